Background: an optimization exercise with open tools, aiming at small area and a short achievable clock period. Do not read the settings as production practice. Where RTL was checked, it was by simulation tests only, not by an equivalence proof against the original. The runs stand in the order in which they began. Some may have run side by side, so a run need not build on the results above it, and the first need not be the original design. The series may have gaps, and a smaller design here may also do less where the tests do not look. No functional check of the RTL was part of runs 3 to 12, 15, 16, 21 and 31 to 36. No activity file was given, so power comes from the tool's default toggle rates.

==> flow/design.v <==
`default_nettype none
package dadda_mul_pkg;
    typedef logic [32-1:0]     op_t;
    typedef logic [16-1:0]   half_t;
    typedef logic [2*16-1:0] quarter_t;
    typedef logic [4-1:0][2*16-1:0] quarter_arr_t;
    typedef logic [2*32-1:0] product_t;
    function automatic logic fa_sum(input logic x, input logic y, input logic z);
        fa_sum = x ^ y ^ z;
    endfunction
    function automatic logic fa_carry(input logic x, input logic y, input logic z);
        fa_carry = (x & y) | (x & z) | (y & z);
    endfunction
    function automatic logic ha_sum(input logic x, input logic y);
        ha_sum = x ^ y;
    endfunction
    function automatic logic ha_carry(input logic x, input logic y);
        ha_carry = x & y;
    endfunction
endpackage
`default_nettype wire
`default_nettype none
module dadda_8
(
    input  logic [8-1:0]   a,
    input  logic [8-1:0]   b,
    output logic [2*8-1:0] y
);
    logic [8-1:0][8-1:0] pp;
    logic [5:0]  s1, c1;
    logic [13:0] s2, c2;
    logic [9:0]  s3, c3;
    logic [11:0] s4, c4;
    logic [14:0] row_a;
    logic [14:1] row_b;
    logic [15:2] rc;
    function automatic logic [1:0] fa3(input logic p, input logic q, input logic r);
        fa3 = {dadda_mul_pkg::fa_carry(p, q, r), dadda_mul_pkg::fa_sum(p, q, r)};
    endfunction
    function automatic logic [1:0] ha2(input logic p, input logic q);
        ha2 = {dadda_mul_pkg::ha_carry(p, q), dadda_mul_pkg::ha_sum(p, q)};
    endfunction
    always_comb begin
        for (int i = 0; i < 8; i++) begin
            for (int j = 0; j < 8; j++) begin
                pp[i][j] = a[j] & b[i];
            end
        end
    end
    assign {c1[0], s1[0]} = ha2(pp[6][0], pp[5][1]);
    assign {c1[1], s1[1]} = fa3(pp[7][0], pp[6][1], pp[5][2]);
    assign {c1[2], s1[2]} = ha2(pp[4][3], pp[3][4]);
    assign {c1[3], s1[3]} = fa3(pp[7][1], pp[6][2], pp[5][3]);
    assign {c1[4], s1[4]} = ha2(pp[4][4], pp[3][5]);
    assign {c1[5], s1[5]} = fa3(pp[7][2], pp[6][3], pp[5][4]);
    assign {c2[0], s2[0]}   = ha2(pp[4][0], pp[3][1]);
    assign {c2[1], s2[1]}   = fa3(pp[5][0], pp[4][1], pp[3][2]);
    assign {c2[2], s2[2]}   = ha2(pp[2][3], pp[1][4]);
    assign {c2[3], s2[3]}   = fa3(s1[0], pp[4][2], pp[3][3]);
    assign {c2[4], s2[4]}   = fa3(pp[2][4], pp[1][5], pp[0][6]);
    assign {c2[5], s2[5]}   = fa3(s1[1], s1[2], c1[0]);
    assign {c2[6], s2[6]}   = fa3(pp[2][5], pp[1][6], pp[0][7]);
    assign {c2[7], s2[7]}   = fa3(s1[3], s1[4], c1[1]);
    assign {c2[8], s2[8]}   = fa3(c1[2], pp[2][6], pp[1][7]);
    assign {c2[9], s2[9]}   = fa3(s1[5], c1[3], c1[4]);
    assign {c2[10], s2[10]} = fa3(pp[4][5], pp[3][6], pp[2][7]);
    assign {c2[11], s2[11]} = fa3(pp[7][3], pp[6][4], c1[5]);
    assign {c2[12], s2[12]} = fa3(pp[5][5], pp[4][6], pp[3][7]);
    assign {c2[13], s2[13]} = fa3(pp[7][4], pp[6][5], pp[5][6]);
    assign {c3[0], s3[0]} = ha2(pp[3][0], pp[2][1]);
    assign {c3[1], s3[1]} = fa3(s2[0], pp[2][2], pp[1][3]);
    assign {c3[2], s3[2]} = fa3(s2[1], s2[2], c2[0]);
    assign {c3[3], s3[3]} = fa3(s2[3], c2[1], c2[2]);
    assign {c3[4], s3[4]} = fa3(s2[5], c2[3], c2[4]);
    assign {c3[5], s3[5]} = fa3(s2[7], c2[5], c2[6]);
    assign {c3[6], s3[6]} = fa3(s2[9], c2[7], c2[8]);
    assign {c3[7], s3[7]} = fa3(s2[11], c2[9], c2[10]);
    assign {c3[8], s3[8]} = fa3(s2[13], c2[11], c2[12]);
    assign {c3[9], s3[9]} = fa3(pp[7][5], pp[6][6], pp[5][7]);
    assign {c4[0], s4[0]}   = ha2(pp[2][0], pp[1][1]);
    assign {c4[1], s4[1]}   = fa3(s3[0], pp[1][2], pp[0][3]);
    assign {c4[2], s4[2]}   = fa3(s3[1], c3[0], pp[0][4]);
    assign {c4[3], s4[3]}   = fa3(s3[2], c3[1], pp[0][5]);
    assign {c4[4], s4[4]}   = fa3(s3[3], c3[2], s2[4]);
    assign {c4[5], s4[5]}   = fa3(s3[4], c3[3], s2[6]);
    assign {c4[6], s4[6]}   = fa3(s3[5], c3[4], s2[8]);
    assign {c4[7], s4[7]}   = fa3(s3[6], c3[5], s2[10]);
    assign {c4[8], s4[8]}   = fa3(s3[7], c3[6], s2[12]);
    assign {c4[9], s4[9]}   = fa3(s3[8], c3[7], pp[4][7]);
    assign {c4[10], s4[10]} = fa3(s3[9], c3[8], c2[13]);
    assign {c4[11], s4[11]} = fa3(pp[7][6], pp[6][7], c3[9]);
    assign row_a = {pp[7][7], s4, pp[1][0], pp[0][0]};
    assign row_b = {c4, pp[0][2], pp[0][1]};
    assign y[0]  = row_a[0];
    assign y[1]  = dadda_mul_pkg::ha_sum(row_a[1], row_b[1]);
    assign rc[2] = dadda_mul_pkg::ha_carry(row_a[1], row_b[1]);
    for (genvar k = 2; k < 15; k++) begin : g_ripple
        assign y[k]    = dadda_mul_pkg::fa_sum(row_a[k], row_b[k], rc[k]);
        assign rc[k+1] = dadda_mul_pkg::fa_carry(row_a[k], row_b[k], rc[k]);
    end
    assign y[15] = rc[15];
endmodule
`default_nettype wire
`default_nettype none
module quarter_combiner
#(
    parameter int half_w = 16
) (
    input  logic [2*half_w-1:0] q0,
    input  logic [2*half_w-1:0] q1,
    input  logic [2*half_w-1:0] q2,
    input  logic [2*half_w-1:0] q3,
    output logic [4*half_w-1:0] y
);
    logic [2*half_w-1:0] row_x;
    logic [2*half_w-1:0] s;
    logic [2*half_w-1:0] c;
    logic [3*half_w:2] rc;
    assign row_x = {q3[half_w-1:0], q0[2*half_w-1:half_w]};
    for (genvar j = 0; j < 2*half_w; j++) begin : g_csa
        assign s[j] = dadda_mul_pkg::fa_sum(row_x[j], q1[j], q2[j]);
        assign c[j] = dadda_mul_pkg::fa_carry(row_x[j], q1[j], q2[j]);
    end
    assign y[half_w-1:0] = q0[half_w-1:0];
    assign y[half_w]     = s[0];
    assign y[half_w+1]   = dadda_mul_pkg::ha_sum(s[1], c[0]);
    assign rc[2]         = dadda_mul_pkg::ha_carry(s[1], c[0]);
    for (genvar j = 2; j < 2*half_w; j++) begin : g_ripple
        assign y[half_w+j] = dadda_mul_pkg::fa_sum(s[j], c[j-1], rc[j]);
        assign rc[j+1]     = dadda_mul_pkg::fa_carry(s[j], c[j-1], rc[j]);
    end
    assign y[3*half_w]    = dadda_mul_pkg::fa_sum(q3[half_w], c[2*half_w-1], rc[2*half_w]);
    assign rc[2*half_w+1] = dadda_mul_pkg::fa_carry(q3[half_w], c[2*half_w-1], rc[2*half_w]);
    for (genvar j = 2*half_w + 1; j < 3*half_w; j++) begin : g_tail
        assign y[half_w+j] = dadda_mul_pkg::ha_sum(q3[j-half_w], rc[j]);
        assign rc[j+1]     = dadda_mul_pkg::ha_carry(q3[j-half_w], rc[j]);
    end
endmodule
`default_nettype wire
`default_nettype none
module dadda_16
(
    input  logic [16-1:0]    a,
    input  logic [16-1:0]    b,
    output logic [2*16-1:0] y
);
    logic [8-1:0] a_lo;
    logic [8-1:0] a_hi;
    logic [8-1:0] b_lo;
    logic [8-1:0] b_hi;
    logic [2*8-1:0] p_ll;
    logic [2*8-1:0] p_lh;
    logic [2*8-1:0] p_hl;
    logic [2*8-1:0] p_hh;
    assign a_lo = a[8-1:0];
    assign a_hi = a[2*8-1:8];
    assign b_lo = b[8-1:0];
    assign b_hi = b[2*8-1:8];
    dadda_8 tile_ll (.a(a_lo), .b(b_lo), .y(p_ll));
    dadda_8 tile_lh (.a(a_lo), .b(b_hi), .y(p_lh));
    dadda_8 tile_hl (.a(a_hi), .b(b_lo), .y(p_hl));
    dadda_8 tile_hh (.a(a_hi), .b(b_hi), .y(p_hh));
    quarter_combiner #(
        .half_w(8)
    ) comb_i (
        .q0(p_ll),
        .q1(p_lh),
        .q2(p_hl),
        .q3(p_hh),
        .y (y)
    );
endmodule
`default_nettype wire
`default_nettype none
module product_assembler
(
    input  logic         clk,
    input  logic         arst_n,
    input  logic [4-1:0][2*16-1:0] quarters,
    output logic [2*32-1:0]     y
);
    logic [4-1:0][2*16-1:0] quarters_q;
    always_ff @(posedge clk or negedge arst_n) begin
        if (!arst_n) begin
            quarters_q <= '0;
        end else begin
            quarters_q <= quarters;
        end
    end
    quarter_combiner #(
        .half_w(16)
    ) comb_i (
        .q0(quarters_q[0]),
        .q1(quarters_q[1]),
        .q2(quarters_q[2]),
        .q3(quarters_q[3]),
        .y (y)
    );
endmodule
`default_nettype wire
`default_nettype none
module dadda_mul_top
(
    input  logic     clk,
    input  logic     arst_n,
    input  logic [32-1:0]      a,
    input  logic [32-1:0]      b,
    output logic [2*32-1:0] y
);
    logic [1:0][16-1:0] a_half;
    logic [1:0][16-1:0] b_half;
    logic [4-1:0][2*16-1:0] quarters;
    assign a_half = a;
    assign b_half = b;
    for (genvar q = 0; q < 4; q++) begin : g_lane
        dadda_16 mul_i (
            .a(a_half[q/2]),
            .b(b_half[q%2]),
            .y(quarters[q])
        );
    end
    product_assembler asm_i (
        .clk     (clk),
        .arst_n  (arst_n),
        .quarters(quarters),
        .y       (y)
    );
endmodule
`default_nettype wire
==> flow/run.sh <==
#!/bin/bash
# synth_recipe.tcl (not shown) runs the flow's synth.tcl, then flattens the netlist and writes it again
# the make line also repeats each setting of config.mk as NAME=value (left out here)
make -C /OpenROAD-flow-scripts/flow DESIGN_CONFIG=/design/flow/config.mk WORK_HOME=/design/flow/orfs CLKGATE_MAP_FILE= SYNTH_SCRIPT=/design/flow/synth_recipe.tcl finish
==> flow/config.mk <==
export PLATFORM = sky130hd
export DESIGN_NAME = dadda_mul_top
export DESIGN_NICKNAME = dadda_mul_top
export VERILOG_FILES = /design/flow/design.v
export SDC_FILE = /design/flow/constraint.sdc
export NUM_CORES = 4
export LEC_CHECK = 0
export CAP_MARGIN = 20
export CORE_MARGIN = 2
export CORE_UTILIZATION = 40
export SLEW_MARGIN = 20
==> flow/constraint.sdc <==
create_clock -name core_clock -period 22.0 [get_ports {clk}]
set_input_delay 4.4000 -clock core_clock [delete_from_list [all_inputs] [get_ports {clk}]]
set_output_delay 4.4000 -clock core_clock [all_outputs]
set_load 0.01 [all_outputs]
==> impl_metrics.env, run 1 <==
export IMPL_cts_buffers=17
export IMPL_design_area_um2=37700
export IMPL_power_density_nw_per_um2=150
export IMPL_cp_arrival_ns=16.91
export IMPL_holdWs_ns=3.92
export IMPL_status="finished clean"
export IMPL_dp_hpwl_um=60200
export IMPL_final_nets=4665
export IMPL_ctsHoldBuffers=0
export IMPL_clk_pin_slew_worst_paths_ns=0.07
export IMPL_reg_top3="asm_i.quarters_q x128"
export IMPL_fp_dieH_um=302
export IMPL_hold_viol_final=0
export IMPL_seq_area_frac_synth=0.0901
export IMPL_start_util=0.403
export IMPL_antenna_found_initial=7
export IMPL_max_stage_delay_ns=0.53
export IMPL_ys_ff_latch=128
export IMPL_max_cap_violations=0
export IMPL_drv_slew=0
export IMPL_setup_violations=0
export IMPL_core_area_um2=88200
export IMPL_synthesis_instances=3519
export IMPL_largest_reg_flops=128
export IMPL_drt_wl_total_um=80800
export IMPL_crit_slowest_cell="fa_1"
export IMPL_vias=21600
export IMPL_grt_pass1_wl_um=134000
export IMPL_drive_gt1_frac=0.0287
export IMPL_gr_total_overflow=0
export IMPL_cts_root_buffer="clkbuf_16"
export IMPL_drtIter0Drc=833
export IMPL_antenna_left=0
export IMPL_grt_max_degree=66
export IMPL_post_route_period_util=0.969
export IMPL_placement_io_buffers=129
export IMPL_gp_congestion=0.777
export IMPL_max_freq_ghz=0.0469
export IMPL_dr_pass1_iters=5
export IMPL_leakage_nw=18.4
export IMPL_synthTopCellsByArea="fa_1, and2_1, inv_1"
export IMPL_drc=0
export IMPL_synth_top_area_frac=0.538
export IMPL_yosys_warnings=4
export IMPL_dpl_cell_area_um2=37100
export IMPL_top_register="asm_i.quarters_q"
export IMPL_tightest_slew_ns=0.873
export IMPL_crit_path_max_fanout=1
export IMPL_cp_start_kind="register"
export IMPL_post_route_min_period_ns=21.31
export IMPL_end_kind="primary output"
export IMPL_io_pin_count=130
export IMPL_cts_setup_buffers=0
export IMPL_crit_path_frequent_cell="fa_1"
export IMPL_wire_per_inst_um=17.3
export IMPL_netlist_area_um2=35600
export IMPL_rsz0062_at_grt="no"
export IMPL_synthDistinctLibCells=11
export IMPL_required_ns=17.60
export IMPL_hold_class="in -> async"
export IMPL_core_rowCount=109
export IMPL_area_delta_synth_final_pct=6.13
export IMPL_syn_nets=4711
export IMPL_die_area_um2=91300
export IMPL_vias_per_cell=4.64
export IMPL_relSlewSlack=0.418
export IMPL_clock_sinks=128
export IMPL_totalNegativeSetupSlack_ns=0
export IMPL_path_class="reg -> out"
export IMPL_ir_worst_vdd_mv=0.185
export IMPL_synth_area_per_cell_um2=10.1
export IMPL_htreeDepth=4
export IMPL_track_usage=0.193
export IMPL_cts_buffer_depth=2
export IMPL_yosysTopAreaCell="fa_1"
export IMPL_die_w_um=302
export IMPL_cts_tree="built"
export IMPL_finish_utilization=0.428
export IMPL_grt_pass1_vias=23900
-- where the power goes --
group / switching [mW] / total [mW] / leakage [nW] / internal, mW
Clock: 0.129 / 0.303 / 0.302 / 0.174
Combinational: 2.63 / 4.83 / 16.6 / 2.20
Sequential: 0.0652 / 0.510 / 1.51 / 0.444
-- layout by cell type, fill, tap and decap left out --
master	n
inv_8	3
dlymetal6s2s_1	1
clkinv_4	2
clkbuf_16	17
dfrtp_1	128
inv_1	980
ha_1	171
and2_1	760
diode_2	4
xor2_1	5
clkdlybuf4s50_1	122
clkinv_2	1
inv_6	6
clkbuf_8	1
fa_1	955
buf_4	62
buf_6	1
bufinv_16	2
buf_2	5
nand2_1	264
-- path summary, 6_finish.rpt --
path / slack (ns) / depth (start not counted) / start / endpoint
hold / removal: 3.92 / 1 / arst_n / asm_i.quarters_q[118]
min in group core_clock: 4.54 / 3 / a[16] / asm_i.quarters_q[64]
max in group asynchronous: 16.68 / 2 / arst_n / asm_i.quarters_q[13]
setup / recovery: 0.69 / 52 / asm_i.quarters_q[17] / y[62]
-- area by class of cell --
type	count	area (µm²)
inverter	980	3680
clock buffer	18	439
tap	1165	1460
clock inverter	14	169
sequential	128	3200
antenna	4	10.0
multi-input combinational	2155	27000
fill	8560	50500
timing repair buffer	191	1740
-- cells by family after synthesis --
family / share of synthesized area
flip-flops: 0.0901
buffers and inverters: 0.149
adder cells (fa/ha/maj): 0.598
AND/OR/NAND/NOR: 0.162
XOR/XNOR: 0.00123
-- metal layers --
layer,up-vias,wire [µm],GRT usage,share of wire
met3,66,3610,0.0240,0.045
met4,2,1560,0.0464,0.019
li1,9439,-,-,-
met2,437,38100,0.310,0.47
met5,-,11,0,0.00014
met1,11600,37500,0.280,0.46
-- worst max-delay path: cells and delay by family (launching register included) --
family     cells  cell delay [ns]
fa+ha+maj     47            15.37
flops          1             0.32
buf+inv        5             0.75
-- cell usage after synthesis --
| cell | count |
|---|---|
| nand2_1 | 264 |
| buf_4 | 80 |
| dfrtp_1 | 128 |
| ha_1 | 171 |
| xor2_1 | 5 |
| fa_1 | 955 |
| buf_2 | 107 |
| inv_1 | 980 |
| clkbuf_2 | 45 |
| buf_6 | 24 |
| and2_1 | 760 |
-- timing repair --
action                                  4_1_cts  5_1_grt
endpoints found under the setup margin        0        1
resized for setup                             0        1
endpoints found under the hold margin         0        0
-- metrics by stage --
stage / std cells / power, mW / worst slack (ns)
final: 4655 / 5.64 / 0.688
after global routing: 4652 / 6.41 / 0.00207
after CTS: 4651 / 5.84 / 0.296
after detailed placement: 4619 / 5.48 / 0.881
after global placement: 4619 / 5.43 / 0.927
after floorplan: 3519 / 3.58 / 2.21
## Run 2: large edit since run 1, in outline
flow/design.v: 229 -> 3487 lines; modules unchanged: 0
  mul_fa: new, 11 lines
  mul_ha: new, 10 lines
  dadda_mul_top: edited, 27 -> 3441 lines, shown in part
  removed: dadda_8, quarter_combiner, dadda_16, product_assembler
  code outside the modules changed too, not shown
==> module mul_fa as of run 2 <==
module mul_fa
(
    input  logic a,
    input  logic b,
    input  logic c,
    output logic s,
    output logic co
);
    assign s  = a ^ b ^ c;
    assign co = (a & b) | (a & c) | (b & c);
endmodule
==> module mul_ha as of run 2 <==
module mul_ha
(
    input  logic a,
    input  logic b,
    output logic s,
    output logic co
);
    assign s  = a ^ b;
    assign co = a & b;
endmodule
==> module dadda_mul_top, changes in run 2, first 92 of 3464 lines <==
@@ -1,27 +1,3441 @@
 module dadda_mul_top
 (
-    input  logic     clk,
-    input  logic     arst_n,
-    input  logic [32-1:0]      a,
-    input  logic [32-1:0]      b,
-    output logic [2*32-1:0] y
+    input  logic        clk,
+    input  logic        arst_n,
+    input  logic [31:0] a,
+    input  logic [31:0] b,
+    output logic [63:0] y
 );
-    logic [1:0][16-1:0] a_half;
-    logic [1:0][16-1:0] b_half;
-    logic [4-1:0][2*16-1:0] quarters;
-    assign a_half = a;
-    assign b_half = b;
-    for (genvar q = 0; q < 4; q++) begin : g_lane
-        dadda_16 mul_i (
-            .a(a_half[q/2]),
-            .b(b_half[q%2]),
-            .y(quarters[q])
-        );
+    logic bo0;
+    logic bt0;
+    logic bn0;
+    logic bo1;
+    logic bt1;
+    logic bn1;
+    logic bo2;
+    logic bt2;
+    logic bn2;
+    logic bo3;
+    logic bt3;
+    logic bn3;
+    logic bo4;
+    logic bt4;
+    logic bn4;
+    logic bo5;
+    logic bt5;
+    logic bn5;
+    logic bo6;
+    logic bt6;
+    logic bn6;
+    logic bo7;
+    logic bt7;
+    logic bn7;
+    logic bo8;
+    logic bt8;
+    logic bn8;
+    logic bo9;
+    logic bt9;
+    logic bn9;
+    logic bo10;
+    logic bt10;
+    logic bn10;
+    logic bo11;
+    logic bt11;
+    logic bn11;
+    logic bo12;
+    logic bt12;
+    logic bn12;
+    logic bo13;
+    logic bt13;
+    logic bn13;
+    logic bo14;
+    logic bt14;
+    logic bn14;
+    logic bo15;
+    logic bt15;
+    logic bn15;
+    logic pp1;
+    logic pp2;
+    logic pp3;
+    logic pp4;
+    logic pp5;
+    logic pp6;
+    logic pp7;
+    logic pp8;
+    logic pp9;
+    logic pp10;
+    logic pp11;
+    logic pp12;
+    logic pp13;
+    logic pp14;
+    logic pp15;
+    logic pp16;
+    logic pp17;
+    logic pp18;
+    logic pp19;
--- a/flow/config.mk
+++ b/flow/config.mk
@@ -6,6 +6,10 @@
 export NUM_CORES = 4
 export LEC_CHECK = 0
+export ABC_AREA = 1
+export ABC_CLOCK_PERIOD_IN_PS = 22000
 export CAP_MARGIN = 20
 export CORE_MARGIN = 2
 export CORE_UTILIZATION = 40
 export SLEW_MARGIN = 20
+export SYNTH_HIERARCHICAL = 1
+export SYNTH_MINIMUM_KEEP_SIZE = 0
==> impl_metrics.env, run 2 <==
export IMPL_vias_per_cell=6.05
export IMPL_n_fill_cell=5844
export IMPL_io_pin_count=130
export IMPL_hold_class="in -> async"
export IMPL_cp_start_kind="input port"
export IMPL_setup_violations=0
export IMPL_totalNegativeSetupSlack_ns=0
export IMPL_yosysTopAreaCell="fa_1"
export IMPL_cts_buffer_depth=2
export IMPL_mostFrequentLayoutCells="xor2_1, fa_1, o22ai_1"
export IMPL_max_cap_violations=0
export IMPL_post_route_period_util=0.427
export IMPL_synthTopCellsByArea="fa_1, xor2_1, o22ai_1"
export IMPL_ctsHoldBuffers=0
export IMPL_top_register="hx_q"
export IMPL_power_density_nw_per_um2=179
export IMPL_drive_gt1_frac=0.0616
export IMPL_max_freq_ghz=0.106
export IMPL_synthesis_instances=2449
export IMPL_ir_worst_vdd_mv=0.201
export IMPL_end_kind="register"
export IMPL_combPwrFrac=0.867
export IMPL_rsz0062_at_grt="no"
export IMPL_yosys_warnings=19
export IMPL_synthDistinctLibCells=31
export IMPL_setup_ws_ns=12.60
export IMPL_final_common_cell="xor2_1"
export IMPL_synth_common_cells="xor2_1, fa_1, o22ai_1, nand2_1, inv_1"
export IMPL_pwr_share_clk=0.037
export IMPL_dr_pass1_iters=5
export IMPL_drt_wl_total_um=83100
export IMPL_clk_pin_slew_worst_paths_ns=0.09
export IMPL_p_sw_frac=0.500
export IMPL_drc=0
export IMPL_final_nets=3052
export IMPL_cts_root_buffer="clkbuf_16"
export IMPL_gr_total_overflow=0
export IMPL_die_area_um2=64200
export IMPL_finish_utilization=0.436
export IMPL_antenna_found_initial=3
export IMPL_die_w_um=253
export IMPL_start_util=0.404
export IMPL_crit_path_max_fanout=38
export IMPL_synth_edf_count=0
export IMPL_largest_reg_flops=56
export IMPL_status="finished clean"
export IMPL_synth_area_per_cell_um2=10.2
export IMPL_relSlewSlack=0.285
export IMPL_vias=19600
export IMPL_grt_pass1_wl_um=127000
export IMPL_synth_main_ff_cell="dfrtp_1"
export IMPL_gp_congestion=0.961
export IMPL_synth_top_area_frac=0.417
export IMPL_netlist_area_um2=24900
export IMPL_clock_sinks=108
export IMPL_wire_per_inst_um=25.6
export IMPL_drv_slew=0
export IMPL_fp_dieH_um=253
export IMPL_antenna_left=0
export IMPL_track_usage=0.264
export IMPL_leakage_nw=11.4
export IMPL_synth_most_common_cell="xor2_1"
export IMPL_syn_nets=3102
export IMPL_ys_ff_latch=108
export IMPL_area_delta_synth_final_pct=7.99
export IMPL_cts_buffers=9
export IMPL_internal_power_mw=2.40
export IMPL_core_area_um2=61600
export IMPL_postSynth_asyncResetShare=1.00
export IMPL_post_route_min_period_ns=9.40
export IMPL_dp_hpwl_um=57900
export IMPL_tightest_slew_ns=1.07
export IMPL_drtIter0Drc=2088
export IMPL_p_seq_frac=0.096
export IMPL_cts_tree="built"
export IMPL_grt_pass1_vias=20600
export IMPL_placement_io_buffers=129
export IMPL_holdWs_ns=4.01
export IMPL_p_sw_mw=2.40
export IMPL_cts_setup_buffers=0
export IMPL_core_rowCount=91
export IMPL_required_ns=22.29
export IMPL_grt_max_degree=61
export IMPL_hold_viol_final=0
export IMPL_post_cts_resized=0
export IMPL_path_class="in -> reg"
export IMPL_htreeDepth=3
export IMPL_cp_arrival_ns=9.69
export IMPL_seq_area_frac_synth=0.109
export IMPL_dp_slack_ns=12.24
export IMPL_reg_top3="hx_q x56, hy_q x44, lo_q x8"
==> run 2: cell type report <==
type	count	area [µm²]	share of cell area
Clock buffer	9	225	0.00838
Multi-Input combinational cell	1926	20500	0.762
Inverter	154	578	0.0215
Sequential cell	108	2700	0.101
Antenna cell	1	2.50	0.0000931
Tap cell	837	1050	0.0390
Timing Repair Buffer	200	1740	0.0649
Clock inverter	7	88.8	0.00331
==> run 2: critical path: stages <==
cell	delay (ns)
buf_2	0.08
buf_4	0.56
nor2_1	0.21
a21oi_4	0.83
o22ai_1	0.18
xor2_1	0.21
fa_1	0.55
fa_1	0.43
fa_1	0.40
fa_1	0.41
fa_1	0.46
fa_1	0.51
fa_1	0.40
==> run 2: path summary, 6_finish.rpt <==
check,startpoint,end,slack [ns]
worst max-delay path,b[11],hx_q[20],12.60
worst min-delay path,arst_n,hy_q[36],4.01
max in group asynchronous,arst_n,hx_q[16],16.79
min in group core_clock,b[31],hx_q[55],4.65
==> run 2: kinds of logic (layout without fill, tap and decap cells) <==
group,count (synthesis),in the layout,share of synthesized area
other cells,0,1,0
simple gates,244,244,0.0397
xor+xnor,540,540,0.190
compound gates,555,555,0.141
fa+ha+maj,587,587,0.451
buf+inv,415,370,0.0696
flops,108,108,0.109
==> run 2: layer usage <==
layer / vias to the layer above / part of all wire / global-route usage
met5: - / 0 / 0
met4: 0 / 0.048 / 0.128
met3: 232 / 0.10 / 0.0622
met2: 1296 / 0.46 / 0.404
met1: 10000 / 0.39 / 0.351
li1: 8040 / - / -
==> run 2: through the flow <==
step	total power [mW]	cell area [µm²]	std cells
finish	4.80	26900	3242
global route	5.32	26900	3241
CTS	4.84	26900	3241
detailed placement	4.62	26600	3225
global placement	4.56	26600	3225
floorplan	2.98	24900	2449
==> run 2: power groups by stage <==
stage / Clock [mW] / Combinational (mW) / Sequential [mW]
after detailed placement: 0 / 4.15 / 0.466
after global routing: 0.190 / 4.65 / 0.474
after CTS: 0.184 / 4.19 / 0.463
after floorplan: 0 / 2.52 / 0.453
after global placement: 0 / 4.09 / 0.463
final: 0.177 / 4.16 / 0.461
==> run 2: modules after synthesis (local to each module, per instance) <==
module | flops+latches | cell area (µm²) | copies in the design
dadda_mul_top | 108 | 14700 | 1
mul_fa | 0 | 20.0 | 499
mul_ha | 0 | 12.5 | 19
## Run 3: large edit since run 2, in outline
flow/design.v: 3487 -> 3506 lines; modules unchanged: 2
  dadda_mul_top: edited, 3441 -> 3460 lines, shown in part
==> module dadda_mul_top as of run 3, first 112 of 3460 lines <==
module dadda_mul_top
(
    input  logic        clk,
    input  logic        arst_n,
    input  logic [31:0] a,
    input  logic [31:0] b,
    output logic [63:0] y
);
    logic bo0;
    logic bt0;
    logic bn0;
    logic bo1;
    logic bt1;
    logic bn1;
    logic bo2;
    logic bt2;
    logic bn2;
    logic bo3;
    logic bt3;
    logic bn3;
    logic bo4;
    logic bt4;
    logic bn4;
    logic bo5;
    logic bt5;
    logic bn5;
    logic bo6;
    logic bt6;
    logic bn6;
    logic bo7;
    logic bt7;
    logic bn7;
    logic bo8;
    logic bt8;
    logic bn8;
    logic bo9;
    logic bt9;
    logic bn9;
    logic bo10;
    logic bt10;
    logic bn10;
    logic bo11;
    logic bt11;
    logic bn11;
    logic bo12;
    logic bt12;
    logic bn12;
    logic bo13;
    logic bt13;
    logic bn13;
    logic bo14;
    logic bt14;
    logic bn14;
    logic bo15;
    logic bt15;
    logic bn15;
    logic pp1;
    logic pp2;
    logic pp3;
    logic pp4;
    logic pp5;
    logic pp6;
    logic pp7;
    logic pp8;
    logic pp9;
    logic pp10;
    logic pp11;
    logic pp12;
    logic pp13;
    logic pp14;
    logic pp15;
    logic pp16;
    logic pp17;
    logic pp18;
    logic pp19;
    logic pp20;
    logic pp21;
    logic pp22;
    logic pp23;
    logic pp24;
    logic pp25;
    logic pp26;
    logic pp27;
    logic pp28;
    logic pp29;
    logic pp30;
    logic pp31;
    logic pp32;
    logic pp33;
    logic ns34;
    logic pp35;
    logic pp36;
    logic pp37;
    logic pp38;
    logic pp39;
    logic pp40;
    logic pp41;
    logic pp42;
    logic pp43;
    logic pp44;
    logic pp45;
    logic pp46;
    logic pp47;
    logic pp48;
    logic pp49;
    logic pp50;
    logic pp51;
    logic pp52;
    logic pp53;
    logic pp54;
    logic pp55;
    logic pp56;
==> impl_metrics.env, run 3 <==
export IMPL_status="finished clean"
export IMPL_combPwrFrac=0.818
export IMPL_post_cts_resized=0
export IMPL_drv_slew=0
export IMPL_crit_family="adder cells"
export IMPL_setup_violations=0
export IMPL_cts_tree="built"
export IMPL_p_sw_mw=2.12
export IMPL_area_delta_synth_final_pct=9.38
export IMPL_required_ns=22.37
export IMPL_hold_viol_final=0
export IMPL_ctsHoldBuffers=0
export IMPL_design_area_um2=27900
export IMPL_max_freq_ghz=0.110
export IMPL_drtIter0Drc=2457
export IMPL_synth_main_ff_cell="dfrtp_1"
export IMPL_pwr_share_clk=0.073
export IMPL_clk_pin_slew_worst_paths_ns=0.06
export IMPL_p_sw_frac=0.471
export IMPL_cts_root_buffer="clkbuf_16"
export IMPL_crit_path_max_fanout=35
export IMPL_start_util=0.405
export IMPL_cts_setup_buffers=0
export IMPL_synth_most_common_cell="xor2_1"
export IMPL_placement_io_buffers=129
export IMPL_diodes=0
export IMPL_use_met2=0.423
export IMPL_rsz0062_at_grt="no"
export IMPL_core_rowCount=92
export IMPL_die_w_um=257
export IMPL_ir_worst_vdd_mv=0.109
export IMPL_ys_ff_latch=122
export IMPL_post_route_period_util=0.413
export IMPL_p_seq_frac=0.109
export IMPL_drt_wl_total_um=86800
export IMPL_antenna_left=0
export IMPL_wire_per_inst_um=26.0
export IMPL_relSlewSlack=0.309
export IMPL_track_usage=0.268
export IMPL_leakage_nw=12.0
export IMPL_gp_congestion=0.943
export IMPL_synthDistinctLibCells=34
export IMPL_cp_start_kind="input port"
export IMPL_max_stage_delay_ns=0.62
export IMPL_totalNegativeSetupSlack_ns=0
export IMPL_internal_power_mw=2.38
export IMPL_syn_nets=3186
export IMPL_synth_area_per_cell_um2=10.1
export IMPL_vias_per_cell=6.14
export IMPL_yosysTopAreaCell="fa_1"
export IMPL_netlist_area_um2=25600
export IMPL_grt_max_degree=66
export IMPL_dp_hpwl_um=59000
export IMPL_clock_sinks=122
export IMPL_cts_buffer_depth=2
export IMPL_post_route_min_period_ns=9.09
export IMPL_reg_top3="hx_q x57, hy_q x57, lo_q x7"
export IMPL_power_density_nw_per_um2=161
export IMPL_seq_area_frac_synth=0.119
export IMPL_gr_total_overflow=0
export IMPL_core_area_um2=63100
export IMPL_synthesis_instances=2520
export IMPL_vias=20500
export IMPL_crit_chain="buf_2 -> buf_4 -> nand2_1 -> inv_1 -> nor2_1 -> inv_2 -> o22ai_1 -> xor2_1 -> fa_1 -> fa_1 -> fa_1 -> fa_1 -> fa_1 -> fa_1"
export IMPL_antenna_found_initial=1
export IMPL_grt_pass1_wl_um=134000
export IMPL_synthTopCellsByArea="fa_1, xor2_1, o22ai_1"
export IMPL_grt_busiest_layer="met2"
export IMPL_grtUsageMet1=0.348
export IMPL_max_cap_violations=0
export IMPL_met3_usage=0.0642
export IMPL_dpl_cell_area_um2=27300
export IMPL_yosys_warnings=7
export IMPL_critPathBufInv=4
export IMPL_grt_pass1_vias=22000
export IMPL_drive_gt1_frac=0.0714
export IMPL_startpoint="b[13]"
export IMPL_synth_top_area_frac=0.403
export IMPL_final_common_cell="xor2_1"
export IMPL_final_nets=3146
export IMPL_synth_common_cells="xor2_1, fa_1, o22ai_1, nand2_1, inv_1"
export IMPL_crit_path_frequent_cell="fa_1"
export IMPL_htreeDepth=4
export IMPL_mostFrequentLayoutCells="xor2_1, fa_1, o22ai_1"
export IMPL_drc=0
export IMPL_path_class="in -> reg"
export IMPL_cp_arrival_ns=9.46
export IMPL_die_area_um2=65900
export IMPL_hold_class="in -> async"
export IMPL_tightest_slew_ns=1.03
export IMPL_synth_edf_count=0
export IMPL_crit_slowest_cell="buf_4"
export IMPL_dr_pass1_iters=8
export IMPL_cts_buffers=17
export IMPL_postSynth_asyncResetShare=1.00
export IMPL_fp_dieH_um=257
export IMPL_end_kind="register"
export IMPL_io_pin_count=130
export IMPL_holdWs_ns=3.88
[run 3: power groups by stage]
stage | logic, mW | clock network, mW | registers, mW
floorplan | 2.40 | 0 | 0.477
global placement | 3.60 | 0 | 0.494
detailed placement | 3.70 | 0 | 0.495
CTS | 3.73 | 0.336 | 0.492
global route | 4.15 | 0.345 | 0.505
finish | 3.68 | 0.329 | 0.490
[run 3: worst max path at each step]
stage          endpoint  slack [ns]  cells after the start
3_5_place_dp   hy_q[26]       12.53                     11
2_1_floorplan  hy_q[26]       13.79                     13
4_1_cts        hy_q[26]       13.04                     11
5_1_grt        hy_q[26]       12.91                     14
6_report       hy_q[26]       12.91                     14
3_3_place_gp   hy_q[26]       12.56                     11
[run 3: per-stage QoR]
stage          utilization  instances  setup slack (ns)  total power [mW]
2_1_floorplan            -       2520             13.79              2.88
3_3_place_gp         0.432       3306             12.56              4.09
3_5_place_dp         0.432       3306             12.53              4.19
4_1_cts              0.443       3338             13.04              4.56
5_1_grt              0.443       3339             12.91              5.00
6_report             0.443       3339             12.91              4.50
[run 3: cell type report]
cell class	count	area, µm²
Fill cell	6050	35100
Multi-Input combinational cell	1961	20700
Sequential cell	122	3050
Timing Repair Buffer	202	1780
Tap cell	846	1060
Inverter	176	661
Clock buffer	19	453
Clock inverter	13	214
[run 3: metal layers]
| metal | share of wire | vias up |
|---|---|---|
| li1 | - | 8279 |
| met1 | 0.38 | 10500 |
| met2 | 0.47 | 1476 |
| met3 | 0.10 | 282 |
| met4 | 0.050 | 2 |
| met5 | 0.00015 | - |
[run 3: logic make-up after synthesis]
| family | Yosys count | synth area share |
|---|---|---|
| flip-flops | 122 | 0.119 |
| buffers and inverters | 437 | 0.0699 |
| adder cells (fa/ha/maj) | 600 | 0.445 |
| AND/OR/NAND/NOR | 256 | 0.0414 |
| AO/OA/AOI/OAI | 565 | 0.139 |
| XOR/XNOR | 540 | 0.185 |
[run 3: Yosys stat by module (local to each module, per instance)]
module         cells inside  copies in the design
mul_ha                    1                    32
mul_fa                    1                   485
dadda_mul_top          2003                     1
==> inputs of run 4 (changes only) <==
==> flow/flow/run.sh (new file) <==
#!/bin/bash
# standard layout, with the resizer's setup repair aiming for extra slack
set -euo pipefail
bash standard.sh SETUP_SLACK_MARGIN=13.6 finish > standard_make.log 2>&1
==> flow/standard.sh (new file) <==
#!/bin/bash
# synth_recipe.tcl (not shown) runs the flow's synth.tcl, then flattens the netlist and writes it again
# the make line also repeats each setting of config.mk as NAME=value (left out here)
make -C /OpenROAD-flow-scripts/flow DESIGN_CONFIG=/design/flow/config.mk WORK_HOME=/design/flow/orfs CLKGATE_MAP_FILE= SYNTH_SCRIPT=/design/flow/synth_recipe.tcl "${@:-finish}"
removed: flow/run.sh
==> impl_metrics.env, run 4 <==
export IMPL_leakage_nw=12.5
export IMPL_n_fill_cell=5969
export IMPL_p_sw_mw=2.12
export IMPL_multi_input_area_um2=21000
export IMPL_final_nets=3170
export IMPL_grt_max_degree=66
export IMPL_path_class="in -> reg"
export IMPL_synth_most_common_cell="xor2_1"
export IMPL_ir_worst_vdd_mv=0.0972
export IMPL_rsz0062_at_grt="no"
export IMPL_io_pin_count=130
export IMPL_antenna_left=0
export IMPL_cts_buffers=17
export IMPL_gr_total_overflow=0
export IMPL_max_cap_violations=0
export IMPL_post_route_period_util=0.381
export IMPL_synth_area_per_cell_um2=10.1
export IMPL_gp_congestion=0.943
export IMPL_grt_pass1_wl_um=135000
export IMPL_combPwrFrac=0.819
export IMPL_p_total_mw=4.51
export IMPL_antenna_found_initial=1
export IMPL_hold_class="in -> async"
export IMPL_routed_wl_met2_um=40800
export IMPL_grt_pass1_vias=22100
export IMPL_ys_ff_latch=122
export IMPL_syn_nets=3186
export IMPL_end_kind="register"
export IMPL_yosys_warnings=7
export IMPL_postSynth_asyncResetShare=1.00
export IMPL_totalNegativeSetupSlack_ns=0
export IMPL_drtIter0Drc=2479
export IMPL_wl_met3_um=9220
export IMPL_startpoint="a[28]"
export IMPL_ctsHoldBuffers=0
export IMPL_die_area_um2=65900
export IMPL_internal_power_mw=2.39
export IMPL_crit_path_max_fanout=32
export IMPL_setup_violations=0
export IMPL_synth_common_cells="xor2_1, fa_1, o22ai_1, nand2_1, inv_1"
export IMPL_dr_pass1_iters=6
export IMPL_yosysTopAreaCell="fa_1"
export IMPL_drive_gt1_frac=0.0989
export IMPL_clk_pin_slew_worst_paths_ns=0.06
export IMPL_synth_main_ff_cell="dfrtp_1"
export IMPL_power_density_nw_per_um2=156
export IMPL_core_rowCount=92
export IMPL_seqCellArea_um2=3050
export IMPL_vias=20600
export IMPL_synthDistinctLibCells=34
export IMPL_mostFrequentLayoutCells="xor2_1, fa_1, o22ai_1"
export IMPL_synthTopCellsByArea="fa_1, xor2_1, o22ai_1"
export IMPL_routed_top_layer="met5"
export IMPL_die_w_um=257
export IMPL_crit_end="hy_q[29]"
export IMPL_cp_arrival_ns=8.75
export IMPL_required_ns=22.37
export IMPL_max_freq_ghz=0.119
export IMPL_netlist_area_um2=25600
export IMPL_clock_sinks=122
export IMPL_track_usage=0.271
export IMPL_relSlewSlack=0.424
export IMPL_synthesis_instances=2520
export IMPL_wire_per_inst_um=26.2
export IMPL_diodes=0
export IMPL_synth_top_area_frac=0.403
export IMPL_cts_buffer_depth=2
export IMPL_dpl_cell_area_um2=27300
export IMPL_tightest_slew_ns=0.864
export IMPL_wl_met1_um=33300
export IMPL_final_common_cell="xor2_1"
export IMPL_dp_hpwl_um=59000
export IMPL_status="finished clean"
export IMPL_p_seq_frac=0.109
export IMPL_synth_edf_count=0
export IMPL_vias_per_cell=6.12
export IMPL_drv_slew=0
export IMPL_post_route_min_period_ns=8.38
export IMPL_cp_start_kind="input port"
export IMPL_dp_cells=3306
export IMPL_start_util=0.405
export IMPL_hold_viol_final=0
export IMPL_design_area_um2=28900
export IMPL_seq_area_frac_synth=0.119
export IMPL_htreeDepth=4
export IMPL_drc=0
export IMPL_core_area_um2=63100
export IMPL_area_delta_synth_final_pct=13.2
export IMPL_instances_no_fill=3363
export IMPL_placement_io_buffers=129
export IMPL_drt_wl_total_um=88000
export IMPL_p_sw_frac=0.471
export IMPL_cts_root_buffer="clkbuf_16"
export IMPL_pwr_share_clk=0.073
export IMPL_reg_top3="hx_q x57, hy_q x57, lo_q x7"
export IMPL_fp_dieH_um=257
export IMPL_cts_tree="built"
-- run 4: cells by family (layout without fill, tap and decap cells) --
logic type	count (synthesis)	in the layout	share of synthesized area
flops	122	122	0.119
xor+xnor	540	540	0.185
fa+ha+maj	600	600	0.445
compound gates	565	566	0.139
buf+inv	437	433	0.0699
simple gates	256	256	0.0414
-- run 4: per-module statistics from Yosys, one instance, submodules excluded --
module | cell area, µm² | flops+latches | cells inside
mul_fa | 20.0 | 0 | 1
mul_ha | 12.5 | 0 | 1
dadda_mul_top | 15400 | 122 | 2003
-- run 4: layout make-up --
class / instances / area share
timing repair buffer: 224 / 0.0791
timing repair inverter: 1 / 0.000303
tap: 846 / 0.0366
multi-input combinational: 1962 / 0.727
clock inverter: 13 / 0.00740
sequential: 122 / 0.106
inverter: 176 / 0.0280
clock buffer: 19 / 0.0157
-- run 4: worst min path at each step --
stage | endpoint | depth (start not counted) | slack, ns | start
2_1_floorplan | ci_q | 0 | 4.10 | arst_n
3_3_place_gp | hy_q[2] | 1 | 4.41 | arst_n
3_5_place_dp | hx_q[4] | 1 | 4.42 | arst_n
4_1_cts | hx_q[4] | 1 | 3.89 | arst_n
5_1_grt | hy_q[3] | 1 | 3.91 | arst_n
6_report | hy_q[3] | 1 | 3.88 | arst_n
-- run 4: per-layer routing --
| metal | global-route usage | up-vias |
|---|---|---|
| li1 | - | 8341 |
| met1 | 0.353 | 10500 |
| met2 | 0.423 | 1421 |
| met3 | 0.0645 | 282 |
| met4 | 0.133 | 2 |
| met5 | 0 | - |
-- run 4: worst max-delay path, cell delays in order --
cell and delay, ns:
clkdlybuf4s50_1 0.47, inv_1 0.08, buf_4 0.42, o22ai_1 0.18, xor2_1 0.34, fa_1 0.50
fa_1 0.54, fa_2 0.45, fa_1 0.39, fa_1 0.51, fa_1 0.41
-- run 4: through the flow --
stage | utilization | setup WS [ns] | hold WS [ns]
after floorplan | - | 13.79 | 4.10
after global placement | 0.432 | 12.56 | 4.41
after detailed placement | 0.432 | 12.53 | 4.42
after CTS | 0.448 | 13.59 | 3.89
after global routing | 0.458 | 13.59 | 3.91
final | 0.458 | 13.62 | 3.88
-- run 4: power by group through the flow --
stage                     logic [mW]  registers (mW)  clock network (mW)
after floorplan                 2.40           0.477                   0
after global placement          3.60           0.494                   0
after detailed placement        3.70           0.495                   0
after CTS                       3.74           0.492               0.336
after global routing            4.17           0.505               0.345
final                           3.70           0.490               0.329
-- run 4: repair_timing --
action	in CTS	in global routing
gates cloned	2	3
pin swaps	3	15
setup endpoints to repair	66	59
resized for setup	59	130
setup buffers	5	15
hold endpoints to repair	0	0
==> inputs of run 5 (changes only) <==
==> flow/flow/run.sh (replaced) <==
#!/bin/bash
# standard layout with buf_2 port buffers and the resizer's setup repair aiming for extra slack
set -euo pipefail
bash standard.sh "BUFFER_PORTS_ARGS=-buffer_cell sky130_fd_sc_hd__buf_2" SETUP_SLACK_MARGIN=13.9 finish > standard_make.log 2>&1
==> impl_metrics.env, run 5 <==
export IMPL_status="finished clean"
export IMPL_post_route_period_util=0.369
export IMPL_synth_edf_count=0
export IMPL_drtIter0Drc=2796
export IMPL_internal_power_mw=2.19
export IMPL_n_fill_cell=5782
export IMPL_cp_start_kind="input port"
export IMPL_drc=0
export IMPL_core_rowCount=92
export IMPL_dr_pass1_iters=8
export IMPL_p_sw_mw=2.17
export IMPL_power_density_nw_per_um2=147
export IMPL_max_freq_ghz=0.123
export IMPL_postSynth_asyncResetShare=1.00
export IMPL_synth_area_per_cell_um2=10.1
export IMPL_holdWs_ns=3.88
export IMPL_ctsHoldBuffers=0
export IMPL_seq_area_frac_synth=0.119
export IMPL_htreeDepth=4
export IMPL_grt_pass1_wl_um=140000
export IMPL_ys_ff_latch=122
export IMPL_drv_slew=0
export IMPL_critPathBufInv=5
export IMPL_dp_slack_ns=12.29
export IMPL_drive_gt1_frac=0.199
export IMPL_io_pin_count=130
export IMPL_start_util=0.405
export IMPL_p_seq_frac=0.113
export IMPL_required_ns=22.35
export IMPL_hold_class="in -> async"
export IMPL_yosys_warnings=7
export IMPL_multi_input_area_um2=21500
export IMPL_vias_per_cell=6.19
export IMPL_clock_sinks=122
export IMPL_combPwrFrac=0.824
export IMPL_seqCellArea_um2=3050
export IMPL_core_area_um2=63100
export IMPL_design_area_um2=29700
export IMPL_syn_nets=3186
export IMPL_wire_per_inst_um=27.4
export IMPL_die_w_um=257
export IMPL_setup_violations=0
export IMPL_crit_path_frequent_cell="fa_2"
export IMPL_synth_main_ff_cell="dfrtp_1"
export IMPL_tightest_slew_ns=0.922
export IMPL_die_area_um2=65900
export IMPL_post_route_min_period_ns=8.11
export IMPL_final_common_cell="xor2_1"
export IMPL_leakage_nw=12.9
export IMPL_relSlewSlack=0.385
export IMPL_crit_chain="buf_6 -> buf_12 -> nand2_4 -> inv_1 -> nor2_4 -> clkinv_8 -> buf_12 -> o22ai_4 -> xor2_2 -> fa_2 -> fa_2 -> fa_2 -> fa_2 -> fa_1 -> fa_1"
export IMPL_mostFrequentLayoutCells="xor2_1, fa_1, o22ai_1"
export IMPL_synthTopCellsByArea="fa_1, xor2_1, o22ai_1"
export IMPL_path_class="in -> reg"
export IMPL_antenna_left=0
export IMPL_area_delta_synth_final_pct=16.4
export IMPL_setup_ws_ns=13.89
export IMPL_crit_slowest_cell="fa_2"
export IMPL_netlist_area_um2=25600
export IMPL_dp_hpwl_um=62600
export IMPL_drt_wl_total_um=94200
export IMPL_ir_worst_vdd_mv=0.0733
export IMPL_synthesis_instances=2520
export IMPL_cts_tree="built"
export IMPL_grt_pass1_vias=22800
export IMPL_diodes=0
export IMPL_yosysTopAreaCell="fa_1"
export IMPL_synth_common_cells="xor2_1, fa_1, o22ai_1, nand2_1, inv_1"
export IMPL_hold_viol_final=0
export IMPL_fp_dieH_um=257
export IMPL_grt_max_degree=66
export IMPL_synth_most_common_cell="xor2_1"
export IMPL_max_cap_violations=0
export IMPL_synth_top_area_frac=0.403
export IMPL_end_kind="register"
export IMPL_gp_congestion=0.987
export IMPL_clk_pin_slew_worst_paths_ns=0.06
export IMPL_totalNegativeSetupSlack_ns=0
export IMPL_cts_buffers=17
export IMPL_rsz0062_at_grt="yes"
export IMPL_synthDistinctLibCells=34
export IMPL_vias=21300
export IMPL_crit_family="adder cells"
export IMPL_gr_total_overflow=0
export IMPL_crit_path_max_fanout=6
export IMPL_p_sw_frac=0.497
export IMPL_final_nets=3250
export IMPL_cts_buffer_depth=2
export IMPL_p_total_mw=4.36
export IMPL_cp_arrival_ns=8.46
export IMPL_antenna_found_initial=0
export IMPL_pwr_share_clk=0.062
export IMPL_dpl_cell_area_um2=26900
export IMPL_reg_top3="hx_q x57, hy_q x57, lo_q x7"
export IMPL_max_stage_delay_ns=0.56
export IMPL_track_usage=0.282
export IMPL_placement_io_buffers=129
export IMPL_cts_root_buffer="clkbuf_16"
==> run 5: cell counts after synthesis <==
Identical to the previous run, type by type.
==> run 5: worst paths after layout <==
path                       slack, ns        to  cells after the start   start
min in group core_clock         4.34  hx_q[55]                      3   a[30]
max                            13.89  hy_q[30]                     15   b[11]
min                             3.88   hy_q[0]                      1  arst_n
max in group asynchronous      16.93  hy_q[28]                      2  arst_n
==> run 5: Yosys stat by module (local to each module, per instance) <==
module / cell area [µm²] / cells / flops+latches / copies in the design
mul_fa: 20.0 / 1 / 0 / 485
dadda_mul_top: 15400 / 2003 / 122 / 1
mul_ha: 12.5 / 1 / 0 / 32
==> run 5: routing by layer <==
| layer | GRT usage | vias up | part of all wire |
|---|---|---|---|
| met5 | 0 | - | 0 |
| met4 | 0.175 | 0 | 0.066 |
| met3 | 0.0963 | 376 | 0.13 |
| met2 | 0.430 | 1597 | 0.45 |
| met1 | 0.345 | 10800 | 0.36 |
| li1 | - | 8500 | - |
==> run 5: cell type report <==
class	instances	area share
Multi-Input combinational cell	1963	0.724
Sequential cell	122	0.103
Timing Repair Buffer	298	0.0897
Tap cell	846	0.0356
Inverter	176	0.0282
Clock buffer	19	0.0146
Clock inverter	13	0.00400
Timing Repair inverter	6	0.00177
==> run 5: cells by family (layout without fill, tap and decap cells) <==
kind of cell | after synthesis | after routing | synth area share
buffers and inverters | 437 | 512 | 0.0699
AO/OA/AOI/OAI | 565 | 567 | 0.139
adder cells (fa/ha/maj) | 600 | 600 | 0.445
flip-flops | 122 | 122 | 0.119
AND/OR/NAND/NOR | 256 | 256 | 0.0414
XOR/XNOR | 540 | 540 | 0.185
==> run 5: repair_timing <==
action                                 4_1_cts  5_1_grt
pin swaps                                    9       52
gates resized for setup                    124      117
setup endpoints to repair                   70       63
gates cloned                                13       13
setup buffers                               13       70
endpoints found under the hold margin        0        0
==> run 5: power by group through the flow <==
stage | logic (mW) | clock network, mW | registers, mW
2_1_floorplan | 2.43 | 0 | 0.477
3_3_place_gp | 3.43 | 0 | 0.497
3_5_place_dp | 3.52 | 0 | 0.499
4_1_cts | 3.60 | 0.283 | 0.497
5_1_grt | 4.13 | 0.291 | 0.510
6_report | 3.60 | 0.272 | 0.495
==> run 5: through the flow <==
| step | util | instances |
|---|---|---|
| 6_report | 0.471 | 3443 |
| 5_1_grt | 0.471 | 3443 |
| 3_5_place_dp | 0.426 | 3302 |
| 3_3_place_gp | 0.426 | 3302 |
| 4_1_cts | 0.451 | 3360 |
| 2_1_floorplan | - | 2520 |
==> inputs of run 6 (changes only) <==
==> flow/flow/run.sh (replaced) <==
#!/bin/bash
# standard layout with buf_2 port buffers and the resizer's setup repair aiming for extra slack
set -euo pipefail
bash standard.sh "BUFFER_PORTS_ARGS=-buffer_cell sky130_fd_sc_hd__buf_2" SETUP_SLACK_MARGIN=14.2 finish > standard_make.log 2>&1
==> impl_metrics.env, run 6 <==
export IMPL_yosys_warnings=7
export IMPL_cts_root_buffer="clkbuf_16"
export IMPL_ir_worst_vdd_mv=0.139
export IMPL_status="finished clean"
export IMPL_ys_ff_latch=122
export IMPL_crit_slowest_cell="fa_1"
export IMPL_area_delta_synth_final_pct=24.0
export IMPL_synth_edf_count=0
export IMPL_crit_path_max_fanout=31
export IMPL_cp_arrival_ns=8.41
export IMPL_mostFrequentLayoutCells="xor2_1, o22ai_1, fa_1"
export IMPL_power_density_nw_per_um2=149
export IMPL_netlist_area_um2=25600
export IMPL_max_stage_delay_ns=0.53
export IMPL_n_fill_cell=5519
export IMPL_grt_pass1_wl_um=142000
export IMPL_totalNegativeSetupSlack_ns=0
export IMPL_vias=21900
export IMPL_cts_tree="built"
export IMPL_drv_slew=0
export IMPL_cp_start_kind="input port"
export IMPL_gp_congestion=0.960
export IMPL_setup_violations=0
export IMPL_die_area_um2=65900
export IMPL_final_nets=3322
export IMPL_drt_wl_total_um=96700
export IMPL_yosysTopAreaCell="fa_1"
export IMPL_die_w_um=257
export IMPL_wire_per_inst_um=27.5
export IMPL_synthDistinctLibCells=34
export IMPL_core_rowCount=92
export IMPL_antenna_left=0
export IMPL_leakage_nw=13.6
export IMPL_grt_max_degree=71
export IMPL_seq_area_frac_synth=0.119
export IMPL_antenna_found_initial=5
export IMPL_clk_pin_slew_worst_paths_ns=0.06
export IMPL_p_sw_mw=2.30
export IMPL_drtIter0Drc=3152
export IMPL_internal_power_mw=2.41
export IMPL_hold_viol_final=0
export IMPL_gr_total_overflow=0
export IMPL_clock_sinks=122
export IMPL_fp_dieH_um=257
export IMPL_synth_main_ff_cell="dfrtp_1"
export IMPL_crit_family="adder cells"
export IMPL_end_kind="register"
export IMPL_cts_buffer_depth=2
export IMPL_htreeDepth=4
export IMPL_core_area_um2=63100
export IMPL_p_seq_frac=0.104
export IMPL_path_class="in -> reg"
export IMPL_synthesis_instances=2520
export IMPL_placement_io_buffers=129
export IMPL_io_pin_count=130
export IMPL_pwr_share_clk=0.062
export IMPL_critPathBufInv=4
export IMPL_tightest_slew_ns=0.932
export IMPL_rsz0062_at_grt="yes"
export IMPL_p_sw_frac=0.488
export IMPL_post_route_period_util=0.366
export IMPL_dr_pass1_iters=6
export IMPL_relSlewSlack=0.378
export IMPL_max_cap_violations=0
export IMPL_start_util=0.405
export IMPL_track_usage=0.287
export IMPL_cts_buffers=17
export IMPL_ctsHoldBuffers=0
export IMPL_multi_input_area_um2=22400
export IMPL_post_route_min_period_ns=8.05
export IMPL_hold_class="in -> async"
export IMPL_synthTopCellsByArea="fa_1, xor2_1, o22ai_1"
export IMPL_finish_utilization=0.502
export IMPL_vias_per_cell=6.24
export IMPL_max_freq_ghz=0.124
export IMPL_dp_hpwl_um=61400
export IMPL_syn_nets=3186
export IMPL_drc=0
export IMPL_required_ns=22.36
export IMPL_combPwrFrac=0.834
export IMPL_grt_pass1_vias=22900
export IMPL_postSynth_asyncResetShare=1.00
export IMPL_crit_chain="buf_2 -> buf_12 -> nand2_1 -> inv_1 -> nor2_2 -> bufinv_16 -> o22ai_1 -> xor2_1 -> fa_1 -> fa_1 -> fa_2 -> fa_2 -> fa_1 -> fa_2"
export IMPL_synth_top_area_frac=0.403
export IMPL_synth_common_cells="xor2_1, fa_1, o22ai_1, nand2_1, inv_1"
export IMPL_synth_area_per_cell_um2=10.1
export IMPL_synth_most_common_cell="xor2_1"
export IMPL_final_common_cell="xor2_1"
export IMPL_seqCellArea_um2=3050
export IMPL_reg_top3="hx_q x57, hy_q x57, lo_q x7"
export IMPL_drive_gt1_frac=0.284
==> run 6: power by group through the flow <==
stage | logic, mW | clock network, mW | registers [mW]
after floorplan | 2.47 | 0 | 0.477
final | 3.93 | 0.292 | 0.487
after global placement | 3.55 | 0 | 0.488
after global routing | 4.47 | 0.311 | 0.502
after CTS | 3.83 | 0.301 | 0.489
after detailed placement | 3.62 | 0 | 0.492
==> run 6: logic make-up after synthesis <==
logic type | synth area share
AOI/OAI and AO/OA | 0.139
xor gates and xnor gates | 0.185
and+or+nand+nor | 0.0414
DFF | 0.119
adders and majority gates | 0.445
buffers and inverters | 0.0699
==> run 6: worst max path at each step <==
stage / from / cells past startpoint / end / slack (ns)
after floorplan: b[9] / 13 / hy_q[29] / 13.88
after global placement: b[1] / 11 / hy_q[22] / 12.65
after detailed placement: b[1] / 11 / hy_q[26] / 12.61
after CTS: ci_q / 20 / y[61] / 14.01
after global routing: b[17] / 14 / hy_q[30] / 13.92
final: b[17] / 14 / hy_q[28] / 13.95
==> run 6: metal layers <==
layer  part of all wire  wire length (µm)  vias to the layer above  global-route usage
met3               0.14             13100                      431              0.0961
met5                  0                 0                        -                   0
met2               0.45             43000                     1796               0.434
li1                   -                 -                     8637                   -
met1               0.35             34300                    11100               0.364
met4              0.065              6270                        0               0.154
==> run 6: cell type report <==
cell class / count / share of cell area
Multi-Input combinational cell: 1962 / 0.706
Clock buffer: 18 / 0.0139
Tap cell: 846 / 0.0334
Inverter: 176 / 0.0274
Sequential cell: 122 / 0.0964
Antenna cell: 3 / 0.000237
Clock inverter: 14 / 0.00494
Timing Repair Buffer: 366 / 0.115
Timing Repair inverter: 11 / 0.00253
==> run 6: what timing repair did <==
| action | in CTS | in global routing |
|---|---|---|
| gates cloned | 26 | 8 |
| setup buffers | 94 | 55 |
| endpoints found under the setup margin | 114 | 90 |
| resized for setup | 267 | 208 |
| pin swaps | 86 | 117 |
==> run 6: stage by stage <==
| stage | instances | setup WS [ns] | hold WS, ns | cell area (µm²) | power (mW) |
|---|---|---|---|---|---|
| floorplan | 2520 | 13.88 | 4.10 | 26200 | 2.95 |
| global placement | 3300 | 12.65 | 4.38 | 27100 | 4.04 |
| detailed placement | 3300 | 12.61 | 4.38 | 27100 | 4.12 |
| CTS | 3452 | 14.01 | 3.85 | 30100 | 4.62 |
| global route | 3517 | 13.92 | 3.87 | 31700 | 5.28 |
| finish | 3518 | 13.95 | 3.84 | 31700 | 4.71 |
==> run 6: Yosys stat by module, one instance, submodules excluded <==
module | copies in the design | cells inside | flip-flops and latches | cell area (µm²)
dadda_mul_top | 1 | 2003 | 122 | 15400
mul_fa | 485 | 1 | 0 | 20.0
mul_ha | 32 | 1 | 0 | 12.5
==> inputs of run 7 (changes only) <==
==> flow/flow/run.sh (replaced) <==
#!/bin/bash
# standard layout with buf_2 port buffers and the resizer's setup repair aiming for extra slack
set -euo pipefail
bash standard.sh "BUFFER_PORTS_ARGS=-buffer_cell sky130_fd_sc_hd__buf_2" SETUP_SLACK_MARGIN=13.9 finish > standard_make.log 2>&1
--- a/flow/config.mk
+++ b/flow/config.mk
@@ -10,5 +10,5 @@
 export CAP_MARGIN = 20
 export CORE_MARGIN = 2
-export CORE_UTILIZATION = 40
+export CORE_UTILIZATION = 55
 export SLEW_MARGIN = 20
 export SYNTH_HIERARCHICAL = 1
==> impl_metrics.env, run 7 <==
export IMPL_crit_slowest_cell="fa_2"
export IMPL_drive_gt1_frac=0.190
export IMPL_antenna_left=0
export IMPL_hold_class="in -> async"
export IMPL_synthesis_instances=2520
export IMPL_die_area_um2=48200
export IMPL_drt_wl_total_um=94600
export IMPL_wire_per_inst_um=29.7
export IMPL_dp_hpwl_um=60800
export IMPL_area_delta_synth_final_pct=15.3
export IMPL_cts_buffer_depth=2
export IMPL_tightest_slew_ns=0.884
export IMPL_ctsHoldBuffers=0
export IMPL_mostFrequentLayoutCells="xor2_1, fa_1, o22ai_1"
export IMPL_relSlewSlack=0.408
export IMPL_leakage_nw=13.0
export IMPL_gr_total_overflow=0
export IMPL_postSynth_asyncResetShare=1.00
export IMPL_clk_pin_slew_worst_paths_ns=0.07
export IMPL_setup_violations=0
export IMPL_fp_dieH_um=220
export IMPL_synth_main_ff_cell="dfrtp_1"
export IMPL_diodes=0
export IMPL_drv_slew=0
export IMPL_dr_pass1_iters=6
export IMPL_path_class="in -> reg"
export IMPL_drtIter0Drc=2724
export IMPL_post_route_period_util=0.372
export IMPL_core_rowCount=78
export IMPL_final_nets=3242
export IMPL_seq_area_frac_synth=0.119
export IMPL_hold_viol_final=0
export IMPL_core_area_um2=45600
export IMPL_drc=0
export IMPL_cp_start_kind="input port"
export IMPL_synthDistinctLibCells=34
export IMPL_cts_tree="built"
export IMPL_p_total_mw=4.45
export IMPL_end_kind="register"
export IMPL_power_density_nw_per_um2=151
export IMPL_htreeDepth=4
export IMPL_cp_arrival_ns=8.54
export IMPL_track_usage=0.398
export IMPL_synth_common_cells="xor2_1, fa_1, o22ai_1, nand2_1, inv_1"
export IMPL_vias_per_cell=6.76
export IMPL_grt_pass1_wl_um=139000
export IMPL_synth_most_common_cell="xor2_1"
export IMPL_gp_congestion=0.941
export IMPL_rsz0062_at_grt="yes"
export IMPL_max_cap_violations=0
export IMPL_start_util=0.561
export IMPL_reg_top3="hx_q x57, hy_q x57, lo_q x7"
export IMPL_final_common_cell="xor2_1"
export IMPL_antenna_found_initial=1
export IMPL_yosys_warnings=7
export IMPL_clock_sinks=122
export IMPL_synth_area_per_cell_um2=10.1
export IMPL_cts_buffers=17
export IMPL_max_freq_ghz=0.122
export IMPL_synth_edf_count=0
export IMPL_post_route_min_period_ns=8.18
export IMPL_vias=21500
export IMPL_die_w_um=220
export IMPL_yosysTopAreaCell="fa_1"
export IMPL_crit_chain="buf_2 -> buf_12 -> nand2_1 -> inv_1 -> nor2_4 -> bufinv_16 -> o22ai_2 -> xor2_1 -> fa_1 -> fa_2 -> fa_2 -> fa_2 -> fa_1 -> fa_1"
export IMPL_cts_root_buffer="clkbuf_16"
export IMPL_io_pin_count=130
export IMPL_ys_ff_latch=122
export IMPL_syn_nets=3186
export IMPL_grt_max_degree=63
export IMPL_grt_pass1_vias=22200
export IMPL_ir_worst_vdd_mv=0.165
export IMPL_required_ns=22.36
export IMPL_max_stage_delay_ns=0.58
export IMPL_synth_top_area_frac=0.403
export IMPL_netlist_area_um2=25600
export IMPL_placement_io_buffers=129
export IMPL_crit_path_max_fanout=31
export IMPL_synthTopCellsByArea="fa_1, xor2_1, o22ai_1"
export IMPL_status="finished clean"
export IMPL_totalNegativeSetupSlack_ns=0
run 7: kinds of logic after synthesis:
group	Yosys count	share of synthesized area
AND/OR/NAND/NOR	256	0.0414
AO/OA/AOI/OAI	565	0.139
flip-flops	122	0.119
adder cells (fa/ha/maj)	600	0.445
XOR/XNOR	540	0.185
buffers and inverters	437	0.0699
run 7: where the power goes:
group | leakage [nW] | switching [mW] | internal (mW) | total [mW]
clock network | 0.294 | 0.134 | 0.163 | 0.297
registers | 1.43 | 0.0662 | 0.423 | 0.490
logic | 11.3 | 2.03 | 1.64 | 3.66
total | 13.0 | 2.23 | 2.22 | 4.45
run 7: worst max-delay path: cells and delay by family:
kind | cells | cell delay [ns]
compound gates | 1 | 0.10
simple gates | 2 | 0.14
xor+xnor | 1 | 0.19
buf+inv | 4 | 0.70
fa+ha+maj | 6 | 2.96
run 7: per-layer routing:
layer / track usage / up-vias / wire (µm)
li1: - / 8470 / -
met1: 0.533 / 11000 / 35200
met2: 0.578 / 1688 / 40600
met3: 0.130 / 416 / 12700
met4: 0.210 / 2 / 5990
met5: 0 / - / 73
run 7: Yosys stat by module (local to each module, per instance):
module,flip-flops and latches,cells inside,area (µm²)
mul_fa,0,1,20.0
mul_ha,0,1,12.5
dadda_mul_top,122,2003,15400
run 7: path summary, 6_finish.rpt:
kind | from | endpoint | cells after the start
hold / removal | arst_n | hx_q[48] | 1
min in group core_clock | a[30] | hx_q[55] | 3
setup / recovery | b[15] | hy_q[30] | 14
max in group asynchronous | arst_n | hx_q[27] | 2
run 7: what timing repair did:
action / 4_1_cts / 5_1_grt
pin swaps: 10 / 30
setup buffers: 17 / 58
gates resized for setup: 125 / 116
cloned: 15 / 10
setup endpoints to repair: 86 / 58
run 7: area by class of cell:
class / instances / area, µm²
flip-flops and latches: 122 / 3050
repair buffers: 292 / 2760
repair inverters: 6 / 52.6
multi-input cells: 1961 / 21400
clock inverters: 14 / 150
clock buffers: 18 / 439
fillers: 3611 / 16100
inverters: 176 / 817
well taps: 600 / 751
run 7: metrics by stage:
stage	setup slack (ns)	cells	hold WS, ns	area, µm²	utilization
finish	13.82	3189	3.72	29500	0.646
global route	13.81	3189	3.72	29500	0.646
CTS	13.89	3121	3.69	28300	0.621
detailed placement	12.56	3057	4.24	26600	0.583
global placement	12.44	3056	4.24	26600	0.583
floorplan	13.87	2520	4.10	25900	-
==> inputs of run 8 (changes only) <==
--- a/flow/config.mk
+++ b/flow/config.mk
@@ -10,5 +10,5 @@
 export CAP_MARGIN = 20
 export CORE_MARGIN = 2
-export CORE_UTILIZATION = 55
+export CORE_UTILIZATION = 70
 export SLEW_MARGIN = 20
 export SYNTH_HIERARCHICAL = 1
==> impl_metrics.env, run 8 <==
export IMPL_cts_tree="built"
export IMPL_crit_chain="buf_4 -> buf_12 -> nand2_2 -> inv_1 -> nor2_4 -> clkinv_8 -> o22ai_4 -> xor2_2 -> fa_1 -> fa_1 -> fa_1 -> fa_2 -> fa_1 -> fa_1"
export IMPL_setup_ws_ns=13.86
export IMPL_drt_wl_total_um=91400
export IMPL_tightest_slew_ns=0.908
export IMPL_io_pin_count=130
export IMPL_drv_slew=0
export IMPL_synth_most_common_cell="xor2_1"
export IMPL_status="finished clean"
export IMPL_power_density_nw_per_um2=157
export IMPL_max_cap_violations=0
export IMPL_rsz0062_at_grt="no"
export IMPL_yosys_warnings=7
export IMPL_antenna_found_initial=1
export IMPL_leakage_nw=12.9
export IMPL_grtUsageMet1=0.606
export IMPL_core_rowCount=69
export IMPL_grt_max_degree=67
export IMPL_wire_per_inst_um=30.1
export IMPL_cts_buffers=17
export IMPL_instances_no_fill=3030
export IMPL_dr_pass1_iters=10
export IMPL_vias=22400
export IMPL_crit_path_max_fanout=6
export IMPL_crit_family="adder cells"
export IMPL_final_common_cell="xor2_1"
export IMPL_postSynth_asyncResetShare=1.00
export IMPL_max_stage_delay_ns=0.59
export IMPL_met3_usage=0.183
export IMPL_cts_root_buffer="clkbuf_16"
export IMPL_die_w_um=195
export IMPL_synth_top_area_frac=0.403
export IMPL_reg_top3="hx_q x57, hy_q x57, lo_q x7"
export IMPL_dp_slack_ns=12.58
export IMPL_drtIter0Drc=3824
export IMPL_setup_violations=0
export IMPL_relSlewSlack=0.393
export IMPL_synthesis_instances=2520
export IMPL_netlist_area_um2=25600
export IMPL_grt_busiest_layer="met2"
export IMPL_crit_path_frequent_cell="fa_1"
export IMPL_required_ns=22.33
export IMPL_max_freq_ghz=0.123
export IMPL_placement_io_buffers=129
export IMPL_vias_per_cell=7.39
export IMPL_gp_congestion=0.975
export IMPL_p_total_mw=4.58
export IMPL_start_util=0.715
export IMPL_dp_hpwl_um=55900
export IMPL_hold_viol_final=0
export IMPL_final_nets=3221
export IMPL_totalNegativeSetupSlack_ns=0
export IMPL_ir_worst_vdd_mv=0.162
export IMPL_hold_class="in -> async"
export IMPL_critPathBufInv=4
export IMPL_synth_edf_count=0
export IMPL_path_class="in -> reg"
export IMPL_crit_slowest_cell="fa_1"
export IMPL_use_met2=0.696
export IMPL_synthDistinctLibCells=34
export IMPL_clock_sinks=122
export IMPL_ctsHoldBuffers=0
export IMPL_fp_dieH_um=195
export IMPL_htreeDepth=4
export IMPL_gr_total_overflow=0
export IMPL_drive_gt1_frac=0.188
export IMPL_track_usage=0.481
export IMPL_core_area_um2=35700
export IMPL_post_route_period_util=0.370
export IMPL_antenna_left=0
export IMPL_holdWs_ns=3.89
export IMPL_post_route_min_period_ns=8.14
export IMPL_cts_buffer_depth=2
export IMPL_grt_pass1_wl_um=136000
export IMPL_seq_area_frac_synth=0.119
export IMPL_cp_start_kind="input port"
export IMPL_clk_pin_slew_worst_paths_ns=0.06
export IMPL_synthTopCellsByArea="fa_1, xor2_1, o22ai_1"
export IMPL_synth_area_per_cell_um2=10.1
export IMPL_synth_main_ff_cell="dfrtp_1"
export IMPL_end_kind="register"
export IMPL_dp_cells=2916
export IMPL_area_delta_synth_final_pct=13.9
export IMPL_drc=0
export IMPL_synth_common_cells="xor2_1, fa_1, o22ai_1, nand2_1, inv_1"
export IMPL_grt_pass1_vias=23200
export IMPL_n_fill_cell=2193
export IMPL_cp_arrival_ns=8.47
export IMPL_mostFrequentLayoutCells="xor2_1, fa_1, o22ai_1"
export IMPL_die_area_um2=38000
export IMPL_ys_ff_latch=122
export IMPL_syn_nets=3186
export IMPL_yosysTopAreaCell="fa_1"
run 8: routing by layer:
metal  share of wire  vias to the layer above
li1                -                     8460
met1            0.33                    10800
met2            0.42                     2364
met3            0.16                      722
met4           0.091                        0
met5               0                        -
run 8: where the power goes:
part / total (mW) / switching (mW) / internal (mW)
clock: 0.294 / 0.117 / 0.178
combinational: 3.80 / 2.12 / 1.68
sequential: 0.486 / 0.0622 / 0.424
total: 4.58 / 2.30 / 2.28
run 8: final timing paths:
kind	startpoint	to	slack (ns)	cells past startpoint
worst max-delay path	b[1]	hy_q[27]	13.86	14
min in group core_clock	a[30]	hy_q[56]	4.37	3
worst min-delay path	arst_n	hx_q[26]	3.89	1
max in group asynchronous	arst_n	hy_q[40]	16.84	2
run 8: area by class of cell:
class                           instances  area [µm²]  area share
Antenna cell                            1        2.50   0.0000860
Clock buffer                           21         440      0.0151
Clock inverter                         11         146     0.00503
Inverter                              176         852      0.0293
Multi-Input combinational cell       1962       21500       0.737
Sequential cell                       122        3050       0.105
Tap cell                              461         577      0.0198
Timing Repair Buffer                  270        2520      0.0867
Timing Repair inverter                  6        50.0     0.00172
run 8: kinds of logic (layout without fill, tap and decap cells):
family                     count (synthesis)  after routing  share of synthesized area
other                                      0              1                          0
adders and majority gates                600            600                      0.445
AOI/OAI and AO/OA                        565            566                      0.139
and+or+nand+nor                          256            256                     0.0414
xor gates and xnor gates                 540            540                      0.185
buffers and inverters                    437            484                     0.0699
DFF                                      122            122                      0.119
run 8: per-module statistics from Yosys, one instance, submodules excluded:
module | cell area, µm² | copies in the design | flip-flops and latches
dadda_mul_top | 15400 | 1 | 122
mul_fa | 20.0 | 485 | 0
mul_ha | 12.5 | 32 | 0
run 8: metrics by stage:
step           area, µm²   util
3_3_place_gp       26400  0.739
3_5_place_dp       26400  0.739
2_1_floorplan      25900      -
5_1_grt            29100  0.814
6_report           29100  0.814
4_1_cts            28300  0.792
run 8: repair_timing:
item,in CTS,in global routing
gates cloned,19,6
resized for setup,141,94
pin swaps,22,42
setup buffers,25,31
setup endpoints to repair,85,52
==> inputs of run 9 (changes only) <==
--- a/flow/config.mk
+++ b/flow/config.mk
@@ -10,5 +10,6 @@
 export CAP_MARGIN = 20
 export CORE_MARGIN = 2
-export CORE_UTILIZATION = 70
+export CORE_UTILIZATION = 40
+export CTS_BUF_LIST = sky130_fd_sc_hd__clkbuf_4 sky130_fd_sc_hd__clkbuf_8
 export SLEW_MARGIN = 20
 export SYNTH_HIERARCHICAL = 1
==> impl_metrics.env, run 9 <==
export IMPL_status="finished clean"
export IMPL_gr_total_overflow=0
export IMPL_cts_buffer_depth=2
export IMPL_dr_pass1_iters=8
export IMPL_power_density_nw_per_um2=147
export IMPL_clock_sinks=122
export IMPL_antenna_left=0
export IMPL_combPwrFrac=0.837
export IMPL_path_class="in -> reg"
export IMPL_holdWs_ns=3.81
export IMPL_crit_path_max_fanout=8
export IMPL_drtIter0Drc=2483
export IMPL_dpl_cell_area_um2=26900
export IMPL_cp_arrival_ns=8.55
export IMPL_p_seq_frac=0.116
export IMPL_ir_worst_vdd_mv=0.0737
export IMPL_final_common_cell="xor2_1"
export IMPL_vias=21300
export IMPL_crit_slowest_cell="fa_1"
export IMPL_tightest_slew_ns=0.992
export IMPL_core_rowCount=92
export IMPL_leakage_nw=12.7
export IMPL_max_stage_delay_ns=0.59
export IMPL_syn_nets=3186
export IMPL_end_kind="register"
export IMPL_drv_slew=0
export IMPL_start_util=0.405
export IMPL_wire_per_inst_um=27.2
export IMPL_synth_top_area_frac=0.403
export IMPL_hold_class="in -> async"
export IMPL_cp_start_kind="input port"
export IMPL_p_sw_mw=2.15
export IMPL_antenna_found_initial=1
export IMPL_relSlewSlack=0.338
export IMPL_io_pin_count=130
export IMPL_rsz0062_at_grt="yes"
export IMPL_area_delta_synth_final_pct=14.0
export IMPL_final_nets=3235
export IMPL_grt_pass1_wl_um=139000
export IMPL_n_fill_cell=5865
export IMPL_max_cap_violations=0
export IMPL_core_area_um2=63100
export IMPL_totalNegativeSetupSlack_ns=0
export IMPL_reg_top3="hx_q x57, hy_q x57, lo_q x7"
export IMPL_gp_congestion=0.987
export IMPL_internal_power_mw=2.13
export IMPL_pwr_share_clk=0.047
export IMPL_clk_pin_slew_worst_paths_ns=0.07
export IMPL_die_area_um2=65900
export IMPL_cts_root_buffer="clkbuf_8"
export IMPL_die_w_um=257
export IMPL_hold_viol_final=0
export IMPL_placement_io_buffers=129
export IMPL_crit_path_frequent_cell="fa_1"
export IMPL_yosys_warnings=7
export IMPL_design_area_um2=29100
export IMPL_setup_violations=0
export IMPL_fp_dieH_um=257
export IMPL_drive_gt1_frac=0.186
export IMPL_synthDistinctLibCells=34
export IMPL_synth_common_cells="xor2_1, fa_1, o22ai_1, nand2_1, inv_1"
export IMPL_grt_max_degree=66
export IMPL_seq_area_frac_synth=0.119
export IMPL_drt_wl_total_um=93100
export IMPL_synth_area_per_cell_um2=10.1
export IMPL_grt_pass1_vias=22600
export IMPL_ys_ff_latch=122
export IMPL_synth_main_ff_cell="dfrtp_1"
export IMPL_synthTopCellsByArea="fa_1, xor2_1, o22ai_1"
export IMPL_synth_edf_count=0
export IMPL_cts_buffers=17
export IMPL_postSynth_asyncResetShare=1.00
export IMPL_netlist_area_um2=25600
export IMPL_post_route_min_period_ns=8.12
export IMPL_max_freq_ghz=0.123
export IMPL_ctsHoldBuffers=0
export IMPL_yosysTopAreaCell="fa_1"
export IMPL_cts_tree="built"
export IMPL_htreeDepth=4
export IMPL_track_usage=0.279
export IMPL_synthesis_instances=2520
export IMPL_p_sw_frac=0.503
export IMPL_synth_most_common_cell="xor2_1"
export IMPL_required_ns=22.43
export IMPL_crit_chain="buf_4 -> buf_12 -> nand2_2 -> inv_1 -> nor2_4 -> clkinv_8 -> buf_12 -> buf_4 -> o22ai_1 -> xor2_1 -> fa_1 -> fa_1 -> fa_1 -> fa_2 -> fa_1 -> fa_1"
export IMPL_dp_hpwl_um=62600
export IMPL_vias_per_cell=6.20
export IMPL_drc=0
export IMPL_mostFrequentLayoutCells="xor2_1, fa_1, o22ai_1"
export IMPL_startpoint="b[7]"
export IMPL_post_route_period_util=0.369
-- run 9: cell counts after synthesis --
No cell type changed its count.
-- run 9: cells by family (layout without fill, tap and decap cells) --
kind of cell / after synthesis / after routing / synth area share
DFF: 122 / 122 / 0.119
xor gates and xnor gates: 540 / 540 / 0.185
adders and majority gates: 600 / 600 / 0.445
buffers and inverters: 437 / 497 / 0.0699
and+or+nand+nor: 256 / 256 / 0.0414
AOI/OAI and AO/OA: 565 / 567 / 0.139
other: 0 / 1 / 0
-- run 9: worst max-delay path by stage --
stage | end | depth (start not counted)
global placement | hy_q[29] | 13
floorplan | hy_q[29] | 13
finish | hy_q[24] | 16
CTS | hy_q[29] | 13
global route | hy_q[24] | 16
detailed placement | hy_q[29] | 13
-- run 9: repair_timing --
item,4_1_cts,5_1_grt
cloned,8,13
setup buffers,11,62
endpoints found under the setup margin,79,55
pin swaps,6,40
resized for setup,85,107
-- run 9: layout make-up --
cell class | instances | area (µm²) | area share
Sequential cell | 122 | 3050 | 0.105
Clock inverter | 13 | 119 | 0.00408
Timing Repair Buffer | 285 | 2410 | 0.0829
Clock buffer | 19 | 249 | 0.00855
Antenna cell | 1 | 2.50 | 0.0000859
Multi-Input combinational cell | 1963 | 21400 | 0.733
Tap cell | 846 | 1060 | 0.0363
Timing Repair inverter | 4 | 35.0 | 0.00120
Inverter | 176 | 836 | 0.0287
-- run 9: per-module statistics from Yosys, one instance, submodules excluded --
module | flip-flops and latches | cells
dadda_mul_top | 122 | 2003
mul_fa | 0 | 1
mul_ha | 0 | 1
-- run 9: worst max-delay path: cells and delay by family --
family                     cells  cell delay (ns)
adders and majority gates      6             2.80
xor gates and xnor gates       1             0.11
and+or+nand+nor                2             0.28
AOI/OAI and AO/OA              1             0.17
buffers and inverters          6             0.77
-- run 9: power by group through the flow --
stage	registers, mW	logic (mW)	clock network [mW]
2_1_floorplan	0.477	2.43	0
3_3_place_gp	0.497	3.43	0
3_5_place_dp	0.499	3.52	0
4_1_cts	0.496	3.59	0.213
5_1_grt	0.509	4.12	0.219
6_report	0.495	3.58	0.202
-- run 9: metrics by stage --
step | total power, mW | worst slack, ns | utilization | std cells
after CTS | 4.30 | 13.88 | 0.442 | 3353
final | 4.28 | 13.88 | 0.462 | 3429
after detailed placement | 4.02 | 12.29 | 0.426 | 3302
after floorplan | 2.91 | 13.87 | - | 2520
after global routing | 4.85 | 13.82 | 0.462 | 3429
after global placement | 3.93 | 12.32 | 0.426 | 3302
-- run 9: layer usage --
| metal | vias up | wire length (µm) | GRT usage |
|---|---|---|---|
| met3 | 376 | 11800 | 0.0845 |
| met1 | 10800 | 33500 | 0.349 |
| met2 | 1593 | 42000 | 0.430 |
| met5 | - | 0 | 0 |
| li1 | 8465 | - | - |
| met4 | 0 | 5800 | 0.161 |
==> inputs of run 10 (changes only) <==
==> flow/flow/run.sh (replaced) <==
#!/bin/bash
# standard layout with buf_2 port buffers; the resizer's setup repair aims for extra slack
# up to clock tree synthesis, and only for the plain constraints after global routing
set -euo pipefail
P="BUFFER_PORTS_ARGS=-buffer_cell sky130_fd_sc_hd__buf_2"
bash standard.sh "$P" SETUP_SLACK_MARGIN=13.9 cts > standard_make_cts.log 2>&1
bash standard.sh "$P" SETUP_SLACK_MARGIN=0 finish > standard_make_finish.log 2>&1
--- a/flow/config.mk
+++ b/flow/config.mk
@@ -11,5 +11,4 @@
 export CORE_MARGIN = 2
 export CORE_UTILIZATION = 40
-export CTS_BUF_LIST = sky130_fd_sc_hd__clkbuf_4 sky130_fd_sc_hd__clkbuf_8
 export SLEW_MARGIN = 20
 export SYNTH_HIERARCHICAL = 1
==> impl_metrics.env, run 10 <==
export IMPL_tightest_slew_ns=0.930
export IMPL_io_pin_count=130
export IMPL_synthDistinctLibCells=34
export IMPL_die_w_um=257
export IMPL_synthTopCellsByArea="fa_1, xor2_1, o22ai_1"
export IMPL_post_route_min_period_ns=8.24
export IMPL_grt_busiest_layer="met2"
export IMPL_drtIter0Drc=2194
export IMPL_gp_congestion=0.987
export IMPL_cp_arrival_ns=8.58
export IMPL_synth_most_common_cell="xor2_1"
export IMPL_fp_dieH_um=257
export IMPL_grt_max_degree=66
export IMPL_setup_violations=0
export IMPL_power_density_nw_per_um2=151
export IMPL_crit_slowest_cell="fa_1"
export IMPL_drv_slew=0
export IMPL_netlist_area_um2=25600
export IMPL_core_area_um2=63100
export IMPL_max_cap_violations=0
export IMPL_clock_sinks=122
export IMPL_use_met2=0.430
export IMPL_yosysTopAreaCell="fa_1"
export IMPL_cp_start_kind="input port"
export IMPL_cts_buffers=17
export IMPL_required_ns=22.34
export IMPL_wire_per_inst_um=27.0
export IMPL_antenna_found_initial=0
export IMPL_rsz0062_at_grt="no"
export IMPL_placement_io_buffers=129
export IMPL_hold_viol_final=0
export IMPL_n_fill_cell=5942
export IMPL_totalNegativeSetupSlack_ns=0
export IMPL_ctsHoldBuffers=0
export IMPL_ir_worst_vdd_mv=0.0730
export IMPL_synth_main_ff_cell="dfrtp_1"
export IMPL_crit_path_max_fanout=32
export IMPL_drive_gt1_frac=0.150
export IMPL_synthesis_instances=2520
export IMPL_setup_ws_ns=13.76
export IMPL_postSynth_asyncResetShare=1.00
export IMPL_drt_wl_total_um=90800
export IMPL_dp_hpwl_um=62600
export IMPL_ys_ff_latch=122
export IMPL_cts_tree="built"
export IMPL_reg_top3="hx_q x57, hy_q x57, lo_q x7"
export IMPL_synth_top_area_frac=0.403
export IMPL_leakage_nw=12.4
export IMPL_final_nets=3167
export IMPL_diodes=0
export IMPL_yosys_warnings=7
export IMPL_seq_area_frac_synth=0.119
export IMPL_core_rowCount=92
export IMPL_gr_total_overflow=0
export IMPL_antenna_left=0
export IMPL_grt_pass1_wl_um=140000
export IMPL_crit_path_frequent_cell="fa_1"
export IMPL_synth_common_cells="xor2_1, fa_1, o22ai_1, nand2_1, inv_1"
export IMPL_final_common_cell="xor2_1"
export IMPL_vias=20700
export IMPL_grtUsageMet1=0.345
export IMPL_crit_chain="buf_4 -> nor2_1 -> a21oi_2 -> buf_6 -> o22ai_1 -> xor2_1 -> fa_2 -> fa_1 -> fa_1 -> fa_2 -> fa_1 -> fa_1"
export IMPL_area_delta_synth_final_pct=11.4
export IMPL_synth_area_per_cell_um2=10.1
export IMPL_clk_pin_slew_worst_paths_ns=0.06
export IMPL_drc=0
export IMPL_relSlewSlack=0.380
export IMPL_dp_slack_ns=12.29
export IMPL_dr_pass1_iters=6
export IMPL_post_route_period_util=0.374
export IMPL_max_stage_delay_ns=0.60
export IMPL_grt_pass1_vias=22800
export IMPL_hold_class="in -> async"
export IMPL_htreeDepth=4
export IMPL_track_usage=0.282
export IMPL_max_freq_ghz=0.121
export IMPL_die_area_um2=65900
export IMPL_synth_edf_count=0
export IMPL_path_class="in -> reg"
export IMPL_start_util=0.405
export IMPL_vias_per_cell=6.16
export IMPL_met3_usage=0.0963
export IMPL_syn_nets=3186
export IMPL_cts_root_buffer="clkbuf_16"
export IMPL_mostFrequentLayoutCells="xor2_1, fa_1, o22ai_1"
export IMPL_cts_buffer_depth=2
export IMPL_end_kind="register"
export IMPL_status="finished clean"
-- run 10: changes by cell type in the layout (fill, tap and decap cells not counted), sizes merged --
cell    change
clkinv      -1
buf        -56
bufinv      -1
diode       -1
clkbuf     -13
bufbuf      +5
inv         -2
-- run 10: layer usage --
layer	routed length [µm]	up-vias
li1	-	8336
met1	33100	10500
met2	40800	1463
met3	10900	348
met4	6060	0
met5	0	-
-- run 10: stage by stage --
step	instances	util	instance area [µm²]	power [mW]	hold WS, ns
after floorplan	2520	-	25900	2.91	4.10
after global placement	3302	0.426	26900	3.93	4.42
after detailed placement	3302	0.426	26900	4.02	4.42
after CTS	3360	0.451	28500	4.38	3.89
after global routing	3360	0.451	28500	4.87	3.93
final	3360	0.451	28500	4.29	3.88
-- run 10: cells by family (layout without fill, tap and decap cells) --
| group | count (synthesis) | after routing | synth area share |
|---|---|---|---|
| buf+inv | 437 | 429 | 0.0699 |
| flops | 122 | 122 | 0.119 |
| compound gates | 565 | 567 | 0.139 |
| simple gates | 256 | 256 | 0.0414 |
| fa+ha+maj | 600 | 600 | 0.445 |
| xor+xnor | 540 | 540 | 0.185 |
-- run 10: critical path: cells and delay by family --
family                     cells  cell delay [ns]
AOI/OAI and AO/OA              2             0.31
xor gates and xnor gates       1             0.19
adders and majority gates      6             2.83
buffers and inverters          2             0.66
and+or+nand+nor                1             0.14
-- run 10: worst paths after layout --
kind	start	end	slack, ns	cells after the start
worst max-delay path	b[19]	hy_q[29]	13.76	12
worst min-delay path	arst_n	hy_q[0]	3.88	1
max in group asynchronous	arst_n	hy_q[28]	16.93	2
min in group core_clock	a[30]	hx_q[55]	4.35	3
-- run 10: cell type report --
type / instances / area, µm² / share of cell area
clock buffers: 19 / 433 / 0.0152
clock inverters: 13 / 119 / 0.00418
inverters: 176 / 805 / 0.0283
multi-input cells: 1963 / 21100 / 0.743
flip-flops and latches: 122 / 3050 / 0.107
well taps: 846 / 1060 / 0.0372
repair buffers: 221 / 1850 / 0.0652
-- run 10: repair_timing --
action,CTS,global route
gates resized for setup,124,0
hold endpoints to repair,0,0
setup endpoints to repair,70,0
setup buffers,13,0
-- run 10: modules after synthesis (local to each module, per instance) --
module	cells	flops+latches	copies in the design
dadda_mul_top	2003	122	1
mul_fa	1	0	485
mul_ha	1	0	32
-- run 10: where the power goes --
group / switching, mW / internal [mW] / total (mW)
clock: 0.117 / 0.155 / 0.272
sequential: 0.0712 / 0.424 / 0.495
combinational: 1.95 / 1.58 / 3.53
==> inputs of run 11 (changes only) <==
--- a/flow/design.v
+++ b/flow/design.v
@@ -2887,254 +2887,136 @@
     logic [56:0] hy_q;
     logic ci_q;
+    logic vld_q;
+    logic [63:0] sum;
     always_ff @(posedge clk or negedge arst_n) begin
-        if (!arst_n) begin
-            lo_q[0] <= 1'b0;
-            lo_q[1] <= 1'b0;
-            lo_q[2] <= 1'b0;
-            lo_q[3] <= 1'b0;
-            lo_q[4] <= 1'b0;
-            lo_q[5] <= 1'b0;
-            lo_q[6] <= 1'b0;
-            hx_q[0] <= 1'b0;
-            hy_q[0] <= 1'b0;
-            hx_q[1] <= 1'b0;
-            hy_q[1] <= 1'b0;
-            hx_q[2] <= 1'b0;
-            hy_q[2] <= 1'b0;
-            hx_q[3] <= 1'b0;
-            hy_q[3] <= 1'b0;
-            hx_q[4] <= 1'b0;
-            hy_q[4] <= 1'b0;
-            hx_q[5] <= 1'b0;
-            hy_q[5] <= 1'b0;
-            hx_q[6] <= 1'b0;
-            hy_q[6] <= 1'b0;
-            hx_q[7] <= 1'b0;
-            hy_q[7] <= 1'b0;
-            hx_q[8] <= 1'b0;
-            hy_q[8] <= 1'b0;
-            hx_q[9] <= 1'b0;
-            hy_q[9] <= 1'b0;
-            hx_q[10] <= 1'b0;
-            hy_q[10] <= 1'b0;
-            hx_q[11] <= 1'b0;
-            hy_q[11] <= 1'b0;
-            hx_q[12] <= 1'b0;
-            hy_q[12] <= 1'b0;
-            hx_q[13] <= 1'b0;
-            hy_q[13] <= 1'b0;
-            hx_q[14] <= 1'b0;
-            hy_q[14] <= 1'b0;
-            hx_q[15] <= 1'b0;
-            hy_q[15] <= 1'b0;
-            hx_q[16] <= 1'b0;
-            hy_q[16] <= 1'b0;
-            hx_q[17] <= 1'b0;
-            hy_q[17] <= 1'b0;
-            hx_q[18] <= 1'b0;
-            hy_q[18] <= 1'b0;
-            hx_q[19] <= 1'b0;
-            hy_q[19] <= 1'b0;
-            hx_q[20] <= 1'b0;
-            hy_q[20] <= 1'b0;
-            hx_q[21] <= 1'b0;
-            hy_q[21] <= 1'b0;
-            hx_q[22] <= 1'b0;
-            hy_q[22] <= 1'b0;
-            hx_q[23] <= 1'b0;
-            hy_q[23] <= 1'b0;
-            hx_q[24] <= 1'b0;
-            hy_q[24] <= 1'b0;
-            hx_q[25] <= 1'b0;
-            hy_q[25] <= 1'b0;
-            hx_q[26] <= 1'b0;
-            hy_q[26] <= 1'b0;
-            hx_q[27] <= 1'b0;
-            hy_q[27] <= 1'b0;
-            hx_q[28] <= 1'b0;
-            hy_q[28] <= 1'b0;
-            hx_q[29] <= 1'b0;
-            hy_q[29] <= 1'b0;
-            hx_q[30] <= 1'b0;
-            hy_q[30] <= 1'b0;
-            hx_q[31] <= 1'b0;
-            hy_q[31] <= 1'b0;
-            hx_q[32] <= 1'b0;
-            hy_q[32] <= 1'b0;
-            hx_q[33] <= 1'b0;
-            hy_q[33] <= 1'b0;
-            hx_q[34] <= 1'b0;
-            hy_q[34] <= 1'b0;
-            hx_q[35] <= 1'b0;
-            hy_q[35] <= 1'b0;
-            hx_q[36] <= 1'b0;
-            hy_q[36] <= 1'b0;
-            hx_q[37] <= 1'b0;
-            hy_q[37] <= 1'b0;
-            hx_q[38] <= 1'b0;
-            hy_q[38] <= 1'b0;
-            hx_q[39] <= 1'b0;
-            hy_q[39] <= 1'b0;
-            hx_q[40] <= 1'b0;
-            hy_q[40] <= 1'b0;
-            hx_q[41] <= 1'b0;
-            hy_q[41] <= 1'b0;
-            hx_q[42] <= 1'b0;
-            hy_q[42] <= 1'b0;
-            hx_q[43] <= 1'b0;
-            hy_q[43] <= 1'b0;
-            hx_q[44] <= 1'b0;
-            hy_q[44] <= 1'b0;
-            hx_q[45] <= 1'b0;
-            hy_q[45] <= 1'b0;
-            hx_q[46] <= 1'b0;
-            hy_q[46] <= 1'b0;
-            hx_q[47] <= 1'b0;
-            hy_q[47] <= 1'b0;
-            hx_q[48] <= 1'b0;
-            hy_q[48] <= 1'b0;
-            hx_q[49] <= 1'b0;
-            hy_q[49] <= 1'b0;
-            hx_q[50] <= 1'b0;
-            hy_q[50] <= 1'b0;
-            hx_q[51] <= 1'b0;
-            hy_q[51] <= 1'b0;
-            hx_q[52] <= 1'b0;
-            hy_q[52] <= 1'b0;
-            hx_q[53] <= 1'b0;
-            hy_q[53] <= 1'b0;
-            hx_q[54] <= 1'b0;
-            hy_q[54] <= 1'b0;
-            hx_q[55] <= 1'b0;
-            hy_q[55] <= 1'b0;
-            hx_q[56] <= 1'b0;
-            hy_q[56] <= 1'b0;
-            ci_q <= 1'b0;
-        end else begin
-            lo_q[0] <= ls1612;
-            lo_q[1] <= ls1614;
-            lo_q[2] <= ls1616;
-            lo_q[3] <= ls1618;
-            lo_q[4] <= ls1620;
-            lo_q[5] <= ls1622;
-            lo_q[6] <= ls1624;
-            hx_q[0] <= sc1498;
-            hy_q[0] <= s1499;
-            hx_q[1] <= sc1500;
-            hy_q[1] <= s1501;
-            hx_q[2] <= sc1502;
-            hy_q[2] <= s1503;
-            hx_q[3] <= sc1504;
-            hy_q[3] <= s1505;
-            hx_q[4] <= sc1506;
-            hy_q[4] <= s1507;
-            hx_q[5] <= sc1508;
-            hy_q[5] <= s1509;
-            hx_q[6] <= sc1510;
-            hy_q[6] <= s1511;
-            hx_q[7] <= sc1512;
-            hy_q[7] <= s1513;
-            hx_q[8] <= sc1514;
-            hy_q[8] <= s1515;
-            hx_q[9] <= sc1516;
-            hy_q[9] <= s1517;
-            hx_q[10] <= sc1518;
-            hy_q[10] <= s1519;
-            hx_q[11] <= sc1520;
-            hy_q[11] <= s1521;
-            hx_q[12] <= sc1522;
-            hy_q[12] <= s1523;
-            hx_q[13] <= sc1524;
-            hy_q[13] <= s1525;
-            hx_q[14] <= sc1526;
-            hy_q[14] <= s1527;
-            hx_q[15] <= sc1528;
-            hy_q[15] <= s1529;
-            hx_q[16] <= sc1530;
-            hy_q[16] <= s1531;
-            hx_q[17] <= sc1532;
-            hy_q[17] <= s1533;
-            hx_q[18] <= sc1534;
-            hy_q[18] <= s1535;
-            hx_q[19] <= sc1536;
-            hy_q[19] <= s1537;
-            hx_q[20] <= sc1538;
-            hy_q[20] <= s1539;
-            hx_q[21] <= sc1540;
-            hy_q[21] <= s1541;
-            hx_q[22] <= sc1542;
-            hy_q[22] <= s1543;
-            hx_q[23] <= sc1544;
-            hy_q[23] <= s1545;
-            hx_q[24] <= sc1546;
-            hy_q[24] <= s1547;
-            hx_q[25] <= sc1548;
-            hy_q[25] <= s1549;
-            hx_q[26] <= sc1550;
-            hy_q[26] <= s1551;
-            hx_q[27] <= sc1552;
-            hy_q[27] <= s1553;
-            hx_q[28] <= sc1554;
-            hy_q[28] <= s1555;
-            hx_q[29] <= sc1556;
-            hy_q[29] <= s1557;
-            hx_q[30] <= sc1558;
-            hy_q[30] <= s1559;
-            hx_q[31] <= sc1560;
-            hy_q[31] <= s1561;
-            hx_q[32] <= sc1562;
-            hy_q[32] <= s1563;
-            hx_q[33] <= sc1564;
-            hy_q[33] <= s1565;
-            hx_q[34] <= sc1566;
-            hy_q[34] <= s1567;
-            hx_q[35] <= sc1568;
-            hy_q[35] <= s1569;
-            hx_q[36] <= sc1570;
-            hy_q[36] <= s1571;
-            hx_q[37] <= s1573;
-            hy_q[37] <= sc1572;
-            hx_q[38] <= sc1574;
-            hy_q[38] <= s1575;
-            hx_q[39] <= sc1576;
-            hy_q[39] <= s1577;
-            hx_q[40] <= sc1578;
-            hy_q[40] <= s1579;
-            hx_q[41] <= sc1580;
-            hy_q[41] <= s1581;
-            hx_q[42] <= sc1582;
-            hy_q[42] <= s1583;
-            hx_q[43] <= sc1584;
-            hy_q[43] <= s1585;
-            hx_q[44] <= sc1586;
-            hy_q[44] <= s1587;
-            hx_q[45] <= s1589;
-            hy_q[45] <= sc1588;
-            hx_q[46] <= sc1590;
-            hy_q[46] <= s1591;
-            hx_q[47] <= sc1592;
-            hy_q[47] <= s1593;
-            hx_q[48] <= sc1594;
-            hy_q[48] <= s1595;
-            hx_q[49] <= sc1596;
-            hy_q[49] <= s1597;
-            hx_q[50] <= s1599;
-            hy_q[50] <= sc1598;
-            hx_q[51] <= sc1600;
-            hy_q[51] <= s1601;
-            hx_q[52] <= sc1602;
-            hy_q[52] <= s1603;
-            hx_q[53] <= s1605;
-            hy_q[53] <= sc1604;
-            hx_q[54] <= sc1606;
-            hy_q[54] <= s1607;
-            hx_q[55] <= s1609;
-            hy_q[55] <= sc1608;
-            hx_q[56] <= s1611;
-            hy_q[56] <= sc1610;
-            ci_q <= lsc1625;
-        end
+        if (!arst_n) vld_q <= 1'b0;
+        else         vld_q <= 1'b1;
     end
-    assign y[6:0] = lo_q;
+    always_ff @(posedge clk) begin
+        lo_q[0] <= ls1612;
+        lo_q[1] <= ls1614;
+        lo_q[2] <= ls1616;
+        lo_q[3] <= ls1618;
+        lo_q[4] <= ls1620;
+        lo_q[5] <= ls1622;
+        lo_q[6] <= ls1624;
+        hx_q[0] <= sc1498;
+        hy_q[0] <= s1499;
+        hx_q[1] <= sc1500;
+        hy_q[1] <= s1501;
+        hx_q[2] <= sc1502;
+        hy_q[2] <= s1503;
+        hx_q[3] <= sc1504;
+        hy_q[3] <= s1505;
+        hx_q[4] <= sc1506;
+        hy_q[4] <= s1507;
+        hx_q[5] <= sc1508;
+        hy_q[5] <= s1509;
+        hx_q[6] <= sc1510;
+        hy_q[6] <= s1511;
+        hx_q[7] <= sc1512;
+        hy_q[7] <= s1513;
+        hx_q[8] <= sc1514;
+        hy_q[8] <= s1515;
+        hx_q[9] <= sc1516;
+        hy_q[9] <= s1517;
+        hx_q[10] <= sc1518;
+        hy_q[10] <= s1519;
+        hx_q[11] <= sc1520;
+        hy_q[11] <= s1521;
+        hx_q[12] <= sc1522;
+        hy_q[12] <= s1523;
+        hx_q[13] <= sc1524;
+        hy_q[13] <= s1525;
+        hx_q[14] <= sc1526;
+        hy_q[14] <= s1527;
+        hx_q[15] <= sc1528;
+        hy_q[15] <= s1529;
+        hx_q[16] <= sc1530;
+        hy_q[16] <= s1531;
+        hx_q[17] <= sc1532;
+        hy_q[17] <= s1533;
+        hx_q[18] <= sc1534;
+        hy_q[18] <= s1535;
+        hx_q[19] <= sc1536;
+        hy_q[19] <= s1537;
+        hx_q[20] <= sc1538;
+        hy_q[20] <= s1539;
+        hx_q[21] <= sc1540;
+        hy_q[21] <= s1541;
+        hx_q[22] <= sc1542;
+        hy_q[22] <= s1543;
+        hx_q[23] <= sc1544;
+        hy_q[23] <= s1545;
+        hx_q[24] <= sc1546;
+        hy_q[24] <= s1547;
+        hx_q[25] <= sc1548;
+        hy_q[25] <= s1549;
+        hx_q[26] <= sc1550;
+        hy_q[26] <= s1551;
+        hx_q[27] <= sc1552;
+        hy_q[27] <= s1553;
+        hx_q[28] <= sc1554;
+        hy_q[28] <= s1555;
+        hx_q[29] <= sc1556;
+        hy_q[29] <= s1557;
+        hx_q[30] <= sc1558;
+        hy_q[30] <= s1559;
+        hx_q[31] <= sc1560;
+        hy_q[31] <= s1561;
+        hx_q[32] <= sc1562;
+        hy_q[32] <= s1563;
+        hx_q[33] <= sc1564;
+        hy_q[33] <= s1565;
+        hx_q[34] <= sc1566;
+        hy_q[34] <= s1567;
+        hx_q[35] <= sc1568;
+        hy_q[35] <= s1569;
+        hx_q[36] <= sc1570;
+        hy_q[36] <= s1571;
+        hx_q[37] <= s1573;
+        hy_q[37] <= sc1572;
+        hx_q[38] <= sc1574;
+        hy_q[38] <= s1575;
+        hx_q[39] <= sc1576;
+        hy_q[39] <= s1577;
+        hx_q[40] <= sc1578;
+        hy_q[40] <= s1579;
+        hx_q[41] <= sc1580;
+        hy_q[41] <= s1581;
+        hx_q[42] <= sc1582;
+        hy_q[42] <= s1583;
+        hx_q[43] <= sc1584;
+        hy_q[43] <= s1585;
+        hx_q[44] <= sc1586;
+        hy_q[44] <= s1587;
+        hx_q[45] <= s1589;
+        hy_q[45] <= sc1588;
+        hx_q[46] <= sc1590;
+        hy_q[46] <= s1591;
+        hx_q[47] <= sc1592;
+        hy_q[47] <= s1593;
+        hx_q[48] <= sc1594;
+        hy_q[48] <= s1595;
+        hx_q[49] <= sc1596;
+        hy_q[49] <= s1597;
+        hx_q[50] <= s1599;
+        hy_q[50] <= sc1598;
+        hx_q[51] <= sc1600;
+        hy_q[51] <= s1601;
+        hx_q[52] <= sc1602;
+        hy_q[52] <= s1603;
+        hx_q[53] <= s1605;
+        hy_q[53] <= sc1604;
+        hx_q[54] <= sc1606;
+        hy_q[54] <= s1607;
+        hx_q[55] <= s1609;
+        hy_q[55] <= sc1608;
+        hx_q[56] <= s1611;
+        hy_q[56] <= sc1610;
+        ci_q <= lsc1625;
+    end
+    assign y = sum & {64{vld_q}};
+    assign sum[6:0] = lo_q;
     logic [56:0] pg_p, pg_g;
     assign pg_p = hx_q ^ hy_q;
@@ -3446,61 +3328,61 @@
     logic pr_g104;
     assign pr_g104 = pg_g[56] | (pg_p[56] & pr_g57);
-    assign y[7] = pg_p[0] ^ ci_q;
-    assign y[8] = pg_p[1] ^ pg_g0c;
-    assign y[9] = pg_p[2] ^ pr_g1;
-    assign y[10] = pg_p[3] ^ pr_g77;
-    assign y[11] = pg_p[4] ^ pr_g29;
-    assign y[12] = pg_p[5] ^ pr_g78;
-    assign y[13] = pg_p[6] ^ pr_g64;
-    assign y[14] = pg_p[7] ^ pr_g79;
-    assign y[15] = pg_p[8] ^ pr_g43;
-    assign y[16] = pg_p[9] ^ pr_g80;
-    assign y[17] = pg_p[10] ^ pr_g65;
-    assign y[18] = pg_p[11] ^ pr_g81;
-    assign y[19] = pg_p[12] ^ pr_g58;
-    assign y[20] = pg_p[13] ^ pr_g82;
-    assign y[21] = pg_p[14] ^ pr_g66;
-    assign y[22] = pg_p[15] ^ pr_g83;
-    assign y[23] = pg_p[16] ^ pr_g50;
-    assign y[24] = pg_p[17] ^ pr_g84;
-    assign y[25] = pg_p[18] ^ pr_g67;
-    assign y[26] = pg_p[19] ^ pr_g85;
-    assign y[27] = pg_p[20] ^ pr_g59;
-    assign y[28] = pg_p[21] ^ pr_g86;
-    assign y[29] = pg_p[22] ^ pr_g68;
-    assign y[30] = pg_p[23] ^ pr_g87;
-    assign y[31] = pg_p[24] ^ pr_g55;
-    assign y[32] = pg_p[25] ^ pr_g88;
-    assign y[33] = pg_p[26] ^ pr_g69;
-    assign y[34] = pg_p[27] ^ pr_g89;
-    assign y[35] = pg_p[28] ^ pr_g60;
-    assign y[36] = pg_p[29] ^ pr_g90;
-    assign y[37] = pg_p[30] ^ pr_g70;
-    assign y[38] = pg_p[31] ^ pr_g91;
-    assign y[39] = pg_p[32] ^ pr_g53;
-    assign y[40] = pg_p[33] ^ pr_g92;
-    assign y[41] = pg_p[34] ^ pr_g71;
-    assign y[42] = pg_p[35] ^ pr_g93;
-    assign y[43] = pg_p[36] ^ pr_g61;
-    assign y[44] = pg_p[37] ^ pr_g94;
-    assign y[45] = pg_p[38] ^ pr_g72;
-    assign y[46] = pg_p[39] ^ pr_g95;
-    assign y[47] = pg_p[40] ^ pr_g56;
-    assign y[48] = pg_p[41] ^ pr_g96;
-    assign y[49] = pg_p[42] ^ pr_g73;
-    assign y[50] = pg_p[43] ^ pr_g97;
-    assign y[51] = pg_p[44] ^ pr_g62;
-    assign y[52] = pg_p[45] ^ pr_g98;
-    assign y[53] = pg_p[46] ^ pr_g74;
-    assign y[54] = pg_p[47] ^ pr_g99;
-    assign y[55] = pg_p[48] ^ pr_g54;
-    assign y[56] = pg_p[49] ^ pr_g100;
-    assign y[57] = pg_p[50] ^ pr_g75;
-    assign y[58] = pg_p[51] ^ pr_g101;
-    assign y[59] = pg_p[52] ^ pr_g63;
-    assign y[60] = pg_p[53] ^ pr_g102;
-    assign y[61] = pg_p[54] ^ pr_g76;
-    assign y[62] = pg_p[55] ^ pr_g103;
-    assign y[63] = pg_p[56] ^ pr_g57;
+    assign sum[7] = pg_p[0] ^ ci_q;
+    assign sum[8] = pg_p[1] ^ pg_g0c;
+    assign sum[9] = pg_p[2] ^ pr_g1;
+    assign sum[10] = pg_p[3] ^ pr_g77;
+    assign sum[11] = pg_p[4] ^ pr_g29;
+    assign sum[12] = pg_p[5] ^ pr_g78;
+    assign sum[13] = pg_p[6] ^ pr_g64;
+    assign sum[14] = pg_p[7] ^ pr_g79;
+    assign sum[15] = pg_p[8] ^ pr_g43;
+    assign sum[16] = pg_p[9] ^ pr_g80;
+    assign sum[17] = pg_p[10] ^ pr_g65;
+    assign sum[18] = pg_p[11] ^ pr_g81;
+    assign sum[19] = pg_p[12] ^ pr_g58;
+    assign sum[20] = pg_p[13] ^ pr_g82;
+    assign sum[21] = pg_p[14] ^ pr_g66;
+    assign sum[22] = pg_p[15] ^ pr_g83;
+    assign sum[23] = pg_p[16] ^ pr_g50;
+    assign sum[24] = pg_p[17] ^ pr_g84;
+    assign sum[25] = pg_p[18] ^ pr_g67;
+    assign sum[26] = pg_p[19] ^ pr_g85;
+    assign sum[27] = pg_p[20] ^ pr_g59;
+    assign sum[28] = pg_p[21] ^ pr_g86;
+    assign sum[29] = pg_p[22] ^ pr_g68;
+    assign sum[30] = pg_p[23] ^ pr_g87;
+    assign sum[31] = pg_p[24] ^ pr_g55;
+    assign sum[32] = pg_p[25] ^ pr_g88;
+    assign sum[33] = pg_p[26] ^ pr_g69;
+    assign sum[34] = pg_p[27] ^ pr_g89;
+    assign sum[35] = pg_p[28] ^ pr_g60;
+    assign sum[36] = pg_p[29] ^ pr_g90;
+    assign sum[37] = pg_p[30] ^ pr_g70;
+    assign sum[38] = pg_p[31] ^ pr_g91;
+    assign sum[39] = pg_p[32] ^ pr_g53;
+    assign sum[40] = pg_p[33] ^ pr_g92;
+    assign sum[41] = pg_p[34] ^ pr_g71;
+    assign sum[42] = pg_p[35] ^ pr_g93;
+    assign sum[43] = pg_p[36] ^ pr_g61;
+    assign sum[44] = pg_p[37] ^ pr_g94;
+    assign sum[45] = pg_p[38] ^ pr_g72;
+    assign sum[46] = pg_p[39] ^ pr_g95;
+    assign sum[47] = pg_p[40] ^ pr_g56;
+    assign sum[48] = pg_p[41] ^ pr_g96;
+    assign sum[49] = pg_p[42] ^ pr_g73;
+    assign sum[50] = pg_p[43] ^ pr_g97;
+    assign sum[51] = pg_p[44] ^ pr_g62;
+    assign sum[52] = pg_p[45] ^ pr_g98;
+    assign sum[53] = pg_p[46] ^ pr_g74;
+    assign sum[54] = pg_p[47] ^ pr_g99;
+    assign sum[55] = pg_p[48] ^ pr_g54;
+    assign sum[56] = pg_p[49] ^ pr_g100;
+    assign sum[57] = pg_p[50] ^ pr_g75;
+    assign sum[58] = pg_p[51] ^ pr_g101;
+    assign sum[59] = pg_p[52] ^ pr_g63;
+    assign sum[60] = pg_p[53] ^ pr_g102;
+    assign sum[61] = pg_p[54] ^ pr_g76;
+    assign sum[62] = pg_p[55] ^ pr_g103;
+    assign sum[63] = pg_p[56] ^ pr_g57;
 endmodule
 `default_nettype wire
--- a/flow/config.mk
+++ b/flow/config.mk
@@ -11,4 +11,5 @@
 export CORE_MARGIN = 2
 export CORE_UTILIZATION = 40
+export CTS_BUF_LIST = sky130_fd_sc_hd__clkbuf_4 sky130_fd_sc_hd__clkbuf_8
 export SLEW_MARGIN = 20
 export SYNTH_HIERARCHICAL = 1
==> impl_metrics.env, run 11 <==
export IMPL_drv_slew=0
export IMPL_crit_family="adder cells"
export IMPL_hold_class="in -> async"
export IMPL_crit_slowest_cell="fa_1"
export IMPL_seq_area_frac_synth=0.0978
export IMPL_hold_viol_final=0
export IMPL_synth_edf_count=0
export IMPL_synth_main_ff_cell="dfxtp_1"
export IMPL_grt_pass1_wl_um=136000
export IMPL_clock_sinks=123
export IMPL_grtUsageMet1=0.370
export IMPL_core_rowCount=92
export IMPL_rsz0062_at_grt="no"
export IMPL_track_usage=0.283
export IMPL_multi_input_area_um2=21200
export IMPL_drive_gt1_frac=0.130
export IMPL_leakage_nw=12.0
export IMPL_max_cap_violations=0
export IMPL_cts_buffer_depth=2
export IMPL_drtIter0Drc=2399
export IMPL_area_delta_synth_final_pct=8.43
export IMPL_synthTopCellsByArea="fa_1, xor2_1, o22ai_1"
export IMPL_netlist_area_um2=25200
export IMPL_cts_buffers=17
export IMPL_final_common_cell="xor2_1"
export IMPL_end_kind="register"
export IMPL_status="finished clean"
export IMPL_grt_max_degree=40
export IMPL_io_pin_count=130
export IMPL_max_stage_delay_ns=0.57
export IMPL_syn_nets=3274
export IMPL_met3_usage=0.0695
export IMPL_synthDistinctLibCells=37
export IMPL_ys_ff_latch=123
export IMPL_use_met2=0.440
export IMPL_cts_root_buffer="clkbuf_8"
export IMPL_n_fill_cell=6023
export IMPL_p_total_mw=4.02
export IMPL_vias_per_cell=6.06
export IMPL_critPathBufInv=3
export IMPL_seqCellArea_um2=2470
export IMPL_die_w_um=255
export IMPL_mostFrequentLayoutCells="xor2_1, fa_1, o22ai_1"
export IMPL_crit_path_frequent_cell="fa_1"
export IMPL_tightest_slew_ns=0.796
export IMPL_dp_cells=3385
export IMPL_cp_arrival_ns=8.67
export IMPL_crit_path_max_fanout=38
export IMPL_postSynth_asyncResetShare=0.00813
export IMPL_gr_total_overflow=0
export IMPL_drc=0
export IMPL_post_route_min_period_ns=8.25
export IMPL_path_class="in -> reg"
export IMPL_post_route_period_util=0.375
export IMPL_core_area_um2=62700
export IMPL_start_util=0.402
export IMPL_max_freq_ghz=0.121
export IMPL_cts_tree="built"
export IMPL_clk_pin_slew_worst_paths_ns=0.08
export IMPL_vias=20800
export IMPL_ir_worst_vdd_mv=0.120
export IMPL_ctsHoldBuffers=0
export IMPL_holdWs_ns=3.59
export IMPL_yosysTopAreaCell="fa_1"
export IMPL_design_area_um2=27400
export IMPL_reg_top3="hx_q x57, hy_q x57, lo_q x7"
export IMPL_htreeDepth=4
export IMPL_synth_top_area_frac=0.408
export IMPL_crit_chain="buf_2 -> buf_8 -> nor2_1 -> a21oi_4 -> buf_6 -> o22ai_1 -> xor2_1 -> fa_1 -> fa_1 -> fa_1 -> fa_2 -> fa_1 -> fa_1"
export IMPL_dp_hpwl_um=60400
export IMPL_wire_per_inst_um=26.3
export IMPL_power_density_nw_per_um2=147
export IMPL_gp_congestion=0.947
export IMPL_relSlewSlack=0.469
export IMPL_cp_start_kind="input port"
export IMPL_yosys_warnings=7
export IMPL_drt_wl_total_um=90200
export IMPL_setup_ws_ns=13.75
export IMPL_placement_io_buffers=129
export IMPL_setup_violations=0
export IMPL_grt_busiest_layer="met2"
export IMPL_fp_dieH_um=255
export IMPL_instances_no_fill=3423
export IMPL_dr_pass1_iters=6
export IMPL_dpl_cell_area_um2=26600
export IMPL_synth_most_common_cell="xor2_1"
export IMPL_antenna_left=0
export IMPL_synthesis_instances=2608
export IMPL_totalNegativeSetupSlack_ns=0
export IMPL_finish_utilization=0.436
export IMPL_die_area_um2=65100
export IMPL_grt_pass1_vias=21900
export IMPL_antenna_found_initial=3
export IMPL_required_ns=22.43
export IMPL_final_nets=3230
export IMPL_dp_slack_ns=12.71
export IMPL_synth_common_cells="xor2_1, fa_1, o22ai_1, inv_1, nand2_1"
export IMPL_synth_area_per_cell_um2=9.67
-- run 11: cell count changes in the layout (fill, tap and decap cells not counted), moves of 8 or more --
| cell | delta |
|---|---|
| dfrtp_1 | -122 |
| dfxtp_1 | +122 |
| nor2_1 | +39 |
| buf_4 | -21 |
| inv_1 | +21 |
| clkbuf_8 | +20 |
| clkbuf_16 | -17 |
| a21oi_1 | +15 |
| nand2_1 | +14 |
| o21ai_0 | +12 |
| nor2_4 | -11 |
| inv_6 | -9 |
| buf_6 | +8 |
| bufbuf_16 | -8 |
-- run 11: cell families (layout without fill, tap and decap cells) --
logic type      count (synthesis)  after routing  share of synthesized area
flops                         123            123                     0.0978
xor+xnor                      526            526                      0.183
compound gates                593            593                      0.145
simple gates                  301            301                     0.0506
fa+ha+maj                     600            600                      0.451
buf+inv                       464            432                     0.0736
other cells                     1              2                   0.000149
-- run 11: final timing paths --
check | startpoint | end | slack [ns] | cells past startpoint
setup / recovery | b[21] | hy_q[29] | 13.75 | 13
hold / removal | arst_n | vld_q | 3.59 | 1
max in group asynchronous | arst_n | vld_q | 18.31 | 1
min in group core_clock | a[30] | hx_q[55] | 4.25 | 3
-- run 11: power by group --
group          internal [mW]  switching [mW]  total (mW)  leakage (nW)
Combinational           1.46            1.84        3.31          10.7
Sequential             0.423          0.0757       0.499          1.04
Clock                  0.113           0.101       0.214         0.202
-- run 11: area by class of cell --
class                      count  share of cell area
antenna                        1           0.0000915
multi-input combinational   2021               0.773
clock buffer                  24              0.0112
sequential                   123              0.0902
inverter                     197              0.0282
tap                          846              0.0387
clock inverter                 7             0.00329
timing repair buffer         204              0.0549
-- run 11: Yosys stat by module (local to each module, per instance) --
module	cells inside	flip-flops and latches
dadda_mul_top	2091	123
mul_ha	1	0
mul_fa	1	0
-- run 11: metal layers --
layer,vias up,wire (µm)
met2,1427,41400
li1,8534,-
met3,251,9270
met5,-,23
met1,10500,35100
met4,4,4330
-- run 11: what timing repair did --
item / CTS / global route
setup buffers: 3 / 0
endpoints found under the hold margin: 0 / 0
setup endpoints to repair: 63 / 0
gates resized for setup: 73 / 0
==> inputs of run 12 (changes only) <==
--- a/flow/flow/run.sh
+++ b/flow/flow/run.sh
@@ -4,4 +4,4 @@
 set -euo pipefail
 P="BUFFER_PORTS_ARGS=-buffer_cell sky130_fd_sc_hd__buf_2"
-bash standard.sh "$P" SETUP_SLACK_MARGIN=13.9 cts > standard_make_cts.log 2>&1
+bash standard.sh "$P" SETUP_SLACK_MARGIN=14.1 cts > standard_make_cts.log 2>&1
 bash standard.sh "$P" SETUP_SLACK_MARGIN=0 finish > standard_make_finish.log 2>&1
==> impl_metrics.env, run 12 <==
export IMPL_ctsHoldBuffers=0
export IMPL_core_rowCount=92
export IMPL_grt_max_degree=43
export IMPL_mostFrequentLayoutCells="xor2_1, fa_1, o22ai_1"
export IMPL_grt_pass1_wl_um=146000
export IMPL_cts_root_buffer="clkbuf_8"
export IMPL_n_fill_cell=5757
export IMPL_cts_buffer_depth=2
export IMPL_tightest_slew_ns=0.748
export IMPL_fp_dieH_um=255
export IMPL_leakage_nw=12.8
export IMPL_p_sw_mw=2.11
export IMPL_dr_pass1_iters=8
export IMPL_synth_common_cells="xor2_1, fa_1, o22ai_1, inv_1, nand2_1"
export IMPL_yosysTopAreaCell="fa_1"
export IMPL_clk_pin_slew_worst_paths_ns=0.08
export IMPL_status="finished clean"
export IMPL_gr_total_overflow=0
export IMPL_vias_per_cell=6.24
export IMPL_seq_area_frac_synth=0.0978
export IMPL_area_delta_synth_final_pct=15.7
export IMPL_placement_io_buffers=129
export IMPL_p_sw_frac=0.502
export IMPL_track_usage=0.304
export IMPL_grt_pass1_vias=23100
export IMPL_dp_hpwl_um=60500
export IMPL_gp_congestion=0.951
export IMPL_internal_power_mw=2.09
export IMPL_postSynth_asyncResetShare=0.00813
export IMPL_synthTopCellsByArea="fa_1, xor2_1, o22ai_1"
export IMPL_wire_per_inst_um=27.6
export IMPL_die_area_um2=65100
export IMPL_relSlewSlack=0.500
export IMPL_synthesis_instances=2608
export IMPL_setup_violations=0
export IMPL_drtIter0Drc=2631
export IMPL_reg_top3="hx_q x57, hy_q x57, lo_q x7"
export IMPL_antenna_found_initial=3
export IMPL_hold_viol_final=0
export IMPL_synth_most_common_cell="xor2_1"
export IMPL_totalNegativeSetupSlack_ns=0
export IMPL_finish_utilization=0.465
export IMPL_htreeDepth=4
export IMPL_synth_top_area_frac=0.408
export IMPL_combPwrFrac=0.830
export IMPL_p_seq_frac=0.118
export IMPL_start_util=0.402
export IMPL_vias=21900
export IMPL_ir_worst_vdd_mv=0.0969
export IMPL_rsz0062_at_grt="no"
export IMPL_netlist_area_um2=25200
export IMPL_final_nets=3312
export IMPL_setup_ws_ns=13.84
export IMPL_ys_ff_latch=123
export IMPL_required_ns=22.42
export IMPL_synth_main_ff_cell="dfxtp_1"
export IMPL_yosys_warnings=7
export IMPL_cts_buffers=17
export IMPL_io_pin_count=130
export IMPL_die_w_um=255
export IMPL_synthDistinctLibCells=37
export IMPL_antenna_left=0
export IMPL_design_area_um2=29200
export IMPL_drv_slew=0
export IMPL_dp_slack_ns=12.69
export IMPL_max_freq_ghz=0.122
export IMPL_drc=0
export IMPL_crit_path_max_fanout=31
export IMPL_cp_arrival_ns=8.58
export IMPL_cts_tree="built"
export IMPL_cp_start_kind="input port"
export IMPL_clock_sinks=123
export IMPL_path_class="in -> reg"
export IMPL_drive_gt1_frac=0.182
export IMPL_final_common_cell="xor2_1"
export IMPL_dpl_cell_area_um2=26800
export IMPL_max_cap_violations=0
export IMPL_synth_edf_count=0
export IMPL_synth_area_per_cell_um2=9.67
export IMPL_post_route_min_period_ns=8.16
export IMPL_post_route_period_util=0.371
export IMPL_syn_nets=3274
export IMPL_power_density_nw_per_um2=144
export IMPL_hold_class="in -> async"
export IMPL_drt_wl_total_um=96700
export IMPL_end_kind="register"
export IMPL_pwr_share_clk=0.051
export IMPL_core_area_um2=62700
-- run 12: cell counts after synthesis --
No cell type changed its count.
-- run 12: cells by family (layout without fill, tap and decap cells) --
family,count (synthesis),in the layout,share of synthesized area
compound gates,593,593,0.145
simple gates,301,301,0.0506
fa+ha+maj,600,600,0.451
buf+inv,464,513,0.0736
xor+xnor,526,526,0.183
flops,123,123,0.0978
other cells,1,2,0.000149
-- run 12: area by class of cell --
class | instances | area [µm²] | share of cell area
flip-flops and latches | 123 | 2470 | 0.0846
well taps | 846 | 1060 | 0.0363
clock inverters | 7 | 91.3 | 0.00313
clock buffers | 23 | 298 | 0.0102
repair inverters | 8 | 67.6 | 0.00231
inverters | 197 | 971 | 0.0333
repair buffers | 278 | 2660 | 0.0913
diodes | 1 | 2.50 | 0.0000857
multi-input cells | 2021 | 21600 | 0.739
-- run 12: power groups by stage --
stage	clock network, mW	registers, mW	logic (mW)
detailed placement	0	0.500	3.36
global route	0.228	0.510	3.91
finish	0.215	0.498	3.49
CTS	0.219	0.497	3.48
global placement	0	0.500	3.23
floorplan	0	0.472	2.34
-- run 12: timing repair --
item                                    CTS  global route
endpoints found under the hold margin     0             0
setup buffers                            63             0
endpoints found under the setup margin   90             0
resized for setup                       176             0
-- run 12: modules after synthesis, one instance, submodules excluded --
module | cells | copies in the design | area [µm²] | flip-flops and latches
dadda_mul_top | 2091 | 1 | 15100 | 123
mul_fa | 1 | 485 | 20.0 | 0
mul_ha | 1 | 32 | 12.5 | 0
-- run 12: through the flow --
stage | hold slack, ns | cells | total power [mW]
final | 3.61 | 3504 | 4.20
after floorplan | 4.10 | 2608 | 2.81
after CTS | 3.59 | 3503 | 4.19
after global placement | 4.18 | 3383 | 3.73
after global routing | 3.59 | 3504 | 4.65
after detailed placement | 4.18 | 3383 | 3.86
-- run 12: critical path: stages --
cell and delay, ns:
buf_2 0.23, buf_12 0.25, nor2_1 0.12, nor2_1 0.15
bufinv_8 0.27, o22ai_1 0.21, xor2_1 0.47, fa_1 0.58
fa_1 0.51, fa_1 0.41, fa_1 0.53, fa_1 0.41
-- run 12: routing by layer --
layer  vias up  wire, µm  track usage
li1       8721         -            -
met1     10900     35900        0.382
met2      1753     42300        0.454
met3       446     11500       0.0935
met4         4      7000        0.191
met5         -        18            0
-- run 12: final timing paths --
check                       start       end  slack (ns)  depth (start not counted)
max in group asynchronous  arst_n     vld_q       18.30                          1
min in group core_clock     a[30]  hx_q[55]        4.27                          3
max                         b[21]  hy_q[18]       13.84                         12
min                        arst_n     vld_q        3.61                          1
==> run 13: too many edits to list; what changed since run 12 <==
flow/design.v: 3388 -> 3420 lines; modules unchanged: 2
  dadda_mul_top: edited, 3342 -> 3374 lines, shown in part
==> module dadda_mul_top, changes in run 13, first 42 of 1166 lines <==
@@ -1686,590 +1686,622 @@
     assign bo1 = b[2] ^ b[1];
     assign bt1 = (b[3] & ~b[2] & ~b[1]) | (~b[3] & b[2] & b[1]);
-    assign bn1 = b[3];
+    assign bn1 = b[3] & ~(b[2] & b[1]);
     assign bo2 = b[4] ^ b[3];
     assign bt2 = (b[5] & ~b[4] & ~b[3]) | (~b[5] & b[4] & b[3]);
-    assign bn2 = b[5];
+    assign bn2 = b[5] & ~(b[4] & b[3]);
     assign bo3 = b[6] ^ b[5];
     assign bt3 = (b[7] & ~b[6] & ~b[5]) | (~b[7] & b[6] & b[5]);
-    assign bn3 = b[7];
+    assign bn3 = b[7] & ~(b[6] & b[5]);
     assign bo4 = b[8] ^ b[7];
     assign bt4 = (b[9] & ~b[8] & ~b[7]) | (~b[9] & b[8] & b[7]);
-    assign bn4 = b[9];
+    assign bn4 = b[9] & ~(b[8] & b[7]);
     assign bo5 = b[10] ^ b[9];
     assign bt5 = (b[11] & ~b[10] & ~b[9]) | (~b[11] & b[10] & b[9]);
-    assign bn5 = b[11];
+    assign bn5 = b[11] & ~(b[10] & b[9]);
     assign bo6 = b[12] ^ b[11];
     assign bt6 = (b[13] & ~b[12] & ~b[11]) | (~b[13] & b[12] & b[11]);
-    assign bn6 = b[13];
+    assign bn6 = b[13] & ~(b[12] & b[11]);
     assign bo7 = b[14] ^ b[13];
     assign bt7 = (b[15] & ~b[14] & ~b[13]) | (~b[15] & b[14] & b[13]);
-    assign bn7 = b[15];
+    assign bn7 = b[15] & ~(b[14] & b[13]);
     assign bo8 = b[16] ^ b[15];
     assign bt8 = (b[17] & ~b[16] & ~b[15]) | (~b[17] & b[16] & b[15]);
-    assign bn8 = b[17];
+    assign bn8 = b[17] & ~(b[16] & b[15]);
     assign bo9 = b[18] ^ b[17];
     assign bt9 = (b[19] & ~b[18] & ~b[17]) | (~b[19] & b[18] & b[17]);
-    assign bn9 = b[19];
+    assign bn9 = b[19] & ~(b[18] & b[17]);
     assign bo10 = b[20] ^ b[19];
     assign bt10 = (b[21] & ~b[20] & ~b[19]) | (~b[21] & b[20] & b[19]);
-    assign bn10 = b[21];
+    assign bn10 = b[21] & ~(b[20] & b[19]);
     assign bo11 = b[22] ^ b[21];
--- a/flow/flow/run.sh
+++ b/flow/flow/run.sh
@@ -4,4 +4,4 @@
 set -euo pipefail
 P="BUFFER_PORTS_ARGS=-buffer_cell sky130_fd_sc_hd__buf_2"
-bash standard.sh "$P" SETUP_SLACK_MARGIN=14.1 cts > standard_make_cts.log 2>&1
+bash standard.sh "$P" SETUP_SLACK_MARGIN=13.6 cts > standard_make_cts.log 2>&1
 bash standard.sh "$P" SETUP_SLACK_MARGIN=0 finish > standard_make_finish.log 2>&1
==> impl_metrics.env, run 13 <==
export IMPL_reg_top3="hx_q x57, hy_q x57, lo_q x7"
export IMPL_yosys_warnings=7
export IMPL_critPathBufInv=3
export IMPL_required_ns=22.44
export IMPL_syn_nets=3193
export IMPL_drv_slew=0
export IMPL_gr_total_overflow=0
export IMPL_clk_pin_slew_worst_paths_ns=0.08
export IMPL_crit_path_frequent_cell="fa_1"
export IMPL_post_route_min_period_ns=8.43
export IMPL_antenna_found_initial=7
export IMPL_crit_chain="buf_2 -> buf_6 -> ha_1 -> nor2_4 -> buf_6 -> xnor2_1 -> o22ai_1 -> fa_1 -> fa_1 -> fa_1 -> fa_1 -> fa_1 -> fa_1"
export IMPL_grt_max_degree=41
export IMPL_dp_hpwl_um=61900
export IMPL_cts_setup_buffers=0
export IMPL_drt_wl_total_um=81300
export IMPL_dp_cells=3319
export IMPL_synth_area_per_cell_um2=10.0
export IMPL_start_util=0.407
export IMPL_fp_dieH_um=255
export IMPL_power_density_nw_per_um2=151
export IMPL_cts_buffers=17
export IMPL_p_total_mw=4.03
export IMPL_post_cts_resized=3
export IMPL_placement_io_buffers=129
export IMPL_synth_edf_count=0
export IMPL_track_usage=0.259
export IMPL_max_stage_delay_ns=0.58
export IMPL_core_area_um2=61900
export IMPL_area_delta_synth_final_pct=6.20
export IMPL_synth_most_common_cell="o22ai_1"
export IMPL_vias=19800
export IMPL_grt_pass1_wl_um=126000
export IMPL_crit_family="adder cells"
export IMPL_drive_gt1_frac=0.102
export IMPL_final_nets=3182
export IMPL_dr_pass1_iters=5
export IMPL_htreeDepth=4
export IMPL_cp_arrival_ns=8.86
export IMPL_synthDistinctLibCells=35
export IMPL_die_area_um2=65000
export IMPL_setup_violations=0
export IMPL_hold_viol_final=0
export IMPL_relSlewSlack=0.447
export IMPL_antenna_left=0
export IMPL_postSynth_asyncResetShare=0.00813
export IMPL_ys_ff_latch=123
export IMPL_ir_worst_vdd_mv=0.0875
export IMPL_holdWs_ns=3.59
export IMPL_cts_tree="built"
export IMPL_status="finished clean"
export IMPL_crit_path_max_fanout=40
export IMPL_drtIter0Drc=2041
export IMPL_vias_per_cell=5.90
export IMPL_synth_main_ff_cell="dfxtp_1"
export IMPL_clock_sinks=123
export IMPL_grt_pass1_vias=21000
export IMPL_instances_no_fill=3354
export IMPL_gp_congestion=0.960
export IMPL_seq_area_frac_synth=0.0980
export IMPL_wire_per_inst_um=24.3
export IMPL_max_freq_ghz=0.119
export IMPL_netlist_area_um2=25200
export IMPL_synth_top_area_frac=0.409
export IMPL_core_rowCount=91
export IMPL_max_cap_violations=0
export IMPL_finish_utilization=0.432
export IMPL_cp_start_kind="input port"
export IMPL_mostFrequentLayoutCells="o22ai_1, fa_1, xnor2_1"
export IMPL_yosysTopAreaCell="fa_1"
export IMPL_synth_common_cells="o22ai_1, fa_1, xnor2_1, nand2_1, inv_1"
export IMPL_tightest_slew_ns=0.829
export IMPL_synthesis_instances=2512
export IMPL_synthTopCellsByArea="fa_1, xnor2_1, o22ai_1"
export IMPL_drc=0
export IMPL_end_kind="register"
export IMPL_post_route_period_util=0.383
export IMPL_leakage_nw=10.5
export IMPL_io_pin_count=130
export IMPL_final_common_cell="o22ai_1"
export IMPL_cts_buffer_depth=2
export IMPL_hold_class="in -> async"
export IMPL_totalNegativeSetupSlack_ns=0
export IMPL_crit_slowest_cell="fa_1"
export IMPL_ctsHoldBuffers=0
export IMPL_die_w_um=255
export IMPL_cts_root_buffer="clkbuf_8"
export IMPL_path_class="in -> reg"
export IMPL_rsz0062_at_grt="no"
==> run 13: where the power goes <==
part / switching, mW / total [mW] / internal, mW
Sequential: 0.0614 / 0.485 / 0.423
Clock: 0.112 / 0.230 / 0.118
Combinational: 1.85 / 3.31 / 1.46
==> run 13: per-layer routing <==
metal / vias to the layer above / track usage / routed length (µm)
met3: 196 / 0.0626 / 7610
met1: 9934 / 0.353 / 34100
met5: - / 0 / 84
li1: 8557 / - / -
met2: 1100 / 0.400 / 36600
met4: 12 / 0.0941 / 2880
==> run 13: modules after synthesis, one instance, submodules excluded <==
module	flops+latches	cell area, µm²	copies in the design	cells
mul_ha	0	12.5	32	1
dadda_mul_top	123	15100	1	1995
mul_fa	0	20.0	485	1
==> run 13: per-stage QoR <==
step	instance area, µm²	worst slack, ns
floorplan	25200	13.76
global placement	26300	12.89
detailed placement	26300	12.85
CTS	26700	13.67
global route	26700	13.47
finish	26700	13.57
==> run 13: cell type report <==
cell class,count,area (µm²)
antenna,4,10.0
clock buffer,20,269
clock inverter,11,144
fill,5990,35200
inverter,164,616
multi-input combinational,2006,21100
sequential,123,2470
tap,837,1050
timing repair buffer,189,1100
==> run 13: cells by family after synthesis <==
group,after synthesis,share of synthesized area
AOI/OAI and AO/OA,612,0.150
DFF,123,0.0980
xor gates and xnor gates,525,0.183
buffers and inverters,383,0.0675
adders and majority gates,615,0.459
other,1,0.000149
and+or+nand+nor,253,0.0430
==> run 13: how the worst max path moves through the flow <==
stage / from / end / slack (ns) / depth (start not counted)
finish: b[1] / hy_q[25] / 13.57 / 13
global route: b[11] / hy_q[26] / 13.47 / 12
CTS: b[1] / hy_q[25] / 13.67 / 13
detailed placement: b[1] / hy_q[25] / 12.85 / 13
global placement: b[1] / hy_q[26] / 12.89 / 13
floorplan: b[3] / hy_q[31] / 13.76 / 10
==> inputs of run 14 (changes only) <==
--- a/flow/flow/run.sh
+++ b/flow/flow/run.sh
@@ -4,4 +4,4 @@
 set -euo pipefail
 P="BUFFER_PORTS_ARGS=-buffer_cell sky130_fd_sc_hd__buf_2"
-bash standard.sh "$P" SETUP_SLACK_MARGIN=13.6 cts > standard_make_cts.log 2>&1
+bash standard.sh "$P" SETUP_SLACK_MARGIN=13.9 cts > standard_make_cts.log 2>&1
 bash standard.sh "$P" SETUP_SLACK_MARGIN=0 finish > standard_make_finish.log 2>&1
==> impl_metrics.env, run 14 <==
export IMPL_antenna_found_initial=7
export IMPL_gp_congestion=0.973
export IMPL_crit_slowest_cell="fa_1"
export IMPL_cts_tree="built"
export IMPL_synthDistinctLibCells=35
export IMPL_dp_cells=3313
export IMPL_crit_family="adder cells"
export IMPL_crit_chain="buf_2 -> ha_1 -> nor2_4 -> buf_6 -> xnor2_1 -> o22ai_1 -> fa_1 -> fa_1 -> fa_1 -> fa_1 -> fa_1 -> fa_1"
export IMPL_ctsHoldBuffers=0
export IMPL_design_area_um2=26900
export IMPL_instances_no_fill=3350
export IMPL_wire_per_inst_um=24.6
export IMPL_area_delta_synth_final_pct=6.71
export IMPL_die_area_um2=65000
export IMPL_netlist_area_um2=25200
export IMPL_cp_start_kind="input port"
export IMPL_grt_pass1_vias=21200
export IMPL_synth_common_cells="o22ai_1, fa_1, xnor2_1, nand2_1, inv_1"
export IMPL_hold_class="in -> async"
export IMPL_synthTopCellsByArea="fa_1, xnor2_1, o22ai_1"
export IMPL_final_nets=3179
export IMPL_setup_violations=0
export IMPL_status="finished clean"
export IMPL_leakage_nw=10.5
export IMPL_drive_gt1_frac=0.104
export IMPL_cts_buffer_depth=2
export IMPL_relSlewSlack=0.417
export IMPL_cp_arrival_ns=8.70
export IMPL_gr_total_overflow=0
export IMPL_drtIter0Drc=2262
export IMPL_required_ns=22.45
export IMPL_die_w_um=255
export IMPL_finish_utilization=0.434
export IMPL_max_stage_delay_ns=0.57
export IMPL_synth_area_per_cell_um2=10.0
export IMPL_placement_io_buffers=129
export IMPL_cts_root_buffer="clkbuf_8"
export IMPL_totalNegativeSetupSlack_ns=0
export IMPL_max_freq_ghz=0.121
export IMPL_crit_path_max_fanout=34
export IMPL_tightest_slew_ns=0.875
export IMPL_mostFrequentLayoutCells="o22ai_1, fa_1, xnor2_1"
export IMPL_fp_dieH_um=255
export IMPL_drv_slew=0
export IMPL_dp_hpwl_um=61900
export IMPL_crit_path_frequent_cell="fa_1"
export IMPL_grt_max_degree=41
export IMPL_yosys_warnings=7
export IMPL_synth_main_ff_cell="dfxtp_1"
export IMPL_postSynth_asyncResetShare=0.00813
export IMPL_hold_viol_final=0
export IMPL_vias=19900
export IMPL_path_class="in -> reg"
export IMPL_max_cap_violations=0
export IMPL_post_route_period_util=0.375
export IMPL_yosysTopAreaCell="fa_1"
export IMPL_ys_ff_latch=123
export IMPL_power_density_nw_per_um2=152
export IMPL_drt_wl_total_um=82500
export IMPL_dpl_cell_area_um2=26300
export IMPL_cts_buffers=17
export IMPL_synth_edf_count=0
export IMPL_synthesis_instances=2512
export IMPL_vias_per_cell=5.93
export IMPL_seq_area_frac_synth=0.0980
export IMPL_antenna_left=0
export IMPL_htreeDepth=4
export IMPL_rsz0062_at_grt="no"
export IMPL_final_common_cell="o22ai_1"
export IMPL_synth_most_common_cell="o22ai_1"
export IMPL_drc=0
export IMPL_grt_pass1_wl_um=127000
export IMPL_reg_top3="hx_q x57, hy_q x57, lo_q x7"
export IMPL_end_kind="register"
export IMPL_track_usage=0.261
export IMPL_dp_slack_ns=12.87
export IMPL_clock_sinks=123
export IMPL_clk_pin_slew_worst_paths_ns=0.08
export IMPL_dr_pass1_iters=7
export IMPL_io_pin_count=130
export IMPL_syn_nets=3193
export IMPL_core_area_um2=61900
export IMPL_post_route_min_period_ns=8.25
export IMPL_start_util=0.407
export IMPL_synth_top_area_frac=0.409
export IMPL_ir_worst_vdd_mv=0.0874
export IMPL_setup_ws_ns=13.75
export IMPL_core_rowCount=91
export IMPL_critPathBufInv=2
## run 14: stage by stage
step	total power [mW]	hold WS, ns
2_1_floorplan	2.82	4.10
3_3_place_gp	3.72	4.17
3_5_place_dp	3.81	4.18
4_1_cts	4.13	3.54
5_1_grt	4.62	3.54
6_report	4.08	3.58
## run 14: routing by layer
metal  part of all wire  GRT usage  vias to the layer above
li1                   -          -                     8548
met5            0.00080          0                        -
met4              0.036     0.0986                       10
met1               0.41      0.348                     9943
met3               0.10     0.0737                      186
met2               0.45      0.405                     1175
## run 14: repair_timing
item | 4_1_cts | 5_1_grt
setup endpoints to repair | 45 | 0
setup buffers | 3 | 0
gates resized for setup | 28 | 0
## run 14: cell type report
cell class                 instances  area [µm²]
sequential                       123        2470
inverter                         164         619
tap                              837        1050
timing repair buffer             186        1150
multi-input combinational       2006       21100
antenna                            2        5.00
clock buffer                      20         269
clock inverter                    12         184
fill                            5983       35100
## run 14: final timing paths
check / cells after the start / start / to
max in group asynchronous: 1 / arst_n / vld_q
hold / removal: 1 / arst_n / vld_q
setup / recovery: 12 / b[11] / hy_q[26]
min in group core_clock: 3 / b[1] / lo_q[0]
## run 14: cell families after synthesis
kind of cell,share of synthesized area
AOI/OAI and AO/OA,0.150
xor gates and xnor gates,0.183
adders and majority gates,0.459
buffers and inverters,0.0675
DFF,0.0980
other,0.000149
and+or+nand+nor,0.0430
## run 14: power breakdown
| group | internal, mW | switching, mW |
|---|---|---|
| sequential | 0.423 | 0.0627 |
| combinational | 1.48 | 1.86 |
| clock | 0.132 | 0.115 |
| total | 2.04 | 2.04 |
## run 14: Yosys stat by module, one instance, submodules excluded
module | cells inside | flops+latches
dadda_mul_top | 1995 | 123
mul_fa | 1 | 0
mul_ha | 1 | 0
==> inputs of run 15 (changes only) <==
--- a/flow/design.v
+++ b/flow/design.v
@@ -1775,6 +1775,6 @@
     assign bn15 = b[31] & ~(b[30] & b[29]);
     logic [31:0] bu0;
-    assign bu0 = a ^ {32{bn0}};
-    assign pp1 = (bo0 & bu0[0]) | (bt0 & bn0);
+    assign bu0 = a ^ {32{b[1]}};
+    assign pp1 = (bo0 & bu0[0]) | (bt0 & b[1]);
     assign pp2 = (bo0 & bu0[1]) | (bt0 & bu0[0]);
     assign pp3 = (bo0 & bu0[2]) | (bt0 & bu0[1]);
@@ -1808,9 +1808,9 @@
     assign pp31 = (bo0 & bu0[30]) | (bt0 & bu0[29]);
     assign pp32 = (bo0 & bu0[31]) | (bt0 & bu0[30]);
-    assign pp33 = (bo0 & bn0) | (bt0 & bu0[31]);
+    assign pp33 = (bo0 & b[1]) | (bt0 & bu0[31]);
     assign ns34 = ~bn0;
     logic [31:0] bu1;
-    assign bu1 = a ^ {32{bn1}};
-    assign pp35 = (bo1 & bu1[0]) | (bt1 & bn1);
+    assign bu1 = a ^ {32{b[3]}};
+    assign pp35 = (bo1 & bu1[0]) | (bt1 & b[3]);
     assign pp36 = (bo1 & bu1[1]) | (bt1 & bu1[0]);
     assign pp37 = (bo1 & bu1[2]) | (bt1 & bu1[1]);
@@ -1844,9 +1844,9 @@
     assign pp65 = (bo1 & bu1[30]) | (bt1 & bu1[29]);
     assign pp66 = (bo1 & bu1[31]) | (bt1 & bu1[30]);
-    assign pp67 = (bo1 & bn1) | (bt1 & bu1[31]);
+    assign pp67 = (bo1 & b[3]) | (bt1 & bu1[31]);
     assign ns68 = ~bn1;
     logic [31:0] bu2;
-    assign bu2 = a ^ {32{bn2}};
-    assign pp69 = (bo2 & bu2[0]) | (bt2 & bn2);
+    assign bu2 = a ^ {32{b[5]}};
+    assign pp69 = (bo2 & bu2[0]) | (bt2 & b[5]);
     assign pp70 = (bo2 & bu2[1]) | (bt2 & bu2[0]);
     assign pp71 = (bo2 & bu2[2]) | (bt2 & bu2[1]);
@@ -1880,9 +1880,9 @@
     assign pp99 = (bo2 & bu2[30]) | (bt2 & bu2[29]);
     assign pp100 = (bo2 & bu2[31]) | (bt2 & bu2[30]);
-    assign pp101 = (bo2 & bn2) | (bt2 & bu2[31]);
+    assign pp101 = (bo2 & b[5]) | (bt2 & bu2[31]);
     assign ns102 = ~bn2;
     logic [31:0] bu3;
-    assign bu3 = a ^ {32{bn3}};
-    assign pp103 = (bo3 & bu3[0]) | (bt3 & bn3);
+    assign bu3 = a ^ {32{b[7]}};
+    assign pp103 = (bo3 & bu3[0]) | (bt3 & b[7]);
     assign pp104 = (bo3 & bu3[1]) | (bt3 & bu3[0]);
     assign pp105 = (bo3 & bu3[2]) | (bt3 & bu3[1]);
@@ -1916,9 +1916,9 @@
     assign pp133 = (bo3 & bu3[30]) | (bt3 & bu3[29]);
     assign pp134 = (bo3 & bu3[31]) | (bt3 & bu3[30]);
-    assign pp135 = (bo3 & bn3) | (bt3 & bu3[31]);
+    assign pp135 = (bo3 & b[7]) | (bt3 & bu3[31]);
     assign ns136 = ~bn3;
     logic [31:0] bu4;
-    assign bu4 = a ^ {32{bn4}};
-    assign pp137 = (bo4 & bu4[0]) | (bt4 & bn4);
+    assign bu4 = a ^ {32{b[9]}};
+    assign pp137 = (bo4 & bu4[0]) | (bt4 & b[9]);
     assign pp138 = (bo4 & bu4[1]) | (bt4 & bu4[0]);
     assign pp139 = (bo4 & bu4[2]) | (bt4 & bu4[1]);
@@ -1952,9 +1952,9 @@
     assign pp167 = (bo4 & bu4[30]) | (bt4 & bu4[29]);
     assign pp168 = (bo4 & bu4[31]) | (bt4 & bu4[30]);
-    assign pp169 = (bo4 & bn4) | (bt4 & bu4[31]);
+    assign pp169 = (bo4 & b[9]) | (bt4 & bu4[31]);
     assign ns170 = ~bn4;
     logic [31:0] bu5;
-    assign bu5 = a ^ {32{bn5}};
-    assign pp171 = (bo5 & bu5[0]) | (bt5 & bn5);
+    assign bu5 = a ^ {32{b[11]}};
+    assign pp171 = (bo5 & bu5[0]) | (bt5 & b[11]);
     assign pp172 = (bo5 & bu5[1]) | (bt5 & bu5[0]);
     assign pp173 = (bo5 & bu5[2]) | (bt5 & bu5[1]);
@@ -1988,9 +1988,9 @@
     assign pp201 = (bo5 & bu5[30]) | (bt5 & bu5[29]);
     assign pp202 = (bo5 & bu5[31]) | (bt5 & bu5[30]);
-    assign pp203 = (bo5 & bn5) | (bt5 & bu5[31]);
+    assign pp203 = (bo5 & b[11]) | (bt5 & bu5[31]);
     assign ns204 = ~bn5;
     logic [31:0] bu6;
-    assign bu6 = a ^ {32{bn6}};
-    assign pp205 = (bo6 & bu6[0]) | (bt6 & bn6);
+    assign bu6 = a ^ {32{b[13]}};
+    assign pp205 = (bo6 & bu6[0]) | (bt6 & b[13]);
     assign pp206 = (bo6 & bu6[1]) | (bt6 & bu6[0]);
     assign pp207 = (bo6 & bu6[2]) | (bt6 & bu6[1]);
@@ -2024,9 +2024,9 @@
     assign pp235 = (bo6 & bu6[30]) | (bt6 & bu6[29]);
     assign pp236 = (bo6 & bu6[31]) | (bt6 & bu6[30]);
-    assign pp237 = (bo6 & bn6) | (bt6 & bu6[31]);
+    assign pp237 = (bo6 & b[13]) | (bt6 & bu6[31]);
     assign ns238 = ~bn6;
     logic [31:0] bu7;
-    assign bu7 = a ^ {32{bn7}};
-    assign pp239 = (bo7 & bu7[0]) | (bt7 & bn7);
+    assign bu7 = a ^ {32{b[15]}};
+    assign pp239 = (bo7 & bu7[0]) | (bt7 & b[15]);
     assign pp240 = (bo7 & bu7[1]) | (bt7 & bu7[0]);
     assign pp241 = (bo7 & bu7[2]) | (bt7 & bu7[1]);
@@ -2060,9 +2060,9 @@
     assign pp269 = (bo7 & bu7[30]) | (bt7 & bu7[29]);
     assign pp270 = (bo7 & bu7[31]) | (bt7 & bu7[30]);
-    assign pp271 = (bo7 & bn7) | (bt7 & bu7[31]);
+    assign pp271 = (bo7 & b[15]) | (bt7 & bu7[31]);
     assign ns272 = ~bn7;
     logic [31:0] bu8;
-    assign bu8 = a ^ {32{bn8}};
-    assign pp273 = (bo8 & bu8[0]) | (bt8 & bn8);
+    assign bu8 = a ^ {32{b[17]}};
+    assign pp273 = (bo8 & bu8[0]) | (bt8 & b[17]);
     assign pp274 = (bo8 & bu8[1]) | (bt8 & bu8[0]);
     assign pp275 = (bo8 & bu8[2]) | (bt8 & bu8[1]);
@@ -2096,9 +2096,9 @@
     assign pp303 = (bo8 & bu8[30]) | (bt8 & bu8[29]);
     assign pp304 = (bo8 & bu8[31]) | (bt8 & bu8[30]);
-    assign pp305 = (bo8 & bn8) | (bt8 & bu8[31]);
+    assign pp305 = (bo8 & b[17]) | (bt8 & bu8[31]);
     assign ns306 = ~bn8;
     logic [31:0] bu9;
-    assign bu9 = a ^ {32{bn9}};
-    assign pp307 = (bo9 & bu9[0]) | (bt9 & bn9);
+    assign bu9 = a ^ {32{b[19]}};
+    assign pp307 = (bo9 & bu9[0]) | (bt9 & b[19]);
     assign pp308 = (bo9 & bu9[1]) | (bt9 & bu9[0]);
     assign pp309 = (bo9 & bu9[2]) | (bt9 & bu9[1]);
@@ -2132,9 +2132,9 @@
     assign pp337 = (bo9 & bu9[30]) | (bt9 & bu9[29]);
     assign pp338 = (bo9 & bu9[31]) | (bt9 & bu9[30]);
-    assign pp339 = (bo9 & bn9) | (bt9 & bu9[31]);
+    assign pp339 = (bo9 & b[19]) | (bt9 & bu9[31]);
     assign ns340 = ~bn9;
     logic [31:0] bu10;
-    assign bu10 = a ^ {32{bn10}};
-    assign pp341 = (bo10 & bu10[0]) | (bt10 & bn10);
+    assign bu10 = a ^ {32{b[21]}};
+    assign pp341 = (bo10 & bu10[0]) | (bt10 & b[21]);
     assign pp342 = (bo10 & bu10[1]) | (bt10 & bu10[0]);
     assign pp343 = (bo10 & bu10[2]) | (bt10 & bu10[1]);
@@ -2168,9 +2168,9 @@
     assign pp371 = (bo10 & bu10[30]) | (bt10 & bu10[29]);
     assign pp372 = (bo10 & bu10[31]) | (bt10 & bu10[30]);
-    assign pp373 = (bo10 & bn10) | (bt10 & bu10[31]);
+    assign pp373 = (bo10 & b[21]) | (bt10 & bu10[31]);
     assign ns374 = ~bn10;
     logic [31:0] bu11;
-    assign bu11 = a ^ {32{bn11}};
-    assign pp375 = (bo11 & bu11[0]) | (bt11 & bn11);
+    assign bu11 = a ^ {32{b[23]}};
+    assign pp375 = (bo11 & bu11[0]) | (bt11 & b[23]);
     assign pp376 = (bo11 & bu11[1]) | (bt11 & bu11[0]);
     assign pp377 = (bo11 & bu11[2]) | (bt11 & bu11[1]);
@@ -2204,9 +2204,9 @@
     assign pp405 = (bo11 & bu11[30]) | (bt11 & bu11[29]);
     assign pp406 = (bo11 & bu11[31]) | (bt11 & bu11[30]);
-    assign pp407 = (bo11 & bn11) | (bt11 & bu11[31]);
+    assign pp407 = (bo11 & b[23]) | (bt11 & bu11[31]);
     assign ns408 = ~bn11;
     logic [31:0] bu12;
-    assign bu12 = a ^ {32{bn12}};
-    assign pp409 = (bo12 & bu12[0]) | (bt12 & bn12);
+    assign bu12 = a ^ {32{b[25]}};
+    assign pp409 = (bo12 & bu12[0]) | (bt12 & b[25]);
     assign pp410 = (bo12 & bu12[1]) | (bt12 & bu12[0]);
     assign pp411 = (bo12 & bu12[2]) | (bt12 & bu12[1]);
@@ -2240,9 +2240,9 @@
     assign pp439 = (bo12 & bu12[30]) | (bt12 & bu12[29]);
     assign pp440 = (bo12 & bu12[31]) | (bt12 & bu12[30]);
-    assign pp441 = (bo12 & bn12) | (bt12 & bu12[31]);
+    assign pp441 = (bo12 & b[25]) | (bt12 & bu12[31]);
     assign ns442 = ~bn12;
     logic [31:0] bu13;
-    assign bu13 = a ^ {32{bn13}};
-    assign pp443 = (bo13 & bu13[0]) | (bt13 & bn13);
+    assign bu13 = a ^ {32{b[27]}};
+    assign pp443 = (bo13 & bu13[0]) | (bt13 & b[27]);
     assign pp444 = (bo13 & bu13[1]) | (bt13 & bu13[0]);
     assign pp445 = (bo13 & bu13[2]) | (bt13 & bu13[1]);
@@ -2276,9 +2276,9 @@
     assign pp473 = (bo13 & bu13[30]) | (bt13 & bu13[29]);
     assign pp474 = (bo13 & bu13[31]) | (bt13 & bu13[30]);
-    assign pp475 = (bo13 & bn13) | (bt13 & bu13[31]);
+    assign pp475 = (bo13 & b[27]) | (bt13 & bu13[31]);
     assign ns476 = ~bn13;
     logic [31:0] bu14;
-    assign bu14 = a ^ {32{bn14}};
-    assign pp477 = (bo14 & bu14[0]) | (bt14 & bn14);
+    assign bu14 = a ^ {32{b[29]}};
+    assign pp477 = (bo14 & bu14[0]) | (bt14 & b[29]);
     assign pp478 = (bo14 & bu14[1]) | (bt14 & bu14[0]);
     assign pp479 = (bo14 & bu14[2]) | (bt14 & bu14[1]);
@@ -2312,9 +2312,9 @@
     assign pp507 = (bo14 & bu14[30]) | (bt14 & bu14[29]);
     assign pp508 = (bo14 & bu14[31]) | (bt14 & bu14[30]);
-    assign pp509 = (bo14 & bn14) | (bt14 & bu14[31]);
+    assign pp509 = (bo14 & b[29]) | (bt14 & bu14[31]);
     assign ns510 = ~bn14;
     logic [31:0] bu15;
-    assign bu15 = a ^ {32{bn15}};
-    assign pp511 = (bo15 & bu15[0]) | (bt15 & bn15);
+    assign bu15 = a ^ {32{b[31]}};
+    assign pp511 = (bo15 & bu15[0]) | (bt15 & b[31]);
     assign pp512 = (bo15 & bu15[1]) | (bt15 & bu15[0]);
     assign pp513 = (bo15 & bu15[2]) | (bt15 & bu15[1]);
@@ -2348,5 +2348,5 @@
     assign pp541 = (bo15 & bu15[30]) | (bt15 & bu15[29]);
     assign pp542 = (bo15 & bu15[31]) | (bt15 & bu15[30]);
-    assign pp543 = (bo15 & bn15) | (bt15 & bu15[31]);
+    assign pp543 = (bo15 & b[31]) | (bt15 & bu15[31]);
     assign ns544 = ~bn15;
     assign pl545 = b[31] & a[0];
==> impl_metrics.env, run 15 <==
export IMPL_totalNegativeSetupSlack_ns=0
export IMPL_core_area_um2=62700
export IMPL_post_route_min_period_ns=8.23
export IMPL_gr_total_overflow=0
export IMPL_ir_worst_vdd_mv=0.0865
export IMPL_cts_buffers=17
export IMPL_crit_slowest_cell="fa_1"
export IMPL_design_area_um2=27500
export IMPL_synth_edf_count=0
export IMPL_max_freq_ghz=0.122
export IMPL_dr_pass1_iters=5
export IMPL_core_rowCount=92
export IMPL_post_route_period_util=0.374
export IMPL_dp_hpwl_um=72500
export IMPL_placement_io_buffers=129
export IMPL_drv_slew=0
export IMPL_reg_top3="hx_q x57, hy_q x57, lo_q x7"
export IMPL_grt_pass1_wl_um=140000
export IMPL_final_nets=3231
export IMPL_drc=0
export IMPL_synth_main_ff_cell="dfxtp_1"
export IMPL_ctsHoldBuffers=0
export IMPL_tightest_slew_ns=0.894
export IMPL_wire_per_inst_um=27.4
export IMPL_synth_common_cells="fa_1, o22ai_1, xnor2_1, inv_1, ha_1"
export IMPL_yosys_warnings=7
export IMPL_clk_pin_slew_worst_paths_ns=0.08
export IMPL_track_usage=0.289
export IMPL_finish_utilization=0.438
export IMPL_cts_tree="built"
export IMPL_final_common_cell="fa_1"
export IMPL_mostFrequentLayoutCells="fa_1, o22ai_1, xnor2_1"
export IMPL_netlist_area_um2=25300
export IMPL_routed_top_layer="met5"
export IMPL_hold_viol_final=0
export IMPL_antenna_found_initial=3
export IMPL_crit_path_max_fanout=35
export IMPL_cp_start_kind="input port"
export IMPL_dp_cells=3317
export IMPL_yosysTopAreaCell="fa_1"
export IMPL_start_util=0.403
export IMPL_grt_pass1_vias=21900
export IMPL_holdWs_ns=3.58
export IMPL_max_stage_delay_ns=0.52
export IMPL_clock_sinks=123
export IMPL_area_delta_synth_final_pct=8.85
export IMPL_synthesis_instances=2515
export IMPL_instances_no_fill=3379
export IMPL_required_ns=22.45
export IMPL_dp_slack_ns=12.56
export IMPL_vias=20300
export IMPL_setup_violations=0
export IMPL_cts_buffer_depth=2
export IMPL_routed_wl_met2_um=43600
export IMPL_ys_ff_latch=123
export IMPL_max_cap_violations=0
export IMPL_antenna_left=0
export IMPL_path_class="in -> reg"
export IMPL_relSlewSlack=0.402
export IMPL_gp_congestion=0.964
export IMPL_synth_most_common_cell="fa_1"
export IMPL_drtIter0Drc=2022
export IMPL_drive_gt1_frac=0.126
export IMPL_crit_chain="buf_8 -> ha_1 -> clkinvlp_4 -> buf_4 -> o22ai_1 -> fa_1 -> fa_1 -> fa_1 -> fa_1 -> fa_1 -> fa_1"
export IMPL_leakage_nw=11.0
export IMPL_power_density_nw_per_um2=143
export IMPL_setup_ws_ns=13.77
export IMPL_drt_wl_total_um=92600
export IMPL_p_total_mw=3.93
export IMPL_n_fill_cell=6025
export IMPL_synth_area_per_cell_um2=10.0
export IMPL_die_w_um=255
export IMPL_cts_root_buffer="clkbuf_8"
export IMPL_status="finished clean"
export IMPL_synthTopCellsByArea="fa_1, xnor2_1, o22ai_1"
export IMPL_synth_top_area_frac=0.407
export IMPL_synthDistinctLibCells=37
export IMPL_wl_met1_um=35700
export IMPL_wl_met3_um=8860
export IMPL_syn_nets=3228
export IMPL_htreeDepth=4
export IMPL_crit_path_frequent_cell="fa_1"
export IMPL_fp_dieH_um=255
export IMPL_die_area_um2=65200
export IMPL_vias_per_cell=6.01
export IMPL_hold_class="in -> async"
export IMPL_end_kind="register"
export IMPL_dpl_cell_area_um2=26400
export IMPL_seq_area_frac_synth=0.0976
export IMPL_cp_arrival_ns=8.68
export IMPL_io_pin_count=130
export IMPL_rsz0062_at_grt="no"
export IMPL_grt_max_degree=41
export IMPL_postSynth_asyncResetShare=0.00813
-- run 15: per-module statistics from Yosys (local to each module, per instance) --
module	cell area, µm²	times used	cells inside
mul_ha	12.5	32	1
dadda_mul_top	15200	1	1998
mul_fa	20.0	485	1
-- run 15: layout make-up --
type                            instances  area [µm²]  share of cell area
Clock buffer                           18         241             0.00878
Multi-Input combinational cell       1974       21200               0.770
Clock inverter                         14         219             0.00796
Timing Repair Buffer                  209        1540              0.0559
Timing Repair inverter                  1        5.00            0.000182
Antenna cell                            2        5.00            0.000182
Tap cell                              846        1060              0.0385
Inverter                              192         785              0.0285
Sequential cell                       123        2470              0.0897
-- run 15: path summary, 6_finish.rpt --
| check | from | to | slack, ns | cells after the start |
|---|---|---|---|---|
| hold / removal | arst_n | vld_q | 3.58 | 1 |
| max in group asynchronous | arst_n | vld_q | 18.33 | 1 |
| setup / recovery | b[9] | hy_q[28] | 13.77 | 11 |
| min in group core_clock | b[30] | hx_q[56] | 4.54 | 5 |
-- run 15: kinds of logic after synthesis --
family,count (synthesis),share of synthesized area
adders and majority gates,647,0.473
other,1,0.000148
xor gates and xnor gates,493,0.171
and+or+nand+nor,236,0.0440
buffers and inverters,418,0.0686
DFF,123,0.0976
AOI/OAI and AO/OA,597,0.146
-- run 15: per-layer routing --
layer	GRT usage	up-vias
li1	-	8545
met1	0.363	10400
met2	0.466	1101
met3	0.0777	255
met4	0.131	2
met5	0	-
-- run 15: repair_timing --
item | CTS | global route
setup buffers | 25 | 0
resized for setup | 93 | 0
setup endpoints to repair | 70 | 0
-- run 15: power by group --
part           internal, mW  leakage (nW)  total, mW  switching, mW
Combinational          1.38          9.78       3.21           1.82
Sequential            0.408          1.04      0.475         0.0672
Clock                 0.136         0.227      0.248          0.112
Total                  1.93          11.0       3.93           2.00
-- run 15: worst max-delay path, delay by kind of cell --
| family | cells | cell delay, ns |
|---|---|---|
| buf+inv | 3 | 0.80 |
| compound gates | 1 | 0.30 |
| fa+ha+maj | 7 | 3.13 |
==> inputs of run 16 (changes only) <==
--- a/flow/flow/run.sh
+++ b/flow/flow/run.sh
@@ -4,4 +4,4 @@
 set -euo pipefail
 P="BUFFER_PORTS_ARGS=-buffer_cell sky130_fd_sc_hd__buf_2"
-bash standard.sh "$P" SETUP_SLACK_MARGIN=13.9 cts > standard_make_cts.log 2>&1
+bash standard.sh "$P" SETUP_SLACK_MARGIN=14.2 cts > standard_make_cts.log 2>&1
 bash standard.sh "$P" SETUP_SLACK_MARGIN=0 finish > standard_make_finish.log 2>&1
==> impl_metrics.env, run 16 <==
export IMPL_cts_buffer_depth=2
export IMPL_dp_hpwl_um=65800
export IMPL_drtIter0Drc=1557
export IMPL_hold_class="in -> async"
export IMPL_tightest_slew_ns=0.944
export IMPL_totalNegativeSetupSlack_ns=0
export IMPL_wire_per_inst_um=25.6
export IMPL_die_area_um2=65200
export IMPL_grt_pass1_vias=22100
export IMPL_core_area_um2=62700
export IMPL_clk_pin_slew_worst_paths_ns=0.08
export IMPL_yosysTopAreaCell="fa_1"
export IMPL_yosys_warnings=7
export IMPL_cp_arrival_ns=8.39
export IMPL_max_freq_ghz=0.126
export IMPL_ir_worst_vdd_mv=0.0938
export IMPL_relSlewSlack=0.371
export IMPL_area_delta_synth_final_pct=12.5
export IMPL_cts_root_buffer="clkbuf_8"
export IMPL_start_util=0.403
export IMPL_synthDistinctLibCells=37
export IMPL_hold_viol_final=0
export IMPL_drive_gt1_frac=0.182
export IMPL_drt_wl_total_um=86500
export IMPL_track_usage=0.270
export IMPL_synth_top_area_frac=0.407
export IMPL_setup_ws_ns=14.05
export IMPL_vias=19900
export IMPL_synth_main_ff_cell="dfxtp_1"
export IMPL_final_common_cell="fa_1"
export IMPL_holdWs_ns=3.60
export IMPL_ctsHoldBuffers=0
export IMPL_dp_slack_ns=12.46
export IMPL_antenna_found_initial=4
export IMPL_power_density_nw_per_um2=133
export IMPL_synth_most_common_cell="fa_1"
export IMPL_post_route_min_period_ns=7.95
export IMPL_core_rowCount=92
export IMPL_max_cap_violations=0
export IMPL_grt_max_degree=39
export IMPL_synthTopCellsByArea="fa_1, xnor2_1, o22ai_1"
export IMPL_synth_common_cells="fa_1, o22ai_1, xnor2_1, inv_1, ha_1"
export IMPL_htreeDepth=4
export IMPL_syn_nets=3228
export IMPL_postSynth_asyncResetShare=0.00813
export IMPL_required_ns=22.44
export IMPL_die_w_um=255
export IMPL_rsz0062_at_grt="no"
export IMPL_cts_tree="built"
export IMPL_gr_total_overflow=0
export IMPL_leakage_nw=11.4
export IMPL_grt_pass1_wl_um=133000
export IMPL_cp_start_kind="input port"
export IMPL_io_pin_count=130
export IMPL_placement_io_buffers=129
export IMPL_gp_congestion=0.975
export IMPL_antenna_left=0
export IMPL_post_route_period_util=0.361
export IMPL_drv_slew=0
export IMPL_dr_pass1_iters=5
export IMPL_end_kind="register"
export IMPL_cts_buffers=17
export IMPL_setup_violations=0
export IMPL_final_nets=3234
export IMPL_reg_top3="hx_q x57, hy_q x57, lo_q x7"
export IMPL_vias_per_cell=5.87
export IMPL_crit_path_max_fanout=32
export IMPL_drc=0
export IMPL_status="finished clean"
export IMPL_synthesis_instances=2515
export IMPL_fp_dieH_um=255
export IMPL_synth_area_per_cell_um2=10.0
export IMPL_synth_edf_count=0
export IMPL_netlist_area_um2=25300
export IMPL_seq_area_frac_synth=0.0976
export IMPL_clock_sinks=123
export IMPL_mostFrequentLayoutCells="fa_1, o22ai_1, xnor2_1"
export IMPL_ys_ff_latch=123
export IMPL_path_class="in -> reg"
run 16: worst max path at each step:
stage / slack (ns) / end / cells after the start / startpoint
floorplan: 14.10 / hy_q[26] / 14 / b[3]
global placement: 12.50 / hy_q[31] / 10 / b[15]
detailed placement: 12.46 / hy_q[31] / 10 / b[15]
CTS: 14.00 / y[45] / 21 / ci_q
global route: 13.87 / y[46] / 21 / ci_q
finish: 14.05 / hy_q[28] / 15 / b[19]
run 16: logic make-up after synthesis:
| logic type | synth area share |
|---|---|
| AOI/OAI and AO/OA | 0.146 |
| xor gates and xnor gates | 0.171 |
| adders and majority gates | 0.473 |
| buffers and inverters | 0.0686 |
| DFF | 0.0976 |
| other | 0.000148 |
| and+or+nand+nor | 0.0440 |
run 16: report_power, final:
| group | switching, mW | internal (mW) |
|---|---|---|
| combinational | 1.69 | 1.39 |
| sequential | 0.0708 | 0.409 |
| clock | 0.114 | 0.0936 |
run 16: timing repair:
action / in CTS / in global routing
gates resized for setup: 139 / 0
setup buffers: 41 / 0
setup endpoints to repair: 103 / 0
run 16: worst max-delay path, cell delays in order:
cell and delay, ns:
buf_2 0.15, buf_12 0.18, inv_1 0.18, nor2_4 0.07
nand2_2 0.14, nand2_1 0.07, inv_1 0.08, buf_8 0.24
o22ai_1 0.14, fa_1 0.46, fa_1 0.41, fa_1 0.41
fa_1 0.47, fa_1 0.55, fa_1 0.42
run 16: area by class of cell:
type                            count  area (µm²)
Clock inverter                     13         120
Timing Repair Buffer              207        1710
Tap cell                          846        1060
Clock buffer                       19         255
Inverter                          192         847
Timing Repair inverter              6        45.0
Fill cell                        5865       34300
Antenna cell                        3        7.51
Sequential cell                   123        2470
Multi-Input combinational cell   1974       21900
run 16: Yosys stat by module (local to each module, per instance):
module | times used | area (µm²) | flops+latches | cells inside
mul_ha | 32 | 12.5 | 0 | 1
mul_fa | 485 | 20.0 | 0 | 1
dadda_mul_top | 1 | 15200 | 123 | 1998
run 16: through the flow:
step	total power, mW	util	area (µm²)	cells
global route	4.26	0.453	28400	3381
global placement	3.43	0.428	26900	3295
floorplan	2.63	-	26300	2515
finish	3.77	0.453	28400	3383
CTS	3.84	0.453	28400	3379
detailed placement	3.51	0.428	26900	3295
run 16: metal layers:
layer	routed length, µm	global-route usage	up-vias
met5	46	0	-
met4	4120	0.129	8
met3	6540	0.0671	268
met2	42100	0.456	867
met1	33700	0.323	10200
li1	-	-	8557
==> inputs of run 17 (changes only) <==
==> flow/design.v: back to that of run 13 <==
==> flow/flow/run.sh (replaced) <==
#!/bin/bash
# standard layout with buf_2 port buffers; the resizer's setup repair aims for extra slack
# in the floorplan step only (sizing before placement), then plain constraints
set -euo pipefail
P="BUFFER_PORTS_ARGS=-buffer_cell sky130_fd_sc_hd__buf_2"
bash standard.sh "$P" SETUP_SLACK_MARGIN=14.2 floorplan > standard_make_fp.log 2>&1
bash standard.sh "$P" SETUP_SLACK_MARGIN=0 finish > standard_make_finish.log 2>&1
==> impl_metrics.env, run 17 <==
export IMPL_status="finished clean"
export IMPL_cts_buffer_depth=2
export IMPL_netlist_area_um2=25200
export IMPL_seq_area_frac_synth=0.0980
export IMPL_synth_edf_count=0
export IMPL_relSlewSlack=0.365
export IMPL_grt_max_degree=41
export IMPL_hold_class="in -> async"
export IMPL_die_area_um2=65000
export IMPL_drt_wl_total_um=82300
export IMPL_max_stage_delay_ns=0.60
export IMPL_cts_buffers=17
export IMPL_gp_congestion=0.917
export IMPL_ctsHoldBuffers=0
export IMPL_grt_pass1_wl_um=128000
export IMPL_reg_top3="hx_q x57, hy_q x57, lo_q x7"
export IMPL_cp_arrival_ns=8.86
export IMPL_cts_root_buffer="clkbuf_8"
export IMPL_crit_family="adder cells"
export IMPL_syn_nets=3193
export IMPL_routed_wl_met2_um=39600
export IMPL_synth_comb_area_leader="adder cells"
export IMPL_max_cap_violations=0
export IMPL_grt_pass1_vias=21500
export IMPL_rsz0062_at_grt="no"
export IMPL_wire_per_inst_um=24.6
export IMPL_placement_io_buffers=129
export IMPL_power_density_nw_per_um2=150
export IMPL_wl_met1_um=32200
export IMPL_required_ns=22.43
export IMPL_synth_simple_area_share=0.0430
export IMPL_vias=20000
export IMPL_synthDistinctLibCells=35
export IMPL_dp_hpwl_um=61900
export IMPL_crit_path_max_fanout=40
export IMPL_path_class="in -> reg"
export IMPL_cp_start_kind="input port"
export IMPL_antenna_left=0
export IMPL_diodes=0
export IMPL_core_area_um2=61900
export IMPL_clock_sinks=123
export IMPL_totalNegativeSetupSlack_ns=0
export IMPL_clk_pin_slew_worst_paths_ns=0.08
export IMPL_postSynth_asyncResetShare=0.00813
export IMPL_ir_worst_vdd_mv=0.110
export IMPL_synthesis_instances=2512
export IMPL_cts_tree="built"
export IMPL_synthAdderAreaFrac=0.459
export IMPL_holdWs_ns=3.61
export IMPL_io_pin_count=130
export IMPL_p_total_mw=4.12
export IMPL_yosys_warnings=7
export IMPL_synth_common_cells="o22ai_1, fa_1, xnor2_1, nand2_1, inv_1"
export IMPL_finish_utilization=0.442
export IMPL_yosysTopAreaCell="fa_1"
export IMPL_post_cts_resized=0
export IMPL_crit_slowest_cell="fa_1"
export IMPL_core_rowCount=91
export IMPL_synth_compound_area_frac=0.150
export IMPL_critPathBufInv=3
export IMPL_dpl_cell_area_um2=26900
export IMPL_vias_per_cell=5.98
export IMPL_synth_most_common_cell="o22ai_1"
export IMPL_cts_setup_buffers=0
export IMPL_max_freq_ghz=0.119
export IMPL_track_usage=0.262
export IMPL_drtIter0Drc=1806
export IMPL_final_common_cell="o22ai_1"
export IMPL_dr_pass1_iters=6
export IMPL_crit_path_frequent_cell="fa_1"
export IMPL_mostFrequentLayoutCells="o22ai_1, xnor2_1, fa_1"
export IMPL_synth_top_area_frac=0.409
export IMPL_synthMuxAreaShare=0
export IMPL_post_route_min_period_ns=8.43
export IMPL_hold_viol_final=0
export IMPL_crit_chain="buf_2 -> buf_4 -> ha_4 -> nor2_4 -> buf_4 -> xnor2_1 -> o22ai_2 -> fa_1 -> fa_1 -> fa_2 -> fa_2 -> fa_1 -> fa_1"
export IMPL_gr_total_overflow=0
export IMPL_drc=0
export IMPL_drive_gt1_frac=0.147
export IMPL_wl_met3_um=6800
export IMPL_leakage_nw=10.7
export IMPL_start_util=0.407
export IMPL_antenna_found_initial=1
export IMPL_synth_main_ff_cell="dfxtp_1"
export IMPL_design_area_um2=27400
export IMPL_post_route_period_util=0.383
export IMPL_end_kind="register"
export IMPL_fp_dieH_um=255
export IMPL_routed_top_layer="met4"
export IMPL_area_delta_synth_final_pct=8.75
export IMPL_final_nets=3175
export IMPL_setup_violations=0
export IMPL_die_w_um=255
export IMPL_ys_ff_latch=123
export IMPL_synthXorXnorAreaFrac=0.183
export IMPL_tightest_slew_ns=0.952
export IMPL_drv_slew=0
export IMPL_synth_area_per_cell_um2=10.0
export IMPL_htreeDepth=4
export IMPL_synthTopCellsByArea="fa_1, xnor2_1, o22ai_1"
-- run 17: changes by cell type after synthesis, moves of 5 or more --
cell,change
buf_1,+42
buf_2,-56
buf_4,+45
clkbuf_1,-38
ha_1,-32
inv_1,-26
nand2_1,+56
nand2_4,-5
nand3_1,-17
nor2_1,-25
nor2_2,+15
o22ai_1,+15
xnor2_1,+32
-- run 17: kinds of logic after synthesis --
kind of cell / Yosys count
compound gates: 612
xor+xnor: 525
fa+ha+maj: 615
buf+inv: 383
flops: 123
other cells: 1
simple gates: 253
-- run 17: metal layers --
layer,GRT usage,vias to the layer above
met3,0.0580,246
li1,-,8566
met1,0.330,10100
met4,0.121,0
met5,0,-
met2,0.432,1060
-- run 17: Yosys stat by module, one instance, submodules excluded --
module	area, µm²	cells inside
dadda_mul_top	15100	1995
mul_ha	12.5	1
mul_fa	20.0	1
-- run 17: through the flow --
step           instances  setup slack, ns
6_report            3344            13.57
5_1_grt             3344            13.39
4_1_cts             3344            13.62
3_5_place_dp        3312            13.02
3_3_place_gp        3312            13.06
2_1_floorplan       2512            13.99
-- run 17: how the worst max path moves through the flow --
stage               from       end  slack (ns)  cells past startpoint
floorplan           b[9]  hy_q[30]       13.99                     11
global placement    b[1]  hy_q[24]       13.06                     13
detailed placement  b[1]  hy_q[26]       13.02                     13
CTS                 b[1]  hy_q[26]       13.62                     13
global route        b[1]  hy_q[26]       13.39                     13
finish              b[1]  hy_q[26]       13.57                     13
-- run 17: layout make-up --
type	count	area, µm²
Inverter	164	618
Fill cell	5984	34600
Clock inverter	14	218
Timing Repair Buffer	182	1040
Clock buffer	18	248
Multi-Input combinational cell	2006	21700
Tap cell	837	1050
Sequential cell	123	2470
-- run 17: report_power, final --
group	total, mW	internal [mW]	leakage (nW)	switching (mW)
combinational	3.37	1.53	9.38	1.84
sequential	0.493	0.423	1.04	0.0700
clock	0.253	0.138	0.237	0.115
==> inputs of run 18 (changes only) <==
==> flow/flow/run.sh (replaced) <==
#!/bin/bash
# standard layout with buf_2 port buffers; the resizer's setup repair aims for extra slack
# up to clock tree synthesis, and only for the plain constraints after global routing
set -euo pipefail
P="BUFFER_PORTS_ARGS=-buffer_cell sky130_fd_sc_hd__buf_2"
bash standard.sh "$P" SETUP_SLACK_MARGIN=13.9 cts > standard_make_cts.log 2>&1
bash standard.sh "$P" SETUP_SLACK_MARGIN=0 finish > standard_make_finish.log 2>&1
--- a/flow/config.mk
+++ b/flow/config.mk
@@ -12,4 +12,6 @@
 export CORE_UTILIZATION = 40
 export CTS_BUF_LIST = sky130_fd_sc_hd__clkbuf_4 sky130_fd_sc_hd__clkbuf_8
+export CTS_CLUSTER_DIAMETER = 150
+export CTS_CLUSTER_SIZE = 30
 export SLEW_MARGIN = 20
 export SYNTH_HIERARCHICAL = 1
==> impl_metrics.env, run 18 <==
export IMPL_status="finished clean"
export IMPL_dp_hpwl_um=61900
export IMPL_synthesis_instances=2512
export IMPL_ctsHoldBuffers=0
export IMPL_required_ns=22.45
export IMPL_synth_area_per_cell_um2=10.0
export IMPL_cts_buffers=17
export IMPL_clk_pin_slew_worst_paths_ns=0.08
export IMPL_syn_nets=3193
export IMPL_io_pin_count=130
export IMPL_final_common_cell="o22ai_1"
export IMPL_core_area_um2=61900
export IMPL_hold_class="in -> async"
export IMPL_ys_ff_latch=123
export IMPL_synth_common_cells="o22ai_1, fa_1, xnor2_1, nand2_1, inv_1"
export IMPL_grt_max_degree=41
export IMPL_vias_per_cell=5.93
export IMPL_yosysTopAreaCell="fa_1"
export IMPL_fp_dieH_um=255
export IMPL_placement_io_buffers=129
export IMPL_tightest_slew_ns=0.875
export IMPL_cp_start_kind="input port"
export IMPL_hold_viol_final=0
export IMPL_synth_top_area_frac=0.409
export IMPL_die_area_um2=65000
export IMPL_netlist_area_um2=25200
export IMPL_setup_ws_ns=13.75
export IMPL_grt_pass1_vias=21200
export IMPL_drtIter0Drc=2262
export IMPL_end_kind="register"
export IMPL_cts_root_buffer="clkbuf_8"
export IMPL_leakage_nw=10.5
export IMPL_p_total_mw=4.08
export IMPL_synthDistinctLibCells=35
export IMPL_synthTopCellsByArea="fa_1, xnor2_1, o22ai_1"
export IMPL_max_cap_violations=0
export IMPL_htreeDepth=4
export IMPL_grt_pass1_wl_um=127000
export IMPL_totalNegativeSetupSlack_ns=0
export IMPL_start_util=0.407
export IMPL_relSlewSlack=0.417
export IMPL_die_w_um=255
export IMPL_postSynth_asyncResetShare=0.00813
export IMPL_path_class="in -> reg"
export IMPL_crit_path_max_fanout=34
export IMPL_post_route_period_util=0.375
export IMPL_dp_cells=3313
export IMPL_antenna_left=0
export IMPL_gp_congestion=0.973
export IMPL_dr_pass1_iters=7
export IMPL_holdWs_ns=3.58
export IMPL_clock_sinks=123
export IMPL_rsz0062_at_grt="no"
export IMPL_drc=0
export IMPL_vias=19900
export IMPL_setup_violations=0
export IMPL_mostFrequentLayoutCells="o22ai_1, fa_1, xnor2_1"
export IMPL_drv_slew=0
export IMPL_max_freq_ghz=0.121
export IMPL_synth_main_ff_cell="dfxtp_1"
export IMPL_core_rowCount=91
export IMPL_yosys_warnings=7
export IMPL_post_route_min_period_ns=8.25
export IMPL_dp_slack_ns=12.87
export IMPL_antenna_found_initial=7
export IMPL_synth_edf_count=0
export IMPL_ir_worst_vdd_mv=0.0874
export IMPL_reg_top3="hx_q x57, hy_q x57, lo_q x7"
export IMPL_area_delta_synth_final_pct=6.71
export IMPL_drive_gt1_frac=0.104
export IMPL_cts_buffer_depth=2
export IMPL_cts_tree="built"
export IMPL_power_density_nw_per_um2=152
export IMPL_instances_no_fill=3350
export IMPL_drt_wl_total_um=82500
export IMPL_n_fill_cell=5983
export IMPL_wire_per_inst_um=24.6
export IMPL_seq_area_frac_synth=0.0980
export IMPL_synth_most_common_cell="o22ai_1"
export IMPL_final_nets=3179
export IMPL_cp_arrival_ns=8.70
export IMPL_track_usage=0.261
export IMPL_gr_total_overflow=0
==> run 18: cell counts after synthesis <==
No cell type changed its count.
==> run 18: cell type report <==
class,instances,area (µm²),share of cell area
Inverter,164,619,0.0230
Timing Repair Buffer,186,1150,0.0428
Antenna cell,2,5.00,0.000186
Tap cell,837,1050,0.0390
Clock inverter,12,184,0.00684
Sequential cell,123,2470,0.0919
Clock buffer,20,269,0.0100
Multi-Input combinational cell,2006,21100,0.786
==> run 18: cell families (layout without fill, tap and decap cells) <==
family | Yosys count | after routing | synth area share
AOI/OAI and AO/OA | 612 | 612 | 0.150
xor gates and xnor gates | 525 | 525 | 0.183
adders and majority gates | 615 | 615 | 0.459
buffers and inverters | 383 | 382 | 0.0675
DFF | 123 | 123 | 0.0980
other | 1 | 3 | 0.000149
and+or+nand+nor | 253 | 253 | 0.0430
==> run 18: final timing paths <==
check,from,end,slack [ns],depth (start not counted)
worst max-delay path,b[11],hy_q[26],13.75,12
worst min-delay path,arst_n,vld_q,3.58,1
min in group core_clock,b[1],lo_q[0],4.43,3
max in group asynchronous,arst_n,vld_q,18.32,1
==> run 18: report_power, final <==
part           switching (mW)  internal [mW]  leakage (nW)
registers              0.0627          0.423          1.04
logic                    1.86           1.48          9.26
clock network           0.115          0.132         0.224
==> run 18: modules after synthesis, one instance, submodules excluded <==
module         flops+latches  copies in the design  cells  cell area, µm²
dadda_mul_top            123                     1   1995           15100
mul_fa                     0                   485      1            20.0
mul_ha                     0                    32      1            12.5
==> run 18: metrics by stage <==
step                      utilization  area, µm²
final                           0.434      26900
after global routing            0.434      26900
after CTS                       0.434      26900
after detailed placement        0.424      26300
after global placement          0.424      26300
after floorplan                     -      25300
==> run 18: per-layer routing <==
| metal | track usage | wire [µm] | vias up |
|---|---|---|---|
| met2 | 0.405 | 37400 | 1175 |
| met3 | 0.0737 | 8620 | 186 |
| met4 | 0.0986 | 2970 | 10 |
| li1 | - | - | 8548 |
| met1 | 0.348 | 33400 | 9943 |
| met5 | 0 | 66 | - |
==> run 18: critical path: stages <==
cell	delay (ns)
buf_2	0.12
ha_1	0.23
nor2_4	0.11
buf_6	0.40
xnor2_1	0.28
o22ai_1	0.16
fa_1	0.52
fa_1	0.56
fa_1	0.47
fa_1	0.41
fa_1	0.57
fa_1	0.43
==> run 18: repair_timing <==
item	4_1_cts	5_1_grt
gates resized for setup	28	0
setup buffers	3	0
endpoints found under the setup margin	45	0
==> inputs of run 19 (changes only) <==
==> flow/flow/run.sh (replaced) <==
#!/bin/bash
# standard layout with buf_2 port buffers; the resizer's setup repair aims for extra slack
# up to clock tree synthesis, for a little less after global routing, and for the plain
# constraints in the rest
set -euo pipefail
P="BUFFER_PORTS_ARGS=-buffer_cell sky130_fd_sc_hd__buf_2"
bash standard.sh "$P" SETUP_SLACK_MARGIN=13.9 cts > standard_make_cts.log 2>&1
bash standard.sh "$P" SETUP_SLACK_MARGIN=13.7 grt > standard_make_grt.log 2>&1
bash standard.sh "$P" SETUP_SLACK_MARGIN=0 finish > standard_make_finish.log 2>&1
--- a/flow/config.mk
+++ b/flow/config.mk
@@ -12,6 +12,4 @@
 export CORE_UTILIZATION = 40
 export CTS_BUF_LIST = sky130_fd_sc_hd__clkbuf_4 sky130_fd_sc_hd__clkbuf_8
-export CTS_CLUSTER_DIAMETER = 150
-export CTS_CLUSTER_SIZE = 30
 export SLEW_MARGIN = 20
 export SYNTH_HIERARCHICAL = 1
==> impl_metrics.env, run 19 <==
export IMPL_status="finished clean"
export IMPL_gr_total_overflow=0
export IMPL_ctsHoldBuffers=0
export IMPL_synth_edf_count=0
export IMPL_placement_io_buffers=129
export IMPL_htreeDepth=4
export IMPL_cp_arrival_ns=8.65
export IMPL_dpl_cell_area_um2=26300
export IMPL_grt_max_degree=41
export IMPL_core_area_um2=61900
export IMPL_area_delta_synth_final_pct=6.78
export IMPL_grt_pass1_vias=21200
export IMPL_instances_no_fill=3350
export IMPL_die_area_um2=65000
export IMPL_synth_common_cells="o22ai_1, fa_1, xnor2_1, nand2_1, inv_1"
export IMPL_fp_dieH_um=255
export IMPL_required_ns=22.45
export IMPL_dp_hpwl_um=61900
export IMPL_end_kind="register"
export IMPL_netlist_area_um2=25200
export IMPL_yosysTopAreaCell="fa_1"
export IMPL_seq_area_frac_synth=0.0980
export IMPL_mostFrequentLayoutCells="o22ai_1, fa_1, xnor2_1"
export IMPL_synthTopCellsByArea="fa_1, xnor2_1, o22ai_1"
export IMPL_antenna_found_initial=7
export IMPL_max_stage_delay_ns=0.56
export IMPL_track_usage=0.261
export IMPL_drc=0
export IMPL_crit_path_max_fanout=34
export IMPL_synth_area_per_cell_um2=10.0
export IMPL_crit_chain="buf_2 -> ha_1 -> nor2_4 -> buf_6 -> xnor2_1 -> o22ai_1 -> fa_1 -> fa_1 -> fa_1 -> fa_1 -> fa_1 -> fa_1"
export IMPL_power_density_nw_per_um2=152
export IMPL_hold_class="in -> async"
export IMPL_dp_cells=3313
export IMPL_cts_tree="built"
export IMPL_gp_congestion=0.973
export IMPL_drive_gt1_frac=0.105
export IMPL_cp_start_kind="input port"
export IMPL_max_cap_violations=0
export IMPL_synthesis_instances=2512
export IMPL_reg_top3="hx_q x57, hy_q x57, lo_q x7"
export IMPL_cts_buffer_depth=2
export IMPL_tightest_slew_ns=0.885
export IMPL_vias_per_cell=5.91
export IMPL_rsz0062_at_grt="yes"
export IMPL_postSynth_asyncResetShare=0.00813
export IMPL_final_common_cell="o22ai_1"
export IMPL_syn_nets=3193
export IMPL_core_rowCount=91
export IMPL_clk_pin_slew_worst_paths_ns=0.08
export IMPL_crit_slowest_cell="fa_1"
export IMPL_crit_path_frequent_cell="fa_1"
export IMPL_antenna_left=0
export IMPL_io_pin_count=130
export IMPL_setup_violations=0
export IMPL_design_area_um2=26900
export IMPL_wire_per_inst_um=24.6
export IMPL_synth_top_area_frac=0.409
export IMPL_synth_most_common_cell="o22ai_1"
export IMPL_post_route_period_util=0.373
export IMPL_vias=19800
export IMPL_hold_viol_final=0
export IMPL_yosys_warnings=7
export IMPL_start_util=0.407
export IMPL_synthDistinctLibCells=35
export IMPL_path_class="in -> reg"
export IMPL_drt_wl_total_um=82500
export IMPL_relSlewSlack=0.410
export IMPL_clock_sinks=123
export IMPL_ir_worst_vdd_mv=0.0876
export IMPL_cts_buffers=17
export IMPL_holdWs_ns=3.58
export IMPL_post_route_min_period_ns=8.20
export IMPL_finish_utilization=0.434
export IMPL_leakage_nw=10.5
export IMPL_drv_slew=0
export IMPL_synth_main_ff_cell="dfxtp_1"
export IMPL_ys_ff_latch=123
export IMPL_max_freq_ghz=0.122
export IMPL_dr_pass1_iters=6
export IMPL_drtIter0Drc=2238
export IMPL_cts_root_buffer="clkbuf_8"
export IMPL_final_nets=3179
export IMPL_grt_pass1_wl_um=127000
export IMPL_totalNegativeSetupSlack_ns=0
export IMPL_die_w_um=255
==> run 19: power breakdown <==
part / switching [mW] / internal, mW
Clock: 0.115 / 0.132
Sequential: 0.0627 / 0.423
Combinational: 1.87 / 1.49
==> run 19: logic make-up (layout without fill, tap and decap cells) <==
| group | Yosys count | count (layout) | share of synthesized area |
|---|---|---|---|
| adders and majority gates | 615 | 615 | 0.459 |
| AOI/OAI and AO/OA | 612 | 612 | 0.150 |
| xor gates and xnor gates | 525 | 525 | 0.183 |
| buffers and inverters | 383 | 382 | 0.0675 |
| and+or+nand+nor | 253 | 253 | 0.0430 |
| DFF | 123 | 123 | 0.0980 |
| other | 1 | 3 | 0.000149 |
==> run 19: critical path: cells and delay by family <==
family	cells	cell delay, ns
adder cells (fa/ha/maj)	7	3.16
buffers and inverters	2	0.52
XOR/XNOR	1	0.27
AO/OA/AOI/OAI	1	0.15
AND/OR/NAND/NOR	1	0.11
==> run 19: path summary, 6_finish.rpt <==
path,start,to,depth (start not counted)
max,b[11],hy_q[26],12
max in group asynchronous,arst_n,vld_q,1
min in group core_clock,b[1],lo_q[0],3
min,arst_n,vld_q,1
==> run 19: what timing repair did <==
| item | 4_1_cts | 5_1_grt |
|---|---|---|
| pin swaps | 1 | 0 |
| setup buffers | 3 | 0 |
| setup endpoints to repair | 45 | 5 |
| hold endpoints to repair | 0 | 0 |
| resized for setup | 28 | 3 |
==> run 19: per-stage QoR <==
stage	setup slack [ns]	power [mW]
floorplan	13.90	2.82
global placement	12.88	3.72
detailed placement	12.87	3.81
CTS	13.86	4.13
global route	13.69	4.63
finish	13.80	4.09
==> run 19: layout make-up <==
class	instances	area [µm²]
inverter	164	619
multi-input combinational	2006	21100
timing repair buffer	186	1150
clock buffer	20	269
sequential	123	2470
antenna	2	5.00
tap	837	1050
fill	5981	35000
clock inverter	12	184
==> run 19: modules after synthesis (local to each module, per instance) <==
| module | flops+latches | area [µm²] | times used |
|---|---|---|---|
| dadda_mul_top | 123 | 15100 | 1 |
| mul_fa | 0 | 20.0 | 485 |
| mul_ha | 0 | 12.5 | 32 |
==> run 19: layer usage <==
layer,wire length [µm],share of wire,vias up,global-route usage
li1,-,-,8535,-
met1,33500,0.41,9940,0.348
met2,37500,0.45,1136,0.405
met3,8620,0.10,179,0.0737
met4,2850,0.034,10,0.0986
met5,66,0.00080,-,0
==> inputs of run 20 (changes only) <==
==> flow/flow/run.sh (replaced) <==
#!/bin/bash
# standard layout with buf_2 port buffers, a clock tree without dummy loads, and the
# resizer's setup repair aiming for extra slack up to clock tree synthesis
set -euo pipefail
P="BUFFER_PORTS_ARGS=-buffer_cell sky130_fd_sc_hd__buf_2"
C="CTS_ARGS=-sink_clustering_enable -repair_clock_nets -dont_use_dummy_load -sink_clustering_size 30 -buf_list {sky130_fd_sc_hd__clkbuf_4 sky130_fd_sc_hd__clkbuf_8}"
bash standard.sh "$P" "$C" SETUP_SLACK_MARGIN=13.9 cts > standard_make_cts.log 2>&1
bash standard.sh "$P" "$C" SETUP_SLACK_MARGIN=0 finish > standard_make_finish.log 2>&1
==> impl_metrics.env, run 20 <==
export IMPL_final_nets=3180
export IMPL_core_area_um2=61900
export IMPL_synth_edf_count=0
export IMPL_synthesis_instances=2512
export IMPL_leakage_nw=10.4
export IMPL_tightest_slew_ns=0.883
export IMPL_syn_nets=3193
export IMPL_yosysTopAreaCell="fa_1"
export IMPL_wl_met1_um=33700
export IMPL_start_util=0.407
export IMPL_area_delta_synth_final_pct=5.98
export IMPL_routed_top_layer="met5"
export IMPL_wire_per_inst_um=24.7
export IMPL_seq_area_frac_synth=0.0980
export IMPL_gp_congestion=0.973
export IMPL_cp_start_kind="input port"
export IMPL_synthAdderAreaFrac=0.459
export IMPL_reg_top3="hx_q x57, hy_q x57, lo_q x7"
export IMPL_cts_root_buffer="clkbuf_8"
export IMPL_drt_wl_total_um=82500
export IMPL_crit_path_frequent_cell="fa_1"
export IMPL_drtIter0Drc=2121
export IMPL_synth_area_per_cell_um2=10.0
export IMPL_status="finished clean"
export IMPL_antenna_left=0
export IMPL_synth_simple_area_share=0.0430
export IMPL_mostFrequentLayoutCells="o22ai_1, fa_1, xnor2_1"
export IMPL_grt_pass1_wl_um=127000
export IMPL_dp_hpwl_um=61900
export IMPL_cp_depth=11
export IMPL_postSynth_asyncResetShare=0.00813
export IMPL_synth_top_area_frac=0.409
export IMPL_yosys_warnings=7
export IMPL_grt_pass1_vias=21200
export IMPL_totalNegativeSetupSlack_ns=0
export IMPL_vias_per_cell=5.93
export IMPL_p_sw_mw=2.01
export IMPL_synthMuxAreaShare=0
export IMPL_synth_most_common_cell="o22ai_1"
export IMPL_synth_compound_area_frac=0.150
export IMPL_grt_max_degree=41
export IMPL_post_route_period_util=0.374
export IMPL_crit_chain="buf_2 -> ha_1 -> clkinvlp_4 -> buf_8 -> o22ai_1 -> fa_1 -> fa_1 -> fa_1 -> fa_1 -> fa_1 -> fa_1"
export IMPL_placement_io_buffers=129
export IMPL_track_usage=0.261
export IMPL_holdWs_ns=3.59
export IMPL_netlist_area_um2=25200
export IMPL_synthXorXnorAreaFrac=0.183
export IMPL_post_route_min_period_ns=8.23
export IMPL_antenna_found_initial=7
export IMPL_dr_pass1_iters=5
export IMPL_setup_violations=0
export IMPL_htreeDepth=4
export IMPL_synth_main_ff_cell="dfxtp_1"
export IMPL_max_cap_violations=0
export IMPL_synthDistinctLibCells=35
export IMPL_cts_tree="built"
export IMPL_ys_ff_latch=123
export IMPL_crit_family="adder cells"
export IMPL_fp_dieH_um=255
export IMPL_cts_buffer_depth=2
export IMPL_clk_pin_slew_worst_paths_ns=0.07
export IMPL_synth_common_cells="o22ai_1, fa_1, xnor2_1, nand2_1, inv_1"
export IMPL_cts_buffers=17
export IMPL_path_class="in -> reg"
export IMPL_rsz0062_at_grt="no"
export IMPL_crit_path_max_fanout=19
export IMPL_synthTopCellsByArea="fa_1, xnor2_1, o22ai_1"
export IMPL_power_density_nw_per_um2=149
export IMPL_drc=0
export IMPL_synth_comb_area_leader="adder cells"
export IMPL_p_seq_frac=0.122
export IMPL_required_ns=22.43
export IMPL_relSlewSlack=0.412
export IMPL_wl_met3_um=8440
export IMPL_cp_arrival_ns=8.66
export IMPL_gr_total_overflow=0
export IMPL_internal_power_mw=1.97
export IMPL_drv_slew=0
export IMPL_p_sw_frac=0.505
export IMPL_end_kind="register"
export IMPL_die_w_um=255
export IMPL_die_area_um2=65000
export IMPL_ir_worst_vdd_mv=0.0866
export IMPL_drive_gt1_frac=0.0989
export IMPL_max_stage_delay_ns=0.58
export IMPL_hold_class="in -> async"
export IMPL_core_rowCount=91
export IMPL_final_common_cell="o22ai_1"
export IMPL_max_freq_ghz=0.121
export IMPL_io_pin_count=130
export IMPL_ctsHoldBuffers=0
export IMPL_vias=19800
export IMPL_hold_viol_final=0
export IMPL_dp_cells=3313
export IMPL_crit_slowest_cell="fa_1"
export IMPL_critPathBufInv=3
export IMPL_pwr_share_clk=0.041
export IMPL_routed_wl_met2_um=37400
export IMPL_clock_sinks=123
export IMPL_instances_no_fill=3336
export IMPL_combPwrFrac=0.837
[run 20: logic make-up after synthesis]
family | Yosys count
other | 1
AND/OR/NAND/NOR | 253
flip-flops | 123
buffers and inverters | 383
adder cells (fa/ha/maj) | 615
XOR/XNOR | 525
AO/OA/AOI/OAI | 612
[run 20: layout make-up]
class                      count  area [µm²]
antenna                        2        5.00
clock buffer                  17         234
fill                        5995       35300
inverter                     164         619
multi-input combinational   2006       21100
sequential                   123        2470
tap                          837        1050
timing repair buffer         187        1190
[run 20: modules after synthesis (local to each module, per instance)]
module         copies in the design  cells inside
dadda_mul_top                     1          1995
mul_fa                          485             1
mul_ha                           32             1
[run 20: layer usage]
layer | global-route usage | vias to the layer above
met4 | 0.103 | 10
met3 | 0.0737 | 189
li1 | - | 8524
met5 | 0 | -
met1 | 0.347 | 9907
met2 | 0.404 | 1146
[run 20: worst max-delay path by stage]
stage | start | to | slack [ns]
2_1_floorplan | b[3] | hy_q[31] | 13.90
3_3_place_gp | b[1] | hy_q[26] | 12.88
3_5_place_dp | b[1] | hy_q[26] | 12.87
4_1_cts | b[7] | hy_q[26] | 13.87
5_1_grt | hx_q[0] | y[38] | 13.62
6_report | b[7] | hy_q[26] | 13.77
[run 20: timing repair]
action / in CTS / in global routing
gates resized for setup: 29 / 0
setup buffers: 3 / 0
setup endpoints to repair: 46 / 0
[run 20: power by group through the flow]
stage                     sequential (mW)  clock (mW)  combinational [mW]
after floorplan                     0.472           0                2.35
after global placement              0.489           0                3.24
after detailed placement            0.490           0                3.32
after CTS                           0.487       0.169                3.39
after global routing                0.499       0.176                3.86
final                               0.486       0.163                3.34
[run 20: stage by stage]
stage / util / setup WS, ns / power [mW] / area, µm²
final: 0.431 / 13.77 / 3.99 / 26700
after global routing: 0.431 / 13.62 / 4.54 / 26700
after CTS: 0.431 / 13.87 / 4.05 / 26700
after detailed placement: 0.424 / 12.87 / 3.81 / 26300
after global placement: 0.424 / 12.88 / 3.72 / 26300
after floorplan: - / 13.90 / 2.82 / 25300
==> inputs of run 21 (changes only) <==
--- a/flow/design.v
+++ b/flow/design.v
@@ -3167,254 +3167,474 @@
     assign pr_p28 = pg_p[55] & pg_p[54];
     logic pr_g29;
-    assign pr_g29 = pr_g2 | (pr_p2 & pr_g1);
+    assign pr_g29 = pg_g[2] | (pg_p[2] & pr_g1);
     logic pr_g30;
-    assign pr_g30 = pr_g4 | (pr_p4 & pr_g3);
-    logic pr_p30;
-    assign pr_p30 = pr_p4 & pr_p3;
+    assign pr_g30 = pr_g2 | (pr_p2 & pr_g1);
     logic pr_g31;
-    assign pr_g31 = pr_g6 | (pr_p6 & pr_g5);
+    assign pr_g31 = pg_g[6] | (pg_p[6] & pr_g3);
     logic pr_p31;
-    assign pr_p31 = pr_p6 & pr_p5;
+    assign pr_p31 = pg_p[6] & pr_p3;
     logic pr_g32;
-    assign pr_g32 = pr_g8 | (pr_p8 & pr_g7);
+    assign pr_g32 = pr_g4 | (pr_p4 & pr_g3);
     logic pr_p32;
-    assign pr_p32 = pr_p8 & pr_p7;
+    assign pr_p32 = pr_p4 & pr_p3;
     logic pr_g33;
-    assign pr_g33 = pr_g10 | (pr_p10 & pr_g9);
+    assign pr_g33 = pg_g[10] | (pg_p[10] & pr_g5);
     logic pr_p33;
-    assign pr_p33 = pr_p10 & pr_p9;
+    assign pr_p33 = pg_p[10] & pr_p5;
     logic pr_g34;
-    assign pr_g34 = pr_g12 | (pr_p12 & pr_g11);
+    assign pr_g34 = pr_g6 | (pr_p6 & pr_g5);
     logic pr_p34;
-    assign pr_p34 = pr_p12 & pr_p11;
+    assign pr_p34 = pr_p6 & pr_p5;
     logic pr_g35;
-    assign pr_g35 = pr_g14 | (pr_p14 & pr_g13);
+    assign pr_g35 = pg_g[14] | (pg_p[14] & pr_g7);
     logic pr_p35;
-    assign pr_p35 = pr_p14 & pr_p13;
+    assign pr_p35 = pg_p[14] & pr_p7;
     logic pr_g36;
-    assign pr_g36 = pr_g16 | (pr_p16 & pr_g15);
+    assign pr_g36 = pr_g8 | (pr_p8 & pr_g7);
     logic pr_p36;
-    assign pr_p36 = pr_p16 & pr_p15;
+    assign pr_p36 = pr_p8 & pr_p7;
     logic pr_g37;
-    assign pr_g37 = pr_g18 | (pr_p18 & pr_g17);
+    assign pr_g37 = pg_g[18] | (pg_p[18] & pr_g9);
     logic pr_p37;
-    assign pr_p37 = pr_p18 & pr_p17;
+    assign pr_p37 = pg_p[18] & pr_p9;
     logic pr_g38;
-    assign pr_g38 = pr_g20 | (pr_p20 & pr_g19);
+    assign pr_g38 = pr_g10 | (pr_p10 & pr_g9);
     logic pr_p38;
-    assign pr_p38 = pr_p20 & pr_p19;
+    assign pr_p38 = pr_p10 & pr_p9;
     logic pr_g39;
-    assign pr_g39 = pr_g22 | (pr_p22 & pr_g21);
+    assign pr_g39 = pg_g[22] | (pg_p[22] & pr_g11);
     logic pr_p39;
-    assign pr_p39 = pr_p22 & pr_p21;
+    assign pr_p39 = pg_p[22] & pr_p11;
     logic pr_g40;
-    assign pr_g40 = pr_g24 | (pr_p24 & pr_g23);
+    assign pr_g40 = pr_g12 | (pr_p12 & pr_g11);
     logic pr_p40;
-    assign pr_p40 = pr_p24 & pr_p23;
+    assign pr_p40 = pr_p12 & pr_p11;
     logic pr_g41;
-    assign pr_g41 = pr_g26 | (pr_p26 & pr_g25);
+    assign pr_g41 = pg_g[26] | (pg_p[26] & pr_g13);
     logic pr_p41;
-    assign pr_p41 = pr_p26 & pr_p25;
+    assign pr_p41 = pg_p[26] & pr_p13;
     logic pr_g42;
-    assign pr_g42 = pr_g28 | (pr_p28 & pr_g27);
+    assign pr_g42 = pr_g14 | (pr_p14 & pr_g13);
     logic pr_p42;
-    assign pr_p42 = pr_p28 & pr_p27;
+    assign pr_p42 = pr_p14 & pr_p13;
     logic pr_g43;
-    assign pr_g43 = pr_g30 | (pr_p30 & pr_g29);
+    assign pr_g43 = pg_g[30] | (pg_p[30] & pr_g15);
+    logic pr_p43;
+    assign pr_p43 = pg_p[30] & pr_p15;
     logic pr_g44;
-    assign pr_g44 = pr_g32 | (pr_p32 & pr_g31);
+    assign pr_g44 = pr_g16 | (pr_p16 & pr_g15);
     logic pr_p44;
-    assign pr_p44 = pr_p32 & pr_p31;
+    assign pr_p44 = pr_p16 & pr_p15;
     logic pr_g45;
-    assign pr_g45 = pr_g34 | (pr_p34 & pr_g33);
+    assign pr_g45 = pg_g[34] | (pg_p[34] & pr_g17);
     logic pr_p45;
-    assign pr_p45 = pr_p34 & pr_p33;
+    assign pr_p45 = pg_p[34] & pr_p17;
     logic pr_g46;
-    assign pr_g46 = pr_g36 | (pr_p36 & pr_g35);
+    assign pr_g46 = pr_g18 | (pr_p18 & pr_g17);
     logic pr_p46;
-    assign pr_p46 = pr_p36 & pr_p35;
+    assign pr_p46 = pr_p18 & pr_p17;
     logic pr_g47;
-    assign pr_g47 = pr_g38 | (pr_p38 & pr_g37);
+    assign pr_g47 = pg_g[38] | (pg_p[38] & pr_g19);
     logic pr_p47;
-    assign pr_p47 = pr_p38 & pr_p37;
+    assign pr_p47 = pg_p[38] & pr_p19;
     logic pr_g48;
-    assign pr_g48 = pr_g40 | (pr_p40 & pr_g39);
+    assign pr_g48 = pr_g20 | (pr_p20 & pr_g19);
     logic pr_p48;
-    assign pr_p48 = pr_p40 & pr_p39;
+    assign pr_p48 = pr_p20 & pr_p19;
     logic pr_g49;
-    assign pr_g49 = pr_g42 | (pr_p42 & pr_g41);
+    assign pr_g49 = pg_g[42] | (pg_p[42] & pr_g21);
     logic pr_p49;
-    assign pr_p49 = pr_p42 & pr_p41;
+    assign pr_p49 = pg_p[42] & pr_p21;
     logic pr_g50;
-    assign pr_g50 = pr_g44 | (pr_p44 & pr_g43);
+    assign pr_g50 = pr_g22 | (pr_p22 & pr_g21);
+    logic pr_p50;
+    assign pr_p50 = pr_p22 & pr_p21;
     logic pr_g51;
-    assign pr_g51 = pr_g46 | (pr_p46 & pr_g45);
+    assign pr_g51 = pg_g[46] | (pg_p[46] & pr_g23);
     logic pr_p51;
-    assign pr_p51 = pr_p46 & pr_p45;
+    assign pr_p51 = pg_p[46] & pr_p23;
     logic pr_g52;
-    assign pr_g52 = pr_g48 | (pr_p48 & pr_g47);
+    assign pr_g52 = pr_g24 | (pr_p24 & pr_g23);
     logic pr_p52;
-    assign pr_p52 = pr_p48 & pr_p47;
+    assign pr_p52 = pr_p24 & pr_p23;
     logic pr_g53;
-    assign pr_g53 = pr_g51 | (pr_p51 & pr_g50);
+    assign pr_g53 = pg_g[50] | (pg_p[50] & pr_g25);
+    logic pr_p53;
+    assign pr_p53 = pg_p[50] & pr_p25;
     logic pr_g54;
-    assign pr_g54 = pr_g52 | (pr_p52 & pr_g53);
+    assign pr_g54 = pr_g26 | (pr_p26 & pr_g25);
+    logic pr_p54;
+    assign pr_p54 = pr_p26 & pr_p25;
     logic pr_g55;
-    assign pr_g55 = pr_g45 | (pr_p45 & pr_g50);
+    assign pr_g55 = pg_g[54] | (pg_p[54] & pr_g27);
+    logic pr_p55;
+    assign pr_p55 = pg_p[54] & pr_p27;
     logic pr_g56;
-    assign pr_g56 = pr_g47 | (pr_p47 & pr_g53);
+    assign pr_g56 = pr_g28 | (pr_p28 & pr_g27);
+    logic pr_p56;
+    assign pr_p56 = pr_p28 & pr_p27;
     logic pr_g57;
-    assign pr_g57 = pr_g49 | (pr_p49 & pr_g54);
+    assign pr_g57 = pg_g[4] | (pg_p[4] & pr_g30);
     logic pr_g58;
-    assign pr_g58 = pr_g31 | (pr_p31 & pr_g43);
+    assign pr_g58 = pr_g3 | (pr_p3 & pr_g30);
     logic pr_g59;
-    assign pr_g59 = pr_g33 | (pr_p33 & pr_g50);
+    assign pr_g59 = pr_g31 | (pr_p31 & pr_g30);
     logic pr_g60;
-    assign pr_g60 = pr_g35 | (pr_p35 & pr_g55);
+    assign pr_g60 = pr_g32 | (pr_p32 & pr_g30);
     logic pr_g61;
-    assign pr_g61 = pr_g37 | (pr_p37 & pr_g53);
+    assign pr_g61 = pg_g[12] | (pg_p[12] & pr_g34);
+    logic pr_p61;
+    assign pr_p61 = pg_p[12] & pr_p34;
     logic pr_g62;
-    assign pr_g62 = pr_g39 | (pr_p39 & pr_g56);
+    assign pr_g62 = pr_g7 | (pr_p7 & pr_g34);
+    logic pr_p62;
+    assign pr_p62 = pr_p7 & pr_p34;
     logic pr_g63;
-    assign pr_g63 = pr_g41 | (pr_p41 & pr_g54);
+    assign pr_g63 = pr_g35 | (pr_p35 & pr_g34);
+    logic pr_p63;
+    assign pr_p63 = pr_p35 & pr_p34;
     logic pr_g64;
-    assign pr_g64 = pr_g3 | (pr_p3 & pr_g29);
+    assign pr_g64 = pr_g36 | (pr_p36 & pr_g34);
+    logic pr_p64;
+    assign pr_p64 = pr_p36 & pr_p34;
     logic pr_g65;
-    assign pr_g65 = pr_g5 | (pr_p5 & pr_g43);
+    assign pr_g65 = pg_g[20] | (pg_p[20] & pr_g38);
+    logic pr_p65;
+    assign pr_p65 = pg_p[20] & pr_p38;
     logic pr_g66;
-    assign pr_g66 = pr_g7 | (pr_p7 & pr_g58);
+    assign pr_g66 = pr_g11 | (pr_p11 & pr_g38);
+    logic pr_p66;
+    assign pr_p66 = pr_p11 & pr_p38;
     logic pr_g67;
-    assign pr_g67 = pr_g9 | (pr_p9 & pr_g50);
+    assign pr_g67 = pr_g39 | (pr_p39 & pr_g38);
+    logic pr_p67;
+    assign pr_p67 = pr_p39 & pr_p38;
     logic pr_g68;
-    assign pr_g68 = pr_g11 | (pr_p11 & pr_g59);
+    assign pr_g68 = pr_g40 | (pr_p40 & pr_g38);
+    logic pr_p68;
+    assign pr_p68 = pr_p40 & pr_p38;
     logic pr_g69;
-    assign pr_g69 = pr_g13 | (pr_p13 & pr_g55);
+    assign pr_g69 = pg_g[28] | (pg_p[28] & pr_g42);
+    logic pr_p69;
+    assign pr_p69 = pg_p[28] & pr_p42;
     logic pr_g70;
-    assign pr_g70 = pr_g15 | (pr_p15 & pr_g60);
+    assign pr_g70 = pr_g15 | (pr_p15 & pr_g42);
+    logic pr_p70;
+    assign pr_p70 = pr_p15 & pr_p42;
     logic pr_g71;
-    assign pr_g71 = pr_g17 | (pr_p17 & pr_g53);
+    assign pr_g71 = pr_g43 | (pr_p43 & pr_g42);
+    logic pr_p71;
+    assign pr_p71 = pr_p43 & pr_p42;
     logic pr_g72;
-    assign pr_g72 = pr_g19 | (pr_p19 & pr_g61);
+    assign pr_g72 = pr_g44 | (pr_p44 & pr_g42);
+    logic pr_p72;
+    assign pr_p72 = pr_p44 & pr_p42;
     logic pr_g73;
-    assign pr_g73 = pr_g21 | (pr_p21 & pr_g56);
+    assign pr_g73 = pg_g[36] | (pg_p[36] & pr_g46);
+    logic pr_p73;
+    assign pr_p73 = pg_p[36] & pr_p46;
     logic pr_g74;
-    assign pr_g74 = pr_g23 | (pr_p23 & pr_g62);
+    assign pr_g74 = pr_g19 | (pr_p19 & pr_g46);
+    logic pr_p74;
+    assign pr_p74 = pr_p19 & pr_p46;
     logic pr_g75;
-    assign pr_g75 = pr_g25 | (pr_p25 & pr_g54);
+    assign pr_g75 = pr_g47 | (pr_p47 & pr_g46);
+    logic pr_p75;
+    assign pr_p75 = pr_p47 & pr_p46;
     logic pr_g76;
-    assign pr_g76 = pr_g27 | (pr_p27 & pr_g63);
+    assign pr_g76 = pr_g48 | (pr_p48 & pr_g46);
+    logic pr_p76;
+    assign pr_p76 = pr_p48 & pr_p46;
     logic pr_g77;
-    assign pr_g77 = pg_g[2] | (pg_p[2] & pr_g1);
+    assign pr_g77 = pg_g[44] | (pg_p[44] & pr_g50);
+    logic pr_p77;
+    assign pr_p77 = pg_p[44] & pr_p50;
     logic pr_g78;
-    assign pr_g78 = pg_g[4] | (pg_p[4] & pr_g29);
+    assign pr_g78 = pr_g23 | (pr_p23 & pr_g50);
+    logic pr_p78;
+    assign pr_p78 = pr_p23 & pr_p50;
     logic pr_g79;
-    assign pr_g79 = pg_g[6] | (pg_p[6] & pr_g64);
+    assign pr_g79 = pr_g51 | (pr_p51 & pr_g50);
+    logic pr_p79;
+    assign pr_p79 = pr_p51 & pr_p50;
     logic pr_g80;
-    assign pr_g80 = pg_g[8] | (pg_p[8] & pr_g43);
+    assign pr_g80 = pr_g52 | (pr_p52 & pr_g50);
+    logic pr_p80;
+    assign pr_p80 = pr_p52 & pr_p50;
     logic pr_g81;
-    assign pr_g81 = pg_g[10] | (pg_p[10] & pr_g65);
+    assign pr_g81 = pg_g[52] | (pg_p[52] & pr_g54);
+    logic pr_p81;
+    assign pr_p81 = pg_p[52] & pr_p54;
     logic pr_g82;
-    assign pr_g82 = pg_g[12] | (pg_p[12] & pr_g58);
+    assign pr_g82 = pr_g27 | (pr_p27 & pr_g54);
+    logic pr_p82;
+    assign pr_p82 = pr_p27 & pr_p54;
     logic pr_g83;
-    assign pr_g83 = pg_g[14] | (pg_p[14] & pr_g66);
+    assign pr_g83 = pr_g55 | (pr_p55 & pr_g54);
+    logic pr_p83;
+    assign pr_p83 = pr_p55 & pr_p54;
     logic pr_g84;
-    assign pr_g84 = pg_g[16] | (pg_p[16] & pr_g50);
+    assign pr_g84 = pr_g56 | (pr_p56 & pr_g54);
+    logic pr_p84;
+    assign pr_p84 = pr_p56 & pr_p54;
     logic pr_g85;
-    assign pr_g85 = pg_g[18] | (pg_p[18] & pr_g67);
+    assign pr_g85 = pg_g[8] | (pg_p[8] & pr_g60);
     logic pr_g86;
-    assign pr_g86 = pg_g[20] | (pg_p[20] & pr_g59);
+    assign pr_g86 = pr_g5 | (pr_p5 & pr_g60);
     logic pr_g87;
-    assign pr_g87 = pg_g[22] | (pg_p[22] & pr_g68);
+    assign pr_g87 = pr_g33 | (pr_p33 & pr_g60);
     logic pr_g88;
-    assign pr_g88 = pg_g[24] | (pg_p[24] & pr_g55);
+    assign pr_g88 = pr_g34 | (pr_p34 & pr_g60);
     logic pr_g89;
-    assign pr_g89 = pg_g[26] | (pg_p[26] & pr_g69);
+    assign pr_g89 = pr_g61 | (pr_p61 & pr_g60);
     logic pr_g90;
-    assign pr_g90 = pg_g[28] | (pg_p[28] & pr_g60);
+    assign pr_g90 = pr_g62 | (pr_p62 & pr_g60);
     logic pr_g91;
-    assign pr_g91 = pg_g[30] | (pg_p[30] & pr_g70);
+    assign pr_g91 = pr_g63 | (pr_p63 & pr_g60);
     logic pr_g92;
-    assign pr_g92 = pg_g[32] | (pg_p[32] & pr_g53);
+    assign pr_g92 = pr_g64 | (pr_p64 & pr_g60);
     logic pr_g93;
-    assign pr_g93 = pg_g[34] | (pg_p[34] & pr_g71);
+    assign pr_g93 = pg_g[24] | (pg_p[24] & pr_g68);
+    logic pr_p93;
+    assign pr_p93 = pg_p[24] & pr_p68;
     logic pr_g94;
-    assign pr_g94 = pg_g[36] | (pg_p[36] & pr_g61);
+    assign pr_g94 = pr_g13 | (pr_p13 & pr_g68);
+    logic pr_p94;
+    assign pr_p94 = pr_p13 & pr_p68;
     logic pr_g95;
-    assign pr_g95 = pg_g[38] | (pg_p[38] & pr_g72);
+    assign pr_g95 = pr_g41 | (pr_p41 & pr_g68);
+    logic pr_p95;
+    assign pr_p95 = pr_p41 & pr_p68;
     logic pr_g96;
-    assign pr_g96 = pg_g[40] | (pg_p[40] & pr_g56);
+    assign pr_g96 = pr_g42 | (pr_p42 & pr_g68);
+    logic pr_p96;
+    assign pr_p96 = pr_p42 & pr_p68;
     logic pr_g97;
-    assign pr_g97 = pg_g[42] | (pg_p[42] & pr_g73);
+    assign pr_g97 = pr_g69 | (pr_p69 & pr_g68);
+    logic pr_p97;
+    assign pr_p97 = pr_p69 & pr_p68;
     logic pr_g98;
-    assign pr_g98 = pg_g[44] | (pg_p[44] & pr_g62);
+    assign pr_g98 = pr_g70 | (pr_p70 & pr_g68);
+    logic pr_p98;
+    assign pr_p98 = pr_p70 & pr_p68;
     logic pr_g99;
-    assign pr_g99 = pg_g[46] | (pg_p[46] & pr_g74);
+    assign pr_g99 = pr_g71 | (pr_p71 & pr_g68);
+    logic pr_p99;
+    assign pr_p99 = pr_p71 & pr_p68;
     logic pr_g100;
-    assign pr_g100 = pg_g[48] | (pg_p[48] & pr_g54);
+    assign pr_g100 = pr_g72 | (pr_p72 & pr_g68);
+    logic pr_p100;
+    assign pr_p100 = pr_p72 & pr_p68;
     logic pr_g101;
-    assign pr_g101 = pg_g[50] | (pg_p[50] & pr_g75);
+    assign pr_g101 = pg_g[40] | (pg_p[40] & pr_g76);
+    logic pr_p101;
+    assign pr_p101 = pg_p[40] & pr_p76;
     logic pr_g102;
-    assign pr_g102 = pg_g[52] | (pg_p[52] & pr_g63);
+    assign pr_g102 = pr_g21 | (pr_p21 & pr_g76);
+    logic pr_p102;
+    assign pr_p102 = pr_p21 & pr_p76;
     logic pr_g103;
-    assign pr_g103 = pg_g[54] | (pg_p[54] & pr_g76);
+    assign pr_g103 = pr_g49 | (pr_p49 & pr_g76);
+    logic pr_p103;
+    assign pr_p103 = pr_p49 & pr_p76;
     logic pr_g104;
-    assign pr_g104 = pg_g[56] | (pg_p[56] & pr_g57);
+    assign pr_g104 = pr_g50 | (pr_p50 & pr_g76);
+    logic pr_p104;
+    assign pr_p104 = pr_p50 & pr_p76;
+    logic pr_g105;
+    assign pr_g105 = pr_g77 | (pr_p77 & pr_g76);
+    logic pr_p105;
+    assign pr_p105 = pr_p77 & pr_p76;
+    logic pr_g106;
+    assign pr_g106 = pr_g78 | (pr_p78 & pr_g76);
+    logic pr_p106;
+    assign pr_p106 = pr_p78 & pr_p76;
+    logic pr_g107;
+    assign pr_g107 = pr_g79 | (pr_p79 & pr_g76);
+    logic pr_p107;
+    assign pr_p107 = pr_p79 & pr_p76;
+    logic pr_g108;
+    assign pr_g108 = pr_g80 | (pr_p80 & pr_g76);
+    logic pr_p108;
+    assign pr_p108 = pr_p80 & pr_p76;
+    logic pr_g109;
+    assign pr_g109 = pg_g[56] | (pg_p[56] & pr_g84);
+    logic pr_p109;
+    assign pr_p109 = pg_p[56] & pr_p84;
+    logic pr_g110;
+    assign pr_g110 = pg_g[16] | (pg_p[16] & pr_g92);
+    logic pr_g111;
+    assign pr_g111 = pr_g9 | (pr_p9 & pr_g92);
+    logic pr_g112;
+    assign pr_g112 = pr_g37 | (pr_p37 & pr_g92);
+    logic pr_g113;
+    assign pr_g113 = pr_g38 | (pr_p38 & pr_g92);
+    logic pr_g114;
+    assign pr_g114 = pr_g65 | (pr_p65 & pr_g92);
+    logic pr_g115;
+    assign pr_g115 = pr_g66 | (pr_p66 & pr_g92);
+    logic pr_g116;
+    assign pr_g116 = pr_g67 | (pr_p67 & pr_g92);
+    logic pr_g117;
+    assign pr_g117 = pr_g68 | (pr_p68 & pr_g92);
+    logic pr_g118;
+    assign pr_g118 = pr_g93 | (pr_p93 & pr_g92);
+    logic pr_g119;
+    assign pr_g119 = pr_g94 | (pr_p94 & pr_g92);
+    logic pr_g120;
+    assign pr_g120 = pr_g95 | (pr_p95 & pr_g92);
+    logic pr_g121;
+    assign pr_g121 = pr_g96 | (pr_p96 & pr_g92);
+    logic pr_g122;
+    assign pr_g122 = pr_g97 | (pr_p97 & pr_g92);
+    logic pr_g123;
+    assign pr_g123 = pr_g98 | (pr_p98 & pr_g92);
+    logic pr_g124;
+    assign pr_g124 = pr_g99 | (pr_p99 & pr_g92);
+    logic pr_g125;
+    assign pr_g125 = pr_g100 | (pr_p100 & pr_g92);
+    logic pr_g126;
+    assign pr_g126 = pg_g[48] | (pg_p[48] & pr_g108);
+    logic pr_p126;
+    assign pr_p126 = pg_p[48] & pr_p108;
+    logic pr_g127;
+    assign pr_g127 = pr_g25 | (pr_p25 & pr_g108);
+    logic pr_p127;
+    assign pr_p127 = pr_p25 & pr_p108;
+    logic pr_g128;
+    assign pr_g128 = pr_g53 | (pr_p53 & pr_g108);
+    logic pr_p128;
+    assign pr_p128 = pr_p53 & pr_p108;
+    logic pr_g129;
+    assign pr_g129 = pr_g54 | (pr_p54 & pr_g108);
+    logic pr_p129;
+    assign pr_p129 = pr_p54 & pr_p108;
+    logic pr_g130;
+    assign pr_g130 = pr_g81 | (pr_p81 & pr_g108);
+    logic pr_p130;
+    assign pr_p130 = pr_p81 & pr_p108;
+    logic pr_g131;
+    assign pr_g131 = pr_g82 | (pr_p82 & pr_g108);
+    logic pr_p131;
+    assign pr_p131 = pr_p82 & pr_p108;
+    logic pr_g132;
+    assign pr_g132 = pr_g83 | (pr_p83 & pr_g108);
+    logic pr_p132;
+    assign pr_p132 = pr_p83 & pr_p108;
+    logic pr_g133;
+    assign pr_g133 = pr_g84 | (pr_p84 & pr_g108);
+    logic pr_p133;
+    assign pr_p133 = pr_p84 & pr_p108;
+    logic pr_g134;
+    assign pr_g134 = pr_g109 | (pr_p109 & pr_g108);
+    logic pr_p134;
+    assign pr_p134 = pr_p109 & pr_p108;
+    logic pr_g135;
+    assign pr_g135 = pg_g[32] | (pg_p[32] & pr_g125);
+    logic pr_g136;
+    assign pr_g136 = pr_g17 | (pr_p17 & pr_g125);
+    logic pr_g137;
+    assign pr_g137 = pr_g45 | (pr_p45 & pr_g125);
+    logic pr_g138;
+    assign pr_g138 = pr_g46 | (pr_p46 & pr_g125);
+    logic pr_g139;
+    assign pr_g139 = pr_g73 | (pr_p73 & pr_g125);
+    logic pr_g140;
+    assign pr_g140 = pr_g74 | (pr_p74 & pr_g125);
+    logic pr_g141;
+    assign pr_g141 = pr_g75 | (pr_p75 & pr_g125);
+    logic pr_g142;
+    assign pr_g142 = pr_g76 | (pr_p76 & pr_g125);
+    logic pr_g143;
+    assign pr_g143 = pr_g101 | (pr_p101 & pr_g125);
+    logic pr_g144;
+    assign pr_g144 = pr_g102 | (pr_p102 & pr_g125);
+    logic pr_g145;
+    assign pr_g145 = pr_g103 | (pr_p103 & pr_g125);
+    logic pr_g146;
+    assign pr_g146 = pr_g104 | (pr_p104 & pr_g125);
+    logic pr_g147;
+    assign pr_g147 = pr_g105 | (pr_p105 & pr_g125);
+    logic pr_g148;
+    assign pr_g148 = pr_g106 | (pr_p106 & pr_g125);
+    logic pr_g149;
+    assign pr_g149 = pr_g107 | (pr_p107 & pr_g125);
+    logic pr_g150;
+    assign pr_g150 = pr_g108 | (pr_p108 & pr_g125);
+    logic pr_g151;
+    assign pr_g151 = pr_g126 | (pr_p126 & pr_g125);
+    logic pr_g152;
+    assign pr_g152 = pr_g127 | (pr_p127 & pr_g125);
+    logic pr_g153;
+    assign pr_g153 = pr_g128 | (pr_p128 & pr_g125);
+    logic pr_g154;
+    assign pr_g154 = pr_g129 | (pr_p129 & pr_g125);
+    logic pr_g155;
+    assign pr_g155 = pr_g130 | (pr_p130 & pr_g125);
+    logic pr_g156;
+    assign pr_g156 = pr_g131 | (pr_p131 & pr_g125);
+    logic pr_g157;
+    assign pr_g157 = pr_g132 | (pr_p132 & pr_g125);
+    logic pr_g158;
+    assign pr_g158 = pr_g133 | (pr_p133 & pr_g125);
+    logic pr_g159;
+    assign pr_g159 = pr_g134 | (pr_p134 & pr_g125);
     assign sum[7] = pg_p[0] ^ ci_q;
     assign sum[8] = pg_p[1] ^ pg_g0c;
     assign sum[9] = pg_p[2] ^ pr_g1;
-    assign sum[10] = pg_p[3] ^ pr_g77;
-    assign sum[11] = pg_p[4] ^ pr_g29;
-    assign sum[12] = pg_p[5] ^ pr_g78;
-    assign sum[13] = pg_p[6] ^ pr_g64;
-    assign sum[14] = pg_p[7] ^ pr_g79;
-    assign sum[15] = pg_p[8] ^ pr_g43;
-    assign sum[16] = pg_p[9] ^ pr_g80;
-    assign sum[17] = pg_p[10] ^ pr_g65;
-    assign sum[18] = pg_p[11] ^ pr_g81;
-    assign sum[19] = pg_p[12] ^ pr_g58;
-    assign sum[20] = pg_p[13] ^ pr_g82;
-    assign sum[21] = pg_p[14] ^ pr_g66;
-    assign sum[22] = pg_p[15] ^ pr_g83;
-    assign sum[23] = pg_p[16] ^ pr_g50;
-    assign sum[24] = pg_p[17] ^ pr_g84;
-    assign sum[25] = pg_p[18] ^ pr_g67;
-    assign sum[26] = pg_p[19] ^ pr_g85;
-    assign sum[27] = pg_p[20] ^ pr_g59;
-    assign sum[28] = pg_p[21] ^ pr_g86;
-    assign sum[29] = pg_p[22] ^ pr_g68;
-    assign sum[30] = pg_p[23] ^ pr_g87;
-    assign sum[31] = pg_p[24] ^ pr_g55;
-    assign sum[32] = pg_p[25] ^ pr_g88;
-    assign sum[33] = pg_p[26] ^ pr_g69;
-    assign sum[34] = pg_p[27] ^ pr_g89;
-    assign sum[35] = pg_p[28] ^ pr_g60;
-    assign sum[36] = pg_p[29] ^ pr_g90;
-    assign sum[37] = pg_p[30] ^ pr_g70;
-    assign sum[38] = pg_p[31] ^ pr_g91;
-    assign sum[39] = pg_p[32] ^ pr_g53;
-    assign sum[40] = pg_p[33] ^ pr_g92;
-    assign sum[41] = pg_p[34] ^ pr_g71;
-    assign sum[42] = pg_p[35] ^ pr_g93;
-    assign sum[43] = pg_p[36] ^ pr_g61;
-    assign sum[44] = pg_p[37] ^ pr_g94;
-    assign sum[45] = pg_p[38] ^ pr_g72;
-    assign sum[46] = pg_p[39] ^ pr_g95;
-    assign sum[47] = pg_p[40] ^ pr_g56;
-    assign sum[48] = pg_p[41] ^ pr_g96;
-    assign sum[49] = pg_p[42] ^ pr_g73;
-    assign sum[50] = pg_p[43] ^ pr_g97;
-    assign sum[51] = pg_p[44] ^ pr_g62;
-    assign sum[52] = pg_p[45] ^ pr_g98;
-    assign sum[53] = pg_p[46] ^ pr_g74;
-    assign sum[54] = pg_p[47] ^ pr_g99;
-    assign sum[55] = pg_p[48] ^ pr_g54;
-    assign sum[56] = pg_p[49] ^ pr_g100;
-    assign sum[57] = pg_p[50] ^ pr_g75;
-    assign sum[58] = pg_p[51] ^ pr_g101;
-    assign sum[59] = pg_p[52] ^ pr_g63;
-    assign sum[60] = pg_p[53] ^ pr_g102;
-    assign sum[61] = pg_p[54] ^ pr_g76;
-    assign sum[62] = pg_p[55] ^ pr_g103;
-    assign sum[63] = pg_p[56] ^ pr_g57;
+    assign sum[10] = pg_p[3] ^ pr_g29;
+    assign sum[11] = pg_p[4] ^ pr_g30;
+    assign sum[12] = pg_p[5] ^ pr_g57;
+    assign sum[13] = pg_p[6] ^ pr_g58;
+    assign sum[14] = pg_p[7] ^ pr_g59;
+    assign sum[15] = pg_p[8] ^ pr_g60;
+    assign sum[16] = pg_p[9] ^ pr_g85;
+    assign sum[17] = pg_p[10] ^ pr_g86;
+    assign sum[18] = pg_p[11] ^ pr_g87;
+    assign sum[19] = pg_p[12] ^ pr_g88;
+    assign sum[20] = pg_p[13] ^ pr_g89;
+    assign sum[21] = pg_p[14] ^ pr_g90;
+    assign sum[22] = pg_p[15] ^ pr_g91;
+    assign sum[23] = pg_p[16] ^ pr_g92;
+    assign sum[24] = pg_p[17] ^ pr_g110;
+    assign sum[25] = pg_p[18] ^ pr_g111;
+    assign sum[26] = pg_p[19] ^ pr_g112;
+    assign sum[27] = pg_p[20] ^ pr_g113;
+    assign sum[28] = pg_p[21] ^ pr_g114;
+    assign sum[29] = pg_p[22] ^ pr_g115;
+    assign sum[30] = pg_p[23] ^ pr_g116;
+    assign sum[31] = pg_p[24] ^ pr_g117;
+    assign sum[32] = pg_p[25] ^ pr_g118;
+    assign sum[33] = pg_p[26] ^ pr_g119;
+    assign sum[34] = pg_p[27] ^ pr_g120;
+    assign sum[35] = pg_p[28] ^ pr_g121;
+    assign sum[36] = pg_p[29] ^ pr_g122;
+    assign sum[37] = pg_p[30] ^ pr_g123;
+    assign sum[38] = pg_p[31] ^ pr_g124;
+    assign sum[39] = pg_p[32] ^ pr_g125;
+    assign sum[40] = pg_p[33] ^ pr_g135;
+    assign sum[41] = pg_p[34] ^ pr_g136;
+    assign sum[42] = pg_p[35] ^ pr_g137;
+    assign sum[43] = pg_p[36] ^ pr_g138;
+    assign sum[44] = pg_p[37] ^ pr_g139;
+    assign sum[45] = pg_p[38] ^ pr_g140;
+    assign sum[46] = pg_p[39] ^ pr_g141;
+    assign sum[47] = pg_p[40] ^ pr_g142;
+    assign sum[48] = pg_p[41] ^ pr_g143;
+    assign sum[49] = pg_p[42] ^ pr_g144;
+    assign sum[50] = pg_p[43] ^ pr_g145;
+    assign sum[51] = pg_p[44] ^ pr_g146;
+    assign sum[52] = pg_p[45] ^ pr_g147;
+    assign sum[53] = pg_p[46] ^ pr_g148;
+    assign sum[54] = pg_p[47] ^ pr_g149;
+    assign sum[55] = pg_p[48] ^ pr_g150;
+    assign sum[56] = pg_p[49] ^ pr_g151;
+    assign sum[57] = pg_p[50] ^ pr_g152;
+    assign sum[58] = pg_p[51] ^ pr_g153;
+    assign sum[59] = pg_p[52] ^ pr_g154;
+    assign sum[60] = pg_p[53] ^ pr_g155;
+    assign sum[61] = pg_p[54] ^ pr_g156;
+    assign sum[62] = pg_p[55] ^ pr_g157;
+    assign sum[63] = pg_p[56] ^ pr_g158;
 endmodule
 `default_nettype wire
==> impl_metrics.env, run 21 <==
export IMPL_status="finished clean"
export IMPL_synthesis_instances=2716
export IMPL_p_seq_frac=0.116
export IMPL_gr_total_overflow=0
export IMPL_cts_buffer_depth=2
export IMPL_synth_top_area_frac=0.385
export IMPL_power_density_nw_per_um2=152
export IMPL_htreeDepth=4
export IMPL_max_stage_delay_ns=0.56
export IMPL_crit_chain="buf_2 -> buf_4 -> inv_1 -> nor2_4 -> buf_4 -> xnor2_1 -> o22ai_1 -> fa_1 -> fa_1 -> fa_1 -> fa_1 -> fa_1"
export IMPL_totalNegativeSetupSlack_ns=0
export IMPL_cp_start_kind="input port"
export IMPL_max_freq_ghz=0.122
export IMPL_synth_area_per_cell_um2=9.41
export IMPL_postSynth_asyncResetShare=0.00813
export IMPL_die_area_um2=66000
export IMPL_seq_area_frac_synth=0.0965
export IMPL_grt_max_degree=47
export IMPL_combPwrFrac=0.845
export IMPL_syn_nets=3375
export IMPL_post_route_min_period_ns=8.21
export IMPL_drt_wl_total_um=88700
export IMPL_p_sw_mw=2.12
export IMPL_pwr_share_clk=0.039
export IMPL_synthDistinctLibCells=39
export IMPL_grt_pass1_wl_um=137000
export IMPL_drv_slew=0
export IMPL_leakage_nw=10.7
export IMPL_track_usage=0.273
export IMPL_dpl_cell_area_um2=26700
export IMPL_design_area_um2=27100
export IMPL_placement_io_buffers=129
export IMPL_critPathBufInv=4
export IMPL_gp_congestion=0.931
export IMPL_vias_per_cell=6.04
export IMPL_area_delta_synth_final_pct=5.80
export IMPL_dr_pass1_iters=6
export IMPL_synth_common_cells="o22ai_1, xnor2_1, fa_1, nand2_1, inv_1"
export IMPL_antenna_found_initial=1
export IMPL_antenna_left=0
export IMPL_cts_tree="built"
export IMPL_wire_per_inst_um=25.1
export IMPL_drive_gt1_frac=0.0895
export IMPL_startpoint="b[31]"
export IMPL_cp_arrival_ns=8.66
export IMPL_setup_violations=0
export IMPL_grt_pass1_vias=22400
export IMPL_crit_path_frequent_cell="fa_1"
export IMPL_multi_input_area_um2=21500
export IMPL_crit_slowest_cell="buf_4"
export IMPL_p_total_mw=4.11
export IMPL_hold_viol_final=0
export IMPL_synth_main_ff_cell="dfxtp_1"
export IMPL_cts_buffers=17
export IMPL_synth_most_common_cell="o22ai_1"
export IMPL_p_sw_frac=0.515
export IMPL_crit_family="adder cells"
export IMPL_synthTopCellsByArea="fa_1, xnor2_1, o22ai_1"
export IMPL_required_ns=22.45
export IMPL_setup_ws_ns=13.79
export IMPL_post_route_period_util=0.373
export IMPL_hold_class="in -> async"
export IMPL_crit_end="hy_q[25]"
export IMPL_dp_hpwl_um=64800
export IMPL_mostFrequentLayoutCells="o22ai_1, xnor2_1, fa_1"
export IMPL_rsz0062_at_grt="no"
export IMPL_cts_root_buffer="clkbuf_8"
export IMPL_die_w_um=257
export IMPL_internal_power_mw=1.99
export IMPL_core_rowCount=92
export IMPL_path_class="in -> reg"
export IMPL_final_nets=3354
export IMPL_tightest_slew_ns=0.914
export IMPL_clk_pin_slew_worst_paths_ns=0.07
export IMPL_dp_slack_ns=12.62
export IMPL_drc=0
export IMPL_drtIter0Drc=2342
export IMPL_start_util=0.405
export IMPL_synth_edf_count=0
export IMPL_dp_cells=3519
export IMPL_max_cap_violations=0
export IMPL_crit_path_max_fanout=34
export IMPL_ir_worst_vdd_mv=0.0894
export IMPL_vias=21400
export IMPL_end_kind="register"
export IMPL_fp_dieH_um=257
export IMPL_final_common_cell="o22ai_1"
export IMPL_ys_ff_latch=123
export IMPL_relSlewSlack=0.391
export IMPL_yosys_warnings=7
export IMPL_reg_top3="hx_q x57, hy_q x57, lo_q x7"
export IMPL_netlist_area_um2=25600
export IMPL_instances_no_fill=3540
export IMPL_n_fill_cell=6236
export IMPL_ctsHoldBuffers=0
export IMPL_seqCellArea_um2=2470
export IMPL_clock_sinks=123
export IMPL_core_area_um2=63100
export IMPL_cp_depth=12
export IMPL_io_pin_count=130
export IMPL_yosysTopAreaCell="fa_1"
## run 21: cell type report
cell class,instances,share of cell area
multi-input cells,2185,0.794
flip-flops and latches,123,0.0913
repair buffers,180,0.0403
well taps,846,0.0391
inverters,187,0.0261
clock buffers,17,0.00865
repair inverters,1,0.000185
diodes,1,0.0000925
## run 21: cells by family after synthesis
kind of cell,count (synthesis),synth area share
AND/OR/NAND/NOR,421,0.0690
buffers and inverters,408,0.0665
AO/OA/AOI/OAI,650,0.155
adder cells (fa/ha/maj),593,0.435
XOR/XNOR,520,0.178
flip-flops,123,0.0965
other,1,0.000147
## run 21: Yosys stat by module (local to each module, per instance)
module         cells inside  copies in the design  cell area [µm²]  flops+latches
dadda_mul_top          2199                     1            15500            123
mul_fa                    1                   485             20.0              0
mul_ha                    1                    32             12.5              0
## run 21: timing repair
item	4_1_cts	5_1_grt
setup buffers	2	0
endpoints found under the setup margin	49	0
hold endpoints to repair	0	0
resized for setup	19	0
## run 21: power by group through the flow
stage / clock network [mW] / registers (mW) / logic (mW)
2_1_floorplan: 0 / 0.456 / 2.49
3_3_place_gp: 0 / 0.482 / 3.35
3_5_place_dp: 0 / 0.480 / 3.45
4_1_cts: 0.169 / 0.477 / 3.50
5_1_grt: 0.174 / 0.488 / 3.98
6_report: 0.160 / 0.477 / 3.47
## run 21: per-layer routing
layer,routed length [µm],GRT usage,vias up
met2,40900,0.433,1280
met5,0,0.00292,-
met3,8890,0.0728,225
met1,35100,0.351,10600
li1,-,-,9238
met4,3880,0.116,0
## run 21: how the worst min path moves through the flow
stage / startpoint / end / slack, ns / cells after the start
after floorplan: arst_n / vld_q / 4.10 / 0
after global placement: arst_n / vld_q / 4.18 / 1
after detailed placement: arst_n / vld_q / 4.18 / 1
after CTS: arst_n / vld_q / 3.54 / 1
after global routing: arst_n / vld_q / 3.57 / 1
final: arst_n / vld_q / 3.60 / 1
## run 21: stage by stage
step | util | hold slack (ns)
4_1_cts | 0.429 | 3.54
3_3_place_gp | 0.424 | 4.18
2_1_floorplan | - | 4.10
3_5_place_dp | 0.424 | 4.18
5_1_grt | 0.429 | 3.57
6_report | 0.429 | 3.60
==> inputs of run 22 (changes only) <==
==> flow/design.v: back to that of run 13 <==
==> flow/flow/run.sh (replaced) <==
#!/bin/bash
# standard layout with buf_2 port buffers, a clock tree without dummy loads, and the
# resizer's setup repair aiming for extra slack from placement to clock tree synthesis, for a little
# less after global routing, and for the plain constraints in the rest
set -euo pipefail
P="BUFFER_PORTS_ARGS=-buffer_cell sky130_fd_sc_hd__buf_2"
C="CTS_ARGS=-sink_clustering_enable -repair_clock_nets -dont_use_dummy_load -sink_clustering_size 30 -buf_list {sky130_fd_sc_hd__clkbuf_4 sky130_fd_sc_hd__clkbuf_8}"
bash standard.sh "$P" "$C" SETUP_SLACK_MARGIN=0 floorplan > standard_make_fp.log 2>&1
bash standard.sh "$P" "$C" SETUP_SLACK_MARGIN=13.9 cts > standard_make_cts.log 2>&1
bash standard.sh "$P" "$C" SETUP_SLACK_MARGIN=13.7 grt > standard_make_grt.log 2>&1
bash standard.sh "$P" "$C" SETUP_SLACK_MARGIN=0 finish > standard_make_finish.log 2>&1
==> impl_metrics.env, run 22 <==
export IMPL_cts_root_buffer="clkbuf_8"
export IMPL_synth_edf_count=0
export IMPL_crit_slowest_cell="fa_1"
export IMPL_syn_nets=3193
export IMPL_crit_path_frequent_cell="fa_1"
export IMPL_required_ns=22.41
export IMPL_synth_most_common_cell="o22ai_1"
export IMPL_max_cap_violations=0
export IMPL_htreeDepth=4
export IMPL_rsz0062_at_grt="no"
export IMPL_drive_gt1_frac=0.0995
export IMPL_cp_arrival_ns=8.60
export IMPL_synthTopCellsByArea="fa_1, xnor2_1, o22ai_1"
export IMPL_antenna_found_initial=7
export IMPL_hold_viol_final=0
export IMPL_post_route_period_util=0.372
export IMPL_grt_pass1_wl_um=126000
export IMPL_max_stage_delay_ns=0.61
export IMPL_relSlewSlack=0.455
export IMPL_cp_start_kind="input port"
export IMPL_io_pin_count=130
export IMPL_crit_end="hy_q[25]"
export IMPL_synthDistinctLibCells=35
export IMPL_end_kind="register"
export IMPL_tightest_slew_ns=0.817
export IMPL_netlist_area_um2=25200
export IMPL_cts_tree="built"
export IMPL_area_delta_synth_final_pct=6.29
export IMPL_ctsHoldBuffers=0
export IMPL_wire_per_inst_um=24.3
export IMPL_fp_dieH_um=255
export IMPL_synth_main_ff_cell="dfxtp_1"
export IMPL_antenna_left=0
export IMPL_clk_pin_slew_worst_paths_ns=0.07
export IMPL_p_sw_mw=2.01
export IMPL_core_area_um2=61900
export IMPL_final_nets=3186
export IMPL_cts_buffers=17
export IMPL_die_w_um=255
export IMPL_yosys_warnings=7
export IMPL_leakage_nw=10.5
export IMPL_drtIter0Drc=2013
export IMPL_totalNegativeSetupSlack_ns=0
export IMPL_pwr_share_clk=0.041
export IMPL_p_seq_frac=0.122
export IMPL_finish_utilization=0.432
export IMPL_synth_common_cells="o22ai_1, fa_1, xnor2_1, nand2_1, inv_1"
export IMPL_ys_ff_latch=123
export IMPL_p_sw_frac=0.506
export IMPL_drv_slew=0
export IMPL_mostFrequentLayoutCells="o22ai_1, fa_1, xnor2_1"
export IMPL_seq_area_frac_synth=0.0980
export IMPL_startpoint="b[11]"
export IMPL_combPwrFrac=0.837
export IMPL_reg_top3="hx_q x57, hy_q x57, lo_q x7"
export IMPL_gr_total_overflow=0
export IMPL_crit_chain="buf_2 -> ha_1 -> nor2_4 -> buf_8 -> xnor2_1 -> o22ai_1 -> fa_1 -> fa_1 -> fa_1 -> fa_1 -> fa_1 -> fa_1"
export IMPL_synthesis_instances=2512
export IMPL_placement_io_buffers=129
export IMPL_internal_power_mw=1.97
export IMPL_vias_per_cell=5.91
export IMPL_clock_sinks=123
export IMPL_grt_max_degree=41
export IMPL_max_freq_ghz=0.122
export IMPL_postSynth_asyncResetShare=0.00813
export IMPL_yosysTopAreaCell="fa_1"
export IMPL_path_class="in -> reg"
export IMPL_hold_class="in -> async"
export IMPL_gp_congestion=0.960
export IMPL_start_util=0.407
export IMPL_final_common_cell="o22ai_1"
export IMPL_synth_area_per_cell_um2=10.0
export IMPL_track_usage=0.259
export IMPL_dr_pass1_iters=6
export IMPL_dp_hpwl_um=61900
export IMPL_synth_top_area_frac=0.409
export IMPL_setup_violations=0
export IMPL_ir_worst_vdd_mv=0.0863
export IMPL_status="finished clean"
export IMPL_grt_pass1_vias=21000
export IMPL_drt_wl_total_um=81300
export IMPL_core_rowCount=91
export IMPL_power_density_nw_per_um2=149
export IMPL_vias=19800
export IMPL_crit_path_max_fanout=34
export IMPL_die_area_um2=65000
export IMPL_post_route_min_period_ns=8.19
export IMPL_drc=0
export IMPL_cts_buffer_depth=2
## run 22: per-module statistics from Yosys (local to each module, per instance)
module,flip-flops and latches,times used
mul_fa,0,485
mul_ha,0,32
dadda_mul_top,123,1
## run 22: cell type report
cell class / count / area [µm²]
inverters: 164 / 616
flip-flops and latches: 123 / 2470
repair buffers: 193 / 1270
well taps: 837 / 1050
fillers: 5997 / 35200
multi-input cells: 2006 / 21100
diodes: 4 / 10.0
clock buffers: 17 / 234
## run 22: power by group through the flow
stage / sequential, mW / clock [mW] / combinational [mW]
floorplan: 0.472 / 0 / 2.35
global placement: 0.488 / 0 / 3.24
detailed placement: 0.490 / 0 / 3.33
CTS: 0.486 / 0.171 / 3.38
global route: 0.498 / 0.178 / 3.84
finish: 0.485 / 0.163 / 3.33
## run 22: worst max-delay path: cells and delay by family
| kind | cells | cell delay, ns |
|---|---|---|
| buffers and inverters | 2 | 0.44 |
| AOI/OAI and AO/OA | 1 | 0.15 |
| xor gates and xnor gates | 1 | 0.27 |
| and+or+nand+nor | 1 | 0.12 |
| adders and majority gates | 7 | 3.15 |
## run 22: per-layer routing
layer  vias to the layer above  share of wire  GRT usage
met5                         -        0.00098          0
li1                       8567              -          -
met1                      9896           0.42      0.350
met3                       214          0.095     0.0675
met2                      1075           0.45      0.399
met4                        12          0.040      0.101
## run 22: per-stage QoR
stage                     hold slack, ns  setup WS (ns)  cells  total power, mW  area, µm²
after CTS                           3.55          13.90   3340             4.03      26700
after global routing                3.56          13.70   3344             4.52      26800
after floorplan                     4.10          13.76   2512             2.82      25200
after global placement              4.17          12.89   3319             3.73      26300
after detailed placement            4.18          12.85   3319             3.81      26300
final                               3.61          13.81   3344             3.98      26800
## run 22: worst min-delay path by stage
stage,startpoint,end,cells past startpoint
global route,arst_n,vld_q,1
CTS,arst_n,vld_q,1
global placement,arst_n,vld_q,1
detailed placement,arst_n,vld_q,1
finish,arst_n,vld_q,1
floorplan,arst_n,vld_q,0
## run 22: timing repair
item / 4_1_cts / 5_1_grt
pin swaps: 2 / 0
setup endpoints to repair: 48 / 2
setup buffers: 3 / 0
resized for setup: 32 / 2
cloned: 1 / 0
## run 22: cell families (layout without fill, tap and decap cells)
kind of cell,after synthesis,in the layout,share of synthesized area
buffers and inverters,383,374,0.0675
and+or+nand+nor,253,253,0.0430
adders and majority gates,615,615,0.459
xor gates and xnor gates,525,525,0.183
DFF,123,123,0.0980
AOI/OAI and AO/OA,612,612,0.150
other,1,5,0.000149
==> inputs of run 23 (changes only) <==
==> flow/flow/run.sh (replaced) <==
#!/bin/bash
# standard layout with buf_2 port buffers, a clock tree without dummy loads, and the
# resizer's setup repair aiming for extra slack up to clock tree synthesis, for a little
# less after global routing, and for the plain constraints in the rest
set -euo pipefail
P="BUFFER_PORTS_ARGS=-buffer_cell sky130_fd_sc_hd__buf_2"
C="CTS_ARGS=-sink_clustering_enable -repair_clock_nets -dont_use_dummy_load -sink_clustering_size 30 -buf_list {sky130_fd_sc_hd__clkbuf_4 sky130_fd_sc_hd__clkbuf_8}"
bash standard.sh "$P" "$C" SETUP_SLACK_MARGIN=13.9 cts > standard_make_cts.log 2>&1
bash standard.sh "$P" "$C" SETUP_SLACK_MARGIN=13.7 grt > standard_make_grt.log 2>&1
bash standard.sh "$P" "$C" SETUP_SLACK_MARGIN=0 finish > standard_make_finish.log 2>&1
==> impl_metrics.env, run 23 <==
export IMPL_hold_class="in -> async"
export IMPL_synth_comb_area_leader="adder cells"
export IMPL_gp_congestion=0.973
export IMPL_clock_sinks=123
export IMPL_startpoint="b[13]"
export IMPL_die_w_um=255
export IMPL_cts_root_buffer="clkbuf_8"
export IMPL_drc=0
export IMPL_track_usage=0.261
export IMPL_yosys_warnings=7
export IMPL_antenna_left=0
export IMPL_path_class="in -> reg"
export IMPL_cts_buffer_depth=2
export IMPL_synth_edf_count=0
export IMPL_area_delta_synth_final_pct=6.12
export IMPL_drt_wl_total_um=82400
export IMPL_synthAdderAreaFrac=0.459
export IMPL_power_density_nw_per_um2=149
export IMPL_fp_dieH_um=255
export IMPL_grt_max_degree=41
export IMPL_finish_utilization=0.431
export IMPL_cts_tree="built"
export IMPL_gr_total_overflow=0
export IMPL_hold_viol_final=0
export IMPL_htreeDepth=4
export IMPL_dpl_cell_area_um2=26300
export IMPL_wire_per_inst_um=24.7
export IMPL_design_area_um2=26700
export IMPL_dp_hpwl_um=61900
export IMPL_final_nets=3183
export IMPL_synthesis_instances=2512
export IMPL_mostFrequentLayoutCells="o22ai_1, fa_1, xnor2_1"
export IMPL_post_route_period_util=0.373
export IMPL_seq_area_frac_synth=0.0980
export IMPL_syn_nets=3193
export IMPL_post_route_min_period_ns=8.20
export IMPL_die_area_um2=65000
export IMPL_dr_pass1_iters=6
export IMPL_synthMuxAreaShare=0
export IMPL_antenna_found_initial=7
export IMPL_status="finished clean"
export IMPL_cp_arrival_ns=8.63
export IMPL_clk_pin_slew_worst_paths_ns=0.07
export IMPL_synthDistinctLibCells=35
export IMPL_drv_slew=0
export IMPL_synth_area_per_cell_um2=10.0
export IMPL_grt_pass1_vias=21200
export IMPL_start_util=0.407
export IMPL_yosysTopAreaCell="fa_1"
export IMPL_core_area_um2=61900
export IMPL_synth_simple_area_share=0.0430
export IMPL_synth_most_common_cell="o22ai_1"
export IMPL_p_total_mw=3.99
export IMPL_placement_io_buffers=129
export IMPL_grt_pass1_wl_um=127000
export IMPL_drive_gt1_frac=0.100
export IMPL_tightest_slew_ns=0.880
export IMPL_totalNegativeSetupSlack_ns=0
export IMPL_crit_path_max_fanout=34
export IMPL_required_ns=22.43
export IMPL_cts_buffers=17
export IMPL_drtIter0Drc=2066
export IMPL_core_rowCount=91
export IMPL_ir_worst_vdd_mv=0.0870
export IMPL_synth_main_ff_cell="dfxtp_1"
export IMPL_reg_top3="hx_q x57, hy_q x57, lo_q x7"
export IMPL_cp_start_kind="input port"
export IMPL_max_cap_violations=0
export IMPL_rsz0062_at_grt="yes"
export IMPL_n_fill_cell=5994
export IMPL_ys_ff_latch=123
export IMPL_io_pin_count=130
export IMPL_setup_violations=0
export IMPL_synth_common_cells="o22ai_1, fa_1, xnor2_1, nand2_1, inv_1"
export IMPL_ctsHoldBuffers=0
export IMPL_netlist_area_um2=25200
export IMPL_synth_top_area_frac=0.409
export IMPL_relSlewSlack=0.413
export IMPL_synthTopCellsByArea="fa_1, xnor2_1, o22ai_1"
export IMPL_leakage_nw=10.5
export IMPL_max_freq_ghz=0.122
export IMPL_end_kind="register"
export IMPL_final_common_cell="o22ai_1"
export IMPL_synthXorXnorAreaFrac=0.183
export IMPL_vias=19800
export IMPL_synth_compound_area_frac=0.150
export IMPL_postSynth_asyncResetShare=0.00813
export IMPL_vias_per_cell=5.92
run 23: cell types whose count changed in the layout (fill, tap and decap cells not counted), sizes merged:
cell / before / now
buf: 191 / 189
diode: 4 / 2
clkbuf: 18 / 17
clkinvlp: 0 / 1
inv: 162 / 161
run 23: Yosys stat by module (local to each module, per instance):
module,copies in the design,cells,area [µm²],flops+latches
dadda_mul_top,1,1995,15100,123
mul_fa,485,1,20.0,0
mul_ha,32,1,12.5,0
run 23: repair_timing:
item / in CTS / in global routing
setup buffers: 3 / 3
endpoints found under the setup margin: 46 / 4
pin swaps: 1 / 0
hold endpoints to repair: 0 / 0
gates resized for setup: 29 / 1
gates cloned: 1 / 0
run 23: logic make-up after synthesis:
group / Yosys count
xor gates and xnor gates: 525
DFF: 123
AOI/OAI and AO/OA: 612
adders and majority gates: 615
buffers and inverters: 383
and+or+nand+nor: 253
other: 1
run 23: metrics by stage:
stage	std cells	hold slack (ns)	setup slack, ns
after floorplan	2512	4.10	13.90
after detailed placement	3313	4.18	12.87
after global routing	3338	3.56	13.68
after global placement	3312	4.17	12.88
after CTS	3334	3.55	13.87
final	3339	3.59	13.80
run 23: routing by layer:
layer | vias to the layer above | track usage | wire [µm]
met5 | - | 0 | 66
met4 | 10 | 0.103 | 2870
li1 | 8531 | - | -
met1 | 9932 | 0.347 | 33800
met3 | 193 | 0.0737 | 8260
met2 | 1112 | 0.404 | 37400
run 23: worst paths after layout:
check	end	depth (start not counted)	slack, ns
worst max-delay path	hy_q[26]	12	13.80
worst min-delay path	vld_q	1	3.59
max in group asynchronous	vld_q	1	18.32
min in group core_clock	lo_q[0]	3	4.43
run 23: final cells by class:
type                       count  area [µm²]  share of cell area
multi-input combinational   2006       21100               0.791
sequential                   123        2470              0.0924
timing repair buffer         190        1210              0.0453
tap                          837        1050              0.0392
inverter                     164         619              0.0232
clock buffer                  17         234             0.00876
antenna                        2        5.00            0.000187
run 23: power breakdown:
part / internal [mW] / switching, mW
clock network: 0.0676 / 0.0949
logic: 1.49 / 1.86
registers: 0.424 / 0.0630
run 23: critical path: stages:
cell and delay [ns]:
buf_2 0.13, ha_1 0.23, nor2_4 0.11, buf_6 0.39
xnor2_1 0.17, o22ai_1 0.23, fa_1 0.48, fa_1 0.55
fa_1 0.46, fa_1 0.41, fa_1 0.56, fa_1 0.42
==> inputs of run 24 (changes only) <==
==> flow/flow/run.sh (replaced) <==
#!/bin/bash
# standard layout with buf_2 port buffers, a clock tree without dummy loads, and the
# resizer's setup repair aiming for extra slack from placement to clock tree synthesis, for a little
# less after global routing, and for the plain constraints in the rest
set -euo pipefail
P="BUFFER_PORTS_ARGS=-buffer_cell sky130_fd_sc_hd__buf_2"
C="CTS_ARGS=-sink_clustering_enable -repair_clock_nets -dont_use_dummy_load -sink_clustering_size 30 -buf_list {sky130_fd_sc_hd__clkbuf_4 sky130_fd_sc_hd__clkbuf_8}"
bash standard.sh "$P" "$C" SETUP_SLACK_MARGIN=0 floorplan > standard_make_fp.log 2>&1
bash standard.sh "$P" "$C" SETUP_SLACK_MARGIN=14.1 cts > standard_make_cts.log 2>&1
bash standard.sh "$P" "$C" SETUP_SLACK_MARGIN=13.9 grt > standard_make_grt.log 2>&1
bash standard.sh "$P" "$C" SETUP_SLACK_MARGIN=0 finish > standard_make_finish.log 2>&1
==> impl_metrics.env, run 24 <==
export IMPL_htreeDepth=4
export IMPL_core_area_um2=61900
export IMPL_dp_slack_ns=12.85
export IMPL_netlist_area_um2=25200
export IMPL_synth_common_cells="o22ai_1, fa_1, xnor2_1, nand2_1, inv_1"
export IMPL_mostFrequentLayoutCells="o22ai_1, xnor2_1, fa_1"
export IMPL_wire_per_inst_um=24.8
export IMPL_yosys_warnings=7
export IMPL_startpoint="a[18]"
export IMPL_dp_cells=3319
export IMPL_n_fill_cell=5913
export IMPL_synthAdderAreaFrac=0.459
export IMPL_crit_slowest_cell="fa_1"
export IMPL_core_rowCount=91
export IMPL_synthXorXnorAreaFrac=0.183
export IMPL_reg_top3="hx_q x57, hy_q x57, lo_q x7"
export IMPL_vias=20100
export IMPL_io_pin_count=130
export IMPL_clock_sinks=123
export IMPL_fp_dieH_um=255
export IMPL_required_ns=22.42
export IMPL_max_freq_ghz=0.124
export IMPL_cts_root_buffer="clkbuf_8"
export IMPL_tightest_slew_ns=0.832
export IMPL_seq_area_frac_synth=0.0980
export IMPL_ir_worst_vdd_mv=0.0847
export IMPL_holdWs_ns=3.60
export IMPL_synth_top_area_frac=0.409
export IMPL_gr_total_overflow=0
export IMPL_instances_no_fill=3387
export IMPL_path_class="in -> reg"
export IMPL_antenna_found_initial=7
export IMPL_totalNegativeSetupSlack_ns=0
export IMPL_final_common_cell="o22ai_1"
export IMPL_synthDistinctLibCells=35
export IMPL_crit_path_max_fanout=18
export IMPL_dr_pass1_iters=7
export IMPL_synthTopCellsByArea="fa_1, xnor2_1, o22ai_1"
export IMPL_p_total_mw=4.05
export IMPL_dpl_cell_area_um2=26300
export IMPL_drt_wl_total_um=84100
export IMPL_cts_buffers=17
export IMPL_area_delta_synth_final_pct=9.51
export IMPL_grt_pass1_vias=21400
export IMPL_ctsHoldBuffers=0
export IMPL_synth_area_per_cell_um2=10.0
export IMPL_track_usage=0.268
export IMPL_cts_tree="built"
export IMPL_synthMuxAreaShare=0
export IMPL_post_route_period_util=0.365
export IMPL_max_stage_delay_ns=0.59
export IMPL_dp_hpwl_um=61900
export IMPL_placement_io_buffers=129
export IMPL_design_area_um2=27600
export IMPL_multi_input_area_um2=21200
export IMPL_cts_buffer_depth=2
export IMPL_synthesis_instances=2512
export IMPL_seqCellArea_um2=2470
export IMPL_synth_compound_area_frac=0.150
export IMPL_drv_slew=0
export IMPL_relSlewSlack=0.445
export IMPL_ys_ff_latch=123
export IMPL_grt_pass1_wl_um=129000
export IMPL_final_nets=3229
export IMPL_grt_max_degree=39
export IMPL_start_util=0.407
export IMPL_die_w_um=255
export IMPL_drtIter0Drc=2121
export IMPL_crit_path_frequent_cell="fa_1"
export IMPL_hold_class="in -> async"
export IMPL_clk_pin_slew_worst_paths_ns=0.07
export IMPL_setup_ws_ns=13.97
export IMPL_gp_congestion=0.960
export IMPL_synth_edf_count=0
export IMPL_antenna_left=0
export IMPL_setup_violations=0
export IMPL_power_density_nw_per_um2=147
export IMPL_post_route_min_period_ns=8.03
export IMPL_finish_utilization=0.445
export IMPL_leakage_nw=10.9
export IMPL_drc=0
export IMPL_postSynth_asyncResetShare=0.00813
export IMPL_die_area_um2=65000
export IMPL_cp_arrival_ns=8.45
export IMPL_rsz0062_at_grt="no"
export IMPL_drive_gt1_frac=0.124
export IMPL_max_cap_violations=0
export IMPL_synth_main_ff_cell="dfxtp_1"
export IMPL_vias_per_cell=5.93
export IMPL_syn_nets=3193
export IMPL_status="finished clean"
export IMPL_cp_start_kind="input port"
export IMPL_synth_simple_area_share=0.0430
export IMPL_synth_comb_area_leader="adder cells"
export IMPL_yosysTopAreaCell="fa_1"
export IMPL_crit_chain="buf_2 -> xnor2_1 -> o22ai_2 -> fa_1 -> fa_1 -> fa_1 -> fa_2 -> fa_1 -> fa_1"
export IMPL_hold_viol_final=0
export IMPL_crit_end="hy_q[26]"
export IMPL_synth_most_common_cell="o22ai_1"
export IMPL_end_kind="register"
==> run 24: cell count changes in the layout (fill, tap and decap cells not counted), sizes merged <==
cell / change
inv: -2
bufbuf: +9
clkinvlp: +2
buf: +37
diode: +2
==> run 24: logic make-up (layout without fill, tap and decap cells) <==
family	count (synthesis)	count (layout)
AOI/OAI and AO/OA	612	612
xor gates and xnor gates	525	525
adders and majority gates	615	615
buffers and inverters	383	417
DFF	123	123
other	1	5
and+or+nand+nor	253	253
==> run 24: where the power goes <==
group	internal [mW]	switching (mW)	total (mW)	leakage [nW]
combinational	1.52	1.88	3.40	9.73
sequential	0.423	0.0614	0.485	1.04
clock	0.0676	0.0963	0.164	0.122
total	2.01	2.04	4.05	10.9
==> run 24: final cells by class <==
type,instances,area share
antenna,4,0.000363
clock buffer,17,0.00848
inverter,164,0.0228
multi-input combinational,2006,0.769
sequential,123,0.0895
tap,837,0.0380
timing repair buffer,236,0.0714
==> run 24: worst min path at each step <==
stage	startpoint	to	slack, ns	cells after the start
finish	arst_n	vld_q	3.60	1
CTS	arst_n	vld_q	3.55	1
global route	arst_n	vld_q	3.57	1
detailed placement	arst_n	vld_q	4.18	1
global placement	arst_n	vld_q	4.17	1
floorplan	arst_n	vld_q	4.10	0
==> run 24: worst max-delay path, delay by kind of cell <==
kind / cells / cell delay (ns)
buffers and inverters: 1 / 0.55
xor gates and xnor gates: 1 / 0.23
AOI/OAI and AO/OA: 1 / 0.24
adders and majority gates: 6 / 2.99
==> run 24: what timing repair did <==
item                       in CTS  in global routing
pin swaps                      31                  0
setup buffers                  37                  0
resized for setup             103                  2
setup endpoints to repair      84                  1
gates cloned                   10                  0
==> run 24: metal layers <==
metal  share of wire  vias up  track usage
li1                -     8643            -
met1            0.41    10100        0.357
met2            0.45     1175        0.410
met3           0.099      206       0.0678
met4           0.046       12        0.121
met5         0.00096        -            0
==> run 24: Yosys stat by module, one instance, submodules excluded <==
module         times used  cells  flip-flops and latches  area [µm²]
dadda_mul_top           1   1995                     123       15100
mul_fa                485      1                       0        20.0
mul_ha                 32      1                       0        12.5
==> inputs of run 25 (changes only) <==
--- a/flow/flow/run.sh
+++ b/flow/flow/run.sh
@@ -7,5 +7,5 @@
 C="CTS_ARGS=-sink_clustering_enable -repair_clock_nets -dont_use_dummy_load -sink_clustering_size 30 -buf_list {sky130_fd_sc_hd__clkbuf_4 sky130_fd_sc_hd__clkbuf_8}"
 bash standard.sh "$P" "$C" SETUP_SLACK_MARGIN=0 floorplan > standard_make_fp.log 2>&1
-bash standard.sh "$P" "$C" SETUP_SLACK_MARGIN=14.1 cts > standard_make_cts.log 2>&1
-bash standard.sh "$P" "$C" SETUP_SLACK_MARGIN=13.9 grt > standard_make_grt.log 2>&1
+bash standard.sh "$P" "$C" SETUP_SLACK_MARGIN=13.8 cts > standard_make_cts.log 2>&1
+bash standard.sh "$P" "$C" SETUP_SLACK_MARGIN=13.6 grt > standard_make_grt.log 2>&1
 bash standard.sh "$P" "$C" SETUP_SLACK_MARGIN=0 finish > standard_make_finish.log 2>&1
==> impl_metrics.env, run 25 <==
export IMPL_status="finished clean"
export IMPL_seq_area_frac_synth=0.0980
export IMPL_htreeDepth=4
export IMPL_synth_edf_count=0
export IMPL_syn_nets=3193
export IMPL_cts_buffers=17
export IMPL_synth_area_per_cell_um2=10.0
export IMPL_hold_viol_final=0
export IMPL_grt_busiest_layer="met2"
export IMPL_cts_root_buffer="clkbuf_8"
export IMPL_pwr_share_clk=0.041
export IMPL_crit_path_frequent_cell="fa_1"
export IMPL_drt_wl_total_um=81200
export IMPL_cp_start_kind="input port"
export IMPL_crit_slowest_cell="fa_1"
export IMPL_rsz0062_at_grt="no"
export IMPL_use_met2=0.397
export IMPL_synthesis_instances=2512
export IMPL_p_sw_frac=0.507
export IMPL_end_kind="register"
export IMPL_core_rowCount=91
export IMPL_start_util=0.407
export IMPL_setup_violations=0
export IMPL_die_w_um=255
export IMPL_synth_main_ff_cell="dfxtp_1"
export IMPL_ir_worst_vdd_mv=0.0948
export IMPL_drive_gt1_frac=0.0972
export IMPL_ctsHoldBuffers=0
export IMPL_track_usage=0.258
export IMPL_netlist_area_um2=25200
export IMPL_antenna_found_initial=8
export IMPL_ys_ff_latch=123
export IMPL_reg_top3="hx_q x57, hy_q x57, lo_q x7"
export IMPL_tightest_slew_ns=0.823
export IMPL_gr_total_overflow=0
export IMPL_synthTopCellsByArea="fa_1, xnor2_1, o22ai_1"
export IMPL_fp_dieH_um=255
export IMPL_drtIter0Drc=1858
export IMPL_vias_per_cell=5.93
export IMPL_dr_pass1_iters=6
export IMPL_path_class="in -> reg"
export IMPL_final_nets=3182
export IMPL_relSlewSlack=0.451
export IMPL_antenna_left=0
export IMPL_post_route_min_period_ns=8.27
export IMPL_clk_pin_slew_worst_paths_ns=0.07
export IMPL_gp_congestion=0.960
export IMPL_die_area_um2=65000
export IMPL_postSynth_asyncResetShare=0.00813
export IMPL_synth_common_cells="o22ai_1, fa_1, xnor2_1, nand2_1, inv_1"
export IMPL_required_ns=22.41
export IMPL_yosysTopAreaCell="fa_1"
export IMPL_synth_top_area_frac=0.409
export IMPL_core_area_um2=61900
export IMPL_crit_family="adder cells"
export IMPL_seqCellArea_um2=2470
export IMPL_multi_input_area_um2=21100
export IMPL_placement_io_buffers=129
export IMPL_synth_most_common_cell="o22ai_1"
export IMPL_cp_arrival_ns=8.68
export IMPL_synthDistinctLibCells=35
export IMPL_crit_path_max_fanout=40
export IMPL_n_fill_cell=6006
export IMPL_drv_slew=0
export IMPL_totalNegativeSetupSlack_ns=0
export IMPL_internal_power_mw=1.96
export IMPL_post_route_period_util=0.376
export IMPL_p_sw_mw=2.01
export IMPL_wire_per_inst_um=24.3
export IMPL_final_common_cell="o22ai_1"
export IMPL_grt_max_degree=41
export IMPL_clock_sinks=123
export IMPL_grt_pass1_wl_um=126000
export IMPL_cp_depth=13
export IMPL_max_cap_violations=0
export IMPL_cts_tree="built"
export IMPL_grtUsageMet1=0.352
export IMPL_area_delta_synth_final_pct=5.72
export IMPL_yosys_warnings=7
export IMPL_crit_chain="buf_2 -> buf_12 -> ha_1 -> nor2_4 -> buf_12 -> xnor2_1 -> o22ai_1 -> fa_1 -> fa_1 -> fa_1 -> fa_1 -> fa_1 -> fa_1"
export IMPL_leakage_nw=10.4
export IMPL_power_density_nw_per_um2=149
export IMPL_cts_setup_buffers=0
export IMPL_cts_buffer_depth=2
export IMPL_max_stage_delay_ns=0.56
export IMPL_grt_pass1_vias=20900
export IMPL_drc=0
export IMPL_met3_usage=0.0636
export IMPL_max_freq_ghz=0.121
export IMPL_mostFrequentLayoutCells="o22ai_1, fa_1, xnor2_1"
export IMPL_finish_utilization=0.430
export IMPL_hold_class="in -> async"
export IMPL_critPathBufInv=3
export IMPL_io_pin_count=130
export IMPL_dp_hpwl_um=61900
export IMPL_vias=19800
export IMPL_p_seq_frac=0.122
export IMPL_combPwrFrac=0.837
run 25: cell counts after synthesis:
No cell type changed its count.
run 25: cell families after synthesis:
kind of cell	share of synthesized area
adder cells (fa/ha/maj)	0.459
flip-flops	0.0980
buffers and inverters	0.0675
other	0.000149
AO/OA/AOI/OAI	0.150
XOR/XNOR	0.183
AND/OR/NAND/NOR	0.0430
run 25: layer usage:
| metal | wire length, µm | vias up | share of wire |
|---|---|---|---|
| met5 | 98 | - | 0.0012 |
| met4 | 3210 | 14 | 0.040 |
| met3 | 8100 | 217 | 0.10 |
| met2 | 36100 | 1126 | 0.44 |
| met1 | 33700 | 9896 | 0.41 |
| li1 | - | 8543 | - |
run 25: modules after synthesis, one instance, submodules excluded:
module	flip-flops and latches	cell area [µm²]	copies in the design
dadda_mul_top	123	15100	1
mul_fa	0	20.0	485
mul_ha	0	12.5	32
run 25: cell type report:
| cell class | count | share of cell area |
|---|---|---|
| Antenna cell | 4 | 0.000376 |
| Clock buffer | 17 | 0.00879 |
| Inverter | 164 | 0.0231 |
| Multi-Input combinational cell | 2006 | 0.792 |
| Sequential cell | 123 | 0.0927 |
| Tap cell | 837 | 0.0393 |
| Timing Repair Buffer | 189 | 0.0435 |
run 25: path summary, 6_finish.rpt:
check,start,endpoint,slack (ns)
max in group asynchronous,arst_n,vld_q,18.31
min in group core_clock,b[1],lo_q[0],4.42
worst min-delay path,arst_n,vld_q,3.60
worst max-delay path,b[1],hy_q[26],13.73
run 25: metrics by stage:
step	area [µm²]	hold WS, ns	std cells	power (mW)	setup WS, ns
global route	26600	3.57	3340	4.50	13.60
global placement	26300	4.17	3319	3.73	12.89
floorplan	25200	4.10	2512	2.82	13.76
CTS	26600	3.55	3336	4.02	13.81
finish	26600	3.60	3340	3.98	13.73
detailed placement	26300	4.18	3319	3.81	12.85
run 25: what timing repair did:
action	CTS	global route
pin swaps	0	0
resized for setup	17	2
cloned	0	0
setup endpoints to repair	31	2
run 25: power groups by stage:
stage | sequential [mW] | clock, mW | combinational [mW]
after floorplan | 0.472 | 0 | 2.35
after global placement | 0.488 | 0 | 3.24
after detailed placement | 0.490 | 0 | 3.33
after CTS | 0.486 | 0.171 | 3.37
after global routing | 0.498 | 0.178 | 3.83
final | 0.485 | 0.164 | 3.33
==> inputs of run 26 (changes only) <==
--- a/flow/flow/run.sh
+++ b/flow/flow/run.sh
@@ -7,5 +7,5 @@
 C="CTS_ARGS=-sink_clustering_enable -repair_clock_nets -dont_use_dummy_load -sink_clustering_size 30 -buf_list {sky130_fd_sc_hd__clkbuf_4 sky130_fd_sc_hd__clkbuf_8}"
 bash standard.sh "$P" "$C" SETUP_SLACK_MARGIN=0 floorplan > standard_make_fp.log 2>&1
-bash standard.sh "$P" "$C" SETUP_SLACK_MARGIN=13.8 cts > standard_make_cts.log 2>&1
-bash standard.sh "$P" "$C" SETUP_SLACK_MARGIN=13.6 grt > standard_make_grt.log 2>&1
+bash standard.sh "$P" "$C" SETUP_SLACK_MARGIN=13.9 cts > standard_make_cts.log 2>&1
+bash standard.sh "$P" "$C" SETUP_SLACK_MARGIN=13.7 grt > standard_make_grt.log 2>&1
 bash standard.sh "$P" "$C" SETUP_SLACK_MARGIN=0 finish > standard_make_finish.log 2>&1
--- a/flow/config.mk
+++ b/flow/config.mk
@@ -12,4 +12,5 @@
 export CORE_UTILIZATION = 40
 export CTS_BUF_LIST = sky130_fd_sc_hd__clkbuf_4 sky130_fd_sc_hd__clkbuf_8
+export GPL_TIMING_DRIVEN = 0
 export SLEW_MARGIN = 20
 export SYNTH_HIERARCHICAL = 1
==> impl_metrics.env, run 26 <==
export IMPL_design_area_um2=27300
export IMPL_grt_max_degree=17
export IMPL_instances_no_fill=3481
export IMPL_grt_pass1_vias=21800
export IMPL_yosysTopAreaCell="fa_1"
export IMPL_pwr_share_clk=0.039
export IMPL_relSlewSlack=0.284
export IMPL_cp_arrival_ns=8.69
export IMPL_synthMuxAreaShare=0
export IMPL_hold_viol_final=0
export IMPL_cts_buffer_depth=2
export IMPL_p_seq_frac=0.115
export IMPL_drv_slew=0
export IMPL_dpl_cell_area_um2=26700
export IMPL_hold_class="in -> async"
export IMPL_ctsHoldBuffers=0
export IMPL_cts_root_buffer="clkbuf_8"
export IMPL_track_usage=0.296
export IMPL_htreeDepth=4
export IMPL_synth_area_per_cell_um2=10.0
export IMPL_core_area_um2=61900
export IMPL_multi_input_area_um2=21100
export IMPL_cts_tree="built"
export IMPL_leakage_nw=10.8
export IMPL_synth_simple_area_share=0.0430
export IMPL_required_ns=22.43
export IMPL_synthDistinctLibCells=35
export IMPL_fp_dieH_um=255
export IMPL_internal_power_mw=2.03
export IMPL_ir_worst_vdd_mv=0.182
export IMPL_post_route_min_period_ns=8.27
export IMPL_die_area_um2=65000
export IMPL_dr_pass1_iters=6
export IMPL_grt_pass1_wl_um=139000
export IMPL_n_fill_cell=6124
export IMPL_end_kind="register"
export IMPL_core_rowCount=91
export IMPL_totalNegativeSetupSlack_ns=0
export IMPL_antenna_found_initial=7
export IMPL_clk_pin_slew_worst_paths_ns=0.07
export IMPL_combPwrFrac=0.846
export IMPL_drtIter0Drc=2150
export IMPL_synthesis_instances=2512
export IMPL_holdWs_ns=3.61
export IMPL_final_common_cell="o22ai_1"
export IMPL_synth_edf_count=0
export IMPL_vias_per_cell=5.93
export IMPL_synthXorXnorAreaFrac=0.183
export IMPL_syn_nets=3193
export IMPL_crit_end="hy_q[25]"
export IMPL_max_freq_ghz=0.121
export IMPL_gr_total_overflow=0
export IMPL_synth_comb_area_leader="adder cells"
export IMPL_finish_utilization=0.441
export IMPL_cts_buffers=17
export IMPL_final_nets=3326
export IMPL_startpoint="b[0]"
export IMPL_power_density_nw_per_um2=153
export IMPL_p_sw_frac=0.513
export IMPL_drc=0
export IMPL_crit_path_max_fanout=10
export IMPL_ys_ff_latch=123
export IMPL_path_class="in -> reg"
export IMPL_wire_per_inst_um=26.8
export IMPL_cp_start_kind="input port"
export IMPL_synthAdderAreaFrac=0.459
export IMPL_synth_compound_area_frac=0.150
export IMPL_synth_most_common_cell="o22ai_1"
export IMPL_p_sw_mw=2.14
export IMPL_setup_ws_ns=13.73
export IMPL_drive_gt1_frac=0.123
export IMPL_synth_top_area_frac=0.409
export IMPL_post_route_period_util=0.376
export IMPL_clock_sinks=123
export IMPL_synth_main_ff_cell="dfxtp_1"
export IMPL_vias=20600
export IMPL_tightest_slew_ns=1.07
export IMPL_mostFrequentLayoutCells="o22ai_1, xnor2_1, fa_1"
export IMPL_postSynth_asyncResetShare=0.00813
export IMPL_io_pin_count=130
export IMPL_seq_area_frac_synth=0.0980
export IMPL_setup_violations=0
export IMPL_status="finished clean"
export IMPL_netlist_area_um2=25200
export IMPL_synthTopCellsByArea="fa_1, xnor2_1, o22ai_1"
export IMPL_yosys_warnings=7
export IMPL_reg_top3="hx_q x57, hy_q x57, lo_q x7"
export IMPL_dp_cells=3445
export IMPL_dp_slack_ns=12.90
export IMPL_gp_congestion=0.972
export IMPL_die_w_um=255
export IMPL_drt_wl_total_um=93400
export IMPL_placement_io_buffers=96
export IMPL_dp_hpwl_um=76800
export IMPL_area_delta_synth_final_pct=8.41
export IMPL_seqCellArea_um2=2470
export IMPL_p_total_mw=4.17
export IMPL_rsz0062_at_grt="no"
export IMPL_start_util=0.407
export IMPL_antenna_left=0
export IMPL_synth_common_cells="o22ai_1, fa_1, xnor2_1, nand2_1, inv_1"
export IMPL_max_cap_violations=0
run 26: cell counts after synthesis:
No cell type changed its count.
run 26: routing by layer:
layer,track usage,part of all wire
met1,0.405,0.42
met2,0.450,0.44
met3,0.0708,0.093
met4,0.122,0.043
met5,0,0.00061
run 26: final cells by class:
| type | count | share of cell area |
|---|---|---|
| well taps | 837 | 0.0384 |
| flip-flops and latches | 123 | 0.0904 |
| diodes | 1 | 0.0000917 |
| clock buffers | 17 | 0.00857 |
| repair buffers | 114 | 0.0235 |
| inverters | 164 | 0.0227 |
| multi-input cells | 2006 | 0.774 |
| plain buffers | 219 | 0.0424 |
run 26: power by group through the flow:
stage	clock (mW)	sequential, mW	combinational [mW]
after global placement	0	0.481	3.42
after floorplan	0	0.472	2.35
after global routing	0.174	0.495	4.04
final	0.161	0.481	3.53
after CTS	0.170	0.483	3.57
after detailed placement	0	0.486	3.48
run 26: cell families after synthesis:
| group | Yosys count |
|---|---|
| DFF | 123 |
| and+or+nand+nor | 253 |
| adders and majority gates | 615 |
| other | 1 |
| xor gates and xnor gates | 525 |
| buffers and inverters | 383 |
| AOI/OAI and AO/OA | 612 |
run 26: timing repair:
item	CTS	global route
resized for setup	68	1
setup buffers	18	0
endpoints found under the setup margin	52	3
pin swaps	12	0
run 26: per-module statistics from Yosys (local to each module, per instance):
module	flops+latches	cells inside	area, µm²
dadda_mul_top	123	1995	15100
mul_ha	0	1	12.5
mul_fa	0	1	20.0
run 26: how the worst min path moves through the flow:
stage / from / endpoint / slack [ns] / cells after the start
floorplan: arst_n / vld_q / 4.10 / 0
global placement: arst_n / vld_q / 4.18 / 1
finish: arst_n / vld_q / 3.61 / 1
CTS: arst_n / vld_q / 3.55 / 1
detailed placement: arst_n / vld_q / 4.18 / 1
global route: arst_n / vld_q / 3.58 / 1
run 26: worst max-delay path: stages:
cell and delay, ns:
buf_2 0.08, clkinv_1 0.25, nand2_1 0.30, clkbuf_1 0.55, o22ai_1 0.20, fa_1 0.53, fa_1 0.41, fa_1 0.45
fa_1 0.48, fa_1 0.57, fa_1 0.45
==> inputs of run 27 (changes only) <==
--- a/flow/config.mk
+++ b/flow/config.mk
@@ -12,5 +12,5 @@
 export CORE_UTILIZATION = 40
 export CTS_BUF_LIST = sky130_fd_sc_hd__clkbuf_4 sky130_fd_sc_hd__clkbuf_8
-export GPL_TIMING_DRIVEN = 0
+export PLACE_DENSITY = 0.9
 export SLEW_MARGIN = 20
 export SYNTH_HIERARCHICAL = 1
==> impl_metrics.env, run 27 <==
export IMPL_hold_class="in -> async"
export IMPL_gr_total_overflow=0
export IMPL_synth_common_cells="o22ai_1, fa_1, xnor2_1, nand2_1, inv_1"
export IMPL_synthTopCellsByArea="fa_1, xnor2_1, o22ai_1"
export IMPL_dr_pass1_iters=6
export IMPL_die_area_um2=65000
export IMPL_postSynth_asyncResetShare=0.00813
export IMPL_totalNegativeSetupSlack_ns=0
export IMPL_syn_nets=3193
export IMPL_tightest_slew_ns=0.888
export IMPL_max_freq_ghz=0.122
export IMPL_synthesis_instances=2512
export IMPL_max_cap_violations=0
export IMPL_htreeDepth=4
export IMPL_core_area_um2=61900
export IMPL_drt_wl_total_um=79900
export IMPL_end_kind="register"
export IMPL_crit_chain="buf_2 -> ha_1 -> nor2_4 -> buf_4 -> xnor2_1 -> o22ai_1 -> fa_1 -> fa_1 -> fa_1 -> fa_1 -> fa_1 -> fa_1"
export IMPL_reg_top3="hx_q x57, hy_q x57, lo_q x7"
export IMPL_synthDistinctLibCells=35
export IMPL_cts_tree="built"
export IMPL_core_rowCount=91
export IMPL_post_route_min_period_ns=8.21
export IMPL_max_stage_delay_ns=0.57
export IMPL_ys_ff_latch=123
export IMPL_vias=20700
export IMPL_crit_path_frequent_cell="fa_1"
export IMPL_antenna_left=0
export IMPL_cts_buffers=17
export IMPL_n_fill_cell=5841
export IMPL_cp_arrival_ns=8.64
export IMPL_drive_gt1_frac=0.0998
export IMPL_synth_most_common_cell="o22ai_1"
export IMPL_fp_dieH_um=255
export IMPL_clk_pin_slew_worst_paths_ns=0.07
export IMPL_status="finished clean"
export IMPL_final_nets=3179
export IMPL_finish_utilization=0.431
export IMPL_antenna_found_initial=8
export IMPL_relSlewSlack=0.408
export IMPL_setup_violations=0
export IMPL_ir_worst_vdd_mv=0.0959
export IMPL_synth_area_per_cell_um2=10.0
export IMPL_crit_end="hy_q[28]"
export IMPL_grt_pass1_vias=21700
export IMPL_netlist_area_um2=25200
export IMPL_dp_hpwl_um=59800
export IMPL_yosys_warnings=7
export IMPL_die_w_um=255
export IMPL_grt_pass1_wl_um=123000
export IMPL_gp_congestion=0.998
export IMPL_yosysTopAreaCell="fa_1"
export IMPL_synth_edf_count=0
export IMPL_synth_main_ff_cell="dfxtp_1"
export IMPL_mostFrequentLayoutCells="o22ai_1, fa_1, xnor2_1"
export IMPL_wire_per_inst_um=23.9
export IMPL_track_usage=0.251
export IMPL_multi_input_area_um2=21100
export IMPL_vias_per_cell=6.19
export IMPL_final_common_cell="o22ai_1"
export IMPL_seq_area_frac_synth=0.0980
export IMPL_synth_top_area_frac=0.409
export IMPL_grt_max_degree=41
export IMPL_cts_root_buffer="clkbuf_8"
export IMPL_rsz0062_at_grt="no"
export IMPL_seqCellArea_um2=2470
export IMPL_area_delta_synth_final_pct=6.07
export IMPL_drc=0
export IMPL_hold_viol_final=0
export IMPL_crit_path_max_fanout=34
export IMPL_cts_buffer_depth=2
export IMPL_leakage_nw=10.4
export IMPL_crit_slowest_cell="fa_1"
export IMPL_path_class="in -> reg"
export IMPL_placement_io_buffers=129
export IMPL_drtIter0Drc=2599
export IMPL_required_ns=22.43
export IMPL_cp_start_kind="input port"
export IMPL_drv_slew=0
export IMPL_power_density_nw_per_um2=150
export IMPL_io_pin_count=130
export IMPL_start_util=0.407
export IMPL_clock_sinks=123
export IMPL_post_route_period_util=0.373
export IMPL_startpoint="b[19]"
run 27: cell count changes in the layout (fill, tap and decap cells not counted), moves of 5 or more:
cell,change
nand2_1,+5
buf_4,-27
nand2_2,-5
clkbuf_1,-44
clkbuf_2,-17
buf_1,-29
buf_2,-41
run 27: through the flow:
stage | std cells | setup WS (ns) | hold WS, ns | power [mW] | cell area [µm²]
after floorplan | 2512 | 13.76 | 4.10 | 2.82 | 25200
after global placement | 3306 | 12.65 | 4.17 | 3.63 | 26200
after detailed placement | 3306 | 12.59 | 4.18 | 3.83 | 26200
after CTS | 3332 | 13.87 | 3.60 | 4.03 | 26600
after global routing | 3335 | 13.71 | 3.61 | 4.51 | 26700
final | 3337 | 13.79 | 3.63 | 4.02 | 26700
run 27: logic make-up (layout without fill, tap and decap cells):
kind of cell / Yosys count / count (layout) / share of synthesized area
adder cells (fa/ha/maj): 615 / 615 / 0.459
AO/OA/AOI/OAI: 612 / 612 / 0.150
XOR/XNOR: 525 / 525 / 0.183
buffers and inverters: 383 / 367 / 0.0675
AND/OR/NAND/NOR: 253 / 253 / 0.0430
flip-flops: 123 / 123 / 0.0980
other: 1 / 5 / 0.000149
run 27: Yosys stat by module, one instance, submodules excluded:
module / cells inside / cell area, µm²
dadda_mul_top: 1995 / 15100
mul_ha: 1 / 12.5
mul_fa: 1 / 20.0
run 27: power breakdown:
group | leakage, nW | internal (mW) | total [mW] | switching, mW
sequential | 1.04 | 0.424 | 0.488 | 0.0640
clock | 0.122 | 0.0675 | 0.160 | 0.0921
combinational | 9.27 | 1.49 | 3.37 | 1.88
total | 10.4 | 1.98 | 4.02 | 2.04
run 27: per-layer routing:
metal  vias up  routed length (µm)  global-route usage
li1       8536                   -                   -
met1     10100               28700               0.307
met5         -                  44                   0
met3       396               10400              0.0831
met4         8                5050               0.146
met2      1661               35700               0.387
run 27: worst min-delay path by stage:
stage               startpoint    end  slack (ns)  depth (start not counted)
floorplan               arst_n  vld_q        4.10                          0
global placement        arst_n  vld_q        4.17                          1
detailed placement      arst_n  vld_q        4.18                          1
CTS                     arst_n  vld_q        3.60                          1
global route            arst_n  vld_q        3.61                          1
finish                  arst_n  vld_q        3.63                          1
run 27: worst max-delay path: cells and delay by family:
kind,cells,cell delay (ns)
and+or+nand+nor,1,0.10
buffers and inverters,2,0.64
xor gates and xnor gates,1,0.22
AOI/OAI and AO/OA,1,0.12
adders and majority gates,7,3.13
run 27: area by class of cell:
type | count | share of cell area
clock buffers | 17 | 0.00876
inverters | 164 | 0.0235
flip-flops and latches | 123 | 0.0924
repair inverters | 2 | 0.000375
multi-input cells | 2006 | 0.791
repair buffers | 184 | 0.0441
well taps | 837 | 0.0392
diodes | 4 | 0.000375
run 27: timing repair:
action | CTS | global route
resized for setup | 27 | 8
hold buffers | 0 | 0
pin swaps | 1 | 0
setup endpoints to repair | 60 | 9
gates cloned | 2 | 1
setup buffers | 7 | 0
==> inputs of run 28 (changes only) <==
--- a/flow/config.mk
+++ b/flow/config.mk
@@ -12,5 +12,5 @@
 export CORE_UTILIZATION = 40
 export CTS_BUF_LIST = sky130_fd_sc_hd__clkbuf_4 sky130_fd_sc_hd__clkbuf_8
-export PLACE_DENSITY = 0.9
+export PLACE_DENSITY = 0.75
 export SLEW_MARGIN = 20
 export SYNTH_HIERARCHICAL = 1
==> impl_metrics.env, run 28 <==
export IMPL_status="finished clean"
export IMPL_combPwrFrac=0.838
export IMPL_rsz0062_at_grt="no"
export IMPL_path_class="in -> reg"
export IMPL_io_pin_count=130
export IMPL_synth_most_common_cell="o22ai_1"
export IMPL_p_sw_frac=0.505
export IMPL_synth_edf_count=0
export IMPL_holdWs_ns=3.63
export IMPL_relSlewSlack=0.433
export IMPL_final_common_cell="o22ai_1"
export IMPL_die_w_um=255
export IMPL_drt_wl_total_um=78200
export IMPL_area_delta_synth_final_pct=5.81
export IMPL_grt_pass1_vias=20800
export IMPL_internal_power_mw=1.99
export IMPL_postSynth_asyncResetShare=0.00813
export IMPL_synth_top_area_frac=0.409
export IMPL_seq_area_frac_synth=0.0980
export IMPL_gp_congestion=0.991
export IMPL_p_seq_frac=0.122
export IMPL_die_area_um2=65000
export IMPL_n_fill_cell=5993
export IMPL_crit_slowest_cell="fa_1"
export IMPL_max_freq_ghz=0.122
export IMPL_ys_ff_latch=123
export IMPL_dp_hpwl_um=58600
export IMPL_crit_path_max_fanout=34
export IMPL_clk_pin_slew_worst_paths_ns=0.07
export IMPL_htreeDepth=4
export IMPL_wire_per_inst_um=23.5
export IMPL_hold_viol_final=0
export IMPL_gr_total_overflow=0
export IMPL_hold_class="in -> async"
export IMPL_totalNegativeSetupSlack_ns=0
export IMPL_synthesis_instances=2512
export IMPL_vias_per_cell=5.99
export IMPL_cp_start_kind="input port"
export IMPL_crit_chain="buf_2 -> ha_1 -> nor2_4 -> buf_6 -> xnor2_1 -> o22ai_1 -> fa_1 -> fa_1 -> fa_1 -> fa_1 -> fa_1 -> fa_1"
export IMPL_required_ns=22.40
export IMPL_start_util=0.407
export IMPL_post_route_min_period_ns=8.18
export IMPL_grt_max_degree=41
export IMPL_cp_depth=12
export IMPL_post_route_period_util=0.372
export IMPL_fp_dieH_um=255
export IMPL_synth_main_ff_cell="dfxtp_1"
export IMPL_grt_pass1_wl_um=122000
export IMPL_reg_top3="hx_q x57, hy_q x57, lo_q x7"
export IMPL_pwr_share_clk=0.040
export IMPL_yosysTopAreaCell="fa_1"
export IMPL_crit_path_frequent_cell="fa_1"
export IMPL_power_density_nw_per_um2=151
export IMPL_cts_root_buffer="clkbuf_8"
export IMPL_end_kind="register"
export IMPL_cp_arrival_ns=8.58
export IMPL_clock_sinks=123
export IMPL_core_area_um2=61900
export IMPL_synth_common_cells="o22ai_1, fa_1, xnor2_1, nand2_1, inv_1"
export IMPL_core_rowCount=91
export IMPL_setup_violations=0
export IMPL_antenna_left=0
export IMPL_cts_tree="built"
export IMPL_max_stage_delay_ns=0.56
export IMPL_cts_buffer_depth=2
export IMPL_drive_gt1_frac=0.0970
export IMPL_mostFrequentLayoutCells="o22ai_1, fa_1, xnor2_1"
export IMPL_startpoint="b[15]"
export IMPL_vias=20000
export IMPL_syn_nets=3193
export IMPL_yosys_warnings=7
export IMPL_drv_slew=0
export IMPL_drtIter0Drc=2380
export IMPL_critPathBufInv=2
export IMPL_synth_area_per_cell_um2=10.0
export IMPL_dr_pass1_iters=6
export IMPL_crit_family="adder cells"
export IMPL_ir_worst_vdd_mv=0.0939
export IMPL_placement_io_buffers=129
export IMPL_synthTopCellsByArea="fa_1, xnor2_1, o22ai_1"
export IMPL_cts_buffers=17
export IMPL_drc=0
export IMPL_synthDistinctLibCells=35
export IMPL_leakage_nw=10.4
export IMPL_max_cap_violations=0
export IMPL_netlist_area_um2=25200
export IMPL_track_usage=0.247
export IMPL_tightest_slew_ns=0.850
export IMPL_crit_end="hy_q[30]"
export IMPL_final_nets=3177
export IMPL_antenna_found_initial=9
export IMPL_p_sw_mw=2.03
[run 28: cell counts after synthesis]
Identical to the previous run, type by type.
[run 28: cell families (layout without fill, tap and decap cells)]
logic type,after synthesis,count (layout),share of synthesized area
adders and majority gates,615,615,0.459
AOI/OAI and AO/OA,612,612,0.150
other,1,4,0.000149
and+or+nand+nor,253,253,0.0430
DFF,123,123,0.0980
xor gates and xnor gates,525,525,0.183
buffers and inverters,383,365,0.0675
[run 28: power by group through the flow]
| stage | clock network, mW | logic (mW) | registers [mW] |
|---|---|---|---|
| after global routing | 0.172 | 3.80 | 0.501 |
| after CTS | 0.167 | 3.36 | 0.490 |
| after detailed placement | 0 | 3.31 | 0.493 |
| after global placement | 0 | 3.16 | 0.492 |
| final | 0.161 | 3.36 | 0.489 |
| after floorplan | 0 | 2.35 | 0.472 |
[run 28: through the flow]
stage                     cells  cell area (µm²)  total power, mW   util  worst slack (ns)
final                      3334            26600             4.01  0.430             13.82
after global routing       3333            26600             4.47  0.430             13.71
after CTS                  3330            26600             4.02  0.430             13.89
after detailed placement   3311            26300             3.80  0.424             12.91
after global placement     3311            26300             3.66  0.424             12.93
after floorplan            2512            25200             2.82      -             13.76
[run 28: cell type report]
| type | instances | area, µm² | area share |
|---|---|---|---|
| Timing Repair inverter | 1 | 5.00 | 0.000188 |
| Multi-Input combinational cell | 2006 | 21100 | 0.792 |
| Clock buffer | 17 | 234 | 0.00878 |
| Sequential cell | 123 | 2470 | 0.0926 |
| Timing Repair Buffer | 183 | 1150 | 0.0432 |
| Tap cell | 837 | 1050 | 0.0393 |
| Inverter | 164 | 623 | 0.0234 |
| Antenna cell | 3 | 7.51 | 0.000282 |
[run 28: how the worst min path moves through the flow]
stage          cells past startpoint  startpoint     to  slack [ns]
6_report                           1      arst_n  vld_q        3.63
5_1_grt                            1      arst_n  vld_q        3.62
4_1_cts                            1      arst_n  vld_q        3.58
3_5_place_dp                       1      arst_n  vld_q        4.17
3_3_place_gp                       1      arst_n  vld_q        4.18
2_1_floorplan                      0      arst_n  vld_q        4.10
[run 28: per-layer routing]
layer	share of wire	wire [µm]	global-route usage	up-vias
met5	0.00097	76	0	-
met4	0.050	3930	0.117	14
met3	0.12	9190	0.0721	263
met2	0.44	34700	0.381	1372
met1	0.39	30300	0.319	9778
li1	-	-	-	8543
[run 28: per-module statistics from Yosys, one instance, submodules excluded]
module | times used | flops+latches | cells inside
dadda_mul_top | 1 | 123 | 1995
mul_fa | 485 | 0 | 1
mul_ha | 32 | 0 | 1
[run 28: what timing repair did]
action	CTS	global route
cloned	1	1
hold buffers	0	0
setup buffers	1	0
endpoints found under the setup margin	42	3
resized for setup	26	1
==> inputs of run 29 (changes only) <==
--- a/flow/config.mk
+++ b/flow/config.mk
@@ -8,10 +8,10 @@
 export ABC_AREA = 1
 export ABC_CLOCK_PERIOD_IN_PS = 22000
-export CAP_MARGIN = 20
+export CAP_MARGIN = 5
 export CORE_MARGIN = 2
 export CORE_UTILIZATION = 40
 export CTS_BUF_LIST = sky130_fd_sc_hd__clkbuf_4 sky130_fd_sc_hd__clkbuf_8
 export PLACE_DENSITY = 0.75
-export SLEW_MARGIN = 20
+export SLEW_MARGIN = 5
 export SYNTH_HIERARCHICAL = 1
 export SYNTH_MINIMUM_KEEP_SIZE = 0
==> impl_metrics.env, run 29 <==
export IMPL_status="finished clean"
export IMPL_post_route_period_util=0.372
export IMPL_track_usage=0.247
export IMPL_reg_top3="hx_q x57, hy_q x57, lo_q x7"
export IMPL_ys_ff_latch=123
export IMPL_end_kind="register"
export IMPL_crit_path_max_fanout=34
export IMPL_cp_start_kind="input port"
export IMPL_crit_path_frequent_cell="fa_1"
export IMPL_wire_per_inst_um=23.5
export IMPL_mostFrequentLayoutCells="o22ai_1, fa_1, xnor2_1"
export IMPL_critPathBufInv=2
export IMPL_synth_main_ff_cell="dfxtp_1"
export IMPL_crit_family="adder cells"
export IMPL_tightest_slew_ns=0.850
export IMPL_power_density_nw_per_um2=151
export IMPL_max_stage_delay_ns=0.56
export IMPL_path_class="in -> reg"
export IMPL_core_rowCount=91
export IMPL_die_w_um=255
export IMPL_grt_pass1_vias=20800
export IMPL_yosys_warnings=7
export IMPL_design_area_um2=26600
export IMPL_synthesis_instances=2512
export IMPL_synth_top_area_frac=0.409
export IMPL_yosysTopAreaCell="fa_1"
export IMPL_fp_dieH_um=255
export IMPL_clk_pin_slew_worst_paths_ns=0.07
export IMPL_synthTopCellsByArea="fa_1, xnor2_1, o22ai_1"
export IMPL_p_sw_mw=2.03
export IMPL_cts_tree="built"
export IMPL_core_area_um2=61900
export IMPL_pwr_share_clk=0.040
export IMPL_cts_root_buffer="clkbuf_8"
export IMPL_gr_total_overflow=0
export IMPL_leakage_nw=10.4
export IMPL_cts_buffer_depth=2
export IMPL_final_common_cell="o22ai_1"
export IMPL_htreeDepth=4
export IMPL_die_area_um2=65000
export IMPL_rsz0062_at_grt="no"
export IMPL_hold_class="in -> async"
export IMPL_cp_arrival_ns=8.58
export IMPL_crit_slowest_cell="fa_1"
export IMPL_vias=20000
export IMPL_ir_worst_vdd_mv=0.0939
export IMPL_drt_wl_total_um=78200
export IMPL_synth_area_per_cell_um2=10.0
export IMPL_final_nets=3177
export IMPL_combPwrFrac=0.838
export IMPL_synth_edf_count=0
export IMPL_clock_sinks=123
export IMPL_dr_pass1_iters=6
export IMPL_antenna_found_initial=9
export IMPL_antenna_left=0
export IMPL_p_seq_frac=0.122
export IMPL_syn_nets=3193
export IMPL_max_freq_ghz=0.122
export IMPL_synth_most_common_cell="o22ai_1"
export IMPL_grt_max_degree=41
export IMPL_p_sw_frac=0.505
export IMPL_setup_violations=0
export IMPL_dpl_cell_area_um2=26300
export IMPL_netlist_area_um2=25200
export IMPL_area_delta_synth_final_pct=5.81
export IMPL_drive_gt1_frac=0.0970
export IMPL_start_util=0.407
export IMPL_post_route_min_period_ns=8.18
export IMPL_gp_congestion=0.991
export IMPL_postSynth_asyncResetShare=0.00813
export IMPL_drtIter0Drc=2380
export IMPL_totalNegativeSetupSlack_ns=0
export IMPL_hold_viol_final=0
export IMPL_crit_chain="buf_2 -> ha_1 -> nor2_4 -> buf_6 -> xnor2_1 -> o22ai_1 -> fa_1 -> fa_1 -> fa_1 -> fa_1 -> fa_1 -> fa_1"
export IMPL_cts_buffers=17
export IMPL_drc=0
export IMPL_synthDistinctLibCells=35
export IMPL_placement_io_buffers=129
export IMPL_relSlewSlack=0.433
export IMPL_drv_slew=0
export IMPL_synth_common_cells="o22ai_1, fa_1, xnor2_1, nand2_1, inv_1"
export IMPL_required_ns=22.40
export IMPL_dp_hpwl_um=58600
export IMPL_io_pin_count=130
export IMPL_max_cap_violations=0
export IMPL_internal_power_mw=1.99
export IMPL_grt_pass1_wl_um=122000
export IMPL_seq_area_frac_synth=0.0980
export IMPL_vias_per_cell=5.99
==> run 29: per-layer routing <==
| layer | vias up | track usage | wire length [µm] |
|---|---|---|---|
| met4 | 14 | 0.117 | 3930 |
| met2 | 1372 | 0.381 | 34700 |
| met3 | 263 | 0.0721 | 9190 |
| met5 | - | 0 | 76 |
| li1 | 8543 | - | - |
| met1 | 9778 | 0.319 | 30300 |
==> run 29: power groups by stage <==
stage                     registers [mW]  logic [mW]  clock network, mW
after CTS                          0.490        3.36              0.167
after global placement             0.492        3.16                  0
after global routing               0.501        3.80              0.172
after floorplan                    0.472        2.35                  0
final                              0.489        3.36              0.161
after detailed placement           0.493        3.31                  0
==> run 29: what timing repair did <==
action / 4_1_cts / 5_1_grt
gates cloned: 1 / 1
hold buffers: 0 / 0
resized for setup: 26 / 1
endpoints found under the setup margin: 42 / 3
setup buffers: 1 / 0
==> run 29: through the flow <==
stage	util	instances	hold WS, ns	power (mW)	setup slack, ns
global route	0.430	3333	3.62	4.47	13.71
global placement	0.424	3311	4.18	3.66	12.93
finish	0.430	3334	3.63	4.01	13.82
floorplan	-	2512	4.10	2.82	13.76
CTS	0.430	3330	3.58	4.02	13.89
detailed placement	0.424	3311	4.17	3.80	12.91
==> run 29: modules after synthesis (local to each module, per instance) <==
| module | times used | area, µm² | cells | flip-flops and latches |
|---|---|---|---|---|
| mul_fa | 485 | 20.0 | 1 | 0 |
| mul_ha | 32 | 12.5 | 1 | 0 |
| dadda_mul_top | 1 | 15100 | 1995 | 123 |
==> run 29: kinds of logic (layout without fill, tap and decap cells) <==
group	after synthesis	count (layout)	synth area share
AOI/OAI and AO/OA	612	612	0.150
xor gates and xnor gates	525	525	0.183
adders and majority gates	615	615	0.459
buffers and inverters	383	365	0.0675
DFF	123	123	0.0980
other	1	4	0.000149
and+or+nand+nor	253	253	0.0430
==> run 29: area by class of cell <==
cell class / count / area, µm²
antenna: 3 / 7.51
clock buffer: 17 / 234
fill: 5993 / 35300
inverter: 164 / 623
multi-input combinational: 2006 / 21100
sequential: 123 / 2470
tap: 837 / 1050
timing repair buffer: 183 / 1150
timing repair inverter: 1 / 5.00
==> run 29: worst paths after layout <==
check	start	endpoint	slack, ns	depth (start not counted)
setup / recovery	b[15]	hy_q[30]	13.82	12
hold / removal	arst_n	vld_q	3.63	1
max in group asynchronous	arst_n	vld_q	18.27	1
min in group core_clock	b[1]	lo_q[0]	4.49	3
==> inputs of run 30 (changes only) <==
--- a/flow/config.mk
+++ b/flow/config.mk
@@ -8,10 +8,10 @@
 export ABC_AREA = 1
 export ABC_CLOCK_PERIOD_IN_PS = 22000
-export CAP_MARGIN = 5
+export CAP_MARGIN = 20
 export CORE_MARGIN = 2
-export CORE_UTILIZATION = 40
+export CORE_UTILIZATION = 50
 export CTS_BUF_LIST = sky130_fd_sc_hd__clkbuf_4 sky130_fd_sc_hd__clkbuf_8
 export PLACE_DENSITY = 0.75
-export SLEW_MARGIN = 5
+export SLEW_MARGIN = 20
 export SYNTH_HIERARCHICAL = 1
 export SYNTH_MINIMUM_KEEP_SIZE = 0
==> impl_metrics.env, run 30 <==
export IMPL_status="finished clean"
export IMPL_hold_viol_final=0
export IMPL_synth_area_per_cell_um2=10.0
export IMPL_gr_total_overflow=0
export IMPL_vias_per_cell=6.34
export IMPL_start_util=0.504
export IMPL_yosys_warnings=7
export IMPL_placement_io_buffers=129
export IMPL_power_density_nw_per_um2=152
export IMPL_synth_edf_count=0
export IMPL_drt_wl_total_um=78400
export IMPL_dr_pass1_iters=6
export IMPL_max_freq_ghz=0.122
export IMPL_relSlewSlack=0.452
export IMPL_drive_gt1_frac=0.0990
export IMPL_totalNegativeSetupSlack_ns=0
export IMPL_wire_per_inst_um=24.7
export IMPL_grt_pass1_vias=21400
export IMPL_mostFrequentLayoutCells="o22ai_1, fa_1, xnor2_1"
export IMPL_htreeDepth=4
export IMPL_syn_nets=3193
export IMPL_cp_arrival_ns=8.61
export IMPL_die_w_um=228
export IMPL_rsz0062_at_grt="no"
export IMPL_cts_root_buffer="clkbuf_8"
export IMPL_cts_buffers=17
export IMPL_die_area_um2=52200
export IMPL_antenna_found_initial=3
export IMPL_postSynth_asyncResetShare=0.00813
export IMPL_synthDistinctLibCells=35
export IMPL_required_ns=22.44
export IMPL_synthesis_instances=2512
export IMPL_tightest_slew_ns=0.821
export IMPL_yosysTopAreaCell="fa_1"
export IMPL_ir_worst_vdd_mv=0.0750
export IMPL_fp_dieH_um=228
export IMPL_finish_utilization=0.529
export IMPL_clk_pin_slew_worst_paths_ns=0.07
export IMPL_path_class="in -> reg"
export IMPL_cp_start_kind="input port"
export IMPL_ys_ff_latch=123
export IMPL_internal_power_mw=1.98
export IMPL_track_usage=0.309
export IMPL_dp_hpwl_um=59700
export IMPL_setup_violations=0
export IMPL_crit_path_max_fanout=34
export IMPL_synth_top_area_frac=0.409
export IMPL_final_common_cell="o22ai_1"
export IMPL_gp_congestion=1.00
export IMPL_n_fill_cell=4466
export IMPL_seq_area_frac_synth=0.0980
export IMPL_synth_most_common_cell="o22ai_1"
export IMPL_area_delta_synth_final_pct=5.01
export IMPL_final_nets=3179
export IMPL_drv_slew=0
export IMPL_io_pin_count=130
export IMPL_core_rowCount=82
export IMPL_pwr_share_clk=0.040
export IMPL_post_route_period_util=0.371
export IMPL_p_sw_frac=0.506
export IMPL_p_sw_mw=2.03
export IMPL_clock_sinks=123
export IMPL_end_kind="register"
export IMPL_post_route_min_period_ns=8.17
export IMPL_synthTopCellsByArea="fa_1, xnor2_1, o22ai_1"
export IMPL_netlist_area_um2=25200
export IMPL_cts_buffer_depth=2
export IMPL_drtIter0Drc=2169
export IMPL_hold_class="in -> async"
export IMPL_drc=0
export IMPL_reg_top3="hx_q x57, hy_q x57, lo_q x7"
export IMPL_ctsHoldBuffers=0
export IMPL_synth_common_cells="o22ai_1, fa_1, xnor2_1, nand2_1, inv_1"
export IMPL_cts_tree="built"
export IMPL_p_seq_frac=0.121
export IMPL_combPwrFrac=0.839
export IMPL_synth_main_ff_cell="dfxtp_1"
export IMPL_core_area_um2=50000
export IMPL_vias=20100
export IMPL_max_cap_violations=0
export IMPL_grt_max_degree=41
export IMPL_leakage_nw=10.4
export IMPL_antenna_left=0
export IMPL_grt_pass1_wl_um=123000
==> run 30: cell counts after synthesis <==
Identical to the previous run, type by type.
==> run 30: worst max-delay path by stage <==
stage / end / depth (start not counted) / slack, ns / start
2_1_floorplan: hy_q[31] / 10 / 13.76 / b[3]
3_3_place_gp: hy_q[26] / 11 / 12.64 / b[1]
3_5_place_dp: hy_q[25] / 11 / 12.60 / b[1]
4_1_cts: hy_q[28] / 12 / 13.90 / b[17]
5_1_grt: hy_q[31] / 12 / 13.74 / b[3]
6_report: hy_q[26] / 12 / 13.83 / b[11]
==> run 30: metrics by stage <==
stage	std cells	instance area, µm²	power (mW)	hold slack [ns]	worst slack (ns)
global route	3169	26400	4.48	3.59	13.74
detailed placement	3146	26000	3.78	4.18	12.60
CTS	3168	26400	4.03	3.55	13.90
finish	3169	26400	4.01	3.61	13.83
floorplan	2512	25200	2.82	4.10	13.76
global placement	3146	26000	3.65	4.17	12.64
==> run 30: repair_timing <==
action                                  in CTS  in global routing
endpoints found under the setup margin      60                  1
setup buffers                                4                  0
gates resized for setup                     25                  1
cloned                                       1                  0
pin swaps                                    1                  0
==> run 30: kinds of logic after synthesis <==
| kind of cell | synth area share |
|---|---|
| other cells | 0.000149 |
| fa+ha+maj | 0.459 |
| compound gates | 0.150 |
| simple gates | 0.0430 |
| buf+inv | 0.0675 |
| xor+xnor | 0.183 |
| flops | 0.0980 |
==> run 30: per-module statistics from Yosys (local to each module, per instance) <==
module	cells inside	cell area, µm²	flip-flops and latches
mul_fa	1	20.0	0
mul_ha	1	12.5	0
dadda_mul_top	1995	15100	123
==> run 30: critical path, stage by stage <==
cell and delay [ns]:
buf_2 0.12, ha_1 0.23, nor2_4 0.11, buf_6 0.40
xnor2_1 0.23, o22ai_1 0.15, fa_1 0.51, fa_1 0.48
fa_1 0.54, fa_1 0.41, fa_1 0.55, fa_1 0.44
==> run 30: area by class of cell <==
cell class	count	area, µm²	area share
Multi-Input combinational cell	2006	21100	0.799
Tap cell	672	841	0.0318
Clock buffer	17	234	0.00885
Inverter	164	627	0.0237
Sequential cell	123	2470	0.0933
Antenna cell	1	2.50	0.0000946
Timing Repair Buffer	185	1140	0.0430
Timing Repair inverter	1	5.00	0.000189
==> run 30: metal layers <==
layer | global-route usage | part of all wire
met1 | 0.407 | 0.39
met5 | 0 | 0.00023
met3 | 0.0821 | 0.11
met4 | 0.159 | 0.053
met2 | 0.470 | 0.45
==> run 30: power by group through the flow <==
stage               logic, mW  registers, mW  clock network [mW]
floorplan                2.35          0.472                   0
global placement         3.16          0.488                   0
detailed placement       3.29          0.490                   0
CTS                      3.37          0.487               0.169
global route             3.80          0.500               0.176
finish                   3.36          0.486               0.161
==> inputs of run 31 (changes only) <==
==> flow/design.v: back to that of run 15 <==
--- a/flow/config.mk
+++ b/flow/config.mk
@@ -10,5 +10,5 @@
 export CAP_MARGIN = 20
 export CORE_MARGIN = 2
-export CORE_UTILIZATION = 50
+export CORE_UTILIZATION = 40
 export CTS_BUF_LIST = sky130_fd_sc_hd__clkbuf_4 sky130_fd_sc_hd__clkbuf_8
 export PLACE_DENSITY = 0.75
==> impl_metrics.env, run 31 <==
export IMPL_antenna_found_initial=8
export IMPL_crit_family="adder cells"
export IMPL_vias_per_cell=5.98
export IMPL_synth_edf_count=0
export IMPL_design_area_um2=27100
export IMPL_setup_ws_ns=13.74
export IMPL_hold_viol_final=0
export IMPL_drt_wl_total_um=80500
export IMPL_synthMuxAreaShare=0
export IMPL_die_area_um2=65200
export IMPL_status="finished clean"
export IMPL_core_area_um2=62700
export IMPL_dp_slack_ns=12.43
export IMPL_grt_busiest_layer="met2"
export IMPL_fp_dieH_um=255
export IMPL_hold_class="in -> async"
export IMPL_placement_io_buffers=129
export IMPL_synth_simple_area_share=0.0440
export IMPL_final_nets=3226
export IMPL_synthDistinctLibCells=37
export IMPL_drive_gt1_frac=0.119
export IMPL_synthXorXnorAreaFrac=0.171
export IMPL_ir_worst_vdd_mv=0.0658
export IMPL_final_common_cell="fa_1"
export IMPL_postSynth_asyncResetShare=0.00813
export IMPL_cts_buffer_depth=2
export IMPL_leakage_nw=10.8
export IMPL_gp_congestion=1.04
export IMPL_clock_sinks=123
export IMPL_synth_area_per_cell_um2=10.0
export IMPL_drc=0
export IMPL_crit_path_frequent_cell="fa_1"
export IMPL_clk_pin_slew_worst_paths_ns=0.07
export IMPL_synth_common_cells="fa_1, o22ai_1, xnor2_1, inv_1, ha_1"
export IMPL_core_rowCount=92
export IMPL_rsz0062_at_grt="yes"
export IMPL_grt_pass1_vias=20700
export IMPL_track_usage=0.250
export IMPL_relSlewSlack=0.429
export IMPL_use_met2=0.382
export IMPL_end_kind="register"
export IMPL_setup_violations=0
export IMPL_drtIter0Drc=2412
export IMPL_synth_main_ff_cell="dfxtp_1"
export IMPL_dpl_cell_area_um2=26200
export IMPL_synth_comb_area_leader="adder cells"
export IMPL_mostFrequentLayoutCells="fa_1, o22ai_1, xnor2_1"
export IMPL_synth_most_common_cell="fa_1"
export IMPL_required_ns=22.43
export IMPL_p_total_mw=3.65
export IMPL_max_cap_violations=0
export IMPL_cp_start_kind="input port"
export IMPL_start_util=0.403
export IMPL_ys_ff_latch=123
export IMPL_seq_area_frac_synth=0.0976
export IMPL_antenna_left=0
export IMPL_synthTopCellsByArea="fa_1, xnor2_1, o22ai_1"
export IMPL_drv_slew=0
export IMPL_synthesis_instances=2515
export IMPL_cts_root_buffer="clkbuf_8"
export IMPL_area_delta_synth_final_pct=7.29
export IMPL_wire_per_inst_um=23.9
export IMPL_tightest_slew_ns=0.857
export IMPL_cp_arrival_ns=8.69
export IMPL_yosysTopAreaCell="fa_1"
export IMPL_syn_nets=3228
export IMPL_grt_max_degree=41
export IMPL_synth_compound_area_frac=0.146
export IMPL_crit_slowest_cell="clkinvlp_2"
export IMPL_crit_chain="buf_6 -> inv_1 -> nor2_1 -> nand2_1 -> nand2_1 -> clkinvlp_2 -> o22ai_1 -> fa_1 -> fa_1 -> fa_1 -> fa_1 -> fa_1"
export IMPL_netlist_area_um2=25300
export IMPL_post_route_min_period_ns=8.26
export IMPL_io_pin_count=130
export IMPL_synthAdderAreaFrac=0.473
export IMPL_synth_top_area_frac=0.407
export IMPL_path_class="in -> reg"
export IMPL_power_density_nw_per_um2=135
export IMPL_grt_pass1_wl_um=124000
export IMPL_cts_buffers=17
export IMPL_post_route_period_util=0.375
export IMPL_cts_tree="built"
export IMPL_crit_path_max_fanout=35
export IMPL_dr_pass1_iters=7
export IMPL_totalNegativeSetupSlack_ns=0
export IMPL_reg_top3="hx_q x57, hy_q x57, lo_q x7"
export IMPL_max_freq_ghz=0.121
export IMPL_vias=20100
export IMPL_critPathBufInv=3
export IMPL_dp_hpwl_um=62000
export IMPL_die_w_um=255
export IMPL_grtUsageMet1=0.316
export IMPL_gr_total_overflow=0
export IMPL_htreeDepth=4
export IMPL_yosys_warnings=7
export IMPL_max_stage_delay_ns=0.56
export IMPL_met3_usage=0.0853
-- run 31: changes by cell type after synthesis, moves of 17 or more --
| cell | delta |
|---|---|
| xnor2_1 | -32 |
| nand3_1 | +17 |
| buf_1 | -42 |
| buf_2 | +56 |
| inv_1 | +26 |
| clkbuf_1 | +38 |
| buf_4 | -45 |
| ha_1 | +32 |
| nand2_1 | -56 |
| nor2_1 | +25 |
-- run 31: layer usage --
metal | routed length [µm] | vias up | share of wire
met5 | 76 | - | 0.00094
met4 | 4140 | 12 | 0.051
met3 | 10200 | 257 | 0.13
met2 | 35900 | 1397 | 0.45
met1 | 30100 | 9904 | 0.37
li1 | - | 8521 | -
-- run 31: cell type report --
| cell class | instances | area, µm² |
|---|---|---|
| fillers | 5961 | 35600 |
| repair buffers | 192 | 1280 |
| flip-flops and latches | 123 | 2470 |
| well taps | 846 | 1060 |
| diodes | 4 | 10.0 |
| repair inverters | 13 | 85.1 |
| clock buffers | 17 | 234 |
| inverters | 192 | 792 |
| multi-input cells | 1974 | 21200 |
-- run 31: logic make-up (layout without fill, tap and decap cells) --
kind of cell             after synthesis  after routing
AO/OA/AOI/OAI                        597            597
XOR/XNOR                             493            493
adder cells (fa/ha/maj)              647            647
buffers and inverters                418            414
flip-flops                           123            123
other                                  1              5
AND/OR/NAND/NOR                      236            236
-- run 31: per-stage QoR --
stage               hold WS (ns)  utilization  cells
finish                      3.61        0.432   3361
global route                3.57        0.432   3359
CTS                         3.53        0.429   3343
detailed placement          4.18        0.418   3299
global placement            4.18        0.418   3299
floorplan                   4.10            -   2515
-- run 31: report_power, final --
group	internal (mW)	total [mW]	switching, mW	leakage (nW)
Clock	0.0675	0.157	0.0897	0.122
Sequential	0.408	0.468	0.0601	1.04
Combinational	1.33	3.02	1.69	9.64
-- run 31: modules after synthesis, one instance, submodules excluded --
module         flip-flops and latches  cells  times used  area, µm²
dadda_mul_top                     123   1998           1      15200
mul_fa                              0      1         485       20.0
mul_ha                              0      1          32       12.5
-- run 31: repair_timing --
action,in CTS,in global routing
pin swaps,0,0
gates resized for setup,65,19
endpoints found under the setup margin,66,28
cloned,12,1
setup buffers,15,13
hold buffers,0,0
-- run 31: worst paths after layout --
| check | from | to | slack [ns] | depth (start not counted) |
|---|---|---|---|---|
| min in group core_clock | b[1] | lo_q[0] | 4.42 | 3 |
| hold / removal | arst_n | vld_q | 3.61 | 1 |
| setup / recovery | b[5] | hy_q[13] | 13.74 | 12 |
| max in group asynchronous | arst_n | vld_q | 18.31 | 1 |
==> inputs of run 32 (changes only) <==
--- a/flow/design.v
+++ b/flow/design.v
@@ -32,4 +32,17 @@
     assign co = (a & b) | (a & c) | (b & c);
 endmodule
+module mul_enc
+(
+    input  logic x,
+    input  logic y,
+    input  logic z,
+    output logic one,
+    output logic two,
+    output logic neg
+);
+    assign one = y ^ z;
+    assign two = (x & ~y & ~z) | (~x & y & z);
+    assign neg = x & ~(y & z);
+endmodule
 module mul_ha
 (
@@ -1731,50 +1744,50 @@
     assign bo1 = b[2] ^ b[1];
     assign bt1 = (b[3] & ~b[2] & ~b[1]) | (~b[3] & b[2] & b[1]);
-    assign bn1 = b[3] & ~(b[2] & b[1]);
+    assign bn1 = (b[3] & ~b[2]) | (b[3] & ~b[1]);
     assign bo2 = b[4] ^ b[3];
     assign bt2 = (b[5] & ~b[4] & ~b[3]) | (~b[5] & b[4] & b[3]);
-    assign bn2 = b[5] & ~(b[4] & b[3]);
+    assign bn2 = (b[5] & ~b[4]) | (b[5] & ~b[3]);
     assign bo3 = b[6] ^ b[5];
     assign bt3 = (b[7] & ~b[6] & ~b[5]) | (~b[7] & b[6] & b[5]);
-    assign bn3 = b[7] & ~(b[6] & b[5]);
+    assign bn3 = (b[7] & ~b[6]) | (b[7] & ~b[5]);
     assign bo4 = b[8] ^ b[7];
     assign bt4 = (b[9] & ~b[8] & ~b[7]) | (~b[9] & b[8] & b[7]);
-    assign bn4 = b[9] & ~(b[8] & b[7]);
+    assign bn4 = (b[9] & ~b[8]) | (b[9] & ~b[7]);
     assign bo5 = b[10] ^ b[9];
     assign bt5 = (b[11] & ~b[10] & ~b[9]) | (~b[11] & b[10] & b[9]);
-    assign bn5 = b[11] & ~(b[10] & b[9]);
+    assign bn5 = (b[11] & ~b[10]) | (b[11] & ~b[9]);
     assign bo6 = b[12] ^ b[11];
     assign bt6 = (b[13] & ~b[12] & ~b[11]) | (~b[13] & b[12] & b[11]);
-    assign bn6 = b[13] & ~(b[12] & b[11]);
+    assign bn6 = (b[13] & ~b[12]) | (b[13] & ~b[11]);
     assign bo7 = b[14] ^ b[13];
     assign bt7 = (b[15] & ~b[14] & ~b[13]) | (~b[15] & b[14] & b[13]);
-    assign bn7 = b[15] & ~(b[14] & b[13]);
+    assign bn7 = (b[15] & ~b[14]) | (b[15] & ~b[13]);
     assign bo8 = b[16] ^ b[15];
     assign bt8 = (b[17] & ~b[16] & ~b[15]) | (~b[17] & b[16] & b[15]);
-    assign bn8 = b[17] & ~(b[16] & b[15]);
+    assign bn8 = (b[17] & ~b[16]) | (b[17] & ~b[15]);
     assign bo9 = b[18] ^ b[17];
     assign bt9 = (b[19] & ~b[18] & ~b[17]) | (~b[19] & b[18] & b[17]);
-    assign bn9 = b[19] & ~(b[18] & b[17]);
+    assign bn9 = (b[19] & ~b[18]) | (b[19] & ~b[17]);
     assign bo10 = b[20] ^ b[19];
     assign bt10 = (b[21] & ~b[20] & ~b[19]) | (~b[21] & b[20] & b[19]);
-    assign bn10 = b[21] & ~(b[20] & b[19]);
+    assign bn10 = (b[21] & ~b[20]) | (b[21] & ~b[19]);
     assign bo11 = b[22] ^ b[21];
     assign bt11 = (b[23] & ~b[22] & ~b[21]) | (~b[23] & b[22] & b[21]);
-    assign bn11 = b[23] & ~(b[22] & b[21]);
+    assign bn11 = (b[23] & ~b[22]) | (b[23] & ~b[21]);
     assign bo12 = b[24] ^ b[23];
     assign bt12 = (b[25] & ~b[24] & ~b[23]) | (~b[25] & b[24] & b[23]);
-    assign bn12 = b[25] & ~(b[24] & b[23]);
+    assign bn12 = (b[25] & ~b[24]) | (b[25] & ~b[23]);
     assign bo13 = b[26] ^ b[25];
     assign bt13 = (b[27] & ~b[26] & ~b[25]) | (~b[27] & b[26] & b[25]);
-    assign bn13 = b[27] & ~(b[26] & b[25]);
+    assign bn13 = (b[27] & ~b[26]) | (b[27] & ~b[25]);
     assign bo14 = b[28] ^ b[27];
     assign bt14 = (b[29] & ~b[28] & ~b[27]) | (~b[29] & b[28] & b[27]);
-    assign bn14 = b[29] & ~(b[28] & b[27]);
+    assign bn14 = (b[29] & ~b[28]) | (b[29] & ~b[27]);
     assign bo15 = b[30] ^ b[29];
     assign bt15 = (b[31] & ~b[30] & ~b[29]) | (~b[31] & b[30] & b[29]);
-    assign bn15 = b[31] & ~(b[30] & b[29]);
+    assign bn15 = (b[31] & ~b[30]) | (b[31] & ~b[29]);
     logic [31:0] bu0;
-    assign bu0 = a ^ {32{b[1]}};
-    assign pp1 = (bo0 & bu0[0]) | (bt0 & b[1]);
+    assign bu0 = a ^ {32{bn0}};
+    assign pp1 = (bo0 & bu0[0]) | (bt0 & bn0);
     assign pp2 = (bo0 & bu0[1]) | (bt0 & bu0[0]);
     assign pp3 = (bo0 & bu0[2]) | (bt0 & bu0[1]);
@@ -1808,9 +1821,9 @@
     assign pp31 = (bo0 & bu0[30]) | (bt0 & bu0[29]);
     assign pp32 = (bo0 & bu0[31]) | (bt0 & bu0[30]);
-    assign pp33 = (bo0 & b[1]) | (bt0 & bu0[31]);
+    assign pp33 = (bo0 & bn0) | (bt0 & bu0[31]);
     assign ns34 = ~bn0;
     logic [31:0] bu1;
-    assign bu1 = a ^ {32{b[3]}};
-    assign pp35 = (bo1 & bu1[0]) | (bt1 & b[3]);
+    assign bu1 = a ^ {32{bn1}};
+    assign pp35 = (bo1 & bu1[0]) | (bt1 & bn1);
     assign pp36 = (bo1 & bu1[1]) | (bt1 & bu1[0]);
     assign pp37 = (bo1 & bu1[2]) | (bt1 & bu1[1]);
@@ -1844,9 +1857,9 @@
     assign pp65 = (bo1 & bu1[30]) | (bt1 & bu1[29]);
     assign pp66 = (bo1 & bu1[31]) | (bt1 & bu1[30]);
-    assign pp67 = (bo1 & b[3]) | (bt1 & bu1[31]);
+    assign pp67 = (bo1 & bn1) | (bt1 & bu1[31]);
     assign ns68 = ~bn1;
     logic [31:0] bu2;
-    assign bu2 = a ^ {32{b[5]}};
-    assign pp69 = (bo2 & bu2[0]) | (bt2 & b[5]);
+    assign bu2 = a ^ {32{bn2}};
+    assign pp69 = (bo2 & bu2[0]) | (bt2 & bn2);
     assign pp70 = (bo2 & bu2[1]) | (bt2 & bu2[0]);
     assign pp71 = (bo2 & bu2[2]) | (bt2 & bu2[1]);
@@ -1880,9 +1893,9 @@
     assign pp99 = (bo2 & bu2[30]) | (bt2 & bu2[29]);
     assign pp100 = (bo2 & bu2[31]) | (bt2 & bu2[30]);
-    assign pp101 = (bo2 & b[5]) | (bt2 & bu2[31]);
+    assign pp101 = (bo2 & bn2) | (bt2 & bu2[31]);
     assign ns102 = ~bn2;
     logic [31:0] bu3;
-    assign bu3 = a ^ {32{b[7]}};
-    assign pp103 = (bo3 & bu3[0]) | (bt3 & b[7]);
+    assign bu3 = a ^ {32{bn3}};
+    assign pp103 = (bo3 & bu3[0]) | (bt3 & bn3);
     assign pp104 = (bo3 & bu3[1]) | (bt3 & bu3[0]);
     assign pp105 = (bo3 & bu3[2]) | (bt3 & bu3[1]);
@@ -1916,9 +1929,9 @@
     assign pp133 = (bo3 & bu3[30]) | (bt3 & bu3[29]);
     assign pp134 = (bo3 & bu3[31]) | (bt3 & bu3[30]);
-    assign pp135 = (bo3 & b[7]) | (bt3 & bu3[31]);
+    assign pp135 = (bo3 & bn3) | (bt3 & bu3[31]);
     assign ns136 = ~bn3;
     logic [31:0] bu4;
-    assign bu4 = a ^ {32{b[9]}};
-    assign pp137 = (bo4 & bu4[0]) | (bt4 & b[9]);
+    assign bu4 = a ^ {32{bn4}};
+    assign pp137 = (bo4 & bu4[0]) | (bt4 & bn4);
     assign pp138 = (bo4 & bu4[1]) | (bt4 & bu4[0]);
     assign pp139 = (bo4 & bu4[2]) | (bt4 & bu4[1]);
@@ -1952,9 +1965,9 @@
     assign pp167 = (bo4 & bu4[30]) | (bt4 & bu4[29]);
     assign pp168 = (bo4 & bu4[31]) | (bt4 & bu4[30]);
-    assign pp169 = (bo4 & b[9]) | (bt4 & bu4[31]);
+    assign pp169 = (bo4 & bn4) | (bt4 & bu4[31]);
     assign ns170 = ~bn4;
     logic [31:0] bu5;
-    assign bu5 = a ^ {32{b[11]}};
-    assign pp171 = (bo5 & bu5[0]) | (bt5 & b[11]);
+    assign bu5 = a ^ {32{bn5}};
+    assign pp171 = (bo5 & bu5[0]) | (bt5 & bn5);
     assign pp172 = (bo5 & bu5[1]) | (bt5 & bu5[0]);
     assign pp173 = (bo5 & bu5[2]) | (bt5 & bu5[1]);
@@ -1988,9 +2001,9 @@
     assign pp201 = (bo5 & bu5[30]) | (bt5 & bu5[29]);
     assign pp202 = (bo5 & bu5[31]) | (bt5 & bu5[30]);
-    assign pp203 = (bo5 & b[11]) | (bt5 & bu5[31]);
+    assign pp203 = (bo5 & bn5) | (bt5 & bu5[31]);
     assign ns204 = ~bn5;
     logic [31:0] bu6;
-    assign bu6 = a ^ {32{b[13]}};
-    assign pp205 = (bo6 & bu6[0]) | (bt6 & b[13]);
+    assign bu6 = a ^ {32{bn6}};
+    assign pp205 = (bo6 & bu6[0]) | (bt6 & bn6);
     assign pp206 = (bo6 & bu6[1]) | (bt6 & bu6[0]);
     assign pp207 = (bo6 & bu6[2]) | (bt6 & bu6[1]);
@@ -2024,9 +2037,9 @@
     assign pp235 = (bo6 & bu6[30]) | (bt6 & bu6[29]);
     assign pp236 = (bo6 & bu6[31]) | (bt6 & bu6[30]);
-    assign pp237 = (bo6 & b[13]) | (bt6 & bu6[31]);
+    assign pp237 = (bo6 & bn6) | (bt6 & bu6[31]);
     assign ns238 = ~bn6;
     logic [31:0] bu7;
-    assign bu7 = a ^ {32{b[15]}};
-    assign pp239 = (bo7 & bu7[0]) | (bt7 & b[15]);
+    assign bu7 = a ^ {32{bn7}};
+    assign pp239 = (bo7 & bu7[0]) | (bt7 & bn7);
     assign pp240 = (bo7 & bu7[1]) | (bt7 & bu7[0]);
     assign pp241 = (bo7 & bu7[2]) | (bt7 & bu7[1]);
@@ -2060,9 +2073,9 @@
     assign pp269 = (bo7 & bu7[30]) | (bt7 & bu7[29]);
     assign pp270 = (bo7 & bu7[31]) | (bt7 & bu7[30]);
-    assign pp271 = (bo7 & b[15]) | (bt7 & bu7[31]);
+    assign pp271 = (bo7 & bn7) | (bt7 & bu7[31]);
     assign ns272 = ~bn7;
     logic [31:0] bu8;
-    assign bu8 = a ^ {32{b[17]}};
-    assign pp273 = (bo8 & bu8[0]) | (bt8 & b[17]);
+    assign bu8 = a ^ {32{bn8}};
+    assign pp273 = (bo8 & bu8[0]) | (bt8 & bn8);
     assign pp274 = (bo8 & bu8[1]) | (bt8 & bu8[0]);
     assign pp275 = (bo8 & bu8[2]) | (bt8 & bu8[1]);
@@ -2096,9 +2109,9 @@
     assign pp303 = (bo8 & bu8[30]) | (bt8 & bu8[29]);
     assign pp304 = (bo8 & bu8[31]) | (bt8 & bu8[30]);
-    assign pp305 = (bo8 & b[17]) | (bt8 & bu8[31]);
+    assign pp305 = (bo8 & bn8) | (bt8 & bu8[31]);
     assign ns306 = ~bn8;
     logic [31:0] bu9;
-    assign bu9 = a ^ {32{b[19]}};
-    assign pp307 = (bo9 & bu9[0]) | (bt9 & b[19]);
+    assign bu9 = a ^ {32{bn9}};
+    assign pp307 = (bo9 & bu9[0]) | (bt9 & bn9);
     assign pp308 = (bo9 & bu9[1]) | (bt9 & bu9[0]);
     assign pp309 = (bo9 & bu9[2]) | (bt9 & bu9[1]);
@@ -2132,9 +2145,9 @@
     assign pp337 = (bo9 & bu9[30]) | (bt9 & bu9[29]);
     assign pp338 = (bo9 & bu9[31]) | (bt9 & bu9[30]);
-    assign pp339 = (bo9 & b[19]) | (bt9 & bu9[31]);
+    assign pp339 = (bo9 & bn9) | (bt9 & bu9[31]);
     assign ns340 = ~bn9;
     logic [31:0] bu10;
-    assign bu10 = a ^ {32{b[21]}};
-    assign pp341 = (bo10 & bu10[0]) | (bt10 & b[21]);
+    assign bu10 = a ^ {32{bn10}};
+    assign pp341 = (bo10 & bu10[0]) | (bt10 & bn10);
     assign pp342 = (bo10 & bu10[1]) | (bt10 & bu10[0]);
     assign pp343 = (bo10 & bu10[2]) | (bt10 & bu10[1]);
@@ -2168,9 +2181,9 @@
     assign pp371 = (bo10 & bu10[30]) | (bt10 & bu10[29]);
     assign pp372 = (bo10 & bu10[31]) | (bt10 & bu10[30]);
-    assign pp373 = (bo10 & b[21]) | (bt10 & bu10[31]);
+    assign pp373 = (bo10 & bn10) | (bt10 & bu10[31]);
     assign ns374 = ~bn10;
     logic [31:0] bu11;
-    assign bu11 = a ^ {32{b[23]}};
-    assign pp375 = (bo11 & bu11[0]) | (bt11 & b[23]);
+    assign bu11 = a ^ {32{bn11}};
+    assign pp375 = (bo11 & bu11[0]) | (bt11 & bn11);
     assign pp376 = (bo11 & bu11[1]) | (bt11 & bu11[0]);
     assign pp377 = (bo11 & bu11[2]) | (bt11 & bu11[1]);
@@ -2204,9 +2217,9 @@
     assign pp405 = (bo11 & bu11[30]) | (bt11 & bu11[29]);
     assign pp406 = (bo11 & bu11[31]) | (bt11 & bu11[30]);
-    assign pp407 = (bo11 & b[23]) | (bt11 & bu11[31]);
+    assign pp407 = (bo11 & bn11) | (bt11 & bu11[31]);
     assign ns408 = ~bn11;
     logic [31:0] bu12;
-    assign bu12 = a ^ {32{b[25]}};
-    assign pp409 = (bo12 & bu12[0]) | (bt12 & b[25]);
+    assign bu12 = a ^ {32{bn12}};
+    assign pp409 = (bo12 & bu12[0]) | (bt12 & bn12);
     assign pp410 = (bo12 & bu12[1]) | (bt12 & bu12[0]);
     assign pp411 = (bo12 & bu12[2]) | (bt12 & bu12[1]);
@@ -2240,9 +2253,9 @@
     assign pp439 = (bo12 & bu12[30]) | (bt12 & bu12[29]);
     assign pp440 = (bo12 & bu12[31]) | (bt12 & bu12[30]);
-    assign pp441 = (bo12 & b[25]) | (bt12 & bu12[31]);
+    assign pp441 = (bo12 & bn12) | (bt12 & bu12[31]);
     assign ns442 = ~bn12;
     logic [31:0] bu13;
-    assign bu13 = a ^ {32{b[27]}};
-    assign pp443 = (bo13 & bu13[0]) | (bt13 & b[27]);
+    assign bu13 = a ^ {32{bn13}};
+    assign pp443 = (bo13 & bu13[0]) | (bt13 & bn13);
     assign pp444 = (bo13 & bu13[1]) | (bt13 & bu13[0]);
     assign pp445 = (bo13 & bu13[2]) | (bt13 & bu13[1]);
@@ -2276,9 +2289,9 @@
     assign pp473 = (bo13 & bu13[30]) | (bt13 & bu13[29]);
     assign pp474 = (bo13 & bu13[31]) | (bt13 & bu13[30]);
-    assign pp475 = (bo13 & b[27]) | (bt13 & bu13[31]);
+    assign pp475 = (bo13 & bn13) | (bt13 & bu13[31]);
     assign ns476 = ~bn13;
     logic [31:0] bu14;
-    assign bu14 = a ^ {32{b[29]}};
-    assign pp477 = (bo14 & bu14[0]) | (bt14 & b[29]);
+    assign bu14 = a ^ {32{bn14}};
+    assign pp477 = (bo14 & bu14[0]) | (bt14 & bn14);
     assign pp478 = (bo14 & bu14[1]) | (bt14 & bu14[0]);
     assign pp479 = (bo14 & bu14[2]) | (bt14 & bu14[1]);
@@ -2312,9 +2325,9 @@
     assign pp507 = (bo14 & bu14[30]) | (bt14 & bu14[29]);
     assign pp508 = (bo14 & bu14[31]) | (bt14 & bu14[30]);
-    assign pp509 = (bo14 & b[29]) | (bt14 & bu14[31]);
+    assign pp509 = (bo14 & bn14) | (bt14 & bu14[31]);
     assign ns510 = ~bn14;
     logic [31:0] bu15;
-    assign bu15 = a ^ {32{b[31]}};
-    assign pp511 = (bo15 & bu15[0]) | (bt15 & b[31]);
+    assign bu15 = a ^ {32{bn15}};
+    assign pp511 = (bo15 & bu15[0]) | (bt15 & bn15);
     assign pp512 = (bo15 & bu15[1]) | (bt15 & bu15[0]);
     assign pp513 = (bo15 & bu15[2]) | (bt15 & bu15[1]);
@@ -2348,5 +2361,5 @@
     assign pp541 = (bo15 & bu15[30]) | (bt15 & bu15[29]);
     assign pp542 = (bo15 & bu15[31]) | (bt15 & bu15[30]);
-    assign pp543 = (bo15 & b[31]) | (bt15 & bu15[31]);
+    assign pp543 = (bo15 & bn15) | (bt15 & bu15[31]);
     assign ns544 = ~bn15;
     assign pl545 = b[31] & a[0];
==> impl_metrics.env, run 32 <==
export IMPL_status="finished clean"
export IMPL_core_rowCount=91
export IMPL_cp_arrival_ns=8.57
export IMPL_synth_edf_count=0
export IMPL_internal_power_mw=1.81
export IMPL_synthXorXnorAreaFrac=0.184
export IMPL_n_fill_cell=5873
export IMPL_synth_comb_area_leader="adder cells"
export IMPL_max_cap_violations=0
export IMPL_setup_ws_ns=13.83
export IMPL_relSlewSlack=0.262
export IMPL_instances_no_fill=3349
export IMPL_grt_pass1_wl_um=121000
export IMPL_holdWs_ns=3.64
export IMPL_grt_pass1_vias=20600
export IMPL_syn_nets=3194
export IMPL_synth_most_common_cell="fa_1"
export IMPL_tightest_slew_ns=1.10
export IMPL_drv_slew=0
export IMPL_clock_sinks=123
export IMPL_totalNegativeSetupSlack_ns=0
export IMPL_fp_dieH_um=254
export IMPL_multi_input_area_um2=21000
export IMPL_post_route_period_util=0.371
export IMPL_wire_per_inst_um=23.6
export IMPL_gp_congestion=0.952
export IMPL_antenna_found_initial=13
export IMPL_drc=0
export IMPL_ys_ff_latch=123
export IMPL_dp_hpwl_um=60600
export IMPL_placement_io_buffers=129
export IMPL_max_freq_ghz=0.122
export IMPL_cts_tree="built"
export IMPL_cts_buffers=17
export IMPL_synthDistinctLibCells=36
export IMPL_mostFrequentLayoutCells="fa_1, o22ai_1, xor2_1"
export IMPL_gr_total_overflow=0
export IMPL_post_route_min_period_ns=8.17
export IMPL_cp_start_kind="input port"
export IMPL_synth_main_ff_cell="dfxtp_1"
export IMPL_vias_per_cell=5.90
export IMPL_dr_pass1_iters=6
export IMPL_final_common_cell="fa_1"
export IMPL_die_w_um=254
export IMPL_track_usage=0.249
export IMPL_final_nets=3177
export IMPL_area_delta_synth_final_pct=5.61
export IMPL_seq_area_frac_synth=0.0984
export IMPL_synth_common_cells="fa_1, o22ai_1, xor2_1, nand2_1, inv_1"
export IMPL_yosysTopAreaCell="fa_1"
export IMPL_synthAdderAreaFrac=0.453
export IMPL_yosys_warnings=7
export IMPL_synthTopCellsByArea="fa_1, xor2_1, o22ai_1"
export IMPL_postSynth_asyncResetShare=0.00813
export IMPL_cts_buffer_depth=2
export IMPL_synth_compound_area_frac=0.149
export IMPL_synth_area_per_cell_um2=9.92
export IMPL_reg_top3="hx_q x57, hy_q x57, lo_q x7"
export IMPL_crit_path_max_fanout=34
export IMPL_start_util=0.406
export IMPL_end_kind="register"
export IMPL_pwr_share_clk=0.043
export IMPL_die_area_um2=64700
export IMPL_combPwrFrac=0.828
export IMPL_setup_violations=0
export IMPL_dp_slack_ns=12.55
export IMPL_p_seq_frac=0.129
export IMPL_core_area_um2=61800
export IMPL_dp_cells=3325
export IMPL_seqCellArea_um2=2470
export IMPL_synthMuxAreaShare=0
export IMPL_power_density_nw_per_um2=139
export IMPL_netlist_area_um2=25100
export IMPL_grt_max_degree=39
export IMPL_synth_top_area_frac=0.410
export IMPL_p_sw_mw=1.86
export IMPL_antenna_left=0
export IMPL_vias=19800
export IMPL_drt_wl_total_um=78900
export IMPL_clk_pin_slew_worst_paths_ns=0.06
export IMPL_rsz0062_at_grt="no"
export IMPL_p_sw_frac=0.507
export IMPL_synthesis_instances=2528
export IMPL_leakage_nw=11.5
export IMPL_path_class="in -> reg"
export IMPL_htreeDepth=4
export IMPL_io_pin_count=130
export IMPL_cts_root_buffer="clkbuf_8"
export IMPL_hold_viol_final=0
export IMPL_hold_class="in -> async"
export IMPL_drive_gt1_frac=0.0972
export IMPL_ir_worst_vdd_mv=0.0700
export IMPL_synth_simple_area_share=0.0460
export IMPL_required_ns=22.40
export IMPL_drtIter0Drc=1968
==> run 32: cell types whose count changed in the layout (fill, tap and decap cells not counted), moves of 10 or more <==
cell | previous run | this run
xor2_1 | 13 | 493
xnor2_1 | 480 | 33
nand2_1 | 104 | 160
ha_1 | 133 | 86
clkinvlp_4 | 27 | 2
nor2_1 | 68 | 43
o22ai_1 | 495 | 511
o22ai_2 | 15 | 0
o21ai_0 | 33 | 43
==> run 32: modules after synthesis, one instance, submodules excluded <==
module / cells inside / cell area [µm²] / times used
mul_ha: 1 / 12.5 / 32
dadda_mul_top: 2011 / 15000 / 1
mul_fa: 1 / 20.0 / 485
==> run 32: routing by layer <==
| metal | wire length (µm) | up-vias | track usage |
|---|---|---|---|
| li1 | - | 8480 | - |
| met1 | 31100 | 9797 | 0.324 |
| met2 | 35500 | 1196 | 0.382 |
| met3 | 8010 | 263 | 0.0653 |
| met4 | 4140 | 20 | 0.128 |
| met5 | 144 | - | 0.00526 |
==> run 32: cell type report <==
class / count / area share
sequential: 123 / 0.0932
tap: 837 / 0.0395
timing repair buffer: 181 / 0.0404
clock buffer: 17 / 0.00883
timing repair inverter: 1 / 0.000283
inverter: 179 / 0.0255
multi-input combinational: 2008 / 0.792
antenna: 3 / 0.000283
==> run 32: power groups by stage <==
stage	Clock, mW	Combinational [mW]	Sequential (mW)
6_report	0.159	3.04	0.474
2_1_floorplan	0	2.12	0.459
3_5_place_dp	0	3.03	0.477
3_3_place_gp	0	2.88	0.477
5_1_grt	0.172	3.49	0.485
4_1_cts	0.166	3.06	0.474
==> run 32: timing repair <==
action,4_1_cts,5_1_grt
endpoints found under the setup margin,56,2
pin swaps,2,0
endpoints found under the hold margin,0,0
hold buffers,0,0
gates resized for setup,26,2
cloned,2,0
setup buffers,2,0
==> run 32: kinds of logic after synthesis <==
group                      Yosys count
AOI/OAI and AO/OA                  608
adders and majority gates          600
xor gates and xnor gates           526
buffers and inverters              398
and+or+nand+nor                    272
DFF                                123
other                                1
==> run 32: through the flow <==
step | power, mW | utilization | instance area [µm²]
floorplan | 2.58 | - | 25100
global placement | 3.36 | 0.422 | 26100
detailed placement | 3.51 | 0.422 | 26100
CTS | 3.70 | 0.428 | 26500
global route | 4.15 | 0.428 | 26500
finish | 3.67 | 0.428 | 26500
==> run 32: how the worst max path moves through the flow <==
stage / startpoint / to / cells after the start
6_report: b[15] / hy_q[30] / 11
5_1_grt: b[3] / hy_q[26] / 12
4_1_cts: hx_q[0] / y[38] / 19
3_5_place_dp: b[1] / hy_q[26] / 12
3_3_place_gp: b[1] / hy_q[26] / 12
2_1_floorplan: b[1] / hy_q[25] / 12
==> run 32: worst max-delay path, stage by stage <==
cell and delay (ns):
buf_2 0.21, nand2_1 0.16, nand2_4 0.51, xor2_1 0.27
o22ai_1 0.13, fa_1 0.52, fa_1 0.49, fa_1 0.51
fa_1 0.41, fa_1 0.52, fa_1 0.41
==> inputs of run 33 (changes only) <==
--- a/flow/flow/run.sh
+++ b/flow/flow/run.sh
@@ -7,5 +7,5 @@
 C="CTS_ARGS=-sink_clustering_enable -repair_clock_nets -dont_use_dummy_load -sink_clustering_size 30 -buf_list {sky130_fd_sc_hd__clkbuf_4 sky130_fd_sc_hd__clkbuf_8}"
 bash standard.sh "$P" "$C" SETUP_SLACK_MARGIN=0 floorplan > standard_make_fp.log 2>&1
-bash standard.sh "$P" "$C" SETUP_SLACK_MARGIN=13.9 cts > standard_make_cts.log 2>&1
-bash standard.sh "$P" "$C" SETUP_SLACK_MARGIN=13.7 grt > standard_make_grt.log 2>&1
+bash standard.sh "$P" "$C" SETUP_SLACK_MARGIN=14.1 cts > standard_make_cts.log 2>&1
+bash standard.sh "$P" "$C" SETUP_SLACK_MARGIN=13.9 grt > standard_make_grt.log 2>&1
 bash standard.sh "$P" "$C" SETUP_SLACK_MARGIN=0 finish > standard_make_finish.log 2>&1
==> impl_metrics.env, run 33 <==
export IMPL_end_kind="register"
export IMPL_synth_area_per_cell_um2=9.92
export IMPL_mostFrequentLayoutCells="fa_1, o22ai_1, xor2_1"
export IMPL_rsz0062_at_grt="no"
export IMPL_finish_utilization=0.435
export IMPL_drt_wl_total_um=79700
export IMPL_p_seq_frac=0.127
export IMPL_internal_power_mw=1.84
export IMPL_p_sw_mw=1.88
export IMPL_drc=0
export IMPL_postSynth_asyncResetShare=0.00813
export IMPL_yosysTopAreaCell="fa_1"
export IMPL_drv_slew=0
export IMPL_gp_congestion=0.952
export IMPL_netlist_area_um2=25100
export IMPL_fp_dieH_um=254
export IMPL_io_pin_count=130
export IMPL_power_density_nw_per_um2=138
export IMPL_clk_pin_slew_worst_paths_ns=0.07
export IMPL_synth_edf_count=0
export IMPL_seq_area_frac_synth=0.0984
export IMPL_synth_main_ff_cell="dfxtp_1"
export IMPL_relSlewSlack=0.351
export IMPL_drive_gt1_frac=0.109
export IMPL_pwr_share_clk=0.043
export IMPL_final_nets=3191
export IMPL_totalNegativeSetupSlack_ns=0
export IMPL_cp_arrival_ns=8.43
export IMPL_grt_pass1_vias=20800
export IMPL_synthesis_instances=2528
export IMPL_yosys_warnings=7
export IMPL_post_route_period_util=0.364
export IMPL_cts_buffer_depth=2
export IMPL_drtIter0Drc=2153
export IMPL_p_sw_frac=0.505
export IMPL_antenna_found_initial=13
export IMPL_hold_viol_final=0
export IMPL_die_area_um2=64700
export IMPL_start_util=0.406
export IMPL_syn_nets=3194
export IMPL_startpoint="a[26]"
export IMPL_ir_worst_vdd_mv=0.0680
export IMPL_setup_violations=0
export IMPL_cp_start_kind="input port"
export IMPL_area_delta_synth_final_pct=7.25
export IMPL_synth_common_cells="fa_1, o22ai_1, xor2_1, nand2_1, inv_1"
export IMPL_gr_total_overflow=0
export IMPL_combPwrFrac=0.830
export IMPL_path_class="in -> reg"
export IMPL_cts_root_buffer="clkbuf_8"
export IMPL_antenna_left=0
export IMPL_hold_class="in -> async"
export IMPL_vias=19900
export IMPL_final_common_cell="fa_1"
export IMPL_track_usage=0.251
export IMPL_core_rowCount=91
export IMPL_max_freq_ghz=0.125
export IMPL_vias_per_cell=5.91
export IMPL_post_route_min_period_ns=8.01
export IMPL_synthDistinctLibCells=36
export IMPL_synth_top_area_frac=0.410
export IMPL_grt_pass1_wl_um=122000
export IMPL_reg_top3="hx_q x57, hy_q x57, lo_q x7"
export IMPL_synthTopCellsByArea="fa_1, xor2_1, o22ai_1"
export IMPL_status="finished clean"
export IMPL_core_area_um2=61800
export IMPL_placement_io_buffers=129
export IMPL_grt_max_degree=39
export IMPL_htreeDepth=4
export IMPL_cts_buffers=17
export IMPL_dp_hpwl_um=60600
export IMPL_die_w_um=254
export IMPL_wire_per_inst_um=23.7
export IMPL_tightest_slew_ns=0.964
export IMPL_clock_sinks=123
export IMPL_leakage_nw=11.7
export IMPL_cts_tree="built"
export IMPL_crit_path_max_fanout=18
export IMPL_ys_ff_latch=123
export IMPL_dr_pass1_iters=6
export IMPL_required_ns=22.42
export IMPL_synth_most_common_cell="fa_1"
export IMPL_max_cap_violations=0
run 33: cell count changes in the layout (fill, tap and decap cells not counted), sizes merged:
cell,change
buf,+11
clkinvlp,+1
nand2,+1
inv,-1
diode,+1
bufbuf,+2
run 33: final timing paths:
kind	end	slack [ns]	depth (start not counted)
min in group core_clock	lo_q[2]	4.50	5
min	vld_q	3.64	1
max	hy_q[26]	13.99	9
max in group asynchronous	vld_q	18.27	1
run 33: per-module statistics from Yosys (local to each module, per instance):
module / cells inside / flip-flops and latches / cell area, µm² / copies in the design
mul_fa: 1 / 0 / 20.0 / 485
dadda_mul_top: 2011 / 123 / 15000 / 1
mul_ha: 1 / 0 / 12.5 / 32
run 33: cell type report:
type                       instances  area, µm²
antenna                            4       10.0
inverter                         179        679
sequential                       123       2470
timing repair buffer             194       1350
timing repair inverter             1       7.51
clock buffer                      17        234
fill                            5837      34900
multi-input combinational       2009      21100
tap                              837       1050
run 33: critical path: stages:
cell and delay (ns):
buf_2 0.65, xor2_1 0.20, o22ai_1 0.25, fa_1 0.52
fa_1 0.57, fa_1 0.46, fa_1 0.40, fa_1 0.55
fa_1 0.42
run 33: through the flow:
step	cells	worst slack [ns]	hold slack (ns)	power (mW)	area (µm²)
2_1_floorplan	2528	13.90	4.10	2.58	25100
3_3_place_gp	3325	12.64	4.17	3.36	26100
3_5_place_dp	3325	12.55	4.18	3.51	26100
4_1_cts	3360	14.07	3.60	3.75	26900
5_1_grt	3364	13.90	3.62	4.20	26900
6_report	3364	13.99	3.64	3.72	26900
run 33: logic make-up after synthesis:
family,after synthesis,share of synthesized area
buffers and inverters,398,0.0697
AO/OA/AOI/OAI,608,0.149
other,1,0.000150
adder cells (fa/ha/maj),600,0.453
AND/OR/NAND/NOR,272,0.0460
XOR/XNOR,526,0.184
flip-flops,123,0.0984
run 33: repair_timing:
action | CTS | global route
resized for setup | 84 | 1
hold buffers | 0 | 0
setup buffers | 13 | 0
cloned | 5 | 0
pin swaps | 9 | 0
setup endpoints to repair | 89 | 9
run 33: power groups by stage:
stage | Clock (mW) | Combinational [mW] | Sequential (mW)
6_report | 0.160 | 3.09 | 0.474
5_1_grt | 0.171 | 3.54 | 0.485
4_1_cts | 0.166 | 3.11 | 0.474
3_5_place_dp | 0 | 3.03 | 0.477
3_3_place_gp | 0 | 2.88 | 0.477
2_1_floorplan | 0 | 2.12 | 0.459
run 33: routing by layer:
metal	track usage	vias to the layer above	wire, µm
met5	0.00526	-	140
met4	0.132	18	4130
met3	0.0648	260	8080
met2	0.385	1164	36000
met1	0.326	9902	31300
li1	-	8529	-
==> inputs of run 34 (changes only) <==
--- a/flow/flow/run.sh
+++ b/flow/flow/run.sh
@@ -7,5 +7,5 @@
 C="CTS_ARGS=-sink_clustering_enable -repair_clock_nets -dont_use_dummy_load -sink_clustering_size 30 -buf_list {sky130_fd_sc_hd__clkbuf_4 sky130_fd_sc_hd__clkbuf_8}"
 bash standard.sh "$P" "$C" SETUP_SLACK_MARGIN=0 floorplan > standard_make_fp.log 2>&1
-bash standard.sh "$P" "$C" SETUP_SLACK_MARGIN=14.1 cts > standard_make_cts.log 2>&1
-bash standard.sh "$P" "$C" SETUP_SLACK_MARGIN=13.9 grt > standard_make_grt.log 2>&1
+bash standard.sh "$P" "$C" SETUP_SLACK_MARGIN=14.0 cts > standard_make_cts.log 2>&1
+bash standard.sh "$P" "$C" SETUP_SLACK_MARGIN=13.8 grt > standard_make_grt.log 2>&1
 bash standard.sh "$P" "$C" SETUP_SLACK_MARGIN=0 finish > standard_make_finish.log 2>&1
==> impl_metrics.env, run 34 <==
export IMPL_cts_buffer_depth=2
export IMPL_yosys_warnings=7
export IMPL_synthMuxAreaShare=0
export IMPL_required_ns=22.43
export IMPL_yosysTopAreaCell="fa_1"
export IMPL_synthAdderAreaFrac=0.453
export IMPL_setup_ws_ns=13.89
export IMPL_hold_class="in -> async"
export IMPL_path_class="in -> reg"
export IMPL_crit_slowest_cell="fa_1"
export IMPL_max_cap_violations=0
export IMPL_status="finished clean"
export IMPL_dp_slack_ns=12.55
export IMPL_drive_gt1_frac=0.102
export IMPL_cts_root_buffer="clkbuf_8"
export IMPL_cts_buffers=17
export IMPL_synthTopCellsByArea="fa_1, xor2_1, o22ai_1"
export IMPL_postSynth_asyncResetShare=0.00813
export IMPL_antenna_left=0
export IMPL_reg_top3="hx_q x57, hy_q x57, lo_q x7"
export IMPL_syn_nets=3194
export IMPL_synth_simple_area_share=0.0460
export IMPL_start_util=0.406
export IMPL_core_area_um2=61800
export IMPL_grt_max_degree=39
export IMPL_drc=0
export IMPL_synthDistinctLibCells=36
export IMPL_max_freq_ghz=0.123
export IMPL_synth_comb_area_leader="adder cells"
export IMPL_post_route_min_period_ns=8.11
export IMPL_die_w_um=254
export IMPL_grt_pass1_vias=20700
export IMPL_final_common_cell="fa_1"
export IMPL_cp_depth=12
export IMPL_htreeDepth=4
export IMPL_antenna_found_initial=12
export IMPL_totalNegativeSetupSlack_ns=0
export IMPL_mostFrequentLayoutCells="fa_1, o22ai_1, xor2_1"
export IMPL_critPathBufInv=3
export IMPL_cp_arrival_ns=8.54
export IMPL_synthesis_instances=2528
export IMPL_hold_viol_final=0
export IMPL_p_total_mw=3.70
export IMPL_tightest_slew_ns=0.960
export IMPL_setup_violations=0
export IMPL_cts_tree="built"
export IMPL_area_delta_synth_final_pct=6.34
export IMPL_rsz0062_at_grt="no"
export IMPL_synth_top_area_frac=0.410
export IMPL_cp_start_kind="input port"
export IMPL_crit_path_max_fanout=10
export IMPL_gp_congestion=0.952
export IMPL_crit_path_frequent_cell="fa_1"
export IMPL_seq_area_frac_synth=0.0984
export IMPL_dp_cells=3325
export IMPL_clock_sinks=123
export IMPL_netlist_area_um2=25100
export IMPL_vias_per_cell=5.92
export IMPL_gr_total_overflow=0
export IMPL_crit_family="adder cells"
export IMPL_io_pin_count=130
export IMPL_ctsHoldBuffers=0
export IMPL_drtIter0Drc=2037
export IMPL_ir_worst_vdd_mv=0.0679
export IMPL_drt_wl_total_um=79300
export IMPL_power_density_nw_per_um2=139
export IMPL_instances_no_fill=3359
export IMPL_core_rowCount=91
export IMPL_relSlewSlack=0.353
export IMPL_max_stage_delay_ns=0.54
export IMPL_drv_slew=0
export IMPL_finish_utilization=0.431
export IMPL_synth_main_ff_cell="dfxtp_1"
export IMPL_synthXorXnorAreaFrac=0.184
export IMPL_track_usage=0.249
export IMPL_die_area_um2=64700
export IMPL_final_nets=3187
export IMPL_synth_area_per_cell_um2=9.92
export IMPL_synth_edf_count=0
export IMPL_synth_most_common_cell="fa_1"
export IMPL_clk_pin_slew_worst_paths_ns=0.09
export IMPL_ys_ff_latch=123
export IMPL_synth_compound_area_frac=0.149
export IMPL_dr_pass1_iters=5
export IMPL_fp_dieH_um=254
export IMPL_grt_pass1_wl_um=122000
export IMPL_placement_io_buffers=129
export IMPL_wire_per_inst_um=23.6
export IMPL_synth_common_cells="fa_1, o22ai_1, xor2_1, nand2_1, inv_1"
export IMPL_leakage_nw=11.6
export IMPL_end_kind="register"
export IMPL_dp_hpwl_um=60600
export IMPL_vias=19900
export IMPL_crit_chain="buf_2 -> nand2_1 -> o21ai_1 -> clkinvlp_4 -> buf_4 -> o22ai_1 -> fa_1 -> fa_1 -> fa_1 -> fa_1 -> fa_1 -> fa_1"
export IMPL_post_route_period_util=0.369
-- run 34: area by class of cell --
| class | instances | area, µm² |
|---|---|---|
| clock buffer | 17 | 234 |
| timing repair buffer | 191 | 1220 |
| inverter | 179 | 676 |
| multi-input combinational | 2008 | 21000 |
| fill | 5865 | 35200 |
| timing repair inverter | 1 | 7.51 |
| antenna | 3 | 7.51 |
| tap | 837 | 1050 |
| sequential | 123 | 2470 |
-- run 34: final timing paths --
kind	start	end	slack, ns
max in group asynchronous	arst_n	vld_q	18.27
worst max-delay path	b[15]	hy_q[27]	13.89
worst min-delay path	arst_n	vld_q	3.64
min in group core_clock	b[2]	lo_q[2]	4.52
-- run 34: through the flow --
step           instance area (µm²)  hold slack, ns
2_1_floorplan                25100            4.10
3_3_place_gp                 26100            4.17
3_5_place_dp                 26100            4.18
4_1_cts                      26600            3.60
5_1_grt                      26700            3.63
6_report                     26700            3.64
-- run 34: repair_timing --
item | 4_1_cts | 5_1_grt
gates cloned | 3 | 0
setup endpoints to repair | 75 | 7
resized for setup | 44 | 3
setup buffers | 11 | 0
pin swaps | 7 | 0
-- run 34: per-module statistics from Yosys (local to each module, per instance) --
module,area (µm²),copies in the design
dadda_mul_top,15000,1
mul_fa,20.0,485
mul_ha,12.5,32
-- run 34: kinds of logic (layout without fill, tap and decap cells) --
family,count (synthesis),in the layout
AOI/OAI and AO/OA,608,608
other,1,4
and+or+nand+nor,272,273
DFF,123,123
xor gates and xnor gates,526,526
buffers and inverters,398,388
adders and majority gates,600,600
-- run 34: where the power goes --
part           internal, mW  switching, mW
Combinational          1.35           1.72
Clock                0.0676         0.0923
Sequential            0.411         0.0625
-- run 34: layer usage --
layer | up-vias | global-route usage | wire length [µm]
li1 | 8514 | - | -
met1 | 9876 | 0.327 | 31300
met2 | 1206 | 0.383 | 35700
met3 | 255 | 0.0596 | 7950
met4 | 19 | 0.130 | 4220
met5 | - | 0.00526 | 161
==> inputs of run 35 (changes only) <==
--- a/flow/flow/run.sh
+++ b/flow/flow/run.sh
@@ -7,5 +7,5 @@
 C="CTS_ARGS=-sink_clustering_enable -repair_clock_nets -dont_use_dummy_load -sink_clustering_size 30 -buf_list {sky130_fd_sc_hd__clkbuf_4 sky130_fd_sc_hd__clkbuf_8}"
 bash standard.sh "$P" "$C" SETUP_SLACK_MARGIN=0 floorplan > standard_make_fp.log 2>&1
-bash standard.sh "$P" "$C" SETUP_SLACK_MARGIN=14.0 cts > standard_make_cts.log 2>&1
-bash standard.sh "$P" "$C" SETUP_SLACK_MARGIN=13.8 grt > standard_make_grt.log 2>&1
+bash standard.sh "$P" "$C" SETUP_SLACK_MARGIN=14.3 cts > standard_make_cts.log 2>&1
+bash standard.sh "$P" "$C" SETUP_SLACK_MARGIN=14.1 grt > standard_make_grt.log 2>&1
 bash standard.sh "$P" "$C" SETUP_SLACK_MARGIN=0 finish > standard_make_finish.log 2>&1
==> impl_metrics.env, run 35 <==
export IMPL_status="finished clean"
export IMPL_end_kind="register"
export IMPL_drv_slew=0
export IMPL_wire_per_inst_um=25.1
export IMPL_yosys_warnings=7
export IMPL_required_ns=22.43
export IMPL_dp_cells=3325
export IMPL_finish_utilization=0.467
export IMPL_drc=0
export IMPL_holdWs_ns=3.63
export IMPL_crit_path_max_fanout=18
export IMPL_dr_pass1_iters=10
export IMPL_max_stage_delay_ns=0.65
export IMPL_reg_top3="hx_q x57, hy_q x57, lo_q x7"
export IMPL_postSynth_asyncResetShare=0.00813
export IMPL_drtIter0Drc=2282
export IMPL_cp_start_kind="input port"
export IMPL_placement_io_buffers=129
export IMPL_grt_pass1_vias=21900
export IMPL_die_w_um=254
export IMPL_synth_edf_count=0
export IMPL_synth_main_ff_cell="dfxtp_1"
export IMPL_drive_gt1_frac=0.179
export IMPL_crit_chain="buf_2 -> nand2_1 -> inv_1 -> fa_1 -> fa_1 -> fa_1 -> fa_1 -> fa_2 -> fa_1"
export IMPL_die_area_um2=64700
export IMPL_cp_arrival_ns=8.29
export IMPL_cts_buffer_depth=2
export IMPL_max_freq_ghz=0.127
export IMPL_synthesis_instances=2528
export IMPL_cts_tree="built"
export IMPL_leakage_nw=12.5
export IMPL_htreeDepth=4
export IMPL_yosysTopAreaCell="fa_1"
export IMPL_antenna_left=0
export IMPL_crit_path_frequent_cell="fa_1"
export IMPL_grt_pass1_wl_um=130000
export IMPL_cts_buffers=17
export IMPL_crit_slowest_cell="buf_2"
export IMPL_synth_top_area_frac=0.410
export IMPL_start_util=0.406
export IMPL_totalNegativeSetupSlack_ns=0
export IMPL_netlist_area_um2=25100
export IMPL_clock_sinks=123
export IMPL_vias=21000
export IMPL_core_area_um2=61800
export IMPL_synth_most_common_cell="fa_1"
export IMPL_track_usage=0.269
export IMPL_synthTopCellsByArea="fa_1, xor2_1, o22ai_1"
export IMPL_core_rowCount=91
export IMPL_gp_congestion=0.952
export IMPL_max_cap_violations=0
export IMPL_mostFrequentLayoutCells="fa_1, o22ai_1, xor2_1"
export IMPL_grt_max_degree=39
export IMPL_post_route_min_period_ns=7.86
export IMPL_syn_nets=3194
export IMPL_final_nets=3261
export IMPL_relSlewSlack=0.333
export IMPL_antenna_found_initial=11
export IMPL_final_common_cell="fa_1"
export IMPL_fp_dieH_um=254
export IMPL_setup_violations=0
export IMPL_seqCellArea_um2=2470
export IMPL_synth_common_cells="fa_1, o22ai_1, xor2_1, nand2_1, inv_1"
export IMPL_clk_pin_slew_worst_paths_ns=0.09
export IMPL_power_density_nw_per_um2=135
export IMPL_post_route_period_util=0.357
export IMPL_ys_ff_latch=123
export IMPL_instances_no_fill=3432
export IMPL_hold_viol_final=0
export IMPL_synthDistinctLibCells=36
export IMPL_hold_class="in -> async"
export IMPL_gr_total_overflow=0
export IMPL_p_total_mw=3.90
export IMPL_ctsHoldBuffers=0
export IMPL_area_delta_synth_final_pct=15.1
export IMPL_rsz0062_at_grt="yes"
export IMPL_vias_per_cell=6.11
export IMPL_path_class="in -> reg"
export IMPL_io_pin_count=130
export IMPL_ir_worst_vdd_mv=0.0756
export IMPL_multi_input_area_um2=21900
export IMPL_synth_area_per_cell_um2=9.92
export IMPL_n_fill_cell=5555
export IMPL_seq_area_frac_synth=0.0984
export IMPL_dp_hpwl_um=60600
export IMPL_drt_wl_total_um=86300
export IMPL_cts_root_buffer="clkbuf_8"
export IMPL_tightest_slew_ns=0.991
## run 35: cell count changes in the layout (fill, tap and decap cells not counted), moves of 13 or more
cell	previous run	this run
xor2_2	1	42
o22ai_1	511	488
fa_1	513	493
buf_12	3	25
fa_2	1	21
buf_2	129	100
nand2_1	158	144
o22ai_2	0	22
buf_4	48	101
bufbuf_16	1	14
xor2_1	492	449
inv_1	174	160
## run 35: worst max-delay path, delay by kind of cell
family                     cells  cell delay, ns
buffers and inverters          2            0.76
and+or+nand+nor                1            0.17
adders and majority gates      6            2.93
## run 35: repair_timing
| action | in CTS | in global routing |
|---|---|---|
| setup buffers | 60 | 5 |
| endpoints found under the hold margin | 0 | 0 |
| gates resized for setup | 277 | 26 |
| pin swaps | 57 | 16 |
| gates cloned | 21 | 2 |
| setup endpoints to repair | 114 | 25 |
## run 35: final timing paths
kind | start | endpoint | slack (ns) | cells after the start
min in group core_clock | b[1] | lo_q[0] | 4.49 | 3
max | a[3] | hy_q[29] | 14.14 | 9
max in group asynchronous | arst_n | vld_q | 18.27 | 1
min | arst_n | vld_q | 3.63 | 1
## run 35: per-layer routing
metal / up-vias / GRT usage / part of all wire
li1: 8611 / - / -
met1: 10400 / 0.336 / 0.37
met2: 1517 / 0.412 / 0.44
met3: 406 / 0.0753 / 0.11
met4: 20 / 0.165 / 0.070
met5: - / 0.00526 / 0.0017
## run 35: where the power goes
group | switching [mW] | leakage (nW) | total, mW | internal (mW)
clock | 0.0931 | 0.122 | 0.161 | 0.0676
combinational | 1.81 | 11.3 | 3.27 | 1.46
sequential | 0.0629 | 1.04 | 0.474 | 0.411
## run 35: kinds of logic (layout without fill, tap and decap cells)
family / count (synthesis) / after routing / share of synthesized area
compound gates: 608 / 608 / 0.149
other cells: 1 / 3 / 0.000150
simple gates: 272 / 276 / 0.0460
buf+inv: 398 / 459 / 0.0697
flops: 123 / 123 / 0.0984
fa+ha+maj: 600 / 600 / 0.453
xor+xnor: 526 / 526 / 0.184
## run 35: final cells by class
class / count / area share
multi-input cells: 2011 / 0.758
inverters: 179 / 0.0240
clock buffers: 17 / 0.00810
repair buffers: 262 / 0.0879
diodes: 2 / 0.000173
flip-flops and latches: 123 / 0.0856
repair inverters: 1 / 0.000260
well taps: 837 / 0.0363
## run 35: Yosys stat by module, one instance, submodules excluded
module	flip-flops and latches	area [µm²]
mul_fa	0	20.0
mul_ha	0	12.5
dadda_mul_top	123	15000
## run 35: stage by stage
stage | worst slack (ns) | cell area [µm²]
2_1_floorplan | 13.90 | 25100
3_3_place_gp | 12.64 | 26100
3_5_place_dp | 12.55 | 26100
4_1_cts | 14.15 | 28600
5_1_grt | 14.04 | 28900
6_report | 14.14 | 28900
==> inputs of run 36 (changes only) <==
--- a/flow/flow/run.sh
+++ b/flow/flow/run.sh
@@ -7,5 +7,5 @@
 C="CTS_ARGS=-sink_clustering_enable -repair_clock_nets -dont_use_dummy_load -sink_clustering_size 30 -buf_list {sky130_fd_sc_hd__clkbuf_4 sky130_fd_sc_hd__clkbuf_8}"
 bash standard.sh "$P" "$C" SETUP_SLACK_MARGIN=0 floorplan > standard_make_fp.log 2>&1
-bash standard.sh "$P" "$C" SETUP_SLACK_MARGIN=14.3 cts > standard_make_cts.log 2>&1
-bash standard.sh "$P" "$C" SETUP_SLACK_MARGIN=14.1 grt > standard_make_grt.log 2>&1
+bash standard.sh "$P" "$C" SETUP_SLACK_MARGIN=14.2 cts > standard_make_cts.log 2>&1
+bash standard.sh "$P" "$C" SETUP_SLACK_MARGIN=14.0 grt > standard_make_grt.log 2>&1
 bash standard.sh "$P" "$C" SETUP_SLACK_MARGIN=0 finish > standard_make_finish.log 2>&1
==> impl_metrics.env, run 36 <==
export IMPL_placement_io_buffers=129
export IMPL_routed_wl_met2_um=36900
export IMPL_leakage_nw=12.0
export IMPL_required_ns=22.40
export IMPL_reg_top3="hx_q x57, hy_q x57, lo_q x7"
export IMPL_netlist_area_um2=25100
export IMPL_synthesis_instances=2528
export IMPL_end_kind="register"
export IMPL_wl_met1_um=31800
export IMPL_antenna_found_initial=12
export IMPL_vias=20400
export IMPL_tightest_slew_ns=0.957
export IMPL_yosys_warnings=7
export IMPL_totalNegativeSetupSlack_ns=0
export IMPL_yosysTopAreaCell="fa_1"
export IMPL_hold_class="in -> async"
export IMPL_postSynth_asyncResetShare=0.00813
export IMPL_dr_pass1_iters=8
export IMPL_grt_max_degree=39
export IMPL_cts_buffer_depth=2
export IMPL_multi_input_area_um2=21200
export IMPL_synth_area_per_cell_um2=9.92
export IMPL_htreeDepth=4
export IMPL_cts_root_buffer="clkbuf_8"
export IMPL_die_w_um=254
export IMPL_path_class="in -> reg"
export IMPL_instances_no_fill=3397
export IMPL_crit_chain="buf_2 -> nand2_1 -> nand2_2 -> buf_12 -> buf_4 -> xor2_1 -> o22ai_1 -> fa_1 -> fa_1 -> fa_1 -> fa_1 -> fa_1 -> fa_1"
export IMPL_drt_wl_total_um=82000
export IMPL_antenna_left=0
export IMPL_crit_path_max_fanout=14
export IMPL_clk_pin_slew_worst_paths_ns=0.06
export IMPL_drv_slew=0
export IMPL_final_common_cell="fa_1"
export IMPL_synth_common_cells="fa_1, o22ai_1, xor2_1, nand2_1, inv_1"
export IMPL_syn_nets=3194
export IMPL_relSlewSlack=0.355
export IMPL_max_stage_delay_ns=0.57
export IMPL_synthTopCellsByArea="fa_1, xor2_1, o22ai_1"
export IMPL_synthDistinctLibCells=36
export IMPL_wl_met3_um=8480
export IMPL_drtIter0Drc=2282
export IMPL_grt_pass1_vias=21200
export IMPL_max_cap_violations=0
export IMPL_synth_edf_count=0
export IMPL_status="finished clean"
export IMPL_clock_sinks=123
export IMPL_power_density_nw_per_um2=137
export IMPL_cp_arrival_ns=8.34
export IMPL_core_rowCount=91
export IMPL_post_route_period_util=0.361
export IMPL_start_util=0.406
export IMPL_n_fill_cell=5734
export IMPL_core_area_um2=61800
export IMPL_die_area_um2=64700
export IMPL_synth_main_ff_cell="dfxtp_1"
export IMPL_gr_total_overflow=0
export IMPL_final_nets=3225
export IMPL_wire_per_inst_um=24.1
export IMPL_cts_tree="built"
export IMPL_rsz0062_at_grt="yes"
export IMPL_drc=0
export IMPL_dp_cells=3325
export IMPL_synth_top_area_frac=0.410
export IMPL_io_pin_count=130
export IMPL_ys_ff_latch=123
export IMPL_vias_per_cell=6.01
export IMPL_crit_slowest_cell="fa_1"
export IMPL_max_freq_ghz=0.126
export IMPL_startpoint="b[7]"
export IMPL_cp_start_kind="input port"
export IMPL_drive_gt1_frac=0.131
export IMPL_routed_top_layer="met5"
export IMPL_fp_dieH_um=254
export IMPL_synth_most_common_cell="fa_1"
export IMPL_area_delta_synth_final_pct=10.2
export IMPL_crit_path_frequent_cell="fa_1"
export IMPL_mostFrequentLayoutCells="fa_1, o22ai_1, xor2_1"
export IMPL_grt_pass1_wl_um=125000
export IMPL_dp_hpwl_um=60600
export IMPL_track_usage=0.258
export IMPL_post_route_min_period_ns=7.93
export IMPL_cts_buffers=17
export IMPL_seq_area_frac_synth=0.0984
export IMPL_gp_congestion=0.952
export IMPL_seqCellArea_um2=2470
export IMPL_setup_violations=0
export IMPL_hold_viol_final=0
export IMPL_ir_worst_vdd_mv=0.0736
run 36: cell counts after synthesis:
Identical to the previous run, type by type.
run 36: kinds of logic after synthesis:
| group | count (synthesis) | share of synthesized area |
|---|---|---|
| DFF | 123 | 0.0984 |
| and+or+nand+nor | 272 | 0.0460 |
| other | 1 | 0.000150 |
| adders and majority gates | 600 | 0.453 |
| AOI/OAI and AO/OA | 608 | 0.149 |
| xor gates and xnor gates | 526 | 0.184 |
| buffers and inverters | 398 | 0.0697 |
run 36: final timing paths:
kind | to | cells after the start
min | vld_q | 1
max | hy_q[23] | 13
max in group asynchronous | vld_q | 1
min in group core_clock | lo_q[0] | 3
run 36: routing by layer:
metal	track usage	vias to the layer above
li1	-	8583
met1	0.333	10200
met2	0.396	1332
met3	0.0666	298
met4	0.142	22
met5	0.0113	-
run 36: metrics by stage:
stage | setup slack, ns | total power, mW | util | instance area, µm² | hold WS (ns)
floorplan | 13.90 | 2.58 | - | 25100 | 4.10
detailed placement | 12.55 | 3.51 | 0.422 | 26100 | 4.18
CTS | 14.15 | 3.79 | 0.446 | 27600 | 3.60
global route | 13.98 | 4.25 | 0.447 | 27600 | 3.63
finish | 14.07 | 3.78 | 0.447 | 27600 | 3.64
global placement | 12.64 | 3.36 | 0.422 | 26100 | 4.17
run 36: area by class of cell:
cell class / count / area share
Multi-Input combinational cell: 2010 / 0.769
Sequential cell: 123 / 0.0894
Timing Repair Buffer: 227 / 0.0698
Tap cell: 837 / 0.0379
Inverter: 179 / 0.0248
Clock buffer: 17 / 0.00847
Timing Repair inverter: 1 / 0.000272
Antenna cell: 3 / 0.000272
run 36: per-module statistics from Yosys (local to each module, per instance):
| module | area, µm² | flops+latches | copies in the design | cells |
|---|---|---|---|---|
| mul_ha | 12.5 | 0 | 32 | 1 |
| mul_fa | 20.0 | 0 | 485 | 1 |
| dadda_mul_top | 15000 | 123 | 1 | 2011 |
run 36: what timing repair did:
item                       CTS  global route
gates cloned                13             0
pin swaps                   14             2
setup endpoints to repair  105             9
hold buffers                 0             0
resized for setup          142             6
setup buffers               39             0
run 36: worst max-delay path: cells and delay by family:
| kind | cells | cell delay (ns) |
|---|---|---|
| adder cells (fa/ha/maj) | 6 | 2.80 |
| AND/OR/NAND/NOR | 2 | 0.25 |
| AO/OA/AOI/OAI | 1 | 0.15 |
| XOR/XNOR | 1 | 0.24 |
| buffers and inverters | 3 | 0.48 |
run 36: where the power goes:
group / internal, mW / switching (mW)
Sequential: 0.411 / 0.0629
Clock: 0.0675 / 0.0922
Combinational: 1.39 / 1.75
Total: 1.87 / 1.91
==> inputs of run 37 (changes only) <==
--- a/flow/design.v
+++ b/flow/design.v
@@ -32,17 +32,4 @@
     assign co = (a & b) | (a & c) | (b & c);
 endmodule
-module mul_enc
-(
-    input  logic x,
-    input  logic y,
-    input  logic z,
-    output logic one,
-    output logic two,
-    output logic neg
-);
-    assign one = y ^ z;
-    assign two = (x & ~y & ~z) | (~x & y & z);
-    assign neg = x & ~(y & z);
-endmodule
 module mul_ha
 (
--- a/flow/flow/run.sh
+++ b/flow/flow/run.sh
@@ -7,5 +7,5 @@
 C="CTS_ARGS=-sink_clustering_enable -repair_clock_nets -dont_use_dummy_load -sink_clustering_size 30 -buf_list {sky130_fd_sc_hd__clkbuf_4 sky130_fd_sc_hd__clkbuf_8}"
 bash standard.sh "$P" "$C" SETUP_SLACK_MARGIN=0 floorplan > standard_make_fp.log 2>&1
-bash standard.sh "$P" "$C" SETUP_SLACK_MARGIN=14.2 cts > standard_make_cts.log 2>&1
-bash standard.sh "$P" "$C" SETUP_SLACK_MARGIN=14.0 grt > standard_make_grt.log 2>&1
+bash standard.sh "$P" "$C" SETUP_SLACK_MARGIN=14.1 cts > standard_make_cts.log 2>&1
+bash standard.sh "$P" "$C" SETUP_SLACK_MARGIN=13.9 grt > standard_make_grt.log 2>&1
 bash standard.sh "$P" "$C" SETUP_SLACK_MARGIN=0 finish > standard_make_finish.log 2>&1
==> impl_metrics.env, run 37 <==
export IMPL_finish_utilization=0.435
export IMPL_totalNegativeSetupSlack_ns=0
export IMPL_ys_ff_latch=123
export IMPL_synth_common_cells="fa_1, o22ai_1, xor2_1, nand2_1, inv_1"
export IMPL_gp_congestion=0.952
export IMPL_grt_pass1_wl_um=122000
export IMPL_track_usage=0.251
export IMPL_synth_area_per_cell_um2=9.92
export IMPL_synth_top_area_frac=0.410
export IMPL_core_rowCount=91
export IMPL_ctsHoldBuffers=0
export IMPL_cp_arrival_ns=8.43
export IMPL_synth_main_ff_cell="dfxtp_1"
export IMPL_drtIter0Drc=2153
export IMPL_status="finished clean"
export IMPL_wire_per_inst_um=23.7
export IMPL_vias_per_cell=5.91
export IMPL_grt_max_degree=39
export IMPL_die_area_um2=64700
export IMPL_cts_buffers=17
export IMPL_pwr_share_clk=0.043
export IMPL_synthDistinctLibCells=36
export IMPL_core_area_um2=61800
export IMPL_htreeDepth=4
export IMPL_yosys_warnings=7
export IMPL_crit_path_max_fanout=18
export IMPL_hold_class="in -> async"
export IMPL_p_sw_mw=1.88
export IMPL_post_route_min_period_ns=8.01
export IMPL_mostFrequentLayoutCells="fa_1, o22ai_1, xor2_1"
export IMPL_synthTopCellsByArea="fa_1, xor2_1, o22ai_1"
export IMPL_required_ns=22.42
export IMPL_vias=19900
export IMPL_p_seq_frac=0.127
export IMPL_cp_start_kind="input port"
export IMPL_combPwrFrac=0.830
export IMPL_synthesis_instances=2528
export IMPL_cts_tree="built"
export IMPL_dp_cells=3325
export IMPL_dp_hpwl_um=60600
export IMPL_area_delta_synth_final_pct=7.25
export IMPL_clk_pin_slew_worst_paths_ns=0.07
export IMPL_ir_worst_vdd_mv=0.0680
export IMPL_relSlewSlack=0.351
export IMPL_io_pin_count=130
export IMPL_internal_power_mw=1.84
export IMPL_cts_buffer_depth=2
export IMPL_power_density_nw_per_um2=138
export IMPL_path_class="in -> reg"
export IMPL_yosysTopAreaCell="fa_1"
export IMPL_drv_slew=0
export IMPL_post_route_period_util=0.364
export IMPL_drc=0
export IMPL_rsz0062_at_grt="no"
export IMPL_clock_sinks=123
export IMPL_setup_violations=0
export IMPL_drive_gt1_frac=0.109
export IMPL_postSynth_asyncResetShare=0.00813
export IMPL_instances_no_fill=3364
export IMPL_max_freq_ghz=0.125
export IMPL_drt_wl_total_um=79700
export IMPL_max_cap_violations=0
export IMPL_leakage_nw=11.7
export IMPL_tightest_slew_ns=0.964
export IMPL_final_nets=3191
export IMPL_seq_area_frac_synth=0.0984
export IMPL_antenna_left=0
export IMPL_p_sw_frac=0.505
export IMPL_start_util=0.406
export IMPL_cts_root_buffer="clkbuf_8"
export IMPL_fp_dieH_um=254
export IMPL_antenna_found_initial=13
export IMPL_die_w_um=254
export IMPL_dr_pass1_iters=6
export IMPL_final_common_cell="fa_1"
export IMPL_netlist_area_um2=25100
export IMPL_grt_pass1_vias=20800
export IMPL_syn_nets=3194
export IMPL_synth_most_common_cell="fa_1"
export IMPL_synth_edf_count=0
export IMPL_gr_total_overflow=0
export IMPL_n_fill_cell=5837
export IMPL_placement_io_buffers=129
export IMPL_hold_viol_final=0
export IMPL_reg_top3="hx_q x57, hy_q x57, lo_q x7"
export IMPL_end_kind="register"
-- run 37: cell counts after synthesis --
No cell type changed its count.
-- run 37: final timing paths --
check / depth (start not counted) / start / end / slack, ns
min in group core_clock: 5 / b[2] / lo_q[2] / 4.50
max in group asynchronous: 1 / arst_n / vld_q / 18.27
worst min-delay path: 1 / arst_n / vld_q / 3.64
worst max-delay path: 9 / a[26] / hy_q[26] / 13.99
-- run 37: cell type report --
type / count / area [µm²] / share of cell area
timing repair inverter: 1 / 7.51 / 0.000279
multi-input combinational: 2009 / 21100 / 0.784
inverter: 179 / 679 / 0.0253
sequential: 123 / 2470 / 0.0918
clock buffer: 17 / 234 / 0.00870
timing repair buffer: 194 / 1350 / 0.0502
tap: 837 / 1050 / 0.0389
antenna: 4 / 10.0 / 0.000372
-- run 37: cell families (layout without fill, tap and decap cells) --
group           Yosys count  count (layout)  synth area share
fa+ha+maj               600             600             0.453
simple gates            272             274            0.0460
flops                   123             123            0.0984
compound gates          608             608             0.149
other cells               1               5          0.000150
buf+inv                 398             391            0.0697
xor+xnor                526             526             0.184
-- run 37: timing repair --
item	CTS	global route
pin swaps	9	0
resized for setup	84	1
cloned	5	0
setup endpoints to repair	89	9
setup buffers	13	0
-- run 37: power groups by stage --
stage                     Combinational, mW  Sequential, mW  Clock (mW)
after global placement                 2.88           0.477           0
after floorplan                        2.12           0.459           0
after global routing                   3.54           0.485       0.171
final                                  3.09           0.474       0.160
after detailed placement               3.03           0.477           0
after CTS                              3.11           0.474       0.166
-- run 37: per-layer routing --
metal	track usage	routed length, µm	vias to the layer above
li1	-	-	8529
met1	0.326	31300	9902
met2	0.385	36000	1164
met3	0.0648	8080	260
met4	0.132	4130	18
met5	0.00526	140	-
-- run 37: critical path, stage by stage --
cell     delay (ns)
buf_2          0.65
xor2_1         0.20
o22ai_1        0.25
fa_1           0.52
fa_1           0.57
fa_1           0.46
fa_1           0.40
fa_1           0.55
fa_1           0.42
-- run 37: modules after synthesis, one instance, submodules excluded --
| module | flops+latches | cell area, µm² | cells inside | times used |
|---|---|---|---|---|
| mul_ha | 0 | 12.5 | 1 | 32 |
| dadda_mul_top | 123 | 15000 | 2011 | 1 |
| mul_fa | 0 | 20.0 | 1 | 485 |
-- run 37: per-stage QoR --
stage	power [mW]	area, µm²	setup WS [ns]	hold WS [ns]
floorplan	2.58	25100	13.90	4.10
global placement	3.36	26100	12.64	4.17
detailed placement	3.51	26100	12.55	4.18
CTS	3.75	26900	14.07	3.60
global route	4.20	26900	13.90	3.62
finish	3.72	26900	13.99	3.64
==> inputs of run 38 (changes only) <==
--- a/flow/config.mk
+++ b/flow/config.mk
@@ -16,2 +16,3 @@
 export SYNTH_HIERARCHICAL = 1
 export SYNTH_MINIMUM_KEEP_SIZE = 0
+export TNS_END_PERCENT = 20
==> impl_metrics.env, run 38 <==
export IMPL_status="finished clean"
export IMPL_dp_hpwl_um=60600
export IMPL_max_stage_delay_ns=0.65
export IMPL_required_ns=22.42
export IMPL_cts_buffers=17
export IMPL_grt_max_degree=39
export IMPL_synth_edf_count=0
export IMPL_synth_common_cells="fa_1, o22ai_1, xor2_1, nand2_1, inv_1"
export IMPL_die_area_um2=64700
export IMPL_drtIter0Drc=2154
export IMPL_core_area_um2=61800
export IMPL_ir_worst_vdd_mv=0.0756
export IMPL_syn_nets=3194
export IMPL_cts_root_buffer="clkbuf_8"
export IMPL_gp_congestion=0.952
export IMPL_cp_arrival_ns=8.42
export IMPL_placement_io_buffers=129
export IMPL_max_cap_violations=0
export IMPL_crit_path_frequent_cell="fa_1"
export IMPL_start_util=0.406
export IMPL_dr_pass1_iters=6
export IMPL_final_common_cell="fa_1"
export IMPL_synthesis_instances=2528
export IMPL_cp_start_kind="input port"
export IMPL_grt_pass1_wl_um=122000
export IMPL_seq_area_frac_synth=0.0984
export IMPL_wire_per_inst_um=23.7
export IMPL_synth_top_area_frac=0.410
export IMPL_post_route_period_util=0.363
export IMPL_clk_pin_slew_worst_paths_ns=0.08
export IMPL_drt_wl_total_um=79700
export IMPL_crit_chain="buf_2 -> xor2_1 -> o22ai_1 -> fa_1 -> fa_1 -> fa_1 -> fa_1 -> fa_1 -> fa_1"
export IMPL_fp_dieH_um=254
export IMPL_synth_area_per_cell_um2=9.92
export IMPL_relSlewSlack=0.381
export IMPL_totalNegativeSetupSlack_ns=0
export IMPL_finish_utilization=0.435
export IMPL_antenna_found_initial=13
export IMPL_antenna_left=0
export IMPL_final_nets=3191
export IMPL_n_fill_cell=5840
export IMPL_netlist_area_um2=25100
export IMPL_postSynth_asyncResetShare=0.00813
export IMPL_ctsHoldBuffers=0
export IMPL_synthDistinctLibCells=36
export IMPL_drive_gt1_frac=0.109
export IMPL_path_class="in -> reg"
export IMPL_die_w_um=254
export IMPL_cts_buffer_depth=2
export IMPL_power_density_nw_per_um2=139
export IMPL_yosysTopAreaCell="fa_1"
export IMPL_max_freq_ghz=0.125
export IMPL_area_delta_synth_final_pct=7.22
export IMPL_vias_per_cell=5.95
export IMPL_core_rowCount=91
export IMPL_yosys_warnings=7
export IMPL_leakage_nw=11.7
export IMPL_cts_tree="built"
export IMPL_track_usage=0.251
export IMPL_crit_path_max_fanout=18
export IMPL_post_route_min_period_ns=8.00
export IMPL_io_pin_count=130
export IMPL_reg_top3="hx_q x57, hy_q x57, lo_q x7"
export IMPL_tightest_slew_ns=0.918
export IMPL_gr_total_overflow=0
export IMPL_vias=20000
export IMPL_htreeDepth=4
export IMPL_synthTopCellsByArea="fa_1, xor2_1, o22ai_1"
export IMPL_synth_main_ff_cell="dfxtp_1"
export IMPL_crit_slowest_cell="buf_2"
export IMPL_ys_ff_latch=123
export IMPL_hold_class="in -> async"
export IMPL_clock_sinks=123
export IMPL_grt_pass1_vias=20800
export IMPL_rsz0062_at_grt="no"
export IMPL_synth_most_common_cell="fa_1"
export IMPL_drv_slew=0
export IMPL_setup_violations=0
export IMPL_hold_viol_final=0
export IMPL_end_kind="register"
export IMPL_drc=0
export IMPL_mostFrequentLayoutCells="fa_1, o22ai_1, xor2_1"
[run 38: cell types whose count changed in the layout (fill, tap and decap cells not counted)]
cell / change
a21oi_2: -1
buf_8: -1
buf_6: +1
a21oi_1: +1
[run 38: stage by stage]
stage	power [mW]	setup slack, ns	instances	area [µm²]	hold WS (ns)
3_5_place_dp	3.51	12.55	3325	26100	4.18
3_3_place_gp	3.36	12.64	3325	26100	4.17
5_1_grt	4.19	13.90	3364	26900	3.62
2_1_floorplan	2.58	13.90	2528	25100	4.10
6_report	3.73	14.00	3364	26900	3.64
4_1_cts	3.75	14.07	3360	26900	3.60
[run 38: cell families after synthesis]
kind of cell / count (synthesis) / share of synthesized area
AND/OR/NAND/NOR: 272 / 0.0460
XOR/XNOR: 526 / 0.184
flip-flops: 123 / 0.0984
other: 1 / 0.000150
buffers and inverters: 398 / 0.0697
adder cells (fa/ha/maj): 600 / 0.453
AO/OA/AOI/OAI: 608 / 0.149
[run 38: Yosys stat by module, one instance, submodules excluded]
module,area (µm²),flip-flops and latches,times used
mul_fa,20.0,0,485
mul_ha,12.5,0,32
dadda_mul_top,15000,123,1
[run 38: cell type report]
type	instances	area [µm²]	share of cell area
multi-input cells	2009	21100	0.784
inverters	179	679	0.0253
flip-flops and latches	123	2470	0.0918
repair buffers	194	1350	0.0501
repair inverters	1	7.51	0.000279
clock buffers	17	234	0.00870
well taps	837	1050	0.0389
diodes	4	10.0	0.000372
[run 38: timing repair]
item,4_1_cts,5_1_grt
endpoints found under the setup margin,89,9
setup buffers,13,0
pin swaps,9,0
gates resized for setup,82,1
cloned,5,0
[run 38: where the power goes]
| group | switching [mW] | total, mW | internal (mW) | leakage (nW) |
|---|---|---|---|---|
| logic | 1.73 | 3.09 | 1.36 | 10.5 |
| registers | 0.0628 | 0.474 | 0.411 | 1.04 |
| clock network | 0.0919 | 0.159 | 0.0676 | 0.122 |
| total | 1.88 | 3.73 | 1.84 | 11.7 |
[run 38: routing by layer]
| metal | track usage | wire length [µm] |
|---|---|---|
| met4 | 0.132 | 4070 |
| met5 | 0.00526 | 135 |
| met2 | 0.385 | 36100 |
| met1 | 0.326 | 31500 |
| met3 | 0.0648 | 7890 |
[run 38: worst max path at each step]
stage	startpoint	to	slack (ns)	depth (start not counted)
floorplan	b[1]	hy_q[25]	13.90	12
finish	a[26]	hy_q[26]	14.00	9
detailed placement	b[1]	hy_q[26]	12.55	12
CTS	hy_q[0]	y[38]	14.07	19
global placement	b[1]	hy_q[26]	12.64	12
global route	b[3]	hy_q[26]	13.90	12
[run 38: worst max-delay path: cells and delay by family]
family	cells	cell delay [ns]
xor gates and xnor gates	1	0.20
AOI/OAI and AO/OA	1	0.25
adders and majority gates	6	2.90
buffers and inverters	1	0.65
==> inputs of run 39 (changes only) <==
--- a/flow/config.mk
+++ b/flow/config.mk
@@ -16,3 +16,3 @@
 export SYNTH_HIERARCHICAL = 1
 export SYNTH_MINIMUM_KEEP_SIZE = 0
-export TNS_END_PERCENT = 20
+export TNS_END_PERCENT = 50
==> impl_metrics.env, run 39 <==
export IMPL_status="finished clean"
export IMPL_gp_congestion=0.952
export IMPL_tightest_slew_ns=0.941
export IMPL_totalNegativeSetupSlack_ns=0
export IMPL_cts_tree="built"
export IMPL_dpl_cell_area_um2=26100
export IMPL_synthDistinctLibCells=36
export IMPL_vias=20000
export IMPL_post_route_period_util=0.364
export IMPL_final_nets=3191
export IMPL_cp_start_kind="input port"
export IMPL_clock_sinks=123
export IMPL_cts_root_buffer="clkbuf_8"
export IMPL_die_w_um=254
export IMPL_synth_edf_count=0
export IMPL_io_pin_count=130
export IMPL_grt_pass1_wl_um=122000
export IMPL_power_density_nw_per_um2=139
export IMPL_track_usage=0.251
export IMPL_grt_pass1_vias=20800
export IMPL_reg_top3="hx_q x57, hy_q x57, lo_q x7"
export IMPL_synth_area_per_cell_um2=9.92
export IMPL_placement_io_buffers=129
export IMPL_hold_viol_final=0
export IMPL_htreeDepth=4
export IMPL_ir_worst_vdd_mv=0.0754
export IMPL_postSynth_asyncResetShare=0.00813
export IMPL_yosysTopAreaCell="fa_1"
export IMPL_die_area_um2=64700
export IMPL_wire_per_inst_um=23.7
export IMPL_end_kind="register"
export IMPL_synth_common_cells="fa_1, o22ai_1, xor2_1, nand2_1, inv_1"
export IMPL_netlist_area_um2=25100
export IMPL_drv_slew=0
export IMPL_synth_main_ff_cell="dfxtp_1"
export IMPL_clk_pin_slew_worst_paths_ns=0.08
export IMPL_start_util=0.406
export IMPL_max_freq_ghz=0.125
export IMPL_synth_top_area_frac=0.410
export IMPL_crit_path_max_fanout=18
export IMPL_synthesis_instances=2528
export IMPL_drc=0
export IMPL_seq_area_frac_synth=0.0984
export IMPL_cp_arrival_ns=8.43
export IMPL_vias_per_cell=5.96
export IMPL_leakage_nw=11.7
export IMPL_cts_buffers=17
export IMPL_hold_class="in -> async"
export IMPL_drtIter0Drc=2142
export IMPL_gr_total_overflow=0
export IMPL_cts_buffer_depth=2
export IMPL_final_common_cell="fa_1"
export IMPL_design_area_um2=26900
export IMPL_area_delta_synth_final_pct=7.24
export IMPL_synthTopCellsByArea="fa_1, xor2_1, o22ai_1"
export IMPL_ys_ff_latch=123
export IMPL_fp_dieH_um=254
export IMPL_drt_wl_total_um=79700
export IMPL_max_cap_violations=0
export IMPL_required_ns=22.42
export IMPL_dr_pass1_iters=6
export IMPL_core_rowCount=91
export IMPL_syn_nets=3194
export IMPL_yosys_warnings=7
export IMPL_mostFrequentLayoutCells="fa_1, o22ai_1, xor2_1"
export IMPL_grt_max_degree=39
export IMPL_rsz0062_at_grt="no"
export IMPL_post_route_min_period_ns=8.01
export IMPL_synth_most_common_cell="fa_1"
export IMPL_antenna_found_initial=13
export IMPL_antenna_left=0
export IMPL_relSlewSlack=0.366
export IMPL_drive_gt1_frac=0.109
export IMPL_setup_violations=0
export IMPL_dp_hpwl_um=60600
export IMPL_core_area_um2=61800
export IMPL_path_class="in -> reg"
[run 39: cell types whose count changed in the layout (fill, tap and decap cells not counted)]
cell   previous run  this run
buf_8             6         7
buf_6             7         6
[run 39: cell families after synthesis]
kind of cell,Yosys count,share of synthesized area
compound gates,608,0.149
xor+xnor,526,0.184
fa+ha+maj,600,0.453
buf+inv,398,0.0697
flops,123,0.0984
other cells,1,0.000150
simple gates,272,0.0460
[run 39: power breakdown]
group	total, mW	internal, mW	switching, mW
Clock	0.160	0.0676	0.0921
Sequential	0.474	0.411	0.0627
Combinational	3.09	1.36	1.73
Total	3.73	1.84	1.88
[run 39: path summary, 6_finish.rpt]
| path | from | endpoint | slack [ns] | depth (start not counted) |
|---|---|---|---|---|
| setup / recovery | a[27] | hy_q[26] | 13.99 | 9 |
| hold / removal | arst_n | vld_q | 3.64 | 1 |
| max in group asynchronous | arst_n | vld_q | 18.27 | 1 |
| min in group core_clock | b[2] | lo_q[2] | 4.51 | 5 |
[run 39: modules after synthesis, one instance, submodules excluded]
module | cell area, µm² | cells inside
dadda_mul_top | 15000 | 2011
mul_fa | 20.0 | 1
mul_ha | 12.5 | 1
[run 39: per-stage QoR]
| step | worst slack, ns | utilization | hold WS (ns) | total power, mW | cells |
|---|---|---|---|---|---|
| 6_report | 13.99 | 0.435 | 3.64 | 3.73 | 3364 |
| 5_1_grt | 13.90 | 0.435 | 3.62 | 4.19 | 3364 |
| 4_1_cts | 14.07 | 0.435 | 3.60 | 3.75 | 3360 |
| 3_5_place_dp | 12.55 | 0.422 | 4.18 | 3.51 | 3325 |
| 3_3_place_gp | 12.64 | 0.422 | 4.17 | 3.36 | 3325 |
| 2_1_floorplan | 13.90 | - | 4.10 | 2.58 | 2528 |
[run 39: area by class of cell]
type	instances	area [µm²]
Fill cell	5838	34900
Multi-Input combinational cell	2009	21100
Sequential cell	123	2470
Timing Repair Buffer	194	1350
Tap cell	837	1050
Inverter	179	679
Clock buffer	17	234
Antenna cell	4	10.0
Timing Repair inverter	1	7.51
[run 39: timing repair]
item | CTS | global route
pin swaps | 9 | 0
gates cloned | 5 | 0
resized for setup | 83 | 1
setup buffers | 13 | 0
setup endpoints to repair | 89 | 9
hold buffers | 0 | 0
[run 39: worst max-delay path: stages]
cell     delay, ns
buf_2         0.59
xor2_1        0.29
o22ai_1       0.14
fa_1          0.65
fa_1          0.47
fa_1          0.49
fa_1          0.40
fa_1          0.55
fa_1          0.42
[run 39: per-layer routing]
| layer | vias up | share of wire | GRT usage |
|---|---|---|---|
| met3 | 263 | 0.098 | 0.0648 |
| li1 | 8517 | - | - |
| met2 | 1235 | 0.45 | 0.385 |
| met1 | 10000 | 0.40 | 0.326 |
| met5 | - | 0.0017 | 0.00526 |
| met4 | 18 | 0.051 | 0.132 |

re-timing with driven ports:
How much do the figures lean on ideal ports? The routed layouts below were timed once more, with nothing changed but the port constraints.
Step 1 sets driving cells, clkbuf_16 on the clock port and buf_2 on the other inputs (assumed; they add their load-dependent delay and slew).
Step 2, shift: input delay + t, output delay - t, t = (earliest + latest rising clock arrival at the registers) / 2. This alone moves slack from input paths to output paths.
Three values: ideal, step 1, step 2; two values: the first two.
run	shift t [ns]	setup WS [ns]	worst setup path at the end	slew at the worst register clock pin (ns)	cell pins on the clock port's net
run 1	0.531	0.688 / 0.625 / 1.156	register to output	0.07 / 0.07	1
run 2	0.468	12.605 / 12.636 / 12.169	input to register	0.09 / 0.09	1
run 3	0.555	12.915 / 12.950 / 12.394	input to register	0.06 / 0.06	1
run 4	0.559	13.618 / 13.657 / 13.098	input to register	0.06 / 0.06	1
run 5	0.543	13.888 / 13.916 / 13.373	input to register	0.07 / 0.07	1
run 6	0.555	13.955 / 13.986 / 13.431	input to register	0.07 / 0.07	1
run 7	0.552	13.818 / 13.855 / 13.303	input to register	0.07 / 0.07	1
run 8	0.514	13.860 / 13.884 / 13.369	input to register	0.07 / 0.07	1
run 9	0.620	13.879 / 13.911 / 13.291	input to register	0.09 / 0.09	1
run 10	0.544	13.763 / 13.795 / 13.251	input to register	0.06 / 0.06	1
run 11	0.615	13.754 / 13.779 / 13.165	input to register	0.09 / 0.09	1
run 12	0.595	13.836 / 13.864 / 13.269	input to register	0.09 / 0.09	1
run 13	0.633	13.574 / 13.604 / 12.971	input to register	0.12 / 0.12	1
run 14	0.627	13.750 / 13.769 / 13.142	input to register	0.11 / 0.11	1
run 15	0.629	13.770 / 13.774 / 13.145	input to register	0.09 / 0.09	1
run 16	0.616	14.053 / 14.043 / 13.443	input to register	0.09 / 0.09	1
run 17	0.610	13.566 / 13.598 / 12.988	input to register	0.10 / 0.10	1
run 18	0.627	13.750 / 13.769 / 13.142	input to register	0.11 / 0.11	1
run 19	0.629	13.799 / 13.809 / 13.189	input to register	0.11 / 0.11	1
run 20	0.618	13.769 / 13.784 / 13.166	input to register	0.10 / 0.10	1
run 21	0.613	13.791 / 13.818 / 13.205	input to register	0.08 / 0.08	1
run 22	0.613	13.811 / 13.832 / 13.218	input to register	0.11 / 0.11	1
run 23	0.617	13.798 / 13.825 / 13.213	input to register	0.10 / 0.10	1
run 24	0.619	13.967 / 13.957 / 13.338	input to register	0.11 / 0.11	1
run 25	0.619	13.735 / 13.770 / 13.152	input to register	0.11 / 0.11	1
run 26	0.610	13.734 / 13.766 / 13.156	input to register	0.09 / 0.09	1
run 27	0.591	13.788 / 13.814 / 13.223	input to register	0.08 / 0.08	1
run 28	0.572	13.820 / 13.823 / 13.251	input to register	0.09 / 0.09	1
run 29	0.572	13.820 / 13.823 / 13.251	input to register	0.09 / 0.09	1
run 30	0.617	13.832 / 13.849 / 13.231	input to register	0.09 / 0.09	1
run 31	0.611	13.741 / 13.730 / 13.119	input to register	0.09 / 0.09	1
run 32	0.585	13.830 / 13.805 / 13.220	input to register	0.09 / 0.09	1
run 33	0.586	13.989 / 13.978 / 13.392	input to register	0.09 / 0.09	1
run 34	0.587	13.891 / 13.843 / 13.255	input to register	0.09 / 0.09	1
run 35	0.593	14.144 / 14.126 / 13.538	input to register	0.09 / 0.09	1
run 36	0.587	14.066 / 14.038 / 13.451	input to register	0.09 / 0.09	1
run 37	0.586	13.989 / 13.978 / 13.392	input to register	0.09 / 0.09	1
run 38	0.584	14.004 / 13.986 / 13.403	input to register	0.08 / 0.08	1
run 39	0.585	13.990 / 13.981 / 13.396	input to register	0.09 / 0.09	1
After both steps every run listed still meets setup and hold. For run 34, which loses most, drivers alone change the setup slack by -0.048 ns; drivers and shift together by -0.636 ns.
